This design comes from an exercise in tuning for small area and a short achievable clock period on the open sky130 flow, not from production work.
Where RTL was checked, it was by simulation tests only, not by an equivalence proof against the original.
Runs are listed by start time; runs that overlapped did not see each other's results, and the first one shown may already differ from the original design.
Some runs may be left out. An edit can pass the tests and still lose a function that they never use.
Only the layout flow was run in runs 2 and 7 to 14; the RTL was not checked for function there.
No activity file was given, so power comes from the tool's default toggle rates.

===== flow/run.sh =====
#!/bin/bash
# synth_recipe.tcl (not shown) runs the flow's synth.tcl, then flattens the netlist and writes it again
# the make line also repeats each setting of config.mk as NAME=value (left out here)
make -C /OpenROAD-flow-scripts/flow DESIGN_CONFIG=/design/flow/config.mk WORK_HOME=/design/flow/orfs CLKGATE_MAP_FILE= SYNTH_SCRIPT=/design/flow/synth_recipe.tcl finish

===== flow/config.mk =====
export PLATFORM = sky130hd
export DESIGN_NAME = dynaq_datapath
export DESIGN_NICKNAME = dynaq_datapath
export VERILOG_FILES = /design/flow/design.v
export SDC_FILE = /design/flow/constraint.sdc
export NUM_CORES = 4
export LEC_CHECK = 0
export CAP_MARGIN = 20
export CORE_MARGIN = 2
export CORE_UTILIZATION = 40
export PLACE_DENSITY = 0.6
export SLEW_MARGIN = 20

===== flow/constraint.sdc =====
create_clock -name core_clock -period 7.5 [get_ports {clk}]
set_input_delay 1.5000 -clock core_clock [delete_from_list [all_inputs] [get_ports {clk}]]
set_output_delay 1.5000 -clock core_clock [all_outputs]
set_load 0.01 [all_outputs]

===== flow/design.v =====
package dynaq_data_pkg;
  typedef logic [6-1:0] location_t;
  typedef logic signed [11-1:0] reward_t;
  typedef logic signed [64-1:0] qvalue_t;
endpackage
package dynaq_policy_pkg;
  typedef logic [1:0] action_t;
  typedef logic [17-1:0] epsilon_t;
  typedef logic [10-1:0] step_t;
  typedef logic [17-1:0] rand_t;
endpackage
`timescale 1ns/100ps
module state_capture (
  input  logic                        clk,
  input  logic                        reset,
  input  logic                        qvalue_en,
  input  logic                        reward_en,
  input  logic                        current_location_en,
  input  logic                        next_location_en,
  input  logic                        location_select,
  input  dynaq_data_pkg::location_t   start_location,
  input  dynaq_data_pkg::location_t   env_next_location,
  input  dynaq_data_pkg::qvalue_t     qvalue_0,
  input  dynaq_data_pkg::qvalue_t     qvalue_1,
  input  dynaq_data_pkg::qvalue_t     qvalue_2,
  input  dynaq_data_pkg::qvalue_t     qvalue_3,
  input  dynaq_data_pkg::reward_t     reward,
  output dynaq_data_pkg::location_t   current_location,
  output dynaq_data_pkg::location_t   next_location,
  output dynaq_data_pkg::qvalue_t     q_0,
  output dynaq_data_pkg::qvalue_t     q_1,
  output dynaq_data_pkg::qvalue_t     q_2,
  output dynaq_data_pkg::qvalue_t     q_3,
  output dynaq_data_pkg::reward_t     reward_q
);
  dynaq_data_pkg::location_t current_location_d;
  dynaq_data_pkg::location_t next_location_d;
  assign current_location_d = location_select ? next_location : start_location;
  assign next_location_d    = location_select ? env_next_location : start_location;
  always_ff @(posedge clk or negedge reset) begin
    if (!reset) begin
      q_0 <= '0;
      q_1 <= '0;
      q_2 <= '0;
      q_3 <= '0;
    end else if (qvalue_en) begin
      q_0 <= qvalue_0;
      q_1 <= qvalue_1;
      q_2 <= qvalue_2;
      q_3 <= qvalue_3;
    end
  end
  always_ff @(posedge clk or negedge reset) begin
    if (!reset) begin
      reward_q <= '0;
    end else if (reward_en) begin
      reward_q <= reward;
    end
  end
  always_ff @(posedge clk or negedge reset) begin
    if (!reset) begin
      current_location <= '0;
      next_location    <= '0;
    end else begin
      if (current_location_en)
        current_location <= current_location_d;
      if (next_location_en)
        next_location <= next_location_d;
    end
  end
endmodule
`timescale 1ns/100ps
module q_update (
  input  logic                          clk,
  input  logic                          reset,
  input  logic                          max_en,
  input  logic                          g_en,
  input  logic                          g_select,
  input  dynaq_data_pkg::qvalue_t       q_0,
  input  dynaq_data_pkg::qvalue_t       q_1,
  input  dynaq_data_pkg::qvalue_t       q_2,
  input  dynaq_data_pkg::qvalue_t       q_3,
  input  dynaq_data_pkg::reward_t       reward_q,
  output dynaq_policy_pkg::action_t     greedy_action,
  output dynaq_data_pkg::qvalue_t       qtable_data
);
  localparam dynaq_data_pkg::qvalue_t gamma_q = dynaq_data_pkg::qvalue_t'(55705);
  dynaq_data_pkg::qvalue_t max_01;
  dynaq_data_pkg::qvalue_t max_23;
  dynaq_data_pkg::qvalue_t max_value;
  dynaq_data_pkg::qvalue_t max_q;
  dynaq_data_pkg::qvalue_t reward_ext;
  dynaq_data_pkg::qvalue_t product;
  dynaq_data_pkg::qvalue_t sum;
  logic    pick_1;
  logic    pick_3;
  logic    pick_hi;
  logic signed [2*64-1:0] product_full;
  logic signed [2*64-1:0] product_shift;
  assign pick_1  = q_1 > q_0;
  assign pick_3  = q_3 > q_2;
  assign max_01  = pick_1 ? q_1 : q_0;
  assign max_23  = pick_3 ? q_3 : q_2;
  assign pick_hi = max_23 > max_01;
  assign max_value     = pick_hi ? max_23 : max_01;
  assign greedy_action = pick_hi ? {1'b1, pick_3} : {1'b0, pick_1};
  assign product_full  = max_q * gamma_q;
  assign product_shift = product_full >>> 16;
  assign product       = product_shift[64-1:0];
  assign reward_ext = dynaq_data_pkg::qvalue_t'(reward_q);
  assign sum        = (reward_ext <<< 16) + qtable_data;
  always_ff @(posedge clk or negedge reset) begin
    if (!reset) begin
      max_q <= '0;
    end else if (max_en) begin
      max_q <= max_value;
    end
  end
  always_ff @(posedge clk or negedge reset) begin
    if (!reset) begin
      qtable_data <= '0;
    end else if (g_en) begin
      qtable_data <= g_select ? sum : product;
    end
  end
endmodule
`timescale 1ns/100ps
module action_select (
  input  logic                          clk,
  input  logic                          reset,
  input  logic                          rng_en,
  input  logic                          action_en,
  input  dynaq_policy_pkg::action_t     greedy_action,
  input  dynaq_policy_pkg::epsilon_t    epsilon,
  output dynaq_policy_pkg::action_t     action
);
  dynaq_policy_pkg::rand_t   lfsr;
  logic    feedback;
  logic    explore;
  dynaq_policy_pkg::action_t random_action;
  dynaq_policy_pkg::action_t next_action;
  assign feedback = lfsr[16] ^ lfsr[13];
  assign explore       = dynaq_policy_pkg::epsilon_t'(lfsr[6:0]) < epsilon;
  assign random_action = lfsr[8:7];
  assign next_action   = explore ? random_action : greedy_action;
  always_ff @(posedge clk or negedge reset) begin
    if (!reset) begin
      lfsr <= dynaq_policy_pkg::rand_t'(1);
    end else if (rng_en) begin
      lfsr <= {lfsr[15:0], feedback};
    end
  end
  always_ff @(posedge clk or negedge reset) begin
    if (!reset) begin
      action <= '0;
    end else if (action_en) begin
      action <= next_action;
    end
  end
endmodule
`timescale 1ns/100ps
module episode_control (
  input  logic                          clk,
  input  logic                          reset,
  input  logic                          step_en,
  input  logic                          step_select,
  input  logic                          epsilon_decay_en,
  input  logic                          episode_end,
  input  dynaq_data_pkg::reward_t       reward_q,
  output dynaq_policy_pkg::step_t       step_count,
  output dynaq_policy_pkg::epsilon_t    epsilon,
  output logic                          done,
  output logic                          completed
);
  dynaq_policy_pkg::step_t    step_next;
  logic     goal;
  dynaq_policy_pkg::epsilon_t epsilon_dec;
  assign step_next = step_count + dynaq_policy_pkg::step_t'(1);
  assign goal = &reward_q[11-2:0];
  assign done = goal || (step_next == dynaq_policy_pkg::step_t'(1023));
  assign epsilon_dec = (epsilon < dynaq_policy_pkg::epsilon_t'(10)) ? '0
                     : epsilon - dynaq_policy_pkg::epsilon_t'(10);
  always_ff @(posedge clk or negedge reset) begin
    if (!reset) begin
      step_count <= '0;
    end else if (step_en) begin
      step_count <= step_select ? step_next : '0;
    end
  end
  always_ff @(posedge clk or negedge reset) begin
    if (!reset) begin
      epsilon <= dynaq_policy_pkg::epsilon_t'(120);
    end else if (epsilon_decay_en && goal) begin
      epsilon <= epsilon_dec;
    end
  end
  always_ff @(posedge clk or negedge reset) begin
    if (!reset) begin
      completed <= 1'b0;
    end else if ((epsilon == '0) && done && episode_end) begin
      completed <= 1'b1;
    end
  end
endmodule
`timescale 1ns/100ps
module dynaq_datapath (
  input  logic                          clk,
  input  logic                          reset,
  input  logic                          qvalue_en,
  input  logic                          reward_en,
  input  logic                          current_location_en,
  input  logic                          next_location_en,
  input  logic                          location_select,
  input  logic                          max_en,
  input  logic                          g_en,
  input  logic                          g_select,
  input  logic                          rng_en,
  input  logic                          action_en,
  input  logic                          step_en,
  input  logic                          step_select,
  input  logic                          epsilon_decay_en,
  input  logic                          episode_end,
  input  dynaq_data_pkg::location_t     start_location,
  input  dynaq_data_pkg::location_t     env_next_location,
  input  dynaq_data_pkg::qvalue_t       qvalue_0,
  input  dynaq_data_pkg::qvalue_t       qvalue_1,
  input  dynaq_data_pkg::qvalue_t       qvalue_2,
  input  dynaq_data_pkg::qvalue_t       qvalue_3,
  input  dynaq_data_pkg::reward_t       reward,
  output dynaq_data_pkg::location_t     current_location,
  output dynaq_data_pkg::location_t     next_location,
  output dynaq_policy_pkg::step_t       step_count,
  output dynaq_data_pkg::qvalue_t       qtable_data,
  output dynaq_policy_pkg::action_t     action,
  output logic                          done,
  output logic                          completed
);
  dynaq_data_pkg::qvalue_t  q_0;
  dynaq_data_pkg::qvalue_t  q_1;
  dynaq_data_pkg::qvalue_t  q_2;
  dynaq_data_pkg::qvalue_t  q_3;
  dynaq_data_pkg::reward_t  reward_q;
  dynaq_policy_pkg::action_t  greedy_action;
  dynaq_policy_pkg::epsilon_t epsilon;
  state_capture u_state_capture (
    .clk                 (clk),
    .reset               (reset),
    .qvalue_en           (qvalue_en),
    .reward_en           (reward_en),
    .current_location_en (current_location_en),
    .next_location_en    (next_location_en),
    .location_select     (location_select),
    .start_location      (start_location),
    .env_next_location   (env_next_location),
    .qvalue_0            (qvalue_0),
    .qvalue_1            (qvalue_1),
    .qvalue_2            (qvalue_2),
    .qvalue_3            (qvalue_3),
    .reward              (reward),
    .current_location    (current_location),
    .next_location       (next_location),
    .q_0                 (q_0),
    .q_1                 (q_1),
    .q_2                 (q_2),
    .q_3                 (q_3),
    .reward_q            (reward_q)
  );
  q_update u_q_update (
    .clk           (clk),
    .reset         (reset),
    .max_en        (max_en),
    .g_en          (g_en),
    .g_select      (g_select),
    .q_0           (q_0),
    .q_1           (q_1),
    .q_2           (q_2),
    .q_3           (q_3),
    .reward_q      (reward_q),
    .greedy_action (greedy_action),
    .qtable_data   (qtable_data)
  );
  action_select u_action_select (
    .clk           (clk),
    .reset         (reset),
    .rng_en        (rng_en),
    .action_en     (action_en),
    .greedy_action (greedy_action),
    .epsilon       (epsilon),
    .action        (action)
  );
  episode_control u_episode_control (
    .clk              (clk),
    .reset            (reset),
    .step_en          (step_en),
    .step_select      (step_select),
    .epsilon_decay_en (epsilon_decay_en),
    .episode_end      (episode_end),
    .reward_q         (reward_q),
    .step_count       (step_count),
    .epsilon          (epsilon),
    .done             (done),
    .completed        (completed)
  );
endmodule

==> flow_metrics.env, run 1 <==
export IMPL_rsz0062_at_grt="false"
export IMPL_portBuffers=384
export IMPL_hold_path_class="reg2reg"
export IMPL_drive_gt1_share_pct=7.62
export IMPL_synth_seq_cells=453
export IMPL_grt_pass1_vias=35200
export IMPL_fmax_mhz=139
export IMPL_ctsHoldBuffers=0
export IMPL_period_minus_slack_ns=7.19
export IMPL_die_y_um=342
export IMPL_vias=34000
export IMPL_slew_headroom_pct=36.3
export IMPL_hold_viol=0
export IMPL_crit_path_start_kind="flip-flop"
export IMPL_via_per_inst=5.19
export IMPL_route_detailed_drc=0
export IMPL_crit_start="u_state_capture.q_1[63]"
export IMPL_synth_xor_area_share_pct=2.07
export IMPL_finalCritPeriodShare_pct=95.8
export IMPL_die_area_um2=117000
export IMPL_multi_input_area_um2=30300
export IMPL_synth_cell_types=80
export IMPL_antenna_found_initial=0
export IMPL_fin_tns_setup_ns=0
export IMPL_syn_area_per_cell_um2=9.76
export IMPL_top_usage_layer="met2"
export IMPL_n_antenna_cell=0
export IMPL_synth_area_um2=45600
export IMPL_nFillCells=10600
export IMPL_grt_util_met2_pct=35.3
export IMPL_maxCapViolCount=0
export IMPL_r2r_start="u_state_capture.q_1[63]"
export IMPL_cts_buffer_depth=3
export IMPL_initial_utilization_pct=40.5
export IMPL_synth_area_mux_share_pct=10.0
export IMPL_critical_path_endpoint="u_q_update.max_q[62]"
export IMPL_critPathRequiredTime_ns=8.08
export IMPL_synth_cells=4678
export IMPL_synth_compound_area_share_pct=11.8
export IMPL_dp_hpwl_um=109000
export IMPL_gr_usage_all_layers_pct=22.4
export IMPL_synthAdderAreaFrac_pct=34.5
export IMPL_seq_area_um2=11300
export IMPL_overflow=0
export IMPL_synth_comb_area_leader="adder cells"
export IMPL_reg2reg_slack_ns=0.31
export IMPL_finalClockSkew_ns=0.0304
export IMPL_min_from="u_episode_control.completed"
export IMPL_groute_layer_met3_usage_pct=2.98
export IMPL_insertion_delay_ns=0.68
export IMPL_path_clk_slew_ns=0.06
export IMPL_critical_path_arrival_ns=7.77
export IMPL_finalSetupViolCount=0
export IMPL_cts_root_buffer="clkbuf_16"
export IMPL_crit_type="reg2reg"
export IMPL_drtIter0Drc=2528
export IMPL_placementRows=123
export IMPL_grt_pass1_wl_um=204000
export IMPL_syn_to_final_growth_pct=16.4
export IMPL_antenna_left=0
export IMPL_timing_rr_end="u_q_update.max_q[62]"
export IMPL_tightestPinTransition_ns=0.955
export IMPL_status="timing/DRC/antenna clean"
export IMPL_synth_edf_count=0
export IMPL_cts_num_sinks=453
export IMPL_drv_slew=0
export IMPL_post_cts_buffers=0
export IMPL_fin_nets=6296
export IMPL_drt_pre_antenna_iters=6
export IMPL_wl_per_cell_um=19.9
export IMPL_synthFlopType="dfrtp_1"
export IMPL_cp_max_fo=34
export IMPL_end_kind="flip-flop"
export IMPL_gp_congestion=0.927
export IMPL_ios=385
export IMPL_numCtsBuffers=57
export IMPL_cts_htree_levels=2
export IMPL_die_w_um=342
export IMPL_synth_simple_gate_area_share_pct=7.79
export IMPL_grt_use_met1_pct=33.2
export IMPL_grt_max_degree=167
export IMPL_core_area_um2=113000
export IMPL_ys_warn_count=4
export IMPL_r2r_worst_path_cells=21
export IMPL_wirelength_um=131000
export IMPL_synth_seq_area_share_pct=24.9
export IMPL_cts_tree="done"
export IMPL_async_flop_share_pct=100
export IMPL_cts_resized=0
[worst max-delay path, cell delays in order (launching register included)]
cell and delay (ns):
dfrtp_1 0.39, ha_1 0.42, nand4_1 0.17, nor4_1 0.46, or4b_1 0.56, nor2_2 0.23
o311ai_1 0.22, nand4_1 0.23, mux2i_4 0.66, buf_12 0.30, mux2i_1 0.42, ha_1 0.20
nand4_1 0.11, nor4_1 0.63, and3_1 0.31, nor3b_1 0.48, a221oi_2 0.13, xnor2_1 0.18
a21oi_4 0.20, buf_12 0.27, mux2_1 0.37, mux2i_1 0.12
[stage by stage]
step | hold slack (ns) | instances | setup WS, ns | util, % | area (um2)
5_1_grt | 0.502 | 6555 | 0.0272 | 47.1 | 53100
6_report | 0.479 | 6555 | 0.312 | 47.1 | 53100
4_1_cts | 0.484 | 6555 | 0.228 | 47.1 | 53100
2_1_floorplan | 0.460 | 4678 | 1.47 | - | 45600
3_5_place_dp | 0.469 | 6447 | 0.276 | 45.3 | 51100
3_3_place_gp | 0.457 | 6447 | 0.389 | 45.3 | 51100
[worst min path at each step]
stage	slack (ns)	depth (start not counted)	to
floorplan	0.46	2	u_episode_control.epsilon[4]
global placement	0.46	1	u_episode_control.completed
detailed placement	0.47	1	u_episode_control.completed
CTS	0.48	2	u_episode_control.epsilon[4]
global route	0.50	1	u_episode_control.completed
finish	0.48	1	u_episode_control.completed
[synth_stat cells, types with 7 or more instances]
cell | instances | area [um2]
a211oi_1 | 12 | 90.1
a21o_1 | 150 | 1130
a21oi_1 | 260 | 1300
a221oi_1 | 11 | 96.3
a31oi_1 | 16 | 100
and2_1 | 11 | 68.8
and3_1 | 24 | 150
and4_1 | 10 | 87.6
buf_2 | 14 | 70.1
clkbuf_1 | 123 | 462
dfrtp_1 | 448 | 11200
fa_1 | 441 | 8830
ha_1 | 554 | 6930
inv_1 | 919 | 3450
mux2_2 | 221 | 2490
mux2i_1 | 205 | 2050
nand2_1 | 270 | 1010
nand2b_1 | 18 | 113
nand3_1 | 44 | 220
nand4_1 | 81 | 507
nor2_1 | 160 | 601
nor2b_1 | 32 | 200
nor3_1 | 35 | 175
nor3b_1 | 7 | 52.6
nor4_1 | 12 | 75.1
o211ai_1 | 13 | 97.6
o21a_1 | 19 | 143
o21ai_0 | 259 | 1300
o21ai_1 | 9 | 45.0
o21bai_1 | 23 | 173
o221ai_1 | 8 | 70.1
o22ai_1 | 14 | 87.6
o31ai_1 | 10 | 75.1
or2_2 | 9 | 56.3
or3_1 | 10 | 62.6
xnor2_1 | 78 | 683
xor2_1 | 30 | 263
[cell families (layout without fill, tap and decap cells)]
group,after synthesis,after routing
simple gates,744,744
fa+ha+maj,995,995
mux,428,428
buf+inv,1070,1447
compound gates,880,880
flops,453,453
xor+xnor,108,108
[cells in the final DEF (no fill, tap or decap), types with 160 or more instances in the layout]
cell	count
o21ai_0	259
nand2_1	270
ha_1	554
inv_1	919
fa_1	441
mux2_2	221
clkdlybuf4s50_1	379
nor2_1	160
mux2i_1	203
a21oi_1	259
dfrtp_1	448
[per-layer routing]
layer  up-vias  wire length [um]
met2       900             58000
met4         0              2130
met3       119              6780
li1      16300                 -
met1     16700             63700
met5         -                 0
[sequential cells by signal, summed over array words and instances, names as in the netlist]
signal	count
u_state_capture.next_location	6
u_episode_control.completed	1
u_episode_control.epsilon	16
u_state_capture.current_location	6
u_q_update.qtable_data	64
u_state_capture.reward_q	11
u_action_select.action	2
u_episode_control.step_count	10
u_action_select.lfsr	17
u_q_update.max_q	64
u_state_capture.q_0	64
u_state_capture.q_1	64
u_state_capture.q_3	64
u_state_capture.q_2	64
[layout make-up]
class                           count  area share [%]
Clock inverter                     28           0.646
Sequential cell                   453            21.4
Clock buffer                       80            3.07
Timing Repair Buffer              419            7.91
Multi-Input combinational cell   3155            57.0
Inverter                          920            6.50
Tap cell                         1500            3.53
Power of run 1 is left out: the tool's default activity adds up to more than one toggle a clock period on the data nets, which glitch-free logic cannot reach.
==> run 2: changes to the inputs <==
--- a/flow/design.v
+++ b/flow/design.v
@@ -27,27 +27,40 @@
   input  dynaq_data_pkg::reward_t     reward,
   output dynaq_data_pkg::location_t   current_location,
   output dynaq_data_pkg::location_t   next_location,
-  output dynaq_data_pkg::qvalue_t     q_0,
-  output dynaq_data_pkg::qvalue_t     q_1,
-  output dynaq_data_pkg::qvalue_t     q_2,
-  output dynaq_data_pkg::qvalue_t     q_3,
+  output dynaq_data_pkg::qvalue_t     q_max,
+  output dynaq_policy_pkg::action_t   greedy_action,
   output dynaq_data_pkg::reward_t     reward_q
 );
   dynaq_data_pkg::location_t current_location_d;
   dynaq_data_pkg::location_t next_location_d;
+  logic g10, g32, g20, g21, g30, g31;
+  logic pick_1, pick_3, pick_hi;
+  logic s0, s1, s2, s3;
+  dynaq_data_pkg::qvalue_t max_value;
+  assign g10 = qvalue_1 > qvalue_0;
+  assign g32 = qvalue_3 > qvalue_2;
+  assign g20 = qvalue_2 > qvalue_0;
+  assign g21 = qvalue_2 > qvalue_1;
+  assign g30 = qvalue_3 > qvalue_0;
+  assign g31 = qvalue_3 > qvalue_1;
+  assign pick_1  = g10;
+  assign pick_3  = g32;
+  assign pick_hi = pick_3 ? (pick_1 ? g31 : g30) : (pick_1 ? g21 : g20);
+  assign s0 = !pick_hi && !pick_1;
+  assign s1 = !pick_hi &&  pick_1;
+  assign s2 =  pick_hi && !pick_3;
+  assign s3 =  pick_hi &&  pick_3;
+  assign max_value = ({64{s0}} & qvalue_0) | ({64{s1}} & qvalue_1)
+                   | ({64{s2}} & qvalue_2) | ({64{s3}} & qvalue_3);
   assign current_location_d = location_select ? next_location : start_location;
   assign next_location_d    = location_select ? env_next_location : start_location;
   always_ff @(posedge clk or negedge reset) begin
     if (!reset) begin
-      q_0 <= '0;
-      q_1 <= '0;
-      q_2 <= '0;
-      q_3 <= '0;
+      q_max         <= '0;
+      greedy_action <= '0;
     end else if (qvalue_en) begin
-      q_0 <= qvalue_0;
-      q_1 <= qvalue_1;
-      q_2 <= qvalue_2;
-      q_3 <= qvalue_3;
+      q_max         <= max_value;
+      greedy_action <= {pick_hi, pick_hi ? pick_3 : pick_1};
     end
   end
   always_ff @(posedge clk or negedge reset) begin
@@ -76,51 +89,809 @@
   input  logic                          max_en,
   input  logic                          g_en,
   input  logic                          g_select,
-  input  dynaq_data_pkg::qvalue_t       q_0,
-  input  dynaq_data_pkg::qvalue_t       q_1,
-  input  dynaq_data_pkg::qvalue_t       q_2,
-  input  dynaq_data_pkg::qvalue_t       q_3,
+  input  dynaq_data_pkg::qvalue_t       q_max,
   input  dynaq_data_pkg::reward_t       reward_q,
-  output dynaq_policy_pkg::action_t     greedy_action,
   output dynaq_data_pkg::qvalue_t       qtable_data
 );
-  localparam dynaq_data_pkg::qvalue_t gamma_q = dynaq_data_pkg::qvalue_t'(55705);
-  dynaq_data_pkg::qvalue_t max_01;
-  dynaq_data_pkg::qvalue_t max_23;
-  dynaq_data_pkg::qvalue_t max_value;
-  dynaq_data_pkg::qvalue_t max_q;
-  dynaq_data_pkg::qvalue_t reward_ext;
+  dynaq_data_pkg::qvalue_t x;
+  logic [79:0] row_a, row_b;
+  logic [79:0] product_full;
   dynaq_data_pkg::qvalue_t product;
+  dynaq_data_pkg::qvalue_t max_prod;
   dynaq_data_pkg::qvalue_t sum;
-  logic    pick_1;
-  logic    pick_3;
-  logic    pick_hi;
-  logic signed [2*64-1:0] product_full;
-  logic signed [2*64-1:0] product_shift;
-  assign pick_1  = q_1 > q_0;
-  assign pick_3  = q_3 > q_2;
-  assign max_01  = pick_1 ? q_1 : q_0;
-  assign max_23  = pick_3 ? q_3 : q_2;
-  assign pick_hi = max_23 > max_01;
-  assign max_value     = pick_hi ? max_23 : max_01;
-  assign greedy_action = pick_hi ? {1'b1, pick_3} : {1'b0, pick_1};
-  assign product_full  = max_q * gamma_q;
-  assign product_shift = product_full >>> 16;
-  assign product       = product_shift[64-1:0];
-  assign reward_ext = dynaq_data_pkg::qvalue_t'(reward_q);
-  assign sum        = (reward_ext <<< 16) + qtable_data;
+  assign x = q_max;
+  wire s1 = x[11] ^ ~x[8];
+  wire c2 = x[11] & ~x[8];
+  wire s3 = x[12] ^ ~x[9];
+  wire c4 = x[12] & ~x[9];
+  wire s5 = x[13] ^ ~x[10] ^ x[8];
+  wire c6 = (x[13] & ~x[10]) | (x[13] & x[8]) | (~x[10] & x[8]);
+  wire s7 = ~x[6] ^ x[4];
+  wire c8 = ~x[6] & x[4];
+  wire s9 = x[14] ^ ~x[11] ^ x[9];
+  wire c10 = (x[14] & ~x[11]) | (x[14] & x[9]) | (~x[11] & x[9]);
+  wire s11 = ~x[7] ^ x[5];
+  wire c12 = ~x[7] & x[5];
+  wire s13 = x[15] ^ ~x[12] ^ x[10];
+  wire c14 = (x[15] & ~x[12]) | (x[15] & x[10]) | (~x[12] & x[10]);
+  wire s15 = ~x[8] ^ x[6];
+  wire c16 = ~x[8] & x[6];
+  wire s17 = x[16] ^ ~x[13] ^ x[11];
+  wire c18 = (x[16] & ~x[13]) | (x[16] & x[11]) | (~x[13] & x[11]);
+  wire s19 = ~x[9] ^ x[7] ^ ~x[5];
+  wire c20 = (~x[9] & x[7]) | (~x[9] & ~x[5]) | (x[7] & ~x[5]);
+  wire s21 = x[17] ^ ~x[14] ^ x[12];
+  wire c22 = (x[17] & ~x[14]) | (x[17] & x[12]) | (~x[14] & x[12]);
+  wire s23 = ~x[10] ^ x[8] ^ ~x[6];
+  wire c24 = (~x[10] & x[8]) | (~x[10] & ~x[6]) | (x[8] & ~x[6]);
+  wire s25 = x[18] ^ ~x[15] ^ x[13];
+  wire c26 = (x[18] & ~x[15]) | (x[18] & x[13]) | (~x[15] & x[13]);
+  wire s27 = ~x[11] ^ x[9] ^ ~x[7];
+  wire c28 = (~x[11] & x[9]) | (~x[11] & ~x[7]) | (x[9] & ~x[7]);
+  wire s29 = x[19] ^ ~x[16] ^ x[14];
+  wire c30 = (x[19] & ~x[16]) | (x[19] & x[14]) | (~x[16] & x[14]);
+  wire s31 = ~x[12] ^ x[10] ^ ~x[8];
+  wire c32 = (~x[12] & x[10]) | (~x[12] & ~x[8]) | (x[10] & ~x[8]);
+  wire s33 = x[20] ^ ~x[17] ^ x[15];
+  wire c34 = (x[20] & ~x[17]) | (x[20] & x[15]) | (~x[17] & x[15]);
+  wire s35 = ~x[13] ^ x[11] ^ ~x[9];
+  wire c36 = (~x[13] & x[11]) | (~x[13] & ~x[9]) | (x[11] & ~x[9]);
+  wire s37 = x[21] ^ ~x[18] ^ x[16];
+  wire c38 = (x[21] & ~x[18]) | (x[21] & x[16]) | (~x[18] & x[16]);
+  wire s39 = ~x[14] ^ x[12] ^ ~x[10];
+  wire c40 = (~x[14] & x[12]) | (~x[14] & ~x[10]) | (x[12] & ~x[10]);
+  wire s41 = x[22] ^ ~x[19] ^ x[17];
+  wire c42 = (x[22] & ~x[19]) | (x[22] & x[17]) | (~x[19] & x[17]);
+  wire s43 = ~x[15] ^ x[13] ^ ~x[11];
+  wire c44 = (~x[15] & x[13]) | (~x[15] & ~x[11]) | (x[13] & ~x[11]);
+  wire s45 = x[23] ^ ~x[20] ^ x[18];
+  wire c46 = (x[23] & ~x[20]) | (x[23] & x[18]) | (~x[20] & x[18]);
+  wire s47 = ~x[16] ^ x[14] ^ ~x[12];
+  wire c48 = (~x[16] & x[14]) | (~x[16] & ~x[12]) | (x[14] & ~x[12]);
+  wire s49 = x[24] ^ ~x[21] ^ x[19];
+  wire c50 = (x[24] & ~x[21]) | (x[24] & x[19]) | (~x[21] & x[19]);
+  wire s51 = ~x[17] ^ x[15] ^ ~x[13];
+  wire c52 = (~x[17] & x[15]) | (~x[17] & ~x[13]) | (x[15] & ~x[13]);
+  wire s53 = x[25] ^ ~x[22] ^ x[20];
+  wire c54 = (x[25] & ~x[22]) | (x[25] & x[20]) | (~x[22] & x[20]);
+  wire s55 = ~x[18] ^ x[16] ^ ~x[14];
+  wire c56 = (~x[18] & x[16]) | (~x[18] & ~x[14]) | (x[16] & ~x[14]);
+  wire s57 = x[26] ^ ~x[23] ^ x[21];
+  wire c58 = (x[26] & ~x[23]) | (x[26] & x[21]) | (~x[23] & x[21]);
+  wire s59 = ~x[19] ^ x[17] ^ ~x[15];
+  wire c60 = (~x[19] & x[17]) | (~x[19] & ~x[15]) | (x[17] & ~x[15]);
+  wire s61 = x[27] ^ ~x[24] ^ x[22];
+  wire c62 = (x[27] & ~x[24]) | (x[27] & x[22]) | (~x[24] & x[22]);
+  wire s63 = ~x[20] ^ x[18] ^ ~x[16];
+  wire c64 = (~x[20] & x[18]) | (~x[20] & ~x[16]) | (x[18] & ~x[16]);
+  wire s65 = x[28] ^ ~x[25] ^ x[23];
+  wire c66 = (x[28] & ~x[25]) | (x[28] & x[23]) | (~x[25] & x[23]);
+  wire s67 = ~x[21] ^ x[19] ^ ~x[17];
+  wire c68 = (~x[21] & x[19]) | (~x[21] & ~x[17]) | (x[19] & ~x[17]);
+  wire s69 = x[29] ^ ~x[26] ^ x[24];
+  wire c70 = (x[29] & ~x[26]) | (x[29] & x[24]) | (~x[26] & x[24]);
+  wire s71 = ~x[22] ^ x[20] ^ ~x[18];
+  wire c72 = (~x[22] & x[20]) | (~x[22] & ~x[18]) | (x[20] & ~x[18]);
+  wire s73 = x[30] ^ ~x[27] ^ x[25];
+  wire c74 = (x[30] & ~x[27]) | (x[30] & x[25]) | (~x[27] & x[25]);
+  wire s75 = ~x[23] ^ x[21] ^ ~x[19];
+  wire c76 = (~x[23] & x[21]) | (~x[23] & ~x[19]) | (x[21] & ~x[19]);
+  wire s77 = x[31] ^ ~x[28] ^ x[26];
+  wire c78 = (x[31] & ~x[28]) | (x[31] & x[26]) | (~x[28] & x[26]);
+  wire s79 = ~x[24] ^ x[22] ^ ~x[20];
+  wire c80 = (~x[24] & x[22]) | (~x[24] & ~x[20]) | (x[22] & ~x[20]);
+  wire s81 = x[32] ^ ~x[29] ^ x[27];
+  wire c82 = (x[32] & ~x[29]) | (x[32] & x[27]) | (~x[29] & x[27]);
+  wire s83 = ~x[25] ^ x[23] ^ ~x[21];
+  wire c84 = (~x[25] & x[23]) | (~x[25] & ~x[21]) | (x[23] & ~x[21]);
+  wire s85 = x[33] ^ ~x[30] ^ x[28];
+  wire c86 = (x[33] & ~x[30]) | (x[33] & x[28]) | (~x[30] & x[28]);
+  wire s87 = ~x[26] ^ x[24] ^ ~x[22];
+  wire c88 = (~x[26] & x[24]) | (~x[26] & ~x[22]) | (x[24] & ~x[22]);
+  wire s89 = x[34] ^ ~x[31] ^ x[29];
+  wire c90 = (x[34] & ~x[31]) | (x[34] & x[29]) | (~x[31] & x[29]);
+  wire s91 = ~x[27] ^ x[25] ^ ~x[23];
+  wire c92 = (~x[27] & x[25]) | (~x[27] & ~x[23]) | (x[25] & ~x[23]);
+  wire s93 = x[35] ^ ~x[32] ^ x[30];
+  wire c94 = (x[35] & ~x[32]) | (x[35] & x[30]) | (~x[32] & x[30]);
+  wire s95 = ~x[28] ^ x[26] ^ ~x[24];
+  wire c96 = (~x[28] & x[26]) | (~x[28] & ~x[24]) | (x[26] & ~x[24]);
+  wire s97 = x[36] ^ ~x[33] ^ x[31];
+  wire c98 = (x[36] & ~x[33]) | (x[36] & x[31]) | (~x[33] & x[31]);
+  wire s99 = ~x[29] ^ x[27] ^ ~x[25];
+  wire c100 = (~x[29] & x[27]) | (~x[29] & ~x[25]) | (x[27] & ~x[25]);
+  wire s101 = x[37] ^ ~x[34] ^ x[32];
+  wire c102 = (x[37] & ~x[34]) | (x[37] & x[32]) | (~x[34] & x[32]);
+  wire s103 = ~x[30] ^ x[28] ^ ~x[26];
+  wire c104 = (~x[30] & x[28]) | (~x[30] & ~x[26]) | (x[28] & ~x[26]);
+  wire s105 = x[38] ^ ~x[35] ^ x[33];
+  wire c106 = (x[38] & ~x[35]) | (x[38] & x[33]) | (~x[35] & x[33]);
+  wire s107 = ~x[31] ^ x[29] ^ ~x[27];
+  wire c108 = (~x[31] & x[29]) | (~x[31] & ~x[27]) | (x[29] & ~x[27]);
+  wire s109 = x[39] ^ ~x[36] ^ x[34];
+  wire c110 = (x[39] & ~x[36]) | (x[39] & x[34]) | (~x[36] & x[34]);
+  wire s111 = ~x[32] ^ x[30] ^ ~x[28];
+  wire c112 = (~x[32] & x[30]) | (~x[32] & ~x[28]) | (x[30] & ~x[28]);
+  wire s113 = x[40] ^ ~x[37] ^ x[35];
+  wire c114 = (x[40] & ~x[37]) | (x[40] & x[35]) | (~x[37] & x[35]);
+  wire s115 = ~x[33] ^ x[31] ^ ~x[29];
+  wire c116 = (~x[33] & x[31]) | (~x[33] & ~x[29]) | (x[31] & ~x[29]);
+  wire s117 = x[41] ^ ~x[38] ^ x[36];
+  wire c118 = (x[41] & ~x[38]) | (x[41] & x[36]) | (~x[38] & x[36]);
+  wire s119 = ~x[34] ^ x[32] ^ ~x[30];
+  wire c120 = (~x[34] & x[32]) | (~x[34] & ~x[30]) | (x[32] & ~x[30]);
+  wire s121 = x[42] ^ ~x[39] ^ x[37];
+  wire c122 = (x[42] & ~x[39]) | (x[42] & x[37]) | (~x[39] & x[37]);
+  wire s123 = ~x[35] ^ x[33] ^ ~x[31];
+  wire c124 = (~x[35] & x[33]) | (~x[35] & ~x[31]) | (x[33] & ~x[31]);
+  wire s125 = x[43] ^ ~x[40] ^ x[38];
+  wire c126 = (x[43] & ~x[40]) | (x[43] & x[38]) | (~x[40] & x[38]);
+  wire s127 = ~x[36] ^ x[34] ^ ~x[32];
+  wire c128 = (~x[36] & x[34]) | (~x[36] & ~x[32]) | (x[34] & ~x[32]);
+  wire s129 = x[44] ^ ~x[41] ^ x[39];
+  wire c130 = (x[44] & ~x[41]) | (x[44] & x[39]) | (~x[41] & x[39]);
+  wire s131 = ~x[37] ^ x[35] ^ ~x[33];
+  wire c132 = (~x[37] & x[35]) | (~x[37] & ~x[33]) | (x[35] & ~x[33]);
+  wire s133 = x[45] ^ ~x[42] ^ x[40];
+  wire c134 = (x[45] & ~x[42]) | (x[45] & x[40]) | (~x[42] & x[40]);
+  wire s135 = ~x[38] ^ x[36] ^ ~x[34];
+  wire c136 = (~x[38] & x[36]) | (~x[38] & ~x[34]) | (x[36] & ~x[34]);
+  wire s137 = x[46] ^ ~x[43] ^ x[41];
+  wire c138 = (x[46] & ~x[43]) | (x[46] & x[41]) | (~x[43] & x[41]);
+  wire s139 = ~x[39] ^ x[37] ^ ~x[35];
+  wire c140 = (~x[39] & x[37]) | (~x[39] & ~x[35]) | (x[37] & ~x[35]);
+  wire s141 = x[47] ^ ~x[44] ^ x[42];
+  wire c142 = (x[47] & ~x[44]) | (x[47] & x[42]) | (~x[44] & x[42]);
+  wire s143 = ~x[40] ^ x[38] ^ ~x[36];
+  wire c144 = (~x[40] & x[38]) | (~x[40] & ~x[36]) | (x[38] & ~x[36]);
+  wire s145 = x[48] ^ ~x[45] ^ x[43];
+  wire c146 = (x[48] & ~x[45]) | (x[48] & x[43]) | (~x[45] & x[43]);
+  wire s147 = ~x[41] ^ x[39] ^ ~x[37];
+  wire c148 = (~x[41] & x[39]) | (~x[41] & ~x[37]) | (x[39] & ~x[37]);
+  wire s149 = x[49] ^ ~x[46] ^ x[44];
+  wire c150 = (x[49] & ~x[46]) | (x[49] & x[44]) | (~x[46] & x[44]);
+  wire s151 = ~x[42] ^ x[40] ^ ~x[38];
+  wire c152 = (~x[42] & x[40]) | (~x[42] & ~x[38]) | (x[40] & ~x[38]);
+  wire s153 = x[50] ^ ~x[47] ^ x[45];
+  wire c154 = (x[50] & ~x[47]) | (x[50] & x[45]) | (~x[47] & x[45]);
+  wire s155 = ~x[43] ^ x[41] ^ ~x[39];
+  wire c156 = (~x[43] & x[41]) | (~x[43] & ~x[39]) | (x[41] & ~x[39]);
+  wire s157 = x[51] ^ ~x[48] ^ x[46];
+  wire c158 = (x[51] & ~x[48]) | (x[51] & x[46]) | (~x[48] & x[46]);
+  wire s159 = ~x[44] ^ x[42] ^ ~x[40];
+  wire c160 = (~x[44] & x[42]) | (~x[44] & ~x[40]) | (x[42] & ~x[40]);
+  wire s161 = x[52] ^ ~x[49] ^ x[47];
+  wire c162 = (x[52] & ~x[49]) | (x[52] & x[47]) | (~x[49] & x[47]);
+  wire s163 = ~x[45] ^ x[43] ^ ~x[41];
+  wire c164 = (~x[45] & x[43]) | (~x[45] & ~x[41]) | (x[43] & ~x[41]);
+  wire s165 = x[53] ^ ~x[50] ^ x[48];
+  wire c166 = (x[53] & ~x[50]) | (x[53] & x[48]) | (~x[50] & x[48]);
+  wire s167 = ~x[46] ^ x[44] ^ ~x[42];
+  wire c168 = (~x[46] & x[44]) | (~x[46] & ~x[42]) | (x[44] & ~x[42]);
+  wire s169 = x[54] ^ ~x[51] ^ x[49];
+  wire c170 = (x[54] & ~x[51]) | (x[54] & x[49]) | (~x[51] & x[49]);
+  wire s171 = ~x[47] ^ x[45] ^ ~x[43];
+  wire c172 = (~x[47] & x[45]) | (~x[47] & ~x[43]) | (x[45] & ~x[43]);
+  wire s173 = x[55] ^ ~x[52] ^ x[50];
+  wire c174 = (x[55] & ~x[52]) | (x[55] & x[50]) | (~x[52] & x[50]);
+  wire s175 = ~x[48] ^ x[46] ^ ~x[44];
+  wire c176 = (~x[48] & x[46]) | (~x[48] & ~x[44]) | (x[46] & ~x[44]);
+  wire s177 = x[56] ^ ~x[53] ^ x[51];
+  wire c178 = (x[56] & ~x[53]) | (x[56] & x[51]) | (~x[53] & x[51]);
+  wire s179 = ~x[49] ^ x[47] ^ ~x[45];
+  wire c180 = (~x[49] & x[47]) | (~x[49] & ~x[45]) | (x[47] & ~x[45]);
+  wire s181 = x[57] ^ ~x[54] ^ x[52];
+  wire c182 = (x[57] & ~x[54]) | (x[57] & x[52]) | (~x[54] & x[52]);
+  wire s183 = ~x[50] ^ x[48] ^ ~x[46];
+  wire c184 = (~x[50] & x[48]) | (~x[50] & ~x[46]) | (x[48] & ~x[46]);
+  wire s185 = x[58] ^ ~x[55] ^ x[53];
+  wire c186 = (x[58] & ~x[55]) | (x[58] & x[53]) | (~x[55] & x[53]);
+  wire s187 = ~x[51] ^ x[49] ^ ~x[47];
+  wire c188 = (~x[51] & x[49]) | (~x[51] & ~x[47]) | (x[49] & ~x[47]);
+  wire s189 = x[59] ^ ~x[56] ^ x[54];
+  wire c190 = (x[59] & ~x[56]) | (x[59] & x[54]) | (~x[56] & x[54]);
+  wire s191 = ~x[52] ^ x[50] ^ ~x[48];
+  wire c192 = (~x[52] & x[50]) | (~x[52] & ~x[48]) | (x[50] & ~x[48]);
+  wire s193 = x[60] ^ ~x[57] ^ x[55];
+  wire c194 = (x[60] & ~x[57]) | (x[60] & x[55]) | (~x[57] & x[55]);
+  wire s195 = ~x[53] ^ x[51] ^ ~x[49];
+  wire c196 = (~x[53] & x[51]) | (~x[53] & ~x[49]) | (x[51] & ~x[49]);
+  wire s197 = x[61] ^ ~x[58] ^ x[56];
+  wire c198 = (x[61] & ~x[58]) | (x[61] & x[56]) | (~x[58] & x[56]);
+  wire s199 = ~x[54] ^ x[52] ^ ~x[50];
+  wire c200 = (~x[54] & x[52]) | (~x[54] & ~x[50]) | (x[52] & ~x[50]);
+  wire s201 = x[62] ^ ~x[59] ^ x[57];
+  wire c202 = (x[62] & ~x[59]) | (x[62] & x[57]) | (~x[59] & x[57]);
+  wire s203 = ~x[55] ^ x[53] ^ ~x[51];
+  wire c204 = (~x[55] & x[53]) | (~x[55] & ~x[51]) | (x[53] & ~x[51]);
+  wire s205 = ~x[60] ^ x[58] ^ ~x[56];
+  wire c206 = (~x[60] & x[58]) | (~x[60] & ~x[56]) | (x[58] & ~x[56]);
+  wire s207 = x[54] ^ ~x[52] ^ ~x[50];
+  wire c208 = (x[54] & ~x[52]) | (x[54] & ~x[50]) | (~x[52] & ~x[50]);
+  wire s209 = x[59] ^ ~x[57] ^ x[55];
+  wire c210 = (x[59] & ~x[57]) | (x[59] & x[55]) | (~x[57] & x[55]);
+  wire s211 = ~x[53] ^ ~x[51] ^ x[48];
+  wire c212 = (~x[53] & ~x[51]) | (~x[53] & x[48]) | (~x[51] & x[48]);
+  wire s213 = x[60] ^ ~x[58] ^ x[56];
+  wire c214 = (x[60] & ~x[58]) | (x[60] & x[56]) | (~x[58] & x[56]);
+  wire s215 = ~x[54] ^ ~x[52] ^ x[49];
+  wire c216 = (~x[54] & ~x[52]) | (~x[54] & x[49]) | (~x[52] & x[49]);
+  wire s217 = x[63] ^ x[61] ^ ~x[59];
+  wire c218 = (x[63] & x[61]) | (x[63] & ~x[59]) | (x[61] & ~x[59]);
+  wire s219 = x[57] ^ ~x[55] ^ ~x[53];
+  wire c220 = (x[57] & ~x[55]) | (x[57] & ~x[53]) | (~x[55] & ~x[53]);
+  wire s221 = x[62] ^ ~x[60] ^ x[58];
+  wire c222 = (x[62] & ~x[60]) | (x[62] & x[58]) | (~x[60] & x[58]);
+  wire s223 = ~x[56] ^ ~x[54];
+  wire c224 = ~x[56] & ~x[54];
+  wire s225 = ~x[63] ^ ~x[61] ^ x[59];
+  wire c226 = (~x[63] & ~x[61]) | (~x[63] & x[59]) | (~x[61] & x[59]);
+  wire s227 = ~x[62] ^ x[60];
+  wire c228 = ~x[62] & x[60];
+  wire s229 = x[7] ^ ~x[4];
+  wire c230 = x[7] & ~x[4];
+  wire s231 = x[8] ^ ~x[5];
+  wire c232 = x[8] & ~x[5];
+  wire s233 = x[9] ^ ~x[6] ^ x[4];
+  wire c234 = (x[9] & ~x[6]) | (x[9] & x[4]) | (~x[6] & x[4]);
+  wire s235 = x[10] ^ ~x[7] ^ x[5];
+  wire c236 = (x[10] & ~x[7]) | (x[10] & x[5]) | (~x[7] & x[5]);
+  wire s237 = s1 ^ x[6] ^ ~x[4];
+  wire c238 = (s1 & x[6]) | (s1 & ~x[4]) | (x[6] & ~x[4]);
+  wire s239 = x[2] ^ ~x[0];
+  wire c240 = x[2] & ~x[0];
+  wire s241 = c2 ^ s3 ^ x[7];
+  wire c242 = (c2 & s3) | (c2 & x[7]) | (s3 & x[7]);
+  wire s243 = ~x[5] ^ x[3] ^ ~x[1];
+  wire c244 = (~x[5] & x[3]) | (~x[5] & ~x[1]) | (x[3] & ~x[1]);
+  wire s245 = c4 ^ s5 ^ s7;
+  wire c246 = (c4 & s5) | (c4 & s7) | (s5 & s7);
+  wire s247 = ~x[2] ^ ~x[0] ^ 1'b1;
+  wire c248 = (~x[2] & ~x[0]) | (~x[2] & 1'b1) | (~x[0] & 1'b1);
+  wire s249 = c6 ^ c8 ^ s9;
+  wire c250 = (c6 & c8) | (c6 & s9) | (c8 & s9);
+  wire s251 = s11 ^ ~x[3] ^ ~x[1];
+  wire c252 = (s11 & ~x[3]) | (s11 & ~x[1]) | (~x[3] & ~x[1]);
+  wire s253 = c10 ^ c12 ^ s13;
+  wire c254 = (c10 & c12) | (c10 & s13) | (c12 & s13);
+  wire s255 = s15 ^ ~x[4] ^ ~x[2];
+  wire c256 = (s15 & ~x[4]) | (s15 & ~x[2]) | (~x[4] & ~x[2]);
+  wire s257 = c14 ^ c16 ^ s17;
+  wire c258 = (c14 & c16) | (c14 & s17) | (c16 & s17);
+  wire s259 = s19 ^ ~x[3] ^ x[0];
+  wire c260 = (s19 & ~x[3]) | (s19 & x[0]) | (~x[3] & x[0]);
+  wire s261 = c18 ^ c20 ^ s21;
+  wire c262 = (c18 & c20) | (c18 & s21) | (c20 & s21);
+  wire s263 = s23 ^ ~x[4] ^ x[1];
+  wire c264 = (s23 & ~x[4]) | (s23 & x[1]) | (~x[4] & x[1]);
+  wire s265 = c22 ^ c24 ^ s25;
+  wire c266 = (c22 & c24) | (c22 & s25) | (c24 & s25);
+  wire s267 = s27 ^ ~x[5] ^ x[2];
+  wire c268 = (s27 & ~x[5]) | (s27 & x[2]) | (~x[5] & x[2]);
+  wire s269 = c26 ^ c28 ^ s29;
+  wire c270 = (c26 & c28) | (c26 & s29) | (c28 & s29);
+  wire s271 = s31 ^ ~x[6] ^ x[3];
+  wire c272 = (s31 & ~x[6]) | (s31 & x[3]) | (~x[6] & x[3]);
+  wire s273 = c30 ^ c32 ^ s33;
+  wire c274 = (c30 & c32) | (c30 & s33) | (c32 & s33);
+  wire s275 = s35 ^ ~x[7] ^ x[4];
+  wire c276 = (s35 & ~x[7]) | (s35 & x[4]) | (~x[7] & x[4]);
+  wire s277 = c34 ^ c36 ^ s37;
+  wire c278 = (c34 & c36) | (c34 & s37) | (c36 & s37);
+  wire s279 = s39 ^ ~x[8] ^ x[5];
+  wire c280 = (s39 & ~x[8]) | (s39 & x[5]) | (~x[8] & x[5]);
+  wire s281 = c38 ^ c40 ^ s41;
+  wire c282 = (c38 & c40) | (c38 & s41) | (c40 & s41);
+  wire s283 = s43 ^ ~x[9] ^ x[6];
+  wire c284 = (s43 & ~x[9]) | (s43 & x[6]) | (~x[9] & x[6]);
+  wire s285 = c42 ^ c44 ^ s45;
+  wire c286 = (c42 & c44) | (c42 & s45) | (c44 & s45);
+  wire s287 = s47 ^ ~x[10] ^ x[7];
+  wire c288 = (s47 & ~x[10]) | (s47 & x[7]) | (~x[10] & x[7]);
+  wire s289 = c46 ^ c48 ^ s49;
+  wire c290 = (c46 & c48) | (c46 & s49) | (c48 & s49);
+  wire s291 = s51 ^ ~x[11] ^ x[8];
+  wire c292 = (s51 & ~x[11]) | (s51 & x[8]) | (~x[11] & x[8]);
+  wire s293 = c50 ^ c52 ^ s53;
+  wire c294 = (c50 & c52) | (c50 & s53) | (c52 & s53);
+  wire s295 = s55 ^ ~x[12] ^ x[9];
+  wire c296 = (s55 & ~x[12]) | (s55 & x[9]) | (~x[12] & x[9]);
+  wire s297 = c54 ^ c56 ^ s57;
+  wire c298 = (c54 & c56) | (c54 & s57) | (c56 & s57);
+  wire s299 = s59 ^ ~x[13] ^ x[10];
+  wire c300 = (s59 & ~x[13]) | (s59 & x[10]) | (~x[13] & x[10]);
+  wire s301 = c58 ^ c60 ^ s61;
+  wire c302 = (c58 & c60) | (c58 & s61) | (c60 & s61);
+  wire s303 = s63 ^ ~x[14] ^ x[11];
+  wire c304 = (s63 & ~x[14]) | (s63 & x[11]) | (~x[14] & x[11]);
+  wire s305 = c62 ^ c64 ^ s65;
+  wire c306 = (c62 & c64) | (c62 & s65) | (c64 & s65);
+  wire s307 = s67 ^ ~x[15] ^ x[12];
+  wire c308 = (s67 & ~x[15]) | (s67 & x[12]) | (~x[15] & x[12]);
+  wire s309 = c66 ^ c68 ^ s69;
+  wire c310 = (c66 & c68) | (c66 & s69) | (c68 & s69);
+  wire s311 = s71 ^ ~x[16] ^ x[13];
+  wire c312 = (s71 & ~x[16]) | (s71 & x[13]) | (~x[16] & x[13]);
+  wire s313 = c70 ^ c72 ^ s73;
+  wire c314 = (c70 & c72) | (c70 & s73) | (c72 & s73);
+  wire s315 = s75 ^ ~x[17] ^ x[14];
+  wire c316 = (s75 & ~x[17]) | (s75 & x[14]) | (~x[17] & x[14]);
+  wire s317 = c74 ^ c76 ^ s77;
+  wire c318 = (c74 & c76) | (c74 & s77) | (c76 & s77);
+  wire s319 = s79 ^ ~x[18] ^ x[15];
+  wire c320 = (s79 & ~x[18]) | (s79 & x[15]) | (~x[18] & x[15]);
+  wire s321 = c78 ^ c80 ^ s81;
+  wire c322 = (c78 & c80) | (c78 & s81) | (c80 & s81);
+  wire s323 = s83 ^ ~x[19] ^ x[16];
+  wire c324 = (s83 & ~x[19]) | (s83 & x[16]) | (~x[19] & x[16]);
+  wire s325 = c82 ^ c84 ^ s85;
+  wire c326 = (c82 & c84) | (c82 & s85) | (c84 & s85);
+  wire s327 = s87 ^ ~x[20] ^ x[17];
+  wire c328 = (s87 & ~x[20]) | (s87 & x[17]) | (~x[20] & x[17]);
+  wire s329 = c86 ^ c88 ^ s89;
+  wire c330 = (c86 & c88) | (c86 & s89) | (c88 & s89);
+  wire s331 = s91 ^ ~x[21] ^ x[18];
+  wire c332 = (s91 & ~x[21]) | (s91 & x[18]) | (~x[21] & x[18]);
+  wire s333 = c90 ^ c92 ^ s93;
+  wire c334 = (c90 & c92) | (c90 & s93) | (c92 & s93);
+  wire s335 = s95 ^ ~x[22] ^ x[19];
+  wire c336 = (s95 & ~x[22]) | (s95 & x[19]) | (~x[22] & x[19]);
+  wire s337 = c94 ^ c96 ^ s97;
+  wire c338 = (c94 & c96) | (c94 & s97) | (c96 & s97);
+  wire s339 = s99 ^ ~x[23] ^ x[20];
+  wire c340 = (s99 & ~x[23]) | (s99 & x[20]) | (~x[23] & x[20]);
+  wire s341 = c98 ^ c100 ^ s101;
+  wire c342 = (c98 & c100) | (c98 & s101) | (c100 & s101);
+  wire s343 = s103 ^ ~x[24] ^ x[21];
+  wire c344 = (s103 & ~x[24]) | (s103 & x[21]) | (~x[24] & x[21]);
+  wire s345 = c102 ^ c104 ^ s105;
+  wire c346 = (c102 & c104) | (c102 & s105) | (c104 & s105);
+  wire s347 = s107 ^ ~x[25] ^ x[22];
+  wire c348 = (s107 & ~x[25]) | (s107 & x[22]) | (~x[25] & x[22]);
+  wire s349 = c106 ^ c108 ^ s109;
+  wire c350 = (c106 & c108) | (c106 & s109) | (c108 & s109);
+  wire s351 = s111 ^ ~x[26] ^ x[23];
+  wire c352 = (s111 & ~x[26]) | (s111 & x[23]) | (~x[26] & x[23]);
+  wire s353 = c110 ^ c112 ^ s113;
+  wire c354 = (c110 & c112) | (c110 & s113) | (c112 & s113);
+  wire s355 = s115 ^ ~x[27] ^ x[24];
+  wire c356 = (s115 & ~x[27]) | (s115 & x[24]) | (~x[27] & x[24]);
+  wire s357 = c114 ^ c116 ^ s117;
+  wire c358 = (c114 & c116) | (c114 & s117) | (c116 & s117);
+  wire s359 = s119 ^ ~x[28] ^ x[25];
+  wire c360 = (s119 & ~x[28]) | (s119 & x[25]) | (~x[28] & x[25]);
+  wire s361 = c118 ^ c120 ^ s121;
+  wire c362 = (c118 & c120) | (c118 & s121) | (c120 & s121);
+  wire s363 = s123 ^ ~x[29] ^ x[26];
+  wire c364 = (s123 & ~x[29]) | (s123 & x[26]) | (~x[29] & x[26]);
+  wire s365 = c122 ^ c124 ^ s125;
+  wire c366 = (c122 & c124) | (c122 & s125) | (c124 & s125);
+  wire s367 = s127 ^ ~x[30] ^ x[27];
+  wire c368 = (s127 & ~x[30]) | (s127 & x[27]) | (~x[30] & x[27]);
+  wire s369 = c126 ^ c128 ^ s129;
+  wire c370 = (c126 & c128) | (c126 & s129) | (c128 & s129);
+  wire s371 = s131 ^ ~x[31] ^ x[28];
+  wire c372 = (s131 & ~x[31]) | (s131 & x[28]) | (~x[31] & x[28]);
+  wire s373 = c130 ^ c132 ^ s133;
+  wire c374 = (c130 & c132) | (c130 & s133) | (c132 & s133);
+  wire s375 = s135 ^ ~x[32] ^ x[29];
+  wire c376 = (s135 & ~x[32]) | (s135 & x[29]) | (~x[32] & x[29]);
+  wire s377 = c134 ^ c136 ^ s137;
+  wire c378 = (c134 & c136) | (c134 & s137) | (c136 & s137);
+  wire s379 = s139 ^ ~x[33] ^ x[30];
+  wire c380 = (s139 & ~x[33]) | (s139 & x[30]) | (~x[33] & x[30]);
+  wire s381 = c138 ^ c140 ^ s141;
+  wire c382 = (c138 & c140) | (c138 & s141) | (c140 & s141);
+  wire s383 = s143 ^ ~x[34] ^ x[31];
+  wire c384 = (s143 & ~x[34]) | (s143 & x[31]) | (~x[34] & x[31]);
+  wire s385 = c142 ^ c144 ^ s145;
+  wire c386 = (c142 & c144) | (c142 & s145) | (c144 & s145);
+  wire s387 = s147 ^ ~x[35] ^ x[32];
+  wire c388 = (s147 & ~x[35]) | (s147 & x[32]) | (~x[35] & x[32]);
+  wire s389 = c146 ^ c148 ^ s149;
+  wire c390 = (c146 & c148) | (c146 & s149) | (c148 & s149);
+  wire s391 = s151 ^ ~x[36] ^ x[33];
+  wire c392 = (s151 & ~x[36]) | (s151 & x[33]) | (~x[36] & x[33]);
+  wire s393 = c150 ^ c152 ^ s153;
+  wire c394 = (c150 & c152) | (c150 & s153) | (c152 & s153);
+  wire s395 = s155 ^ ~x[37] ^ x[34];
+  wire c396 = (s155 & ~x[37]) | (s155 & x[34]) | (~x[37] & x[34]);
+  wire s397 = c154 ^ c156 ^ s157;
+  wire c398 = (c154 & c156) | (c154 & s157) | (c156 & s157);
+  wire s399 = s159 ^ ~x[38] ^ x[35];
+  wire c400 = (s159 & ~x[38]) | (s159 & x[35]) | (~x[38] & x[35]);
+  wire s401 = c158 ^ c160 ^ s161;
+  wire c402 = (c158 & c160) | (c158 & s161) | (c160 & s161);
+  wire s403 = s163 ^ ~x[39] ^ x[36];
+  wire c404 = (s163 & ~x[39]) | (s163 & x[36]) | (~x[39] & x[36]);
+  wire s405 = c162 ^ c164 ^ s165;
+  wire c406 = (c162 & c164) | (c162 & s165) | (c164 & s165);
+  wire s407 = s167 ^ ~x[40] ^ x[37];
+  wire c408 = (s167 & ~x[40]) | (s167 & x[37]) | (~x[40] & x[37]);
+  wire s409 = c166 ^ c168 ^ s169;
+  wire c410 = (c166 & c168) | (c166 & s169) | (c168 & s169);
+  wire s411 = s171 ^ ~x[41] ^ x[38];
+  wire c412 = (s171 & ~x[41]) | (s171 & x[38]) | (~x[41] & x[38]);
+  wire s413 = c170 ^ c172 ^ s173;
+  wire c414 = (c170 & c172) | (c170 & s173) | (c172 & s173);
+  wire s415 = s175 ^ ~x[42] ^ x[39];
+  wire c416 = (s175 & ~x[42]) | (s175 & x[39]) | (~x[42] & x[39]);
+  wire s417 = c174 ^ c176 ^ s177;
+  wire c418 = (c174 & c176) | (c174 & s177) | (c176 & s177);
+  wire s419 = s179 ^ ~x[43] ^ x[40];
+  wire c420 = (s179 & ~x[43]) | (s179 & x[40]) | (~x[43] & x[40]);
+  wire s421 = c178 ^ c180 ^ s181;
+  wire c422 = (c178 & c180) | (c178 & s181) | (c180 & s181);
+  wire s423 = s183 ^ ~x[44] ^ x[41];
+  wire c424 = (s183 & ~x[44]) | (s183 & x[41]) | (~x[44] & x[41]);
+  wire s425 = c182 ^ c184 ^ s185;
+  wire c426 = (c182 & c184) | (c182 & s185) | (c184 & s185);
+  wire s427 = s187 ^ ~x[45] ^ x[42];
+  wire c428 = (s187 & ~x[45]) | (s187 & x[42]) | (~x[45] & x[42]);
+  wire s429 = c186 ^ c188 ^ s189;
+  wire c430 = (c186 & c188) | (c186 & s189) | (c188 & s189);
+  wire s431 = s191 ^ ~x[46] ^ x[43];
+  wire c432 = (s191 & ~x[46]) | (s191 & x[43]) | (~x[46] & x[43]);
+  wire s433 = c190 ^ c192 ^ s193;
+  wire c434 = (c190 & c192) | (c190 & s193) | (c192 & s193);
+  wire s435 = s195 ^ ~x[47] ^ x[44];
+  wire c436 = (s195 & ~x[47]) | (s195 & x[44]) | (~x[47] & x[44]);
+  wire s437 = c194 ^ c196 ^ s197;
+  wire c438 = (c194 & c196) | (c194 & s197) | (c196 & s197);
+  wire s439 = s199 ^ ~x[48] ^ x[45];
+  wire c440 = (s199 & ~x[48]) | (s199 & x[45]) | (~x[48] & x[45]);
+  wire s441 = c198 ^ c200 ^ s201;
+  wire c442 = (c198 & c200) | (c198 & s201) | (c200 & s201);
+  wire s443 = s203 ^ ~x[49] ^ x[46];
+  wire c444 = (s203 & ~x[49]) | (s203 & x[46]) | (~x[49] & x[46]);
+  wire s445 = c202 ^ c204 ^ s205;
+  wire c446 = (c202 & c204) | (c202 & s205) | (c204 & s205);
+  wire s447 = s207 ^ x[47] ^ x[63];
+  wire c448 = (s207 & x[47]) | (s207 & x[63]) | (x[47] & x[63]);
+  wire s449 = c206 ^ c208 ^ s209;
+  wire c450 = (c206 & c208) | (c206 & s209) | (c208 & s209);
+  wire s451 = s211 ^ ~x[63] ^ x[61];
+  wire c452 = (s211 & ~x[63]) | (s211 & x[61]) | (~x[63] & x[61]);
+  wire s453 = c210 ^ c212 ^ s213;
+  wire c454 = (c210 & c212) | (c210 & s213) | (c212 & s213);
+  wire s455 = s215 ^ ~x[61] ^ x[62];
+  wire c456 = (s215 & ~x[61]) | (s215 & x[62]) | (~x[61] & x[62]);
+  wire s457 = c214 ^ c216 ^ s217;
+  wire c458 = (c214 & c216) | (c214 & s217) | (c216 & s217);
+  wire s459 = s219 ^ x[50] ^ ~x[62];
+  wire c460 = (s219 & x[50]) | (s219 & ~x[62]) | (x[50] & ~x[62]);
+  wire s461 = c218 ^ c220 ^ s221;
+  wire c462 = (c218 & c220) | (c218 & s221) | (c220 & s221);
+  wire s463 = s223 ^ x[51] ^ 1'b1;
+  wire c464 = (s223 & x[51]) | (s223 & 1'b1) | (x[51] & 1'b1);
+  wire s465 = c222 ^ c224 ^ s225;
+  wire c466 = (c222 & c224) | (c222 & s225) | (c224 & s225);
+  wire s467 = ~x[57] ^ ~x[55] ^ x[52];
+  wire c468 = (~x[57] & ~x[55]) | (~x[57] & x[52]) | (~x[55] & x[52]);
+  wire s469 = c226 ^ s227 ^ ~x[58];
+  wire c470 = (c226 & s227) | (c226 & ~x[58]) | (s227 & ~x[58]);
+  wire s471 = ~x[56] ^ x[53] ^ 1'b1;
+  wire c472 = (~x[56] & x[53]) | (~x[56] & 1'b1) | (x[53] & 1'b1);
+  wire s473 = c228 ^ x[63] ^ x[61];
+  wire c474 = (c228 & x[63]) | (c228 & x[61]) | (x[63] & x[61]);
+  wire s475 = ~x[59] ^ ~x[57] ^ x[54];
+  wire c476 = (~x[59] & ~x[57]) | (~x[59] & x[54]) | (~x[57] & x[54]);
+  wire s477 = x[62] ^ ~x[60] ^ ~x[58];
+  wire c478 = (x[62] & ~x[60]) | (x[62] & ~x[58]) | (~x[60] & ~x[58]);
+  wire s479 = x[55] ^ 1'b1;
+  wire c480 = x[55] & 1'b1;
+  wire s481 = ~x[63] ^ ~x[61] ^ ~x[59];
+  wire c482 = (~x[63] & ~x[61]) | (~x[63] & ~x[59]) | (~x[61] & ~x[59]);
+  wire s483 = ~x[62] ^ ~x[60];
+  wire c484 = ~x[62] & ~x[60];
+  wire s485 = s229 ^ x[2];
+  wire c486 = s229 & x[2];
+  wire s487 = c230 ^ s231 ^ x[3];
+  wire c488 = (c230 & s231) | (c230 & x[3]) | (s231 & x[3]);
+  wire s489 = c232 ^ s233 ^ ~x[2];
+  wire c490 = (c232 & s233) | (c232 & ~x[2]) | (s233 & ~x[2]);
+  wire s491 = c234 ^ s235 ^ ~x[3];
+  wire c492 = (c234 & s235) | (c234 & ~x[3]) | (s235 & ~x[3]);
+  wire s493 = c236 ^ s237 ^ s239;
+  wire c494 = (c236 & s237) | (c236 & s239) | (s237 & s239);
+  wire s495 = c238 ^ c240 ^ s241;
+  wire c496 = (c238 & c240) | (c238 & s241) | (c240 & s241);
+  wire s497 = c242 ^ c244 ^ s245;
+  wire c498 = (c242 & c244) | (c242 & s245) | (c244 & s245);
+  wire s499 = c246 ^ c248 ^ s249;
+  wire c500 = (c246 & c248) | (c246 & s249) | (c248 & s249);
+  wire s501 = c250 ^ c252 ^ s253;
+  wire c502 = (c250 & c252) | (c250 & s253) | (c252 & s253);
+  wire s503 = c254 ^ c256 ^ s257;
+  wire c504 = (c254 & c256) | (c254 & s257) | (c256 & s257);
+  wire s505 = c258 ^ c260 ^ s261;
+  wire c506 = (c258 & c260) | (c258 & s261) | (c260 & s261);
+  wire s507 = c262 ^ c264 ^ s265;
+  wire c508 = (c262 & c264) | (c262 & s265) | (c264 & s265);
+  wire s509 = c266 ^ c268 ^ s269;
+  wire c510 = (c266 & c268) | (c266 & s269) | (c268 & s269);
+  wire s511 = c270 ^ c272 ^ s273;
+  wire c512 = (c270 & c272) | (c270 & s273) | (c272 & s273);
+  wire s513 = c274 ^ c276 ^ s277;
+  wire c514 = (c274 & c276) | (c274 & s277) | (c276 & s277);
+  wire s515 = c278 ^ c280 ^ s281;
+  wire c516 = (c278 & c280) | (c278 & s281) | (c280 & s281);
+  wire s517 = c282 ^ c284 ^ s285;
+  wire c518 = (c282 & c284) | (c282 & s285) | (c284 & s285);
+  wire s519 = c286 ^ c288 ^ s289;
+  wire c520 = (c286 & c288) | (c286 & s289) | (c288 & s289);
+  wire s521 = c290 ^ c292 ^ s293;
+  wire c522 = (c290 & c292) | (c290 & s293) | (c292 & s293);
+  wire s523 = c294 ^ c296 ^ s297;
+  wire c524 = (c294 & c296) | (c294 & s297) | (c296 & s297);
+  wire s525 = c298 ^ c300 ^ s301;
+  wire c526 = (c298 & c300) | (c298 & s301) | (c300 & s301);
+  wire s527 = c302 ^ c304 ^ s305;
+  wire c528 = (c302 & c304) | (c302 & s305) | (c304 & s305);
+  wire s529 = c306 ^ c308 ^ s309;
+  wire c530 = (c306 & c308) | (c306 & s309) | (c308 & s309);
+  wire s531 = c310 ^ c312 ^ s313;
+  wire c532 = (c310 & c312) | (c310 & s313) | (c312 & s313);
+  wire s533 = c314 ^ c316 ^ s317;
+  wire c534 = (c314 & c316) | (c314 & s317) | (c316 & s317);
+  wire s535 = c318 ^ c320 ^ s321;
+  wire c536 = (c318 & c320) | (c318 & s321) | (c320 & s321);
+  wire s537 = c322 ^ c324 ^ s325;
+  wire c538 = (c322 & c324) | (c322 & s325) | (c324 & s325);
+  wire s539 = c326 ^ c328 ^ s329;
+  wire c540 = (c326 & c328) | (c326 & s329) | (c328 & s329);
+  wire s541 = c330 ^ c332 ^ s333;
+  wire c542 = (c330 & c332) | (c330 & s333) | (c332 & s333);
+  wire s543 = c334 ^ c336 ^ s337;
+  wire c544 = (c334 & c336) | (c334 & s337) | (c336 & s337);
+  wire s545 = c338 ^ c340 ^ s341;
+  wire c546 = (c338 & c340) | (c338 & s341) | (c340 & s341);
+  wire s547 = c342 ^ c344 ^ s345;
+  wire c548 = (c342 & c344) | (c342 & s345) | (c344 & s345);
+  wire s549 = c346 ^ c348 ^ s349;
+  wire c550 = (c346 & c348) | (c346 & s349) | (c348 & s349);
+  wire s551 = c350 ^ c352 ^ s353;
+  wire c552 = (c350 & c352) | (c350 & s353) | (c352 & s353);
+  wire s553 = c354 ^ c356 ^ s357;
+  wire c554 = (c354 & c356) | (c354 & s357) | (c356 & s357);
+  wire s555 = c358 ^ c360 ^ s361;
+  wire c556 = (c358 & c360) | (c358 & s361) | (c360 & s361);
+  wire s557 = c362 ^ c364 ^ s365;
+  wire c558 = (c362 & c364) | (c362 & s365) | (c364 & s365);
+  wire s559 = c366 ^ c368 ^ s369;
+  wire c560 = (c366 & c368) | (c366 & s369) | (c368 & s369);
+  wire s561 = c370 ^ c372 ^ s373;
+  wire c562 = (c370 & c372) | (c370 & s373) | (c372 & s373);
+  wire s563 = c374 ^ c376 ^ s377;
+  wire c564 = (c374 & c376) | (c374 & s377) | (c376 & s377);
+  wire s565 = c378 ^ c380 ^ s381;
+  wire c566 = (c378 & c380) | (c378 & s381) | (c380 & s381);
+  wire s567 = c382 ^ c384 ^ s385;
+  wire c568 = (c382 & c384) | (c382 & s385) | (c384 & s385);
+  wire s569 = c386 ^ c388 ^ s389;
+  wire c570 = (c386 & c388) | (c386 & s389) | (c388 & s389);
+  wire s571 = c390 ^ c392 ^ s393;
+  wire c572 = (c390 & c392) | (c390 & s393) | (c392 & s393);
+  wire s573 = c394 ^ c396 ^ s397;
+  wire c574 = (c394 & c396) | (c394 & s397) | (c396 & s397);
+  wire s575 = c398 ^ c400 ^ s401;
+  wire c576 = (c398 & c400) | (c398 & s401) | (c400 & s401);
+  wire s577 = c402 ^ c404 ^ s405;
+  wire c578 = (c402 & c404) | (c402 & s405) | (c404 & s405);
+  wire s579 = c406 ^ c408 ^ s409;
+  wire c580 = (c406 & c408) | (c406 & s409) | (c408 & s409);
+  wire s581 = c410 ^ c412 ^ s413;
+  wire c582 = (c410 & c412) | (c410 & s413) | (c412 & s413);
+  wire s583 = c414 ^ c416 ^ s417;
+  wire c584 = (c414 & c416) | (c414 & s417) | (c416 & s417);
+  wire s585 = c418 ^ c420 ^ s421;
+  wire c586 = (c418 & c420) | (c418 & s421) | (c420 & s421);
+  wire s587 = c422 ^ c424 ^ s425;
+  wire c588 = (c422 & c424) | (c422 & s425) | (c424 & s425);
+  wire s589 = c426 ^ c428 ^ s429;
+  wire c590 = (c426 & c428) | (c426 & s429) | (c428 & s429);
+  wire s591 = c430 ^ c432 ^ s433;
+  wire c592 = (c430 & c432) | (c430 & s433) | (c432 & s433);
+  wire s593 = c434 ^ c436 ^ s437;
+  wire c594 = (c434 & c436) | (c434 & s437) | (c436 & s437);
+  wire s595 = c438 ^ c440 ^ s441;
+  wire c596 = (c438 & c440) | (c438 & s441) | (c440 & s441);
+  wire s597 = c442 ^ c444 ^ s445;
+  wire c598 = (c442 & c444) | (c442 & s445) | (c444 & s445);
+  wire s599 = c446 ^ c448 ^ s449;
+  wire c600 = (c446 & c448) | (c446 & s449) | (c448 & s449);
+  wire s601 = c450 ^ c452 ^ s453;
+  wire c602 = (c450 & c452) | (c450 & s453) | (c452 & s453);
+  wire s603 = c454 ^ c456 ^ s457;
+  wire c604 = (c454 & c456) | (c454 & s457) | (c456 & s457);
+  wire s605 = c458 ^ c460 ^ s461;
+  wire c606 = (c458 & c460) | (c458 & s461) | (c460 & s461);
+  wire s607 = c462 ^ c464 ^ s465;
+  wire c608 = (c462 & c464) | (c462 & s465) | (c464 & s465);
+  wire s609 = c466 ^ c468 ^ s469;
+  wire c610 = (c466 & c468) | (c466 & s469) | (c468 & s469);
+  wire s611 = c470 ^ c472 ^ s473;
+  wire c612 = (c470 & c472) | (c470 & s473) | (c472 & s473);
+  wire s613 = c474 ^ c476 ^ s477;
+  wire c614 = (c474 & c476) | (c474 & s477) | (c476 & s477);
+  wire s615 = c478 ^ c480 ^ s481;
+  wire c616 = (c478 & c480) | (c478 & s481) | (c480 & s481);
+  wire s617 = c482 ^ s483 ^ x[57];
+  wire c618 = (c482 & s483) | (c482 & x[57]) | (s483 & x[57]);
+  wire s619 = c484 ^ x[63] ^ ~x[61];
+  wire c620 = (c484 & x[63]) | (c484 & ~x[61]) | (x[63] & ~x[61]);
+  wire s621 = ~x[62] ^ x[59];
+  wire c622 = ~x[62] & x[59];
+  wire s623 = x[3] ^ ~x[0];
+  wire c624 = x[3] & ~x[0];
+  wire s625 = x[4] ^ ~x[1];
+  wire c626 = x[4] & ~x[1];
+  wire s627 = x[5] ^ ~x[2] ^ x[0];
+  wire c628 = (x[5] & ~x[2]) | (x[5] & x[0]) | (~x[2] & x[0]);
+  wire s629 = x[6] ^ ~x[3] ^ x[1];
+  wire c630 = (x[6] & ~x[3]) | (x[6] & x[1]) | (~x[3] & x[1]);
+  wire s631 = s485 ^ ~x[0] ^ 1'b1;
+  wire c632 = (s485 & ~x[0]) | (s485 & 1'b1) | (~x[0] & 1'b1);
+  wire s633 = c486 ^ s487 ^ ~x[1];
+  wire c634 = (c486 & s487) | (c486 & ~x[1]) | (s487 & ~x[1]);
+  wire s635 = c488 ^ s489 ^ x[0];
+  wire c636 = (c488 & s489) | (c488 & x[0]) | (s489 & x[0]);
+  wire s637 = c490 ^ s491 ^ x[1];
+  wire c638 = (c490 & s491) | (c490 & x[1]) | (s491 & x[1]);
+  wire s639 = c492 ^ s493 ^ 1'b1;
+  wire c640 = (c492 & s493) | (c492 & 1'b1) | (s493 & 1'b1);
+  wire s641 = c494 ^ s495 ^ s243;
+  wire c642 = (c494 & s495) | (c494 & s243) | (s495 & s243);
+  wire s643 = c496 ^ s497 ^ s247;
+  wire c644 = (c496 & s497) | (c496 & s247) | (s497 & s247);
+  wire s645 = c498 ^ s499 ^ s251;
+  wire c646 = (c498 & s499) | (c498 & s251) | (s499 & s251);
+  wire s647 = c500 ^ s501 ^ s255;
+  wire c648 = (c500 & s501) | (c500 & s255) | (s501 & s255);
+  wire s649 = c502 ^ s503 ^ s259;
+  wire c650 = (c502 & s503) | (c502 & s259) | (s503 & s259);
+  wire s651 = c504 ^ s505 ^ s263;
+  wire c652 = (c504 & s505) | (c504 & s263) | (s505 & s263);
+  wire s653 = c506 ^ s507 ^ s267;
+  wire c654 = (c506 & s507) | (c506 & s267) | (s507 & s267);
+  wire s655 = c508 ^ s509 ^ s271;
+  wire c656 = (c508 & s509) | (c508 & s271) | (s509 & s271);
+  wire s657 = c510 ^ s511 ^ s275;
+  wire c658 = (c510 & s511) | (c510 & s275) | (s511 & s275);
+  wire s659 = c512 ^ s513 ^ s279;
+  wire c660 = (c512 & s513) | (c512 & s279) | (s513 & s279);
+  wire s661 = c514 ^ s515 ^ s283;
+  wire c662 = (c514 & s515) | (c514 & s283) | (s515 & s283);
+  wire s663 = c516 ^ s517 ^ s287;
+  wire c664 = (c516 & s517) | (c516 & s287) | (s517 & s287);
+  wire s665 = c518 ^ s519 ^ s291;
+  wire c666 = (c518 & s519) | (c518 & s291) | (s519 & s291);
+  wire s667 = c520 ^ s521 ^ s295;
+  wire c668 = (c520 & s521) | (c520 & s295) | (s521 & s295);
+  wire s669 = c522 ^ s523 ^ s299;
+  wire c670 = (c522 & s523) | (c522 & s299) | (s523 & s299);
+  wire s671 = c524 ^ s525 ^ s303;
+  wire c672 = (c524 & s525) | (c524 & s303) | (s525 & s303);
+  wire s673 = c526 ^ s527 ^ s307;
+  wire c674 = (c526 & s527) | (c526 & s307) | (s527 & s307);
+  wire s675 = c528 ^ s529 ^ s311;
+  wire c676 = (c528 & s529) | (c528 & s311) | (s529 & s311);
+  wire s677 = c530 ^ s531 ^ s315;
+  wire c678 = (c530 & s531) | (c530 & s315) | (s531 & s315);
+  wire s679 = c532 ^ s533 ^ s319;
+  wire c680 = (c532 & s533) | (c532 & s319) | (s533 & s319);
+  wire s681 = c534 ^ s535 ^ s323;
+  wire c682 = (c534 & s535) | (c534 & s323) | (s535 & s323);
+  wire s683 = c536 ^ s537 ^ s327;
+  wire c684 = (c536 & s537) | (c536 & s327) | (s537 & s327);
+  wire s685 = c538 ^ s539 ^ s331;
+  wire c686 = (c538 & s539) | (c538 & s331) | (s539 & s331);
+  wire s687 = c540 ^ s541 ^ s335;
+  wire c688 = (c540 & s541) | (c540 & s335) | (s541 & s335);
+  wire s689 = c542 ^ s543 ^ s339;
+  wire c690 = (c542 & s543) | (c542 & s339) | (s543 & s339);
+  wire s691 = c544 ^ s545 ^ s343;
+  wire c692 = (c544 & s545) | (c544 & s343) | (s545 & s343);
+  wire s693 = c546 ^ s547 ^ s347;
+  wire c694 = (c546 & s547) | (c546 & s347) | (s547 & s347);
+  wire s695 = c548 ^ s549 ^ s351;
+  wire c696 = (c548 & s549) | (c548 & s351) | (s549 & s351);
+  wire s697 = c550 ^ s551 ^ s355;
+  wire c698 = (c550 & s551) | (c550 & s355) | (s551 & s355);
+  wire s699 = c552 ^ s553 ^ s359;
+  wire c700 = (c552 & s553) | (c552 & s359) | (s553 & s359);
+  wire s701 = c554 ^ s555 ^ s363;
+  wire c702 = (c554 & s555) | (c554 & s363) | (s555 & s363);
+  wire s703 = c556 ^ s557 ^ s367;
+  wire c704 = (c556 & s557) | (c556 & s367) | (s557 & s367);
+  wire s705 = c558 ^ s559 ^ s371;
+  wire c706 = (c558 & s559) | (c558 & s371) | (s559 & s371);
+  wire s707 = c560 ^ s561 ^ s375;
+  wire c708 = (c560 & s561) | (c560 & s375) | (s561 & s375);
+  wire s709 = c562 ^ s563 ^ s379;
+  wire c710 = (c562 & s563) | (c562 & s379) | (s563 & s379);
+  wire s711 = c564 ^ s565 ^ s383;
+  wire c712 = (c564 & s565) | (c564 & s383) | (s565 & s383);
+  wire s713 = c566 ^ s567 ^ s387;
+  wire c714 = (c566 & s567) | (c566 & s387) | (s567 & s387);
+  wire s715 = c568 ^ s569 ^ s391;
+  wire c716 = (c568 & s569) | (c568 & s391) | (s569 & s391);
+  wire s717 = c570 ^ s571 ^ s395;
+  wire c718 = (c570 & s571) | (c570 & s395) | (s571 & s395);
+  wire s719 = c572 ^ s573 ^ s399;
+  wire c720 = (c572 & s573) | (c572 & s399) | (s573 & s399);
+  wire s721 = c574 ^ s575 ^ s403;
+  wire c722 = (c574 & s575) | (c574 & s403) | (s575 & s403);
+  wire s723 = c576 ^ s577 ^ s407;
+  wire c724 = (c576 & s577) | (c576 & s407) | (s577 & s407);
+  wire s725 = c578 ^ s579 ^ s411;
+  wire c726 = (c578 & s579) | (c578 & s411) | (s579 & s411);
+  wire s727 = c580 ^ s581 ^ s415;
+  wire c728 = (c580 & s581) | (c580 & s415) | (s581 & s415);
+  wire s729 = c582 ^ s583 ^ s419;
+  wire c730 = (c582 & s583) | (c582 & s419) | (s583 & s419);
+  wire s731 = c584 ^ s585 ^ s423;
+  wire c732 = (c584 & s585) | (c584 & s423) | (s585 & s423);
+  wire s733 = c586 ^ s587 ^ s427;
+  wire c734 = (c586 & s587) | (c586 & s427) | (s587 & s427);
+  wire s735 = c588 ^ s589 ^ s431;
+  wire c736 = (c588 & s589) | (c588 & s431) | (s589 & s431);
+  wire s737 = c590 ^ s591 ^ s435;
+  wire c738 = (c590 & s591) | (c590 & s435) | (s591 & s435);
+  wire s739 = c592 ^ s593 ^ s439;
+  wire c740 = (c592 & s593) | (c592 & s439) | (s593 & s439);
+  wire s741 = c594 ^ s595 ^ s443;
+  wire c742 = (c594 & s595) | (c594 & s443) | (s595 & s443);
+  wire s743 = c596 ^ s597 ^ s447;
+  wire c744 = (c596 & s597) | (c596 & s447) | (s597 & s447);
+  wire s745 = c598 ^ s599 ^ s451;
+  wire c746 = (c598 & s599) | (c598 & s451) | (s599 & s451);
+  wire s747 = c600 ^ s601 ^ s455;
+  wire c748 = (c600 & s601) | (c600 & s455) | (s601 & s455);
+  wire s749 = c602 ^ s603 ^ s459;
+  wire c750 = (c602 & s603) | (c602 & s459) | (s603 & s459);
+  wire s751 = c604 ^ s605 ^ s463;
+  wire c752 = (c604 & s605) | (c604 & s463) | (s605 & s463);
+  wire s753 = c606 ^ s607 ^ s467;
+  wire c754 = (c606 & s607) | (c606 & s467) | (s607 & s467);
+  wire s755 = c608 ^ s609 ^ s471;
+  wire c756 = (c608 & s609) | (c608 & s471) | (s609 & s471);
+  wire s757 = c610 ^ s611 ^ s475;
+  wire c758 = (c610 & s611) | (c610 & s475) | (s611 & s475);
+  wire s759 = c612 ^ s613 ^ s479;
+  wire c760 = (c612 & s613) | (c612 & s479) | (s613 & s479);
+  wire s761 = c614 ^ s615 ^ x[56];
+  wire c762 = (c614 & s615) | (c614 & x[56]) | (s615 & x[56]);
+  wire s763 = c616 ^ s617 ^ 1'b1;
+  wire c764 = (c616 & s617) | (c616 & 1'b1) | (s617 & 1'b1);
+  wire s765 = c618 ^ s619 ^ x[58];
+  wire c766 = (c618 & s619) | (c618 & x[58]) | (s619 & x[58]);
+  wire s767 = c620 ^ s621 ^ 1'b1;
+  wire c768 = (c620 & s621) | (c620 & 1'b1) | (s621 & 1'b1);
+  wire s769 = c622 ^ x[63] ^ x[60];
+  wire c770 = (c622 & x[63]) | (c622 & x[60]) | (x[63] & x[60]);
+  wire s771 = x[61] ^ 1'b1;
+  wire c772 = x[61] & 1'b1;
+  wire s773 = x[62] ^ 1'b1;
+  wire c774 = x[62] & 1'b1;
+  assign row_a = {c774, c772, c770, c768, c766, c764, c762, c760, c758, c756, c754, c752, c750, c748, c746, c744, c742, c740, c738, c736, c734, c732, c730, c728, c726, c724, c722, c720, c718, c716, c714, c712, c710, c708, c706, c704, c702, c700, c698, c696, c694, c692, c690, c688, c686, c684, c682, c680, c678, c676, c674, c672, c670, c668, c666, c664, c662, c660, c658, c656, c654, c652, c650, c648, c646, c644, c642, c640, c638, c636, c634, c632, c630, c628, c626, c624, s623, x[2], x[1], x[0]};
+  assign row_b = {~x[63], s773, s771, s769, s767, s765, s763, s761, s759, s757, s755, s753, s751, s749, s747, s745, s743, s741, s739, s737, s735, s733, s731, s729, s727, s725, s723, s721, s719, s717, s715, s713, s711, s709, s707, s705, s703, s701, s699, s697, s695, s693, s691, s689, s687, s685, s683, s681, s679, s677, s675, s673, s671, s669, s667, s665, s663, s661, s659, s657, s655, s653, s651, s649, s647, s645, s643, s641, s639, s637, s635, s633, s631, s629, s627, s625, 1'b1, 1'b0, 1'b0, 1'b0};
+  assign product_full = row_a + row_b;
+  assign product      = product_full[79:16];
+  assign sum = {qtable_data[63:16] + {{(48-11){reward_q[11-1]}}, reward_q},
+                qtable_data[15:0]};
   always_ff @(posedge clk or negedge reset) begin
     if (!reset) begin
-      max_q <= '0;
+      max_prod <= '0;
     end else if (max_en) begin
-      max_q <= max_value;
+      max_prod <= product;
     end
   end
   always_ff @(posedge clk or negedge reset) begin
     if (!reset) begin
       qtable_data <= '0;
     end else if (g_en) begin
-      qtable_data <= g_select ? sum : product;
+      qtable_data <= g_select ? sum : max_prod;
     end
   end
 endmodule
@@ -131,16 +902,34 @@
   input  logic                          rng_en,
   input  logic                          action_en,
   input  dynaq_policy_pkg::action_t     greedy_action,
-  input  dynaq_policy_pkg::epsilon_t    epsilon,
+  input  logic [3:0]                    eps_tenths,
   output dynaq_policy_pkg::action_t     action
 );
   dynaq_policy_pkg::rand_t   lfsr;
   logic    feedback;
   logic    explore;
+  logic [6:0] threshold;
   dynaq_policy_pkg::action_t random_action;
   dynaq_policy_pkg::action_t next_action;
   assign feedback = lfsr[16] ^ lfsr[13];
-  assign explore       = dynaq_policy_pkg::epsilon_t'(lfsr[6:0]) < epsilon;
+  always_comb begin
+    case (eps_tenths)
+      4'd0:  threshold = 7'd0;
+      4'd1:  threshold = 7'd10;
+      4'd2:  threshold = 7'd20;
+      4'd3:  threshold = 7'd30;
+      4'd4:  threshold = 7'd40;
+      4'd5:  threshold = 7'd50;
+      4'd6:  threshold = 7'd60;
+      4'd7:  threshold = 7'd70;
+      4'd8:  threshold = 7'd80;
+      4'd9:  threshold = 7'd90;
+      4'd10: threshold = 7'd100;
+      4'd11: threshold = 7'd110;
+      default: threshold = 7'd120;
+    endcase
+  end
+  assign explore       = lfsr[6:0] < threshold;
   assign random_action = lfsr[8:7];
   assign next_action   = explore ? random_action : greedy_action;
   always_ff @(posedge clk or negedge reset) begin
@@ -168,36 +957,31 @@
   input  logic                          episode_end,
   input  dynaq_data_pkg::reward_t       reward_q,
   output dynaq_policy_pkg::step_t       step_count,
-  output dynaq_policy_pkg::epsilon_t    epsilon,
+  output logic [3:0]                    eps_tenths,
   output logic                          done,
   output logic                          completed
 );
-  dynaq_policy_pkg::step_t    step_next;
-  logic     goal;
-  dynaq_policy_pkg::epsilon_t epsilon_dec;
-  assign step_next = step_count + dynaq_policy_pkg::step_t'(1);
+  logic goal;
   assign goal = &reward_q[11-2:0];
-  assign done = goal || (step_next == dynaq_policy_pkg::step_t'(1023));
-  assign epsilon_dec = (epsilon < dynaq_policy_pkg::epsilon_t'(10)) ? '0
-                     : epsilon - dynaq_policy_pkg::epsilon_t'(10);
+  assign done = goal || (step_count == dynaq_policy_pkg::step_t'(1023 - 1));
   always_ff @(posedge clk or negedge reset) begin
     if (!reset) begin
       step_count <= '0;
     end else if (step_en) begin
-      step_count <= step_select ? step_next : '0;
+      step_count <= step_select ? step_count + dynaq_policy_pkg::step_t'(1) : '0;
     end
   end
   always_ff @(posedge clk or negedge reset) begin
     if (!reset) begin
-      epsilon <= dynaq_policy_pkg::epsilon_t'(120);
-    end else if (epsilon_decay_en && goal) begin
-      epsilon <= epsilon_dec;
+      eps_tenths <= 4'd12;
+    end else if (epsilon_decay_en && goal && (eps_tenths != 4'd0)) begin
+      eps_tenths <= eps_tenths - 4'd1;
     end
   end
   always_ff @(posedge clk or negedge reset) begin
     if (!reset) begin
       completed <= 1'b0;
-    end else if ((epsilon == '0) && done && episode_end) begin
+    end else if ((eps_tenths == 4'd0) && done && episode_end) begin
       completed <= 1'b1;
     end
   end
@@ -235,13 +1019,10 @@
   output logic                          done,
   output logic                          completed
 );
-  dynaq_data_pkg::qvalue_t  q_0;
-  dynaq_data_pkg::qvalue_t  q_1;
-  dynaq_data_pkg::qvalue_t  q_2;
-  dynaq_data_pkg::qvalue_t  q_3;
-  dynaq_data_pkg::reward_t  reward_q;
+  dynaq_data_pkg::qvalue_t    q_max;
+  dynaq_data_pkg::reward_t    reward_q;
   dynaq_policy_pkg::action_t  greedy_action;
-  dynaq_policy_pkg::epsilon_t epsilon;
+  logic [3:0]                 eps_tenths;
   state_capture u_state_capture (
     .clk                 (clk),
     .reset               (reset),
@@ -259,10 +1040,8 @@
     .reward              (reward),
     .current_location    (current_location),
     .next_location       (next_location),
-    .q_0                 (q_0),
-    .q_1                 (q_1),
-    .q_2                 (q_2),
-    .q_3                 (q_3),
+    .q_max               (q_max),
+    .greedy_action       (greedy_action),
     .reward_q            (reward_q)
   );
   q_update u_q_update (
@@ -271,12 +1050,8 @@
     .max_en        (max_en),
     .g_en          (g_en),
     .g_select      (g_select),
-    .q_0           (q_0),
-    .q_1           (q_1),
-    .q_2           (q_2),
-    .q_3           (q_3),
+    .q_max         (q_max),
     .reward_q      (reward_q),
-    .greedy_action (greedy_action),
     .qtable_data   (qtable_data)
   );
   action_select u_action_select (
@@ -285,7 +1060,7 @@
     .rng_en        (rng_en),
     .action_en     (action_en),
     .greedy_action (greedy_action),
-    .epsilon       (epsilon),
+    .eps_tenths    (eps_tenths),
     .action        (action)
   );
   episode_control u_episode_control (
@@ -297,7 +1072,7 @@
     .episode_end      (episode_end),
     .reward_q         (reward_q),
     .step_count       (step_count),
-    .epsilon          (epsilon),
+    .eps_tenths       (eps_tenths),
     .done             (done),
     .completed        (completed)
   );
--- a/flow/config.mk
+++ b/flow/config.mk
@@ -9,4 +9,5 @@
 export CORE_MARGIN = 2
 export CORE_UTILIZATION = 40
 export PLACE_DENSITY = 0.6
+export SETUP_SLACK_MARGIN = 4
 export SLEW_MARGIN = 20
==> run 2 against run 1 <==
Against the previous run: still clean; die area down 19%; non-clock buffer count grew 340; wire length hardly changed; worst hold slack got worse by 0.013 ns; cell count decreased by 6.5%; final area down 5.1%; sequential cell count is 202 lower; global-route usage increased by 4.6 points; first-iteration DRC count shrank 8.6%; critical path type unchanged; critical endpoint is now u_q_update.max_prod[63]; highest routed layer unchanged.
==> flow_metrics.env, run 2 <==
export IMPL_reg2reg_slack_ns=1.95
export IMPL_synth_area_leaders="fa_1 20%, ha_1 18%, dfrtp_1 17%"
export IMPL_critPathRequiredTime_ns=7.94
export IMPL_finalCritPeriodShare_pct=74.0
export IMPL_die_w_um=308
export IMPL_async_flop_share_pct=100
export IMPL_r2r_worst_path_cells=23
export IMPL_wl_per_cell_um=21.3
export IMPL_synth_cell_types=82
export IMPL_overflow=0
export IMPL_cts_buffer_depth=3
export IMPL_antenna_left=0
export IMPL_worstHoldPathCells=1
export IMPL_synth_edf_count=0
export IMPL_antenna_found_initial=5
export IMPL_die_area_um2=95000
export IMPL_core_area_um2=91700
export IMPL_crit_type="reg2reg"
export IMPL_min_from="u_episode_control.completed"
export IMPL_synth_cells=4232
export IMPL_initial_utilization_pct=40.4
export IMPL_synthFlopType="dfrtp_1"
export IMPL_ios=385
export IMPL_synth_area_um2=37000
export IMPL_synth_seq_area_share_pct=17.0
export IMPL_final_common_cell="inv_1"
export IMPL_drt_pre_antenna_iters=6
export IMPL_drv_slew=0
export IMPL_gp_congestion=0.946
export IMPL_vias=33300
export IMPL_r2r_start="u_state_capture.q_max[15]"
export IMPL_rsz0062_at_grt="true"
export IMPL_fin_nets=6107
export IMPL_tightestPinTransition_ns=0.978
export IMPL_cts_root_buffer="clkbuf_16"
export IMPL_dp_hpwl_um=94000
export IMPL_placementRows=111
export IMPL_mostFrequentLayoutCells="666 x inv_1, 412 x ha_1, 351 x fa_1"
export IMPL_synth_seq_cells=251
export IMPL_ys_top_cells_by_count="824 x inv_1, 544 x ha_1, 393 x a21oi_1, 361 x fa_1, 298 x nor2_1"
export IMPL_wirelength_um=131000
export IMPL_cts_tree="done"
export IMPL_syn_area_per_cell_um2=8.74
export IMPL_synth_most_common_cell="inv_1"
export IMPL_synth_top_area_share_pct=19.5
export IMPL_route_detailed_drc=0
export IMPL_numCtsBuffers=36
export IMPL_synth_xor_area_share_pct=2.58
export IMPL_finalClockSkew_ns=0.0379
export IMPL_synth_simple_gate_area_share_pct=11.1
export IMPL_synth_comb_area_leader="adder cells"
export IMPL_cts_htree_levels=2
export IMPL_largestRegisters="u_q_update.max_prod (64), u_q_update.qtable_data (64), u_state_capture.q_max (64)"
export IMPL_synth_area_mux_share_pct=4.10
export IMPL_slew_headroom_pct=34.8
export IMPL_cp_max_fo=6
export IMPL_drive_gt1_share_pct=28.8
export IMPL_hold_path_class="reg2reg"
export IMPL_maxCapViolCount=0
export IMPL_hold_end="u_episode_control.completed"
export IMPL_path_clk_slew_ns=0.06
export IMPL_hold_viol=0
export IMPL_yosys_area_top_type="fa_1"
export IMPL_crit_path_start_kind="flip-flop"
export IMPL_syn_to_final_growth_pct=36.2
export IMPL_synthAdderAreaFrac_pct=37.9
export IMPL_synth_compound_area_share_pct=17.4
export IMPL_insertion_delay_ns=0.58
export IMPL_critical_path_arrival_ns=5.99
export IMPL_die_y_um=308
export IMPL_period_minus_slack_ns=5.55
export IMPL_portBuffers=384
export IMPL_end_kind="flip-flop"
export IMPL_crit_start="u_state_capture.q_max[15]"
export IMPL_finalSetupViolCount=0
export IMPL_ys_warn_count=4
export IMPL_nFillCells=8121
export IMPL_gr_usage_all_layers_pct=27.0
export IMPL_cts_num_sinks=251
export IMPL_grt_max_degree=105
export IMPL_timing_rr_end="u_q_update.max_prod[63]"
export IMPL_via_per_inst=5.44
export IMPL_ctsHoldBuffers=0
export IMPL_fmax_mhz=180
export IMPL_grt_pass1_vias=34000
export IMPL_status="timing/DRC/antenna clean"
export IMPL_drtIter0Drc=2311
export IMPL_grt_pass1_wl_um=199000
export IMPL_fin_tns_setup_ns=0
[run 2: cell count changes after synthesis, moves of 80 or more]
cell,change
dfrtp_1,-200
nor2_1,+138
a21oi_1,+133
nand2_1,-83
fa_1,-80
mux2_2,-120
o21ai_0,-147
inv_1,-95
mux2i_1,-167
[run 2: how the worst max path moves through the flow]
stage | cells past startpoint | end
2_1_floorplan | 22 | u_q_update.max_prod[60]
5_1_grt | 22 | u_q_update.max_prod[57]
4_1_cts | 21 | u_q_update.max_prod[57]
6_report | 23 | u_q_update.max_prod[63]
3_5_place_dp | 15 | u_state_capture.q_max[13]
3_3_place_gp | 15 | u_state_capture.q_max[10]
[run 2: repair_timing]
item	4_1_cts	5_1_grt
pin swaps	269	215
endpoints found under the setup margin	149	143
resized for setup	1116	365
setup buffers	245	88
cloned	28	2
[run 2: cell families (layout without fill, tap and decap cells)]
kind of cell / Yosys count / in the layout
buf+inv: 949 / 1651
xor+xnor: 109 / 109
fa+ha+maj: 905 / 905
flops: 251 / 251
simple gates: 856 / 856
other cells: 0 / 5
compound gates: 1023 / 1024
mux: 139 / 139
[run 2: through the flow]
| step | utilization, % | setup slack, ns | hold slack [ns] | std cells | instance area (um2) |
|---|---|---|---|---|---|
| 5_1_grt | 55.0 | 1.79 | 0.497 | 6125 | 50400 |
| 2_1_floorplan | - | 2.43 | 0.465 | 4232 | 38200 |
| 4_1_cts | 53.4 | 2.06 | 0.471 | 6031 | 49000 |
| 3_5_place_dp | 46.9 | 1.06 | 0.458 | 5692 | 43000 |
| 6_report | 55.0 | 1.95 | 0.465 | 6126 | 50400 |
| 3_3_place_gp | 46.9 | 1.09 | 0.456 | 5692 | 43000 |
[run 2: layout make-up]
cell class / count / area, um2 / share of cell area (%)
multi-input cells: 3033 / 30800 / 61.2
repair buffers: 759 / 7170 / 14.2
flip-flops and latches: 251 / 6360 / 12.6
inverters: 826 / 3290 / 6.53
well taps: 1186 / 1480 / 2.95
clock buffers: 50 / 1010 / 2.01
clock inverters: 16 / 219 / 0.435
diodes: 5 / 12.5 / 0.0248
[run 2: worst max-delay path, stage by stage (launching register included)]
cell	delay, ns
dfrtp_2	0.45
inv_6	0.08
fa_1	0.51
inv_1	0.05
fa_1	0.48
inv_1	0.06
fa_1	0.49
inv_1	0.06
fa_1	0.50
inv_1	0.07
ha_4	0.32
nand2_2	0.08
o211ai_1	0.30
a31oi_4	0.15
a2111oi_4	0.20
buf_4	0.20
o2111ai_4	0.15
a21oi_2	0.23
o31a_1	0.30
buf_6	0.15
o31ai_4	0.06
o21ai_2	0.16
xnor2_2	0.10
mux2_2	0.27
[run 2: metal layers]
metal / vias up / wire [um] / part of all wire [%] / track usage (%)
met2: 1129 / 58500 / 45 / 43.4
met3: 305 / 7340 / 5.6 / 3.74
met5: - / 0 / 0 / 0
met1: 16000 / 57900 / 44 / 36.4
met4: 0 / 6800 / 5.2 / 11.5
li1: 15800 / - / - / -
Power of run 2 is left out for the same reason.
==> run 3: changes to the inputs <==
==> flow/design.v (replaced) <==
package dynaq_data_pkg;
  typedef logic [6-1:0] location_t;
  typedef logic signed [11-1:0] reward_t;
  typedef logic signed [64-1:0] qvalue_t;
endpackage
package dynaq_policy_pkg;
  typedef logic [1:0] action_t;
  typedef logic [17-1:0] epsilon_t;
  typedef logic [10-1:0] step_t;
  typedef logic [17-1:0] rand_t;
endpackage
`timescale 1ns/100ps
module state_capture (
  input  logic                        clk,
  input  logic                        reset,
  input  logic                        qvalue_en,
  input  logic                        reward_en,
  input  logic                        current_location_en,
  input  logic                        next_location_en,
  input  logic                        location_select,
  input  dynaq_data_pkg::location_t   start_location,
  input  dynaq_data_pkg::location_t   env_next_location,
  input  dynaq_data_pkg::qvalue_t     qvalue_0,
  input  dynaq_data_pkg::qvalue_t     qvalue_1,
  input  dynaq_data_pkg::qvalue_t     qvalue_2,
  input  dynaq_data_pkg::qvalue_t     qvalue_3,
  input  dynaq_data_pkg::reward_t     reward,
  output dynaq_data_pkg::location_t   current_location,
  output dynaq_data_pkg::location_t   next_location,
  output dynaq_data_pkg::qvalue_t     q_max,
  output dynaq_policy_pkg::action_t   greedy_action,
  output dynaq_data_pkg::reward_t     reward_q
);
  dynaq_data_pkg::location_t current_location_d;
  dynaq_data_pkg::location_t next_location_d;
  logic g10, g32, g20, g21, g30, g31;
  logic pick_1, pick_3, pick_hi;
  logic s0, s1, s2, s3;
  dynaq_data_pkg::qvalue_t max_value;
  q_gt u_gt10 (.a(qvalue_1), .b(qvalue_0), .gt(g10));
  q_gt u_gt32 (.a(qvalue_3), .b(qvalue_2), .gt(g32));
  q_gt u_gt20 (.a(qvalue_2), .b(qvalue_0), .gt(g20));
  q_gt u_gt21 (.a(qvalue_2), .b(qvalue_1), .gt(g21));
  q_gt u_gt30 (.a(qvalue_3), .b(qvalue_0), .gt(g30));
  q_gt u_gt31 (.a(qvalue_3), .b(qvalue_1), .gt(g31));
  assign pick_1  = g10;
  assign pick_3  = g32;
  assign pick_hi = pick_3 ? (pick_1 ? g31 : g30) : (pick_1 ? g21 : g20);
  assign s0 = !pick_hi && !pick_1;
  assign s1 = !pick_hi &&  pick_1;
  assign s2 =  pick_hi && !pick_3;
  assign s3 =  pick_hi &&  pick_3;
  assign max_value = ({64{s0}} & qvalue_0) | ({64{s1}} & qvalue_1)
                   | ({64{s2}} & qvalue_2) | ({64{s3}} & qvalue_3);
  assign current_location_d = location_select ? next_location : start_location;
  assign next_location_d    = location_select ? env_next_location : start_location;
  always_ff @(posedge clk or negedge reset) begin
    if (!reset) begin
      q_max         <= '0;
      greedy_action <= '0;
    end else if (qvalue_en) begin
      q_max         <= max_value;
      greedy_action <= {pick_hi, pick_hi ? pick_3 : pick_1};
    end
  end
  always_ff @(posedge clk or negedge reset) begin
    if (!reset) begin
      reward_q <= '0;
    end else if (reward_en) begin
      reward_q <= reward;
    end
  end
  always_ff @(posedge clk or negedge reset) begin
    if (!reset) begin
      current_location <= '0;
      next_location    <= '0;
    end else begin
      if (current_location_en)
        current_location <= current_location_d;
      if (next_location_en)
        next_location <= next_location_d;
    end
  end
endmodule
module q_gt (
  input  dynaq_data_pkg::qvalue_t a,
  input  dynaq_data_pkg::qvalue_t b,
  output logic                    gt
);
  logic [31:0] gn1, en1;
  logic [15:0] g2, e2;
  logic [7:0]  gn3, en3;
  logic [3:0]  g4, e4;
  logic [1:0]  gn5, en5;
  logic        e6;
  gt_leaf u_l31 (.a1(~a[63]), .b1(~b[63]), .a0(a[62]), .b0(b[62]), .gn(gn1[31]), .en(en1[31]));
  for (genvar i = 0; i < 31; i++) begin : g_l1
    gt_leaf u_l (.a1(a[2*i+1]), .b1(b[2*i+1]), .a0(a[2*i]), .b0(b[2*i]), .gn(gn1[i]), .en(en1[i]));
  end
  for (genvar i = 0; i < 16; i++) begin : g_l2
    gt_node_n u_n (.gh(gn1[2*i+1]), .eh(en1[2*i+1]), .gl(gn1[2*i]), .el(en1[2*i]), .g(g2[i]), .e(e2[i]));
  end
  for (genvar i = 0; i < 8; i++) begin : g_l3
    gt_node_p u_n (.gh(g2[2*i+1]), .eh(e2[2*i+1]), .gl(g2[2*i]), .el(e2[2*i]), .g(gn3[i]), .e(en3[i]));
  end
  for (genvar i = 0; i < 4; i++) begin : g_l4
    gt_node_n u_n (.gh(gn3[2*i+1]), .eh(en3[2*i+1]), .gl(gn3[2*i]), .el(en3[2*i]), .g(g4[i]), .e(e4[i]));
  end
  for (genvar i = 0; i < 2; i++) begin : g_l5
    gt_node_p u_n (.gh(g4[2*i+1]), .eh(e4[2*i+1]), .gl(g4[2*i]), .el(e4[2*i]), .g(gn5[i]), .e(en5[i]));
  end
  gt_node_n u_l6 (.gh(gn5[1]), .eh(en5[1]), .gl(gn5[0]), .el(en5[0]), .g(gt), .e(e6));
endmodule
module gt_leaf (
  input  logic a1,
  input  logic b1,
  input  logic a0,
  input  logic b0,
  output logic gn,
  output logic en
);
  logic g1, l1, g0, l0;
  gt_bit u_b1 (.a(a1), .b(b1), .g(g1), .l(l1));
  gt_bit u_b0 (.a(a0), .b(b0), .g(g0), .l(l0));
  assign gn = ~(g1 | (~l1 & g0));
  assign en = g1 | l1 | g0 | l0;
endmodule
module gt_bit (
  input  logic a,
  input  logic b,
  output logic g,
  output logic l
);
  assign g = a & ~b;
  assign l = ~a & b;
endmodule
module gt_node_p (
  input  logic gh,
  input  logic eh,
  input  logic gl,
  input  logic el,
  output logic g,
  output logic e
);
  assign g = ~(gh | (eh & gl));
  assign e = ~(eh & el);
endmodule
module gt_node_n (
  input  logic gh,
  input  logic eh,
  input  logic gl,
  input  logic el,
  output logic g,
  output logic e
);
  assign g = ~(gh & (eh | gl));
  assign e = ~(eh | el);
endmodule
`timescale 1ns/100ps
module q_update (
  input  logic                          clk,
  input  logic                          reset,
  input  logic                          max_en,
  input  logic                          g_en,
  input  logic                          g_select,
  input  dynaq_data_pkg::qvalue_t       q_max,
  input  dynaq_data_pkg::reward_t       reward_q,
  output dynaq_data_pkg::qvalue_t       qtable_data
);
  logic [70:0] q_ext;
  logic [64:0] max65_hi;
  logic [70:0] max65;
  logic [70:0] max_y;
  logic [70:0] x;
  logic [79:0] row_a, row_b;
  logic [79:0] product_full;
  dynaq_data_pkg::qvalue_t product;
  dynaq_data_pkg::qvalue_t sum;
  assign q_ext = {{7{q_max[63]}}, q_max};
  prefix_add #(.N(65)) u_x65_add (.a(q_ext[70:6]), .b(q_ext[64:0]), .cin(1'b0), .s(max65_hi));
  assign max65 = {max65_hi, q_max[5:0]};
  always_ff @(posedge clk or negedge reset) begin
    if (!reset) begin
      max_y <= '0;
    end else if (max_en) begin
      max_y <= max65;
    end
  end
  assign x = max_y;
  wire s1 = x[8] ^ ~x[5];
  wire c2 = x[8] & ~x[5];
  wire s3 = x[9] ^ ~x[6];
  wire c4 = x[9] & ~x[6];
  wire s5, c6;
  csa_fa u_s5 (.a(x[7]), .b(x[5]), .c(x[3]), .s(s5), .co(c6));
  wire s7, c8;
  csa_fa u_s7 (.a(x[8]), .b(x[6]), .c(x[4]), .s(s7), .co(c8));
  wire s9, c10;
  csa_fa u_s9 (.a(x[9]), .b(x[7]), .c(x[5]), .s(s9), .co(c10));
  wire s11, c12;
  csa_fa u_s11 (.a(x[10]), .b(x[8]), .c(x[6]), .s(s11), .co(c12));
  wire s13, c14;
  csa_fa u_s13 (.a(x[11]), .b(x[9]), .c(x[7]), .s(s13), .co(c14));
  wire s15, c16;
  csa_fa u_s15 (.a(x[12]), .b(x[10]), .c(x[8]), .s(s15), .co(c16));
  wire s17, c18;
  csa_fa u_s17 (.a(x[13]), .b(x[11]), .c(x[9]), .s(s17), .co(c18));
  wire s19, c20;
  csa_fa u_s19 (.a(x[14]), .b(x[12]), .c(x[10]), .s(s19), .co(c20));
  wire s21, c22;
  csa_fa u_s21 (.a(x[15]), .b(x[13]), .c(x[11]), .s(s21), .co(c22));
  wire s23, c24;
  csa_fa u_s23 (.a(x[16]), .b(x[14]), .c(x[12]), .s(s23), .co(c24));
  wire s25, c26;
  csa_fa u_s25 (.a(x[17]), .b(x[15]), .c(x[13]), .s(s25), .co(c26));
  wire s27, c28;
  csa_fa u_s27 (.a(x[18]), .b(x[16]), .c(x[14]), .s(s27), .co(c28));
  wire s29, c30;
  csa_fa u_s29 (.a(x[19]), .b(x[17]), .c(x[15]), .s(s29), .co(c30));
  wire s31, c32;
  csa_fa u_s31 (.a(x[20]), .b(x[18]), .c(x[16]), .s(s31), .co(c32));
  wire s33, c34;
  csa_fa u_s33 (.a(x[21]), .b(x[19]), .c(x[17]), .s(s33), .co(c34));
  wire s35, c36;
  csa_fa u_s35 (.a(x[22]), .b(x[20]), .c(x[18]), .s(s35), .co(c36));
  wire s37, c38;
  csa_fa u_s37 (.a(x[23]), .b(x[21]), .c(x[19]), .s(s37), .co(c38));
  wire s39, c40;
  csa_fa u_s39 (.a(x[24]), .b(x[22]), .c(x[20]), .s(s39), .co(c40));
  wire s41, c42;
  csa_fa u_s41 (.a(x[25]), .b(x[23]), .c(x[21]), .s(s41), .co(c42));
  wire s43, c44;
  csa_fa u_s43 (.a(x[26]), .b(x[24]), .c(x[22]), .s(s43), .co(c44));
  wire s45, c46;
  csa_fa u_s45 (.a(x[27]), .b(x[25]), .c(x[23]), .s(s45), .co(c46));
  wire s47, c48;
  csa_fa u_s47 (.a(x[28]), .b(x[26]), .c(x[24]), .s(s47), .co(c48));
  wire s49, c50;
  csa_fa u_s49 (.a(x[29]), .b(x[27]), .c(x[25]), .s(s49), .co(c50));
  wire s51, c52;
  csa_fa u_s51 (.a(x[30]), .b(x[28]), .c(x[26]), .s(s51), .co(c52));
  wire s53, c54;
  csa_fa u_s53 (.a(x[31]), .b(x[29]), .c(x[27]), .s(s53), .co(c54));
  wire s55, c56;
  csa_fa u_s55 (.a(x[32]), .b(x[30]), .c(x[28]), .s(s55), .co(c56));
  wire s57, c58;
  csa_fa u_s57 (.a(x[33]), .b(x[31]), .c(x[29]), .s(s57), .co(c58));
  wire s59, c60;
  csa_fa u_s59 (.a(x[34]), .b(x[32]), .c(x[30]), .s(s59), .co(c60));
  wire s61, c62;
  csa_fa u_s61 (.a(x[35]), .b(x[33]), .c(x[31]), .s(s61), .co(c62));
  wire s63, c64;
  csa_fa u_s63 (.a(x[36]), .b(x[34]), .c(x[32]), .s(s63), .co(c64));
  wire s65, c66;
  csa_fa u_s65 (.a(x[37]), .b(x[35]), .c(x[33]), .s(s65), .co(c66));
  wire s67, c68;
  csa_fa u_s67 (.a(x[38]), .b(x[36]), .c(x[34]), .s(s67), .co(c68));
  wire s69, c70;
  csa_fa u_s69 (.a(x[39]), .b(x[37]), .c(x[35]), .s(s69), .co(c70));
  wire s71, c72;
  csa_fa u_s71 (.a(x[40]), .b(x[38]), .c(x[36]), .s(s71), .co(c72));
  wire s73, c74;
  csa_fa u_s73 (.a(x[41]), .b(x[39]), .c(x[37]), .s(s73), .co(c74));
  wire s75, c76;
  csa_fa u_s75 (.a(x[42]), .b(x[40]), .c(x[38]), .s(s75), .co(c76));
  wire s77, c78;
  csa_fa u_s77 (.a(x[43]), .b(x[41]), .c(x[39]), .s(s77), .co(c78));
  wire s79, c80;
  csa_fa u_s79 (.a(x[44]), .b(x[42]), .c(x[40]), .s(s79), .co(c80));
  wire s81, c82;
  csa_fa u_s81 (.a(x[45]), .b(x[43]), .c(x[41]), .s(s81), .co(c82));
  wire s83, c84;
  csa_fa u_s83 (.a(x[46]), .b(x[44]), .c(x[42]), .s(s83), .co(c84));
  wire s85, c86;
  csa_fa u_s85 (.a(x[47]), .b(x[45]), .c(x[43]), .s(s85), .co(c86));
  wire s87, c88;
  csa_fa u_s87 (.a(x[48]), .b(x[46]), .c(x[44]), .s(s87), .co(c88));
  wire s89, c90;
  csa_fa u_s89 (.a(x[49]), .b(x[47]), .c(x[45]), .s(s89), .co(c90));
  wire s91, c92;
  csa_fa u_s91 (.a(x[50]), .b(x[48]), .c(x[46]), .s(s91), .co(c92));
  wire s93, c94;
  csa_fa u_s93 (.a(x[51]), .b(x[49]), .c(x[47]), .s(s93), .co(c94));
  wire s95, c96;
  csa_fa u_s95 (.a(x[52]), .b(x[50]), .c(x[48]), .s(s95), .co(c96));
  wire s97, c98;
  csa_fa u_s97 (.a(x[53]), .b(x[51]), .c(x[49]), .s(s97), .co(c98));
  wire s99, c100;
  csa_fa u_s99 (.a(x[54]), .b(x[52]), .c(x[50]), .s(s99), .co(c100));
  wire s101, c102;
  csa_fa u_s101 (.a(x[55]), .b(x[53]), .c(x[51]), .s(s101), .co(c102));
  wire s103, c104;
  csa_fa u_s103 (.a(x[56]), .b(x[54]), .c(x[52]), .s(s103), .co(c104));
  wire s105, c106;
  csa_fa u_s105 (.a(x[57]), .b(x[55]), .c(x[53]), .s(s105), .co(c106));
  wire s107, c108;
  csa_fa u_s107 (.a(x[58]), .b(x[56]), .c(x[54]), .s(s107), .co(c108));
  wire s109, c110;
  csa_fa u_s109 (.a(x[59]), .b(x[57]), .c(x[55]), .s(s109), .co(c110));
  wire s111, c112;
  csa_fa u_s111 (.a(x[60]), .b(x[58]), .c(x[56]), .s(s111), .co(c112));
  wire s113, c114;
  csa_fa u_s113 (.a(x[61]), .b(x[59]), .c(x[57]), .s(s113), .co(c114));
  wire s115, c116;
  csa_fa u_s115 (.a(x[62]), .b(x[60]), .c(x[58]), .s(s115), .co(c116));
  wire s117, c118;
  csa_fa u_s117 (.a(x[63]), .b(x[61]), .c(x[59]), .s(s117), .co(c118));
  wire s119, c120;
  csa_fa u_s119 (.a(x[64]), .b(x[62]), .c(x[60]), .s(s119), .co(c120));
  wire s121, c122;
  csa_fa u_s121 (.a(x[65]), .b(x[63]), .c(x[61]), .s(s121), .co(c122));
  wire s123, c124;
  csa_fa u_s123 (.a(x[66]), .b(x[64]), .c(x[62]), .s(s123), .co(c124));
  wire s125, c126;
  csa_fa u_s125 (.a(x[67]), .b(x[65]), .c(x[63]), .s(s125), .co(c126));
  wire s127, c128;
  csa_fa u_s127 (.a(x[66]), .b(x[64]), .c(x[70]), .s(s127), .co(c128));
  wire s129, c130;
  csa_fa u_s129 (.a(x[67]), .b(x[65]), .c(x[68]), .s(s129), .co(c130));
  wire s131, c132;
  csa_fa u_s131 (.a(x[68]), .b(x[66]), .c(x[69]), .s(s131), .co(c132));
  wire s133 = x[6] ^ ~x[3];
  wire c134 = x[6] & ~x[3];
  wire s135, c136;
  csa_fa u_s135 (.a(x[4]), .b(x[2]), .c(x[0]), .s(s135), .co(c136));
  wire s137, c138;
  csa_fa u_s137 (.a(s1), .b(x[7]), .c(~x[3]), .s(s137), .co(c138));
  wire s139, c140;
  csa_fa u_s139 (.a(c2), .b(s3), .c(~x[4]), .s(s139), .co(c140));
  wire s141, c142;
  csa_fa u_s141 (.a(c4), .b(x[10]), .c(x[0]), .s(s141), .co(c142));
  wire s143, c144;
  csa_fa u_s143 (.a(x[11]), .b(x[1]), .c(~c6), .s(s143), .co(c144));
  wire s145, c146;
  csa_fa u_s145 (.a(x[12]), .b(x[2]), .c(~c8), .s(s145), .co(c146));
  wire s147, c148;
  csa_fa u_s147 (.a(x[13]), .b(x[3]), .c(~c10), .s(s147), .co(c148));
  wire s149, c150;
  csa_fa u_s149 (.a(x[14]), .b(x[4]), .c(~c12), .s(s149), .co(c150));
  wire s151, c152;
  csa_fa u_s151 (.a(x[15]), .b(x[5]), .c(~c14), .s(s151), .co(c152));
  wire s153, c154;
  csa_fa u_s153 (.a(x[16]), .b(x[6]), .c(~c16), .s(s153), .co(c154));
  wire s155, c156;
  csa_fa u_s155 (.a(x[17]), .b(x[7]), .c(~c18), .s(s155), .co(c156));
  wire s157, c158;
  csa_fa u_s157 (.a(x[18]), .b(x[8]), .c(~c20), .s(s157), .co(c158));
  wire s159, c160;
  csa_fa u_s159 (.a(x[19]), .b(x[9]), .c(~c22), .s(s159), .co(c160));
  wire s161, c162;
  csa_fa u_s161 (.a(x[20]), .b(x[10]), .c(~c24), .s(s161), .co(c162));
  wire s163, c164;
  csa_fa u_s163 (.a(x[21]), .b(x[11]), .c(~c26), .s(s163), .co(c164));
  wire s165, c166;
  csa_fa u_s165 (.a(x[22]), .b(x[12]), .c(~c28), .s(s165), .co(c166));
  wire s167, c168;
  csa_fa u_s167 (.a(x[23]), .b(x[13]), .c(~c30), .s(s167), .co(c168));
  wire s169, c170;
  csa_fa u_s169 (.a(x[24]), .b(x[14]), .c(~c32), .s(s169), .co(c170));
  wire s171, c172;
  csa_fa u_s171 (.a(x[25]), .b(x[15]), .c(~c34), .s(s171), .co(c172));
  wire s173, c174;
  csa_fa u_s173 (.a(x[26]), .b(x[16]), .c(~c36), .s(s173), .co(c174));
  wire s175, c176;
  csa_fa u_s175 (.a(x[27]), .b(x[17]), .c(~c38), .s(s175), .co(c176));
  wire s177, c178;
  csa_fa u_s177 (.a(x[28]), .b(x[18]), .c(~c40), .s(s177), .co(c178));
  wire s179, c180;
  csa_fa u_s179 (.a(x[29]), .b(x[19]), .c(~c42), .s(s179), .co(c180));
  wire s181, c182;
  csa_fa u_s181 (.a(x[30]), .b(x[20]), .c(~c44), .s(s181), .co(c182));
  wire s183, c184;
  csa_fa u_s183 (.a(x[31]), .b(x[21]), .c(~c46), .s(s183), .co(c184));
  wire s185, c186;
  csa_fa u_s185 (.a(x[32]), .b(x[22]), .c(~c48), .s(s185), .co(c186));
  wire s187, c188;
  csa_fa u_s187 (.a(x[33]), .b(x[23]), .c(~c50), .s(s187), .co(c188));
  wire s189, c190;
  csa_fa u_s189 (.a(x[34]), .b(x[24]), .c(~c52), .s(s189), .co(c190));
  wire s191, c192;
  csa_fa u_s191 (.a(x[35]), .b(x[25]), .c(~c54), .s(s191), .co(c192));
  wire s193, c194;
  csa_fa u_s193 (.a(x[36]), .b(x[26]), .c(~c56), .s(s193), .co(c194));
  wire s195, c196;
  csa_fa u_s195 (.a(x[37]), .b(x[27]), .c(~c58), .s(s195), .co(c196));
  wire s197, c198;
  csa_fa u_s197 (.a(x[38]), .b(x[28]), .c(~c60), .s(s197), .co(c198));
  wire s199, c200;
  csa_fa u_s199 (.a(x[39]), .b(x[29]), .c(~c62), .s(s199), .co(c200));
  wire s201, c202;
  csa_fa u_s201 (.a(x[40]), .b(x[30]), .c(~c64), .s(s201), .co(c202));
  wire s203, c204;
  csa_fa u_s203 (.a(x[41]), .b(x[31]), .c(~c66), .s(s203), .co(c204));
  wire s205, c206;
  csa_fa u_s205 (.a(x[42]), .b(x[32]), .c(~c68), .s(s205), .co(c206));
  wire s207, c208;
  csa_fa u_s207 (.a(x[43]), .b(x[33]), .c(~c70), .s(s207), .co(c208));
  wire s209, c210;
  csa_fa u_s209 (.a(x[44]), .b(x[34]), .c(~c72), .s(s209), .co(c210));
  wire s211, c212;
  csa_fa u_s211 (.a(x[45]), .b(x[35]), .c(~c74), .s(s211), .co(c212));
  wire s213, c214;
  csa_fa u_s213 (.a(x[46]), .b(x[36]), .c(~c76), .s(s213), .co(c214));
  wire s215, c216;
  csa_fa u_s215 (.a(x[47]), .b(x[37]), .c(~c78), .s(s215), .co(c216));
  wire s217, c218;
  csa_fa u_s217 (.a(x[48]), .b(x[38]), .c(~c80), .s(s217), .co(c218));
  wire s219, c220;
  csa_fa u_s219 (.a(x[49]), .b(x[39]), .c(~c82), .s(s219), .co(c220));
  wire s221, c222;
  csa_fa u_s221 (.a(x[50]), .b(x[40]), .c(~c84), .s(s221), .co(c222));
  wire s223, c224;
  csa_fa u_s223 (.a(x[51]), .b(x[41]), .c(~c86), .s(s223), .co(c224));
  wire s225, c226;
  csa_fa u_s225 (.a(x[52]), .b(x[42]), .c(~c88), .s(s225), .co(c226));
  wire s227, c228;
  csa_fa u_s227 (.a(x[53]), .b(x[43]), .c(~c90), .s(s227), .co(c228));
  wire s229, c230;
  csa_fa u_s229 (.a(x[54]), .b(x[44]), .c(~c92), .s(s229), .co(c230));
  wire s231, c232;
  csa_fa u_s231 (.a(x[55]), .b(x[45]), .c(~c94), .s(s231), .co(c232));
  wire s233, c234;
  csa_fa u_s233 (.a(x[56]), .b(x[46]), .c(~c96), .s(s233), .co(c234));
  wire s235, c236;
  csa_fa u_s235 (.a(x[57]), .b(x[47]), .c(~c98), .s(s235), .co(c236));
  wire s237, c238;
  csa_fa u_s237 (.a(x[58]), .b(x[48]), .c(~c100), .s(s237), .co(c238));
  wire s239, c240;
  csa_fa u_s239 (.a(x[59]), .b(x[49]), .c(~c102), .s(s239), .co(c240));
  wire s241, c242;
  csa_fa u_s241 (.a(x[60]), .b(x[50]), .c(~c104), .s(s241), .co(c242));
  wire s243, c244;
  csa_fa u_s243 (.a(x[61]), .b(x[51]), .c(~c106), .s(s243), .co(c244));
  wire s245, c246;
  csa_fa u_s245 (.a(x[62]), .b(x[52]), .c(~c108), .s(s245), .co(c246));
  wire s247, c248;
  csa_fa u_s247 (.a(x[63]), .b(x[53]), .c(~c110), .s(s247), .co(c248));
  wire s249, c250;
  csa_fa u_s249 (.a(x[64]), .b(x[54]), .c(~c112), .s(s249), .co(c250));
  wire s251, c252;
  csa_fa u_s251 (.a(x[65]), .b(x[55]), .c(~c114), .s(s251), .co(c252));
  wire s253, c254;
  csa_fa u_s253 (.a(x[66]), .b(x[56]), .c(~c116), .s(s253), .co(c254));
  wire s255, c256;
  csa_fa u_s255 (.a(x[67]), .b(x[57]), .c(~c118), .s(s255), .co(c256));
  wire s257, c258;
  csa_fa u_s257 (.a(x[68]), .b(x[58]), .c(~c120), .s(s257), .co(c258));
  wire s259, c260;
  csa_fa u_s259 (.a(x[69]), .b(x[59]), .c(~c122), .s(s259), .co(c260));
  wire s261, c262;
  csa_fa u_s261 (.a(x[60]), .b(x[70]), .c(~c124), .s(s261), .co(c262));
  wire s263, c264;
  csa_fa u_s263 (.a(x[61]), .b(x[68]), .c(~c126), .s(s263), .co(c264));
  wire s265, c266;
  csa_fa u_s265 (.a(x[62]), .b(x[69]), .c(~c128), .s(s265), .co(c266));
  wire s267, c268;
  csa_fa u_s267 (.a(x[70]), .b(x[63]), .c(~c130), .s(s267), .co(c268));
  wire s269, c270;
  csa_fa u_s269 (.a(x[64]), .b(x[69]), .c(~c132), .s(s269), .co(c270));
  wire s271, c272;
  csa_fa u_s271 (.a(x[70]), .b(x[65]), .c(~x[68]), .s(s271), .co(c272));
  wire s273 = x[4] ^ ~x[1];
  wire c274 = x[4] & ~x[1];
  wire s275, c276;
  csa_fa u_s275 (.a(x[2]), .b(x[0]), .c(x[5]), .s(s275), .co(c276));
  wire s277, c278;
  csa_fa u_s277 (.a(s133), .b(x[5]), .c(~x[1]), .s(s277), .co(c278));
  wire s279, c280;
  csa_fa u_s279 (.a(s135), .b(x[7]), .c(~c134), .s(s279), .co(c280));
  wire s281, c282;
  csa_fa u_s281 (.a(c136), .b(x[1]), .c(~s137), .s(s281), .co(c282));
  wire s283, c284;
  csa_fa u_s283 (.a(c138), .b(s139), .c(~x[2]), .s(s283), .co(c284));
  wire s285, c286;
  csa_fa u_s285 (.a(c140), .b(s141), .c(~s5), .s(s285), .co(c286));
  wire s287, c288;
  csa_fa u_s287 (.a(c142), .b(s143), .c(~s7), .s(s287), .co(c288));
  wire s289, c290;
  csa_fa u_s289 (.a(c144), .b(s145), .c(~s9), .s(s289), .co(c290));
  wire s291, c292;
  csa_fa u_s291 (.a(c146), .b(s147), .c(~s11), .s(s291), .co(c292));
  wire s293, c294;
  csa_fa u_s293 (.a(c148), .b(s149), .c(~s13), .s(s293), .co(c294));
  wire s295, c296;
  csa_fa u_s295 (.a(c150), .b(s151), .c(~s15), .s(s295), .co(c296));
  wire s297, c298;
  csa_fa u_s297 (.a(c152), .b(s153), .c(~s17), .s(s297), .co(c298));
  wire s299, c300;
  csa_fa u_s299 (.a(c154), .b(s155), .c(~s19), .s(s299), .co(c300));
  wire s301, c302;
  csa_fa u_s301 (.a(c156), .b(s157), .c(~s21), .s(s301), .co(c302));
  wire s303, c304;
  csa_fa u_s303 (.a(c158), .b(s159), .c(~s23), .s(s303), .co(c304));
  wire s305, c306;
  csa_fa u_s305 (.a(c160), .b(s161), .c(~s25), .s(s305), .co(c306));
  wire s307, c308;
  csa_fa u_s307 (.a(c162), .b(s163), .c(~s27), .s(s307), .co(c308));
  wire s309, c310;
  csa_fa u_s309 (.a(c164), .b(s165), .c(~s29), .s(s309), .co(c310));
  wire s311, c312;
  csa_fa u_s311 (.a(c166), .b(s167), .c(~s31), .s(s311), .co(c312));
  wire s313, c314;
  csa_fa u_s313 (.a(c168), .b(s169), .c(~s33), .s(s313), .co(c314));
  wire s315, c316;
  csa_fa u_s315 (.a(c170), .b(s171), .c(~s35), .s(s315), .co(c316));
  wire s317, c318;
  csa_fa u_s317 (.a(c172), .b(s173), .c(~s37), .s(s317), .co(c318));
  wire s319, c320;
  csa_fa u_s319 (.a(c174), .b(s175), .c(~s39), .s(s319), .co(c320));
  wire s321, c322;
  csa_fa u_s321 (.a(c176), .b(s177), .c(~s41), .s(s321), .co(c322));
  wire s323, c324;
  csa_fa u_s323 (.a(c178), .b(s179), .c(~s43), .s(s323), .co(c324));
  wire s325, c326;
  csa_fa u_s325 (.a(c180), .b(s181), .c(~s45), .s(s325), .co(c326));
  wire s327, c328;
  csa_fa u_s327 (.a(c182), .b(s183), .c(~s47), .s(s327), .co(c328));
  wire s329, c330;
  csa_fa u_s329 (.a(c184), .b(s185), .c(~s49), .s(s329), .co(c330));
  wire s331, c332;
  csa_fa u_s331 (.a(c186), .b(s187), .c(~s51), .s(s331), .co(c332));
  wire s333, c334;
  csa_fa u_s333 (.a(c188), .b(s189), .c(~s53), .s(s333), .co(c334));
  wire s335, c336;
  csa_fa u_s335 (.a(c190), .b(s191), .c(~s55), .s(s335), .co(c336));
  wire s337, c338;
  csa_fa u_s337 (.a(c192), .b(s193), .c(~s57), .s(s337), .co(c338));
  wire s339, c340;
  csa_fa u_s339 (.a(c194), .b(s195), .c(~s59), .s(s339), .co(c340));
  wire s341, c342;
  csa_fa u_s341 (.a(c196), .b(s197), .c(~s61), .s(s341), .co(c342));
  wire s343, c344;
  csa_fa u_s343 (.a(c198), .b(s199), .c(~s63), .s(s343), .co(c344));
  wire s345, c346;
  csa_fa u_s345 (.a(c200), .b(s201), .c(~s65), .s(s345), .co(c346));
  wire s347, c348;
  csa_fa u_s347 (.a(c202), .b(s203), .c(~s67), .s(s347), .co(c348));
  wire s349, c350;
  csa_fa u_s349 (.a(c204), .b(s205), .c(~s69), .s(s349), .co(c350));
  wire s351, c352;
  csa_fa u_s351 (.a(c206), .b(s207), .c(~s71), .s(s351), .co(c352));
  wire s353, c354;
  csa_fa u_s353 (.a(c208), .b(s209), .c(~s73), .s(s353), .co(c354));
  wire s355, c356;
  csa_fa u_s355 (.a(c210), .b(s211), .c(~s75), .s(s355), .co(c356));
  wire s357, c358;
  csa_fa u_s357 (.a(c212), .b(s213), .c(~s77), .s(s357), .co(c358));
  wire s359, c360;
  csa_fa u_s359 (.a(c214), .b(s215), .c(~s79), .s(s359), .co(c360));
  wire s361, c362;
  csa_fa u_s361 (.a(c216), .b(s217), .c(~s81), .s(s361), .co(c362));
  wire s363, c364;
  csa_fa u_s363 (.a(c218), .b(s219), .c(~s83), .s(s363), .co(c364));
  wire s365, c366;
  csa_fa u_s365 (.a(c220), .b(s221), .c(~s85), .s(s365), .co(c366));
  wire s367, c368;
  csa_fa u_s367 (.a(c222), .b(s223), .c(~s87), .s(s367), .co(c368));
  wire s369, c370;
  csa_fa u_s369 (.a(c224), .b(s225), .c(~s89), .s(s369), .co(c370));
  wire s371, c372;
  csa_fa u_s371 (.a(c226), .b(s227), .c(~s91), .s(s371), .co(c372));
  wire s373, c374;
  csa_fa u_s373 (.a(c228), .b(s229), .c(~s93), .s(s373), .co(c374));
  wire s375, c376;
  csa_fa u_s375 (.a(c230), .b(s231), .c(~s95), .s(s375), .co(c376));
  wire s377, c378;
  csa_fa u_s377 (.a(c232), .b(s233), .c(~s97), .s(s377), .co(c378));
  wire s379, c380;
  csa_fa u_s379 (.a(c234), .b(s235), .c(~s99), .s(s379), .co(c380));
  wire s381, c382;
  csa_fa u_s381 (.a(c236), .b(s237), .c(~s101), .s(s381), .co(c382));
  wire s383, c384;
  csa_fa u_s383 (.a(c238), .b(s239), .c(~s103), .s(s383), .co(c384));
  wire s385, c386;
  csa_fa u_s385 (.a(c240), .b(s241), .c(~s105), .s(s385), .co(c386));
  wire s387, c388;
  csa_fa u_s387 (.a(c242), .b(s243), .c(~s107), .s(s387), .co(c388));
  wire s389, c390;
  csa_fa u_s389 (.a(c244), .b(s245), .c(~s109), .s(s389), .co(c390));
  wire s391, c392;
  csa_fa u_s391 (.a(c246), .b(s247), .c(~s111), .s(s391), .co(c392));
  wire s393, c394;
  csa_fa u_s393 (.a(c248), .b(s249), .c(~s113), .s(s393), .co(c394));
  wire s395, c396;
  csa_fa u_s395 (.a(c250), .b(s251), .c(~s115), .s(s395), .co(c396));
  wire s397, c398;
  csa_fa u_s397 (.a(c252), .b(s253), .c(~s117), .s(s397), .co(c398));
  wire s399, c400;
  csa_fa u_s399 (.a(c254), .b(s255), .c(~s119), .s(s399), .co(c400));
  wire s401, c402;
  csa_fa u_s401 (.a(c256), .b(s257), .c(~s121), .s(s401), .co(c402));
  wire s403, c404;
  csa_fa u_s403 (.a(c258), .b(s259), .c(~s123), .s(s403), .co(c404));
  wire s405, c406;
  csa_fa u_s405 (.a(c260), .b(s261), .c(~s125), .s(s405), .co(c406));
  wire s407, c408;
  csa_fa u_s407 (.a(c262), .b(s263), .c(~s127), .s(s407), .co(c408));
  wire s409, c410;
  csa_fa u_s409 (.a(c264), .b(s265), .c(~s129), .s(s409), .co(c410));
  wire s411, c412;
  csa_fa u_s411 (.a(c266), .b(s267), .c(~s131), .s(s411), .co(c412));
  wire s413, c414;
  csa_fa u_s413 (.a(c268), .b(s269), .c(~x[67]), .s(s413), .co(c414));
  wire s415, c416;
  csa_fa u_s415 (.a(c270), .b(s271), .c(~x[69]), .s(s415), .co(c416));
  wire s417, c418;
  csa_fa u_s417 (.a(c272), .b(x[66]), .c(x[69]), .s(s417), .co(c418));
  wire s419, c420;
  csa_fa u_s419 (.a(x[70]), .b(x[67]), .c(~x[69]), .s(s419), .co(c420));
  assign row_a = {x[68], c420, c418, c416, c414, c412, c410, c408, c406, c404, c402, c400, c398, c396, c394, c392, c390, c388, c386, c384, c382, c380, c378, c376, c374, c372, c370, c368, c366, c364, c362, c360, c358, c356, c354, c352, c350, c348, c346, c344, c342, c340, c338, c336, c334, c332, c330, c328, c326, c324, c322, c320, c318, c316, c314, c312, c310, c308, c306, c304, c302, c300, c298, c296, c294, c292, c290, c288, c286, c284, ~c282, ~c280, c278, ~c276, c274, s273, ~x[0], x[2], x[1], x[0]};
  assign row_b = {~x[69], ~x[68], s419, s417, s415, s413, s411, s409, s407, s405, s403, s401, s399, s397, s395, s393, s391, s389, s387, s385, s383, s381, s379, s377, s375, s373, s371, s369, s367, s365, s363, s361, s359, s357, s355, s353, s351, s349, s347, s345, s343, s341, s339, s337, s335, s333, s331, s329, s327, s325, s323, s321, s319, s317, s315, s313, s311, s309, s307, s305, s303, s301, s299, s297, s295, s293, s291, s289, s287, s285, s283, ~s281, ~s279, s277, ~s275, x[3], ~x[3], 1'b0, 1'b0, 1'b0};
  prefix_add #(.N(80)) u_prod_add (.a(row_a), .b(row_b), .cin(1'b0), .s(product_full));
  assign product = product_full[79:16];
  logic [47:0] sum_hi;
  prefix_add #(.N(48)) u_sum_add (
    .a   (qtable_data[63:16]),
    .b   ({{(48-11){reward_q[11-1]}}, reward_q}),
    .cin (1'b0),
    .s   (sum_hi)
  );
  assign sum = {sum_hi, qtable_data[15:0]};
  always_ff @(posedge clk or negedge reset) begin
    if (!reset) begin
      qtable_data <= '0;
    end else if (g_en) begin
      qtable_data <= g_select ? sum : product;
    end
  end
endmodule
module csa_fa (
  input  logic a,
  input  logic b,
  input  logic c,
  output logic s,
  output logic co
);
  assign s  = a ^ b ^ c;
  assign co = (a & b) | (a & c) | (b & c);
endmodule
`timescale 1ns/100ps
module action_select (
  input  logic                          clk,
  input  logic                          reset,
  input  logic                          rng_en,
  input  logic                          action_en,
  input  dynaq_policy_pkg::action_t     greedy_action,
  input  logic [3:0]                    eps_tenths,
  output dynaq_policy_pkg::action_t     action
);
  dynaq_policy_pkg::rand_t   lfsr;
  logic    feedback;
  logic    explore;
  logic [6:0] threshold;
  dynaq_policy_pkg::action_t random_action;
  dynaq_policy_pkg::action_t next_action;
  assign feedback = lfsr[16] ^ lfsr[13];
  always_comb begin
    case (eps_tenths)
      4'd0:  threshold = 7'd0;
      4'd1:  threshold = 7'd10;
      4'd2:  threshold = 7'd20;
      4'd3:  threshold = 7'd30;
      4'd4:  threshold = 7'd40;
      4'd5:  threshold = 7'd50;
      4'd6:  threshold = 7'd60;
      4'd7:  threshold = 7'd70;
      4'd8:  threshold = 7'd80;
      4'd9:  threshold = 7'd90;
      4'd10: threshold = 7'd100;
      4'd11: threshold = 7'd110;
      default: threshold = 7'd120;
    endcase
  end
  assign explore       = lfsr[6:0] < threshold;
  assign random_action = lfsr[8:7];
  assign next_action   = explore ? random_action : greedy_action;
  always_ff @(posedge clk or negedge reset) begin
    if (!reset) begin
      lfsr <= dynaq_policy_pkg::rand_t'(1);
    end else if (rng_en) begin
      lfsr <= {lfsr[15:0], feedback};
    end
  end
  always_ff @(posedge clk or negedge reset) begin
    if (!reset) begin
      action <= '0;
    end else if (action_en) begin
      action <= next_action;
    end
  end
endmodule
`timescale 1ns/100ps
module episode_control (
  input  logic                          clk,
  input  logic                          reset,
  input  logic                          step_en,
  input  logic                          step_select,
  input  logic                          epsilon_decay_en,
  input  logic                          episode_end,
  input  dynaq_data_pkg::reward_t       reward_q,
  output dynaq_policy_pkg::step_t       step_count,
  output logic [3:0]                    eps_tenths,
  output logic                          done,
  output logic                          completed
);
  logic goal;
  assign goal = &reward_q[11-2:0];
  assign done = goal || (step_count == dynaq_policy_pkg::step_t'(1023 - 1));
  always_ff @(posedge clk or negedge reset) begin
    if (!reset) begin
      step_count <= '0;
    end else if (step_en) begin
      step_count <= step_select ? step_count + dynaq_policy_pkg::step_t'(1) : '0;
    end
  end
  always_ff @(posedge clk or negedge reset) begin
    if (!reset) begin
      eps_tenths <= 4'd12;
    end else if (epsilon_decay_en && goal && (eps_tenths != 4'd0)) begin
      eps_tenths <= eps_tenths - 4'd1;
    end
  end
  always_ff @(posedge clk or negedge reset) begin
    if (!reset) begin
      completed <= 1'b0;
    end else if ((eps_tenths == 4'd0) && done && episode_end) begin
      completed <= 1'b1;
    end
  end
endmodule
`timescale 1ns/100ps
module dynaq_datapath (
  input  logic                          clk,
  input  logic                          reset,
  input  logic                          qvalue_en,
  input  logic                          reward_en,
  input  logic                          current_location_en,
  input  logic                          next_location_en,
  input  logic                          location_select,
  input  logic                          max_en,
  input  logic                          g_en,
  input  logic                          g_select,
  input  logic                          rng_en,
  input  logic                          action_en,
  input  logic                          step_en,
  input  logic                          step_select,
  input  logic                          epsilon_decay_en,
  input  logic                          episode_end,
  input  dynaq_data_pkg::location_t     start_location,
  input  dynaq_data_pkg::location_t     env_next_location,
  input  dynaq_data_pkg::qvalue_t       qvalue_0,
  input  dynaq_data_pkg::qvalue_t       qvalue_1,
  input  dynaq_data_pkg::qvalue_t       qvalue_2,
  input  dynaq_data_pkg::qvalue_t       qvalue_3,
  input  dynaq_data_pkg::reward_t       reward,
  output dynaq_data_pkg::location_t     current_location,
  output dynaq_data_pkg::location_t     next_location,
  output dynaq_policy_pkg::step_t       step_count,
  output dynaq_data_pkg::qvalue_t       qtable_data,
  output dynaq_policy_pkg::action_t     action,
  output logic                          done,
  output logic                          completed
);
  dynaq_data_pkg::qvalue_t    q_max;
  dynaq_data_pkg::reward_t    reward_q;
  dynaq_policy_pkg::action_t  greedy_action;
  logic [3:0]                 eps_tenths;
  state_capture u_state_capture (
    .clk                 (clk),
    .reset               (reset),
    .qvalue_en           (qvalue_en),
    .reward_en           (reward_en),
    .current_location_en (current_location_en),
    .next_location_en    (next_location_en),
    .location_select     (location_select),
    .start_location      (start_location),
    .env_next_location   (env_next_location),
    .qvalue_0            (qvalue_0),
    .qvalue_1            (qvalue_1),
    .qvalue_2            (qvalue_2),
    .qvalue_3            (qvalue_3),
    .reward              (reward),
    .current_location    (current_location),
    .next_location       (next_location),
    .q_max               (q_max),
    .greedy_action       (greedy_action),
    .reward_q            (reward_q)
  );
  q_update u_q_update (
    .clk           (clk),
    .reset         (reset),
    .max_en        (max_en),
    .g_en          (g_en),
    .g_select      (g_select),
    .q_max         (q_max),
    .reward_q      (reward_q),
    .qtable_data   (qtable_data)
  );
  action_select u_action_select (
    .clk           (clk),
    .reset         (reset),
    .rng_en        (rng_en),
    .action_en     (action_en),
    .greedy_action (greedy_action),
    .eps_tenths    (eps_tenths),
    .action        (action)
  );
  episode_control u_episode_control (
    .clk              (clk),
    .reset            (reset),
    .step_en          (step_en),
    .step_select      (step_select),
    .epsilon_decay_en (epsilon_decay_en),
    .episode_end      (episode_end),
    .reward_q         (reward_q),
    .step_count       (step_count),
    .eps_tenths       (eps_tenths),
    .done             (done),
    .completed        (completed)
  );
endmodule
module prefix_add #(
  parameter int N = 64
) (
  input  logic [N-1:0] a,
  input  logic [N-1:0] b,
  input  logic         cin,
  output logic [N-1:0] s
);
  logic [N-1:0] p, g, gg, pp;
  always_comb begin
    p  = a ^ b;
    g  = a & b;
    g[0] = g[0] | (p[0] & cin);
    gg = g;
    pp = p;
    for (int l = 0; (1 << l) < N; l++) begin
      for (int i = 0; i < N; i++) begin
        if ((i >> l) & 1) begin
          gg[i] = gg[i] | (pp[i] & gg[((i >> (l + 1)) << (l + 1)) + (1 << l) - 1]);
          pp[i] = pp[i] & pp[((i >> (l + 1)) << (l + 1)) + (1 << l) - 1];
        end
      end
    end
    s = p ^ {gg[N-2:0], cin};
  end
endmodule
--- a/flow/config.mk
+++ b/flow/config.mk
@@ -11,3 +11,4 @@
 export PLACE_DENSITY = 0.6
 export SETUP_SLACK_MARGIN = 4
 export SLEW_MARGIN = 20
+export SYNTH_HIERARCHICAL = 1
==> run 3 against run 2 <==
Against the previous run: cell count shrank 0.34%; synthesized cell count grew 0.57%; critical endpoint is now u_q_update.qtable_data[58]; count of clock-buffer cells in the layout shrank 7; die area shrank 0.95%; via count is the same; wire length shrank 8.9%; worst hold slack lost 0.0019 ns; maximum frequency grew 20%; final area shrank 2.0%.
==> flow_metrics.env, run 3 <==
export IMPL_status="timing/DRC/antenna clean"
export IMPL_final_area_um2=49400
export IMPL_syn_area_per_cell_um2=8.61
export IMPL_ios=385
export IMPL_rsz0062_at_grt="true"
export IMPL_grt_max_degree=140
export IMPL_wirelength_um=119000
export IMPL_drtIter0Drc=1837
export IMPL_syn_to_final_growth_pct=34.8
export IMPL_period_minus_slack_ns=4.61
export IMPL_crit_type="reg2reg"
export IMPL_wl_per_cell_um=19.5
export IMPL_timing_rr_end="u_q_update.qtable_data[58]"
export IMPL_antenna_found_initial=6
export IMPL_fmax_mhz=217
export IMPL_r2r_start="u_q_update.max_y[28]"
export IMPL_critPathRequiredTime_ns=7.98
export IMPL_path_clk_slew_ns=0.06
export IMPL_nFillCells=8165
export IMPL_die_y_um=307
export IMPL_cts_buffer_depth=3
export IMPL_fin_tns_setup_ns=0
export IMPL_grt_pass1_wl_um=183000
export IMPL_gr_usage_all_layers_pct=24.5
export IMPL_critical_path_arrival_ns=5.09
export IMPL_gp_congestion=0.879
export IMPL_grt_pass1_vias=32700
export IMPL_portBuffers=384
export IMPL_maxCapViolCount=0
export IMPL_holdWs_ns=0.463
export IMPL_synth_area_um2=36600
export IMPL_ys_warn_count=13
export IMPL_hold_viol=0
export IMPL_initial_utilization_pct=40.2
export IMPL_numCtsBuffers=36
export IMPL_cts_tree="done"
export IMPL_hold_path_class="reg2reg"
export IMPL_postPlaceCellArea_um2=42500
export IMPL_route_detailed_drc=0
export IMPL_fin_nets=5609
export IMPL_mostFrequentLayoutCells="417 x inv_1, 400 x nor2b_1, 378 x and2b_2"
export IMPL_crit_path_start_kind="flip-flop"
export IMPL_drv_slew=0
export IMPL_min_from="u_episode_control.completed"
export IMPL_slew_headroom_pct=34.7
export IMPL_die_w_um=307
export IMPL_cts_root_buffer="clkbuf_16"
export IMPL_cts_num_sinks=258
export IMPL_worstHoldPathCells=1
export IMPL_drt_pre_antenna_iters=5
export IMPL_hold_end="u_episode_control.completed"
export IMPL_tightestPinTransition_ns=0.979
export IMPL_cp_max_fo=5
export IMPL_drive_gt1_share_pct=36.7
export IMPL_dp_hpwl_um=85800
export IMPL_vias=33300
export IMPL_finalSetupViolCount=0
export IMPL_finalClockSkew_ns=0.0260
export IMPL_placementRows=111
export IMPL_finalCritPeriodShare_pct=61.5
export IMPL_largestRegisters="u_q_update.max_y (71), u_q_update.qtable_data (64), u_state_capture.q_max (64)"
export IMPL_end_kind="flip-flop"
export IMPL_die_area_um2=94100
export IMPL_r2r_worst_path_cells=17
export IMPL_via_per_inst=5.46
export IMPL_cts_htree_levels=2
export IMPL_regMostFlops="u_q_update.max_y"
export IMPL_largest_register_ff_count=71
export IMPL_insertion_delay_ns=0.57
export IMPL_overflow=0
export IMPL_synth_cells=4256
export IMPL_reg2reg_slack_ns=2.89
export IMPL_core_area_um2=91200
export IMPL_final_common_cell="inv_1"
export IMPL_antenna_left=0
-- run 3: cell type report --
type | count | area (um2) | share of cell area [%]
multi-input cells | 3473 | 31500 | 63.8
repair buffers | 684 | 6950 | 14.1
flip-flops and latches | 258 | 6540 | 13.2
inverters | 436 | 1640 | 3.31
well taps | 1186 | 1480 | 3.00
clock buffers | 43 | 967 | 1.96
clock inverters | 22 | 322 | 0.651
diodes | 3 | 7.51 | 0.0152
-- run 3: through the flow --
step	worst slack, ns	cells	util, %
global placement	1.27	5748	46.6
detailed placement	1.36	5749	46.6
finish	2.89	6105	54.1
global route	2.76	6105	54.1
CTS	2.91	6022	52.5
floorplan	3.28	4261	-
-- run 3: worst max-delay path: stages (launching register included) --
cell      delay (ns)
dfrtp_2         0.46
buf_4           0.16
fa_2            0.32
inv_1           0.08
fa_1            0.44
fa_1            0.44
ha_4            0.26
a21oi_2         0.22
o21ai_1         0.16
a31oi_4         0.28
a31oi_4         0.16
a211oi_4        0.33
o31ai_4         0.15
a41o_4          0.27
a2111o_1        0.42
o311ai_2        0.11
mux2i_1         0.12
a21oi_1         0.15
-- run 3: worst max-delay path by stage --
stage | start | end | slack, ns | depth (start not counted)
final | u_q_update.max_y[28] | u_q_update.qtable_data[58] | 2.89 | 17
after global routing | u_q_update.max_y[36] | u_q_update.qtable_data[48] | 2.76 | 16
after CTS | u_q_update.max_y[47] | u_q_update.qtable_data[62] | 2.91 | 15
after detailed placement | qvalue_1[2] | u_state_capture.q_max[2] | 1.36 | 12
after global placement | qvalue_1[2] | u_state_capture.q_max[38] | 1.27 | 12
after floorplan | u_q_update.max_y[36] | u_q_update.qtable_data[48] | 3.28 | 16
-- run 3: repair_timing --
| item | CTS | global route |
|---|---|---|
| pin swaps | 283 | 205 |
| cloned | 30 | 3 |
| hold buffers | 0 | 0 |
| resized for setup | 1250 | 342 |
| setup buffers | 178 | 77 |
| endpoints found under the setup margin | 136 | 152 |
-- run 3: routing by layer --
metal	vias up	wire (um)	track usage, %
met2	913	55200	40.5
li1	16100	-	-
met4	4	4640	8.80
met1	16100	53200	32.5
met5	-	27	0
met3	213	5850	3.45
Power of run 3 is left out for the same reason.
==> run 4: changes to the inputs <==
--- a/flow/config.mk
+++ b/flow/config.mk
@@ -9,6 +9,6 @@
 export CORE_MARGIN = 2
 export CORE_UTILIZATION = 40
 export PLACE_DENSITY = 0.6
-export SETUP_SLACK_MARGIN = 4
+export SETUP_SLACK_MARGIN = 3
 export SLEW_MARGIN = 20
 export SYNTH_HIERARCHICAL = 1
==> run 4 against run 3 <==
Against the previous run: area after synthesis unchanged; still clean on timing, DRC and antenna; core utilization down 3.7 points; first-iteration DRC count down 1.2%; wire length down 4.6%; sequential cell count unchanged.
==> flow_metrics.env, run 4 <==
export IMPL_largestRegisters="u_q_update.max_y (71), u_q_update.qtable_data (64), u_state_capture.q_max (64)"
export IMPL_critical_path_arrival_ns=5.06
export IMPL_hold_end="u_episode_control.completed"
export IMPL_end_kind="flip-flop"
export IMPL_antenna_found_initial=10
export IMPL_drv_slew=0
export IMPL_largest_register_ff_count=71
export IMPL_status="timing/DRC/antenna clean"
export IMPL_hold_viol=0
export IMPL_cts_root_buffer="clkbuf_16"
export IMPL_crit_path_start_kind="flip-flop"
export IMPL_cts_htree_levels=2
export IMPL_crit_type="reg2reg"
export IMPL_reg2reg_slack_ns=2.91
export IMPL_dp_cells=5745
export IMPL_grt_max_degree=141
export IMPL_drtIter0Drc=1815
export IMPL_wirelength_um=113000
export IMPL_vias=32300
export IMPL_cts_num_sinks=258
export IMPL_finalCritPeriodShare_pct=61.2
export IMPL_die_area_um2=94100
export IMPL_gp_congestion=0.910
export IMPL_critPathRequiredTime_ns=7.97
export IMPL_period_minus_slack_ns=4.59
export IMPL_drt_pre_antenna_iters=5
export IMPL_dp_hpwl_um=84600
export IMPL_mostFrequentLayoutCells="426 x inv_1, 401 x nor2b_1, 378 x and2b_2"
export IMPL_gr_usage_all_layers_pct=23.3
export IMPL_hold_path_class="reg2reg"
export IMPL_worstHoldPathCells=1
export IMPL_nFillCells=8502
export IMPL_synth_cells=4256
export IMPL_grt_pass1_wl_um=176000
export IMPL_fin_nets=5504
export IMPL_wl_per_cell_um=18.9
export IMPL_ys_warn_count=13
export IMPL_slew_headroom_pct=32.5
export IMPL_regMostFlops="u_q_update.max_y"
export IMPL_syn_to_final_growth_pct=25.6
export IMPL_fmax_mhz=218
export IMPL_stdcell_count=6005
export IMPL_cts_tree="done"
export IMPL_ios=385
export IMPL_insertion_delay_ns=0.57
export IMPL_initial_utilization_pct=40.2
export IMPL_die_w_um=307
export IMPL_cp_max_fo=6
export IMPL_numCtsBuffers=37
export IMPL_route_detailed_drc=0
export IMPL_antenna_left=0
export IMPL_cts_buffer_depth=3
export IMPL_syn_area_per_cell_um2=8.61
export IMPL_grt_pass1_vias=31500
export IMPL_r2r_start="u_q_update.max_y[39]"
export IMPL_finalClockSkew_ns=0.0217
export IMPL_overflow=0
export IMPL_path_clk_slew_ns=0.06
export IMPL_synth_area_um2=36600
export IMPL_finalSetupViolCount=0
export IMPL_r2r_worst_path_cells=17
export IMPL_tightestPinTransition_ns=1.01
export IMPL_drive_gt1_share_pct=23.9
export IMPL_placementRows=111
export IMPL_fin_tns_setup_ns=0
export IMPL_timing_rr_end="u_q_update.qtable_data[58]"
export IMPL_maxCapViolCount=0
export IMPL_die_y_um=307
export IMPL_min_from="u_episode_control.completed"
export IMPL_rsz0062_at_grt="true"
export IMPL_core_area_um2=91200
export IMPL_post_route_util_pct=50.4
export IMPL_portBuffers=384
export IMPL_final_common_cell="inv_1"
export IMPL_via_per_inst=5.37
run 4: layout make-up:
cell class | count | area [um2] | share of cell area (%)
multi-input combinational | 3473 | 29300 | 63.7
sequential | 258 | 6530 | 14.2
timing repair buffer | 578 | 5790 | 12.6
inverter | 436 | 1640 | 3.56
tap | 1186 | 1480 | 3.22
clock buffer | 47 | 1030 | 2.25
clock inverter | 21 | 229 | 0.497
antenna | 6 | 15.0 | 0.0326
run 4: metal layers:
layer	wire length, um	vias to the layer above	track usage [%]
li1	-	15900	-
met1	53200	15500	32.3
met2	52200	771	38.5
met3	5190	141	2.74
met4	2830	8	6.30
met5	63	-	0
run 4: worst max-delay path by stage:
stage | startpoint | end | cells past startpoint
floorplan | u_q_update.max_y[41] | u_q_update.qtable_data[58] | 16
global placement | qvalue_1[55] | u_state_capture.q_max[3] | 13
detailed placement | qvalue_1[55] | u_state_capture.q_max[20] | 13
CTS | u_q_update.max_y[19] | u_q_update.qtable_data[49] | 16
global route | u_q_update.max_y[25] | u_q_update.qtable_data[58] | 17
finish | u_q_update.max_y[39] | u_q_update.qtable_data[58] | 17
run 4: critical path, cell delays in order (launching register included):
cell      delay (ns)
dfrtp_2         0.47
fa_2            0.41
inv_2           0.07
fa_1            0.43
fa_1            0.55
ha_4            0.23
a21o_1          0.17
a21o_1          0.19
a22oi_2         0.26
buf_4           0.17
a31oi_4         0.11
a211oi_4        0.26
o31ai_4         0.17
a41o_4          0.27
a2111o_1        0.38
o311ai_2        0.11
mux2i_1         0.12
a21oi_1         0.15
run 4: timing repair:
item	4_1_cts	5_1_grt
hold buffers	0	0
gates resized for setup	218	197
setup endpoints to repair	102	101
cloned	6	1
pin swaps	74	86
setup buffers	132	47
run 4: through the flow:
step	area, um2	setup WS, ns	hold WS, ns
after floorplan	36700	3.08	0.460
after global placement	41600	1.79	0.450
after CTS	45000	2.94	0.471
final	46000	2.91	0.466
after detailed placement	41600	1.71	0.458
after global routing	46000	2.74	0.504
Power of run 4 is left out for the same reason.
==> run 5: too many edits to list; what changed since run 4 <==
flow/design.v: 847 -> 1262 lines; modules unchanged: 7
  state_capture: edited, 72 -> 85 lines
  q_sel_gen: new, 20 lines
  q_sel_bit: new, 15 lines
  q_gt: edited, 29 -> 34 lines
  gt_bit: edited, 9 -> 9 lines
  gt_bit_sign: new, 9 lines
  gt_bit_g: new, 7 lines
  gt_bit_e: new, 7 lines
  q_update: edited, 470 -> 802 lines, shown in part
  carry16: new, 21 lines
  removed: gt_leaf
==> module state_capture, changes in run 5 <==
@@ -23,8 +23,6 @@
   dynaq_data_pkg::location_t next_location_d;
   logic g10, g32, g20, g21, g30, g31;
   logic pick_1, pick_3, pick_hi;
-  logic s0, s1, s2, s3;
-  dynaq_data_pkg::qvalue_t max_value;
   q_gt u_gt10 (.a(qvalue_1), .b(qvalue_0), .gt(g10));
   q_gt u_gt32 (.a(qvalue_3), .b(qvalue_2), .gt(g32));
   q_gt u_gt20 (.a(qvalue_2), .b(qvalue_0), .gt(g20));
@@ -34,20 +32,35 @@
   assign pick_1  = g10;
   assign pick_3  = g32;
   assign pick_hi = pick_3 ? (pick_1 ? g31 : g30) : (pick_1 ? g21 : g20);
-  assign s0 = !pick_hi && !pick_1;
-  assign s1 = !pick_hi &&  pick_1;
-  assign s2 =  pick_hi && !pick_3;
-  assign s3 =  pick_hi &&  pick_3;
-  assign max_value = ({64{s0}} & qvalue_0) | ({64{s1}} & qvalue_1)
-                   | ({64{s2}} & qvalue_2) | ({64{s3}} & qvalue_3);
+  dynaq_data_pkg::qvalue_t q_max_d;
+  for (genvar c = 0; c < 8; c++) begin : g_sel
+    logic s0, s1, s2, s3, hold;
+    q_sel_gen u_gen (
+      .en (qvalue_en), .p1 (pick_1), .p3 (pick_3),
+      .g20 (g20), .g21 (g21), .g30 (g30), .g31 (g31),
+      .s0 (s0), .s1 (s1), .s2 (s2), .s3 (s3), .hold (hold)
+    );
+    for (genvar k = 8 * c; k < 8 * c + 8; k++) begin : g_bit
+      q_sel_bit u_bit (
+        .s0 (s0), .s1 (s1), .s2 (s2), .s3 (s3), .hold (hold),
+        .q0 (qvalue_0[k]), .q1 (qvalue_1[k]), .q2 (qvalue_2[k]), .q3 (qvalue_3[k]),
+        .qm (q_max[k]), .d (q_max_d[k])
+      );
+    end
+  end
   assign current_location_d = location_select ? next_location : start_location;
   assign next_location_d    = location_select ? env_next_location : start_location;
   always_ff @(posedge clk or negedge reset) begin
     if (!reset) begin
-      q_max         <= '0;
+      q_max <= '0;
+    end else begin
+      q_max <= q_max_d;
+    end
+  end
+  always_ff @(posedge clk or negedge reset) begin
+    if (!reset) begin
       greedy_action <= '0;
     end else if (qvalue_en) begin
-      q_max         <= max_value;
       greedy_action <= {pick_hi, pick_hi ? pick_3 : pick_1};
     end
   end
==> module q_sel_gen as of run 5 <==
module q_sel_gen (
  input  logic en,
  input  logic p1,
  input  logic p3,
  input  logic g20,
  input  logic g21,
  input  logic g30,
  input  logic g31,
  output logic s0,
  output logic s1,
  output logic s2,
  output logic s3,
  output logic hold
);
  assign s0   = en & ~p1 & ~(p3 ? g30 : g20);
  assign s1   = en &  p1 & ~(p3 ? g31 : g21);
  assign s2   = en & ~p3 &  (p1 ? g21 : g20);
  assign s3   = en &  p3 &  (p1 ? g31 : g30);
  assign hold = ~en;
endmodule
==> module q_sel_bit as of run 5 <==
module q_sel_bit (
  input  logic s0,
  input  logic s1,
  input  logic s2,
  input  logic s3,
  input  logic hold,
  input  logic q0,
  input  logic q1,
  input  logic q2,
  input  logic q3,
  input  logic qm,
  output logic d
);
  assign d = (s0 & q0) | (s1 & q1) | (s2 & q2) | (s3 & q3) | (hold & qm);
endmodule
==> module q_gt as of run 5 <==
module q_gt (
  input  dynaq_data_pkg::qvalue_t a,
  input  dynaq_data_pkg::qvalue_t b,
  output logic                    gt
);
  logic [63:0] gn0, en0;
  logic [31:0] g1, e1;
  logic [15:0] gn2, en2;
  logic [7:0]  g3, e3;
  logic [3:0]  gn4, en4;
  logic [1:0]  g5, e5;
  logic        gtn, e6;
  for (genvar i = 0; i < 63; i++) begin : g_l0
    gt_bit u_b (.a(a[i]), .b(b[i]), .gn(gn0[i]), .en(en0[i]));
  end
  gt_bit_sign u_s (.a(a[63]), .b(b[63]), .gn(gn0[63]), .en(en0[63]));
  for (genvar i = 0; i < 32; i++) begin : g_l1
    gt_node_n u_n (.gh(gn0[2*i+1]), .eh(en0[2*i+1]), .gl(gn0[2*i]), .el(en0[2*i]), .g(g1[i]), .e(e1[i]));
  end
  for (genvar i = 0; i < 16; i++) begin : g_l2
    gt_node_p u_n (.gh(g1[2*i+1]), .eh(e1[2*i+1]), .gl(g1[2*i]), .el(e1[2*i]), .g(gn2[i]), .e(en2[i]));
  end
  for (genvar i = 0; i < 8; i++) begin : g_l3
    gt_node_n u_n (.gh(gn2[2*i+1]), .eh(en2[2*i+1]), .gl(gn2[2*i]), .el(en2[2*i]), .g(g3[i]), .e(e3[i]));
  end
  for (genvar i = 0; i < 4; i++) begin : g_l4
    gt_node_p u_n (.gh(g3[2*i+1]), .eh(e3[2*i+1]), .gl(g3[2*i]), .el(e3[2*i]), .g(gn4[i]), .e(en4[i]));
  end
  for (genvar i = 0; i < 2; i++) begin : g_l5
    gt_node_n u_n (.gh(gn4[2*i+1]), .eh(en4[2*i+1]), .gl(gn4[2*i]), .el(en4[2*i]), .g(g5[i]), .e(e5[i]));
  end
  gt_node_p u_l6 (.gh(g5[1]), .eh(e5[1]), .gl(g5[0]), .el(e5[0]), .g(gtn), .e(e6));
  assign gt = ~gtn;
endmodule
==> module gt_bit as of run 5 <==
module gt_bit (
  input  logic a,
  input  logic b,
  output logic gn,
  output logic en
);
  gt_bit_g u_g (.a(a), .b(b), .gn(gn));
  gt_bit_e u_e (.a(a), .b(b), .en(en));
endmodule
==> module gt_bit_sign as of run 5 <==
module gt_bit_sign (
  input  logic a,
  input  logic b,
  output logic gn,
  output logic en
);
  gt_bit_g u_g (.a(b), .b(a), .gn(gn));
  gt_bit_e u_e (.a(a), .b(b), .en(en));
endmodule
==> module gt_bit_g as of run 5 <==
module gt_bit_g (
  input  logic a,
  input  logic b,
  output logic gn
);
  assign gn = ~(a & ~b);
endmodule
==> module gt_bit_e as of run 5 <==
module gt_bit_e (
  input  logic a,
  input  logic b,
  output logic en
);
  assign en = a ^ b;
endmodule
==> module q_update, changes in run 5, first 53 of 1029 lines <==
@@ -8,450 +8,771 @@
   input  dynaq_data_pkg::reward_t       reward_q,
   output dynaq_data_pkg::qvalue_t       qtable_data
 );
-  logic [70:0] q_ext;
-  logic [64:0] max65_hi;
-  logic [70:0] max65;
-  logic [70:0] max_y;
-  logic [70:0] x;
+  dynaq_data_pkg::qvalue_t x;
   logic [79:0] row_a, row_b;
-  logic [79:0] product_full;
   dynaq_data_pkg::qvalue_t product;
+  logic                    low_carry;
+  dynaq_data_pkg::qvalue_t max_row_a;
+  dynaq_data_pkg::qvalue_t max_row_b;
+  logic                    max_carry;
   dynaq_data_pkg::qvalue_t sum;
-  assign q_ext = {{7{q_max[63]}}, q_max};
-  prefix_add #(.N(65)) u_x65_add (.a(q_ext[70:6]), .b(q_ext[64:0]), .cin(1'b0), .s(max65_hi));
-  assign max65 = {max65_hi, q_max[5:0]};
-  always_ff @(posedge clk or negedge reset) begin
-    if (!reset) begin
-      max_y <= '0;
-    end else if (max_en) begin
-      max_y <= max65;
-    end
-  end
-  assign x = max_y;
-  wire s1 = x[8] ^ ~x[5];
-  wire c2 = x[8] & ~x[5];
-  wire s3 = x[9] ^ ~x[6];
-  wire c4 = x[9] & ~x[6];
+  assign x = q_max;
+  wire s1 = x[12] ^ ~x[9];
+  wire c2 = x[12] & ~x[9];
+  wire s3, c4;
+  csa_fa u_s3 (.a(x[10]), .b(x[6]), .c(x[2]), .s(s3), .co(c4));
   wire s5, c6;
-  csa_fa u_s5 (.a(x[7]), .b(x[5]), .c(x[3]), .s(s5), .co(c6));
-  wire s7, c8;
-  csa_fa u_s7 (.a(x[8]), .b(x[6]), .c(x[4]), .s(s7), .co(c8));
+  csa_fa u_s5 (.a(x[14]), .b(x[9]), .c(x[5]), .s(s5), .co(c6));
+  wire s7 = ~x[11] ^ ~x[7];
+  wire c8 = ~x[11] & ~x[7];
   wire s9, c10;
-  csa_fa u_s9 (.a(x[9]), .b(x[7]), .c(x[5]), .s(s9), .co(c10));
-  wire s11, c12;
-  csa_fa u_s11 (.a(x[10]), .b(x[8]), .c(x[6]), .s(s11), .co(c12));
+  csa_fa u_s9 (.a(x[15]), .b(x[10]), .c(x[6]), .s(s9), .co(c10));
+  wire s11 = ~x[12] ^ ~x[8];
+  wire c12 = ~x[12] & ~x[8];
   wire s13, c14;
==> module carry16 as of run 5 <==
module carry16 (
  input  logic [15:0] a,
  input  logic [15:0] b,
  output logic        c
);
  logic [7:0] gn1, pn1;
  logic [3:0] g2, p2;
  logic [1:0] gn3, pn3;
  logic       p4;
  for (genvar i = 0; i < 8; i++) begin : g_l1
    gt_node_p u_n (.gh(a[2*i+1] & b[2*i+1]), .eh(a[2*i+1] | b[2*i+1]),
                   .gl(a[2*i] & b[2*i]), .el(a[2*i] | b[2*i]), .g(gn1[i]), .e(pn1[i]));
  end
  for (genvar i = 0; i < 4; i++) begin : g_l2
    gt_node_n u_n (.gh(gn1[2*i+1]), .eh(pn1[2*i+1]), .gl(gn1[2*i]), .el(pn1[2*i]), .g(g2[i]), .e(p2[i]));
  end
  for (genvar i = 0; i < 2; i++) begin : g_l3
    gt_node_p u_n (.gh(g2[2*i+1]), .eh(p2[2*i+1]), .gl(g2[2*i]), .el(p2[2*i]), .g(gn3[i]), .e(pn3[i]));
  end
  gt_node_n u_l4 (.gh(gn3[1]), .eh(pn3[1]), .gl(gn3[0]), .el(pn3[0]), .g(c), .e(p4));
endmodule
removed: flow/run.sh
==> flow/flow/run.sh (new file) <==
#!/bin/bash
# Standard layout, with the port buffers taken from a plain buffer cell
# instead of the default pick.
export BUFFER_PORTS_ARGS="-buffer_cell sky130_fd_sc_hd__buf_2"
bash standard.sh > standard_run.log 2>&1
==> flow/standard.sh (new file) <==
#!/bin/bash
# synth_recipe.tcl (not shown) runs the flow's synth.tcl, then flattens the netlist and writes it again
# the make line also repeats each setting of config.mk as NAME=value (left out here)
make -C /OpenROAD-flow-scripts/flow DESIGN_CONFIG=/design/flow/config.mk WORK_HOME=/design/flow/orfs CLKGATE_MAP_FILE= SYNTH_SCRIPT=/design/flow/synth_recipe.tcl "${@:-finish}"
--- a/flow/config.mk
+++ b/flow/config.mk
@@ -9,6 +9,6 @@
 export CORE_MARGIN = 2
 export CORE_UTILIZATION = 40
 export PLACE_DENSITY = 0.6
-export SETUP_SLACK_MARGIN = 3
+export SETUP_SLACK_MARGIN = 3.5
 export SLEW_MARGIN = 20
 export SYNTH_HIERARCHICAL = 1
==> run 5 against run 4 <==
Against the previous run: still clean; final area fell by 7.1%; core utilization fell by 4.4 points; worst hold slack improved by 0.0043 ns; critical endpoint is now u_state_capture.q_max[0].
==> flow_metrics.env, run 5 <==
export IMPL_hold_path_class="reg2reg"
export IMPL_post_route_util_pct=46.0
export IMPL_cp_max_fo=9
export IMPL_syn_to_final_growth_pct=14.3
export IMPL_ir_drop_uv=314
export IMPL_portBuffers=384
export IMPL_seq_area_um2=7920
export IMPL_wl_per_cell_um=19.3
export IMPL_synth_area_um2=37400
export IMPL_vias=28700
export IMPL_p_clk_share_pct=10.8
export IMPL_cts_htree_levels=2
export IMPL_synth_cells=3768
export IMPL_fmax_mhz=258
export IMPL_drtIter0Drc=2304
export IMPL_drt_pre_antenna_iters=9
export IMPL_drive_gt1_share_pct=24.1
export IMPL_die_y_um=310
export IMPL_critical_path_arrival_ns=4.36
export IMPL_finalCritPeriodShare_pct=51.8
export IMPL_ios=385
export IMPL_drv_slew=0
export IMPL_insertion_delay_ns=0.60
export IMPL_status="timing/DRC/antenna clean"
export IMPL_fin_tns_setup_ns=0
export IMPL_numCtsBuffers=42
export IMPL_worst_path_max_delay_cell="a222oi_1"
export IMPL_multi_input_area_um2=28600
export IMPL_sw_frac_of_total_pct=47.2
export IMPL_layout_setup_ws_ns=3.62
export IMPL_mostFrequentLayoutCells="406 x xor2_1, 393 x nand2b_1, 383 x fa_1"
export IMPL_initial_utilization_pct=40.2
export IMPL_seq_power_share_pct=18.3
export IMPL_antenna_left=0
export IMPL_overflow=0
export IMPL_via_per_inst=5.22
export IMPL_gr_usage_all_layers_pct=22.0
export IMPL_cts_num_sinks=316
export IMPL_route_detailed_drc=0
export IMPL_syn_area_per_cell_um2=9.92
export IMPL_grt_pass1_vias=28400
export IMPL_critPathRequiredTime_ns=7.97
export IMPL_cts_root_buffer="clkbuf_16"
export IMPL_dp_cells=5376
export IMPL_power_per_cell_area_nw_per_um2=446
export IMPL_finalSetupViolCount=0
export IMPL_finalPower_w=0.0191
export IMPL_cts_tree="done"
export IMPL_slew_headroom_pct=35.0
export IMPL_wirelength_um=106000
export IMPL_antenna_found_initial=15
export IMPL_power_switching_w=0.00900
export IMPL_tightestPinTransition_ns=0.975
export IMPL_finalClockSkew_ns=0.0293
export IMPL_path_clk_slew_ns=0.07
export IMPL_p_leak_nw=18.5
export IMPL_cts_buffer_depth=3
export IMPL_ys_warn_count=12
export IMPL_period_minus_slack_ns=3.88
export IMPL_hold_viol=0
export IMPL_crit_path_start_kind="input port"
export IMPL_grt_max_degree=148
export IMPL_die_area_um2=95900
export IMPL_gp_congestion=0.905
export IMPL_placementRows=112
export IMPL_end_kind="flip-flop"
export IMPL_intPower_w=0.0101
export IMPL_ctsHoldBuffers=0
export IMPL_slowest_delay_ns=0.32
export IMPL_grt_pass1_wl_um=165000
export IMPL_dp_hpwl_um=82200
export IMPL_rsz0062_at_grt="false"
export IMPL_die_w_um=310
export IMPL_final_common_cell="xor2_1"
export IMPL_worstPathCellList="buf_2 -> xor2_1 -> nor2_1 -> nand2_1 -> nor2_2 -> a21oi_2 -> o21ai_4 -> a21oi_4 -> clkinvlp_4 -> buf_4 -> buf_4 -> mux2i_1 -> nor2_2 -> a222oi_1 -> nand2_1"
export IMPL_fin_nets=5005
export IMPL_nFillCells=8885
export IMPL_crit_type="in2reg"
export IMPL_pre_cts_ws_ns=2.20
export IMPL_stdcell_count=5503
export IMPL_core_area_um2=92900
export IMPL_maxCapViolCount=0
export IMPL_combPwrFrac_pct=70.9
[run 5: final timing paths]
kind,cells after the start,from,slack [ns],end
max,15,qvalue_0[15],3.62,u_state_capture.q_max[0]
min,1,u_episode_control.completed,0.47,u_episode_control.completed
max reg2reg,10,u_state_capture.q_max[5],3.73,u_q_update.max_carry
min reg2reg,1,u_episode_control.completed,0.47,u_episode_control.completed
max in group asynchronous,2,reset,5.08,u_state_capture.q_max[6]
min in group asynchronous,1,reset,0.93,u_q_update.qtable_data[63]
[run 5: layer usage]
layer  up-vias  part of all wire, %  GRT usage (%)
met4         2                  2.4           5.91
met3       135                  4.9           3.09
met5         -                0.010              0
met1     14100                   48           31.9
met2       743                   45           34.4
li1      13800                    -              -
[run 5: cell type report]
cell class	count	share of cell area, %
repair buffers	424	5.42
clock inverters	22	0.521
flip-flops and latches	316	18.5
well taps	1254	3.67
clock buffers	56	2.73
repair inverters	4	0.0703
diodes	13	0.0761
inverters	217	1.96
multi-input cells	3197	67.0
[run 5: repair_timing]
| item | 4_1_cts | 5_1_grt |
|---|---|---|
| pin swaps | 3 | 2 |
| setup endpoints to repair | 65 | 65 |
| setup buffers | 20 | 12 |
| resized for setup | 31 | 12 |
| cloned | 4 | 0 |
[run 5: stage by stage]
| stage | cell area [um2] | hold WS, ns |
|---|---|---|
| final | 42700 | 0.471 |
| after global routing | 42700 | 0.496 |
| after CTS | 42500 | 0.472 |
| after global placement | 40800 | 0.447 |
| after detailed placement | 40800 | 0.458 |
| after floorplan | 37500 | 0.458 |
[run 5: power groups by stage]
stage	logic, W	clock network [W]	registers, W
2_1_floorplan	0.00966	0	0.00327
3_3_place_gp	0.0132	0	0.00351
3_5_place_dp	0.0135	0	0.00353
4_1_cts	0.0136	0.00214	0.00350
5_1_grt	0.0155	0.00219	0.00362
6_report	0.0135	0.00206	0.00349
[run 5: critical path: cells and delay by family]
family                 cells  cell delay (ns)
buffers and inverters      4             0.68
XOR/XNOR                   1             0.19
multiplexers               1             0.25
AND/OR/NAND/NOR            5             0.84
AO/OA/AOI/OAI              4             0.88
==> run 6: changes to the inputs <==
--- a/flow/config.mk
+++ b/flow/config.mk
@@ -9,6 +9,6 @@
 export CORE_MARGIN = 2
 export CORE_UTILIZATION = 40
 export PLACE_DENSITY = 0.6
-export SETUP_SLACK_MARGIN = 3.5
+export SETUP_SLACK_MARGIN = 4
 export SLEW_MARGIN = 20
 export SYNTH_HIERARCHICAL = 1
==> run 6 against run 5 <==
Against the previous run: core utilization rose by 2.9 points; via count rose by 1.5%; die area unchanged; highest routed layer unchanged; clock skew is essentially flat; non-clock buffer count rose by 51.
==> flow_metrics.env, run 6 <==
export IMPL_path_clk_slew_ns=0.06
export IMPL_drtIter0Drc=1957
export IMPL_grt_pass1_wl_um=169000
export IMPL_placementRows=112
export IMPL_slowest_delay_ns=0.32
export IMPL_end_kind="flip-flop"
export IMPL_overflow=0
export IMPL_multi_input_area_um2=30300
export IMPL_initial_utilization_pct=40.2
export IMPL_reg2reg_slack_ns=4.02
export IMPL_grt_pass1_vias=29000
export IMPL_critPathRequiredTime_ns=7.98
export IMPL_antenna_found_initial=21
export IMPL_fin_tns_setup_ns=0
export IMPL_dp_cells=5377
export IMPL_power_per_cell_area_nw_per_um2=436
export IMPL_numCtsBuffers=43
export IMPL_period_minus_slack_ns=3.54
export IMPL_die_w_um=310
export IMPL_drv_slew=0
export IMPL_status="timing/DRC/antenna clean"
export IMPL_wl_per_cell_um=19.7
export IMPL_grt_max_degree=126
export IMPL_finalSetupViolCount=0
export IMPL_dp_hpwl_um=83300
export IMPL_crit_type="in2reg"
export IMPL_crit_cells=15
export IMPL_finalCritPeriodShare_pct=47.2
export IMPL_worstHoldPathCells=1
export IMPL_mostFrequentLayoutCells="392 x nand2b_1, 375 x fa_1, 332 x xor2_1"
export IMPL_hold_end="u_episode_control.completed"
export IMPL_ctsHoldBuffers=0
export IMPL_drt_pre_antenna_iters=9
export IMPL_cts_buffer_depth=3
export IMPL_drive_gt1_share_pct=30.2
export IMPL_fin_nets=5055
export IMPL_insertion_delay_ns=0.60
export IMPL_stdcell_count=5554
export IMPL_ios=385
export IMPL_r2r_worst_path_cells=10
export IMPL_die_area_um2=95900
export IMPL_hold_path_class="reg2reg"
export IMPL_ys_warn_count=12
export IMPL_wirelength_um=109000
export IMPL_rsz0062_at_grt="true"
export IMPL_ir_drop_uv=292
export IMPL_worst_path_max_delay_cell="a222oi_1"
export IMPL_cts_num_sinks=316
export IMPL_hold_viol=0
export IMPL_portBuffers=384
export IMPL_critical_path_arrival_ns=4.02
export IMPL_synth_cells=3768
export IMPL_finalClockSkew_ns=0.0297
export IMPL_p_leak_nw=19.2
export IMPL_gp_congestion=0.898
export IMPL_core_area_um2=92900
export IMPL_tightestPinTransition_ns=0.928
export IMPL_route_detailed_drc=0
export IMPL_fmax_mhz=282
export IMPL_synth_area_um2=37400
export IMPL_syn_area_per_cell_um2=9.92
export IMPL_cts_htree_levels=2
export IMPL_vias=29200
export IMPL_timing_rr_end="u_q_update.max_carry"
export IMPL_gr_usage_all_layers_pct=22.6
export IMPL_cts_tree="done"
export IMPL_crit_path_start_kind="input port"
export IMPL_worstPathCellList="clkbuf_4 -> xor2_2 -> o21ai_2 -> a21oi_2 -> o21ai_2 -> a21oi_2 -> o21ai_4 -> a21oi_4 -> clkinvlp_4 -> buf_12 -> buf_12 -> mux2i_4 -> nor2_4 -> a222oi_1 -> nand2_1"
export IMPL_slew_headroom_pct=38.1
export IMPL_r2r_start="u_state_capture.q_max[5]"
export IMPL_via_per_inst=5.25
export IMPL_min_from="u_episode_control.completed"
export IMPL_final_common_cell="nand2b_1"
export IMPL_post_route_util_pct=48.9
export IMPL_path_delay_family="compound AO/OA/AOI/OAI gates"
export IMPL_cp_max_fo=8
export IMPL_maxCapViolCount=0
export IMPL_syn_to_final_growth_pct=21.5
export IMPL_antenna_left=0
export IMPL_nFillCells=8693
export IMPL_die_y_um=310
export IMPL_cp_num_buf_inv=4
export IMPL_cts_root_buffer="clkbuf_16"
export IMPL_seq_area_um2=7940
-- run 6: layout make-up --
cell class	instances	share of cell area (%)
antenna	13	0.0716
tap	1254	3.45
sequential	316	17.5
clock buffer	55	2.58
timing repair buffer	475	7.16
timing repair inverter	2	0.0330
inverter	217	1.84
clock inverter	25	0.774
multi-input combinational	3197	66.6
-- run 6: repair_timing --
action | in CTS | in global routing
setup buffers | 55 | 26
pin swaps | 33 | 134
gates resized for setup | 107 | 354
setup endpoints to repair | 71 | 86
cloned | 2 | 1
-- run 6: per-layer routing --
| metal | up-vias | track usage (%) | part of all wire [%] |
|---|---|---|---|
| met5 | - | 0 | 0.094 |
| met4 | 18 | 5.10 | 1.9 |
| met3 | 119 | 3.82 | 5.6 |
| met2 | 744 | 35.3 | 45 |
| met1 | 14500 | 32.7 | 47 |
| li1 | 13800 | - | - |
-- run 6: per-stage QoR --
step	setup WS (ns)	hold slack [ns]	power (W)	area, um2
after floorplan	3.50	0.458	0.0129	38000
after global placement	2.16	0.444	0.0167	41300
after detailed placement	2.08	0.455	0.0171	41300
after CTS	3.96	0.470	0.0197	43800
after global routing	3.84	0.488	0.0220	45400
final	3.96	0.462	0.0198	45400
-- run 6: worst max-delay path by stage --
stage | startpoint | end | slack, ns
2_1_floorplan | qvalue_3[5] | u_state_capture.q_max[62] | 3.50
3_3_place_gp | qvalue_0[3] | u_state_capture.q_max[62] | 2.16
3_5_place_dp | qvalue_0[3] | u_state_capture.q_max[5] | 2.08
4_1_cts | u_state_capture.q_max[5] | u_q_update.max_carry | 3.96
5_1_grt | qvalue_1[37] | u_state_capture.q_max[52] | 3.84
6_report | qvalue_1[13] | u_state_capture.q_max[11] | 3.96
-- run 6: report_power, final --
part,internal [W],switching [W]
logic,0.00668,0.00741
registers,0.00253,0.000926
clock network,0.00134,0.000906
--- run 7: outline of the changes from run 6 ---
flow/design.v: 1262 -> 2186 lines; modules unchanged: 10
  state_capture: edited, 85 -> 88 lines
  q_sel_gen: edited, 20 -> 20 lines
  q_gt: edited, 34 -> 35 lines
  q_update: edited, 802 -> 799 lines
  prod_cpa: new, 917 lines, shown in part
  add_pg: new, 4 lines
  add_xor: new, 3 lines
  add_inv: new, 3 lines
  add_node_n: new, 4 lines
  add_gnode_n: new, 3 lines
  add_node_p: new, 4 lines
  add_gnode_p: new, 3 lines
  episode_control: edited, 38 -> 39 lines
  dynaq_datapath: edited, 90 -> 92 lines
  removed: carry16
==> module state_capture, changes in run 7 <==
@@ -17,27 +17,28 @@
   output dynaq_data_pkg::location_t   next_location,
   output dynaq_data_pkg::qvalue_t     q_max,
   output dynaq_policy_pkg::action_t   greedy_action,
-  output dynaq_data_pkg::reward_t     reward_q
+  output dynaq_data_pkg::reward_t     reward_q,
+  output logic                        goal
 );
   dynaq_data_pkg::location_t current_location_d;
   dynaq_data_pkg::location_t next_location_d;
-  logic g10, g32, g20, g21, g30, g31;
+  logic [3:0] g10n, g32n, g20n, g21n, g30n, g31n;
   logic pick_1, pick_3, pick_hi;
-  q_gt u_gt10 (.a(qvalue_1), .b(qvalue_0), .gt(g10));
-  q_gt u_gt32 (.a(qvalue_3), .b(qvalue_2), .gt(g32));
-  q_gt u_gt20 (.a(qvalue_2), .b(qvalue_0), .gt(g20));
-  q_gt u_gt21 (.a(qvalue_2), .b(qvalue_1), .gt(g21));
-  q_gt u_gt30 (.a(qvalue_3), .b(qvalue_0), .gt(g30));
-  q_gt u_gt31 (.a(qvalue_3), .b(qvalue_1), .gt(g31));
-  assign pick_1  = g10;
-  assign pick_3  = g32;
-  assign pick_hi = pick_3 ? (pick_1 ? g31 : g30) : (pick_1 ? g21 : g20);
+  q_gt u_gt10 (.a(qvalue_1), .b(qvalue_0), .gtn(g10n));
+  q_gt u_gt32 (.a(qvalue_3), .b(qvalue_2), .gtn(g32n));
+  q_gt u_gt20 (.a(qvalue_2), .b(qvalue_0), .gtn(g20n));
+  q_gt u_gt21 (.a(qvalue_2), .b(qvalue_1), .gtn(g21n));
+  q_gt u_gt30 (.a(qvalue_3), .b(qvalue_0), .gtn(g30n));
+  q_gt u_gt31 (.a(qvalue_3), .b(qvalue_1), .gtn(g31n));
+  assign pick_1  = ~g10n[0];
+  assign pick_3  = ~g32n[0];
+  assign pick_hi = pick_3 ? (pick_1 ? ~g31n[0] : ~g30n[0]) : (pick_1 ? ~g21n[0] : ~g20n[0]);
   dynaq_data_pkg::qvalue_t q_max_d;
   for (genvar c = 0; c < 8; c++) begin : g_sel
     logic s0, s1, s2, s3, hold;
     q_sel_gen u_gen (
-      .en (qvalue_en), .p1 (pick_1), .p3 (pick_3),
-      .g20 (g20), .g21 (g21), .g30 (g30), .g31 (g31),
+      .en (qvalue_en), .p1n (g10n[c/2]), .p3n (g32n[c/2]),
+      .g20n (g20n[c/2]), .g21n (g21n[c/2]), .g30n (g30n[c/2]), .g31n (g31n[c/2]),
       .s0 (s0), .s1 (s1), .s2 (s2), .s3 (s3), .hold (hold)
     );
     for (genvar k = 8 * c; k < 8 * c + 8; k++) begin : g_bit
@@ -67,8 +68,10 @@
   always_ff @(posedge clk or negedge reset) begin
     if (!reset) begin
       reward_q <= '0;
+      goal     <= 1'b0;
     end else if (reward_en) begin
       reward_q <= reward;
+      goal     <= &reward[11-2:0];
     end
   end
   always_ff @(posedge clk or negedge reset) begin
==> module q_sel_gen as of run 7 <==
module q_sel_gen (
  input  logic en,
  input  logic p1n,
  input  logic p3n,
  input  logic g20n,
  input  logic g21n,
  input  logic g30n,
  input  logic g31n,
  output logic s0,
  output logic s1,
  output logic s2,
  output logic s3,
  output logic hold
);
  assign s0   = en &  p1n & (p3n ? g20n : g30n);
  assign s1   = en & ~p1n & (p3n ? g21n : g31n);
  assign s2   = en &  p3n & ~(p1n ? g20n : g21n);
  assign s3   = en & ~p3n & ~(p1n ? g30n : g31n);
  assign hold = ~en;
endmodule
==> module q_gt, changes in run 7 <==
@@ -1,7 +1,7 @@
 module q_gt (
   input  dynaq_data_pkg::qvalue_t a,
   input  dynaq_data_pkg::qvalue_t b,
-  output logic                    gt
+  output logic [3:0]              gtn
 );
   logic [63:0] gn0, en0;
   logic [31:0] g1, e1;
@@ -9,7 +9,7 @@
   logic [7:0]  g3, e3;
   logic [3:0]  gn4, en4;
   logic [1:0]  g5, e5;
-  logic        gtn, e6;
+  logic [3:0]  e6;
   for (genvar i = 0; i < 63; i++) begin : g_l0
     gt_bit u_b (.a(a[i]), .b(b[i]), .gn(gn0[i]), .en(en0[i]));
   end
@@ -29,6 +29,7 @@
   for (genvar i = 0; i < 2; i++) begin : g_l5
     gt_node_n u_n (.gh(gn4[2*i+1]), .eh(en4[2*i+1]), .gl(gn4[2*i]), .el(en4[2*i]), .g(g5[i]), .e(e5[i]));
   end
-  gt_node_p u_l6 (.gh(g5[1]), .eh(e5[1]), .gl(g5[0]), .el(e5[0]), .g(gtn), .e(e6));
-  assign gt = ~gtn;
+  for (genvar c = 0; c < 4; c++) begin : g_l6
+    gt_node_p u_n (.gh(g5[1]), .eh(e5[1]), .gl(g5[0]), .el(e5[0]), .g(gtn[c]), .e(e6[c]));
+  end
 endmodule
==> module q_update, changes in run 7 <==
@@ -11,10 +11,9 @@
   dynaq_data_pkg::qvalue_t x;
   logic [79:0] row_a, row_b;
   dynaq_data_pkg::qvalue_t product;
-  logic                    low_carry;
-  dynaq_data_pkg::qvalue_t max_row_a;
-  dynaq_data_pkg::qvalue_t max_row_b;
-  logic                    max_carry;
+  logic [79:0] max_row_a;
+  logic [79:0] max_row_b;
+  logic [79:0] product_full;
   dynaq_data_pkg::qvalue_t sum;
   assign x = q_max;
   wire s1 = x[12] ^ ~x[9];
@@ -771,8 +770,8 @@
   csa_fa u_s751 (.a(x[63]), .b(x[60]), .c(~x[62]), .s(s751), .co(c752));
   assign row_a = {~x[63], x[61], c752, c750, c748, c746, c744, c742, ~c740, ~c738, c736, c734, c732, c730, c728, c726, c724, c722, c720, c718, c716, c714, c712, c710, c708, c706, c704, c702, c700, c698, c696, c694, c692, c690, c688, c686, c684, c682, c680, c678, c676, c674, c672, c670, c668, c666, c664, c662, c660, c658, c656, c654, c652, c650, c648, c646, c644, c642, c640, c638, c636, c634, c632, c630, c628, c626, c624, c622, c620, c618, c616, ~c614, c612, c610, c608, s607, ~x[0], x[2], x[1], x[0]};
   assign row_b = {x[62], ~x[62], ~x[61], s751, s749, s747, s745, s743, s741, ~s739, ~s737, s735, s733, s731, s729, s727, s725, s723, s721, s719, s717, s715, s713, s711, s709, s707, s705, s703, s701, s699, s697, s695, s693, s691, s689, s687, s685, s683, s681, s679, s677, s675, s673, s671, s669, s667, s665, s663, s661, s659, s657, s655, s653, s651, s649, s647, s645, s643, s641, s639, s637, s635, s633, s631, s629, s627, s625, s623, s621, s619, s617, s615, ~s613, s611, s609, x[3], ~x[3], 1'b0, 1'b0, 1'b0};
-  carry16 u_low_carry (.a(row_a[15:0]), .b(row_b[15:0]), .c(low_carry));
-  prefix_add #(.N(64)) u_prod_add (.a(max_row_a), .b(max_row_b), .cin(max_carry), .s(product));
+  prod_cpa u_prod_add (.a(max_row_a), .b(max_row_b), .s(product_full));
+  assign product = product_full[79:16];
   logic [47:0] sum_hi;
   prefix_add #(.N(48)) u_sum_add (
     .a   (qtable_data[63:16]),
@@ -785,11 +784,9 @@
     if (!reset) begin
       max_row_a <= '0;
       max_row_b <= '0;
-      max_carry <= 1'b0;
     end else if (max_en) begin
-      max_row_a <= row_a[79:16];
-      max_row_b <= row_b[79:16];
-      max_carry <= low_carry;
+      max_row_a <= row_a;
+      max_row_b <= row_b;
     end
   end
   always_ff @(posedge clk or negedge reset) begin
==> module prod_cpa as of run 7, first 50 of 917 lines <==
module prod_cpa (
  input  logic [79:0] a,
  input  logic [79:0] b,
  output logic [79:0] s
);
  wire w1, w2;
  add_pg u_pg0 (.a(a[0]), .b(b[0]), .gn(w1), .tn(w2));
  wire w3, w4;
  add_pg u_pg1 (.a(a[1]), .b(b[1]), .gn(w3), .tn(w4));
  wire w5, w6;
  add_pg u_pg2 (.a(a[2]), .b(b[2]), .gn(w5), .tn(w6));
  wire w7, w8;
  add_pg u_pg3 (.a(a[3]), .b(b[3]), .gn(w7), .tn(w8));
  wire w9, w10;
  add_pg u_pg4 (.a(a[4]), .b(b[4]), .gn(w9), .tn(w10));
  wire w11, w12;
  add_pg u_pg5 (.a(a[5]), .b(b[5]), .gn(w11), .tn(w12));
  wire w13, w14;
  add_pg u_pg6 (.a(a[6]), .b(b[6]), .gn(w13), .tn(w14));
  wire w15, w16;
  add_pg u_pg7 (.a(a[7]), .b(b[7]), .gn(w15), .tn(w16));
  wire w17, w18;
  add_pg u_pg8 (.a(a[8]), .b(b[8]), .gn(w17), .tn(w18));
  wire w19, w20;
  add_pg u_pg9 (.a(a[9]), .b(b[9]), .gn(w19), .tn(w20));
  wire w21, w22;
  add_pg u_pg10 (.a(a[10]), .b(b[10]), .gn(w21), .tn(w22));
  wire w23, w24;
  add_pg u_pg11 (.a(a[11]), .b(b[11]), .gn(w23), .tn(w24));
  wire w25, w26;
  add_pg u_pg12 (.a(a[12]), .b(b[12]), .gn(w25), .tn(w26));
  wire w27, w28;
  add_pg u_pg13 (.a(a[13]), .b(b[13]), .gn(w27), .tn(w28));
  wire w29, w30;
  add_pg u_pg14 (.a(a[14]), .b(b[14]), .gn(w29), .tn(w30));
  wire w31, w32;
  add_pg u_pg15 (.a(a[15]), .b(b[15]), .gn(w31), .tn(w32));
  wire w33, w34;
  add_pg u_pg16 (.a(a[16]), .b(b[16]), .gn(w33), .tn(w34));
  wire w35, w36;
  add_pg u_pg17 (.a(a[17]), .b(b[17]), .gn(w35), .tn(w36));
  wire w37, w38;
  add_pg u_pg18 (.a(a[18]), .b(b[18]), .gn(w37), .tn(w38));
  wire w39, w40;
  add_pg u_pg19 (.a(a[19]), .b(b[19]), .gn(w39), .tn(w40));
  wire w41, w42;
  add_pg u_pg20 (.a(a[20]), .b(b[20]), .gn(w41), .tn(w42));
  wire w43, w44;
  add_pg u_pg21 (.a(a[21]), .b(b[21]), .gn(w43), .tn(w44));
  wire w45, w46;
==> module add_pg as of run 7 <==
module add_pg (input logic a, input logic b, output logic gn, output logic tn);
  assign gn = ~(a & b);
  assign tn = ~(a | b);
endmodule
==> module add_xor as of run 7 <==
module add_xor (input logic a, input logic b, output logic y);
  assign y = a ^ b;
endmodule
==> module add_inv as of run 7 <==
module add_inv (input logic a, output logic y);
  assign y = ~a;
endmodule
==> module add_node_n as of run 7 <==
module add_node_n (input logic gh, input logic th, input logic gl, input logic tl, output logic g, output logic t);
  assign g = ~(gh & (th | gl));
  assign t = ~(th | tl);
endmodule
==> module add_gnode_n as of run 7 <==
module add_gnode_n (input logic gh, input logic th, input logic gl, output logic g);
  assign g = ~(gh & (th | gl));
endmodule
==> module add_node_p as of run 7 <==
module add_node_p (input logic gh, input logic th, input logic gl, input logic tl, output logic g, output logic t);
  assign g = ~(gh | (th & gl));
  assign t = ~(th & tl);
endmodule
==> module add_gnode_p as of run 7 <==
module add_gnode_p (input logic gh, input logic th, input logic gl, output logic g);
  assign g = ~(gh | (th & gl));
endmodule
==> module episode_control as of run 7 <==
module episode_control (
  input  logic                          clk,
  input  logic                          reset,
  input  logic                          step_en,
  input  logic                          step_select,
  input  logic                          epsilon_decay_en,
  input  logic                          episode_end,
  input  logic                          goal,
  output dynaq_policy_pkg::step_t       step_count,
  output logic [3:0]                    eps_tenths,
  output logic                          done,
  output logic                          completed
);
  logic last_step;
  assign done = goal || last_step;
  always_ff @(posedge clk or negedge reset) begin
    if (!reset) begin
      step_count <= '0;
      last_step  <= 1'b0;
    end else if (step_en) begin
      step_count <= step_select ? step_count + dynaq_policy_pkg::step_t'(1) : '0;
      last_step  <= step_select && (step_count == dynaq_policy_pkg::step_t'(1023 - 2));
    end
  end
  always_ff @(posedge clk or negedge reset) begin
    if (!reset) begin
      eps_tenths <= 4'd12;
    end else if (epsilon_decay_en && goal && (eps_tenths != 4'd0)) begin
      eps_tenths <= eps_tenths - 4'd1;
    end
  end
  always_ff @(posedge clk or negedge reset) begin
    if (!reset) begin
      completed <= 1'b0;
    end else if ((eps_tenths == 4'd0) && done && episode_end) begin
      completed <= 1'b1;
    end
  end
endmodule
==> module dynaq_datapath, changes in run 7 <==
@@ -34,6 +34,7 @@
   dynaq_data_pkg::reward_t    reward_q;
   dynaq_policy_pkg::action_t  greedy_action;
   logic [3:0]                 eps_tenths;
+  logic                       goal;
   state_capture u_state_capture (
     .clk                 (clk),
     .reset               (reset),
@@ -53,7 +54,8 @@
     .next_location       (next_location),
     .q_max               (q_max),
     .greedy_action       (greedy_action),
-    .reward_q            (reward_q)
+    .reward_q            (reward_q),
+    .goal                (goal)
   );
   q_update u_q_update (
     .clk           (clk),
@@ -81,7 +83,7 @@
     .step_select      (step_select),
     .epsilon_decay_en (epsilon_decay_en),
     .episode_end      (episode_end),
-    .reward_q         (reward_q),
+    .goal             (goal),
     .step_count       (step_count),
     .eps_tenths       (eps_tenths),
     .done             (done),
==> run 7 against run 6 <==
Against the previous run: clock skew is 0.010 ns lower; core utilization is 1.6 points lower; final area is 2.8% higher; sequential share of layout area is 1.1 points higher; setup slack better by 0.082 ns; maximum frequency is 2.4% higher; area after synthesis is 6.9% higher; register-to-register slack better by 0.10 ns; synthesized cell count is 10% higher; highest routed layer unchanged.
==> flow_metrics.env, run 7 <==
export IMPL_core_area_um2=98700
export IMPL_power_per_cell_area_nw_per_um2=467
export IMPL_hold_viol=0
export IMPL_fmax_mhz=289
export IMPL_cts_tree="done"
export IMPL_largest_register_ff_count=80
export IMPL_maxCapViolCount=0
export IMPL_tightestPinTransition_ns=0.927
export IMPL_ios=385
export IMPL_multi_input_area_um2=31400
export IMPL_numCtsBuffers=44
export IMPL_grt_max_degree=136
export IMPL_cts_buffer_depth=3
export IMPL_status="timing/DRC/antenna clean"
export IMPL_p_leak_nw=19.7
export IMPL_synth_area_um2=40000
export IMPL_mostFrequentLayoutCells="468 x xor2_1, 461 x nor2_1, 392 x nand2b_1"
export IMPL_finalClockSkew_ns=0.0194
export IMPL_final_common_cell="xor2_1"
export IMPL_largestRegisters="u_q_update.max_row_a (80), u_q_update.max_row_b (77)"
export IMPL_die_y_um=320
export IMPL_vias=31300
export IMPL_drive_gt1_share_pct=27.9
export IMPL_period_minus_slack_ns=3.46
export IMPL_regMostFlops="u_q_update.max_row_a"
export IMPL_overflow=0
export IMPL_hold_path_class="reg2reg"
export IMPL_antenna_found_initial=16
export IMPL_gr_usage_all_layers_pct=22.5
export IMPL_dp_hpwl_um=92400
export IMPL_fin_tns_setup_ns=0
export IMPL_path_clk_slew_ns=0.06
export IMPL_die_area_um2=103000
export IMPL_critPathRequiredTime_ns=7.98
export IMPL_cts_num_sinks=346
export IMPL_cts_htree_levels=2
export IMPL_slew_headroom_pct=38.2
export IMPL_seq_area_um2=8670
export IMPL_gp_congestion=0.909
export IMPL_initial_utilization_pct=40.5
export IMPL_insertion_delay_ns=0.60
export IMPL_pre_cts_ws_ns=3.05
export IMPL_syn_area_per_cell_um2=9.61
export IMPL_finalCritPeriodShare_pct=46.2
export IMPL_placementRows=115
export IMPL_ir_drop_uv=234
export IMPL_crit_type="in2reg"
export IMPL_route_detailed_drc=0
export IMPL_via_per_inst=5.25
export IMPL_critical_path_arrival_ns=3.94
export IMPL_wl_per_cell_um=19.7
export IMPL_rsz0062_at_grt="true"
export IMPL_drt_pre_antenna_iters=6
export IMPL_wirelength_um=117000
export IMPL_fin_nets=5352
export IMPL_synth_cells=4159
export IMPL_grt_pass1_wl_um=181000
export IMPL_drv_slew=0
export IMPL_portBuffers=384
export IMPL_cts_root_buffer="clkbuf_16"
export IMPL_cp_max_fo=8
export IMPL_end_kind="flip-flop"
export IMPL_grt_pass1_vias=31300
export IMPL_die_w_um=320
export IMPL_layout_setup_ws_ns=4.04
export IMPL_nFillCells=9356
export IMPL_syn_to_final_growth_pct=16.8
export IMPL_antenna_left=0
export IMPL_crit_path_start_kind="input port"
export IMPL_drtIter0Drc=2202
export IMPL_ys_warn_count=11
export IMPL_finalSetupViolCount=0
[run 7: per-layer routing]
| layer | GRT usage, % | part of all wire (%) | vias up | wire, um |
|---|---|---|---|---|
| met5 | 0 | 0.035 | - | 41 |
| met4 | 7.06 | 2.7 | 6 | 3110 |
| met3 | 2.92 | 4.5 | 131 | 5270 |
| met2 | 36.9 | 47 | 704 | 55600 |
| met1 | 30.8 | 45 | 15500 | 53100 |
| li1 | - | - | 15000 | - |
[run 7: worst paths after layout]
check,startpoint,cells after the start,slack (ns),endpoint
min in group asynchronous,reset,1,0.92,u_episode_control.step_count[4]
min reg2reg,u_episode_control.completed,1,0.46,u_episode_control.completed
max,qvalue_3[7],14,4.04,u_state_capture.q_max[53]
min,u_episode_control.completed,1,0.46,u_episode_control.completed
max in group asynchronous,reset,2,5.31,u_state_capture.q_max[10]
max reg2reg,u_state_capture.q_max[43],5,4.12,u_q_update.max_row_b[52]
[run 7: area by class of cell]
type	count	area share, %
multi-input cells	3569	67.1
flip-flops and latches	346	18.6
repair buffers	448	5.72
well taps	1287	3.45
clock buffers	58	2.62
inverters	208	1.67
clock inverters	24	0.769
diodes	15	0.0804
[run 7: timing repair]
action	in CTS	in global routing
pin swaps	16	34
resized for setup	35	125
hold buffers	0	0
endpoints found under the setup margin	82	80
setup buffers	35	23
hold endpoints to repair	0	0
cloned	2	1
[run 7: where the power goes]
group | total, W | switching, W | internal, W
logic | 0.0155 | 0.00879 | 0.00669
clock network | 0.00234 | 0.000934 | 0.00141
registers | 0.00399 | 0.00123 | 0.00276
total | 0.0218 | 0.0110 | 0.0109
[run 7: metrics by stage]
| step | hold WS (ns) | instances | power, W | utilization (%) | cell area [um2] |
|---|---|---|---|---|---|
| 6_report | 0.461 | 5955 | 0.0218 | 47.3 | 46700 |
| 5_1_grt | 0.479 | 5953 | 0.0239 | 47.3 | 46700 |
| 4_1_cts | 0.469 | 5916 | 0.0218 | 46.3 | 45700 |
| 3_5_place_dp | 0.455 | 5797 | 0.0194 | 44.2 | 43600 |
| 3_3_place_gp | 0.448 | 5797 | 0.0190 | 44.2 | 43600 |
| 2_1_floorplan | 0.441 | 4164 | 0.0143 | - | 40300 |
[run 7: critical path, cell delays in order]
cell	delay [ns]
buf_2	0.18
xor2_1	0.24
nor2_1	0.11
a21oi_2	0.15
o21ai_2	0.10
a21oi_4	0.19
o21ai_4	0.07
buf_12	0.15
a21oi_4	0.30
buf_4	0.18
mux2i_2	0.25
nor3_4	0.11
a22oi_1	0.29
nand2_1	0.09
==> run 8: changes to the inputs <==
--- a/flow/design.v
+++ b/flow/design.v
@@ -174,8 +174,8 @@
   output logic gn,
   output logic en
 );
-  gt_bit_g u_g (.a(a), .b(b), .gn(gn));
-  gt_bit_e u_e (.a(a), .b(b), .en(en));
+  assign gn = ~(a & ~b);
+  assign en = ~a & b;
 endmodule
 module gt_bit_sign (
   input  logic a,
@@ -183,22 +183,8 @@
   output logic gn,
   output logic en
 );
-  gt_bit_g u_g (.a(b), .b(a), .gn(gn));
-  gt_bit_e u_e (.a(a), .b(b), .en(en));
-endmodule
-module gt_bit_g (
-  input  logic a,
-  input  logic b,
-  output logic gn
-);
-  assign gn = ~(a & ~b);
-endmodule
-module gt_bit_e (
-  input  logic a,
-  input  logic b,
-  output logic en
-);
-  assign en = a ^ b;
+  assign gn = ~(~a & b);
+  assign en = a & ~b;
 endmodule
 module gt_node_p (
   input  logic gh,
--- a/flow/config.mk
+++ b/flow/config.mk
@@ -9,6 +9,6 @@
 export CORE_MARGIN = 2
 export CORE_UTILIZATION = 40
 export PLACE_DENSITY = 0.6
-export SETUP_SLACK_MARGIN = 4
+export SETUP_SLACK_MARGIN = 4.3
 export SLEW_MARGIN = 20
 export SYNTH_HIERARCHICAL = 1
==> run 8 against run 7 <==
Against the previous run: die area increased by 0.44%; sequential power grew 2%; critical path depth up 2; cell count up 1.3%; maximum frequency grew 4.2%; wire length grew 2.3%; area after synthesis up 0.45%; highest routed layer unchanged.
==> flow_metrics.env, run 8 <==
export IMPL_cts_buffer_depth=3
export IMPL_drive_gt1_share_pct=40.5
export IMPL_synth_cells=4186
export IMPL_synth_area_um2=40200
export IMPL_end_kind="flip-flop"
export IMPL_maxCapViolCount=0
export IMPL_syn_to_final_growth_pct=21.7
export IMPL_period_minus_slack_ns=3.32
export IMPL_die_area_um2=103000
export IMPL_initial_utilization_pct=40.2
export IMPL_hold_viol=0
export IMPL_crit_type="in2reg"
export IMPL_grt_util_met2_pct=37.7
export IMPL_antenna_left=0
export IMPL_cts_tree="done"
export IMPL_status="timing/DRC/antenna clean"
export IMPL_gp_congestion=0.906
export IMPL_ys_warn_count=11
export IMPL_ctsHoldBuffers=0
export IMPL_tightestPinTransition_ns=1.01
export IMPL_die_y_um=321
export IMPL_worstPathCellList="buf_4 -> nor2b_4 -> nor2_2 -> a21oi_2 -> o21ai_2 -> a21oi_4 -> o21ai_4 -> buf_12 -> a21oi_4 -> buf_12 -> buf_6 -> mux2i_4 -> nor3_4 -> buf_12 -> a22oi_1 -> nand2_1"
export IMPL_cts_num_sinks=346
export IMPL_grt_use_met1_pct=30.8
export IMPL_finalClockSkew_ns=0.0112
export IMPL_grt_pass1_wl_um=184000
export IMPL_dp_hpwl_um=93800
export IMPL_insertion_delay_ns=0.60
export IMPL_portBuffers=384
export IMPL_critPathRequiredTime_ns=7.97
export IMPL_seq_area_um2=8740
export IMPL_rsz0062_at_grt="true"
export IMPL_via_per_inst=5.30
export IMPL_worst_path_max_delay_cell="a21oi_4"
export IMPL_finalSetupViolCount=0
export IMPL_path_common_cell="buf_12"
export IMPL_path_clk_slew_ns=0.06
export IMPL_critical_path_arrival_ns=3.79
export IMPL_mostFrequentLayoutCells="402 x nor2_1, 380 x nand2b_1, 373 x fa_1"
export IMPL_hold_path_class="reg2reg"
export IMPL_slowest_delay_ns=0.25
export IMPL_power_per_cell_area_nw_per_um2=461
export IMPL_core_area_um2=99900
export IMPL_placementRows=116
export IMPL_regMostFlops="u_q_update.max_row_a"
export IMPL_largest_register_ff_count=80
export IMPL_die_w_um=321
export IMPL_grt_pass1_vias=31800
export IMPL_finalCritPeriodShare_pct=44.3
export IMPL_ir_drop_uv=233
export IMPL_crit_path_start_kind="input port"
export IMPL_nFillCells=9324
export IMPL_groute_layer_met3_usage_pct=2.85
export IMPL_fin_nets=5426
export IMPL_drtIter0Drc=2046
export IMPL_vias=32000
export IMPL_cts_htree_levels=2
export IMPL_route_detailed_drc=0
export IMPL_fin_tns_setup_ns=0
export IMPL_multi_input_area_um2=32600
export IMPL_ios=385
export IMPL_wl_per_cell_um=19.9
export IMPL_post_route_util_pct=49.0
export IMPL_grt_max_degree=146
export IMPL_drv_slew=0
export IMPL_antenna_found_initial=13
export IMPL_drt_pre_antenna_iters=9
export IMPL_top_usage_layer="met2"
export IMPL_cp_max_fo=8
export IMPL_overflow=0
export IMPL_fmax_mhz=301
export IMPL_cts_root_buffer="clkbuf_16"
export IMPL_final_common_cell="nor2_1"
export IMPL_wirelength_um=120000
export IMPL_numCtsBuffers=45
export IMPL_largestRegisters="u_q_update.max_row_a (80), u_q_update.max_row_b (77)"
export IMPL_slew_headroom_pct=32.9
export IMPL_gr_usage_all_layers_pct=22.8
export IMPL_p_leak_nw=20.3
export IMPL_syn_area_per_cell_um2=9.59
## run 8: cell type report
type                       count  share of cell area (%)
timing repair buffer         494                    7.28
clock inverter                28                   0.632
antenna                        8                  0.0409
sequential                   346                    17.9
tap                         1298                    3.32
clock buffer                  54                    2.56
inverter                     216                    1.66
multi-input combinational   3588                    66.6
## run 8: path summary, 6_finish.rpt
kind	start	end	slack [ns]	depth (start not counted)
worst max-delay path	qvalue_3[2]	u_state_capture.q_max[14]	4.18	16
worst min-delay path	u_episode_control.completed	u_episode_control.completed	0.47	1
worst max register to register	u_state_capture.reward_q[10]	u_q_update.qtable_data[43]	4.26	13
worst min register to register	u_episode_control.completed	u_episode_control.completed	0.47	1
max in group asynchronous	reset	u_state_capture.q_max[25]	5.24	2
min in group asynchronous	reset	u_episode_control.step_count[8]	0.87	1
## run 8: worst max-delay path, delay by kind of cell
family,cells,cell delay [ns]
simple gates,4,0.31
buf+inv,5,0.74
mux,1,0.23
compound gates,6,0.99
## run 8: stage by stage
step                      area, um2  worst slack, ns  total power (W)  cells  hold WS, ns
after global placement        44000             3.26           0.0194   5834        0.448
after global routing          48900             4.06           0.0248   6032        0.489
after detailed placement      44000             3.22           0.0198   5834        0.454
after floorplan               40600             4.12           0.0146   4191        0.441
final                         48900             4.18           0.0225   6032        0.466
after CTS                     46900             4.22           0.0224   5978        0.468
## run 8: report_power, final
part / leakage, nW / switching (W) / internal, W / total [W]
clock network: 0.767 / 0.000930 / 0.00137 / 0.00230
registers: 4.01 / 0.00127 / 0.00280 / 0.00407
logic: 15.5 / 0.00904 / 0.00711 / 0.0162
total: 20.3 / 0.0112 / 0.0113 / 0.0225
## run 8: repair_timing
action                                  in CTS  in global routing
endpoints found under the setup margin     187                100
gates resized for setup                    203                413
setup buffers                               58                 45
pin swaps                                   71                207
gates cloned                                 4                  1
## run 8: routing by layer
| metal | vias up | part of all wire, % |
|---|---|---|
| met5 | - | 0.038 |
| li1 | 15300 | - |
| met4 | 8 | 3.5 |
| met1 | 15800 | 45 |
| met3 | 174 | 4.1 |
| met2 | 758 | 48 |
==> run 9: changes to the inputs <==
--- a/flow/design.v
+++ b/flow/design.v
@@ -222,9 +222,10 @@
   dynaq_data_pkg::qvalue_t x;
   logic [79:0] row_a, row_b;
   dynaq_data_pkg::qvalue_t product;
-  logic [79:0] max_row_a;
-  logic [79:0] max_row_b;
-  logic [79:0] product_full;
+  logic                    low_carry;
+  dynaq_data_pkg::qvalue_t max_row_a;
+  dynaq_data_pkg::qvalue_t max_row_b;
+  logic                    max_carry;
   dynaq_data_pkg::qvalue_t sum;
   assign x = q_max;
   wire s1 = x[12] ^ ~x[9];
@@ -981,8 +982,8 @@
   csa_fa u_s751 (.a(x[63]), .b(x[60]), .c(~x[62]), .s(s751), .co(c752));
   assign row_a = {~x[63], x[61], c752, c750, c748, c746, c744, c742, ~c740, ~c738, c736, c734, c732, c730, c728, c726, c724, c722, c720, c718, c716, c714, c712, c710, c708, c706, c704, c702, c700, c698, c696, c694, c692, c690, c688, c686, c684, c682, c680, c678, c676, c674, c672, c670, c668, c666, c664, c662, c660, c658, c656, c654, c652, c650, c648, c646, c644, c642, c640, c638, c636, c634, c632, c630, c628, c626, c624, c622, c620, c618, c616, ~c614, c612, c610, c608, s607, ~x[0], x[2], x[1], x[0]};
   assign row_b = {x[62], ~x[62], ~x[61], s751, s749, s747, s745, s743, s741, ~s739, ~s737, s735, s733, s731, s729, s727, s725, s723, s721, s719, s717, s715, s713, s711, s709, s707, s705, s703, s701, s699, s697, s695, s693, s691, s689, s687, s685, s683, s681, s679, s677, s675, s673, s671, s669, s667, s665, s663, s661, s659, s657, s655, s653, s651, s649, s647, s645, s643, s641, s639, s637, s635, s633, s631, s629, s627, s625, s623, s621, s619, s617, s615, ~s613, s611, s609, x[3], ~x[3], 1'b0, 1'b0, 1'b0};
-  prod_cpa u_prod_add (.a(max_row_a), .b(max_row_b), .s(product_full));
-  assign product = product_full[79:16];
+  carry16 u_low_carry (.a(row_a[15:0]), .b(row_b[15:0]), .c(low_carry));
+  prefix_add #(.N(64)) u_prod_add (.a(max_row_a), .b(max_row_b), .cin(max_carry), .s(product));
   logic [47:0] sum_hi;
   prefix_add #(.N(48)) u_sum_add (
     .a   (qtable_data[63:16]),
@@ -995,9 +996,11 @@
     if (!reset) begin
       max_row_a <= '0;
       max_row_b <= '0;
+      max_carry <= 1'b0;
     end else if (max_en) begin
-      max_row_a <= row_a;
-      max_row_b <= row_b;
+      max_row_a <= row_a[79:16];
+      max_row_b <= row_b[79:16];
+      max_carry <= low_carry;
     end
   end
   always_ff @(posedge clk or negedge reset) begin
@@ -1018,946 +1021,26 @@
   assign s  = a ^ b ^ c;
   assign co = (a & b) | (a & c) | (b & c);
 endmodule
-module prod_cpa (
-  input  logic [79:0] a,
-  input  logic [79:0] b,
-  output logic [79:0] s
+module carry16 (
+  input  logic [15:0] a,
+  input  logic [15:0] b,
+  output logic        c
 );
-  wire w1, w2;
-  add_pg u_pg0 (.a(a[0]), .b(b[0]), .gn(w1), .tn(w2));
-  wire w3, w4;
-  add_pg u_pg1 (.a(a[1]), .b(b[1]), .gn(w3), .tn(w4));
-  wire w5, w6;
-  add_pg u_pg2 (.a(a[2]), .b(b[2]), .gn(w5), .tn(w6));
-  wire w7, w8;
-  add_pg u_pg3 (.a(a[3]), .b(b[3]), .gn(w7), .tn(w8));
-  wire w9, w10;
-  add_pg u_pg4 (.a(a[4]), .b(b[4]), .gn(w9), .tn(w10));
-  wire w11, w12;
-  add_pg u_pg5 (.a(a[5]), .b(b[5]), .gn(w11), .tn(w12));
-  wire w13, w14;
-  add_pg u_pg6 (.a(a[6]), .b(b[6]), .gn(w13), .tn(w14));
-  wire w15, w16;
-  add_pg u_pg7 (.a(a[7]), .b(b[7]), .gn(w15), .tn(w16));
-  wire w17, w18;
-  add_pg u_pg8 (.a(a[8]), .b(b[8]), .gn(w17), .tn(w18));
-  wire w19, w20;
-  add_pg u_pg9 (.a(a[9]), .b(b[9]), .gn(w19), .tn(w20));
-  wire w21, w22;
-  add_pg u_pg10 (.a(a[10]), .b(b[10]), .gn(w21), .tn(w22));
-  wire w23, w24;
-  add_pg u_pg11 (.a(a[11]), .b(b[11]), .gn(w23), .tn(w24));
-  wire w25, w26;
-  add_pg u_pg12 (.a(a[12]), .b(b[12]), .gn(w25), .tn(w26));
-  wire w27, w28;
-  add_pg u_pg13 (.a(a[13]), .b(b[13]), .gn(w27), .tn(w28));
-  wire w29, w30;
-  add_pg u_pg14 (.a(a[14]), .b(b[14]), .gn(w29), .tn(w30));
-  wire w31, w32;
-  add_pg u_pg15 (.a(a[15]), .b(b[15]), .gn(w31), .tn(w32));
-  wire w33, w34;
-  add_pg u_pg16 (.a(a[16]), .b(b[16]), .gn(w33), .tn(w34));
-  wire w35, w36;
-  add_pg u_pg17 (.a(a[17]), .b(b[17]), .gn(w35), .tn(w36));
-  wire w37, w38;
-  add_pg u_pg18 (.a(a[18]), .b(b[18]), .gn(w37), .tn(w38));
-  wire w39, w40;
-  add_pg u_pg19 (.a(a[19]), .b(b[19]), .gn(w39), .tn(w40));
-  wire w41, w42;
-  add_pg u_pg20 (.a(a[20]), .b(b[20]), .gn(w41), .tn(w42));
-  wire w43, w44;
-  add_pg u_pg21 (.a(a[21]), .b(b[21]), .gn(w43), .tn(w44));
-  wire w45, w46;
-  add_pg u_pg22 (.a(a[22]), .b(b[22]), .gn(w45), .tn(w46));
-  wire w47, w48;
-  add_pg u_pg23 (.a(a[23]), .b(b[23]), .gn(w47), .tn(w48));
-  wire w49, w50;
-  add_pg u_pg24 (.a(a[24]), .b(b[24]), .gn(w49), .tn(w50));
-  wire w51, w52;
-  add_pg u_pg25 (.a(a[25]), .b(b[25]), .gn(w51), .tn(w52));
-  wire w53, w54;
-  add_pg u_pg26 (.a(a[26]), .b(b[26]), .gn(w53), .tn(w54));
-  wire w55, w56;
-  add_pg u_pg27 (.a(a[27]), .b(b[27]), .gn(w55), .tn(w56));
-  wire w57, w58;
-  add_pg u_pg28 (.a(a[28]), .b(b[28]), .gn(w57), .tn(w58));
-  wire w59, w60;
-  add_pg u_pg29 (.a(a[29]), .b(b[29]), .gn(w59), .tn(w60));
-  wire w61, w62;
-  add_pg u_pg30 (.a(a[30]), .b(b[30]), .gn(w61), .tn(w62));
-  wire w63, w64;
-  add_pg u_pg31 (.a(a[31]), .b(b[31]), .gn(w63), .tn(w64));
-  wire w65, w66;
-  add_pg u_pg32 (.a(a[32]), .b(b[32]), .gn(w65), .tn(w66));
-  wire w67, w68;
-  add_pg u_pg33 (.a(a[33]), .b(b[33]), .gn(w67), .tn(w68));
-  wire w69, w70;
-  add_pg u_pg34 (.a(a[34]), .b(b[34]), .gn(w69), .tn(w70));
-  wire w71, w72;
-  add_pg u_pg35 (.a(a[35]), .b(b[35]), .gn(w71), .tn(w72));
-  wire w73, w74;
-  add_pg u_pg36 (.a(a[36]), .b(b[36]), .gn(w73), .tn(w74));
-  wire w75, w76;
-  add_pg u_pg37 (.a(a[37]), .b(b[37]), .gn(w75), .tn(w76));
-  wire w77, w78;
-  add_pg u_pg38 (.a(a[38]), .b(b[38]), .gn(w77), .tn(w78));
-  wire w79, w80;
-  add_pg u_pg39 (.a(a[39]), .b(b[39]), .gn(w79), .tn(w80));
-  wire w81, w82;
-  add_pg u_pg40 (.a(a[40]), .b(b[40]), .gn(w81), .tn(w82));
-  wire w83, w84;
-  add_pg u_pg41 (.a(a[41]), .b(b[41]), .gn(w83), .tn(w84));
-  wire w85, w86;
-  add_pg u_pg42 (.a(a[42]), .b(b[42]), .gn(w85), .tn(w86));
-  wire w87, w88;
-  add_pg u_pg43 (.a(a[43]), .b(b[43]), .gn(w87), .tn(w88));
-  wire w89, w90;
-  add_pg u_pg44 (.a(a[44]), .b(b[44]), .gn(w89), .tn(w90));
-  wire w91, w92;
-  add_pg u_pg45 (.a(a[45]), .b(b[45]), .gn(w91), .tn(w92));
-  wire w93, w94;
-  add_pg u_pg46 (.a(a[46]), .b(b[46]), .gn(w93), .tn(w94));
-  wire w95, w96;
-  add_pg u_pg47 (.a(a[47]), .b(b[47]), .gn(w95), .tn(w96));
-  wire w97, w98;
-  add_pg u_pg48 (.a(a[48]), .b(b[48]), .gn(w97), .tn(w98));
-  wire w99, w100;
-  add_pg u_pg49 (.a(a[49]), .b(b[49]), .gn(w99), .tn(w100));
-  wire w101, w102;
-  add_pg u_pg50 (.a(a[50]), .b(b[50]), .gn(w101), .tn(w102));
-  wire w103, w104;
-  add_pg u_pg51 (.a(a[51]), .b(b[51]), .gn(w103), .tn(w104));
-  wire w105, w106;
-  add_pg u_pg52 (.a(a[52]), .b(b[52]), .gn(w105), .tn(w106));
-  wire w107, w108;
-  add_pg u_pg53 (.a(a[53]), .b(b[53]), .gn(w107), .tn(w108));
-  wire w109, w110;
-  add_pg u_pg54 (.a(a[54]), .b(b[54]), .gn(w109), .tn(w110));
-  wire w111, w112;
-  add_pg u_pg55 (.a(a[55]), .b(b[55]), .gn(w111), .tn(w112));
-  wire w113, w114;
-  add_pg u_pg56 (.a(a[56]), .b(b[56]), .gn(w113), .tn(w114));
-  wire w115, w116;
-  add_pg u_pg57 (.a(a[57]), .b(b[57]), .gn(w115), .tn(w116));
-  wire w117, w118;
-  add_pg u_pg58 (.a(a[58]), .b(b[58]), .gn(w117), .tn(w118));
-  wire w119, w120;
-  add_pg u_pg59 (.a(a[59]), .b(b[59]), .gn(w119), .tn(w120));
-  wire w121, w122;
-  add_pg u_pg60 (.a(a[60]), .b(b[60]), .gn(w121), .tn(w122));
-  wire w123, w124;
-  add_pg u_pg61 (.a(a[61]), .b(b[61]), .gn(w123), .tn(w124));
-  wire w125, w126;
-  add_pg u_pg62 (.a(a[62]), .b(b[62]), .gn(w125), .tn(w126));
-  wire w127, w128;
-  add_pg u_pg63 (.a(a[63]), .b(b[63]), .gn(w127), .tn(w128));
-  wire w129, w130;
-  add_pg u_pg64 (.a(a[64]), .b(b[64]), .gn(w129), .tn(w130));
-  wire w131, w132;
-  add_pg u_pg65 (.a(a[65]), .b(b[65]), .gn(w131), .tn(w132));
-  wire w133, w134;
-  add_pg u_pg66 (.a(a[66]), .b(b[66]), .gn(w133), .tn(w134));
-  wire w135, w136;
-  add_pg u_pg67 (.a(a[67]), .b(b[67]), .gn(w135), .tn(w136));
-  wire w137, w138;
-  add_pg u_pg68 (.a(a[68]), .b(b[68]), .gn(w137), .tn(w138));
-  wire w139, w140;
-  add_pg u_pg69 (.a(a[69]), .b(b[69]), .gn(w139), .tn(w140));
-  wire w141, w142;
-  add_pg u_pg70 (.a(a[70]), .b(b[70]), .gn(w141), .tn(w142));
-  wire w143, w144;
-  add_pg u_pg71 (.a(a[71]), .b(b[71]), .gn(w143), .tn(w144));
-  wire w145, w146;
-  add_pg u_pg72 (.a(a[72]), .b(b[72]), .gn(w145), .tn(w146));
-  wire w147, w148;
-  add_pg u_pg73 (.a(a[73]), .b(b[73]), .gn(w147), .tn(w148));
-  wire w149, w150;
-  add_pg u_pg74 (.a(a[74]), .b(b[74]), .gn(w149), .tn(w150));
-  wire w151, w152;
-  add_pg u_pg75 (.a(a[75]), .b(b[75]), .gn(w151), .tn(w152));
-  wire w153, w154;
-  add_pg u_pg76 (.a(a[76]), .b(b[76]), .gn(w153), .tn(w154));
-  wire w155, w156;
-  add_pg u_pg77 (.a(a[77]), .b(b[77]), .gn(w155), .tn(w156));
-  wire w157, w158;
-  add_pg u_pg78 (.a(a[78]), .b(b[78]), .gn(w157), .tn(w158));
-  wire w159, w160;
-  add_pg u_pg79 (.a(a[79]), .b(b[79]), .gn(w159), .tn(w160));
-  wire w161;
-  add_gnode_n u_w161 (.gh(w3), .th(w4), .gl(w1), .g(w161));
-  wire w162, w163;
-  add_node_n u_w162 (.gh(w7), .th(w8), .gl(w5), .tl(w6), .g(w162), .t(w163));
-  wire w164, w165;
-  add_node_n u_w164 (.gh(w11), .th(w12), .gl(w9), .tl(w10), .g(w164), .t(w165));
-  wire w166, w167;
-  add_node_n u_w166 (.gh(w15), .th(w16), .gl(w13), .tl(w14), .g(w166), .t(w167));
-  wire w168, w169;
-  add_node_n u_w168 (.gh(w19), .th(w20), .gl(w17), .tl(w18), .g(w168), .t(w169));
-  wire w170, w171;
-  add_node_n u_w170 (.gh(w23), .th(w24), .gl(w21), .tl(w22), .g(w170), .t(w171));
-  wire w172, w173;
-  add_node_n u_w172 (.gh(w27), .th(w28), .gl(w25), .tl(w26), .g(w172), .t(w173));
-  wire w174, w175;
-  add_node_n u_w174 (.gh(w31), .th(w32), .gl(w29), .tl(w30), .g(w174), .t(w175));
-  wire w176, w177;
-  add_node_n u_w176 (.gh(w35), .th(w36), .gl(w33), .tl(w34), .g(w176), .t(w177));
-  wire w178, w179;
-  add_node_n u_w178 (.gh(w39), .th(w40), .gl(w37), .tl(w38), .g(w178), .t(w179));
-  wire w180, w181;
-  add_node_n u_w180 (.gh(w43), .th(w44), .gl(w41), .tl(w42), .g(w180), .t(w181));
-  wire w182, w183;
-  add_node_n u_w182 (.gh(w47), .th(w48), .gl(w45), .tl(w46), .g(w182), .t(w183));
-  wire w184, w185;
-  add_node_n u_w184 (.gh(w51), .th(w52), .gl(w49), .tl(w50), .g(w184), .t(w185));
-  wire w186, w187;
-  add_node_n u_w186 (.gh(w55), .th(w56), .gl(w53), .tl(w54), .g(w186), .t(w187));
-  wire w188, w189;
-  add_node_n u_w188 (.gh(w59), .th(w60), .gl(w57), .tl(w58), .g(w188), .t(w189));
-  wire w190, w191;
-  add_node_n u_w190 (.gh(w63), .th(w64), .gl(w61), .tl(w62), .g(w190), .t(w191));
-  wire w192, w193;
-  add_node_n u_w192 (.gh(w67), .th(w68), .gl(w65), .tl(w66), .g(w192), .t(w193));
-  wire w194, w195;
-  add_node_n u_w194 (.gh(w71), .th(w72), .gl(w69), .tl(w70), .g(w194), .t(w195));
-  wire w196, w197;
-  add_node_n u_w196 (.gh(w75), .th(w76), .gl(w73), .tl(w74), .g(w196), .t(w197));
-  wire w198, w199;
-  add_node_n u_w198 (.gh(w79), .th(w80), .gl(w77), .tl(w78), .g(w198), .t(w199));
-  wire w200, w201;
-  add_node_n u_w200 (.gh(w83), .th(w84), .gl(w81), .tl(w82), .g(w200), .t(w201));
-  wire w202, w203;
-  add_node_n u_w202 (.gh(w87), .th(w88), .gl(w85), .tl(w86), .g(w202), .t(w203));
-  wire w204, w205;
-  add_node_n u_w204 (.gh(w91), .th(w92), .gl(w89), .tl(w90), .g(w204), .t(w205));
-  wire w206, w207;
-  add_node_n u_w206 (.gh(w95), .th(w96), .gl(w93), .tl(w94), .g(w206), .t(w207));
-  wire w208, w209;
-  add_node_n u_w208 (.gh(w99), .th(w100), .gl(w97), .tl(w98), .g(w208), .t(w209));
-  wire w210, w211;
-  add_node_n u_w210 (.gh(w103), .th(w104), .gl(w101), .tl(w102), .g(w210), .t(w211));
-  wire w212, w213;
-  add_node_n u_w212 (.gh(w107), .th(w108), .gl(w105), .tl(w106), .g(w212), .t(w213));
-  wire w214, w215;
-  add_node_n u_w214 (.gh(w111), .th(w112), .gl(w109), .tl(w110), .g(w214), .t(w215));
-  wire w216, w217;
-  add_node_n u_w216 (.gh(w115), .th(w116), .gl(w113), .tl(w114), .g(w216), .t(w217));
-  wire w218, w219;
-  add_node_n u_w218 (.gh(w119), .th(w120), .gl(w117), .tl(w118), .g(w218), .t(w219));
-  wire w220, w221;
-  add_node_n u_w220 (.gh(w123), .th(w124), .gl(w121), .tl(w122), .g(w220), .t(w221));
-  wire w222, w223;
-  add_node_n u_w222 (.gh(w127), .th(w128), .gl(w125), .tl(w126), .g(w222), .t(w223));
-  wire w224, w225;
-  add_node_n u_w224 (.gh(w131), .th(w132), .gl(w129), .tl(w130), .g(w224), .t(w225));
-  wire w226, w227;
-  add_node_n u_w226 (.gh(w135), .th(w136), .gl(w133), .tl(w134), .g(w226), .t(w227));
-  wire w228, w229;
-  add_node_n u_w228 (.gh(w139), .th(w140), .gl(w137), .tl(w138), .g(w228), .t(w229));
-  wire w230, w231;
-  add_node_n u_w230 (.gh(w143), .th(w144), .gl(w141), .tl(w142), .g(w230), .t(w231));
-  wire w232, w233;
-  add_node_n u_w232 (.gh(w147), .th(w148), .gl(w145), .tl(w146), .g(w232), .t(w233));
-  wire w234, w235;
-  add_node_n u_w234 (.gh(w151), .th(w152), .gl(w149), .tl(w150), .g(w234), .t(w235));
-  wire w236, w237;
-  add_node_n u_w236 (.gh(w155), .th(w156), .gl(w153), .tl(w154), .g(w236), .t(w237));
-  wire w238, w239;
-  add_node_n u_w238 (.gh(w159), .th(w160), .gl(w157), .tl(w158), .g(w238), .t(w239));
-  wire w240, w241;
-  add_node_p u_w240 (.gh(w238), .th(w239), .gl(w236), .tl(w237), .g(w240), .t(w241));
-  wire w242, w243;
-  add_node_p u_w242 (.gh(w236), .th(w237), .gl(w234), .tl(w235), .g(w242), .t(w243));
-  wire w244, w245;
-  add_node_p u_w244 (.gh(w234), .th(w235), .gl(w232), .tl(w233), .g(w244), .t(w245));
-  wire w246, w247;
-  add_node_p u_w246 (.gh(w232), .th(w233), .gl(w230), .tl(w231), .g(w246), .t(w247));
-  wire w248, w249;
-  add_node_p u_w248 (.gh(w230), .th(w231), .gl(w228), .tl(w229), .g(w248), .t(w249));
-  wire w250, w251;
-  add_node_p u_w250 (.gh(w228), .th(w229), .gl(w226), .tl(w227), .g(w250), .t(w251));
-  wire w252, w253;
-  add_node_p u_w252 (.gh(w226), .th(w227), .gl(w224), .tl(w225), .g(w252), .t(w253));
-  wire w254, w255;
-  add_node_p u_w254 (.gh(w224), .th(w225), .gl(w222), .tl(w223), .g(w254), .t(w255));
-  wire w256, w257;
-  add_node_p u_w256 (.gh(w222), .th(w223), .gl(w220), .tl(w221), .g(w256), .t(w257));
-  wire w258, w259;
-  add_node_p u_w258 (.gh(w220), .th(w221), .gl(w218), .tl(w219), .g(w258), .t(w259));
-  wire w260, w261;
-  add_node_p u_w260 (.gh(w218), .th(w219), .gl(w216), .tl(w217), .g(w260), .t(w261));
-  wire w262, w263;
-  add_node_p u_w262 (.gh(w216), .th(w217), .gl(w214), .tl(w215), .g(w262), .t(w263));
-  wire w264, w265;
-  add_node_p u_w264 (.gh(w214), .th(w215), .gl(w212), .tl(w213), .g(w264), .t(w265));
-  wire w266, w267;
-  add_node_p u_w266 (.gh(w212), .th(w213), .gl(w210), .tl(w211), .g(w266), .t(w267));
-  wire w268, w269;
-  add_node_p u_w268 (.gh(w210), .th(w211), .gl(w208), .tl(w209), .g(w268), .t(w269));
-  wire w270, w271;
-  add_node_p u_w270 (.gh(w208), .th(w209), .gl(w206), .tl(w207), .g(w270), .t(w271));
-  wire w272, w273;
-  add_node_p u_w272 (.gh(w206), .th(w207), .gl(w204), .tl(w205), .g(w272), .t(w273));
-  wire w274, w275;
-  add_node_p u_w274 (.gh(w204), .th(w205), .gl(w202), .tl(w203), .g(w274), .t(w275));
-  wire w276, w277;
-  add_node_p u_w276 (.gh(w202), .th(w203), .gl(w200), .tl(w201), .g(w276), .t(w277));
-  wire w278, w279;
-  add_node_p u_w278 (.gh(w200), .th(w201), .gl(w198), .tl(w199), .g(w278), .t(w279));
-  wire w280, w281;
-  add_node_p u_w280 (.gh(w198), .th(w199), .gl(w196), .tl(w197), .g(w280), .t(w281));
-  wire w282, w283;
-  add_node_p u_w282 (.gh(w196), .th(w197), .gl(w194), .tl(w195), .g(w282), .t(w283));
-  wire w284, w285;
-  add_node_p u_w284 (.gh(w194), .th(w195), .gl(w192), .tl(w193), .g(w284), .t(w285));
-  wire w286, w287;
-  add_node_p u_w286 (.gh(w192), .th(w193), .gl(w190), .tl(w191), .g(w286), .t(w287));
-  wire w288, w289;
-  add_node_p u_w288 (.gh(w190), .th(w191), .gl(w188), .tl(w189), .g(w288), .t(w289));
-  wire w290, w291;
-  add_node_p u_w290 (.gh(w188), .th(w189), .gl(w186), .tl(w187), .g(w290), .t(w291));
-  wire w292, w293;
-  add_node_p u_w292 (.gh(w186), .th(w187), .gl(w184), .tl(w185), .g(w292), .t(w293));
-  wire w294, w295;
-  add_node_p u_w294 (.gh(w184), .th(w185), .gl(w182), .tl(w183), .g(w294), .t(w295));
-  wire w296, w297;
-  add_node_p u_w296 (.gh(w182), .th(w183), .gl(w180), .tl(w181), .g(w296), .t(w297));
-  wire w298, w299;
-  add_node_p u_w298 (.gh(w180), .th(w181), .gl(w178), .tl(w179), .g(w298), .t(w299));
-  wire w300, w301;
-  add_node_p u_w300 (.gh(w178), .th(w179), .gl(w176), .tl(w177), .g(w300), .t(w301));
-  wire w302, w303;
-  add_node_p u_w302 (.gh(w176), .th(w177), .gl(w174), .tl(w175), .g(w302), .t(w303));
-  wire w304, w305;
-  add_node_p u_w304 (.gh(w174), .th(w175), .gl(w172), .tl(w173), .g(w304), .t(w305));
-  wire w306, w307;
-  add_node_p u_w306 (.gh(w172), .th(w173), .gl(w170), .tl(w171), .g(w306), .t(w307));
-  wire w308, w309;
-  add_node_p u_w308 (.gh(w170), .th(w171), .gl(w168), .tl(w169), .g(w308), .t(w309));
-  wire w310, w311;
-  add_node_p u_w310 (.gh(w168), .th(w169), .gl(w166), .tl(w167), .g(w310), .t(w311));
-  wire w312, w313;
-  add_node_p u_w312 (.gh(w166), .th(w167), .gl(w164), .tl(w165), .g(w312), .t(w313));
-  wire w314, w315;
-  add_node_p u_w314 (.gh(w164), .th(w165), .gl(w162), .tl(w163), .g(w314), .t(w315));
-  wire w316;
-  add_gnode_p u_w316 (.gh(w162), .th(w163), .gl(w161), .g(w316));
-  wire w317, w318;
-  add_node_n u_w317 (.gh(w240), .th(w241), .gl(w244), .tl(w245), .g(w317), .t(w318));
-  wire w319, w320;
-  add_node_n u_w319 (.gh(w242), .th(w243), .gl(w246), .tl(w247), .g(w319), .t(w320));
-  wire w321, w322;
-  add_node_n u_w321 (.gh(w244), .th(w245), .gl(w248), .tl(w249), .g(w321), .t(w322));
-  wire w323, w324;
-  add_node_n u_w323 (.gh(w246), .th(w247), .gl(w250), .tl(w251), .g(w323), .t(w324));
-  wire w325, w326;
-  add_node_n u_w325 (.gh(w248), .th(w249), .gl(w252), .tl(w253), .g(w325), .t(w326));
-  wire w327, w328;
-  add_node_n u_w327 (.gh(w250), .th(w251), .gl(w254), .tl(w255), .g(w327), .t(w328));
-  wire w329, w330;
-  add_node_n u_w329 (.gh(w252), .th(w253), .gl(w256), .tl(w257), .g(w329), .t(w330));
-  wire w331, w332;
-  add_node_n u_w331 (.gh(w254), .th(w255), .gl(w258), .tl(w259), .g(w331), .t(w332));
-  wire w333, w334;
-  add_node_n u_w333 (.gh(w256), .th(w257), .gl(w260), .tl(w261), .g(w333), .t(w334));
-  wire w335, w336;
-  add_node_n u_w335 (.gh(w258), .th(w259), .gl(w262), .tl(w263), .g(w335), .t(w336));
-  wire w337, w338;
-  add_node_n u_w337 (.gh(w260), .th(w261), .gl(w264), .tl(w265), .g(w337), .t(w338));
-  wire w339, w340;
-  add_node_n u_w339 (.gh(w262), .th(w263), .gl(w266), .tl(w267), .g(w339), .t(w340));
-  wire w341, w342;
-  add_node_n u_w341 (.gh(w264), .th(w265), .gl(w268), .tl(w269), .g(w341), .t(w342));
-  wire w343, w344;
-  add_node_n u_w343 (.gh(w266), .th(w267), .gl(w270), .tl(w271), .g(w343), .t(w344));
-  wire w345, w346;
-  add_node_n u_w345 (.gh(w268), .th(w269), .gl(w272), .tl(w273), .g(w345), .t(w346));
-  wire w347, w348;
-  add_node_n u_w347 (.gh(w270), .th(w271), .gl(w274), .tl(w275), .g(w347), .t(w348));
-  wire w349, w350;
-  add_node_n u_w349 (.gh(w272), .th(w273), .gl(w276), .tl(w277), .g(w349), .t(w350));
-  wire w351, w352;
-  add_node_n u_w351 (.gh(w274), .th(w275), .gl(w278), .tl(w279), .g(w351), .t(w352));
-  wire w353, w354;
-  add_node_n u_w353 (.gh(w276), .th(w277), .gl(w280), .tl(w281), .g(w353), .t(w354));
-  wire w355, w356;
-  add_node_n u_w355 (.gh(w278), .th(w279), .gl(w282), .tl(w283), .g(w355), .t(w356));
-  wire w357, w358;
-  add_node_n u_w357 (.gh(w280), .th(w281), .gl(w284), .tl(w285), .g(w357), .t(w358));
-  wire w359, w360;
-  add_node_n u_w359 (.gh(w282), .th(w283), .gl(w286), .tl(w287), .g(w359), .t(w360));
-  wire w361, w362;
-  add_node_n u_w361 (.gh(w284), .th(w285), .gl(w288), .tl(w289), .g(w361), .t(w362));
-  wire w363, w364;
-  add_node_n u_w363 (.gh(w286), .th(w287), .gl(w290), .tl(w291), .g(w363), .t(w364));
-  wire w365, w366;
-  add_node_n u_w365 (.gh(w288), .th(w289), .gl(w292), .tl(w293), .g(w365), .t(w366));
-  wire w367, w368;
-  add_node_n u_w367 (.gh(w290), .th(w291), .gl(w294), .tl(w295), .g(w367), .t(w368));
-  wire w369, w370;
-  add_node_n u_w369 (.gh(w292), .th(w293), .gl(w296), .tl(w297), .g(w369), .t(w370));
-  wire w371, w372;
-  add_node_n u_w371 (.gh(w294), .th(w295), .gl(w298), .tl(w299), .g(w371), .t(w372));
-  wire w373, w374;
-  add_node_n u_w373 (.gh(w296), .th(w297), .gl(w300), .tl(w301), .g(w373), .t(w374));
-  wire w375, w376;
-  add_node_n u_w375 (.gh(w298), .th(w299), .gl(w302), .tl(w303), .g(w375), .t(w376));
-  wire w377, w378;
-  add_node_n u_w377 (.gh(w300), .th(w301), .gl(w304), .tl(w305), .g(w377), .t(w378));
-  wire w379, w380;
-  add_node_n u_w379 (.gh(w302), .th(w303), .gl(w306), .tl(w307), .g(w379), .t(w380));
-  wire w381, w382;
-  add_node_n u_w381 (.gh(w304), .th(w305), .gl(w308), .tl(w309), .g(w381), .t(w382));
-  wire w383, w384;
-  add_node_n u_w383 (.gh(w306), .th(w307), .gl(w310), .tl(w311), .g(w383), .t(w384));
-  wire w385, w386;
-  add_node_n u_w385 (.gh(w308), .th(w309), .gl(w312), .tl(w313), .g(w385), .t(w386));
-  wire w387, w388;
-  add_node_n u_w387 (.gh(w310), .th(w311), .gl(w314), .tl(w315), .g(w387), .t(w388));
-  wire w389;
-  add_gnode_n u_w389 (.gh(w312), .th(w313), .gl(w316), .g(w389));
-  wire w390;
-  add_inv u_w390 (.a(w161), .y(w390));
-  wire w391;
-  add_gnode_n u_w391 (.gh(w314), .th(w315), .gl(w390), .g(w391));
-  wire w392, w393;
-  add_node_p u_w392 (.gh(w317), .th(w318), .gl(w325), .tl(w326), .g(w392), .t(w393));
-  wire w394, w395;
-  add_node_p u_w394 (.gh(w319), .th(w320), .gl(w327), .tl(w328), .g(w394), .t(w395));
-  wire w396, w397;
-  add_node_p u_w396 (.gh(w321), .th(w322), .gl(w329), .tl(w330), .g(w396), .t(w397));
-  wire w398, w399;
-  add_node_p u_w398 (.gh(w323), .th(w324), .gl(w331), .tl(w332), .g(w398), .t(w399));
-  wire w400, w401;
-  add_node_p u_w400 (.gh(w325), .th(w326), .gl(w333), .tl(w334), .g(w400), .t(w401));
-  wire w402, w403;
-  add_node_p u_w402 (.gh(w327), .th(w328), .gl(w335), .tl(w336), .g(w402), .t(w403));
-  wire w404, w405;
-  add_node_p u_w404 (.gh(w329), .th(w330), .gl(w337), .tl(w338), .g(w404), .t(w405));
-  wire w406, w407;
-  add_node_p u_w406 (.gh(w331), .th(w332), .gl(w339), .tl(w340), .g(w406), .t(w407));
-  wire w408, w409;
-  add_node_p u_w408 (.gh(w333), .th(w334), .gl(w341), .tl(w342), .g(w408), .t(w409));
-  wire w410, w411;
-  add_node_p u_w410 (.gh(w335), .th(w336), .gl(w343), .tl(w344), .g(w410), .t(w411));
-  wire w412, w413;
-  add_node_p u_w412 (.gh(w337), .th(w338), .gl(w345), .tl(w346), .g(w412), .t(w413));
-  wire w414, w415;
-  add_node_p u_w414 (.gh(w339), .th(w340), .gl(w347), .tl(w348), .g(w414), .t(w415));
-  wire w416, w417;
-  add_node_p u_w416 (.gh(w341), .th(w342), .gl(w349), .tl(w350), .g(w416), .t(w417));
-  wire w418, w419;
-  add_node_p u_w418 (.gh(w343), .th(w344), .gl(w351), .tl(w352), .g(w418), .t(w419));
-  wire w420, w421;
-  add_node_p u_w420 (.gh(w345), .th(w346), .gl(w353), .tl(w354), .g(w420), .t(w421));
-  wire w422, w423;
-  add_node_p u_w422 (.gh(w347), .th(w348), .gl(w355), .tl(w356), .g(w422), .t(w423));
-  wire w424, w425;
-  add_node_p u_w424 (.gh(w349), .th(w350), .gl(w357), .tl(w358), .g(w424), .t(w425));
-  wire w426, w427;
-  add_node_p u_w426 (.gh(w351), .th(w352), .gl(w359), .tl(w360), .g(w426), .t(w427));
-  wire w428, w429;
-  add_node_p u_w428 (.gh(w353), .th(w354), .gl(w361), .tl(w362), .g(w428), .t(w429));
-  wire w430, w431;
-  add_node_p u_w430 (.gh(w355), .th(w356), .gl(w363), .tl(w364), .g(w430), .t(w431));
-  wire w432, w433;
-  add_node_p u_w432 (.gh(w357), .th(w358), .gl(w365), .tl(w366), .g(w432), .t(w433));
-  wire w434, w435;
-  add_node_p u_w434 (.gh(w359), .th(w360), .gl(w367), .tl(w368), .g(w434), .t(w435));
-  wire w436, w437;
-  add_node_p u_w436 (.gh(w361), .th(w362), .gl(w369), .tl(w370), .g(w436), .t(w437));
-  wire w438, w439;
-  add_node_p u_w438 (.gh(w363), .th(w364), .gl(w371), .tl(w372), .g(w438), .t(w439));
-  wire w440, w441;
-  add_node_p u_w440 (.gh(w365), .th(w366), .gl(w373), .tl(w374), .g(w440), .t(w441));
-  wire w442, w443;
-  add_node_p u_w442 (.gh(w367), .th(w368), .gl(w375), .tl(w376), .g(w442), .t(w443));
-  wire w444, w445;
-  add_node_p u_w444 (.gh(w369), .th(w370), .gl(w377), .tl(w378), .g(w444), .t(w445));
-  wire w446, w447;
-  add_node_p u_w446 (.gh(w371), .th(w372), .gl(w379), .tl(w380), .g(w446), .t(w447));
-  wire w448, w449;
-  add_node_p u_w448 (.gh(w373), .th(w374), .gl(w381), .tl(w382), .g(w448), .t(w449));
-  wire w450, w451;
-  add_node_p u_w450 (.gh(w375), .th(w376), .gl(w383), .tl(w384), .g(w450), .t(w451));
-  wire w452, w453;
-  add_node_p u_w452 (.gh(w377), .th(w378), .gl(w385), .tl(w386), .g(w452), .t(w453));
-  wire w454, w455;
-  add_node_p u_w454 (.gh(w379), .th(w380), .gl(w387), .tl(w388), .g(w454), .t(w455));
-  wire w456;
-  add_gnode_p u_w456 (.gh(w381), .th(w382), .gl(w389), .g(w456));
-  wire w457;
-  add_gnode_p u_w457 (.gh(w383), .th(w384), .gl(w391), .g(w457));
-  wire w458;
-  add_inv u_w458 (.a(w316), .y(w458));
-  wire w459;
-  add_gnode_p u_w459 (.gh(w385), .th(w386), .gl(w458), .g(w459));
-  wire w460;
-  add_gnode_p u_w460 (.gh(w387), .th(w388), .gl(w161), .g(w460));
-  wire w461, w462;
-  add_node_n u_w461 (.gh(w392), .th(w393), .gl(w408), .tl(w409), .g(w461), .t(w462));
-  wire w463, w464;
-  add_node_n u_w463 (.gh(w394), .th(w395), .gl(w410), .tl(w411), .g(w463), .t(w464));
-  wire w465, w466;
-  add_node_n u_w465 (.gh(w396), .th(w397), .gl(w412), .tl(w413), .g(w465), .t(w466));
-  wire w467, w468;
-  add_node_n u_w467 (.gh(w398), .th(w399), .gl(w414), .tl(w415), .g(w467), .t(w468));
-  wire w469, w470;
-  add_node_n u_w469 (.gh(w400), .th(w401), .gl(w416), .tl(w417), .g(w469), .t(w470));
-  wire w471, w472;
-  add_node_n u_w471 (.gh(w402), .th(w403), .gl(w418), .tl(w419), .g(w471), .t(w472));
-  wire w473, w474;
-  add_node_n u_w473 (.gh(w404), .th(w405), .gl(w420), .tl(w421), .g(w473), .t(w474));
-  wire w475, w476;
-  add_node_n u_w475 (.gh(w406), .th(w407), .gl(w422), .tl(w423), .g(w475), .t(w476));
-  wire w477, w478;
-  add_node_n u_w477 (.gh(w408), .th(w409), .gl(w424), .tl(w425), .g(w477), .t(w478));
-  wire w479, w480;
-  add_node_n u_w479 (.gh(w410), .th(w411), .gl(w426), .tl(w427), .g(w479), .t(w480));
-  wire w481, w482;
-  add_node_n u_w481 (.gh(w412), .th(w413), .gl(w428), .tl(w429), .g(w481), .t(w482));
-  wire w483, w484;
-  add_node_n u_w483 (.gh(w414), .th(w415), .gl(w430), .tl(w431), .g(w483), .t(w484));
-  wire w485, w486;
-  add_node_n u_w485 (.gh(w416), .th(w417), .gl(w432), .tl(w433), .g(w485), .t(w486));
-  wire w487, w488;
-  add_node_n u_w487 (.gh(w418), .th(w419), .gl(w434), .tl(w435), .g(w487), .t(w488));
-  wire w489, w490;
-  add_node_n u_w489 (.gh(w420), .th(w421), .gl(w436), .tl(w437), .g(w489), .t(w490));
-  wire w491, w492;
-  add_node_n u_w491 (.gh(w422), .th(w423), .gl(w438), .tl(w439), .g(w491), .t(w492));
-  wire w493, w494;
-  add_node_n u_w493 (.gh(w424), .th(w425), .gl(w440), .tl(w441), .g(w493), .t(w494));
-  wire w495, w496;
-  add_node_n u_w495 (.gh(w426), .th(w427), .gl(w442), .tl(w443), .g(w495), .t(w496));
-  wire w497, w498;
-  add_node_n u_w497 (.gh(w428), .th(w429), .gl(w444), .tl(w445), .g(w497), .t(w498));
-  wire w499, w500;
-  add_node_n u_w499 (.gh(w430), .th(w431), .gl(w446), .tl(w447), .g(w499), .t(w500));
-  wire w501, w502;
-  add_node_n u_w501 (.gh(w432), .th(w433), .gl(w448), .tl(w449), .g(w501), .t(w502));
-  wire w503, w504;
-  add_node_n u_w503 (.gh(w434), .th(w435), .gl(w450), .tl(w451), .g(w503), .t(w504));
-  wire w505, w506;
-  add_node_n u_w505 (.gh(w436), .th(w437), .gl(w452), .tl(w453), .g(w505), .t(w506));
-  wire w507, w508;
-  add_node_n u_w507 (.gh(w438), .th(w439), .gl(w454), .tl(w455), .g(w507), .t(w508));
-  wire w509;
-  add_gnode_n u_w509 (.gh(w440), .th(w441), .gl(w456), .g(w509));
-  wire w510;
-  add_gnode_n u_w510 (.gh(w442), .th(w443), .gl(w457), .g(w510));
-  wire w511;
-  add_gnode_n u_w511 (.gh(w444), .th(w445), .gl(w459), .g(w511));
-  wire w512;
-  add_gnode_n u_w512 (.gh(w446), .th(w447), .gl(w460), .g(w512));
-  wire w513;
-  add_inv u_w513 (.a(w389), .y(w513));
-  wire w514;
-  add_gnode_n u_w514 (.gh(w448), .th(w449), .gl(w513), .g(w514));
-  wire w515;
-  add_inv u_w515 (.a(w391), .y(w515));
-  wire w516;
-  add_gnode_n u_w516 (.gh(w450), .th(w451), .gl(w515), .g(w516));
-  wire w517;
-  add_gnode_n u_w517 (.gh(w452), .th(w453), .gl(w316), .g(w517));
-  wire w518;
-  add_gnode_n u_w518 (.gh(w454), .th(w455), .gl(w390), .g(w518));
-  wire w519, w520;
-  add_node_p u_w519 (.gh(w461), .th(w462), .gl(w493), .tl(w494), .g(w519), .t(w520));
-  wire w521, w522;
-  add_node_p u_w521 (.gh(w463), .th(w464), .gl(w495), .tl(w496), .g(w521), .t(w522));
-  wire w523, w524;
-  add_node_p u_w523 (.gh(w465), .th(w466), .gl(w497), .tl(w498), .g(w523), .t(w524));
-  wire w525, w526;
-  add_node_p u_w525 (.gh(w467), .th(w468), .gl(w499), .tl(w500), .g(w525), .t(w526));
-  wire w527, w528;
-  add_node_p u_w527 (.gh(w469), .th(w470), .gl(w501), .tl(w502), .g(w527), .t(w528));
-  wire w529, w530;
-  add_node_p u_w529 (.gh(w471), .th(w472), .gl(w503), .tl(w504), .g(w529), .t(w530));
-  wire w531, w532;
-  add_node_p u_w531 (.gh(w473), .th(w474), .gl(w505), .tl(w506), .g(w531), .t(w532));
-  wire w533, w534;
-  add_node_p u_w533 (.gh(w475), .th(w476), .gl(w507), .tl(w508), .g(w533), .t(w534));
-  wire w535;
-  add_gnode_p u_w535 (.gh(w477), .th(w478), .gl(w509), .g(w535));
-  wire w536;
-  add_gnode_p u_w536 (.gh(w479), .th(w480), .gl(w510), .g(w536));
-  wire w537;
-  add_gnode_p u_w537 (.gh(w481), .th(w482), .gl(w511), .g(w537));
-  wire w538;
-  add_gnode_p u_w538 (.gh(w483), .th(w484), .gl(w512), .g(w538));
-  wire w539;
-  add_gnode_p u_w539 (.gh(w485), .th(w486), .gl(w514), .g(w539));
-  wire w540;
-  add_gnode_p u_w540 (.gh(w487), .th(w488), .gl(w516), .g(w540));
-  wire w541;
-  add_gnode_p u_w541 (.gh(w489), .th(w490), .gl(w517), .g(w541));
-  wire w542;
-  add_gnode_p u_w542 (.gh(w491), .th(w492), .gl(w518), .g(w542));
-  wire w543;
-  add_inv u_w543 (.a(w456), .y(w543));
-  wire w544;
-  add_gnode_p u_w544 (.gh(w493), .th(w494), .gl(w543), .g(w544));
-  wire w545;
-  add_inv u_w545 (.a(w457), .y(w545));
-  wire w546;
-  add_gnode_p u_w546 (.gh(w495), .th(w496), .gl(w545), .g(w546));
-  wire w547;
-  add_inv u_w547 (.a(w459), .y(w547));
-  wire w548;
-  add_gnode_p u_w548 (.gh(w497), .th(w498), .gl(w547), .g(w548));
-  wire w549;
-  add_inv u_w549 (.a(w460), .y(w549));
-  wire w550;
-  add_gnode_p u_w550 (.gh(w499), .th(w500), .gl(w549), .g(w550));
-  wire w551;
-  add_gnode_p u_w551 (.gh(w501), .th(w502), .gl(w389), .g(w551));
-  wire w552;
-  add_gnode_p u_w552 (.gh(w503), .th(w504), .gl(w391), .g(w552));
-  wire w553;
-  add_gnode_p u_w553 (.gh(w505), .th(w506), .gl(w458), .g(w553));
-  wire w554;
-  add_gnode_p u_w554 (.gh(w507), .th(w508), .gl(w161), .g(w554));
-  wire w555;
-  add_gnode_n u_w555 (.gh(w519), .th(w520), .gl(w456), .g(w555));
-  wire w556;
-  add_gnode_n u_w556 (.gh(w521), .th(w522), .gl(w457), .g(w556));
-  wire w557;
-  add_gnode_n u_w557 (.gh(w523), .th(w524), .gl(w459), .g(w557));
-  wire w558;
-  add_gnode_n u_w558 (.gh(w525), .th(w526), .gl(w460), .g(w558));
-  wire w559;
-  add_gnode_n u_w559 (.gh(w527), .th(w528), .gl(w513), .g(w559));
-  wire w560;
-  add_gnode_n u_w560 (.gh(w529), .th(w530), .gl(w515), .g(w560));
-  wire w561;
-  add_gnode_n u_w561 (.gh(w531), .th(w532), .gl(w316), .g(w561));
-  wire w562;
-  add_gnode_n u_w562 (.gh(w533), .th(w534), .gl(w390), .g(w562));
-  wire w563;
-  add_gnode_n u_w563 (.gh(w5), .th(w6), .gl(w390), .g(w563));
-  wire w564;
-  add_gnode_n u_w564 (.gh(w9), .th(w10), .gl(w316), .g(w564));
-  wire w565;
-  add_gnode_n u_w565 (.gh(w13), .th(w14), .gl(w515), .g(w565));
-  wire w566;
-  add_gnode_n u_w566 (.gh(w17), .th(w18), .gl(w513), .g(w566));
-  wire w567;
-  add_gnode_n u_w567 (.gh(w21), .th(w22), .gl(w460), .g(w567));
-  wire w568;
-  add_gnode_n u_w568 (.gh(w25), .th(w26), .gl(w459), .g(w568));
-  wire w569;
-  add_gnode_n u_w569 (.gh(w29), .th(w30), .gl(w457), .g(w569));
-  wire w570;
-  add_gnode_n u_w570 (.gh(w33), .th(w34), .gl(w456), .g(w570));
-  wire w571;
-  add_inv u_w571 (.a(w518), .y(w571));
-  wire w572;
-  add_gnode_n u_w572 (.gh(w37), .th(w38), .gl(w571), .g(w572));
-  wire w573;
-  add_inv u_w573 (.a(w517), .y(w573));
-  wire w574;
-  add_gnode_n u_w574 (.gh(w41), .th(w42), .gl(w573), .g(w574));
-  wire w575;
-  add_inv u_w575 (.a(w516), .y(w575));
-  wire w576;
-  add_gnode_n u_w576 (.gh(w45), .th(w46), .gl(w575), .g(w576));
-  wire w577;
-  add_inv u_w577 (.a(w514), .y(w577));
-  wire w578;
-  add_gnode_n u_w578 (.gh(w49), .th(w50), .gl(w577), .g(w578));
-  wire w579;
-  add_inv u_w579 (.a(w512), .y(w579));
-  wire w580;
-  add_gnode_n u_w580 (.gh(w53), .th(w54), .gl(w579), .g(w580));
-  wire w581;
-  add_inv u_w581 (.a(w511), .y(w581));
-  wire w582;
-  add_gnode_n u_w582 (.gh(w57), .th(w58), .gl(w581), .g(w582));
-  wire w583;
-  add_inv u_w583 (.a(w510), .y(w583));
-  wire w584;
-  add_gnode_n u_w584 (.gh(w61), .th(w62), .gl(w583), .g(w584));
-  wire w585;
-  add_inv u_w585 (.a(w509), .y(w585));
-  wire w586;
-  add_gnode_n u_w586 (.gh(w65), .th(w66), .gl(w585), .g(w586));
-  wire w587;
-  add_gnode_n u_w587 (.gh(w69), .th(w70), .gl(w554), .g(w587));
-  wire w588;
-  add_gnode_n u_w588 (.gh(w73), .th(w74), .gl(w553), .g(w588));
-  wire w589;
-  add_gnode_n u_w589 (.gh(w77), .th(w78), .gl(w552), .g(w589));
-  wire w590;
-  add_gnode_n u_w590 (.gh(w81), .th(w82), .gl(w551), .g(w590));
-  wire w591;
-  add_gnode_n u_w591 (.gh(w85), .th(w86), .gl(w550), .g(w591));
-  wire w592;
-  add_gnode_n u_w592 (.gh(w89), .th(w90), .gl(w548), .g(w592));
-  wire w593;
-  add_gnode_n u_w593 (.gh(w93), .th(w94), .gl(w546), .g(w593));
-  wire w594;
-  add_gnode_n u_w594 (.gh(w97), .th(w98), .gl(w544), .g(w594));
-  wire w595;
-  add_gnode_n u_w595 (.gh(w101), .th(w102), .gl(w542), .g(w595));
-  wire w596;
-  add_gnode_n u_w596 (.gh(w105), .th(w106), .gl(w541), .g(w596));
-  wire w597;
-  add_gnode_n u_w597 (.gh(w109), .th(w110), .gl(w540), .g(w597));
-  wire w598;
-  add_gnode_n u_w598 (.gh(w113), .th(w114), .gl(w539), .g(w598));
-  wire w599;
-  add_gnode_n u_w599 (.gh(w117), .th(w118), .gl(w538), .g(w599));
-  wire w600;
-  add_gnode_n u_w600 (.gh(w121), .th(w122), .gl(w537), .g(w600));
-  wire w601;
-  add_gnode_n u_w601 (.gh(w125), .th(w126), .gl(w536), .g(w601));
-  wire w602;
-  add_gnode_n u_w602 (.gh(w129), .th(w130), .gl(w535), .g(w602));
-  wire w603;
-  add_inv u_w603 (.a(w562), .y(w603));
-  wire w604;
-  add_gnode_n u_w604 (.gh(w133), .th(w134), .gl(w603), .g(w604));
-  wire w605;
-  add_inv u_w605 (.a(w561), .y(w605));
-  wire w606;
-  add_gnode_n u_w606 (.gh(w137), .th(w138), .gl(w605), .g(w606));
-  wire w607;
-  add_inv u_w607 (.a(w560), .y(w607));
-  wire w608;
-  add_gnode_n u_w608 (.gh(w141), .th(w142), .gl(w607), .g(w608));
-  wire w609;
-  add_inv u_w609 (.a(w559), .y(w609));
-  wire w610;
-  add_gnode_n u_w610 (.gh(w145), .th(w146), .gl(w609), .g(w610));
-  wire w611;
-  add_inv u_w611 (.a(w558), .y(w611));
-  wire w612;
-  add_gnode_n u_w612 (.gh(w149), .th(w150), .gl(w611), .g(w612));
-  wire w613;
-  add_inv u_w613 (.a(w557), .y(w613));
-  wire w614;
-  add_gnode_n u_w614 (.gh(w153), .th(w154), .gl(w613), .g(w614));
-  wire w615;
-  add_inv u_w615 (.a(w556), .y(w615));
-  wire w616;
-  add_gnode_n u_w616 (.gh(w157), .th(w158), .gl(w615), .g(w616));
-  wire w617;
-  add_xor u_w617 (.a(a[16]), .b(b[16]), .y(w617));
-  assign s[16] = ~(w617 ^ w456);
-  wire w618;
-  add_xor u_w618 (.a(a[17]), .b(b[17]), .y(w618));
-  assign s[17] = w618 ^ w570;
-  wire w619;
-  add_xor u_w619 (.a(a[18]), .b(b[18]), .y(w619));
-  assign s[18] = w619 ^ w518;
-  wire w620;
-  add_xor u_w620 (.a(a[19]), .b(b[19]), .y(w620));
-  assign s[19] = w620 ^ w572;
-  wire w621;
-  add_xor u_w621 (.a(a[20]), .b(b[20]), .y(w621));
-  assign s[20] = w621 ^ w517;
-  wire w622;
-  add_xor u_w622 (.a(a[21]), .b(b[21]), .y(w622));
-  assign s[21] = w622 ^ w574;
-  wire w623;
-  add_xor u_w623 (.a(a[22]), .b(b[22]), .y(w623));
-  assign s[22] = w623 ^ w516;
-  wire w624;
-  add_xor u_w624 (.a(a[23]), .b(b[23]), .y(w624));
-  assign s[23] = w624 ^ w576;
-  wire w625;
-  add_xor u_w625 (.a(a[24]), .b(b[24]), .y(w625));
-  assign s[24] = w625 ^ w514;
-  wire w626;
-  add_xor u_w626 (.a(a[25]), .b(b[25]), .y(w626));
-  assign s[25] = w626 ^ w578;
-  wire w627;
-  add_xor u_w627 (.a(a[26]), .b(b[26]), .y(w627));
-  assign s[26] = w627 ^ w512;
-  wire w628;
-  add_xor u_w628 (.a(a[27]), .b(b[27]), .y(w628));
-  assign s[27] = w628 ^ w580;
-  wire w629;
-  add_xor u_w629 (.a(a[28]), .b(b[28]), .y(w629));
-  assign s[28] = w629 ^ w511;
-  wire w630;
-  add_xor u_w630 (.a(a[29]), .b(b[29]), .y(w630));
-  assign s[29] = w630 ^ w582;
-  wire w631;
-  add_xor u_w631 (.a(a[30]), .b(b[30]), .y(w631));
-  assign s[30] = w631 ^ w510;
-  wire w632;
-  add_xor u_w632 (.a(a[31]), .b(b[31]), .y(w632));
-  assign s[31] = w632 ^ w584;
-  wire w633;
-  add_xor u_w633 (.a(a[32]), .b(b[32]), .y(w633));
-  assign s[32] = w633 ^ w509;
-  wire w634;
-  add_xor u_w634 (.a(a[33]), .b(b[33]), .y(w634));
-  assign s[33] = w634 ^ w586;
-  wire w635;
-  add_xor u_w635 (.a(a[34]), .b(b[34]), .y(w635));
-  assign s[34] = ~(w635 ^ w554);
-  wire w636;
-  add_xor u_w636 (.a(a[35]), .b(b[35]), .y(w636));
-  assign s[35] = w636 ^ w587;
-  wire w637;
-  add_xor u_w637 (.a(a[36]), .b(b[36]), .y(w637));
-  assign s[36] = ~(w637 ^ w553);
-  wire w638;
-  add_xor u_w638 (.a(a[37]), .b(b[37]), .y(w638));
-  assign s[37] = w638 ^ w588;
-  wire w639;
-  add_xor u_w639 (.a(a[38]), .b(b[38]), .y(w639));
-  assign s[38] = ~(w639 ^ w552);
-  wire w640;
-  add_xor u_w640 (.a(a[39]), .b(b[39]), .y(w640));
-  assign s[39] = w640 ^ w589;
-  wire w641;
-  add_xor u_w641 (.a(a[40]), .b(b[40]), .y(w641));
-  assign s[40] = ~(w641 ^ w551);
-  wire w642;
-  add_xor u_w642 (.a(a[41]), .b(b[41]), .y(w642));
-  assign s[41] = w642 ^ w590;
-  wire w643;
-  add_xor u_w643 (.a(a[42]), .b(b[42]), .y(w643));
-  assign s[42] = ~(w643 ^ w550);
-  wire w644;
-  add_xor u_w644 (.a(a[43]), .b(b[43]), .y(w644));
-  assign s[43] = w644 ^ w591;
-  wire w645;
-  add_xor u_w645 (.a(a[44]), .b(b[44]), .y(w645));
-  assign s[44] = ~(w645 ^ w548);
-  wire w646;
-  add_xor u_w646 (.a(a[45]), .b(b[45]), .y(w646));
-  assign s[45] = w646 ^ w592;
-  wire w647;
-  add_xor u_w647 (.a(a[46]), .b(b[46]), .y(w647));
-  assign s[46] = ~(w647 ^ w546);
-  wire w648;
-  add_xor u_w648 (.a(a[47]), .b(b[47]), .y(w648));
-  assign s[47] = w648 ^ w593;
-  wire w649;
-  add_xor u_w649 (.a(a[48]), .b(b[48]), .y(w649));
-  assign s[48] = ~(w649 ^ w544);
-  wire w650;
-  add_xor u_w650 (.a(a[49]), .b(b[49]), .y(w650));
-  assign s[49] = w650 ^ w594;
-  wire w651;
-  add_xor u_w651 (.a(a[50]), .b(b[50]), .y(w651));
-  assign s[50] = ~(w651 ^ w542);
-  wire w652;
-  add_xor u_w652 (.a(a[51]), .b(b[51]), .y(w652));
-  assign s[51] = w652 ^ w595;
-  wire w653;
-  add_xor u_w653 (.a(a[52]), .b(b[52]), .y(w653));
-  assign s[52] = ~(w653 ^ w541);
-  wire w654;
-  add_xor u_w654 (.a(a[53]), .b(b[53]), .y(w654));
-  assign s[53] = w654 ^ w596;
-  wire w655;
-  add_xor u_w655 (.a(a[54]), .b(b[54]), .y(w655));
-  assign s[54] = ~(w655 ^ w540);
-  wire w656;
-  add_xor u_w656 (.a(a[55]), .b(b[55]), .y(w656));
-  assign s[55] = w656 ^ w597;
-  wire w657;
-  add_xor u_w657 (.a(a[56]), .b(b[56]), .y(w657));
-  assign s[56] = ~(w657 ^ w539);
-  wire w658;
-  add_xor u_w658 (.a(a[57]), .b(b[57]), .y(w658));
-  assign s[57] = w658 ^ w598;
-  wire w659;
-  add_xor u_w659 (.a(a[58]), .b(b[58]), .y(w659));
-  assign s[58] = ~(w659 ^ w538);
-  wire w660;
-  add_xor u_w660 (.a(a[59]), .b(b[59]), .y(w660));
-  assign s[59] = w660 ^ w599;
-  wire w661;
-  add_xor u_w661 (.a(a[60]), .b(b[60]), .y(w661));
-  assign s[60] = ~(w661 ^ w537);
-  wire w662;
-  add_xor u_w662 (.a(a[61]), .b(b[61]), .y(w662));
-  assign s[61] = w662 ^ w600;
-  wire w663;
-  add_xor u_w663 (.a(a[62]), .b(b[62]), .y(w663));
-  assign s[62] = ~(w663 ^ w536);
-  wire w664;
-  add_xor u_w664 (.a(a[63]), .b(b[63]), .y(w664));
-  assign s[63] = w664 ^ w601;
-  wire w665;
-  add_xor u_w665 (.a(a[64]), .b(b[64]), .y(w665));
-  assign s[64] = ~(w665 ^ w535);
-  wire w666;
-  add_xor u_w666 (.a(a[65]), .b(b[65]), .y(w666));
-  assign s[65] = w666 ^ w602;
-  wire w667;
-  add_xor u_w667 (.a(a[66]), .b(b[66]), .y(w667));
-  assign s[66] = w667 ^ w562;
-  wire w668;
-  add_xor u_w668 (.a(a[67]), .b(b[67]), .y(w668));
-  assign s[67] = w668 ^ w604;
-  wire w669;
-  add_xor u_w669 (.a(a[68]), .b(b[68]), .y(w669));
-  assign s[68] = w669 ^ w561;
-  wire w670;
-  add_xor u_w670 (.a(a[69]), .b(b[69]), .y(w670));
-  assign s[69] = w670 ^ w606;
-  wire w671;
-  add_xor u_w671 (.a(a[70]), .b(b[70]), .y(w671));
-  assign s[70] = w671 ^ w560;
-  wire w672;
-  add_xor u_w672 (.a(a[71]), .b(b[71]), .y(w672));
-  assign s[71] = w672 ^ w608;
-  wire w673;
-  add_xor u_w673 (.a(a[72]), .b(b[72]), .y(w673));
-  assign s[72] = w673 ^ w559;
-  wire w674;
-  add_xor u_w674 (.a(a[73]), .b(b[73]), .y(w674));
-  assign s[73] = w674 ^ w610;
-  wire w675;
-  add_xor u_w675 (.a(a[74]), .b(b[74]), .y(w675));
-  assign s[74] = w675 ^ w558;
-  wire w676;
-  add_xor u_w676 (.a(a[75]), .b(b[75]), .y(w676));
-  assign s[75] = w676 ^ w612;
-  wire w677;
-  add_xor u_w677 (.a(a[76]), .b(b[76]), .y(w677));
-  assign s[76] = w677 ^ w557;
-  wire w678;
-  add_xor u_w678 (.a(a[77]), .b(b[77]), .y(w678));
-  assign s[77] = w678 ^ w614;
-  wire w679;
-  add_xor u_w679 (.a(a[78]), .b(b[78]), .y(w679));
-  assign s[78] = w679 ^ w556;
-  wire w680;
-  add_xor u_w680 (.a(a[79]), .b(b[79]), .y(w680));
-  assign s[79] = w680 ^ w616;
-  assign s[15:0] = '0;
-endmodule
-module add_pg (input logic a, input logic b, output logic gn, output logic tn);
-  assign gn = ~(a & b);
-  assign tn = ~(a | b);
-endmodule
-module add_xor (input logic a, input logic b, output logic y);
-  assign y = a ^ b;
-endmodule
-module add_inv (input logic a, output logic y);
-  assign y = ~a;
-endmodule
-module add_node_n (input logic gh, input logic th, input logic gl, input logic tl, output logic g, output logic t);
-  assign g = ~(gh & (th | gl));
-  assign t = ~(th | tl);
-endmodule
-module add_gnode_n (input logic gh, input logic th, input logic gl, output logic g);
-  assign g = ~(gh & (th | gl));
-endmodule
-module add_node_p (input logic gh, input logic th, input logic gl, input logic tl, output logic g, output logic t);
-  assign g = ~(gh | (th & gl));
-  assign t = ~(th & tl);
-endmodule
-module add_gnode_p (input logic gh, input logic th, input logic gl, output logic g);
-  assign g = ~(gh | (th & gl));
+  logic [7:0] gn1, pn1;
+  logic [3:0] g2, p2;
+  logic [1:0] gn3, pn3;
+  logic       p4;
+  for (genvar i = 0; i < 8; i++) begin : g_l1
+    gt_node_p u_n (.gh(a[2*i+1] & b[2*i+1]), .eh(a[2*i+1] | b[2*i+1]),
+                   .gl(a[2*i] & b[2*i]), .el(a[2*i] | b[2*i]), .g(gn1[i]), .e(pn1[i]));
+  end
+  for (genvar i = 0; i < 4; i++) begin : g_l2
+    gt_node_n u_n (.gh(gn1[2*i+1]), .eh(pn1[2*i+1]), .gl(gn1[2*i]), .el(pn1[2*i]), .g(g2[i]), .e(p2[i]));
+  end
+  for (genvar i = 0; i < 2; i++) begin : g_l3
+    gt_node_p u_n (.gh(g2[2*i+1]), .eh(p2[2*i+1]), .gl(g2[2*i]), .el(p2[2*i]), .g(gn3[i]), .e(pn3[i]));
+  end
+  gt_node_n u_l4 (.gh(gn3[1]), .eh(pn3[1]), .gl(gn3[0]), .el(pn3[0]), .g(c), .e(p4));
 endmodule
 `timescale 1ns/100ps
 module action_select (
--- a/flow/config.mk
+++ b/flow/config.mk
@@ -9,6 +9,6 @@
 export CORE_MARGIN = 2
 export CORE_UTILIZATION = 40
 export PLACE_DENSITY = 0.6
-export SETUP_SLACK_MARGIN = 4.3
+export SETUP_SLACK_MARGIN = 4
 export SLEW_MARGIN = 20
 export SYNTH_HIERARCHICAL = 1
==> run 9 against run 8 <==
Against the previous run: cell count fell by 7.1%; non-clock buffer count fell by 35; power fell by 10%; global-route usage fell by 0.89 points; sequential share of layout area rose by 0.14 points; critical path type is now reg2reg; critical endpoint is now u_q_update.max_carry.
==> flow_metrics.env, run 9 <==
export IMPL_maxCapViolCount=0
export IMPL_crit_path_start_kind="flip-flop"
export IMPL_crit_type="reg2reg"
export IMPL_path_delay_family="adder cells"
export IMPL_grt_pass1_wl_um=169000
export IMPL_finalCritPeriodShare_pct=46.8
export IMPL_ctsHoldBuffers=0
export IMPL_wirelength_um=108000
export IMPL_route_detailed_drc=0
export IMPL_nFillCells=8942
export IMPL_ys_warn_count=12
export IMPL_initial_utilization_pct=40.5
export IMPL_cp_max_fo=2
export IMPL_die_y_um=312
export IMPL_worstPathCellList="fa_1 -> fa_1 -> fa_1 -> fa_1 -> or2_4 -> a21oi_4 -> o21ai_2 -> a21oi_2 -> o21ai_2 -> mux2_4"
export IMPL_tightestPinTransition_ns=0.986
export IMPL_antenna_left=0
export IMPL_path_common_cell="fa_1"
export IMPL_critPathRequiredTime_ns=7.96
export IMPL_cp_num_buf_inv=0
export IMPL_finalClockSkew_ns=0.0158
export IMPL_worst_path_max_delay_cell="fa_1"
export IMPL_crit_start="u_state_capture.q_max[15]"
export IMPL_drv_slew=0
export IMPL_power_per_cell_area_nw_per_um2=457
export IMPL_die_area_um2=97300
export IMPL_fmax_mhz=285
export IMPL_drtIter0Drc=2351
export IMPL_fin_tns_setup_ns=0
export IMPL_status="timing/DRC/antenna clean"
export IMPL_antenna_found_initial=33
export IMPL_grt_pass1_vias=28900
export IMPL_path_clk_slew_ns=0.06
export IMPL_hold_viol=0
export IMPL_cts_buffer_depth=3
export IMPL_rsz0062_at_grt="true"
export IMPL_drive_gt1_share_pct=35.2
export IMPL_ios=385
export IMPL_wl_per_cell_um=19.3
export IMPL_hold_path_class="reg2reg"
export IMPL_multi_input_area_um2=29800
export IMPL_overflow=0
export IMPL_via_per_inst=5.26
export IMPL_insertion_delay_ns=0.59
export IMPL_critical_path_arrival_ns=3.97
export IMPL_min_from="u_episode_control.completed"
export IMPL_dp_hpwl_um=84600
export IMPL_fin_nets=5100
export IMPL_grt_max_degree=146
export IMPL_r2r_start="u_state_capture.q_max[15]"
export IMPL_placementRows=112
export IMPL_syn_to_final_growth_pct=16.8
export IMPL_end_kind="flip-flop"
export IMPL_postPlaceCellArea_um2=41500
export IMPL_seq_area_um2=7980
export IMPL_cts_htree_levels=2
export IMPL_synth_area_um2=37900
export IMPL_die_w_um=312
export IMPL_portBuffers=384
export IMPL_holdWs_ns=0.463
export IMPL_numCtsBuffers=43
export IMPL_mostFrequentLayoutCells="398 x nand2b_1, 377 x fa_1, 372 x buf_2"
export IMPL_period_minus_slack_ns=3.51
export IMPL_synth_cells=3830
export IMPL_cts_tree="done"
export IMPL_finalSetupViolCount=0
export IMPL_drt_pre_antenna_iters=9
export IMPL_final_common_cell="nand2b_1"
export IMPL_cts_num_sinks=318
export IMPL_vias=29500
export IMPL_syn_area_per_cell_um2=9.91
export IMPL_slew_headroom_pct=34.3
export IMPL_final_area_um2=44300
export IMPL_gp_congestion=0.907
export IMPL_gr_usage_all_layers_pct=21.9
export IMPL_cts_root_buffer="clkbuf_16"
export IMPL_core_area_um2=93600
export IMPL_slowest_delay_ns=0.57
export IMPL_ir_drop_uv=266
export IMPL_p_leak_nw=18.7
run 9: where the power goes:
part / leakage, nW / total (W) / switching [W] / internal [W]
logic: 14.3 / 0.0145 / 0.00766 / 0.00686
registers: 3.73 / 0.00353 / 0.000976 / 0.00256
clock network: 0.698 / 0.00219 / 0.000878 / 0.00132
total: 18.7 / 0.0203 / 0.00952 / 0.0107
run 9: worst paths after layout:
kind | endpoint | slack [ns] | cells after the start
max in group asynchronous | u_q_update.qtable_data[63] | 4.99 | 2
max reg2reg | u_q_update.max_carry | 3.99 | 10
min reg2reg | u_episode_control.completed | 0.46 | 1
max | u_q_update.max_carry | 3.99 | 10
min | u_episode_control.completed | 0.46 | 1
min in group asynchronous | u_q_update.qtable_data[8] | 0.95 | 1
run 9: what timing repair did:
item	4_1_cts	5_1_grt
cloned	0	2
pin swaps	20	67
setup buffers	24	46
setup endpoints to repair	63	91
resized for setup	42	130
run 9: worst reg2reg max path, cell delays in order (launching register included):
cell,delay [ns]
dfrtp_4,0.52
fa_1,0.57
fa_1,0.43
fa_1,0.51
fa_1,0.43
or2_4,0.27
a21oi_4,0.15
o21ai_2,0.07
a21oi_2,0.11
o21ai_2,0.08
mux2_4,0.25
run 9: area by class of cell:
type	count	share of cell area [%]
Multi-Input combinational cell	3261	67.3
Sequential cell	318	18.0
Timing Repair Buffer	459	5.89
Tap cell	1254	3.54
Clock buffer	54	2.61
Inverter	214	1.81
Clock inverter	23	0.751
Antenna cell	22	0.124
run 9: per-stage QoR:
| stage | worst slack (ns) | total power (W) | utilization (%) | instances |
|---|---|---|---|---|
| 2_1_floorplan | 4.03 | 0.0135 | - | 3835 |
| 3_3_place_gp | 3.22 | 0.0174 | 44.3 | 5434 |
| 3_5_place_dp | 3.13 | 0.0177 | 44.3 | 5434 |
| 4_1_cts | 3.95 | 0.0202 | 46.3 | 5535 |
| 5_1_grt | 3.92 | 0.0226 | 47.4 | 5605 |
| 6_report | 3.99 | 0.0203 | 47.4 | 5605 |
run 9: layer usage:
layer | track usage (%) | vias up | share of wire (%)
met4 | 6.09 | 18 | 2.6
met2 | 34.1 | 760 | 45
met5 | 0 | - | 0.10
li1 | - | 14200 | -
met3 | 3.24 | 146 | 5.0
met1 | 31.6 | 14400 | 47
==> run 10: changes to the inputs <==
--- a/flow/design.v
+++ b/flow/design.v
@@ -985,12 +985,7 @@
   carry16 u_low_carry (.a(row_a[15:0]), .b(row_b[15:0]), .c(low_carry));
   prefix_add #(.N(64)) u_prod_add (.a(max_row_a), .b(max_row_b), .cin(max_carry), .s(product));
   logic [47:0] sum_hi;
-  prefix_add #(.N(48)) u_sum_add (
-    .a   (qtable_data[63:16]),
-    .b   ({{(48-11){reward_q[11-1]}}, reward_q}),
-    .cin (1'b0),
-    .s   (sum_hi)
-  );
+  q_sum_add u_sum_add (.q(qtable_data[63:16]), .r(reward_q), .s(sum_hi));
   assign sum = {sum_hi, qtable_data[15:0]};
   always_ff @(posedge clk or negedge reset) begin
     if (!reset) begin
@@ -1042,6 +1037,28 @@
   end
   gt_node_n u_l4 (.gh(gn3[1]), .eh(pn3[1]), .gl(gn3[0]), .el(pn3[0]), .g(c), .e(p4));
 endmodule
+module q_sum_add (
+  input  logic [47:0]                   q,
+  input  dynaq_data_pkg::reward_t       r,
+  output logic [47:0]                   s
+);
+  logic [11:0] low;
+  logic        inc, dec;
+  logic [36:0] up, ones, zeros;
+  always_comb begin
+    low   = {1'b0, q[10:0]} + {1'b0, r};
+    inc   = low[11] & ~r[10];
+    dec   = ~low[11] & r[10];
+    up    = q[47:11];
+    ones  = '1;
+    zeros = '1;
+    for (int k = 1; k < 37; k++) begin
+      ones[k]  = ones[k-1] & up[k-1];
+      zeros[k] = zeros[k-1] & ~up[k-1];
+    end
+    s = {up ^ (({37{inc}} & ones) | ({37{dec}} & zeros)), low[10:0]};
+  end
+endmodule
 `timescale 1ns/100ps
 module action_select (
   input  logic                          clk,
--- a/flow/config.mk
+++ b/flow/config.mk
@@ -9,6 +9,6 @@
 export CORE_MARGIN = 2
 export CORE_UTILIZATION = 40
 export PLACE_DENSITY = 0.6
-export SETUP_SLACK_MARGIN = 4
+export SETUP_SLACK_MARGIN = 4.2
 export SLEW_MARGIN = 20
 export SYNTH_HIERARCHICAL = 1
==> run 10 against run 9 <==
Against the previous run: final area rose by 3.9%; first-iteration DRC count fell by 16%; worst hold slack got worse by 0.0065 ns; critical path depth rose by 6; count of clock-buffer cells in the layout fell by 3; die area fell by 1.7%; setup slack got worse by 0.25 ns; cell count fell by 1.2%; via count fell by 0.93%; global-route usage rose by 0.54 points; critical endpoint is now u_q_update.qtable_data[50]; largest cell class unchanged; largest power group unchanged; highest routed layer unchanged.
==> flow_metrics.env, run 10 <==
export IMPL_status="timing/DRC/antenna clean"
export IMPL_cts_root_buffer="clkbuf_16"
export IMPL_drt_pre_antenna_iters=6
export IMPL_grt_pass1_vias=28700
export IMPL_synth_cells=3752
export IMPL_dp_hpwl_um=84600
export IMPL_via_per_inst=5.28
export IMPL_grt_max_degree=104
export IMPL_drtIter0Drc=1970
export IMPL_core_area_um2=91900
export IMPL_route_detailed_drc=0
export IMPL_drv_slew=0
export IMPL_final_common_cell="nand2b_1"
export IMPL_crit_type="reg2reg"
export IMPL_numCtsBuffers=42
export IMPL_p_leak_nw=19.4
export IMPL_die_area_um2=95700
export IMPL_cp_max_fo=5
export IMPL_nFillCells=8595
export IMPL_tightestPinTransition_ns=0.933
export IMPL_finalClockSkew_ns=0.0217
export IMPL_hold_viol=0
export IMPL_grt_pass1_wl_um=168000
export IMPL_antenna_left=0
export IMPL_die_y_um=309
export IMPL_vias=29200
export IMPL_syn_area_per_cell_um2=9.94
export IMPL_ir_drop_uv=262
export IMPL_cts_num_sinks=318
export IMPL_overflow=0
export IMPL_path_clk_slew_ns=0.06
export IMPL_slew_headroom_pct=37.8
export IMPL_insertion_delay_ns=0.59
export IMPL_fin_nets=5016
export IMPL_mostFrequentLayoutCells="377 x nand2b_1, 371 x fa_1, 280 x nor2b_2"
export IMPL_maxCapViolCount=0
export IMPL_rsz0062_at_grt="true"
export IMPL_holdWs_ns=0.457
export IMPL_wl_per_cell_um=19.8
export IMPL_power_per_cell_area_nw_per_um2=432
export IMPL_period_minus_slack_ns=3.76
export IMPL_gr_usage_all_layers_pct=22.4
export IMPL_dp_cells=5337
export IMPL_stdcell_count=5540
export IMPL_die_w_um=309
export IMPL_ctsHoldBuffers=0
export IMPL_ys_warn_count=12
export IMPL_fmax_mhz=266
export IMPL_reg2reg_slack_ns=3.74
export IMPL_crit_path_start_kind="flip-flop"
export IMPL_r2r_worst_path_cells=16
export IMPL_hold_path_class="reg2reg"
export IMPL_end_kind="flip-flop"
export IMPL_fin_tns_setup_ns=0
export IMPL_placementRows=111
export IMPL_critical_path_arrival_ns=4.18
export IMPL_syn_to_final_growth_pct=23.5
export IMPL_finalSetupViolCount=0
export IMPL_ios=385
export IMPL_portBuffers=384
export IMPL_cts_tree="done"
export IMPL_initial_utilization_pct=40.5
export IMPL_synth_area_um2=37300
export IMPL_critPathRequiredTime_ns=7.92
export IMPL_drive_gt1_share_pct=41.3
export IMPL_wirelength_um=109000
export IMPL_cts_htree_levels=2
export IMPL_cts_buffer_depth=3
export IMPL_finalCritPeriodShare_pct=50.1
export IMPL_gp_congestion=0.872
export IMPL_worstHoldPathCells=1
export IMPL_antenna_found_initial=18
-- run 10: cell type report --
type | count | area (um2) | share of cell area, %
Multi-Input combinational cell | 3190 | 30500 | 66.2
Sequential cell | 318 | 8050 | 17.5
Timing Repair Buffer | 502 | 3720 | 8.07
Tap cell | 1243 | 1560 | 3.38
Clock buffer | 51 | 1120 | 2.44
Inverter | 197 | 739 | 1.61
Clock inverter | 26 | 340 | 0.739
Antenna cell | 13 | 32.5 | 0.0707
-- run 10: layer usage --
layer	share of wire, %	vias to the layer above	global-route usage (%)
met5	0.042	-	0
met4	2.1	8	5.37
met2	46	632	35.4
met3	4.5	120	2.73
met1	47	14600	32.7
li1	-	13900	-
-- run 10: final timing paths --
check,startpoint,end
min in group asynchronous,reset,u_state_capture.q_max[63]
worst max register to register,u_q_update.qtable_data[23],u_q_update.qtable_data[50]
max in group asynchronous,reset,u_q_update.qtable_data[24]
worst min register to register,u_episode_control.completed,u_episode_control.completed
worst min-delay path,u_episode_control.completed,u_episode_control.completed
worst max-delay path,u_q_update.qtable_data[23],u_q_update.qtable_data[50]
-- run 10: worst max-delay path, stage by stage, from the launching register on --
cell     delay (ns)
dfrtp_2        0.42
ha_4           0.24
a21oi_2        0.11
nor2b_1        0.06
or4_1          0.40
o22a_1         0.20
inv_1          0.06
ha_2           0.17
or4b_4         0.48
or4_4          0.50
nor3_4         0.27
buf_6          0.15
buf_16         0.10
nor2_1         0.05
xnor2_1        0.12
mux2i_1        0.16
a21oi_1        0.09
-- run 10: through the flow --
stage	worst slack, ns	cell area [um2]	total power, W	utilization (%)
2_1_floorplan	3.94	38000	0.0130	-
3_3_place_gp	3.26	41200	0.0168	44.8
3_5_place_dp	3.24	41200	0.0173	44.8
4_1_cts	3.71	44100	0.0198	47.9
5_1_grt	3.49	46000	0.0221	50.1
6_report	3.74	46000	0.0199	50.1
-- run 10: power breakdown --
group | switching [W] | internal [W]
clock network | 0.000886 | 0.00126
logic | 0.00734 | 0.00676
registers | 0.00108 | 0.00257
total | 0.00931 | 0.0106
-- run 10: repair_timing --
| action | 4_1_cts | 5_1_grt |
|---|---|---|
| setup buffers | 67 | 43 |
| pin swaps | 71 | 205 |
| endpoints found under the setup margin | 137 | 166 |
| cloned | 2 | 1 |
| resized for setup | 173 | 458 |
==> run 11: changes to the inputs <==
--- a/flow/design.v
+++ b/flow/design.v
@@ -36,12 +36,16 @@
   dynaq_data_pkg::location_t next_location_d;
   logic [3:0] g10n, g32n, g20n, g21n, g30n, g31n;
   logic pick_1, pick_3, pick_hi;
-  q_gt u_gt10 (.a(qvalue_1), .b(qvalue_0), .gtn(g10n));
-  q_gt u_gt32 (.a(qvalue_3), .b(qvalue_2), .gtn(g32n));
-  q_gt u_gt20 (.a(qvalue_2), .b(qvalue_0), .gtn(g20n));
-  q_gt u_gt21 (.a(qvalue_2), .b(qvalue_1), .gtn(g21n));
-  q_gt u_gt30 (.a(qvalue_3), .b(qvalue_0), .gtn(g30n));
-  q_gt u_gt31 (.a(qvalue_3), .b(qvalue_1), .gtn(g31n));
+  dynaq_data_pkg::qvalue_t qn0, qn1, qn2;
+  q_inv u_inv0 (.a(qvalue_0), .y(qn0));
+  q_inv u_inv1 (.a(qvalue_1), .y(qn1));
+  q_inv u_inv2 (.a(qvalue_2), .y(qn2));
+  q_gt u_gt10 (.a(qvalue_1), .b(qvalue_0), .bn(qn0), .gtn(g10n));
+  q_gt u_gt32 (.a(qvalue_3), .b(qvalue_2), .bn(qn2), .gtn(g32n));
+  q_gt u_gt20 (.a(qvalue_2), .b(qvalue_0), .bn(qn0), .gtn(g20n));
+  q_gt u_gt21 (.a(qvalue_2), .b(qvalue_1), .bn(qn1), .gtn(g21n));
+  q_gt u_gt30 (.a(qvalue_3), .b(qvalue_0), .bn(qn0), .gtn(g30n));
+  q_gt u_gt31 (.a(qvalue_3), .b(qvalue_1), .bn(qn1), .gtn(g31n));
   assign pick_1  = ~g10n[0];
   assign pick_3  = ~g32n[0];
   assign pick_hi = pick_3 ? (pick_1 ? ~g31n[0] : ~g30n[0]) : (pick_1 ? ~g21n[0] : ~g20n[0]);
@@ -136,6 +140,7 @@
 module q_gt (
   input  dynaq_data_pkg::qvalue_t a,
   input  dynaq_data_pkg::qvalue_t b,
+  input  dynaq_data_pkg::qvalue_t bn,
   output logic [3:0]              gtn
 );
   logic [63:0] gn0, en0;
@@ -146,9 +151,11 @@
   logic [1:0]  g5, e5;
   logic [3:0]  e6;
   for (genvar i = 0; i < 63; i++) begin : g_l0
-    gt_bit u_b (.a(a[i]), .b(b[i]), .gn(gn0[i]), .en(en0[i]));
+    gt_bit u_b (.a(a[i]), .bn(bn[i]), .gn(gn0[i]), .en(en0[i]));
   end
-  gt_bit_sign u_s (.a(a[63]), .b(b[63]), .gn(gn0[63]), .en(en0[63]));
+  logic an63;
+  gt_inv u_s_inv (.a(a[63]), .y(an63));
+  gt_bit u_s (.a(an63), .bn(b[63]), .gn(gn0[63]), .en(en0[63]));
   for (genvar i = 0; i < 32; i++) begin : g_l1
     gt_node_n u_n (.gh(gn0[2*i+1]), .eh(en0[2*i+1]), .gl(gn0[2*i]), .el(en0[2*i]), .g(g1[i]), .e(e1[i]));
   end
@@ -170,21 +177,24 @@
 endmodule
 module gt_bit (
   input  logic a,
-  input  logic b,
+  input  logic bn,
   output logic gn,
   output logic en
 );
-  assign gn = ~(a & ~b);
-  assign en = ~a & b;
+  assign gn = ~(a & bn);
+  assign en = ~(a | bn);
 endmodule
-module gt_bit_sign (
+module gt_inv (
   input  logic a,
-  input  logic b,
-  output logic gn,
-  output logic en
+  output logic y
+);
+  assign y = ~a;
+endmodule
+module q_inv (
+  input  dynaq_data_pkg::qvalue_t a,
+  output dynaq_data_pkg::qvalue_t y
 );
-  assign gn = ~(~a & b);
-  assign en = a & ~b;
+  assign y = ~a;
 endmodule
 module gt_node_p (
   input  logic gh,
--- a/flow/config.mk
+++ b/flow/config.mk
@@ -9,6 +9,6 @@
 export CORE_MARGIN = 2
 export CORE_UTILIZATION = 40
 export PLACE_DENSITY = 0.6
-export SETUP_SLACK_MARGIN = 4.2
+export SETUP_SLACK_MARGIN = 4
 export SLEW_MARGIN = 20
 export SYNTH_HIERARCHICAL = 1
==> run 11 against run 10 <==
Against the previous run: final area fell by 9.2%; sequential cell count unchanged; worst hold slack improved by 0.0036 ns; setup slack gained 0.051 ns; non-clock buffer count decreased by 26; synthesized cell count grew 5.5%; sequential power about the same; clock power grew 2%; core utilization is 2.0 points lower; clock skew rose by 0.0037 ns; register-to-register slack improved by 0.05 ns; largest cell class unchanged.
==> flow_metrics.env, run 11 <==
export IMPL_crit_start="u_q_update.qtable_data[23]"
export IMPL_critical_path_arrival_ns=4.14
export IMPL_hold_viol=0
export IMPL_tightestPinTransition_ns=0.957
export IMPL_crit_path_start_kind="flip-flop"
export IMPL_fin_tns_setup_ns=0
export IMPL_finalClockSkew_ns=0.0254
export IMPL_antenna_found_initial=16
export IMPL_path_clk_slew_ns=0.06
export IMPL_rsz0062_at_grt="true"
export IMPL_hold_end="u_episode_control.completed"
export IMPL_grt_pass1_wl_um=161000
export IMPL_insertion_delay_ns=0.59
export IMPL_grt_max_degree=147
export IMPL_portBuffers=384
export IMPL_via_per_inst=5.24
export IMPL_end_kind="flip-flop"
export IMPL_ios=385
export IMPL_fmax_mhz=270
export IMPL_fin_nets=5199
export IMPL_die_area_um2=90100
export IMPL_cts_num_sinks=318
export IMPL_dp_hpwl_um=82200
export IMPL_mostFrequentLayoutCells="675 x nor2_1, 614 x nand2_1, 390 x inv_1"
export IMPL_gp_congestion=0.931
export IMPL_drtIter0Drc=2310
export IMPL_ys_warn_count=12
export IMPL_critPathRequiredTime_ns=7.93
export IMPL_route_detailed_drc=0
export IMPL_p_leak_nw=19.0
export IMPL_layout_setup_ws_ns=3.79
export IMPL_finalSetupViolCount=0
export IMPL_numCtsBuffers=43
export IMPL_r2r_worst_path_cells=16
export IMPL_ir_drop_uv=294
export IMPL_die_y_um=300
export IMPL_final_area_um2=41800
export IMPL_hold_path_class="reg2reg"
export IMPL_power_per_cell_area_nw_per_um2=469
export IMPL_timing_rr_end="u_q_update.qtable_data[46]"
export IMPL_cts_htree_levels=2
export IMPL_min_from="u_episode_control.completed"
export IMPL_wl_per_cell_um=18.6
export IMPL_maxCapViolCount=0
export IMPL_finalCritPeriodShare_pct=49.4
export IMPL_syn_area_per_cell_um2=8.87
export IMPL_final_common_cell="nor2_1"
export IMPL_pre_cts_ws_ns=3.05
export IMPL_cts_tree="done"
export IMPL_core_area_um2=86900
export IMPL_synth_cells=3958
export IMPL_die_w_um=300
export IMPL_period_minus_slack_ns=3.71
export IMPL_vias=29500
export IMPL_gr_usage_all_layers_pct=22.7
export IMPL_placementRows=108
export IMPL_status="timing/DRC/antenna clean"
export IMPL_reg2reg_slack_ns=3.79
export IMPL_crit_type="reg2reg"
export IMPL_cts_root_buffer="clkbuf_16"
export IMPL_r2r_start="u_q_update.qtable_data[23]"
export IMPL_worstHoldPathCells=1
export IMPL_initial_utilization_pct=40.4
export IMPL_grt_pass1_vias=28300
export IMPL_drive_gt1_share_pct=27.2
export IMPL_overflow=0
export IMPL_postPlaceCellArea_um2=38600
export IMPL_slew_headroom_pct=36.2
export IMPL_drt_pre_antenna_iters=9
export IMPL_wirelength_um=105000
export IMPL_cts_buffer_depth=3
export IMPL_antenna_left=0
export IMPL_syn_to_final_growth_pct=19.1
export IMPL_synth_area_um2=35100
export IMPL_holdWs_ns=0.460
export IMPL_cp_max_fo=6
export IMPL_drv_slew=0
-- run 11: cell type report --
| class | instances | area, um2 |
|---|---|---|
| Clock buffer | 55 | 1170 |
| Multi-Input combinational cell | 3202 | 26500 |
| Inverter | 393 | 1480 |
| Tap cell | 1155 | 1450 |
| Timing Repair Buffer | 476 | 2860 |
| Antenna cell | 13 | 32.5 |
| Clock inverter | 25 | 338 |
| Fill cell | 8331 | 45100 |
| Sequential cell | 318 | 7990 |
-- run 11: what timing repair did --
item                                    4_1_cts  5_1_grt
setup buffers                                47       38
endpoints found under the setup margin      103      109
pin swaps                                    66       86
cloned                                        1        4
resized for setup                            68      135
hold buffers                                  0        0
-- run 11: critical path: stages (launching register included) --
cell	delay [ns]
dfrtp_2	0.43
ha_4	0.25
a21oi_2	0.10
nor2b_1	0.06
or4_1	0.40
o22a_1	0.19
inv_1	0.06
ha_2	0.16
or4b_4	0.46
or4_4	0.51
buf_6	0.16
buf_8	0.13
nor2_4	0.14
a22oi_1	0.12
xnor2_1	0.15
mux2i_1	0.13
a21oi_1	0.08
-- run 11: routing by layer --
metal	share of wire (%)	vias up	track usage, %	wire length, um
met5	0.040	-	0	42
met4	2.8	6	6.86	2930
met2	46	807	36.2	48200
li1	-	14300	-	-
met1	46	14300	32.1	48100
met3	5.3	132	3.04	5610
-- run 11: worst max path at each step --
stage / slack (ns) / cells after the start / end
floorplan: 3.94 / 15 / u_q_update.qtable_data[57]
global placement: 3.10 / 13 / u_state_capture.q_max[4]
detailed placement: 3.05 / 13 / u_state_capture.q_max[5]
CTS: 3.74 / 15 / u_q_update.qtable_data[52]
global route: 3.61 / 15 / u_q_update.qtable_data[63]
finish: 3.79 / 16 / u_q_update.qtable_data[46]
-- run 11: power breakdown --
group / switching, W / leakage, nW / total, W / internal (W)
clock network: 0.000877 / 0.735 / 0.00220 / 0.00132
registers: 0.00107 / 3.73 / 0.00362 / 0.00255
logic: 0.00729 / 14.5 / 0.0138 / 0.00649
-- run 11: through the flow --
stage          total power [W]  utilization [%]  cells
6_report                0.0196             48.1   5637
5_1_grt                 0.0217             48.1   5635
4_1_cts                 0.0196             47.0   5582
3_5_place_dp            0.0172             44.4   5454
3_3_place_gp            0.0168             44.4   5454
2_1_floorplan           0.0128                -   3962
==> run 12: changes to the inputs <==
--- a/flow/design.v
+++ b/flow/design.v
@@ -995,7 +995,12 @@
   carry16 u_low_carry (.a(row_a[15:0]), .b(row_b[15:0]), .c(low_carry));
   prefix_add #(.N(64)) u_prod_add (.a(max_row_a), .b(max_row_b), .cin(max_carry), .s(product));
   logic [47:0] sum_hi;
-  q_sum_add u_sum_add (.q(qtable_data[63:16]), .r(reward_q), .s(sum_hi));
+  prefix_add #(.N(48)) u_sum_add (
+    .a   (qtable_data[63:16]),
+    .b   ({{(48-11){reward_q[11-1]}}, reward_q}),
+    .cin (1'b0),
+    .s   (sum_hi)
+  );
   assign sum = {sum_hi, qtable_data[15:0]};
   always_ff @(posedge clk or negedge reset) begin
     if (!reset) begin
@@ -1047,28 +1052,6 @@
   end
   gt_node_n u_l4 (.gh(gn3[1]), .eh(pn3[1]), .gl(gn3[0]), .el(pn3[0]), .g(c), .e(p4));
 endmodule
-module q_sum_add (
-  input  logic [47:0]                   q,
-  input  dynaq_data_pkg::reward_t       r,
-  output logic [47:0]                   s
-);
-  logic [11:0] low;
-  logic        inc, dec;
-  logic [36:0] up, ones, zeros;
-  always_comb begin
-    low   = {1'b0, q[10:0]} + {1'b0, r};
-    inc   = low[11] & ~r[10];
-    dec   = ~low[11] & r[10];
-    up    = q[47:11];
-    ones  = '1;
-    zeros = '1;
-    for (int k = 1; k < 37; k++) begin
-      ones[k]  = ones[k-1] & up[k-1];
-      zeros[k] = zeros[k-1] & ~up[k-1];
-    end
-    s = {up ^ (({37{inc}} & ones) | ({37{dec}} & zeros)), low[10:0]};
-  end
-endmodule
 `timescale 1ns/100ps
 module action_select (
   input  logic                          clk,
==> run 12 against run 11 <==
Against the previous run: critical path depth grew 1; register-to-register slack better by 0.13 ns; setup slack improved by 0.13 ns; worst hold slack better by 0.0047 ns; area after synthesis rose by 1.3%; global-route usage up 0.35 points; via count increased by 1.3%; largest cell class unchanged.
==> flow_metrics.env, run 12 <==
export IMPL_drv_slew=0
export IMPL_gr_usage_all_layers_pct=23.1
export IMPL_ios=385
export IMPL_antenna_left=0
export IMPL_critical_path_arrival_ns=4.06
export IMPL_hold_path_class="reg2reg"
export IMPL_path_clk_slew_ns=0.06
export IMPL_crit_cells=17
export IMPL_synth_cells=3980
export IMPL_tightestPinTransition_ns=1.11
export IMPL_die_area_um2=91300
export IMPL_fmax_mhz=279
export IMPL_p_leak_nw=19.4
export IMPL_die_w_um=302
export IMPL_multi_input_area_um2=27100
export IMPL_cp_num_buf_inv=4
export IMPL_wirelength_um=107000
export IMPL_path_delay_family="compound AO/OA/AOI/OAI gates"
export IMPL_insertion_delay_ns=0.59
export IMPL_overflow=0
export IMPL_dr_wl_met2_um=48100
export IMPL_cts_buffer_depth=3
export IMPL_core_area_um2=88200
export IMPL_period_minus_slack_ns=3.58
export IMPL_via_per_inst=5.28
export IMPL_cts_root_buffer="clkbuf_16"
export IMPL_grt_pass1_wl_um=164000
export IMPL_antenna_found_initial=15
export IMPL_cts_tree="done"
export IMPL_seq_area_um2=7980
export IMPL_ir_drop_uv=264
export IMPL_rsz0062_at_grt="true"
export IMPL_syn_area_per_cell_um2=8.93
export IMPL_initial_utilization_pct=40.3
export IMPL_route_detailed_drc=0
export IMPL_finalSetupViolCount=0
export IMPL_finalPower_w=0.0203
export IMPL_slowest_delay_ns=0.48
export IMPL_final_common_cell="nor2_1"
export IMPL_nFillCells=8413
export IMPL_maxCapViolCount=0
export IMPL_critical_path_endpoint="u_q_update.qtable_data[46]"
export IMPL_grt_pass1_vias=28800
export IMPL_fin_nets=5268
export IMPL_worst_path_max_delay_cell="a2111oi_4"
export IMPL_mostFrequentLayoutCells="686 x nor2_1, 609 x nand2_1, 396 x inv_1"
export IMPL_synth_area_um2=35600
export IMPL_grt_max_degree=112
export IMPL_power_per_cell_area_nw_per_um2=478
export IMPL_drtIter0Drc=2144
export IMPL_placementRows=109
export IMPL_dp_hpwl_um=84100
export IMPL_vias=29900
export IMPL_drive_gt1_share_pct=27.0
export IMPL_finalCritPeriodShare_pct=47.8
export IMPL_status="timing/DRC/antenna clean"
export IMPL_timing_rr_end="u_q_update.qtable_data[46]"
export IMPL_portBuffers=384
export IMPL_highest_layer="met5"
export IMPL_critPathRequiredTime_ns=7.98
export IMPL_routed_wl_met3_um=6890
export IMPL_ys_warn_count=12
export IMPL_end_kind="flip-flop"
export IMPL_hold_viol=0
export IMPL_wl_per_cell_um=18.9
export IMPL_cts_htree_levels=2
export IMPL_die_y_um=302
export IMPL_crit_start="u_q_update.max_carry"
export IMPL_worstPathCellList="inv_2 -> fa_2 -> inv_2 -> fa_2 -> a211oi_4 -> o211ai_1 -> nand3b_4 -> a2111oi_4 -> buf_4 -> buf_6 -> nor4_4 -> nor3b_2 -> o21a_1 -> nor2_1 -> xnor2_1 -> mux2i_1 -> a21oi_1"
export IMPL_finalClockSkew_ns=0.0333
export IMPL_fin_tns_setup_ns=0
export IMPL_cts_num_sinks=318
export IMPL_cp_max_fo=3
export IMPL_slew_headroom_pct=25.4
export IMPL_ctsHoldBuffers=0
export IMPL_crit_type="reg2reg"
export IMPL_crit_path_start_kind="flip-flop"
export IMPL_reg2reg_slack_ns=3.92
export IMPL_numCtsBuffers=42
export IMPL_gp_congestion=0.941
export IMPL_routedLengthMet1_um=48200
export IMPL_r2r_worst_path_cells=17
export IMPL_drt_pre_antenna_iters=8
export IMPL_syn_to_final_growth_pct=19.1
export IMPL_r2r_start="u_q_update.max_carry"
[run 12: worst min path at each step]
stage,startpoint,end,cells past startpoint
detailed placement,u_episode_control.completed,u_episode_control.completed,1
CTS,u_episode_control.completed,u_episode_control.completed,1
global placement,u_episode_control.completed,u_episode_control.completed,1
global route,u_episode_control.completed,u_episode_control.completed,1
floorplan,u_q_update.max_carry,u_q_update.max_carry,1
finish,u_episode_control.completed,u_episode_control.completed,1
[run 12: cell type report]
| class | count | area share [%] |
|---|---|---|
| Antenna cell | 9 | 0.0532 |
| Clock buffer | 57 | 2.80 |
| Clock inverter | 18 | 0.520 |
| Inverter | 400 | 3.54 |
| Multi-Input combinational cell | 3226 | 64.0 |
| Sequential cell | 318 | 18.8 |
| Tap cell | 1165 | 3.44 |
| Timing Repair Buffer | 477 | 6.83 |
[run 12: where the power goes]
group	switching (W)	total [W]	internal (W)
clock network	0.000850	0.00210	0.00125
registers	0.000961	0.00352	0.00256
logic	0.00769	0.0146	0.00695
[run 12: per-stage QoR]
step	instance area, um2	hold WS (ns)	setup slack [ns]	utilization (%)	instances
floorplan	35800	0.458	3.99	-	3985
global placement	39000	0.447	3.00	44.2	5498
detailed placement	39000	0.457	2.95	44.2	5498
CTS	41000	0.470	3.92	46.4	5612
global route	42400	0.484	3.67	48.0	5670
finish	42400	0.465	3.92	48.0	5670
[run 12: metal layers]
metal / track usage, % / vias to the layer above
met2: 35.8 / 918
met4: 7.78 / 4
li1: - / 14400
met1: 33.0 / 14500
met3: 3.40 / 158
met5: 0 / -
[run 12: worst reg2reg max path, stage by stage, from the launching register on]
cell       delay (ns)
dfrtp_1          0.36
inv_2            0.05
fa_2             0.38
inv_2            0.06
fa_2             0.24
a211oi_4         0.08
o211ai_1         0.33
nand3b_4         0.15
a2111oi_4        0.48
buf_4            0.19
buf_6            0.10
nor4_4           0.04
nor3b_2          0.27
o21a_1           0.18
nor2_1           0.06
xnor2_1          0.24
mux2i_1          0.11
a21oi_1          0.15
[run 12: what timing repair did]
action                                 in CTS  in global routing
setup endpoints to repair                  94                 95
pin swaps                                  41                127
setup buffers                              39                 48
resized for setup                          55                177
gates cloned                                0                  1
endpoints found under the hold margin       0                  0
--- run 13: outline of the changes from run 12 ---
flow/design.v: 1265 -> 2591 lines; modules unchanged: 12
  state_capture: edited, 92 -> 92 lines
  q_gt: edited, 38 -> 38 lines
  q_update: edited, 802 -> 803 lines
  carry16: edited, 21 -> 25 lines
  prod_cpa: new, 747 lines, shown in part
  sum_cpa: new, 550 lines, not shown
  add_pg: new, 4 lines
  add_xor: new, 3 lines
  add_inv: new, 3 lines
  add_node_n: new, 4 lines
  add_gnode_n: new, 3 lines
  add_node_p: new, 4 lines
  add_gnode_p: new, 3 lines
==> module state_capture, changes in run 13 <==
@@ -22,7 +22,7 @@
 );
   dynaq_data_pkg::location_t current_location_d;
   dynaq_data_pkg::location_t next_location_d;
-  logic [3:0] g10n, g32n, g20n, g21n, g30n, g31n;
+  logic [7:0] g10n, g32n, g20n, g21n, g30n, g31n;
   logic pick_1, pick_3, pick_hi;
   dynaq_data_pkg::qvalue_t qn0, qn1, qn2;
   q_inv u_inv0 (.a(qvalue_0), .y(qn0));
@@ -38,14 +38,14 @@
   assign pick_3  = ~g32n[0];
   assign pick_hi = pick_3 ? (pick_1 ? ~g31n[0] : ~g30n[0]) : (pick_1 ? ~g21n[0] : ~g20n[0]);
   dynaq_data_pkg::qvalue_t q_max_d;
-  for (genvar c = 0; c < 8; c++) begin : g_sel
+  for (genvar c = 0; c < 16; c++) begin : g_sel
     logic s0, s1, s2, s3, hold;
     q_sel_gen u_gen (
       .en (qvalue_en), .p1n (g10n[c/2]), .p3n (g32n[c/2]),
       .g20n (g20n[c/2]), .g21n (g21n[c/2]), .g30n (g30n[c/2]), .g31n (g31n[c/2]),
       .s0 (s0), .s1 (s1), .s2 (s2), .s3 (s3), .hold (hold)
     );
-    for (genvar k = 8 * c; k < 8 * c + 8; k++) begin : g_bit
+    for (genvar k = 4 * c; k < 4 * c + 4; k++) begin : g_bit
       q_sel_bit u_bit (
         .s0 (s0), .s1 (s1), .s2 (s2), .s3 (s3), .hold (hold),
         .q0 (qvalue_0[k]), .q1 (qvalue_1[k]), .q2 (qvalue_2[k]), .q3 (qvalue_3[k]),
==> module q_gt, changes in run 13 <==
@@ -2,7 +2,7 @@
   input  dynaq_data_pkg::qvalue_t a,
   input  dynaq_data_pkg::qvalue_t b,
   input  dynaq_data_pkg::qvalue_t bn,
-  output logic [3:0]              gtn
+  output logic [7:0]              gtn
 );
   logic [63:0] gn0, en0;
   logic [31:0] g1, e1;
@@ -10,7 +10,7 @@
   logic [7:0]  g3, e3;
   logic [3:0]  gn4, en4;
   logic [1:0]  g5, e5;
-  logic [3:0]  e6;
+  logic [7:0]  e6;
   for (genvar i = 0; i < 63; i++) begin : g_l0
     gt_bit u_b (.a(a[i]), .bn(bn[i]), .gn(gn0[i]), .en(en0[i]));
   end
@@ -32,7 +32,7 @@
   for (genvar i = 0; i < 2; i++) begin : g_l5
     gt_node_n u_n (.gh(gn4[2*i+1]), .eh(en4[2*i+1]), .gl(gn4[2*i]), .el(en4[2*i]), .g(g5[i]), .e(e5[i]));
   end
-  for (genvar c = 0; c < 4; c++) begin : g_l6
+  for (genvar c = 0; c < 8; c++) begin : g_l6
     gt_node_p u_n (.gh(g5[1]), .eh(e5[1]), .gl(g5[0]), .el(e5[0]), .g(gtn[c]), .e(e6[c]));
   end
 endmodule
==> module q_update, changes in run 13 <==
@@ -772,13 +772,14 @@
   assign row_a = {~x[63], x[61], c752, c750, c748, c746, c744, c742, ~c740, ~c738, c736, c734, c732, c730, c728, c726, c724, c722, c720, c718, c716, c714, c712, c710, c708, c706, c704, c702, c700, c698, c696, c694, c692, c690, c688, c686, c684, c682, c680, c678, c676, c674, c672, c670, c668, c666, c664, c662, c660, c658, c656, c654, c652, c650, c648, c646, c644, c642, c640, c638, c636, c634, c632, c630, c628, c626, c624, c622, c620, c618, c616, ~c614, c612, c610, c608, s607, ~x[0], x[2], x[1], x[0]};
   assign row_b = {x[62], ~x[62], ~x[61], s751, s749, s747, s745, s743, s741, ~s739, ~s737, s735, s733, s731, s729, s727, s725, s723, s721, s719, s717, s715, s713, s711, s709, s707, s705, s703, s701, s699, s697, s695, s693, s691, s689, s687, s685, s683, s681, s679, s677, s675, s673, s671, s669, s667, s665, s663, s661, s659, s657, s655, s653, s651, s649, s647, s645, s643, s641, s639, s637, s635, s633, s631, s629, s627, s625, s623, s621, s619, s617, s615, ~s613, s611, s609, x[3], ~x[3], 1'b0, 1'b0, 1'b0};
   carry16 u_low_carry (.a(row_a[15:0]), .b(row_b[15:0]), .c(low_carry));
-  prefix_add #(.N(64)) u_prod_add (.a(max_row_a), .b(max_row_b), .cin(max_carry), .s(product));
+  logic [64:0] product_c;
+  prod_cpa u_prod_add (.a({max_row_a, max_carry}), .b({max_row_b, max_carry}), .s(product_c));
+  assign product = product_c[64:1];
   logic [47:0] sum_hi;
-  prefix_add #(.N(48)) u_sum_add (
-    .a   (qtable_data[63:16]),
-    .b   ({{(48-11){reward_q[11-1]}}, reward_q}),
-    .cin (1'b0),
-    .s   (sum_hi)
+  sum_cpa u_sum_add (
+    .a (qtable_data[63:16]),
+    .b ({{(48-11){reward_q[11-1]}}, reward_q}),
+    .s (sum_hi)
   );
   assign sum = {sum_hi, qtable_data[15:0]};
   always_ff @(posedge clk or negedge reset) begin
==> module carry16 as of run 13 <==
module carry16 (
  input  logic [15:0] a,
  input  logic [15:0] b,
  output logic        c
);
  logic [15:0] gn0, tn0;
  logic [7:0]  g1, t1;
  logic [3:0]  gn2, tn2;
  logic [1:0]  g3, t3;
  logic        cn, tn4;
  for (genvar i = 0; i < 16; i++) begin : g_pg
    gt_bit u_pg (.a(a[i]), .bn(b[i]), .gn(gn0[i]), .en(tn0[i]));
  end
  for (genvar i = 0; i < 8; i++) begin : g_l1
    gt_node_n u_n (.gh(gn0[2*i+1]), .eh(tn0[2*i+1]), .gl(gn0[2*i]), .el(tn0[2*i]), .g(g1[i]), .e(t1[i]));
  end
  for (genvar i = 0; i < 4; i++) begin : g_l2
    gt_node_p u_n (.gh(g1[2*i+1]), .eh(t1[2*i+1]), .gl(g1[2*i]), .el(t1[2*i]), .g(gn2[i]), .e(tn2[i]));
  end
  for (genvar i = 0; i < 2; i++) begin : g_l3
    gt_node_n u_n (.gh(gn2[2*i+1]), .eh(tn2[2*i+1]), .gl(gn2[2*i]), .el(tn2[2*i]), .g(g3[i]), .e(t3[i]));
  end
  gt_node_p u_l4 (.gh(g3[1]), .eh(t3[1]), .gl(g3[0]), .el(t3[0]), .g(cn), .e(tn4));
  gt_inv u_out (.a(cn), .y(c));
endmodule
==> module prod_cpa as of run 13, first 50 of 747 lines <==
module prod_cpa (
  input  logic [64:0] a,
  input  logic [64:0] b,
  output logic [64:0] s
);
  wire w1, w2;
  add_pg u_pg0 (.a(a[0]), .b(b[0]), .gn(w1), .tn(w2));
  wire w3, w4;
  add_pg u_pg1 (.a(a[1]), .b(b[1]), .gn(w3), .tn(w4));
  wire w5, w6;
  add_pg u_pg2 (.a(a[2]), .b(b[2]), .gn(w5), .tn(w6));
  wire w7, w8;
  add_pg u_pg3 (.a(a[3]), .b(b[3]), .gn(w7), .tn(w8));
  wire w9, w10;
  add_pg u_pg4 (.a(a[4]), .b(b[4]), .gn(w9), .tn(w10));
  wire w11, w12;
  add_pg u_pg5 (.a(a[5]), .b(b[5]), .gn(w11), .tn(w12));
  wire w13, w14;
  add_pg u_pg6 (.a(a[6]), .b(b[6]), .gn(w13), .tn(w14));
  wire w15, w16;
  add_pg u_pg7 (.a(a[7]), .b(b[7]), .gn(w15), .tn(w16));
  wire w17, w18;
  add_pg u_pg8 (.a(a[8]), .b(b[8]), .gn(w17), .tn(w18));
  wire w19, w20;
  add_pg u_pg9 (.a(a[9]), .b(b[9]), .gn(w19), .tn(w20));
  wire w21, w22;
  add_pg u_pg10 (.a(a[10]), .b(b[10]), .gn(w21), .tn(w22));
  wire w23, w24;
  add_pg u_pg11 (.a(a[11]), .b(b[11]), .gn(w23), .tn(w24));
  wire w25, w26;
  add_pg u_pg12 (.a(a[12]), .b(b[12]), .gn(w25), .tn(w26));
  wire w27, w28;
  add_pg u_pg13 (.a(a[13]), .b(b[13]), .gn(w27), .tn(w28));
  wire w29, w30;
  add_pg u_pg14 (.a(a[14]), .b(b[14]), .gn(w29), .tn(w30));
  wire w31, w32;
  add_pg u_pg15 (.a(a[15]), .b(b[15]), .gn(w31), .tn(w32));
  wire w33, w34;
  add_pg u_pg16 (.a(a[16]), .b(b[16]), .gn(w33), .tn(w34));
  wire w35, w36;
  add_pg u_pg17 (.a(a[17]), .b(b[17]), .gn(w35), .tn(w36));
  wire w37, w38;
  add_pg u_pg18 (.a(a[18]), .b(b[18]), .gn(w37), .tn(w38));
  wire w39, w40;
  add_pg u_pg19 (.a(a[19]), .b(b[19]), .gn(w39), .tn(w40));
  wire w41, w42;
  add_pg u_pg20 (.a(a[20]), .b(b[20]), .gn(w41), .tn(w42));
  wire w43, w44;
  add_pg u_pg21 (.a(a[21]), .b(b[21]), .gn(w43), .tn(w44));
  wire w45, w46;
==> module add_pg as of run 13 <==
module add_pg (input logic a, input logic b, output logic gn, output logic tn);
  assign gn = ~(a & b);
  assign tn = ~(a | b);
endmodule
==> module add_xor as of run 13 <==
module add_xor (input logic a, input logic b, output logic y);
  assign y = a ^ b;
endmodule
==> module add_inv as of run 13 <==
module add_inv (input logic a, output logic y);
  assign y = ~a;
endmodule
==> module add_node_n as of run 13 <==
module add_node_n (input logic gh, input logic th, input logic gl, input logic tl, output logic g, output logic t);
  assign g = ~(gh & (th | gl));
  assign t = ~(th | tl);
endmodule
==> module add_gnode_n as of run 13 <==
module add_gnode_n (input logic gh, input logic th, input logic gl, output logic g);
  assign g = ~(gh & (th | gl));
endmodule
==> module add_node_p as of run 13 <==
module add_node_p (input logic gh, input logic th, input logic gl, input logic tl, output logic g, output logic t);
  assign g = ~(gh | (th & gl));
  assign t = ~(th & tl);
endmodule
==> module add_gnode_p as of run 13 <==
module add_gnode_p (input logic gh, input logic th, input logic gl, output logic g);
  assign g = ~(gh | (th & gl));
endmodule
==> run 13 against run 12 <==
Against the previous run: still clean; wire length is 12% higher; first-iteration DRC count is 8.8% higher; count of clock-buffer cells in the layout shrank 2; die area increased by 6.2%; clock power fell by 2%; critical path depth fell by 6; sequential cell count unchanged; largest power group unchanged; highest routed layer is now met4.
==> flow_metrics.env, run 13 <==
export IMPL_p_clk_share_pct=9.3
export IMPL_sw_frac_of_total_pct=51.4
export IMPL_gp_congestion=0.967
export IMPL_grt_pass1_vias=32100
export IMPL_vias=33000
export IMPL_via_per_inst=5.25
export IMPL_intPower_w=0.0108
export IMPL_mostFrequentLayoutCells="845 x nor2_1, 800 x nand2_1, 379 x inv_1"
export IMPL_cts_htree_levels=2
export IMPL_cts_root_buffer="clkbuf_16"
export IMPL_antenna_left=0
export IMPL_power_per_cell_area_nw_per_um2=498
export IMPL_die_y_um=311
export IMPL_wl_per_cell_um=19.0
export IMPL_postPlaceCellArea_um2=41200
export IMPL_finalSetupViolCount=0
export IMPL_core_area_um2=93500
export IMPL_combPwrFrac_pct=73.5
export IMPL_route_detailed_drc=0
export IMPL_drtIter0Drc=2332
export IMPL_initial_utilization_pct=40.4
export IMPL_pre_cts_ws_ns=2.74
export IMPL_final_common_cell="nor2_1"
export IMPL_syn_to_final_growth_pct=17.6
export IMPL_crit_type="reg2reg"
export IMPL_gr_usage_all_layers_pct=24.0
export IMPL_maxCapViolCount=0
export IMPL_overflow=0
export IMPL_critPathRequiredTime_ns=7.95
export IMPL_seq_area_um2=7980
export IMPL_seq_power_share_pct=17.2
export IMPL_ctsHoldBuffers=0
export IMPL_multi_input_area_um2=29100
export IMPL_cts_buffer_depth=3
export IMPL_tightestPinTransition_ns=0.957
export IMPL_wirelength_um=119000
export IMPL_cts_num_sinks=318
export IMPL_crit_path_start_kind="flip-flop"
export IMPL_dp_hpwl_um=95300
export IMPL_ir_drop_uv=286
export IMPL_critical_path_arrival_ns=4.01
export IMPL_finalCritPeriodShare_pct=47.4
export IMPL_status="timing/DRC/antenna clean"
export IMPL_cp_max_fo=3
export IMPL_nFillCells=9137
export IMPL_post_route_util_pct=47.6
export IMPL_fmax_mhz=281
export IMPL_grt_max_degree=132
export IMPL_syn_area_per_cell_um2=8.39
export IMPL_crit_start="u_state_capture.q_max[10]"
export IMPL_placementRows=112
export IMPL_period_minus_slack_ns=3.56
export IMPL_fin_tns_setup_ns=0
export IMPL_ys_warn_count=10
export IMPL_end_kind="flip-flop"
export IMPL_layout_setup_ws_ns=3.94
export IMPL_final_area_um2=44500
export IMPL_r2r_start="u_state_capture.q_max[10]"
export IMPL_drive_gt1_share_pct=29.0
export IMPL_rsz0062_at_grt="true"
export IMPL_finalClockSkew_ns=0.0326
export IMPL_slew_headroom_pct=36.2
export IMPL_min_from="u_episode_control.completed"
export IMPL_power_switching_w=0.0114
export IMPL_ios=385
export IMPL_insertion_delay_ns=0.60
export IMPL_path_clk_slew_ns=0.06
export IMPL_die_w_um=311
export IMPL_portBuffers=384
export IMPL_antenna_found_initial=14
export IMPL_numCtsBuffers=41
export IMPL_synth_cells=4504
export IMPL_p_leak_nw=19.7
export IMPL_cts_tree="done"
export IMPL_hold_path_class="reg2reg"
export IMPL_die_area_um2=97000
export IMPL_grt_pass1_wl_um=184000
export IMPL_fin_nets=5672
export IMPL_synth_area_um2=37800
export IMPL_hold_viol=0
export IMPL_drt_pre_antenna_iters=9
export IMPL_drv_slew=0
-- run 13: final timing paths --
check | slack, ns | cells after the start | to
min in group asynchronous | 0.87 | 1 | u_q_update.qtable_data[10]
hold / removal | 0.47 | 1 | u_episode_control.completed
setup reg to reg | 3.94 | 11 | u_q_update.max_carry
hold reg to reg | 0.47 | 1 | u_episode_control.completed
max in group asynchronous | 5.17 | 2 | u_state_capture.q_max[55]
setup / recovery | 3.94 | 11 | u_q_update.max_carry
-- run 13: power by group through the flow --
stage          Clock (W)  Combinational [W]  Sequential, W
2_1_floorplan          0             0.0111        0.00355
3_3_place_gp           0             0.0156        0.00387
3_5_place_dp           0             0.0159        0.00390
4_1_cts          0.00212             0.0162        0.00383
5_1_grt          0.00218             0.0182        0.00397
6_report         0.00206             0.0163        0.00382
-- run 13: layer usage --
metal | wire length [um] | vias up | track usage [%]
met4 | 2850 | 0 | 6.29
met1 | 54800 | 16000 | 33.7
met5 | 0 | - | 0
li1 | - | 15900 | -
met2 | 55700 | 937 | 39.3
met3 | 5960 | 135 | 2.76
-- run 13: worst max-delay path, stage by stage, from the launching register on --
cell     delay (ns)
dfrtp_4        0.53
fa_1           0.56
fa_1           0.43
fa_1           0.46
fa_1           0.52
nor2_2         0.19
o21ai_2        0.09
a21oi_2        0.13
o21ai_2        0.07
a21oi_2        0.13
inv_1          0.06
mux2_4         0.25
-- run 13: layout make-up --
| class | count | share of cell area [%] |
|---|---|---|
| timing repair buffer | 477 | 6.54 |
| inverter | 402 | 3.39 |
| antenna | 12 | 0.0676 |
| clock inverter | 19 | 0.560 |
| multi-input combinational | 3749 | 65.4 |
| clock buffer | 55 | 2.54 |
| sequential | 318 | 18.0 |
| tap | 1254 | 3.53 |
-- run 13: stage by stage --
stage / cells / total power [W] / hold WS, ns
6_report: 6286 / 0.0222 / 0.469
2_1_floorplan: 4508 / 0.0147 / 0.441
3_5_place_dp: 6112 / 0.0198 / 0.461
3_3_place_gp: 6112 / 0.0195 / 0.450
4_1_cts: 6226 / 0.0221 / 0.474
5_1_grt: 6286 / 0.0244 / 0.494
-- run 13: what timing repair did --
| item | CTS | global route |
|---|---|---|
| resized for setup | 72 | 170 |
| pin swaps | 23 | 89 |
| endpoints found under the setup margin | 72 | 84 |
| cloned | 2 | 1 |
| setup buffers | 38 | 47 |
==> run 14: changes to the inputs <==
--- a/flow/design.v
+++ b/flow/design.v
@@ -847,149 +847,149 @@
   wire s607 = x[4] ^ ~x[1];
   wire c608 = x[4] & ~x[1];
   wire s609, c610;
-  csa_fa u_s609 (.a(x[5]), .b(x[0]), .c(~x[2]), .s(s609), .co(c610));
+  csa_fx u_s609 (.a(x[5]), .b(x[0]), .c(~x[2]), .s(s609), .co(c610));
   wire s611, c612;
-  csa_fa u_s611 (.a(x[6]), .b(x[1]), .c(~x[3]), .s(s611), .co(c612));
+  csa_fx u_s611 (.a(x[6]), .b(x[1]), .c(~x[3]), .s(s611), .co(c612));
   wire s613, c614;
-  csa_fa u_s613 (.a(x[0]), .b(x[7]), .c(~s471), .s(s613), .co(c614));
+  csa_fx u_s613 (.a(x[0]), .b(x[7]), .c(~s471), .s(s613), .co(c614));
   wire s615, c616;
-  csa_fa u_s615 (.a(c472), .b(s473), .c(~x[1]), .s(s615), .co(c616));
+  csa_fx u_s615 (.a(~x[1]), .b(c472), .c(s473), .s(s615), .co(c616));
   wire s617, c618;
-  csa_fa u_s617 (.a(c474), .b(s475), .c(~x[2]), .s(s617), .co(c618));
+  csa_fx u_s617 (.a(~x[2]), .b(c474), .c(s475), .s(s617), .co(c618));
   wire s619, c620;
-  csa_fa u_s619 (.a(c476), .b(s477), .c(~x[3]), .s(s619), .co(c620));
+  csa_fx u_s619 (.a(~x[3]), .b(c476), .c(s477), .s(s619), .co(c620));
   wire s621, c622;
-  csa_fa u_s621 (.a(c478), .b(s479), .c(~x[11]), .s(s621), .co(c622));
+  csa_fx u_s621 (.a(~x[11]), .b(c478), .c(s479), .s(s621), .co(c622));
   wire s623, c624;
-  csa_fa u_s623 (.a(c480), .b(s481), .c(~s233), .s(s623), .co(c624));
+  csa_fx u_s623 (.a(~s233), .b(c480), .c(s481), .s(s623), .co(c624));
   wire s625, c626;
-  csa_fa u_s625 (.a(c482), .b(s483), .c(~s237), .s(s625), .co(c626));
+  csa_fx u_s625 (.a(~s237), .b(c482), .c(s483), .s(s625), .co(c626));
   wire s627, c628;
-  csa_fa u_s627 (.a(c484), .b(s485), .c(~s241), .s(s627), .co(c628));
+  csa_fx u_s627 (.a(~s241), .b(c484), .c(s485), .s(s627), .co(c628));
   wire s629, c630;
-  csa_fa u_s629 (.a(c486), .b(s487), .c(~s245), .s(s629), .co(c630));
+  csa_fx u_s629 (.a(~s245), .b(c486), .c(s487), .s(s629), .co(c630));
   wire s631, c632;
-  csa_fa u_s631 (.a(c488), .b(s489), .c(~s249), .s(s631), .co(c632));
+  csa_fx u_s631 (.a(~s249), .b(c488), .c(s489), .s(s631), .co(c632));
   wire s633, c634;
-  csa_fa u_s633 (.a(c490), .b(s491), .c(~s253), .s(s633), .co(c634));
+  csa_fx u_s633 (.a(~s253), .b(c490), .c(s491), .s(s633), .co(c634));
   wire s635, c636;
-  csa_fa u_s635 (.a(c492), .b(s493), .c(~s257), .s(s635), .co(c636));
+  csa_fx u_s635 (.a(~s257), .b(c492), .c(s493), .s(s635), .co(c636));
   wire s637, c638;
-  csa_fa u_s637 (.a(c494), .b(s495), .c(~s261), .s(s637), .co(c638));
+  csa_fx u_s637 (.a(~s261), .b(c494), .c(s495), .s(s637), .co(c638));
   wire s639, c640;
-  csa_fa u_s639 (.a(c496), .b(s497), .c(~s265), .s(s639), .co(c640));
+  csa_fx u_s639 (.a(~s265), .b(c496), .c(s497), .s(s639), .co(c640));
   wire s641, c642;
-  csa_fa u_s641 (.a(c498), .b(s499), .c(~s269), .s(s641), .co(c642));
+  csa_fx u_s641 (.a(~s269), .b(c498), .c(s499), .s(s641), .co(c642));
   wire s643, c644;
-  csa_fa u_s643 (.a(c500), .b(s501), .c(~s273), .s(s643), .co(c644));
+  csa_fx u_s643 (.a(~s273), .b(c500), .c(s501), .s(s643), .co(c644));
   wire s645, c646;
-  csa_fa u_s645 (.a(c502), .b(s503), .c(~s277), .s(s645), .co(c646));
+  csa_fx u_s645 (.a(~s277), .b(c502), .c(s503), .s(s645), .co(c646));
   wire s647, c648;
-  csa_fa u_s647 (.a(c504), .b(s505), .c(~s281), .s(s647), .co(c648));
+  csa_fx u_s647 (.a(~s281), .b(c504), .c(s505), .s(s647), .co(c648));
   wire s649, c650;
-  csa_fa u_s649 (.a(c506), .b(s507), .c(~s285), .s(s649), .co(c650));
+  csa_fx u_s649 (.a(~s285), .b(c506), .c(s507), .s(s649), .co(c650));
   wire s651, c652;
-  csa_fa u_s651 (.a(c508), .b(s509), .c(~s289), .s(s651), .co(c652));
+  csa_fx u_s651 (.a(~s289), .b(c508), .c(s509), .s(s651), .co(c652));
   wire s653, c654;
-  csa_fa u_s653 (.a(c510), .b(s511), .c(~s293), .s(s653), .co(c654));
+  csa_fx u_s653 (.a(~s293), .b(c510), .c(s511), .s(s653), .co(c654));
   wire s655, c656;
-  csa_fa u_s655 (.a(c512), .b(s513), .c(~s297), .s(s655), .co(c656));
+  csa_fx u_s655 (.a(~s297), .b(c512), .c(s513), .s(s655), .co(c656));
   wire s657, c658;
-  csa_fa u_s657 (.a(c514), .b(s515), .c(~s301), .s(s657), .co(c658));
+  csa_fx u_s657 (.a(~s301), .b(c514), .c(s515), .s(s657), .co(c658));
   wire s659, c660;
-  csa_fa u_s659 (.a(c516), .b(s517), .c(~s305), .s(s659), .co(c660));
+  csa_fx u_s659 (.a(~s305), .b(c516), .c(s517), .s(s659), .co(c660));
   wire s661, c662;
-  csa_fa u_s661 (.a(c518), .b(s519), .c(~s309), .s(s661), .co(c662));
+  csa_fx u_s661 (.a(~s309), .b(c518), .c(s519), .s(s661), .co(c662));
   wire s663, c664;
-  csa_fa u_s663 (.a(c520), .b(s521), .c(~s313), .s(s663), .co(c664));
+  csa_fx u_s663 (.a(~s313), .b(c520), .c(s521), .s(s663), .co(c664));
   wire s665, c666;
-  csa_fa u_s665 (.a(c522), .b(s523), .c(~s317), .s(s665), .co(c666));
+  csa_fx u_s665 (.a(~s317), .b(c522), .c(s523), .s(s665), .co(c666));
   wire s667, c668;
-  csa_fa u_s667 (.a(c524), .b(s525), .c(~s321), .s(s667), .co(c668));
+  csa_fx u_s667 (.a(~s321), .b(c524), .c(s525), .s(s667), .co(c668));
   wire s669, c670;
-  csa_fa u_s669 (.a(c526), .b(s527), .c(~s325), .s(s669), .co(c670));
+  csa_fx u_s669 (.a(~s325), .b(c526), .c(s527), .s(s669), .co(c670));
   wire s671, c672;
-  csa_fa u_s671 (.a(c528), .b(s529), .c(~s329), .s(s671), .co(c672));
+  csa_fx u_s671 (.a(~s329), .b(c528), .c(s529), .s(s671), .co(c672));
   wire s673, c674;
-  csa_fa u_s673 (.a(c530), .b(s531), .c(~s333), .s(s673), .co(c674));
+  csa_fx u_s673 (.a(~s333), .b(c530), .c(s531), .s(s673), .co(c674));
   wire s675, c676;
-  csa_fa u_s675 (.a(c532), .b(s533), .c(~s337), .s(s675), .co(c676));
+  csa_fx u_s675 (.a(~s337), .b(c532), .c(s533), .s(s675), .co(c676));
   wire s677, c678;
-  csa_fa u_s677 (.a(c534), .b(s535), .c(~s341), .s(s677), .co(c678));
+  csa_fx u_s677 (.a(~s341), .b(c534), .c(s535), .s(s677), .co(c678));
   wire s679, c680;
-  csa_fa u_s679 (.a(c536), .b(s537), .c(~s345), .s(s679), .co(c680));
+  csa_fx u_s679 (.a(~s345), .b(c536), .c(s537), .s(s679), .co(c680));
   wire s681, c682;
-  csa_fa u_s681 (.a(c538), .b(s539), .c(~s349), .s(s681), .co(c682));
+  csa_fx u_s681 (.a(~s349), .b(c538), .c(s539), .s(s681), .co(c682));
   wire s683, c684;
-  csa_fa u_s683 (.a(c540), .b(s541), .c(~s353), .s(s683), .co(c684));
+  csa_fx u_s683 (.a(~s353), .b(c540), .c(s541), .s(s683), .co(c684));
   wire s685, c686;
-  csa_fa u_s685 (.a(c542), .b(s543), .c(~s357), .s(s685), .co(c686));
+  csa_fx u_s685 (.a(~s357), .b(c542), .c(s543), .s(s685), .co(c686));
   wire s687, c688;
-  csa_fa u_s687 (.a(c544), .b(s545), .c(~s361), .s(s687), .co(c688));
+  csa_fx u_s687 (.a(~s361), .b(c544), .c(s545), .s(s687), .co(c688));
   wire s689, c690;
-  csa_fa u_s689 (.a(c546), .b(s547), .c(~s365), .s(s689), .co(c690));
+  csa_fx u_s689 (.a(~s365), .b(c546), .c(s547), .s(s689), .co(c690));
   wire s691, c692;
-  csa_fa u_s691 (.a(c548), .b(s549), .c(~s369), .s(s691), .co(c692));
+  csa_fx u_s691 (.a(~s369), .b(c548), .c(s549), .s(s691), .co(c692));
   wire s693, c694;
-  csa_fa u_s693 (.a(c550), .b(s551), .c(~s373), .s(s693), .co(c694));
+  csa_fx u_s693 (.a(~s373), .b(c550), .c(s551), .s(s693), .co(c694));
   wire s695, c696;
-  csa_fa u_s695 (.a(c552), .b(s553), .c(~s377), .s(s695), .co(c696));
+  csa_fx u_s695 (.a(~s377), .b(c552), .c(s553), .s(s695), .co(c696));
   wire s697, c698;
-  csa_fa u_s697 (.a(c554), .b(s555), .c(~s381), .s(s697), .co(c698));
+  csa_fx u_s697 (.a(~s381), .b(c554), .c(s555), .s(s697), .co(c698));
   wire s699, c700;
-  csa_fa u_s699 (.a(c556), .b(s557), .c(~s385), .s(s699), .co(c700));
+  csa_fx u_s699 (.a(~s385), .b(c556), .c(s557), .s(s699), .co(c700));
   wire s701, c702;
-  csa_fa u_s701 (.a(c558), .b(s559), .c(~s389), .s(s701), .co(c702));
+  csa_fx u_s701 (.a(~s389), .b(c558), .c(s559), .s(s701), .co(c702));
   wire s703, c704;
-  csa_fa u_s703 (.a(c560), .b(s561), .c(~s393), .s(s703), .co(c704));
+  csa_fx u_s703 (.a(~s393), .b(c560), .c(s561), .s(s703), .co(c704));
   wire s705, c706;
-  csa_fa u_s705 (.a(c562), .b(s563), .c(~s397), .s(s705), .co(c706));
+  csa_fx u_s705 (.a(~s397), .b(c562), .c(s563), .s(s705), .co(c706));
   wire s707, c708;
-  csa_fa u_s707 (.a(c564), .b(s565), .c(~s401), .s(s707), .co(c708));
+  csa_fx u_s707 (.a(~s401), .b(c564), .c(s565), .s(s707), .co(c708));
   wire s709, c710;
-  csa_fa u_s709 (.a(c566), .b(s567), .c(~s405), .s(s709), .co(c710));
+  csa_fx u_s709 (.a(~s405), .b(c566), .c(s567), .s(s709), .co(c710));
   wire s711, c712;
-  csa_fa u_s711 (.a(c568), .b(s569), .c(~s409), .s(s711), .co(c712));
+  csa_fx u_s711 (.a(~s409), .b(c568), .c(s569), .s(s711), .co(c712));
   wire s713, c714;
-  csa_fa u_s713 (.a(c570), .b(s571), .c(~s413), .s(s713), .co(c714));
+  csa_fx u_s713 (.a(~s413), .b(c570), .c(s571), .s(s713), .co(c714));
   wire s715, c716;
-  csa_fa u_s715 (.a(c572), .b(s573), .c(~s417), .s(s715), .co(c716));
+  csa_fx u_s715 (.a(~s417), .b(c572), .c(s573), .s(s715), .co(c716));
   wire s717, c718;
-  csa_fa u_s717 (.a(c574), .b(s575), .c(~s421), .s(s717), .co(c718));
+  csa_fx u_s717 (.a(~s421), .b(c574), .c(s575), .s(s717), .co(c718));
   wire s719, c720;
-  csa_fa u_s719 (.a(c576), .b(s577), .c(~s425), .s(s719), .co(c720));
+  csa_fx u_s719 (.a(~s425), .b(c576), .c(s577), .s(s719), .co(c720));
   wire s721, c722;
-  csa_fa u_s721 (.a(c578), .b(s579), .c(~s429), .s(s721), .co(c722));
+  csa_fx u_s721 (.a(~s429), .b(c578), .c(s579), .s(s721), .co(c722));
   wire s723, c724;
-  csa_fa u_s723 (.a(c580), .b(s581), .c(~s433), .s(s723), .co(c724));
+  csa_fx u_s723 (.a(~s433), .b(c580), .c(s581), .s(s723), .co(c724));
   wire s725, c726;
-  csa_fa u_s725 (.a(c582), .b(s583), .c(~s437), .s(s725), .co(c726));
+  csa_fx u_s725 (.a(~s437), .b(c582), .c(s583), .s(s725), .co(c726));
   wire s727, c728;
-  csa_fa u_s727 (.a(c584), .b(s585), .c(~s441), .s(s727), .co(c728));
+  csa_fx u_s727 (.a(~s441), .b(c584), .c(s585), .s(s727), .co(c728));
   wire s729, c730;
-  csa_fa u_s729 (.a(c586), .b(s587), .c(~s445), .s(s729), .co(c730));
+  csa_fx u_s729 (.a(~s445), .b(c586), .c(s587), .s(s729), .co(c730));
   wire s731, c732;
-  csa_fa u_s731 (.a(c588), .b(s589), .c(~s449), .s(s731), .co(c732));
+  csa_fx u_s731 (.a(~s449), .b(c588), .c(s589), .s(s731), .co(c732));
   wire s733, c734;
-  csa_fa u_s733 (.a(c590), .b(s591), .c(~s453), .s(s733), .co(c734));
+  csa_fx u_s733 (.a(~s453), .b(c590), .c(s591), .s(s733), .co(c734));
   wire s735, c736;
-  csa_fa u_s735 (.a(c592), .b(c452), .c(~s593), .s(s735), .co(c736));
+  csa_fx u_s735 (.a(c452), .b(c592), .c(~s593), .s(s735), .co(c736));
   wire s737, c738;
-  csa_fa u_s737 (.a(c594), .b(s595), .c(~s459), .s(s737), .co(c738));
+  csa_fx u_s737 (.a(~s459), .b(c594), .c(s595), .s(s737), .co(c738));
   wire s739, c740;
-  csa_fa u_s739 (.a(c596), .b(s465), .c(~s597), .s(s739), .co(c740));
+  csa_fx u_s739 (.a(s465), .b(c596), .c(~s597), .s(s739), .co(c740));
   wire s741, c742;
-  csa_fa u_s741 (.a(c598), .b(s599), .c(~s467), .s(s741), .co(c742));
+  csa_fx u_s741 (.a(~s467), .b(s599), .c(c598), .s(s741), .co(c742));
   wire s743, c744;
-  csa_fa u_s743 (.a(c600), .b(s601), .c(~s469), .s(s743), .co(c744));
+  csa_fx u_s743 (.a(~s469), .b(c600), .c(s601), .s(s743), .co(c744));
   wire s745, c746;
-  csa_fa u_s745 (.a(c602), .b(s603), .c(~x[60]), .s(s745), .co(c746));
+  csa_fx u_s745 (.a(~x[60]), .b(c602), .c(s603), .s(s745), .co(c746));
   wire s747, c748;
-  csa_fa u_s747 (.a(c604), .b(s605), .c(~x[62]), .s(s747), .co(c748));
+  csa_fx u_s747 (.a(~x[62]), .b(s605), .c(c604), .s(s747), .co(c748));
   wire s749, c750;
-  csa_fa u_s749 (.a(c606), .b(x[59]), .c(x[62]), .s(s749), .co(c750));
+  csa_fx u_s749 (.a(x[59]), .b(x[62]), .c(c606), .s(s749), .co(c750));
   wire s751, c752;
-  csa_fa u_s751 (.a(x[63]), .b(x[60]), .c(~x[62]), .s(s751), .co(c752));
+  csa_fx u_s751 (.a(x[63]), .b(x[60]), .c(~x[62]), .s(s751), .co(c752));
   assign row_a = {~x[63], x[61], c752, c750, c748, c746, c744, c742, ~c740, ~c738, c736, c734, c732, c730, c728, c726, c724, c722, c720, c718, c716, c714, c712, c710, c708, c706, c704, c702, c700, c698, c696, c694, c692, c690, c688, c686, c684, c682, c680, c678, c676, c674, c672, c670, c668, c666, c664, c662, c660, c658, c656, c654, c652, c650, c648, c646, c644, c642, c640, c638, c636, c634, c632, c630, c628, c626, c624, c622, c620, c618, c616, ~c614, c612, c610, c608, s607, ~x[0], x[2], x[1], x[0]};
   assign row_b = {x[62], ~x[62], ~x[61], s751, s749, s747, s745, s743, s741, ~s739, ~s737, s735, s733, s731, s729, s727, s725, s723, s721, s719, s717, s715, s713, s711, s709, s707, s705, s703, s701, s699, s697, s695, s693, s691, s689, s687, s685, s683, s681, s679, s677, s675, s673, s671, s669, s667, s665, s663, s661, s659, s657, s655, s653, s651, s649, s647, s645, s643, s641, s639, s637, s635, s633, s631, s629, s627, s625, s623, s621, s619, s617, s615, ~s613, s611, s609, x[3], ~x[3], 1'b0, 1'b0, 1'b0};
   carry16 u_low_carry (.a(row_a[15:0]), .b(row_b[15:0]), .c(low_carry));
@@ -1022,6 +1022,33 @@
     end
   end
 endmodule
+module csa_fx (
+  input  logic a,
+  input  logic b,
+  input  logic c,
+  output logic s,
+  output logic co
+);
+  logic x;
+  csa_xor u_x0 (.a(a), .b(b), .y(x));
+  csa_xor u_x1 (.a(x), .b(c), .y(s));
+  csa_maj u_m (.a(a), .b(b), .c(c), .y(co));
+endmodule
+module csa_xor (
+  input  logic a,
+  input  logic b,
+  output logic y
+);
+  assign y = a ^ b;
+endmodule
+module csa_maj (
+  input  logic a,
+  input  logic b,
+  input  logic c,
+  output logic y
+);
+  assign y = (a & b) | (a & c) | (b & c);
+endmodule
 module csa_fa (
   input  logic a,
   input  logic b,
==> run 14 against run 13 <==
Against the previous run: still clean; global-route usage down 0.23 points; first-iteration DRC count is 3.1% higher; critical path depth is 3 higher; wire length grew 0.48%; cell count increased by 2.7%; sequential cell count did not move; die area is 1.6% higher; highest routed layer unchanged; final area rose by 1.5%; register-to-register slack better by 0.18 ns; clock skew is 0.0021 ns higher; maximum frequency up 2.1%; critical path type is now in2reg.
==> flow_metrics.env, run 14 <==
export IMPL_path_common_cell="a21oi_2"
export IMPL_placementRows=113
export IMPL_period_minus_slack_ns=3.48
export IMPL_pre_cts_ws_ns=2.94
export IMPL_grt_pass1_vias=32500
export IMPL_path_delay_family="compound AO/OA/AOI/OAI gates"
export IMPL_mostFrequentLayoutCells="919 x nor2_1, 801 x nand2_1, 401 x inv_1"
export IMPL_r2r_start="u_state_capture.q_max[6]"
export IMPL_cts_buffer_depth=3
export IMPL_finalClockSkew_ns=0.0347
export IMPL_fmax_mhz=287
export IMPL_nFillCells=9248
export IMPL_rsz0062_at_grt="true"
export IMPL_cts_num_sinks=318
export IMPL_end_kind="flip-flop"
export IMPL_min_from="u_episode_control.completed"
export IMPL_route_detailed_drc=0
export IMPL_drive_gt1_share_pct=28.0
export IMPL_slew_headroom_pct=37.8
export IMPL_syn_to_final_growth_pct=17.4
export IMPL_cts_htree_levels=2
export IMPL_die_w_um=314
export IMPL_critical_path_arrival_ns=4.01
export IMPL_core_area_um2=95200
export IMPL_gp_congestion=0.979
export IMPL_portBuffers=384
export IMPL_antenna_left=0
export IMPL_numCtsBuffers=43
export IMPL_wirelength_um=120000
export IMPL_overflow=0
export IMPL_crit_type="in2reg"
export IMPL_gr_usage_all_layers_pct=23.8
export IMPL_cts_root_buffer="clkbuf_16"
export IMPL_ys_warn_count=10
export IMPL_fin_nets=5757
export IMPL_via_per_inst=5.24
export IMPL_slowest_delay_ns=0.54
export IMPL_worstPathCellList="buf_2 -> inv_1 -> nor2_1 -> nor2_1 -> a21oi_2 -> o21ai_2 -> a21oi_2 -> o21ai_4 -> buf_12 -> a21oi_2 -> mux2i_1 -> nor3_2 -> a22oi_1 -> nand2_1"
export IMPL_post_route_util_pct=47.4
export IMPL_synth_cells=4648
export IMPL_critPathRequiredTime_ns=8.03
export IMPL_synth_area_um2=38400
export IMPL_insertion_delay_ns=0.60
export IMPL_path_clk_slew_ns=0.05
export IMPL_crit_path_start_kind="input port"
export IMPL_ctsHoldBuffers=0
export IMPL_grt_pass1_wl_um=184000
export IMPL_worst_path_max_delay_cell="nor3_2"
export IMPL_drtIter0Drc=2404
export IMPL_status="timing/DRC/antenna clean"
export IMPL_cp_num_buf_inv=3
export IMPL_maxCapViolCount=0
export IMPL_vias=33800
export IMPL_ios=385
export IMPL_wl_per_cell_um=18.6
export IMPL_syn_area_per_cell_um2=8.27
export IMPL_dp_hpwl_um=96000
export IMPL_fin_tns_setup_ns=0
export IMPL_crit_start="qvalue_1[3]"
export IMPL_hold_viol=0
export IMPL_hold_path_class="reg2reg"
export IMPL_initial_utilization_pct=40.4
export IMPL_reg2reg_slack_ns=4.12
export IMPL_drt_pre_antenna_iters=9
export IMPL_finalSetupViolCount=0
export IMPL_layout_setup_ws_ns=4.02
export IMPL_die_y_um=314
export IMPL_finalCritPeriodShare_pct=46.5
export IMPL_cp_max_fo=8
export IMPL_cts_tree="done"
export IMPL_die_area_um2=98600
export IMPL_final_common_cell="nor2_1"
export IMPL_antenna_found_initial=12
export IMPL_grt_max_degree=102
export IMPL_drv_slew=0
export IMPL_tightestPinTransition_ns=0.933
==> run 14: stage by stage <==
| step | std cells | cell area (um2) | hold WS [ns] |
|---|---|---|---|
| floorplan | 4652 | 38500 | 0.441 |
| global placement | 6270 | 41900 | 0.447 |
| detailed placement | 6270 | 41900 | 0.450 |
| CTS | 6375 | 44100 | 0.463 |
| global route | 6457 | 45100 | 0.483 |
| finish | 6457 | 45100 | 0.458 |
==> run 14: cell type report <==
class | instances | area (um2) | area share (%)
antenna | 12 | 30.0 | 0.0665
inverter | 402 | 1510 | 3.34
clock inverter | 23 | 369 | 0.818
timing repair buffer | 490 | 3000 | 6.64
sequential | 318 | 7990 | 17.7
multi-input combinational | 3891 | 29500 | 65.3
clock buffer | 56 | 1190 | 2.65
tap | 1265 | 1580 | 3.51
==> run 14: worst register-to-register path: stages (launching register included) <==
cell,delay [ns]
dfrtp_4,0.55
buf_4,0.18
fa_1,0.46
fa_1,0.54
fa_2,0.47
xor2_2,0.18
nor2_4,0.10
nor2_1,0.08
a21oi_2,0.14
o21ai_2,0.07
a21oi_2,0.13
inv_1,0.05
mux2_1,0.28
==> run 14: final timing paths <==
kind                                                    to  cells after the start
setup reg to reg                      u_q_update.max_carry                     12
min in group asynchronous  u_episode_control.step_count[6]                      1
hold / removal                 u_episode_control.completed                      1
max in group asynchronous         u_state_capture.q_max[6]                      2
setup / recovery                 u_state_capture.q_max[13]                     14
hold reg to reg                u_episode_control.completed                      1
==> run 14: metal layers <==
layer | track usage, % | wire (um)
met3 | 2.52 | 5370
met1 | 32.8 | 54700
met5 | 0 | 0
met2 | 39.1 | 55700
met4 | 7.79 | 4060
==> run 14: repair_timing <==
action | CTS | global route
setup buffers | 25 | 70
gates resized for setup | 65 | 59
endpoints found under the setup margin | 68 | 84
pin swaps | 13 | 20
cloned | 1 | 0
Power of run 14 is not shown: the default activity estimate is doubtful for this run.
==> run 15: changes to the inputs <==
==> flow/design.v (replaced) <==
package dynaq_data_pkg;
  typedef logic [6-1:0] location_t;
  typedef logic signed [11-1:0] reward_t;
  typedef logic signed [64-1:0] qvalue_t;
endpackage
package dynaq_policy_pkg;
  typedef logic [1:0] action_t;
  typedef logic [17-1:0] epsilon_t;
  typedef logic [10-1:0] step_t;
  typedef logic [17-1:0] rand_t;
endpackage
`timescale 1ns/100ps
module state_capture (
  input  logic                        clk,
  input  logic                        reset,
  input  logic                        qvalue_en,
  input  logic                        reward_en,
  input  logic                        current_location_en,
  input  logic                        next_location_en,
  input  logic                        location_select,
  input  dynaq_data_pkg::location_t   start_location,
  input  dynaq_data_pkg::location_t   env_next_location,
  input  dynaq_data_pkg::qvalue_t     qvalue_0,
  input  dynaq_data_pkg::qvalue_t     qvalue_1,
  input  dynaq_data_pkg::qvalue_t     qvalue_2,
  input  dynaq_data_pkg::qvalue_t     qvalue_3,
  input  dynaq_data_pkg::reward_t     reward,
  output dynaq_data_pkg::location_t   current_location,
  output dynaq_data_pkg::location_t   next_location,
  output dynaq_data_pkg::qvalue_t     q_max,
  output dynaq_policy_pkg::action_t   greedy_action,
  output dynaq_data_pkg::reward_t     reward_q,
  output logic                        goal
);
  dynaq_data_pkg::location_t current_location_d;
  dynaq_data_pkg::location_t next_location_d;
  logic [7:0] g10n, g32n, g20n, g21n, g30n, g31n;
  logic pick_1, pick_3, pick_hi;
  dynaq_data_pkg::qvalue_t qn0, qn1, qn2;
  q_inv u_inv0 (.a(qvalue_0), .y(qn0));
  q_inv u_inv1 (.a(qvalue_1), .y(qn1));
  q_inv u_inv2 (.a(qvalue_2), .y(qn2));
  q_gt u_gt10 (.a(qvalue_1), .b(qvalue_0), .bn(qn0), .gtn(g10n));
  q_gt u_gt32 (.a(qvalue_3), .b(qvalue_2), .bn(qn2), .gtn(g32n));
  q_gt u_gt20 (.a(qvalue_2), .b(qvalue_0), .bn(qn0), .gtn(g20n));
  q_gt u_gt21 (.a(qvalue_2), .b(qvalue_1), .bn(qn1), .gtn(g21n));
  q_gt u_gt30 (.a(qvalue_3), .b(qvalue_0), .bn(qn0), .gtn(g30n));
  q_gt u_gt31 (.a(qvalue_3), .b(qvalue_1), .bn(qn1), .gtn(g31n));
  assign pick_1  = ~g10n[0];
  assign pick_3  = ~g32n[0];
  assign pick_hi = pick_3 ? (pick_1 ? ~g31n[0] : ~g30n[0]) : (pick_1 ? ~g21n[0] : ~g20n[0]);
  dynaq_data_pkg::qvalue_t q_max_d;
  for (genvar c = 0; c < 16; c++) begin : g_sel
    logic s0, s1, s2, s3, hold;
    q_sel_gen u_gen (
      .en (qvalue_en), .p1n (g10n[c/2]), .p3n (g32n[c/2]),
      .g20n (g20n[c/2]), .g21n (g21n[c/2]), .g30n (g30n[c/2]), .g31n (g31n[c/2]),
      .s0 (s0), .s1 (s1), .s2 (s2), .s3 (s3), .hold (hold)
    );
    for (genvar k = 4 * c; k < 4 * c + 4; k++) begin : g_bit
      q_sel_bit u_bit (
        .s0 (s0), .s1 (s1), .s2 (s2), .s3 (s3), .hold (hold),
        .q0 (qvalue_0[k]), .q1 (qvalue_1[k]), .q2 (qvalue_2[k]), .q3 (qvalue_3[k]),
        .qm (q_max[k]), .d (q_max_d[k])
      );
    end
  end
  assign current_location_d = location_select ? next_location : start_location;
  assign next_location_d    = location_select ? env_next_location : start_location;
  always_ff @(posedge clk or negedge reset) begin
    if (!reset) begin
      q_max <= '0;
    end else begin
      q_max <= q_max_d;
    end
  end
  always_ff @(posedge clk or negedge reset) begin
    if (!reset) begin
      greedy_action <= '0;
    end else if (qvalue_en) begin
      greedy_action <= {pick_hi, pick_hi ? pick_3 : pick_1};
    end
  end
  always_ff @(posedge clk or negedge reset) begin
    if (!reset) begin
      reward_q <= '0;
      goal     <= 1'b0;
    end else if (reward_en) begin
      reward_q <= reward;
      goal     <= &reward[11-2:0];
    end
  end
  always_ff @(posedge clk or negedge reset) begin
    if (!reset) begin
      current_location <= '0;
      next_location    <= '0;
    end else begin
      if (current_location_en)
        current_location <= current_location_d;
      if (next_location_en)
        next_location <= next_location_d;
    end
  end
endmodule
module q_sel_gen (
  input  logic en,
  input  logic p1n,
  input  logic p3n,
  input  logic g20n,
  input  logic g21n,
  input  logic g30n,
  input  logic g31n,
  output logic s0,
  output logic s1,
  output logic s2,
  output logic s3,
  output logic hold
);
  assign s0   = en &  p1n & (p3n ? g20n : g30n);
  assign s1   = en & ~p1n & (p3n ? g21n : g31n);
  assign s2   = en &  p3n & ~(p1n ? g20n : g21n);
  assign s3   = en & ~p3n & ~(p1n ? g30n : g31n);
  assign hold = ~en;
endmodule
module q_sel_bit (
  input  logic s0,
  input  logic s1,
  input  logic s2,
  input  logic s3,
  input  logic hold,
  input  logic q0,
  input  logic q1,
  input  logic q2,
  input  logic q3,
  input  logic qm,
  output logic d
);
  assign d = (s0 & q0) | (s1 & q1) | (s2 & q2) | (s3 & q3) | (hold & qm);
endmodule
module q_gt (
  input  dynaq_data_pkg::qvalue_t a,
  input  dynaq_data_pkg::qvalue_t b,
  input  dynaq_data_pkg::qvalue_t bn,
  output logic [7:0]              gtn
);
  logic [63:0] gn0, en0;
  logic [31:0] g1, e1;
  logic [15:0] gn2, en2;
  logic [7:0]  g3, e3;
  logic [3:0]  gn4, en4;
  logic [1:0]  g5, e5;
  logic [7:0]  e6;
  for (genvar i = 0; i < 63; i++) begin : g_l0
    gt_bit u_b (.a(a[i]), .bn(bn[i]), .gn(gn0[i]), .en(en0[i]));
  end
  logic an63;
  gt_inv u_s_inv (.a(a[63]), .y(an63));
  gt_bit u_s (.a(an63), .bn(b[63]), .gn(gn0[63]), .en(en0[63]));
  for (genvar i = 0; i < 32; i++) begin : g_l1
    gt_node_n u_n (.gh(gn0[2*i+1]), .eh(en0[2*i+1]), .gl(gn0[2*i]), .el(en0[2*i]), .g(g1[i]), .e(e1[i]));
  end
  for (genvar i = 0; i < 16; i++) begin : g_l2
    gt_node_p u_n (.gh(g1[2*i+1]), .eh(e1[2*i+1]), .gl(g1[2*i]), .el(e1[2*i]), .g(gn2[i]), .e(en2[i]));
  end
  for (genvar i = 0; i < 8; i++) begin : g_l3
    gt_node_n u_n (.gh(gn2[2*i+1]), .eh(en2[2*i+1]), .gl(gn2[2*i]), .el(en2[2*i]), .g(g3[i]), .e(e3[i]));
  end
  for (genvar i = 0; i < 4; i++) begin : g_l4
    gt_node_p u_n (.gh(g3[2*i+1]), .eh(e3[2*i+1]), .gl(g3[2*i]), .el(e3[2*i]), .g(gn4[i]), .e(en4[i]));
  end
  for (genvar i = 0; i < 2; i++) begin : g_l5
    gt_node_n u_n (.gh(gn4[2*i+1]), .eh(en4[2*i+1]), .gl(gn4[2*i]), .el(en4[2*i]), .g(g5[i]), .e(e5[i]));
  end
  for (genvar c = 0; c < 8; c++) begin : g_l6
    gt_node_p u_n (.gh(g5[1]), .eh(e5[1]), .gl(g5[0]), .el(e5[0]), .g(gtn[c]), .e(e6[c]));
  end
endmodule
module gt_bit (
  input  logic a,
  input  logic bn,
  output logic gn,
  output logic en
);
  assign gn = ~(a & bn);
  assign en = ~(a | bn);
endmodule
module gt_inv (
  input  logic a,
  output logic y
);
  assign y = ~a;
endmodule
module q_inv (
  input  dynaq_data_pkg::qvalue_t a,
  output dynaq_data_pkg::qvalue_t y
);
  assign y = ~a;
endmodule
module gt_node_p (
  input  logic gh,
  input  logic eh,
  input  logic gl,
  input  logic el,
  output logic g,
  output logic e
);
  assign g = ~(gh | (eh & gl));
  assign e = ~(eh & el);
endmodule
module gt_node_n (
  input  logic gh,
  input  logic eh,
  input  logic gl,
  input  logic el,
  output logic g,
  output logic e
);
  assign g = ~(gh & (eh | gl));
  assign e = ~(eh | el);
endmodule
`timescale 1ns/100ps
module q_update (
  input  logic                          clk,
  input  logic                          reset,
  input  logic                          max_en,
  input  logic                          g_en,
  input  logic                          g_select,
  input  dynaq_data_pkg::qvalue_t       q_max,
  input  dynaq_data_pkg::reward_t       reward_q,
  output dynaq_data_pkg::qvalue_t       qtable_data
);
  dynaq_data_pkg::qvalue_t x;
  logic [79:0] row_a, row_b;
  dynaq_data_pkg::qvalue_t product;
  logic                    low_carry;
  dynaq_data_pkg::qvalue_t max_row_a;
  dynaq_data_pkg::qvalue_t max_row_b;
  logic                    max_carry;
  dynaq_data_pkg::qvalue_t sum;
  assign x = q_max;
  wire s1 = x[12] ^ ~x[9];
  wire c2 = x[12] & ~x[9];
  wire s3, c4;
  csa_fa u_s3 (.a(x[10]), .b(x[6]), .c(x[2]), .s(s3), .co(c4));
  wire s5, c6;
  csa_fa u_s5 (.a(x[14]), .b(x[9]), .c(x[5]), .s(s5), .co(c6));
  wire s7 = ~x[11] ^ ~x[7];
  wire c8 = ~x[11] & ~x[7];
  wire s9, c10;
  csa_fa u_s9 (.a(x[15]), .b(x[10]), .c(x[6]), .s(s9), .co(c10));
  wire s11 = ~x[12] ^ ~x[8];
  wire c12 = ~x[12] & ~x[8];
  wire s13, c14;
  csa_fa u_s13 (.a(x[16]), .b(x[11]), .c(x[7]), .s(s13), .co(c14));
  wire s15, c16;
  csa_fa u_s15 (.a(x[13]), .b(x[9]), .c(x[5]), .s(s15), .co(c16));
  wire s17, c18;
  csa_fa u_s17 (.a(x[17]), .b(x[12]), .c(x[8]), .s(s17), .co(c18));
  wire s19, c20;
  csa_fa u_s19 (.a(x[14]), .b(x[10]), .c(x[6]), .s(s19), .co(c20));
  wire s21, c22;
  csa_fa u_s21 (.a(x[18]), .b(x[13]), .c(x[9]), .s(s21), .co(c22));
  wire s23, c24;
  csa_fa u_s23 (.a(x[15]), .b(x[11]), .c(x[7]), .s(s23), .co(c24));
  wire s25, c26;
  csa_fa u_s25 (.a(x[19]), .b(x[14]), .c(x[10]), .s(s25), .co(c26));
  wire s27, c28;
  csa_fa u_s27 (.a(x[16]), .b(x[12]), .c(x[8]), .s(s27), .co(c28));
  wire s29, c30;
  csa_fa u_s29 (.a(x[20]), .b(x[15]), .c(x[11]), .s(s29), .co(c30));
  wire s31, c32;
  csa_fa u_s31 (.a(x[17]), .b(x[13]), .c(x[9]), .s(s31), .co(c32));
  wire s33, c34;
  csa_fa u_s33 (.a(x[21]), .b(x[16]), .c(x[12]), .s(s33), .co(c34));
  wire s35, c36;
  csa_fa u_s35 (.a(x[18]), .b(x[14]), .c(x[10]), .s(s35), .co(c36));
  wire s37, c38;
  csa_fa u_s37 (.a(x[22]), .b(x[17]), .c(x[13]), .s(s37), .co(c38));
  wire s39, c40;
  csa_fa u_s39 (.a(x[19]), .b(x[15]), .c(x[11]), .s(s39), .co(c40));
  wire s41, c42;
  csa_fa u_s41 (.a(x[23]), .b(x[18]), .c(x[14]), .s(s41), .co(c42));
  wire s43, c44;
  csa_fa u_s43 (.a(x[20]), .b(x[16]), .c(x[12]), .s(s43), .co(c44));
  wire s45, c46;
  csa_fa u_s45 (.a(x[24]), .b(x[19]), .c(x[15]), .s(s45), .co(c46));
  wire s47, c48;
  csa_fa u_s47 (.a(x[21]), .b(x[17]), .c(x[13]), .s(s47), .co(c48));
  wire s49, c50;
  csa_fa u_s49 (.a(x[25]), .b(x[20]), .c(x[16]), .s(s49), .co(c50));
  wire s51, c52;
  csa_fa u_s51 (.a(x[22]), .b(x[18]), .c(x[14]), .s(s51), .co(c52));
  wire s53, c54;
  csa_fa u_s53 (.a(x[26]), .b(x[21]), .c(x[17]), .s(s53), .co(c54));
  wire s55, c56;
  csa_fa u_s55 (.a(x[23]), .b(x[19]), .c(x[15]), .s(s55), .co(c56));
  wire s57, c58;
  csa_fa u_s57 (.a(x[27]), .b(x[22]), .c(x[18]), .s(s57), .co(c58));
  wire s59, c60;
  csa_fa u_s59 (.a(x[24]), .b(x[20]), .c(x[16]), .s(s59), .co(c60));
  wire s61, c62;
  csa_fa u_s61 (.a(x[28]), .b(x[23]), .c(x[19]), .s(s61), .co(c62));
  wire s63, c64;
  csa_fa u_s63 (.a(x[25]), .b(x[21]), .c(x[17]), .s(s63), .co(c64));
  wire s65, c66;
  csa_fa u_s65 (.a(x[29]), .b(x[24]), .c(x[20]), .s(s65), .co(c66));
  wire s67, c68;
  csa_fa u_s67 (.a(x[26]), .b(x[22]), .c(x[18]), .s(s67), .co(c68));
  wire s69, c70;
  csa_fa u_s69 (.a(x[30]), .b(x[25]), .c(x[21]), .s(s69), .co(c70));
  wire s71, c72;
  csa_fa u_s71 (.a(x[27]), .b(x[23]), .c(x[19]), .s(s71), .co(c72));
  wire s73, c74;
  csa_fa u_s73 (.a(x[31]), .b(x[26]), .c(x[22]), .s(s73), .co(c74));
  wire s75, c76;
  csa_fa u_s75 (.a(x[28]), .b(x[24]), .c(x[20]), .s(s75), .co(c76));
  wire s77, c78;
  csa_fa u_s77 (.a(x[32]), .b(x[27]), .c(x[23]), .s(s77), .co(c78));
  wire s79, c80;
  csa_fa u_s79 (.a(x[29]), .b(x[25]), .c(x[21]), .s(s79), .co(c80));
  wire s81, c82;
  csa_fa u_s81 (.a(x[33]), .b(x[28]), .c(x[24]), .s(s81), .co(c82));
  wire s83, c84;
  csa_fa u_s83 (.a(x[30]), .b(x[26]), .c(x[22]), .s(s83), .co(c84));
  wire s85, c86;
  csa_fa u_s85 (.a(x[34]), .b(x[29]), .c(x[25]), .s(s85), .co(c86));
  wire s87, c88;
  csa_fa u_s87 (.a(x[31]), .b(x[27]), .c(x[23]), .s(s87), .co(c88));
  wire s89, c90;
  csa_fa u_s89 (.a(x[35]), .b(x[30]), .c(x[26]), .s(s89), .co(c90));
  wire s91, c92;
  csa_fa u_s91 (.a(x[32]), .b(x[28]), .c(x[24]), .s(s91), .co(c92));
  wire s93, c94;
  csa_fa u_s93 (.a(x[36]), .b(x[31]), .c(x[27]), .s(s93), .co(c94));
  wire s95, c96;
  csa_fa u_s95 (.a(x[33]), .b(x[29]), .c(x[25]), .s(s95), .co(c96));
  wire s97, c98;
  csa_fa u_s97 (.a(x[37]), .b(x[32]), .c(x[28]), .s(s97), .co(c98));
  wire s99, c100;
  csa_fa u_s99 (.a(x[34]), .b(x[30]), .c(x[26]), .s(s99), .co(c100));
  wire s101, c102;
  csa_fa u_s101 (.a(x[38]), .b(x[33]), .c(x[29]), .s(s101), .co(c102));
  wire s103, c104;
  csa_fa u_s103 (.a(x[35]), .b(x[31]), .c(x[27]), .s(s103), .co(c104));
  wire s105, c106;
  csa_fa u_s105 (.a(x[39]), .b(x[34]), .c(x[30]), .s(s105), .co(c106));
  wire s107, c108;
  csa_fa u_s107 (.a(x[36]), .b(x[32]), .c(x[28]), .s(s107), .co(c108));
  wire s109, c110;
  csa_fa u_s109 (.a(x[40]), .b(x[35]), .c(x[31]), .s(s109), .co(c110));
  wire s111, c112;
  csa_fa u_s111 (.a(x[37]), .b(x[33]), .c(x[29]), .s(s111), .co(c112));
  wire s113, c114;
  csa_fa u_s113 (.a(x[41]), .b(x[36]), .c(x[32]), .s(s113), .co(c114));
  wire s115, c116;
  csa_fa u_s115 (.a(x[38]), .b(x[34]), .c(x[30]), .s(s115), .co(c116));
  wire s117, c118;
  csa_fa u_s117 (.a(x[42]), .b(x[37]), .c(x[33]), .s(s117), .co(c118));
  wire s119, c120;
  csa_fa u_s119 (.a(x[39]), .b(x[35]), .c(x[31]), .s(s119), .co(c120));
  wire s121, c122;
  csa_fa u_s121 (.a(x[43]), .b(x[38]), .c(x[34]), .s(s121), .co(c122));
  wire s123, c124;
  csa_fa u_s123 (.a(x[40]), .b(x[36]), .c(x[32]), .s(s123), .co(c124));
  wire s125, c126;
  csa_fa u_s125 (.a(x[44]), .b(x[39]), .c(x[35]), .s(s125), .co(c126));
  wire s127, c128;
  csa_fa u_s127 (.a(x[41]), .b(x[37]), .c(x[33]), .s(s127), .co(c128));
  wire s129, c130;
  csa_fa u_s129 (.a(x[45]), .b(x[40]), .c(x[36]), .s(s129), .co(c130));
  wire s131, c132;
  csa_fa u_s131 (.a(x[42]), .b(x[38]), .c(x[34]), .s(s131), .co(c132));
  wire s133, c134;
  csa_fa u_s133 (.a(x[46]), .b(x[41]), .c(x[37]), .s(s133), .co(c134));
  wire s135, c136;
  csa_fa u_s135 (.a(x[43]), .b(x[39]), .c(x[35]), .s(s135), .co(c136));
  wire s137, c138;
  csa_fa u_s137 (.a(x[47]), .b(x[42]), .c(x[38]), .s(s137), .co(c138));
  wire s139, c140;
  csa_fa u_s139 (.a(x[44]), .b(x[40]), .c(x[36]), .s(s139), .co(c140));
  wire s141, c142;
  csa_fa u_s141 (.a(x[48]), .b(x[43]), .c(x[39]), .s(s141), .co(c142));
  wire s143, c144;
  csa_fa u_s143 (.a(x[45]), .b(x[41]), .c(x[37]), .s(s143), .co(c144));
  wire s145, c146;
  csa_fa u_s145 (.a(x[49]), .b(x[44]), .c(x[40]), .s(s145), .co(c146));
  wire s147, c148;
  csa_fa u_s147 (.a(x[46]), .b(x[42]), .c(x[38]), .s(s147), .co(c148));
  wire s149, c150;
  csa_fa u_s149 (.a(x[50]), .b(x[45]), .c(x[41]), .s(s149), .co(c150));
  wire s151, c152;
  csa_fa u_s151 (.a(x[47]), .b(x[43]), .c(x[39]), .s(s151), .co(c152));
  wire s153, c154;
  csa_fa u_s153 (.a(x[51]), .b(x[46]), .c(x[42]), .s(s153), .co(c154));
  wire s155, c156;
  csa_fa u_s155 (.a(x[48]), .b(x[44]), .c(x[40]), .s(s155), .co(c156));
  wire s157, c158;
  csa_fa u_s157 (.a(x[52]), .b(x[47]), .c(x[43]), .s(s157), .co(c158));
  wire s159, c160;
  csa_fa u_s159 (.a(x[49]), .b(x[45]), .c(x[41]), .s(s159), .co(c160));
  wire s161, c162;
  csa_fa u_s161 (.a(x[53]), .b(x[48]), .c(x[44]), .s(s161), .co(c162));
  wire s163, c164;
  csa_fa u_s163 (.a(x[50]), .b(x[46]), .c(x[42]), .s(s163), .co(c164));
  wire s165, c166;
  csa_fa u_s165 (.a(x[54]), .b(x[49]), .c(x[45]), .s(s165), .co(c166));
  wire s167, c168;
  csa_fa u_s167 (.a(x[51]), .b(x[47]), .c(x[43]), .s(s167), .co(c168));
  wire s169, c170;
  csa_fa u_s169 (.a(x[55]), .b(x[50]), .c(x[46]), .s(s169), .co(c170));
  wire s171, c172;
  csa_fa u_s171 (.a(x[52]), .b(x[48]), .c(x[44]), .s(s171), .co(c172));
  wire s173, c174;
  csa_fa u_s173 (.a(x[56]), .b(x[51]), .c(x[47]), .s(s173), .co(c174));
  wire s175, c176;
  csa_fa u_s175 (.a(x[53]), .b(x[49]), .c(x[45]), .s(s175), .co(c176));
  wire s177, c178;
  csa_fa u_s177 (.a(x[57]), .b(x[52]), .c(x[48]), .s(s177), .co(c178));
  wire s179, c180;
  csa_fa u_s179 (.a(x[54]), .b(x[50]), .c(x[46]), .s(s179), .co(c180));
  wire s181, c182;
  csa_fa u_s181 (.a(x[58]), .b(x[53]), .c(x[49]), .s(s181), .co(c182));
  wire s183, c184;
  csa_fa u_s183 (.a(x[55]), .b(x[51]), .c(x[47]), .s(s183), .co(c184));
  wire s185, c186;
  csa_fa u_s185 (.a(x[59]), .b(x[54]), .c(x[50]), .s(s185), .co(c186));
  wire s187, c188;
  csa_fa u_s187 (.a(x[56]), .b(x[52]), .c(x[48]), .s(s187), .co(c188));
  wire s189, c190;
  csa_fa u_s189 (.a(x[60]), .b(x[55]), .c(x[51]), .s(s189), .co(c190));
  wire s191, c192;
  csa_fa u_s191 (.a(x[57]), .b(x[53]), .c(x[49]), .s(s191), .co(c192));
  wire s193, c194;
  csa_fa u_s193 (.a(x[61]), .b(x[56]), .c(x[52]), .s(s193), .co(c194));
  wire s195, c196;
  csa_fa u_s195 (.a(x[58]), .b(x[54]), .c(x[50]), .s(s195), .co(c196));
  wire s197, c198;
  csa_fa u_s197 (.a(x[62]), .b(x[57]), .c(x[53]), .s(s197), .co(c198));
  wire s199, c200;
  csa_fa u_s199 (.a(x[59]), .b(x[55]), .c(x[51]), .s(s199), .co(c200));
  wire s201, c202;
  csa_fa u_s201 (.a(x[58]), .b(x[54]), .c(x[47]), .s(s201), .co(c202));
  wire s203, c204;
  csa_fa u_s203 (.a(x[60]), .b(x[56]), .c(x[52]), .s(s203), .co(c204));
  wire s205, c206;
  csa_fa u_s205 (.a(x[59]), .b(x[55]), .c(x[48]), .s(s205), .co(c206));
  wire s207, c208;
  csa_fa u_s207 (.a(x[57]), .b(x[53]), .c(x[51]), .s(s207), .co(c208));
  wire s209, c210;
  csa_fa u_s209 (.a(x[60]), .b(x[56]), .c(x[49]), .s(s209), .co(c210));
  wire s211, c212;
  csa_fa u_s211 (.a(x[58]), .b(x[54]), .c(x[52]), .s(s211), .co(c212));
  wire s213, c214;
  csa_fa u_s213 (.a(x[63]), .b(x[61]), .c(x[57]), .s(s213), .co(c214));
  wire s215, c216;
  csa_fa u_s215 (.a(x[59]), .b(x[55]), .c(x[53]), .s(s215), .co(c216));
  wire s217, c218;
  csa_fa u_s217 (.a(x[60]), .b(x[56]), .c(x[54]), .s(s217), .co(c218));
  wire s219, c220;
  csa_fa u_s219 (.a(x[59]), .b(x[52]), .c(x[62]), .s(s219), .co(c220));
  wire s221 = x[8] ^ ~x[5];
  wire c222 = x[8] & ~x[5];
  wire s223, c224;
  csa_fa u_s223 (.a(x[9]), .b(x[4]), .c(x[0]), .s(s223), .co(c224));
  wire s225, c226;
  csa_fa u_s225 (.a(x[10]), .b(x[5]), .c(x[1]), .s(s225), .co(c226));
  wire s227, c228;
  csa_fa u_s227 (.a(x[8]), .b(x[4]), .c(x[0]), .s(s227), .co(c228));
  wire s229 = x[6] ^ x[2];
  wire c230 = x[6] & x[2];
  wire s231, c232;
  csa_fa u_s231 (.a(s1), .b(x[7]), .c(x[3]), .s(s231), .co(c232));
  wire s233, c234;
  csa_fa u_s233 (.a(x[5]), .b(x[1]), .c(~x[11]), .s(s233), .co(c234));
  wire s235, c236;
  csa_fa u_s235 (.a(c2), .b(x[8]), .c(x[4]), .s(s235), .co(c236));
  wire s237, c238;
  csa_fa u_s237 (.a(s3), .b(x[0]), .c(x[13]), .s(s237), .co(c238));
  wire s239, c240;
  csa_fa u_s239 (.a(s5), .b(s7), .c(x[13]), .s(s239), .co(c240));
  wire s241, c242;
  csa_fa u_s241 (.a(c4), .b(x[3]), .c(x[1]), .s(s241), .co(c242));
  wire s243, c244;
  csa_fa u_s243 (.a(c6), .b(c8), .c(s9), .s(s243), .co(c244));
  wire s245, c246;
  csa_fa u_s245 (.a(x[4]), .b(x[2]), .c(~s11), .s(s245), .co(c246));
  wire s247, c248;
  csa_fa u_s247 (.a(c10), .b(c12), .c(s13), .s(s247), .co(c248));
  wire s249, c250;
  csa_fa u_s249 (.a(s15), .b(x[3]), .c(~x[0]), .s(s249), .co(c250));
  wire s251, c252;
  csa_fa u_s251 (.a(c14), .b(s17), .c(x[1]), .s(s251), .co(c252));
  wire s253, c254;
  csa_fa u_s253 (.a(c16), .b(s19), .c(x[4]), .s(s253), .co(c254));
  wire s255, c256;
  csa_fa u_s255 (.a(c18), .b(s21), .c(x[2]), .s(s255), .co(c256));
  wire s257, c258;
  csa_fa u_s257 (.a(c20), .b(s23), .c(x[5]), .s(s257), .co(c258));
  wire s259, c260;
  csa_fa u_s259 (.a(c22), .b(s25), .c(x[3]), .s(s259), .co(c260));
  wire s261, c262;
  csa_fa u_s261 (.a(c24), .b(s27), .c(x[6]), .s(s261), .co(c262));
  wire s263, c264;
  csa_fa u_s263 (.a(c26), .b(s29), .c(x[4]), .s(s263), .co(c264));
  wire s265, c266;
  csa_fa u_s265 (.a(c28), .b(s31), .c(x[7]), .s(s265), .co(c266));
  wire s267, c268;
  csa_fa u_s267 (.a(c30), .b(s33), .c(x[5]), .s(s267), .co(c268));
  wire s269, c270;
  csa_fa u_s269 (.a(c32), .b(s35), .c(x[8]), .s(s269), .co(c270));
  wire s271, c272;
  csa_fa u_s271 (.a(c34), .b(s37), .c(x[6]), .s(s271), .co(c272));
  wire s273, c274;
  csa_fa u_s273 (.a(c36), .b(s39), .c(x[9]), .s(s273), .co(c274));
  wire s275, c276;
  csa_fa u_s275 (.a(c38), .b(s41), .c(x[7]), .s(s275), .co(c276));
  wire s277, c278;
  csa_fa u_s277 (.a(c40), .b(s43), .c(x[10]), .s(s277), .co(c278));
  wire s279, c280;
  csa_fa u_s279 (.a(c42), .b(s45), .c(x[8]), .s(s279), .co(c280));
  wire s281, c282;
  csa_fa u_s281 (.a(c44), .b(s47), .c(x[11]), .s(s281), .co(c282));
  wire s283, c284;
  csa_fa u_s283 (.a(c46), .b(s49), .c(x[9]), .s(s283), .co(c284));
  wire s285, c286;
  csa_fa u_s285 (.a(c48), .b(s51), .c(x[12]), .s(s285), .co(c286));
  wire s287, c288;
  csa_fa u_s287 (.a(c50), .b(s53), .c(x[10]), .s(s287), .co(c288));
  wire s289, c290;
  csa_fa u_s289 (.a(c52), .b(s55), .c(x[13]), .s(s289), .co(c290));
  wire s291, c292;
  csa_fa u_s291 (.a(c54), .b(s57), .c(x[11]), .s(s291), .co(c292));
  wire s293, c294;
  csa_fa u_s293 (.a(c56), .b(s59), .c(x[14]), .s(s293), .co(c294));
  wire s295, c296;
  csa_fa u_s295 (.a(c58), .b(s61), .c(x[12]), .s(s295), .co(c296));
  wire s297, c298;
  csa_fa u_s297 (.a(c60), .b(s63), .c(x[15]), .s(s297), .co(c298));
  wire s299, c300;
  csa_fa u_s299 (.a(c62), .b(s65), .c(x[13]), .s(s299), .co(c300));
  wire s301, c302;
  csa_fa u_s301 (.a(c64), .b(s67), .c(x[16]), .s(s301), .co(c302));
  wire s303, c304;
  csa_fa u_s303 (.a(c66), .b(s69), .c(x[14]), .s(s303), .co(c304));
  wire s305, c306;
  csa_fa u_s305 (.a(c68), .b(s71), .c(x[17]), .s(s305), .co(c306));
  wire s307, c308;
  csa_fa u_s307 (.a(c70), .b(s73), .c(x[15]), .s(s307), .co(c308));
  wire s309, c310;
  csa_fa u_s309 (.a(c72), .b(s75), .c(x[18]), .s(s309), .co(c310));
  wire s311, c312;
  csa_fa u_s311 (.a(c74), .b(s77), .c(x[16]), .s(s311), .co(c312));
  wire s313, c314;
  csa_fa u_s313 (.a(c76), .b(s79), .c(x[19]), .s(s313), .co(c314));
  wire s315, c316;
  csa_fa u_s315 (.a(c78), .b(s81), .c(x[17]), .s(s315), .co(c316));
  wire s317, c318;
  csa_fa u_s317 (.a(c80), .b(s83), .c(x[20]), .s(s317), .co(c318));
  wire s319, c320;
  csa_fa u_s319 (.a(c82), .b(s85), .c(x[18]), .s(s319), .co(c320));
  wire s321, c322;
  csa_fa u_s321 (.a(c84), .b(s87), .c(x[21]), .s(s321), .co(c322));
  wire s323, c324;
  csa_fa u_s323 (.a(c86), .b(s89), .c(x[19]), .s(s323), .co(c324));
  wire s325, c326;
  csa_fa u_s325 (.a(c88), .b(s91), .c(x[22]), .s(s325), .co(c326));
  wire s327, c328;
  csa_fa u_s327 (.a(c90), .b(s93), .c(x[20]), .s(s327), .co(c328));
  wire s329, c330;
  csa_fa u_s329 (.a(c92), .b(s95), .c(x[23]), .s(s329), .co(c330));
  wire s331, c332;
  csa_fa u_s331 (.a(c94), .b(s97), .c(x[21]), .s(s331), .co(c332));
  wire s333, c334;
  csa_fa u_s333 (.a(c96), .b(s99), .c(x[24]), .s(s333), .co(c334));
  wire s335, c336;
  csa_fa u_s335 (.a(c98), .b(s101), .c(x[22]), .s(s335), .co(c336));
  wire s337, c338;
  csa_fa u_s337 (.a(c100), .b(s103), .c(x[25]), .s(s337), .co(c338));
  wire s339, c340;
  csa_fa u_s339 (.a(c102), .b(s105), .c(x[23]), .s(s339), .co(c340));
  wire s341, c342;
  csa_fa u_s341 (.a(c104), .b(s107), .c(x[26]), .s(s341), .co(c342));
  wire s343, c344;
  csa_fa u_s343 (.a(c106), .b(s109), .c(x[24]), .s(s343), .co(c344));
  wire s345, c346;
  csa_fa u_s345 (.a(c108), .b(s111), .c(x[27]), .s(s345), .co(c346));
  wire s347, c348;
  csa_fa u_s347 (.a(c110), .b(s113), .c(x[25]), .s(s347), .co(c348));
  wire s349, c350;
  csa_fa u_s349 (.a(c112), .b(s115), .c(x[28]), .s(s349), .co(c350));
  wire s351, c352;
  csa_fa u_s351 (.a(c114), .b(s117), .c(x[26]), .s(s351), .co(c352));
  wire s353, c354;
  csa_fa u_s353 (.a(c116), .b(s119), .c(x[29]), .s(s353), .co(c354));
  wire s355, c356;
  csa_fa u_s355 (.a(c118), .b(s121), .c(x[27]), .s(s355), .co(c356));
  wire s357, c358;
  csa_fa u_s357 (.a(c120), .b(s123), .c(x[30]), .s(s357), .co(c358));
  wire s359, c360;
  csa_fa u_s359 (.a(c122), .b(s125), .c(x[28]), .s(s359), .co(c360));
  wire s361, c362;
  csa_fa u_s361 (.a(c124), .b(s127), .c(x[31]), .s(s361), .co(c362));
  wire s363, c364;
  csa_fa u_s363 (.a(c126), .b(s129), .c(x[29]), .s(s363), .co(c364));
  wire s365, c366;
  csa_fa u_s365 (.a(c128), .b(s131), .c(x[32]), .s(s365), .co(c366));
  wire s367, c368;
  csa_fa u_s367 (.a(c130), .b(s133), .c(x[30]), .s(s367), .co(c368));
  wire s369, c370;
  csa_fa u_s369 (.a(c132), .b(s135), .c(x[33]), .s(s369), .co(c370));
  wire s371, c372;
  csa_fa u_s371 (.a(c134), .b(s137), .c(x[31]), .s(s371), .co(c372));
  wire s373, c374;
  csa_fa u_s373 (.a(c136), .b(s139), .c(x[34]), .s(s373), .co(c374));
  wire s375, c376;
  csa_fa u_s375 (.a(c138), .b(s141), .c(x[32]), .s(s375), .co(c376));
  wire s377, c378;
  csa_fa u_s377 (.a(c140), .b(s143), .c(x[35]), .s(s377), .co(c378));
  wire s379, c380;
  csa_fa u_s379 (.a(c142), .b(s145), .c(x[33]), .s(s379), .co(c380));
  wire s381, c382;
  csa_fa u_s381 (.a(c144), .b(s147), .c(x[36]), .s(s381), .co(c382));
  wire s383, c384;
  csa_fa u_s383 (.a(c146), .b(s149), .c(x[34]), .s(s383), .co(c384));
  wire s385, c386;
  csa_fa u_s385 (.a(c148), .b(s151), .c(x[37]), .s(s385), .co(c386));
  wire s387, c388;
  csa_fa u_s387 (.a(c150), .b(s153), .c(x[35]), .s(s387), .co(c388));
  wire s389, c390;
  csa_fa u_s389 (.a(c152), .b(s155), .c(x[38]), .s(s389), .co(c390));
  wire s391, c392;
  csa_fa u_s391 (.a(c154), .b(s157), .c(x[36]), .s(s391), .co(c392));
  wire s393, c394;
  csa_fa u_s393 (.a(c156), .b(s159), .c(x[39]), .s(s393), .co(c394));
  wire s395, c396;
  csa_fa u_s395 (.a(c158), .b(s161), .c(x[37]), .s(s395), .co(c396));
  wire s397, c398;
  csa_fa u_s397 (.a(c160), .b(s163), .c(x[40]), .s(s397), .co(c398));
  wire s399, c400;
  csa_fa u_s399 (.a(c162), .b(s165), .c(x[38]), .s(s399), .co(c400));
  wire s401, c402;
  csa_fa u_s401 (.a(c164), .b(s167), .c(x[41]), .s(s401), .co(c402));
  wire s403, c404;
  csa_fa u_s403 (.a(c166), .b(s169), .c(x[39]), .s(s403), .co(c404));
  wire s405, c406;
  csa_fa u_s405 (.a(c168), .b(s171), .c(x[42]), .s(s405), .co(c406));
  wire s407, c408;
  csa_fa u_s407 (.a(c170), .b(s173), .c(x[40]), .s(s407), .co(c408));
  wire s409, c410;
  csa_fa u_s409 (.a(c172), .b(s175), .c(x[43]), .s(s409), .co(c410));
  wire s411, c412;
  csa_fa u_s411 (.a(c174), .b(s177), .c(x[41]), .s(s411), .co(c412));
  wire s413, c414;
  csa_fa u_s413 (.a(c176), .b(s179), .c(x[44]), .s(s413), .co(c414));
  wire s415, c416;
  csa_fa u_s415 (.a(c178), .b(s181), .c(x[42]), .s(s415), .co(c416));
  wire s417, c418;
  csa_fa u_s417 (.a(c180), .b(s183), .c(x[45]), .s(s417), .co(c418));
  wire s419, c420;
  csa_fa u_s419 (.a(c182), .b(s185), .c(x[43]), .s(s419), .co(c420));
  wire s421, c422;
  csa_fa u_s421 (.a(c184), .b(s187), .c(x[46]), .s(s421), .co(c422));
  wire s423, c424;
  csa_fa u_s423 (.a(c186), .b(s189), .c(x[44]), .s(s423), .co(c424));
  wire s425, c426;
  csa_fa u_s425 (.a(c188), .b(s191), .c(x[47]), .s(s425), .co(c426));
  wire s427, c428;
  csa_fa u_s427 (.a(c190), .b(s193), .c(x[45]), .s(s427), .co(c428));
  wire s429, c430;
  csa_fa u_s429 (.a(c192), .b(s195), .c(x[48]), .s(s429), .co(c430));
  wire s431, c432;
  csa_fa u_s431 (.a(c194), .b(s197), .c(x[46]), .s(s431), .co(c432));
  wire s433, c434;
  csa_fa u_s433 (.a(c196), .b(s199), .c(x[49]), .s(s433), .co(c434));
  wire s435, c436;
  csa_fa u_s435 (.a(c198), .b(s201), .c(x[63]), .s(s435), .co(c436));
  wire s437, c438;
  csa_fa u_s437 (.a(c200), .b(s203), .c(x[50]), .s(s437), .co(c438));
  wire s439, c440;
  csa_fa u_s439 (.a(c202), .b(s205), .c(x[61]), .s(s439), .co(c440));
  wire s441, c442;
  csa_fa u_s441 (.a(c204), .b(s207), .c(x[63]), .s(s441), .co(c442));
  wire s443, c444;
  csa_fa u_s443 (.a(c206), .b(s209), .c(x[62]), .s(s443), .co(c444));
  wire s445, c446;
  csa_fa u_s445 (.a(c208), .b(s211), .c(x[61]), .s(s445), .co(c446));
  wire s447, c448;
  csa_fa u_s447 (.a(c210), .b(s213), .c(x[50]), .s(s447), .co(c448));
  wire s449, c450;
  csa_fa u_s449 (.a(c212), .b(s215), .c(x[62]), .s(s449), .co(c450));
  wire s451, c452;
  csa_fa u_s451 (.a(c214), .b(x[58]), .c(x[51]), .s(s451), .co(c452));
  wire s453, c454;
  csa_fa u_s453 (.a(c216), .b(s217), .c(x[62]), .s(s453), .co(c454));
  wire s455, c456;
  csa_fa u_s455 (.a(c218), .b(x[63]), .c(x[61]), .s(s455), .co(c456));
  wire s457, c458;
  csa_fa u_s457 (.a(x[57]), .b(x[55]), .c(~s219), .s(s457), .co(c458));
  wire s459, c460;
  csa_fa u_s459 (.a(c220), .b(x[60]), .c(x[53]), .s(s459), .co(c460));
  wire s461, c462;
  csa_fa u_s461 (.a(x[58]), .b(x[56]), .c(~x[62]), .s(s461), .co(c462));
  wire s463, c464;
  csa_fa u_s463 (.a(x[63]), .b(x[61]), .c(x[54]), .s(s463), .co(c464));
  wire s465, c466;
  csa_fa u_s465 (.a(x[59]), .b(x[57]), .c(x[62]), .s(s465), .co(c466));
  wire s467, c468;
  csa_fa u_s467 (.a(x[60]), .b(x[58]), .c(x[62]), .s(s467), .co(c468));
  wire s469, c470;
  csa_fa u_s469 (.a(x[63]), .b(x[61]), .c(x[59]), .s(s469), .co(c470));
  wire s471 = ~x[4] ^ x[2];
  wire c472 = ~x[4] & x[2];
  wire s473, c474;
  csa_fa u_s473 (.a(s221), .b(x[3]), .c(x[7]), .s(s473), .co(c474));
  wire s475, c476;
  csa_fa u_s475 (.a(c222), .b(s223), .c(~x[6]), .s(s475), .co(c476));
  wire s477, c478;
  csa_fa u_s477 (.a(c224), .b(s225), .c(~x[7]), .s(s477), .co(c478));
  wire s479, c480;
  csa_fa u_s479 (.a(c226), .b(s229), .c(~s227), .s(s479), .co(c480));
  wire s481, c482;
  csa_fa u_s481 (.a(c230), .b(s231), .c(~c228), .s(s481), .co(c482));
  wire s483, c484;
  csa_fa u_s483 (.a(c232), .b(s235), .c(~c234), .s(s483), .co(c484));
  wire s485, c486;
  csa_fa u_s485 (.a(c236), .b(s239), .c(~c238), .s(s485), .co(c486));
  wire s487, c488;
  csa_fa u_s487 (.a(c240), .b(s243), .c(~c242), .s(s487), .co(c488));
  wire s489, c490;
  csa_fa u_s489 (.a(c244), .b(s247), .c(~c246), .s(s489), .co(c490));
  wire s491, c492;
  csa_fa u_s491 (.a(c248), .b(s251), .c(~c250), .s(s491), .co(c492));
  wire s493, c494;
  csa_fa u_s493 (.a(c252), .b(s255), .c(~c254), .s(s493), .co(c494));
  wire s495, c496;
  csa_fa u_s495 (.a(c256), .b(s259), .c(~c258), .s(s495), .co(c496));
  wire s497, c498;
  csa_fa u_s497 (.a(c260), .b(s263), .c(~c262), .s(s497), .co(c498));
  wire s499, c500;
  csa_fa u_s499 (.a(c264), .b(s267), .c(~c266), .s(s499), .co(c500));
  wire s501, c502;
  csa_fa u_s501 (.a(c268), .b(s271), .c(~c270), .s(s501), .co(c502));
  wire s503, c504;
  csa_fa u_s503 (.a(c272), .b(s275), .c(~c274), .s(s503), .co(c504));
  wire s505, c506;
  csa_fa u_s505 (.a(c276), .b(s279), .c(~c278), .s(s505), .co(c506));
  wire s507, c508;
  csa_fa u_s507 (.a(c280), .b(s283), .c(~c282), .s(s507), .co(c508));
  wire s509, c510;
  csa_fa u_s509 (.a(c284), .b(s287), .c(~c286), .s(s509), .co(c510));
  wire s511, c512;
  csa_fa u_s511 (.a(c288), .b(s291), .c(~c290), .s(s511), .co(c512));
  wire s513, c514;
  csa_fa u_s513 (.a(c292), .b(s295), .c(~c294), .s(s513), .co(c514));
  wire s515, c516;
  csa_fa u_s515 (.a(c296), .b(s299), .c(~c298), .s(s515), .co(c516));
  wire s517, c518;
  csa_fa u_s517 (.a(c300), .b(s303), .c(~c302), .s(s517), .co(c518));
  wire s519, c520;
  csa_fa u_s519 (.a(c304), .b(s307), .c(~c306), .s(s519), .co(c520));
  wire s521, c522;
  csa_fa u_s521 (.a(c308), .b(s311), .c(~c310), .s(s521), .co(c522));
  wire s523, c524;
  csa_fa u_s523 (.a(c312), .b(s315), .c(~c314), .s(s523), .co(c524));
  wire s525, c526;
  csa_fa u_s525 (.a(c316), .b(s319), .c(~c318), .s(s525), .co(c526));
  wire s527, c528;
  csa_fa u_s527 (.a(c320), .b(s323), .c(~c322), .s(s527), .co(c528));
  wire s529, c530;
  csa_fa u_s529 (.a(c324), .b(s327), .c(~c326), .s(s529), .co(c530));
  wire s531, c532;
  csa_fa u_s531 (.a(c328), .b(s331), .c(~c330), .s(s531), .co(c532));
  wire s533, c534;
  csa_fa u_s533 (.a(c332), .b(s335), .c(~c334), .s(s533), .co(c534));
  wire s535, c536;
  csa_fa u_s535 (.a(c336), .b(s339), .c(~c338), .s(s535), .co(c536));
  wire s537, c538;
  csa_fa u_s537 (.a(c340), .b(s343), .c(~c342), .s(s537), .co(c538));
  wire s539, c540;
  csa_fa u_s539 (.a(c344), .b(s347), .c(~c346), .s(s539), .co(c540));
  wire s541, c542;
  csa_fa u_s541 (.a(c348), .b(s351), .c(~c350), .s(s541), .co(c542));
  wire s543, c544;
  csa_fa u_s543 (.a(c352), .b(s355), .c(~c354), .s(s543), .co(c544));
  wire s545, c546;
  csa_fa u_s545 (.a(c356), .b(s359), .c(~c358), .s(s545), .co(c546));
  wire s547, c548;
  csa_fa u_s547 (.a(c360), .b(s363), .c(~c362), .s(s547), .co(c548));
  wire s549, c550;
  csa_fa u_s549 (.a(c364), .b(s367), .c(~c366), .s(s549), .co(c550));
  wire s551, c552;
  csa_fa u_s551 (.a(c368), .b(s371), .c(~c370), .s(s551), .co(c552));
  wire s553, c554;
  csa_fa u_s553 (.a(c372), .b(s375), .c(~c374), .s(s553), .co(c554));
  wire s555, c556;
  csa_fa u_s555 (.a(c376), .b(s379), .c(~c378), .s(s555), .co(c556));
  wire s557, c558;
  csa_fa u_s557 (.a(c380), .b(s383), .c(~c382), .s(s557), .co(c558));
  wire s559, c560;
  csa_fa u_s559 (.a(c384), .b(s387), .c(~c386), .s(s559), .co(c560));
  wire s561, c562;
  csa_fa u_s561 (.a(c388), .b(s391), .c(~c390), .s(s561), .co(c562));
  wire s563, c564;
  csa_fa u_s563 (.a(c392), .b(s395), .c(~c394), .s(s563), .co(c564));
  wire s565, c566;
  csa_fa u_s565 (.a(c396), .b(s399), .c(~c398), .s(s565), .co(c566));
  wire s567, c568;
  csa_fa u_s567 (.a(c400), .b(s403), .c(~c402), .s(s567), .co(c568));
  wire s569, c570;
  csa_fa u_s569 (.a(c404), .b(s407), .c(~c406), .s(s569), .co(c570));
  wire s571, c572;
  csa_fa u_s571 (.a(c408), .b(s411), .c(~c410), .s(s571), .co(c572));
  wire s573, c574;
  csa_fa u_s573 (.a(c412), .b(s415), .c(~c414), .s(s573), .co(c574));
  wire s575, c576;
  csa_fa u_s575 (.a(c416), .b(s419), .c(~c418), .s(s575), .co(c576));
  wire s577, c578;
  csa_fa u_s577 (.a(c420), .b(s423), .c(~c422), .s(s577), .co(c578));
  wire s579, c580;
  csa_fa u_s579 (.a(c424), .b(s427), .c(~c426), .s(s579), .co(c580));
  wire s581, c582;
  csa_fa u_s581 (.a(c428), .b(s431), .c(~c430), .s(s581), .co(c582));
  wire s583, c584;
  csa_fa u_s583 (.a(c432), .b(s435), .c(~c434), .s(s583), .co(c584));
  wire s585, c586;
  csa_fa u_s585 (.a(c436), .b(s439), .c(~c438), .s(s585), .co(c586));
  wire s587, c588;
  csa_fa u_s587 (.a(c440), .b(s443), .c(~c442), .s(s587), .co(c588));
  wire s589, c590;
  csa_fa u_s589 (.a(c444), .b(s447), .c(~c446), .s(s589), .co(c590));
  wire s591, c592;
  csa_fa u_s591 (.a(c448), .b(s451), .c(~c450), .s(s591), .co(c592));
  wire s593, c594;
  csa_fa u_s593 (.a(c454), .b(s455), .c(s457), .s(s593), .co(c594));
  wire s595, c596;
  csa_fa u_s595 (.a(c456), .b(c458), .c(s461), .s(s595), .co(c596));
  wire s597, c598;
  csa_fa u_s597 (.a(c460), .b(s463), .c(~c462), .s(s597), .co(c598));
  wire s599, c600;
  csa_fa u_s599 (.a(c464), .b(x[55]), .c(~c466), .s(s599), .co(c600));
  wire s601, c602;
  csa_fa u_s601 (.a(x[56]), .b(x[62]), .c(~c468), .s(s601), .co(c602));
  wire s603, c604;
  csa_fa u_s603 (.a(x[57]), .b(x[62]), .c(~c470), .s(s603), .co(c604));
  wire s605, c606;
  csa_fa u_s605 (.a(x[63]), .b(x[58]), .c(~x[61]), .s(s605), .co(c606));
  wire s607 = x[4] ^ ~x[1];
  wire c608 = x[4] & ~x[1];
  wire s609, c610;
  csa_fa u_s609 (.a(x[5]), .b(x[0]), .c(~x[2]), .s(s609), .co(c610));
  wire s611, c612;
  csa_fa u_s611 (.a(x[6]), .b(x[1]), .c(~x[3]), .s(s611), .co(c612));
  wire s613, c614;
  csa_fa u_s613 (.a(x[0]), .b(x[7]), .c(~s471), .s(s613), .co(c614));
  wire s615, c616;
  csa_fa u_s615 (.a(c472), .b(s473), .c(~x[1]), .s(s615), .co(c616));
  wire s617, c618;
  csa_fa u_s617 (.a(c474), .b(s475), .c(~x[2]), .s(s617), .co(c618));
  wire s619, c620;
  csa_fa u_s619 (.a(c476), .b(s477), .c(~x[3]), .s(s619), .co(c620));
  wire s621, c622;
  csa_fa u_s621 (.a(c478), .b(s479), .c(~x[11]), .s(s621), .co(c622));
  wire s623, c624;
  csa_fa u_s623 (.a(c480), .b(s481), .c(~s233), .s(s623), .co(c624));
  wire s625, c626;
  csa_fa u_s625 (.a(c482), .b(s483), .c(~s237), .s(s625), .co(c626));
  wire s627, c628;
  csa_fa u_s627 (.a(c484), .b(s485), .c(~s241), .s(s627), .co(c628));
  wire s629, c630;
  csa_fa u_s629 (.a(c486), .b(s487), .c(~s245), .s(s629), .co(c630));
  wire s631, c632;
  csa_fa u_s631 (.a(c488), .b(s489), .c(~s249), .s(s631), .co(c632));
  wire s633, c634;
  csa_fa u_s633 (.a(c490), .b(s491), .c(~s253), .s(s633), .co(c634));
  wire s635, c636;
  csa_fa u_s635 (.a(c492), .b(s493), .c(~s257), .s(s635), .co(c636));
  wire s637, c638;
  csa_fa u_s637 (.a(c494), .b(s495), .c(~s261), .s(s637), .co(c638));
  wire s639, c640;
  csa_fa u_s639 (.a(c496), .b(s497), .c(~s265), .s(s639), .co(c640));
  wire s641, c642;
  csa_fa u_s641 (.a(c498), .b(s499), .c(~s269), .s(s641), .co(c642));
  wire s643, c644;
  csa_fa u_s643 (.a(c500), .b(s501), .c(~s273), .s(s643), .co(c644));
  wire s645, c646;
  csa_fa u_s645 (.a(c502), .b(s503), .c(~s277), .s(s645), .co(c646));
  wire s647, c648;
  csa_fa u_s647 (.a(c504), .b(s505), .c(~s281), .s(s647), .co(c648));
  wire s649, c650;
  csa_fa u_s649 (.a(c506), .b(s507), .c(~s285), .s(s649), .co(c650));
  wire s651, c652;
  csa_fa u_s651 (.a(c508), .b(s509), .c(~s289), .s(s651), .co(c652));
  wire s653, c654;
  csa_fa u_s653 (.a(c510), .b(s511), .c(~s293), .s(s653), .co(c654));
  wire s655, c656;
  csa_fa u_s655 (.a(c512), .b(s513), .c(~s297), .s(s655), .co(c656));
  wire s657, c658;
  csa_fa u_s657 (.a(c514), .b(s515), .c(~s301), .s(s657), .co(c658));
  wire s659, c660;
  csa_fa u_s659 (.a(c516), .b(s517), .c(~s305), .s(s659), .co(c660));
  wire s661, c662;
  csa_fa u_s661 (.a(c518), .b(s519), .c(~s309), .s(s661), .co(c662));
  wire s663, c664;
  csa_fa u_s663 (.a(c520), .b(s521), .c(~s313), .s(s663), .co(c664));
  wire s665, c666;
  csa_fa u_s665 (.a(c522), .b(s523), .c(~s317), .s(s665), .co(c666));
  wire s667, c668;
  csa_fa u_s667 (.a(c524), .b(s525), .c(~s321), .s(s667), .co(c668));
  wire s669, c670;
  csa_fa u_s669 (.a(c526), .b(s527), .c(~s325), .s(s669), .co(c670));
  wire s671, c672;
  csa_fa u_s671 (.a(c528), .b(s529), .c(~s329), .s(s671), .co(c672));
  wire s673, c674;
  csa_fa u_s673 (.a(c530), .b(s531), .c(~s333), .s(s673), .co(c674));
  wire s675, c676;
  csa_fa u_s675 (.a(c532), .b(s533), .c(~s337), .s(s675), .co(c676));
  wire s677, c678;
  csa_fa u_s677 (.a(c534), .b(s535), .c(~s341), .s(s677), .co(c678));
  wire s679, c680;
  csa_fa u_s679 (.a(c536), .b(s537), .c(~s345), .s(s679), .co(c680));
  wire s681, c682;
  csa_fa u_s681 (.a(c538), .b(s539), .c(~s349), .s(s681), .co(c682));
  wire s683, c684;
  csa_fa u_s683 (.a(c540), .b(s541), .c(~s353), .s(s683), .co(c684));
  wire s685, c686;
  csa_fa u_s685 (.a(c542), .b(s543), .c(~s357), .s(s685), .co(c686));
  wire s687, c688;
  csa_fa u_s687 (.a(c544), .b(s545), .c(~s361), .s(s687), .co(c688));
  wire s689, c690;
  csa_fa u_s689 (.a(c546), .b(s547), .c(~s365), .s(s689), .co(c690));
  wire s691, c692;
  csa_fa u_s691 (.a(c548), .b(s549), .c(~s369), .s(s691), .co(c692));
  wire s693, c694;
  csa_fa u_s693 (.a(c550), .b(s551), .c(~s373), .s(s693), .co(c694));
  wire s695, c696;
  csa_fa u_s695 (.a(c552), .b(s553), .c(~s377), .s(s695), .co(c696));
  wire s697, c698;
  csa_fa u_s697 (.a(c554), .b(s555), .c(~s381), .s(s697), .co(c698));
  wire s699, c700;
  csa_fa u_s699 (.a(c556), .b(s557), .c(~s385), .s(s699), .co(c700));
  wire s701, c702;
  csa_fa u_s701 (.a(c558), .b(s559), .c(~s389), .s(s701), .co(c702));
  wire s703, c704;
  csa_fa u_s703 (.a(c560), .b(s561), .c(~s393), .s(s703), .co(c704));
  wire s705, c706;
  csa_fa u_s705 (.a(c562), .b(s563), .c(~s397), .s(s705), .co(c706));
  wire s707, c708;
  csa_fa u_s707 (.a(c564), .b(s565), .c(~s401), .s(s707), .co(c708));
  wire s709, c710;
  csa_fa u_s709 (.a(c566), .b(s567), .c(~s405), .s(s709), .co(c710));
  wire s711, c712;
  csa_fa u_s711 (.a(c568), .b(s569), .c(~s409), .s(s711), .co(c712));
  wire s713, c714;
  csa_fa u_s713 (.a(c570), .b(s571), .c(~s413), .s(s713), .co(c714));
  wire s715, c716;
  csa_fa u_s715 (.a(c572), .b(s573), .c(~s417), .s(s715), .co(c716));
  wire s717, c718;
  csa_fa u_s717 (.a(c574), .b(s575), .c(~s421), .s(s717), .co(c718));
  wire s719, c720;
  csa_fa u_s719 (.a(c576), .b(s577), .c(~s425), .s(s719), .co(c720));
  wire s721, c722;
  csa_fa u_s721 (.a(c578), .b(s579), .c(~s429), .s(s721), .co(c722));
  wire s723, c724;
  csa_fa u_s723 (.a(c580), .b(s581), .c(~s433), .s(s723), .co(c724));
  wire s725, c726;
  csa_fa u_s725 (.a(c582), .b(s583), .c(~s437), .s(s725), .co(c726));
  wire s727, c728;
  csa_fa u_s727 (.a(c584), .b(s585), .c(~s441), .s(s727), .co(c728));
  wire s729, c730;
  csa_fa u_s729 (.a(c586), .b(s587), .c(~s445), .s(s729), .co(c730));
  wire s731, c732;
  csa_fa u_s731 (.a(c588), .b(s589), .c(~s449), .s(s731), .co(c732));
  wire s733, c734;
  csa_fa u_s733 (.a(c590), .b(s591), .c(~s453), .s(s733), .co(c734));
  wire s735, c736;
  csa_fa u_s735 (.a(c592), .b(c452), .c(~s593), .s(s735), .co(c736));
  wire s737, c738;
  csa_fa u_s737 (.a(c594), .b(s595), .c(~s459), .s(s737), .co(c738));
  wire s739, c740;
  csa_fa u_s739 (.a(c596), .b(s465), .c(~s597), .s(s739), .co(c740));
  wire s741, c742;
  csa_fa u_s741 (.a(c598), .b(s599), .c(~s467), .s(s741), .co(c742));
  wire s743, c744;
  csa_fa u_s743 (.a(c600), .b(s601), .c(~s469), .s(s743), .co(c744));
  wire s745, c746;
  csa_fa u_s745 (.a(c602), .b(s603), .c(~x[60]), .s(s745), .co(c746));
  wire s747, c748;
  csa_fa u_s747 (.a(c604), .b(s605), .c(~x[62]), .s(s747), .co(c748));
  wire s749, c750;
  csa_fa u_s749 (.a(c606), .b(x[59]), .c(x[62]), .s(s749), .co(c750));
  wire s751, c752;
  csa_fa u_s751 (.a(x[63]), .b(x[60]), .c(~x[62]), .s(s751), .co(c752));
  assign row_a = {~x[63], x[61], c752, c750, c748, c746, c744, c742, ~c740, ~c738, c736, c734, c732, c730, c728, c726, c724, c722, c720, c718, c716, c714, c712, c710, c708, c706, c704, c702, c700, c698, c696, c694, c692, c690, c688, c686, c684, c682, c680, c678, c676, c674, c672, c670, c668, c666, c664, c662, c660, c658, c656, c654, c652, c650, c648, c646, c644, c642, c640, c638, c636, c634, c632, c630, c628, c626, c624, c622, c620, c618, c616, ~c614, c612, c610, c608, s607, ~x[0], x[2], x[1], x[0]};
  assign row_b = {x[62], ~x[62], ~x[61], s751, s749, s747, s745, s743, s741, ~s739, ~s737, s735, s733, s731, s729, s727, s725, s723, s721, s719, s717, s715, s713, s711, s709, s707, s705, s703, s701, s699, s697, s695, s693, s691, s689, s687, s685, s683, s681, s679, s677, s675, s673, s671, s669, s667, s665, s663, s661, s659, s657, s655, s653, s651, s649, s647, s645, s643, s641, s639, s637, s635, s633, s631, s629, s627, s625, s623, s621, s619, s617, s615, ~s613, s611, s609, x[3], ~x[3], 1'b0, 1'b0, 1'b0};
  carry16 u_low_carry (.a(row_a[15:0]), .b(row_b[15:0]), .c(low_carry));
  prefix_add #(.N(64)) u_prod_add (.a(max_row_a), .b(max_row_b), .cin(max_carry), .s(product));
  logic [47:0] sum_hi;
  prefix_add #(.N(48)) u_sum_add (
    .a   (qtable_data[63:16]),
    .b   ({{(48-11){reward_q[11-1]}}, reward_q}),
    .cin (1'b0),
    .s   (sum_hi)
  );
  assign sum = {sum_hi, qtable_data[15:0]};
  always_ff @(posedge clk or negedge reset) begin
    if (!reset) begin
      max_row_a <= '0;
      max_row_b <= '0;
      max_carry <= 1'b0;
    end else if (max_en) begin
      max_row_a <= row_a[79:16];
      max_row_b <= row_b[79:16];
      max_carry <= low_carry;
    end
  end
  always_ff @(posedge clk or negedge reset) begin
    if (!reset) begin
      qtable_data <= '0;
    end else if (g_en) begin
      qtable_data <= g_select ? sum : product;
    end
  end
endmodule
module csa_fa (
  input  logic a,
  input  logic b,
  input  logic c,
  output logic s,
  output logic co
);
  assign s  = a ^ b ^ c;
  assign co = (a & b) | (a & c) | (b & c);
endmodule
module carry16 (
  input  logic [15:0] a,
  input  logic [15:0] b,
  output logic        c
);
  logic [15:0] gn0, tn0;
  logic [7:0]  g1, t1;
  logic [3:0]  gn2, tn2;
  logic [1:0]  g3, t3;
  logic        cn, tn4;
  for (genvar i = 0; i < 16; i++) begin : g_pg
    gt_bit u_pg (.a(a[i]), .bn(b[i]), .gn(gn0[i]), .en(tn0[i]));
  end
  for (genvar i = 0; i < 8; i++) begin : g_l1
    gt_node_n u_n (.gh(gn0[2*i+1]), .eh(tn0[2*i+1]), .gl(gn0[2*i]), .el(tn0[2*i]), .g(g1[i]), .e(t1[i]));
  end
  for (genvar i = 0; i < 4; i++) begin : g_l2
    gt_node_p u_n (.gh(g1[2*i+1]), .eh(t1[2*i+1]), .gl(g1[2*i]), .el(t1[2*i]), .g(gn2[i]), .e(tn2[i]));
  end
  for (genvar i = 0; i < 2; i++) begin : g_l3
    gt_node_n u_n (.gh(gn2[2*i+1]), .eh(tn2[2*i+1]), .gl(gn2[2*i]), .el(tn2[2*i]), .g(g3[i]), .e(t3[i]));
  end
  gt_node_p u_l4 (.gh(g3[1]), .eh(t3[1]), .gl(g3[0]), .el(t3[0]), .g(cn), .e(tn4));
  gt_inv u_out (.a(cn), .y(c));
endmodule
`timescale 1ns/100ps
module action_select (
  input  logic                          clk,
  input  logic                          reset,
  input  logic                          rng_en,
  input  logic                          action_en,
  input  dynaq_policy_pkg::action_t     greedy_action,
  input  logic [3:0]                    eps_tenths,
  output dynaq_policy_pkg::action_t     action
);
  dynaq_policy_pkg::rand_t   lfsr;
  logic    feedback;
  logic    explore;
  logic [6:0] threshold;
  dynaq_policy_pkg::action_t random_action;
  dynaq_policy_pkg::action_t next_action;
  assign feedback = lfsr[16] ^ lfsr[13];
  always_comb begin
    case (eps_tenths)
      4'd0:  threshold = 7'd0;
      4'd1:  threshold = 7'd10;
      4'd2:  threshold = 7'd20;
      4'd3:  threshold = 7'd30;
      4'd4:  threshold = 7'd40;
      4'd5:  threshold = 7'd50;
      4'd6:  threshold = 7'd60;
      4'd7:  threshold = 7'd70;
      4'd8:  threshold = 7'd80;
      4'd9:  threshold = 7'd90;
      4'd10: threshold = 7'd100;
      4'd11: threshold = 7'd110;
      default: threshold = 7'd120;
    endcase
  end
  assign explore       = lfsr[6:0] < threshold;
  assign random_action = lfsr[8:7];
  assign next_action   = explore ? random_action : greedy_action;
  always_ff @(posedge clk or negedge reset) begin
    if (!reset) begin
      lfsr <= dynaq_policy_pkg::rand_t'(1);
    end else if (rng_en) begin
      lfsr <= {lfsr[15:0], feedback};
    end
  end
  always_ff @(posedge clk or negedge reset) begin
    if (!reset) begin
      action <= '0;
    end else if (action_en) begin
      action <= next_action;
    end
  end
endmodule
`timescale 1ns/100ps
module episode_control (
  input  logic                          clk,
  input  logic                          reset,
  input  logic                          step_en,
  input  logic                          step_select,
  input  logic                          epsilon_decay_en,
  input  logic                          episode_end,
  input  logic                          goal,
  output dynaq_policy_pkg::step_t       step_count,
  output logic [3:0]                    eps_tenths,
  output logic                          done,
  output logic                          completed
);
  logic last_step;
  assign done = goal || last_step;
  always_ff @(posedge clk or negedge reset) begin
    if (!reset) begin
      step_count <= '0;
      last_step  <= 1'b0;
    end else if (step_en) begin
      step_count <= step_select ? step_count + dynaq_policy_pkg::step_t'(1) : '0;
      last_step  <= step_select && (step_count == dynaq_policy_pkg::step_t'(1023 - 2));
    end
  end
  always_ff @(posedge clk or negedge reset) begin
    if (!reset) begin
      eps_tenths <= 4'd12;
    end else if (epsilon_decay_en && goal && (eps_tenths != 4'd0)) begin
      eps_tenths <= eps_tenths - 4'd1;
    end
  end
  always_ff @(posedge clk or negedge reset) begin
    if (!reset) begin
      completed <= 1'b0;
    end else if ((eps_tenths == 4'd0) && done && episode_end) begin
      completed <= 1'b1;
    end
  end
endmodule
`timescale 1ns/100ps
module dynaq_datapath (
  input  logic                          clk,
  input  logic                          reset,
  input  logic                          qvalue_en,
  input  logic                          reward_en,
  input  logic                          current_location_en,
  input  logic                          next_location_en,
  input  logic                          location_select,
  input  logic                          max_en,
  input  logic                          g_en,
  input  logic                          g_select,
  input  logic                          rng_en,
  input  logic                          action_en,
  input  logic                          step_en,
  input  logic                          step_select,
  input  logic                          epsilon_decay_en,
  input  logic                          episode_end,
  input  dynaq_data_pkg::location_t     start_location,
  input  dynaq_data_pkg::location_t     env_next_location,
  input  dynaq_data_pkg::qvalue_t       qvalue_0,
  input  dynaq_data_pkg::qvalue_t       qvalue_1,
  input  dynaq_data_pkg::qvalue_t       qvalue_2,
  input  dynaq_data_pkg::qvalue_t       qvalue_3,
  input  dynaq_data_pkg::reward_t       reward,
  output dynaq_data_pkg::location_t     current_location,
  output dynaq_data_pkg::location_t     next_location,
  output dynaq_policy_pkg::step_t       step_count,
  output dynaq_data_pkg::qvalue_t       qtable_data,
  output dynaq_policy_pkg::action_t     action,
  output logic                          done,
  output logic                          completed
);
  dynaq_data_pkg::qvalue_t    q_max;
  dynaq_data_pkg::reward_t    reward_q;
  dynaq_policy_pkg::action_t  greedy_action;
  logic [3:0]                 eps_tenths;
  logic                       goal;
  state_capture u_state_capture (
    .clk                 (clk),
    .reset               (reset),
    .qvalue_en           (qvalue_en),
    .reward_en           (reward_en),
    .current_location_en (current_location_en),
    .next_location_en    (next_location_en),
    .location_select     (location_select),
    .start_location      (start_location),
    .env_next_location   (env_next_location),
    .qvalue_0            (qvalue_0),
    .qvalue_1            (qvalue_1),
    .qvalue_2            (qvalue_2),
    .qvalue_3            (qvalue_3),
    .reward              (reward),
    .current_location    (current_location),
    .next_location       (next_location),
    .q_max               (q_max),
    .greedy_action       (greedy_action),
    .reward_q            (reward_q),
    .goal                (goal)
  );
  q_update u_q_update (
    .clk           (clk),
    .reset         (reset),
    .max_en        (max_en),
    .g_en          (g_en),
    .g_select      (g_select),
    .q_max         (q_max),
    .reward_q      (reward_q),
    .qtable_data   (qtable_data)
  );
  action_select u_action_select (
    .clk           (clk),
    .reset         (reset),
    .rng_en        (rng_en),
    .action_en     (action_en),
    .greedy_action (greedy_action),
    .eps_tenths    (eps_tenths),
    .action        (action)
  );
  episode_control u_episode_control (
    .clk              (clk),
    .reset            (reset),
    .step_en          (step_en),
    .step_select      (step_select),
    .epsilon_decay_en (epsilon_decay_en),
    .episode_end      (episode_end),
    .goal             (goal),
    .step_count       (step_count),
    .eps_tenths       (eps_tenths),
    .done             (done),
    .completed        (completed)
  );
endmodule
module prefix_add #(
  parameter int N = 64
) (
  input  logic [N-1:0] a,
  input  logic [N-1:0] b,
  input  logic         cin,
  output logic [N-1:0] s
);
  logic [N-1:0] p, g, gg, pp;
  always_comb begin
    p  = a ^ b;
    g  = a & b;
    g[0] = g[0] | (p[0] & cin);
    gg = g;
    pp = p;
    for (int l = 0; (1 << l) < N; l++) begin
      for (int i = 0; i < N; i++) begin
        if ((i >> l) & 1) begin
          gg[i] = gg[i] | (pp[i] & gg[((i >> (l + 1)) << (l + 1)) + (1 << l) - 1]);
          pp[i] = pp[i] & pp[((i >> (l + 1)) << (l + 1)) + (1 << l) - 1];
        end
      end
    end
    s = p ^ {gg[N-2:0], cin};
  end
endmodule
==> run 15 against run 14 <==
Against the previous run: still clean on timing, DRC and antenna; maximum frequency about the same; wire length is 8.2% lower; first-iteration DRC count rose by 17%; sequential cell count stayed put; cell count down 10%; register-to-register slack got worse by 0.07 ns; worst hold slack improved by 0.0049 ns; setup slack got worse by 0.0026 ns; sequential share of layout area up 0.94 points; core utilization is 0.25 points higher.
==> flow_metrics.env, run 15 <==
export IMPL_final_area_um2=42900
export IMPL_grt_max_degree=133
export IMPL_fin_nets=5374
export IMPL_pre_cts_ws_ns=3.20
export IMPL_timing_rr_end="u_q_update.max_carry"
export IMPL_fin_tns_setup_ns=0
export IMPL_dp_hpwl_um=86100
export IMPL_finalCritPeriodShare_pct=46.5
export IMPL_initial_utilization_pct=40.3
export IMPL_ys_warn_count=12
export IMPL_critical_path_arrival_ns=3.95
export IMPL_layout_setup_ws_ns=4.01
export IMPL_mostFrequentLayoutCells="717 x nor2_1, 629 x nand2_1, 410 x inv_1"
export IMPL_crit_path_start_kind="input port"
export IMPL_synth_cells=4088
export IMPL_path_clk_slew_ns=0.06
export IMPL_reg2reg_slack_ns=4.05
export IMPL_ir_drop_uv=310
export IMPL_gp_congestion=0.955
export IMPL_die_area_um2=93000
export IMPL_wirelength_um=110000
export IMPL_critPathRequiredTime_ns=7.97
export IMPL_cp_max_fo=8
export IMPL_r2r_worst_path_cells=11
export IMPL_insertion_delay_ns=0.61
export IMPL_vias=30800
export IMPL_ios=385
export IMPL_placementRows=110
export IMPL_cts_tree="done"
export IMPL_drv_slew=0
export IMPL_cts_num_sinks=318
export IMPL_grt_pass1_wl_um=171000
export IMPL_crit_start="qvalue_2[39]"
export IMPL_final_common_cell="nor2_1"
export IMPL_drive_gt1_share_pct=25.7
export IMPL_dp_cells=5619
export IMPL_tightestPinTransition_ns=0.810
export IMPL_cts_root_buffer="clkbuf_16"
export IMPL_slew_headroom_pct=46.0
export IMPL_fmax_mhz=287
export IMPL_crit_type="in2reg"
export IMPL_via_per_inst=5.31
export IMPL_hold_path_class="reg2reg"
export IMPL_gr_usage_all_layers_pct=23.2
export IMPL_route_detailed_drc=0
export IMPL_stdcell_count=5795
export IMPL_p_leak_nw=19.7
export IMPL_power_per_cell_area_nw_per_um2=471
export IMPL_maxCapViolCount=0
export IMPL_hold_viol=0
export IMPL_end_kind="flip-flop"
export IMPL_cts_buffer_depth=3
export IMPL_rsz0062_at_grt="true"
export IMPL_portBuffers=384
export IMPL_overflow=0
export IMPL_status="timing/DRC/antenna clean"
export IMPL_period_minus_slack_ns=3.49
export IMPL_postPlaceCellArea_um2=39700
export IMPL_die_w_um=305
export IMPL_drtIter0Drc=2813
export IMPL_cts_htree_levels=2
export IMPL_antenna_found_initial=19
export IMPL_ctsHoldBuffers=0
export IMPL_finalClockSkew_ns=0.0244
export IMPL_antenna_left=0
export IMPL_finalSetupViolCount=0
export IMPL_r2r_start="u_state_capture.q_max[10]"
export IMPL_numCtsBuffers=43
export IMPL_die_y_um=305
export IMPL_syn_area_per_cell_um2=8.86
export IMPL_syn_to_final_growth_pct=18.3
export IMPL_wl_per_cell_um=19.0
export IMPL_critical_path_endpoint="u_state_capture.q_max[9]"
export IMPL_drt_pre_antenna_iters=9
export IMPL_grt_pass1_vias=30200
export IMPL_synth_area_um2=36200
export IMPL_core_area_um2=89900
==> run 15: cell count changes in the layout (fill, tap and decap cells not counted), sizes merged, moves of 26 or more <==
cell   change
ha       +106
buf       -26
xor2     -296
a21oi     -70
a21o      +35
fa        +86
nand2    -171
nor2     -188
o21ai    -172
maj3      -72
==> run 15: metal layers <==
layer  vias to the layer above  GRT usage [%]  part of all wire (%)  routed length (um)
met5                         -              0                     0                   0
met2                       956           36.0                    44               48900
met1                     14900           33.9                    48               52300
li1                      14800              -                     -                   -
met3                       159           2.71                   5.3                5880
met4                         0           6.88                   2.7                2940
==> run 15: final cells by class <==
type                       count  area, um2
clock buffer                  47       1110
inverter                     421       1580
antenna                       14       35.0
fill                        8546      47000
tap                         1176       1470
multi-input combinational   3314      27400
sequential                   318       7990
clock inverter                32        399
timing repair buffer         473       2890
==> run 15: through the flow <==
step | hold WS [ns] | power, W | util (%)
floorplan | 0.458 | 0.0133 | -
global placement | 0.443 | 0.0173 | 44.1
global route | 0.487 | 0.0225 | 47.7
detailed placement | 0.457 | 0.0176 | 44.1
finish | 0.463 | 0.0202 | 47.7
CTS | 0.471 | 0.0201 | 46.4
==> run 15: worst min path at each step <==
stage | from | end | depth (start not counted)
global route | u_episode_control.completed | u_episode_control.completed | 1
global placement | u_episode_control.completed | u_episode_control.completed | 1
detailed placement | u_episode_control.completed | u_episode_control.completed | 1
floorplan | u_q_update.max_carry | u_q_update.max_carry | 1
CTS | u_episode_control.completed | u_episode_control.completed | 1
finish | u_episode_control.completed | u_episode_control.completed | 1
==> run 15: worst max-delay path, cell delays in order <==
cell and delay, ns:
buf_2 0.17, inv_1 0.08, nor2_2 0.14, nor2_1 0.08
a21oi_2 0.15, o21ai_2 0.10, a21oi_4 0.23, o21ai_4 0.10
buf_12 0.17, buf_4 0.14, a21oi_4 0.27, mux2i_1 0.28
nor2_2 0.08, a222oi_1 0.34, nand2_1 0.09
==> run 15: power breakdown <==
group / internal [W] / total, W / switching [W]
registers: 0.00256 / 0.00350 / 0.000946
logic: 0.00677 / 0.0145 / 0.00771
clock network: 0.00130 / 0.00221 / 0.000914
total: 0.0106 / 0.0202 / 0.00957
==> run 15: repair_timing <==
item	4_1_cts	5_1_grt
pin swaps	21	86
setup buffers	31	49
setup endpoints to repair	98	101
cloned	0	3
resized for setup	45	125
==> run 16: changes to the inputs <==
--- a/flow/config.mk
+++ b/flow/config.mk
@@ -9,6 +9,6 @@
 export CORE_MARGIN = 2
 export CORE_UTILIZATION = 40
 export PLACE_DENSITY = 0.6
-export SETUP_SLACK_MARGIN = 4
+export SETUP_SLACK_MARGIN = 4.15
 export SLEW_MARGIN = 20
 export SYNTH_HIERARCHICAL = 1
==> run 16 against run 15 <==
Against the previous run: largest power group unchanged; still clean on timing, DRC and antenna; clock power is 6% lower; maximum frequency grew 1.3%; global-route usage increased by 0.18 points.
==> flow_metrics.env, run 16 <==
export IMPL_status="timing/DRC/antenna clean"
export IMPL_via_per_inst=5.31
export IMPL_final_area_um2=43900
export IMPL_r2r_worst_path_cells=11
export IMPL_drtIter0Drc=2590
export IMPL_path_common_cell="fa_1"
export IMPL_syn_area_per_cell_um2=8.86
export IMPL_hold_viol=0
export IMPL_fin_nets=5402
export IMPL_critPathRequiredTime_ns=7.95
export IMPL_drt_pre_antenna_iters=8
export IMPL_mostFrequentLayoutCells="645 x nor2_1, 626 x nand2_1, 385 x inv_1"
export IMPL_antenna_found_initial=35
export IMPL_wirelength_um=111000
export IMPL_hold_path_class="reg2reg"
export IMPL_reg2reg_slack_ns=4.06
export IMPL_drive_gt1_share_pct=30.6
export IMPL_antenna_left=0
export IMPL_ios=385
export IMPL_worst_path_max_delay_cell="fa_1"
export IMPL_finalPower_w=0.0206
export IMPL_cts_htree_levels=2
export IMPL_synth_area_um2=36200
export IMPL_cp_max_fo=2
export IMPL_critical_path_arrival_ns=3.89
export IMPL_die_area_um2=93000
export IMPL_slew_headroom_pct=36.1
export IMPL_end_kind="flip-flop"
export IMPL_ctsHoldBuffers=0
export IMPL_grt_pass1_vias=30100
export IMPL_finalClockSkew_ns=0.0409
export IMPL_die_w_um=305
export IMPL_slowest_delay_ns=0.56
export IMPL_fin_tns_setup_ns=0
export IMPL_synth_cells=4088
export IMPL_grt_pass1_wl_um=172000
export IMPL_syn_to_final_growth_pct=21.3
export IMPL_postPlaceCellArea_um2=39700
export IMPL_crit_type="reg2reg"
export IMPL_p_leak_nw=19.9
export IMPL_tightestPinTransition_ns=0.959
export IMPL_rsz0062_at_grt="true"
export IMPL_critical_path_endpoint="u_q_update.max_carry"
export IMPL_crit_start="u_state_capture.q_max[15]"
export IMPL_grt_max_degree=116
export IMPL_timing_rr_end="u_q_update.max_carry"
export IMPL_drv_slew=0
export IMPL_r2r_start="u_state_capture.q_max[15]"
export IMPL_dp_hpwl_um=86500
export IMPL_die_y_um=305
export IMPL_finalSetupViolCount=0
export IMPL_ir_drop_uv=216
export IMPL_initial_utilization_pct=40.3
export IMPL_ys_warn_count=12
export IMPL_overflow=0
export IMPL_nFillCells=8449
export IMPL_maxCapViolCount=0
export IMPL_placementRows=110
export IMPL_wl_per_cell_um=19.0
export IMPL_crit_path_start_kind="flip-flop"
export IMPL_gr_usage_all_layers_pct=23.4
export IMPL_vias=31000
export IMPL_fmax_mhz=290
export IMPL_portBuffers=384
export IMPL_period_minus_slack_ns=3.44
export IMPL_route_detailed_drc=0
export IMPL_finalCritPeriodShare_pct=45.9
export IMPL_insertion_delay_ns=0.59
export IMPL_gp_congestion=0.932
export IMPL_cts_tree="done"
export IMPL_core_area_um2=89900
export IMPL_path_clk_slew_ns=0.06
export IMPL_cts_root_buffer="clkbuf_16"
export IMPL_cts_buffer_depth=3
export IMPL_power_per_cell_area_nw_per_um2=468
export IMPL_worstPathCellList="fa_1 -> fa_1 -> fa_1 -> fa_1 -> nor2_2 -> nor2_2 -> nand2_1 -> nor2_1 -> a21oi_2 -> inv_1 -> mux2_4"
export IMPL_numCtsBuffers=41
export IMPL_final_common_cell="nor2_1"
export IMPL_cts_num_sinks=318
run 16: cell type report:
| class | count | area, um2 | area share [%] |
|---|---|---|---|
| Multi-Input combinational cell | 3312 | 28200 | 64.1 |
| Sequential cell | 318 | 8040 | 18.3 |
| Timing Repair Buffer | 505 | 3240 | 7.37 |
| Inverter | 421 | 1590 | 3.61 |
| Tap cell | 1176 | 1470 | 3.35 |
| Clock buffer | 50 | 1110 | 2.53 |
| Clock inverter | 23 | 283 | 0.643 |
| Antenna cell | 26 | 65.1 | 0.148 |
run 16: repair_timing:
item | 4_1_cts | 5_1_grt
gates cloned | 1 | 0
endpoints found under the setup margin | 110 | 146
gates resized for setup | 93 | 300
pin swaps | 60 | 155
setup buffers | 69 | 44
run 16: worst max-delay path: cells and delay by family (launching register included):
family / cells / cell delay, ns
flops: 1 / 0.52
fa+ha+maj: 4 / 1.99
simple gates: 4 / 0.38
compound gates: 1 / 0.13
mux: 1 / 0.25
buf+inv: 1 / 0.05
run 16: metrics by stage:
step / utilization, % / setup slack (ns) / cells / hold slack [ns]
6_report: 48.9 / 4.06 / 5831 / 0.462
5_1_grt: 48.9 / 3.89 / 5831 / 0.468
4_1_cts: 47.2 / 4.00 / 5761 / 0.463
3_5_place_dp: 44.2 / 3.17 / 5618 / 0.449
3_3_place_gp: 44.2 / 3.22 / 5618 / 0.443
2_1_floorplan: - / 4.04 / 4093 / 0.458
run 16: metal layers:
layer / wire [um] / global-route usage, % / vias up
met3: 6950 / 4.21 / 190
met1: 51200 / 33.1 / 15000
met5: 107 / 0 / -
met2: 49100 / 36.0 / 953
met4: 3720 / 8.01 / 16
li1: - / - / 14800
run 16: report_power, final:
group	switching [W]	internal, W
clock	0.000839	0.00123
sequential	0.000958	0.00257
combinational	0.00790	0.00706
total	0.00970	0.0109
run 16: how the worst min path moves through the flow:
stage                                start                     endpoint  slack (ns)  cells past startpoint
2_1_floorplan         u_q_update.max_carry         u_q_update.max_carry        0.46                      1
3_3_place_gp   u_episode_control.completed  u_episode_control.completed        0.44                      1
3_5_place_dp   u_episode_control.completed  u_episode_control.completed        0.45                      1
4_1_cts        u_episode_control.completed  u_episode_control.completed        0.46                      1
5_1_grt        u_episode_control.completed  u_episode_control.completed        0.47                      1
6_report       u_episode_control.completed  u_episode_control.completed        0.46                      1
==> run 17: changes to the inputs <==
--- a/flow/config.mk
+++ b/flow/config.mk
@@ -7,8 +7,8 @@
 export LEC_CHECK = 0
 export CAP_MARGIN = 20
 export CORE_MARGIN = 2
-export CORE_UTILIZATION = 40
-export PLACE_DENSITY = 0.6
-export SETUP_SLACK_MARGIN = 4.15
+export CORE_UTILIZATION = 55
+export PLACE_DENSITY = 0.7
+export SETUP_SLACK_MARGIN = 4
 export SLEW_MARGIN = 20
 export SYNTH_HIERARCHICAL = 1
==> run 17 against run 16 <==
Against the previous run: area after synthesis stayed put; cell count is 6.2% lower; die area is 27% lower; maximum frequency is 1.4% lower; clock power hardly changed; sequential share of layout area is 0.59 points higher; worst hold slack better by 0.016 ns; register-to-register slack hardly changed; count of clock-buffer cells in the layout is 1 higher; non-clock buffer count is 33 lower; largest cell class unchanged; sequential power hardly changed; critical path depth is 4 higher.
==> flow_metrics.env, run 17 <==
export IMPL_final_area_um2=42200
export IMPL_end_kind="flip-flop"
export IMPL_maxCapViolCount=0
export IMPL_mostFrequentLayoutCells="730 x nor2_1, 629 x nand2_1, 414 x inv_1"
export IMPL_fin_tns_setup_ns=0
export IMPL_stdcell_count=5472
export IMPL_dp_cells=5308
export IMPL_wirelength_um=104000
export IMPL_synth_cells=4088
export IMPL_syn_to_final_growth_pct=16.6
export IMPL_drt_pre_antenna_iters=9
export IMPL_cp_max_fo=8
export IMPL_ios=385
export IMPL_die_y_um=261
export IMPL_drtIter0Drc=2859
export IMPL_initial_utilization_pct=55.3
export IMPL_grt_max_degree=146
export IMPL_ys_warn_count=12
export IMPL_cts_num_sinks=318
export IMPL_die_area_um2=67900
export IMPL_gp_congestion=0.971
export IMPL_seq_power_share_pct=17.5
export IMPL_vias=31300
export IMPL_finalClockSkew_ns=0.0285
export IMPL_antenna_found_initial=14
export IMPL_p_leak_nw=19.6
export IMPL_route_detailed_drc=0
export IMPL_crit_path_start_kind="input port"
export IMPL_placementRows=94
export IMPL_grt_pass1_vias=29700
export IMPL_cts_buffer_depth=3
export IMPL_final_common_cell="nor2_1"
export IMPL_power_per_cell_area_nw_per_um2=479
export IMPL_path_clk_slew_ns=0.06
export IMPL_cts_root_buffer="clkbuf_16"
export IMPL_crit_type="in2reg"
export IMPL_finalSetupViolCount=0
export IMPL_die_w_um=261
export IMPL_cts_tree="done"
export IMPL_period_minus_slack_ns=3.49
export IMPL_critPathRequiredTime_ns=7.93
export IMPL_fmax_mhz=286
export IMPL_rsz0062_at_grt="true"
export IMPL_grt_pass1_wl_um=161000
export IMPL_drv_slew=0
export IMPL_core_area_um2=65500
export IMPL_portBuffers=384
export IMPL_insertion_delay_ns=0.58
export IMPL_via_per_inst=5.72
export IMPL_min_from="u_episode_control.completed"
export IMPL_status="timing/DRC/antenna clean"
export IMPL_power_switching_w=0.00958
export IMPL_reg2reg_slack_ns=4.07
export IMPL_postPlaceCellArea_um2=39300
export IMPL_critical_path_arrival_ns=3.93
export IMPL_ir_drop_uv=302
export IMPL_r2r_start="u_state_capture.q_max[10]"
export IMPL_overflow=0
export IMPL_hold_path_class="reg2reg"
export IMPL_antenna_left=0
export IMPL_tightestPinTransition_ns=0.943
export IMPL_drive_gt1_share_pct=24.9
export IMPL_wl_per_cell_um=19.0
export IMPL_synth_area_um2=36200
export IMPL_fin_nets=5369
export IMPL_dp_hpwl_um=80500
export IMPL_combPwrFrac_pct=72.2
export IMPL_sw_frac_of_total_pct=47.4
export IMPL_nFillCells=5477
export IMPL_crit_start="qvalue_0[35]"
export IMPL_numCtsBuffers=40
export IMPL_cts_htree_levels=2
export IMPL_finalPower_w=0.0202
export IMPL_finalCritPeriodShare_pct=46.6
export IMPL_syn_area_per_cell_um2=8.86
export IMPL_p_clk_share_pct=10.2
export IMPL_slew_headroom_pct=37.1
export IMPL_intPower_w=0.0106
export IMPL_hold_viol=0
export IMPL_gr_usage_all_layers_pct=30.2
## run 17: stage by stage
stage	hold slack, ns	util, %	setup WS (ns)
floorplan	0.458	-	4.00
global placement	0.445	60.0	3.13
detailed placement	0.476	60.0	3.13
CTS	0.489	62.6	4.00
global route	0.499	64.5	3.89
finish	0.478	64.5	4.01
## run 17: area by class of cell
type	instances	area [um2]	area share [%]
multi-input cells	3313	27300	64.6
diodes	10	25.0	0.0592
repair buffers	472	2910	6.88
well taps	864	1080	2.56
clock inverters	23	292	0.690
inverters	421	1580	3.74
clock buffers	51	1100	2.61
flip-flops and latches	318	7970	18.9
## run 17: path summary, 6_finish.rpt
path                       depth (start not counted)                          end
min in group asynchronous                          1   u_q_update.qtable_data[63]
setup / recovery                                  15    u_state_capture.q_max[21]
hold reg to reg                                    1  u_episode_control.completed
hold / removal                                     1  u_episode_control.completed
setup reg to reg                                  11         u_q_update.max_carry
max in group asynchronous                          2    u_state_capture.q_max[10]
## run 17: repair_timing
item | CTS | global route
setup buffers | 16 | 62
gates cloned | 1 | 1
resized for setup | 31 | 97
pin swaps | 12 | 64
setup endpoints to repair | 94 | 98
hold buffers | 0 | 0
## run 17: power groups by stage
stage                     sequential (W)  combinational, W  clock (W)
after global placement           0.00355            0.0135          0
final                            0.00354            0.0146    0.00207
after detailed placement         0.00357            0.0139          0
after global routing             0.00366            0.0164    0.00218
after floorplan                  0.00331            0.0100          0
after CTS                        0.00355            0.0142    0.00211
## run 17: routing by layer
metal  part of all wire [%]  up-vias  GRT usage [%]
met2                     45     1241           46.8
li1                       -    14800              -
met5                  0.056        -              0
met3                    7.1      200           4.22
met4                    3.0       10           9.05
met1                     45    15100           44.1
## run 17: critical path, stage by stage
cell,delay (ns)
buf_2,0.14
inv_1,0.12
nor2_2,0.17
nor2_1,0.09
a21oi_2,0.18
o21ai_2,0.09
a21oi_2,0.23
o21ai_4,0.11
buf_12,0.16
a21oi_4,0.31
buf_6,0.16
mux2i_1,0.07
and3_1,0.25
a22oi_1,0.24
nand2_1,0.09
==> run 18: changes to the inputs <==
--- a/flow/config.mk
+++ b/flow/config.mk
@@ -7,8 +7,8 @@
 export LEC_CHECK = 0
 export CAP_MARGIN = 20
 export CORE_MARGIN = 2
-export CORE_UTILIZATION = 55
-export PLACE_DENSITY = 0.7
-export SETUP_SLACK_MARGIN = 4
+export CORE_UTILIZATION = 40
+export PLACE_DENSITY = 0.6
+export SETUP_SLACK_MARGIN = 3.85
 export SLEW_MARGIN = 20
 export SYNTH_HIERARCHICAL = 1
==> run 18 against run 17 <==
Against the previous run: first-iteration DRC count down 1.8%; largest cell class unchanged; final area up 0.19%; global-route usage decreased by 7.0 points; sequential power fell by 1%; area after synthesis is the same; still clean on timing, DRC and antenna.
==> flow_metrics.env, run 18 <==
export IMPL_status="timing/DRC/antenna clean"
export IMPL_finalSetupViolCount=0
export IMPL_cts_htree_levels=2
export IMPL_finalCritPeriodShare_pct=47.4
export IMPL_p_leak_nw=19.5
export IMPL_path_common_cell="fa_1"
export IMPL_path_clk_slew_ns=0.06
export IMPL_drt_pre_antenna_iters=9
export IMPL_multi_input_area_um2=27100
export IMPL_gr_usage_all_layers_pct=23.2
export IMPL_cts_root_buffer="clkbuf_16"
export IMPL_die_y_um=305
export IMPL_tightestPinTransition_ns=0.983
export IMPL_worstPathCellList="fa_1 -> fa_1 -> fa_1 -> fa_1 -> nor2_2 -> nor2_2 -> a21oi_2 -> o21ai_2 -> a21oi_2 -> inv_1 -> mux2_4"
export IMPL_maxCapViolCount=0
export IMPL_crit_path_start_kind="flip-flop"
export IMPL_crit_type="reg2reg"
export IMPL_gp_congestion=0.963
export IMPL_dp_hpwl_um=86300
export IMPL_slowest_delay_ns=0.58
export IMPL_antenna_found_initial=21
export IMPL_fin_tns_setup_ns=0
export IMPL_combPwrFrac_pct=71.9
export IMPL_fin_nets=5354
export IMPL_syn_to_final_growth_pct=16.8
export IMPL_die_w_um=305
export IMPL_grt_max_degree=116
export IMPL_critPathRequiredTime_ns=7.96
export IMPL_syn_area_per_cell_um2=8.86
export IMPL_seq_power_share_pct=17.5
export IMPL_rsz0062_at_grt="true"
export IMPL_intPower_w=0.0106
export IMPL_cp_max_fo=2
export IMPL_ys_warn_count=12
export IMPL_seq_area_um2=7980
export IMPL_mostFrequentLayoutCells="745 x nor2_1, 633 x nand2_1, 411 x inv_1"
export IMPL_wirelength_um=109000
export IMPL_path_delay_family="adder cells"
export IMPL_sw_frac_of_total_pct=47.4
export IMPL_cp_num_buf_inv=1
export IMPL_drtIter0Drc=2808
export IMPL_initial_utilization_pct=40.3
export IMPL_insertion_delay_ns=0.59
export IMPL_ctsHoldBuffers=0
export IMPL_finalPower_w=0.0201
export IMPL_cts_num_sinks=318
export IMPL_ir_drop_uv=282
export IMPL_finalClockSkew_ns=0.0224
export IMPL_via_per_inst=5.33
export IMPL_core_area_um2=89900
export IMPL_p_clk_share_pct=10.6
export IMPL_final_common_cell="nor2_1"
export IMPL_route_detailed_drc=0
export IMPL_worst_path_max_delay_cell="fa_1"
export IMPL_hold_path_class="reg2reg"
export IMPL_holdWs_ns=0.462
export IMPL_fmax_mhz=281
export IMPL_drive_gt1_share_pct=24.3
export IMPL_critical_path_arrival_ns=4.02
export IMPL_vias=30800
export IMPL_period_minus_slack_ns=3.55
export IMPL_placementRows=110
export IMPL_overflow=0
export IMPL_die_area_um2=93000
export IMPL_grt_pass1_wl_um=170000
export IMPL_drv_slew=0
export IMPL_end_kind="flip-flop"
export IMPL_wl_per_cell_um=18.9
export IMPL_synth_cells=4088
export IMPL_grt_pass1_vias=30000
export IMPL_cts_buffer_depth=3
export IMPL_slew_headroom_pct=34.5
export IMPL_nFillCells=8694
export IMPL_ios=385
export IMPL_power_switching_w=0.00950
export IMPL_antenna_left=0
export IMPL_cts_tree="done"
export IMPL_synth_area_um2=36200
export IMPL_portBuffers=384
export IMPL_hold_viol=0
export IMPL_power_per_cell_area_nw_per_um2=474
export IMPL_numCtsBuffers=41
==> run 18: final cells by class <==
class | instances | share of cell area, %
multi-input cells | 3313 | 64.1
diodes | 20 | 0.118
inverters | 421 | 3.73
repair buffers | 456 | 6.28
flip-flops and latches | 318 | 18.9
clock inverters | 22 | 0.606
clock buffers | 53 | 2.79
well taps | 1176 | 3.48
==> run 18: stage by stage <==
stage	setup WS (ns)	instance area [um2]	util (%)	std cells
floorplan	3.81	36300	-	4093
global placement	2.83	39500	43.9	5620
detailed placement	2.79	39500	43.9	5620
CTS	3.79	41300	46.0	5714
global route	3.79	42300	47.1	5779
finish	3.95	42300	47.1	5779
==> run 18: power by group through the flow <==
| stage | Combinational (W) | Sequential [W] | Clock (W) |
|---|---|---|---|
| floorplan | 0.00998 | 0.00331 | 0 |
| global placement | 0.0137 | 0.00356 | 0 |
| detailed placement | 0.0140 | 0.00358 | 0 |
| CTS | 0.0142 | 0.00352 | 0.00220 |
| global route | 0.0165 | 0.00363 | 0.00225 |
| finish | 0.0144 | 0.00350 | 0.00213 |
==> run 18: final timing paths <==
| check | endpoint | from | slack (ns) | depth (start not counted) |
|---|---|---|---|---|
| worst min register to register | u_episode_control.completed | u_episode_control.completed | 0.46 | 1 |
| max in group asynchronous | u_state_capture.q_max[14] | reset | 5.45 | 2 |
| worst max register to register | u_q_update.max_carry | u_state_capture.q_max[14] | 3.95 | 11 |
| min in group asynchronous | u_q_update.max_row_b[55] | reset | 0.85 | 1 |
| worst min-delay path | u_episode_control.completed | u_episode_control.completed | 0.46 | 1 |
| worst max-delay path | u_q_update.max_carry | u_state_capture.q_max[14] | 3.95 | 11 |
==> run 18: repair_timing <==
| item | CTS | global route |
|---|---|---|
| setup buffers | 19 | 43 |
| endpoints found under the setup margin | 94 | 94 |
| pin swaps | 5 | 47 |
| resized for setup | 49 | 85 |
| cloned | 0 | 2 |
==> run 18: routing by layer <==
layer,wire length (um),global-route usage [%]
met5,0,0
met3,5940,2.64
met4,2950,6.80
met2,48600,36.0
met1,51600,34.0

## static timing again, ports no longer ideal
Ports are ideal in the flow. The routed layouts listed here were re-timed in OpenROAD. Step 1 assumes that a clkbuf_16 drives the clock port and a buf_2 every other input. Step 2, shift: input delay + t, output delay - t, t = (earliest + latest rising clock arrival at the registers) / 2. This alone moves slack from input paths to output paths. Slacks: ideal ports / drivers / drivers and shift; pairs: ideal ports / drivers.
run	t (ns)	setup WS [ns]	hold WS [ns]	latest minus earliest clock arrival (ns)	worst register clock-pin slew, ns
run 1	0.730	0.312 / 0.312 / 0.312	0.479 / 0.479 / 0.479	0.035 / 0.035	0.06 / 0.06
run 2	0.624	1.949 / 1.949 / 1.949	0.465 / 0.465 / 0.465	0.042 / 0.042	0.07 / 0.07
run 3	0.615	2.888 / 2.888 / 2.676	0.463 / 0.463 / 0.463	0.027 / 0.027	0.07 / 0.07
run 4	0.613	2.913 / 2.913 / 2.423	0.466 / 0.466 / 0.466	0.023 / 0.023	0.06 / 0.06
run 5	0.649	3.617 / 3.651 / 3.003	0.471 / 0.471 / 0.471	0.031 / 0.031	0.07 / 0.07
run 6	0.651	3.957 / 3.974 / 3.324	0.462 / 0.462 / 0.462	0.030 / 0.031	0.07 / 0.07
run 7	0.667	4.039 / 4.047 / 3.380	0.461 / 0.461 / 0.461	0.020 / 0.019	0.07 / 0.07
run 8	0.653	4.178 / 4.184 / 3.531	0.466 / 0.466 / 0.466	0.011 / 0.012	0.06 / 0.06
run 9	0.643	3.991 / 3.991 / 3.430	0.463 / 0.463 / 0.463	0.018 / 0.018	0.06 / 0.06
run 10	0.643	3.743 / 3.743 / 3.508	0.457 / 0.457 / 0.457	0.025 / 0.025	0.07 / 0.07
run 11	0.635	3.793 / 3.793 / 3.393	0.460 / 0.460 / 0.460	0.027 / 0.027	0.06 / 0.06
run 12	0.633	3.919 / 3.919 / 3.416	0.465 / 0.465 / 0.465	0.034 / 0.034	0.06 / 0.06
run 13	0.643	3.942 / 3.942 / 3.342	0.469 / 0.469 / 0.469	0.033 / 0.033	0.07 / 0.07
run 14	0.653	4.016 / 4.057 / 3.403	0.458 / 0.458 / 0.458	0.036 / 0.035	0.06 / 0.06
run 15	0.654	4.013 / 4.043 / 3.389	0.463 / 0.463 / 0.463	0.028 / 0.028	0.06 / 0.06
run 16	0.627	4.057 / 4.057 / 3.517	0.462 / 0.462 / 0.462	0.047 / 0.047	0.07 / 0.07
run 17	0.625	4.008 / 4.026 / 3.401	0.478 / 0.478 / 0.478	0.036 / 0.036	0.08 / 0.08
run 18	0.635	3.945 / 3.945 / 3.344	0.462 / 0.462 / 0.462	0.022 / 0.023	0.07 / 0.07
After both steps setup and hold are still met in every run listed. The setup slack of run 7, which loses most, moves by +0.008 ns with the drivers and by -0.659 ns with both steps.
